This design comes from an exercise in tuning for small area and a short achievable clock period on the open sky130 flow, not from production work. At most, simulation tests tie the RTL to the original design; equivalence was not proved. Runs are listed by start time; runs that overlapped did not see each other's results, and the first one shown may already differ from the original design. The series may have gaps, and a smaller design here may also do less where the tests do not look. The RTL of runs 9 to 11 and 18 was laid out without a check of its function. Power figures rest on the tool's default switching activity, not on a simulated workload.

### design/flow/run.sh
#!/bin/bash
# synth_recipe.tcl (not shown) runs the flow's synth.tcl, then flattens the netlist and writes it again
# the make line also repeats each setting of config.mk as NAME=value (left out here)
make -C /OpenROAD-flow-scripts/flow DESIGN_CONFIG=/design/flow/config.mk WORK_HOME=/design/flow/orfs CLKGATE_MAP_FILE= SYNTH_SCRIPT=/design/flow/synth_recipe.tcl finish
### design/flow/constraint.sdc
create_clock -name core_clock -period 8.0 [get_ports {CLOCK_50}]
set_input_delay 1.6000 -clock core_clock [delete_from_list [all_inputs] [get_ports {CLOCK_50}]]
set_output_delay 1.6000 -clock core_clock [all_outputs]
set_load 0.01 [all_outputs]
### design/flow/config.mk
export PLATFORM = sky130hd
export DESIGN_NAME = fft_peak_detect
export DESIGN_NICKNAME = fft_peak_detect
export VERILOG_FILES = /design/flow/design.v
export SDC_FILE = /design/flow/constraint.sdc
export NUM_CORES = 4
export LEC_CHECK = 0
export CAP_MARGIN = 20
export CORE_MARGIN = 2
export CORE_UTILIZATION = 40
export PLACE_DENSITY = 0.6
export SLEW_MARGIN = 20
### design/flow/design.v
package fft_peak_detect_pkg;
  typedef enum logic [1:0] {
    ST_IDLE   = 2'd0,
    ST_ACCUM  = 2'd1,
    ST_REPORT = 2'd2
  } fsm_state_t;
  function automatic integer fft_bin_w(input integer n_points);
    fft_bin_w = $clog2(n_points);
  endfunction
  function automatic integer led_index(input integer bin, input integer n_points, input integer led_w);
    integer idx;
    idx = (bin * led_w) / (n_points / 2);
    led_index = (idx > led_w - 1) ? led_w - 1 : idx;
  endfunction
endpackage
module fft_mag_sq #(
  parameter int DATA_W = 16
) (
  input  logic                     clk,
  input  logic                     rst,
  input  logic                     in_valid,
  input  logic                     in_sop,
  input  logic                     in_eop,
  input  logic signed [DATA_W-1:0] in_re,
  input  logic signed [DATA_W-1:0] in_im,
  output logic                     out_valid,
  output logic                     out_sop,
  output logic                     out_eop,
  output logic [2*DATA_W:0]        out_mag
);
  logic signed [2*DATA_W-1:0] re_ext, im_ext;
  logic        [2*DATA_W-1:0] re_sq, im_sq;
  logic                       v1, sop1, eop1;
  assign re_ext = {{DATA_W{in_re[DATA_W-1]}}, in_re};
  assign im_ext = {{DATA_W{in_im[DATA_W-1]}}, in_im};
  always_ff @(posedge clk) begin
    if (rst) begin
      v1        <= 1'b0;
      sop1      <= 1'b0;
      eop1      <= 1'b0;
      re_sq     <= '0;
      im_sq     <= '0;
      out_valid <= 1'b0;
      out_sop   <= 1'b0;
      out_eop   <= 1'b0;
      out_mag   <= '0;
    end else begin
      v1        <= in_valid;
      sop1      <= in_valid & in_sop;
      eop1      <= in_valid & in_eop;
      re_sq     <= re_ext * re_ext;
      im_sq     <= im_ext * im_ext;
      out_valid <= v1;
      out_sop   <= sop1;
      out_eop   <= eop1;
      out_mag   <= {1'b0, re_sq} + {1'b0, im_sq};
    end
  end
endmodule
module fft_peak_detect #(
  parameter int N_POINTS = 64,
  parameter int DATA_W   = 16,
  parameter int THRESH   = 1024,
  parameter int CONFIRM  = 2,
  parameter int LED_W    = 8,
  localparam int BIN_W   = fft_peak_detect_pkg::fft_bin_w(N_POINTS),
  localparam int MAG_W   = 2*DATA_W+1
) (
  input  logic                 CLOCK_50,
  input  logic                 KEY,
  input  logic                 s_valid,
  input  logic                 s_sop,
  input  logic                 s_eop,
  input  logic signed [DATA_W-1:0] s_re,
  input  logic signed [DATA_W-1:0] s_im,
  output logic                 peak_valid,
  output logic [BIN_W-1:0]     peak_bin,
  output logic [MAG_W-1:0]     peak_mag,
  output logic                 no_signal,
  output logic                 frame_err,
  output logic [LED_W-1:0]     LEDR
);
  localparam logic [BIN_W-1:0] LAST_BIN  = BIN_W'(N_POINTS - 1);
  localparam logic [BIN_W-1:0] HALF_BIN  = BIN_W'(N_POINTS / 2);
  localparam logic [MAG_W-1:0] THRESH_V  = MAG_W'(THRESH);
  localparam logic [3:0]       CONFIRM_V = 4'(CONFIRM);
  logic             d_valid, d_sop, d_eop;
  logic [MAG_W-1:0] d_mag;
  fft_mag_sq #(.DATA_W(DATA_W)) u_mag_sq (
    .clk      (CLOCK_50),
    .rst      (KEY),
    .in_valid (s_valid),
    .in_sop   (s_sop),
    .in_eop   (s_eop),
    .in_re    (s_re),
    .in_im    (s_im),
    .out_valid(d_valid),
    .out_sop  (d_sop),
    .out_eop  (d_eop),
    .out_mag  (d_mag)
  );
  fft_peak_detect_pkg::fsm_state_t       state, next_state;
  logic [BIN_W-1:0] bin_cnt, max_bin, cand_bin;
  logic [MAG_W-1:0] max_mag;
  logic [3:0]       conf_cnt, conf_next;
  logic             start, advance, good_eop, bad_frame, no_sig_now;
  always_comb begin
    next_state = state;
    start      = 1'b0;
    advance    = 1'b0;
    good_eop   = 1'b0;
    bad_frame  = 1'b0;
    case (state)
      fft_peak_detect_pkg::ST_ACCUM: begin
        if (d_valid) begin
          if (d_sop) begin
            bad_frame = 1'b1;
            start     = 1'b1;
          end else if (d_eop) begin
            if (bin_cnt == LAST_BIN) begin
              good_eop   = 1'b1;
              next_state = fft_peak_detect_pkg::ST_REPORT;
            end else begin
              bad_frame  = 1'b1;
              next_state = fft_peak_detect_pkg::ST_IDLE;
            end
          end else if (bin_cnt == LAST_BIN) begin
            bad_frame  = 1'b1;
            next_state = fft_peak_detect_pkg::ST_IDLE;
          end else begin
            advance = 1'b1;
          end
        end
      end
      default: begin
        next_state = fft_peak_detect_pkg::ST_IDLE;
        if (d_valid && d_sop) begin
          start      = 1'b1;
          next_state = fft_peak_detect_pkg::ST_ACCUM;
        end
      end
    endcase
  end
  assign no_sig_now = (max_mag < THRESH_V);
  always_comb begin
    conf_next = 4'd1;
    if (conf_cnt != 4'd0 && max_bin == cand_bin)
      conf_next = (conf_cnt >= CONFIRM_V) ? CONFIRM_V : conf_cnt + 4'd1;
  end
  always_ff @(posedge CLOCK_50) begin
    if (KEY) begin
      state      <= fft_peak_detect_pkg::ST_IDLE;
      bin_cnt    <= '0;
      max_bin    <= '0;
      max_mag    <= '0;
      cand_bin   <= '0;
      conf_cnt   <= '0;
      peak_valid <= 1'b0;
      peak_bin   <= '0;
      peak_mag   <= '0;
      no_signal  <= 1'b0;
      frame_err  <= 1'b0;
      LEDR       <= '0;
    end else begin
      state      <= next_state;
      peak_valid <= 1'b0;
      if (bad_frame)
        frame_err <= 1'b1;
      if (start) begin
        bin_cnt <= BIN_W'(1);
        max_mag <= '0;
        max_bin <= '0;
      end else if (advance) begin
        bin_cnt <= bin_cnt + BIN_W'(1);
        if (bin_cnt < HALF_BIN && d_mag > max_mag) begin
          max_mag <= d_mag;
          max_bin <= bin_cnt;
        end
      end
      if (good_eop) begin
        no_signal <= no_sig_now;
        if (no_sig_now) begin
          conf_cnt   <= '0;
          peak_bin   <= '0;
          peak_mag   <= '0;
          LEDR       <= '0;
          peak_valid <= 1'b1;
        end else begin
          conf_cnt <= conf_next;
          cand_bin <= max_bin;
          if (conf_next == CONFIRM_V) begin
            peak_bin   <= max_bin;
            peak_mag   <= max_mag;
            LEDR       <= LED_W'(1) << fft_peak_detect_pkg::led_index(int'(max_bin), N_POINTS, LED_W);
            peak_valid <= 1'b1;
          end
        end
      end
    end
  end
endmodule
==> run notes, run 1 <==
Setup path
On the critical path, the stage with the largest delay is an instance of sky130_fd_sc_hd__clkdlybuf4s50_1. The critical path contains buffers and inverters numbering 5 combined. The cell that appears most often on the critical path is sky130_fd_sc_hd__fa_1.

The minimum setup slack among reg-to-reg paths is 4.82 ns. Walking the worst path, the cells encountered are clkdlybuf4s50_1 -> and2_1 -> fa_1 -> inv_1 -> fa_1 -> fa_1 -> fa_1 -> inv_1 -> fa_1 -> inv_1 -> fa_1 -> inv_1 -> ha_1 -> o21ai_0 -> a21oi_1 -> and4_1 -> nor3_1 -> o21ai_0 -> nor4_1 -> or3_1 -> a21oi_1. The launch instance of the worst register-to-register path is bin_cnt[0].

Data arrives at the worst endpoint at 7.98 ns. The critical path in this run is classified as in -> reg. The startpoint type of the worst setup path is an input port. In this run the worst path has a maximum fanout of 12. The delay of the slowest cell on the worst path is 0.73 ns. The category of the worst setup path capture point is a flip-flop.

The first element of the critical path is s_im[10]. The data required time at the worst endpoint is 8.46 ns. On the critical path the largest part of the delay comes from adder cells.

Cells and area
The number of nets in the layout is 3752. In the layout the commonest cells are sky130_fd_sc_hd__inv_1, sky130_fd_sc_hd__fa_1, sky130_fd_sc_hd__ha_1. The commonest non-fill, non-tap cell in the layout is sky130_fd_sc_hd__inv_1.

Compared with the post-synthesis result, the final layout area differs by 11.2%. In the final layout, the share of cells above drive strength 1 is 5.14%. The multi-input combinational cells in the finished layout cover a total of 0.0194 mm². For this run, the share of the core covered by cells in the final layout is 44.9%.

The number of inserted diodes is 0. The number of fill cells is 6398. Registers take 0.00416 mm².

The finished cells cover 0.0295 mm².

Placed design
The count of input and output buffers is 86. The post-DP HPWL is 47.8 mm. Once placement finished, the instance area stood at 0.0287 mm².

The final weighted congestion of routability-driven global placement is 0.862.

Routing
Using the TritonRoute via totals, the vias-per-cell ratio works out to 4.89. The count of nets left with antenna violations once routing finished came out at 0. The total via count in the routed design is 19000. Before antenna repair, the detailed router went through 7 iterations. The total DRC errors in the routed layout is 0. The violation count after the first detailed-routing iteration is 985. The total detailed-routing wirelength is 56.8 mm.

Dividing the detail-routed wire length by the instance count gives 14.6 µm.

Synth
Yosys mapped a number of flops with a built-in enable equal to 0. After Yosys synthesis, and, or, nand and nor cells account for 12.4% of the synthesized area. Of the total synthesized cell area, the portion taken by XOR and XNOR cells is 3.60%.

Of the post-synthesis cell area, the dominant cell type holds 35.4%. The register bit total from synthesis is 208. The async set or reset register ratio after synthesis is 0%. Counting every instance in the synthesized netlist gives 2909. The synthesized design spends more area on one cell type than any other, namely sky130_fd_sc_hd__fa_1. The count of warnings emitted by yosys is 2. Measured against the total synthesized area, the mux share comes to 0.439%. The share of synthesized cell area in full adder, half adder and majority cells is 47.1%. The number of distinct library cell variants in the gate-level netlist after synthesis is 66. The mapped cell area is 0.0265 mm². In the post-synthesis netlist, the biggest area contributors are sky130_fd_sc_hd__fa_1, sky130_fd_sc_hd__dfxtp_1, sky130_fd_sc_hd__ha_1, sky130_fd_sc_hd__inv_1, sky130_fd_sc_hd__nor2_1. By area, the combinational part of the netlist is dominated by adder cells.

The most used flip-flop cell after synthesis is sky130_fd_sc_hd__dfxtp_1. The sequential area share after synthesis is 15.7%. The mean area per synthesized cell is 9.10 µm².

The complex-gate fraction of the synthesized area is 9.64%.

Worst hold path
The class of the most critical hold timing path is reg -> reg. The startpoint of the tightest hold check path is u_mag_sq.v1.

STA
Dividing the final minimum period by the clock period gives 94.0%. For the pin with the worst max-slew slack, the measured transition is 0.874 ns. The worst setup skew after layout is 0.0351 ns. Setup total negative slack on the finished layout was measured at 0 ns. The timing-limited maximum frequency is 133 MHz.

Setup repair after global routing left no endpoint under its margin. The worst path needs 7.52 ns of the cycle, external delays included. The final worst hold slack is 0.444 ns. The number of endpoints with negative hold slack in the final report is 0.

The setup violation total in the final timing report is 0. The max-slew violation total from the final report is 0. Measured against its own limit, the worst slew margin works out to 41.7%.

Floorplanning
Row generation in the floorplan step produced 94 rows. The floorplan step defined a die boundary enclosing 0.0683 mm². The effective utilization at floorplan is 40.4%. The die is 261 µm wide.

The I/O pin total is 87. The y dimension of the die is 261 µm. The region available for standard cell placement spans 0.0656 mm².

Outcome
The flow ran to the end and the layout has no timing, DRC or antenna violations.

Clock tree
The quantity of hold-fixing buffers added after cts is 0. The clock network latency to the later pin of the worst-skew pair is 0.54 ns. The number of gates resized after CTS is 0. The number of setup buffers added after CTS is 0. The cell sitting at the root of the clock tree is a sky130_fd_sc_hd__clkbuf_16. TritonCTS built the clock tree. The number of levels the H-tree was split into is 1. The buffer depth of the longest clock path is 3. The clock-pin slew on the worst setup and hold paths is 0.06 ns. The number of CTS-inserted buffers is 24.

The number of clock sinks seen by CTS is 208.

Global route
The largest net degree at the start of global routing is 84. The first-pass GRT wire length is 99.4 mm. The final global-route overflow total is 0. The all-layer global routing usage is 17.7%. The number of global-route vias before repair was 20300. The number of antenna violations at the first check in global routing is 0.

Flow run
Across the run, the number of max-cap violations was 0.
[logic make-up (layout without fill, tap and decap cells)]
logic type               count (synthesis)  after routing
AO/OA/AOI/OAI                          390            390
XOR/XNOR                               109            109
adder cells (fa/ha/maj)                715            715
buffers and inverters                  785            891
flip-flops                             208            208
multiplexers                            11             11
AND/OR/NAND/NOR                        691            691
[synth_stat cells, types with 4 or more instances]
cell,instances
sky130_fd_sc_hd__or2_2,5
sky130_fd_sc_hd__a22oi_1,37
sky130_fd_sc_hd__a32oi_1,4
sky130_fd_sc_hd__or3_1,5
sky130_fd_sc_hd__ha_1,246
sky130_fd_sc_hd__mux2i_1,6
sky130_fd_sc_hd__nor2_1,224
sky130_fd_sc_hd__xnor2_1,68
sky130_fd_sc_hd__o21a_1,12
sky130_fd_sc_hd__nor4_1,17
sky130_fd_sc_hd__buf_2,5
sky130_fd_sc_hd__a31o_2,8
sky130_fd_sc_hd__a31oi_1,9
sky130_fd_sc_hd__nor3b_1,5
sky130_fd_sc_hd__and3_1,14
sky130_fd_sc_hd__and4_1,4
sky130_fd_sc_hd__nand3_1,54
sky130_fd_sc_hd__xor2_1,41
sky130_fd_sc_hd__a21o_1,51
sky130_fd_sc_hd__inv_1,685
sky130_fd_sc_hd__nand3b_1,6
sky130_fd_sc_hd__and2_1,89
sky130_fd_sc_hd__clkbuf_1,93
sky130_fd_sc_hd__a21oi_1,111
sky130_fd_sc_hd__mux2_2,5
sky130_fd_sc_hd__nor2b_1,30
sky130_fd_sc_hd__nand4_1,23
sky130_fd_sc_hd__nand2b_1,12
sky130_fd_sc_hd__fa_1,469
sky130_fd_sc_hd__o21ai_0,80
sky130_fd_sc_hd__dfxtp_1,208
sky130_fd_sc_hd__o211ai_1,5
sky130_fd_sc_hd__a211oi_1,25
sky130_fd_sc_hd__o21bai_1,9
sky130_fd_sc_hd__nand2_1,178
sky130_fd_sc_hd__nor3_1,17
[worst register-to-register path: cells and delay by family (launching register included)]
family	cells	cell delay [ns]
simple gates	6	1.41
buf+inv	2	0.55
fa+ha+maj	2	0.46
flops	1	0.40
compound gates	2	0.29
[sequential cells by signal, summed over array words and instances (netlist names), 2 cells and up]
register          cells
bin_cnt               6
u_mag_sq.re_sq       31
max_bin               6
cand_bin              6
peak_bin              6
max_mag              33
peak_mag             33
u_mag_sq.out_mag     33
state                 2
u_mag_sq.im_sq       31
LEDR                  8
conf_cnt              4
[layer usage]
metal,vias to the layer above,global-route usage (%),wire length (µm)
met5,-,0,0
met4,0,2.81,797
met3,56,1.32,1610
met2,256,31.3,28400
met1,9472,24.3,26000
li1,9198,-,-
[path summary, 6_finish.rpt]
kind,endpoint,cells after the start
max reg2reg,LEDR[1],12
min,u_mag_sq.out_valid,1
max,u_mag_sq.im_sq[31],21
min reg2reg,u_mag_sq.out_valid,1
[metrics by stage]
stage               setup WS, ns  instances
floorplan                  0.588       2909
global placement          0.0414       3838
detailed placement       0.00208       3838
CTS                        0.521       3879
global route              0.0525       3879
finish                     0.481       3879
[area by class of cell]
type                            count  share of cell area [%]
Clock inverter                     10                   0.378
Inverter                          685                    8.73
Tap cell                          864                    3.67
Sequential cell                   208                    14.1
Clock buffer                       31                    2.23
Multi-Input combinational cell   1916                    65.8
Timing Repair Buffer              165                    5.03
Power of run 1 is left out: the tool's default activity adds up to more than one toggle a clock period on the data nets, which glitch-free logic cannot reach.
==> inputs of run 2 (changes only) <==
==> design/flow/design.v (replaced) <==
package fft_peak_detect_pkg;
  function automatic integer fft_bin_w(input integer n_points);
    fft_bin_w = $clog2(n_points);
  endfunction
endpackage
module fft_mag_sq_cs (
  input  logic [15:0] a,
  input  logic [15:0] b,
  output logic [31:0] s,
  output logic [31:0] c
);
  wire pa_0_1 = a[0] & a[1];
  wire pa_0_2 = a[0] & a[2];
  wire pa_0_3 = a[0] & a[3];
  wire pa_0_4 = a[0] & a[4];
  wire pa_0_5 = a[0] & a[5];
  wire pa_0_6 = a[0] & a[6];
  wire pa_0_7 = a[0] & a[7];
  wire pa_0_8 = a[0] & a[8];
  wire pa_0_9 = a[0] & a[9];
  wire pa_0_10 = a[0] & a[10];
  wire pa_0_11 = a[0] & a[11];
  wire pa_0_12 = a[0] & a[12];
  wire pa_0_13 = a[0] & a[13];
  wire pa_0_14 = a[0] & a[14];
  wire pa_1_2 = a[1] & a[2];
  wire pa_1_3 = a[1] & a[3];
  wire pa_1_4 = a[1] & a[4];
  wire pa_1_5 = a[1] & a[5];
  wire pa_1_6 = a[1] & a[6];
  wire pa_1_7 = a[1] & a[7];
  wire pa_1_8 = a[1] & a[8];
  wire pa_1_9 = a[1] & a[9];
  wire pa_1_10 = a[1] & a[10];
  wire pa_1_11 = a[1] & a[11];
  wire pa_1_12 = a[1] & a[12];
  wire pa_1_13 = a[1] & a[13];
  wire pa_1_14 = a[1] & a[14];
  wire pa_2_3 = a[2] & a[3];
  wire pa_2_4 = a[2] & a[4];
  wire pa_2_5 = a[2] & a[5];
  wire pa_2_6 = a[2] & a[6];
  wire pa_2_7 = a[2] & a[7];
  wire pa_2_8 = a[2] & a[8];
  wire pa_2_9 = a[2] & a[9];
  wire pa_2_10 = a[2] & a[10];
  wire pa_2_11 = a[2] & a[11];
  wire pa_2_12 = a[2] & a[12];
  wire pa_2_13 = a[2] & a[13];
  wire pa_2_14 = a[2] & a[14];
  wire pa_3_4 = a[3] & a[4];
  wire pa_3_5 = a[3] & a[5];
  wire pa_3_6 = a[3] & a[6];
  wire pa_3_7 = a[3] & a[7];
  wire pa_3_8 = a[3] & a[8];
  wire pa_3_9 = a[3] & a[9];
  wire pa_3_10 = a[3] & a[10];
  wire pa_3_11 = a[3] & a[11];
  wire pa_3_12 = a[3] & a[12];
  wire pa_3_13 = a[3] & a[13];
  wire pa_3_14 = a[3] & a[14];
  wire pa_4_5 = a[4] & a[5];
  wire pa_4_6 = a[4] & a[6];
  wire pa_4_7 = a[4] & a[7];
  wire pa_4_8 = a[4] & a[8];
  wire pa_4_9 = a[4] & a[9];
  wire pa_4_10 = a[4] & a[10];
  wire pa_4_11 = a[4] & a[11];
  wire pa_4_12 = a[4] & a[12];
  wire pa_4_13 = a[4] & a[13];
  wire pa_4_14 = a[4] & a[14];
  wire pa_5_6 = a[5] & a[6];
  wire pa_5_7 = a[5] & a[7];
  wire pa_5_8 = a[5] & a[8];
  wire pa_5_9 = a[5] & a[9];
  wire pa_5_10 = a[5] & a[10];
  wire pa_5_11 = a[5] & a[11];
  wire pa_5_12 = a[5] & a[12];
  wire pa_5_13 = a[5] & a[13];
  wire pa_5_14 = a[5] & a[14];
  wire pa_6_7 = a[6] & a[7];
  wire pa_6_8 = a[6] & a[8];
  wire pa_6_9 = a[6] & a[9];
  wire pa_6_10 = a[6] & a[10];
  wire pa_6_11 = a[6] & a[11];
  wire pa_6_12 = a[6] & a[12];
  wire pa_6_13 = a[6] & a[13];
  wire pa_6_14 = a[6] & a[14];
  wire pa_7_8 = a[7] & a[8];
  wire pa_7_9 = a[7] & a[9];
  wire pa_7_10 = a[7] & a[10];
  wire pa_7_11 = a[7] & a[11];
  wire pa_7_12 = a[7] & a[12];
  wire pa_7_13 = a[7] & a[13];
  wire pa_7_14 = a[7] & a[14];
  wire pa_8_9 = a[8] & a[9];
  wire pa_8_10 = a[8] & a[10];
  wire pa_8_11 = a[8] & a[11];
  wire pa_8_12 = a[8] & a[12];
  wire pa_8_13 = a[8] & a[13];
  wire pa_8_14 = a[8] & a[14];
  wire pa_9_10 = a[9] & a[10];
  wire pa_9_11 = a[9] & a[11];
  wire pa_9_12 = a[9] & a[12];
  wire pa_9_13 = a[9] & a[13];
  wire pa_9_14 = a[9] & a[14];
  wire pa_10_11 = a[10] & a[11];
  wire pa_10_12 = a[10] & a[12];
  wire pa_10_13 = a[10] & a[13];
  wire pa_10_14 = a[10] & a[14];
  wire pa_11_12 = a[11] & a[12];
  wire pa_11_13 = a[11] & a[13];
  wire pa_11_14 = a[11] & a[14];
  wire pa_12_13 = a[12] & a[13];
  wire pa_12_14 = a[12] & a[14];
  wire pa_13_14 = a[13] & a[14];
  wire na_0 = ~(a[0] & a[15]);
  wire na_1 = ~(a[1] & a[15]);
  wire na_2 = ~(a[2] & a[15]);
  wire na_3 = ~(a[3] & a[15]);
  wire na_4 = ~(a[4] & a[15]);
  wire na_5 = ~(a[5] & a[15]);
  wire na_6 = ~(a[6] & a[15]);
  wire na_7 = ~(a[7] & a[15]);
  wire na_8 = ~(a[8] & a[15]);
  wire na_9 = ~(a[9] & a[15]);
  wire na_10 = ~(a[10] & a[15]);
  wire na_11 = ~(a[11] & a[15]);
  wire na_12 = ~(a[12] & a[15]);
  wire na_13 = ~(a[13] & a[15]);
  wire na_14 = ~(a[14] & a[15]);
  wire pb_0_1 = b[0] & b[1];
  wire pb_0_2 = b[0] & b[2];
  wire pb_0_3 = b[0] & b[3];
  wire pb_0_4 = b[0] & b[4];
  wire pb_0_5 = b[0] & b[5];
  wire pb_0_6 = b[0] & b[6];
  wire pb_0_7 = b[0] & b[7];
  wire pb_0_8 = b[0] & b[8];
  wire pb_0_9 = b[0] & b[9];
  wire pb_0_10 = b[0] & b[10];
  wire pb_0_11 = b[0] & b[11];
  wire pb_0_12 = b[0] & b[12];
  wire pb_0_13 = b[0] & b[13];
  wire pb_0_14 = b[0] & b[14];
  wire pb_1_2 = b[1] & b[2];
  wire pb_1_3 = b[1] & b[3];
  wire pb_1_4 = b[1] & b[4];
  wire pb_1_5 = b[1] & b[5];
  wire pb_1_6 = b[1] & b[6];
  wire pb_1_7 = b[1] & b[7];
  wire pb_1_8 = b[1] & b[8];
  wire pb_1_9 = b[1] & b[9];
  wire pb_1_10 = b[1] & b[10];
  wire pb_1_11 = b[1] & b[11];
  wire pb_1_12 = b[1] & b[12];
  wire pb_1_13 = b[1] & b[13];
  wire pb_1_14 = b[1] & b[14];
  wire pb_2_3 = b[2] & b[3];
  wire pb_2_4 = b[2] & b[4];
  wire pb_2_5 = b[2] & b[5];
  wire pb_2_6 = b[2] & b[6];
  wire pb_2_7 = b[2] & b[7];
  wire pb_2_8 = b[2] & b[8];
  wire pb_2_9 = b[2] & b[9];
  wire pb_2_10 = b[2] & b[10];
  wire pb_2_11 = b[2] & b[11];
  wire pb_2_12 = b[2] & b[12];
  wire pb_2_13 = b[2] & b[13];
  wire pb_2_14 = b[2] & b[14];
  wire pb_3_4 = b[3] & b[4];
  wire pb_3_5 = b[3] & b[5];
  wire pb_3_6 = b[3] & b[6];
  wire pb_3_7 = b[3] & b[7];
  wire pb_3_8 = b[3] & b[8];
  wire pb_3_9 = b[3] & b[9];
  wire pb_3_10 = b[3] & b[10];
  wire pb_3_11 = b[3] & b[11];
  wire pb_3_12 = b[3] & b[12];
  wire pb_3_13 = b[3] & b[13];
  wire pb_3_14 = b[3] & b[14];
  wire pb_4_5 = b[4] & b[5];
  wire pb_4_6 = b[4] & b[6];
  wire pb_4_7 = b[4] & b[7];
  wire pb_4_8 = b[4] & b[8];
  wire pb_4_9 = b[4] & b[9];
  wire pb_4_10 = b[4] & b[10];
  wire pb_4_11 = b[4] & b[11];
  wire pb_4_12 = b[4] & b[12];
  wire pb_4_13 = b[4] & b[13];
  wire pb_4_14 = b[4] & b[14];
  wire pb_5_6 = b[5] & b[6];
  wire pb_5_7 = b[5] & b[7];
  wire pb_5_8 = b[5] & b[8];
  wire pb_5_9 = b[5] & b[9];
  wire pb_5_10 = b[5] & b[10];
  wire pb_5_11 = b[5] & b[11];
  wire pb_5_12 = b[5] & b[12];
  wire pb_5_13 = b[5] & b[13];
  wire pb_5_14 = b[5] & b[14];
  wire pb_6_7 = b[6] & b[7];
  wire pb_6_8 = b[6] & b[8];
  wire pb_6_9 = b[6] & b[9];
  wire pb_6_10 = b[6] & b[10];
  wire pb_6_11 = b[6] & b[11];
  wire pb_6_12 = b[6] & b[12];
  wire pb_6_13 = b[6] & b[13];
  wire pb_6_14 = b[6] & b[14];
  wire pb_7_8 = b[7] & b[8];
  wire pb_7_9 = b[7] & b[9];
  wire pb_7_10 = b[7] & b[10];
  wire pb_7_11 = b[7] & b[11];
  wire pb_7_12 = b[7] & b[12];
  wire pb_7_13 = b[7] & b[13];
  wire pb_7_14 = b[7] & b[14];
  wire pb_8_9 = b[8] & b[9];
  wire pb_8_10 = b[8] & b[10];
  wire pb_8_11 = b[8] & b[11];
  wire pb_8_12 = b[8] & b[12];
  wire pb_8_13 = b[8] & b[13];
  wire pb_8_14 = b[8] & b[14];
  wire pb_9_10 = b[9] & b[10];
  wire pb_9_11 = b[9] & b[11];
  wire pb_9_12 = b[9] & b[12];
  wire pb_9_13 = b[9] & b[13];
  wire pb_9_14 = b[9] & b[14];
  wire pb_10_11 = b[10] & b[11];
  wire pb_10_12 = b[10] & b[12];
  wire pb_10_13 = b[10] & b[13];
  wire pb_10_14 = b[10] & b[14];
  wire pb_11_12 = b[11] & b[12];
  wire pb_11_13 = b[11] & b[13];
  wire pb_11_14 = b[11] & b[14];
  wire pb_12_13 = b[12] & b[13];
  wire pb_12_14 = b[12] & b[14];
  wire pb_13_14 = b[13] & b[14];
  wire nb_0 = ~(b[0] & b[15]);
  wire nb_1 = ~(b[1] & b[15]);
  wire nb_2 = ~(b[2] & b[15]);
  wire nb_3 = ~(b[3] & b[15]);
  wire nb_4 = ~(b[4] & b[15]);
  wire nb_5 = ~(b[5] & b[15]);
  wire nb_6 = ~(b[6] & b[15]);
  wire nb_7 = ~(b[7] & b[15]);
  wire nb_8 = ~(b[8] & b[15]);
  wire nb_9 = ~(b[9] & b[15]);
  wire nb_10 = ~(b[10] & b[15]);
  wire nb_11 = ~(b[11] & b[15]);
  wire nb_12 = ~(b[12] & b[15]);
  wire nb_13 = ~(b[13] & b[15]);
  wire nb_14 = ~(b[14] & b[15]);
  wire hs0 = a[0] ^ b[0];
  wire hc0 = a[0] & b[0];
  wire fs1 = a[1] ^ b[1] ^ pa_0_1;
  wire fc1 = (a[1] & b[1]) | (a[1] & pa_0_1) | (b[1] & pa_0_1);
  wire hs2 = pb_0_1 ^ fs1;
  wire hc2 = pb_0_1 & fs1;
  wire fs3 = pa_0_2 ^ pb_0_2 ^ fc1;
  wire fc3 = (pa_0_2 & pb_0_2) | (pa_0_2 & fc1) | (pb_0_2 & fc1);
  wire hs4 = hc2 ^ fs3;
  wire hc4 = hc2 & fs3;
  wire fs5 = a[2] ^ b[2] ^ pa_0_3;
  wire fc5 = (a[2] & b[2]) | (a[2] & pa_0_3) | (b[2] & pa_0_3);
  wire fs6 = pa_1_2 ^ pb_0_3 ^ pb_1_2;
  wire fc6 = (pa_1_2 & pb_0_3) | (pa_1_2 & pb_1_2) | (pb_0_3 & pb_1_2);
  wire fs7 = fs5 ^ fs6 ^ fc3;
  wire fc7 = (fs5 & fs6) | (fs5 & fc3) | (fs6 & fc3);
  wire hs8 = hc4 ^ fs7;
  wire hc8 = hc4 & fs7;
  wire fs9 = pa_0_4 ^ pa_1_3 ^ pb_0_4;
  wire fc9 = (pa_0_4 & pa_1_3) | (pa_0_4 & pb_0_4) | (pa_1_3 & pb_0_4);
  wire fs10 = pb_1_3 ^ fc5 ^ fc6;
  wire fc10 = (pb_1_3 & fc5) | (pb_1_3 & fc6) | (fc5 & fc6);
  wire fs11 = fs9 ^ fs10 ^ fc7;
  wire fc11 = (fs9 & fs10) | (fs9 & fc7) | (fs10 & fc7);
  wire hs12 = hc8 ^ fs11;
  wire hc12 = hc8 & fs11;
  wire fs13 = a[3] ^ b[3] ^ pa_0_5;
  wire fc13 = (a[3] & b[3]) | (a[3] & pa_0_5) | (b[3] & pa_0_5);
  wire fs14 = pa_1_4 ^ pa_2_3 ^ pb_0_5;
  wire fc14 = (pa_1_4 & pa_2_3) | (pa_1_4 & pb_0_5) | (pa_2_3 & pb_0_5);
  wire fs15 = pb_1_4 ^ pb_2_3 ^ fc9;
  wire fc15 = (pb_1_4 & pb_2_3) | (pb_1_4 & fc9) | (pb_2_3 & fc9);
  wire fs16 = fs13 ^ fs14 ^ fc10;
  wire fc16 = (fs13 & fs14) | (fs13 & fc10) | (fs14 & fc10);
  wire fs17 = fs15 ^ fs16 ^ fc11;
  wire fc17 = (fs15 & fs16) | (fs15 & fc11) | (fs16 & fc11);
  wire hs18 = hc12 ^ fs17;
  wire hc18 = hc12 & fs17;
  wire fs19 = pa_0_6 ^ pa_1_5 ^ pa_2_4;
  wire fc19 = (pa_0_6 & pa_1_5) | (pa_0_6 & pa_2_4) | (pa_1_5 & pa_2_4);
  wire fs20 = pb_0_6 ^ pb_1_5 ^ pb_2_4;
  wire fc20 = (pb_0_6 & pb_1_5) | (pb_0_6 & pb_2_4) | (pb_1_5 & pb_2_4);
  wire fs21 = fc13 ^ fc14 ^ fs19;
  wire fc21 = (fc13 & fc14) | (fc13 & fs19) | (fc14 & fs19);
  wire fs22 = fs20 ^ fc15 ^ fs21;
  wire fc22 = (fs20 & fc15) | (fs20 & fs21) | (fc15 & fs21);
  wire fs23 = fc16 ^ fs22 ^ fc17;
  wire fc23 = (fc16 & fs22) | (fc16 & fc17) | (fs22 & fc17);
  wire hs24 = hc18 ^ fs23;
  wire hc24 = hc18 & fs23;
  wire fs25 = a[4] ^ b[4] ^ pa_0_7;
  wire fc25 = (a[4] & b[4]) | (a[4] & pa_0_7) | (b[4] & pa_0_7);
  wire fs26 = pa_1_6 ^ pa_2_5 ^ pa_3_4;
  wire fc26 = (pa_1_6 & pa_2_5) | (pa_1_6 & pa_3_4) | (pa_2_5 & pa_3_4);
  wire fs27 = pb_0_7 ^ pb_1_6 ^ pb_2_5;
  wire fc27 = (pb_0_7 & pb_1_6) | (pb_0_7 & pb_2_5) | (pb_1_6 & pb_2_5);
  wire fs28 = pb_3_4 ^ fc19 ^ fc20;
  wire fc28 = (pb_3_4 & fc19) | (pb_3_4 & fc20) | (fc19 & fc20);
  wire fs29 = fs25 ^ fs26 ^ fs27;
  wire fc29 = (fs25 & fs26) | (fs25 & fs27) | (fs26 & fs27);
  wire fs30 = fc21 ^ fs28 ^ fs29;
  wire fc30 = (fc21 & fs28) | (fc21 & fs29) | (fs28 & fs29);
  wire fs31 = fc22 ^ fs30 ^ fc23;
  wire fc31 = (fc22 & fs30) | (fc22 & fc23) | (fs30 & fc23);
  wire fs32 = pa_0_8 ^ pa_1_7 ^ pa_2_6;
  wire fc32 = (pa_0_8 & pa_1_7) | (pa_0_8 & pa_2_6) | (pa_1_7 & pa_2_6);
  wire fs33 = pa_3_5 ^ pb_0_8 ^ pb_1_7;
  wire fc33 = (pa_3_5 & pb_0_8) | (pa_3_5 & pb_1_7) | (pb_0_8 & pb_1_7);
  wire fs34 = pb_2_6 ^ pb_3_5 ^ fc25;
  wire fc34 = (pb_2_6 & pb_3_5) | (pb_2_6 & fc25) | (pb_3_5 & fc25);
  wire fs35 = fc26 ^ fc27 ^ fs32;
  wire fc35 = (fc26 & fc27) | (fc26 & fs32) | (fc27 & fs32);
  wire fs36 = fs33 ^ fc28 ^ fc29;
  wire fc36 = (fs33 & fc28) | (fs33 & fc29) | (fc28 & fc29);
  wire fs37 = fs34 ^ fs35 ^ fc30;
  wire fc37 = (fs34 & fs35) | (fs34 & fc30) | (fs35 & fc30);
  wire hs38 = fs36 ^ fs37;
  wire hc38 = fs36 & fs37;
  wire fs39 = a[5] ^ b[5] ^ pa_0_9;
  wire fc39 = (a[5] & b[5]) | (a[5] & pa_0_9) | (b[5] & pa_0_9);
  wire fs40 = pa_1_8 ^ pa_2_7 ^ pa_3_6;
  wire fc40 = (pa_1_8 & pa_2_7) | (pa_1_8 & pa_3_6) | (pa_2_7 & pa_3_6);
  wire fs41 = pa_4_5 ^ pb_0_9 ^ pb_1_8;
  wire fc41 = (pa_4_5 & pb_0_9) | (pa_4_5 & pb_1_8) | (pb_0_9 & pb_1_8);
  wire fs42 = pb_2_7 ^ pb_3_6 ^ pb_4_5;
  wire fc42 = (pb_2_7 & pb_3_6) | (pb_2_7 & pb_4_5) | (pb_3_6 & pb_4_5);
  wire fs43 = fc32 ^ fc33 ^ fs39;
  wire fc43 = (fc32 & fc33) | (fc32 & fs39) | (fc33 & fs39);
  wire fs44 = fs40 ^ fs41 ^ fs42;
  wire fc44 = (fs40 & fs41) | (fs40 & fs42) | (fs41 & fs42);
  wire fs45 = fc34 ^ fc35 ^ fs43;
  wire fc45 = (fc34 & fc35) | (fc34 & fs43) | (fc35 & fs43);
  wire fs46 = fs44 ^ fc36 ^ fs45;
  wire fc46 = (fs44 & fc36) | (fs44 & fs45) | (fc36 & fs45);
  wire hs47 = fc37 ^ fs46;
  wire hc47 = fc37 & fs46;
  wire fs48 = pa_0_10 ^ pa_1_9 ^ pa_2_8;
  wire fc48 = (pa_0_10 & pa_1_9) | (pa_0_10 & pa_2_8) | (pa_1_9 & pa_2_8);
  wire fs49 = pa_3_7 ^ pa_4_6 ^ pb_0_10;
  wire fc49 = (pa_3_7 & pa_4_6) | (pa_3_7 & pb_0_10) | (pa_4_6 & pb_0_10);
  wire fs50 = pb_1_9 ^ pb_2_8 ^ pb_3_7;
  wire fc50 = (pb_1_9 & pb_2_8) | (pb_1_9 & pb_3_7) | (pb_2_8 & pb_3_7);
  wire fs51 = pb_4_6 ^ fc39 ^ fc40;
  wire fc51 = (pb_4_6 & fc39) | (pb_4_6 & fc40) | (fc39 & fc40);
  wire fs52 = fc41 ^ fc42 ^ fs48;
  wire fc52 = (fc41 & fc42) | (fc41 & fs48) | (fc42 & fs48);
  wire fs53 = fs49 ^ fs50 ^ fc43;
  wire fc53 = (fs49 & fs50) | (fs49 & fc43) | (fs50 & fc43);
  wire fs54 = fc44 ^ fs51 ^ fs52;
  wire fc54 = (fc44 & fs51) | (fc44 & fs52) | (fs51 & fs52);
  wire fs55 = fc45 ^ fs53 ^ fs54;
  wire fc55 = (fc45 & fs53) | (fc45 & fs54) | (fs53 & fs54);
  wire hs56 = fc46 ^ fs55;
  wire hc56 = fc46 & fs55;
  wire fs57 = a[6] ^ b[6] ^ pa_0_11;
  wire fc57 = (a[6] & b[6]) | (a[6] & pa_0_11) | (b[6] & pa_0_11);
  wire fs58 = pa_1_10 ^ pa_2_9 ^ pa_3_8;
  wire fc58 = (pa_1_10 & pa_2_9) | (pa_1_10 & pa_3_8) | (pa_2_9 & pa_3_8);
  wire fs59 = pa_4_7 ^ pa_5_6 ^ pb_0_11;
  wire fc59 = (pa_4_7 & pa_5_6) | (pa_4_7 & pb_0_11) | (pa_5_6 & pb_0_11);
  wire fs60 = pb_1_10 ^ pb_2_9 ^ pb_3_8;
  wire fc60 = (pb_1_10 & pb_2_9) | (pb_1_10 & pb_3_8) | (pb_2_9 & pb_3_8);
  wire fs61 = pb_4_7 ^ pb_5_6 ^ fc48;
  wire fc61 = (pb_4_7 & pb_5_6) | (pb_4_7 & fc48) | (pb_5_6 & fc48);
  wire fs62 = fc49 ^ fc50 ^ fs57;
  wire fc62 = (fc49 & fc50) | (fc49 & fs57) | (fc50 & fs57);
  wire fs63 = fs58 ^ fs59 ^ fs60;
  wire fc63 = (fs58 & fs59) | (fs58 & fs60) | (fs59 & fs60);
  wire fs64 = fc51 ^ fc52 ^ fs61;
  wire fc64 = (fc51 & fc52) | (fc51 & fs61) | (fc52 & fs61);
  wire fs65 = fs62 ^ fs63 ^ fc53;
  wire fc65 = (fs62 & fs63) | (fs62 & fc53) | (fs63 & fc53);
  wire fs66 = fc54 ^ fs64 ^ fs65;
  wire fc66 = (fc54 & fs64) | (fc54 & fs65) | (fs64 & fs65);
  wire hs67 = fc55 ^ hc56;
  wire hc67 = fc55 & hc56;
  wire fs68 = pa_0_12 ^ pa_1_11 ^ pa_2_10;
  wire fc68 = (pa_0_12 & pa_1_11) | (pa_0_12 & pa_2_10) | (pa_1_11 & pa_2_10);
  wire fs69 = pa_3_9 ^ pa_4_8 ^ pa_5_7;
  wire fc69 = (pa_3_9 & pa_4_8) | (pa_3_9 & pa_5_7) | (pa_4_8 & pa_5_7);
  wire fs70 = pb_0_12 ^ pb_1_11 ^ pb_2_10;
  wire fc70 = (pb_0_12 & pb_1_11) | (pb_0_12 & pb_2_10) | (pb_1_11 & pb_2_10);
  wire fs71 = pb_3_9 ^ pb_4_8 ^ pb_5_7;
  wire fc71 = (pb_3_9 & pb_4_8) | (pb_3_9 & pb_5_7) | (pb_4_8 & pb_5_7);
  wire fs72 = fc57 ^ fc58 ^ fc59;
  wire fc72 = (fc57 & fc58) | (fc57 & fc59) | (fc58 & fc59);
  wire fs73 = fc60 ^ fs68 ^ fs69;
  wire fc73 = (fc60 & fs68) | (fc60 & fs69) | (fs68 & fs69);
  wire fs74 = fs70 ^ fs71 ^ fc61;
  wire fc74 = (fs70 & fs71) | (fs70 & fc61) | (fs71 & fc61);
  wire fs75 = fc62 ^ fc63 ^ fs72;
  wire fc75 = (fc62 & fc63) | (fc62 & fs72) | (fc63 & fs72);
  wire fs76 = fs73 ^ fc64 ^ fs74;
  wire fc76 = (fs73 & fc64) | (fs73 & fs74) | (fc64 & fs74);
  wire fs77 = fs75 ^ fc65 ^ fs76;
  wire fc77 = (fs75 & fc65) | (fs75 & fs76) | (fc65 & fs76);
  wire hs78 = fc66 ^ fs77;
  wire hc78 = fc66 & fs77;
  wire fs79 = a[7] ^ b[7] ^ pa_0_13;
  wire fc79 = (a[7] & b[7]) | (a[7] & pa_0_13) | (b[7] & pa_0_13);
  wire fs80 = pa_1_12 ^ pa_2_11 ^ pa_3_10;
  wire fc80 = (pa_1_12 & pa_2_11) | (pa_1_12 & pa_3_10) | (pa_2_11 & pa_3_10);
  wire fs81 = pa_4_9 ^ pa_5_8 ^ pa_6_7;
  wire fc81 = (pa_4_9 & pa_5_8) | (pa_4_9 & pa_6_7) | (pa_5_8 & pa_6_7);
  wire fs82 = pb_0_13 ^ pb_1_12 ^ pb_2_11;
  wire fc82 = (pb_0_13 & pb_1_12) | (pb_0_13 & pb_2_11) | (pb_1_12 & pb_2_11);
  wire fs83 = pb_3_10 ^ pb_4_9 ^ pb_5_8;
  wire fc83 = (pb_3_10 & pb_4_9) | (pb_3_10 & pb_5_8) | (pb_4_9 & pb_5_8);
  wire fs84 = pb_6_7 ^ fc68 ^ fc69;
  wire fc84 = (pb_6_7 & fc68) | (pb_6_7 & fc69) | (fc68 & fc69);
  wire fs85 = fc70 ^ fc71 ^ fs79;
  wire fc85 = (fc70 & fc71) | (fc70 & fs79) | (fc71 & fs79);
  wire fs86 = fs80 ^ fs81 ^ fs82;
  wire fc86 = (fs80 & fs81) | (fs80 & fs82) | (fs81 & fs82);
  wire fs87 = fs83 ^ fc72 ^ fc73;
  wire fc87 = (fs83 & fc72) | (fs83 & fc73) | (fc72 & fc73);
  wire fs88 = fs84 ^ fs85 ^ fs86;
  wire fc88 = (fs84 & fs85) | (fs84 & fs86) | (fs85 & fs86);
  wire fs89 = fc74 ^ fc75 ^ fs87;
  wire fc89 = (fc74 & fc75) | (fc74 & fs87) | (fc75 & fs87);
  wire fs90 = fs88 ^ fc76 ^ fs89;
  wire fc90 = (fs88 & fc76) | (fs88 & fs89) | (fc76 & fs89);
  wire hs91 = fc77 ^ fs90;
  wire hc91 = fc77 & fs90;
  wire fs92 = pa_0_14 ^ pa_1_13 ^ pa_2_12;
  wire fc92 = (pa_0_14 & pa_1_13) | (pa_0_14 & pa_2_12) | (pa_1_13 & pa_2_12);
  wire fs93 = pa_3_11 ^ pa_4_10 ^ pa_5_9;
  wire fc93 = (pa_3_11 & pa_4_10) | (pa_3_11 & pa_5_9) | (pa_4_10 & pa_5_9);
  wire fs94 = pa_6_8 ^ pb_0_14 ^ pb_1_13;
  wire fc94 = (pa_6_8 & pb_0_14) | (pa_6_8 & pb_1_13) | (pb_0_14 & pb_1_13);
  wire fs95 = pb_2_12 ^ pb_3_11 ^ pb_4_10;
  wire fc95 = (pb_2_12 & pb_3_11) | (pb_2_12 & pb_4_10) | (pb_3_11 & pb_4_10);
  wire fs96 = pb_5_9 ^ pb_6_8 ^ fc79;
  wire fc96 = (pb_5_9 & pb_6_8) | (pb_5_9 & fc79) | (pb_6_8 & fc79);
  wire fs97 = fc80 ^ fc81 ^ fc82;
  wire fc97 = (fc80 & fc81) | (fc80 & fc82) | (fc81 & fc82);
  wire fs98 = fc83 ^ fs92 ^ fs93;
  wire fc98 = (fc83 & fs92) | (fc83 & fs93) | (fs92 & fs93);
  wire fs99 = fs94 ^ fs95 ^ fc84;
  wire fc99 = (fs94 & fs95) | (fs94 & fc84) | (fs95 & fc84);
  wire fs100 = fc85 ^ fc86 ^ fs96;
  wire fc100 = (fc85 & fc86) | (fc85 & fs96) | (fc86 & fs96);
  wire fs101 = fs97 ^ fs98 ^ fc87;
  wire fc101 = (fs97 & fs98) | (fs97 & fc87) | (fs98 & fc87);
  wire fs102 = fs99 ^ fc88 ^ fs100;
  wire fc102 = (fs99 & fc88) | (fs99 & fs100) | (fc88 & fs100);
  wire fs103 = fs101 ^ fc89 ^ fs102;
  wire fc103 = (fs101 & fc89) | (fs101 & fs102) | (fc89 & fs102);
  wire hs104 = fc90 ^ fs103;
  wire hc104 = fc90 & fs103;
  wire fs105 = a[8] ^ b[8] ^ pa_1_14;
  wire fc105 = (a[8] & b[8]) | (a[8] & pa_1_14) | (b[8] & pa_1_14);
  wire fs106 = pa_2_13 ^ pa_3_12 ^ pa_4_11;
  wire fc106 = (pa_2_13 & pa_3_12) | (pa_2_13 & pa_4_11) | (pa_3_12 & pa_4_11);
  wire fs107 = pa_5_10 ^ pa_6_9 ^ pa_7_8;
  wire fc107 = (pa_5_10 & pa_6_9) | (pa_5_10 & pa_7_8) | (pa_6_9 & pa_7_8);
  wire fs108 = na_0 ^ pb_1_14 ^ pb_2_13;
  wire fc108 = (na_0 & pb_1_14) | (na_0 & pb_2_13) | (pb_1_14 & pb_2_13);
  wire fs109 = pb_3_12 ^ pb_4_11 ^ pb_5_10;
  wire fc109 = (pb_3_12 & pb_4_11) | (pb_3_12 & pb_5_10) | (pb_4_11 & pb_5_10);
  wire fs110 = pb_6_9 ^ pb_7_8 ^ nb_0;
  wire fc110 = (pb_6_9 & pb_7_8) | (pb_6_9 & nb_0) | (pb_7_8 & nb_0);
  wire fs111 = fc92 ^ fc93 ^ fc94;
  wire fc111 = (fc92 & fc93) | (fc92 & fc94) | (fc93 & fc94);
  wire fs112 = fc95 ^ fs105 ^ fs106;
  wire fc112 = (fc95 & fs105) | (fc95 & fs106) | (fs105 & fs106);
  wire fs113 = fs107 ^ fs108 ^ fs109;
  wire fc113 = (fs107 & fs108) | (fs107 & fs109) | (fs108 & fs109);
  wire fs114 = fs110 ^ fc96 ^ fc97;
  wire fc114 = (fs110 & fc96) | (fs110 & fc97) | (fc96 & fc97);
  wire fs115 = fc98 ^ fs111 ^ fs112;
  wire fc115 = (fc98 & fs111) | (fc98 & fs112) | (fs111 & fs112);
  wire fs116 = fs113 ^ fc99 ^ fc100;
  wire fc116 = (fs113 & fc99) | (fs113 & fc100) | (fc99 & fc100);
  wire fs117 = fs114 ^ fs115 ^ fc101;
  wire fc117 = (fs114 & fs115) | (fs114 & fc101) | (fs115 & fc101);
  wire fs118 = fs116 ^ fc102 ^ fs117;
  wire fc118 = (fs116 & fc102) | (fs116 & fs117) | (fc102 & fs117);
  wire hs119 = fc103 ^ hc104;
  wire hc119 = fc103 & hc104;
  wire fs120 = 1'b1 ^ pa_2_14 ^ pa_3_13;
  wire fc120 = (1'b1 & pa_2_14) | (1'b1 & pa_3_13) | (pa_2_14 & pa_3_13);
  wire fs121 = pa_4_12 ^ pa_5_11 ^ pa_6_10;
  wire fc121 = (pa_4_12 & pa_5_11) | (pa_4_12 & pa_6_10) | (pa_5_11 & pa_6_10);
  wire fs122 = pa_7_9 ^ na_1 ^ pb_2_14;
  wire fc122 = (pa_7_9 & na_1) | (pa_7_9 & pb_2_14) | (na_1 & pb_2_14);
  wire fs123 = pb_3_13 ^ pb_4_12 ^ pb_5_11;
  wire fc123 = (pb_3_13 & pb_4_12) | (pb_3_13 & pb_5_11) | (pb_4_12 & pb_5_11);
  wire fs124 = pb_6_10 ^ pb_7_9 ^ nb_1;
  wire fc124 = (pb_6_10 & pb_7_9) | (pb_6_10 & nb_1) | (pb_7_9 & nb_1);
  wire fs125 = fc105 ^ fc106 ^ fc107;
  wire fc125 = (fc105 & fc106) | (fc105 & fc107) | (fc106 & fc107);
  wire fs126 = fc108 ^ fc109 ^ fc110;
  wire fc126 = (fc108 & fc109) | (fc108 & fc110) | (fc109 & fc110);
  wire fs127 = fs120 ^ fs121 ^ fs122;
  wire fc127 = (fs120 & fs121) | (fs120 & fs122) | (fs121 & fs122);
  wire fs128 = fs123 ^ fs124 ^ fc111;
  wire fc128 = (fs123 & fs124) | (fs123 & fc111) | (fs124 & fc111);
  wire fs129 = fc112 ^ fc113 ^ fs125;
  wire fc129 = (fc112 & fc113) | (fc112 & fs125) | (fc113 & fs125);
  wire fs130 = fs126 ^ fs127 ^ fc114;
  wire fc130 = (fs126 & fs127) | (fs126 & fc114) | (fs127 & fc114);
  wire fs131 = fs128 ^ fc115 ^ fs129;
  wire fc131 = (fs128 & fc115) | (fs128 & fs129) | (fc115 & fs129);
  wire fs132 = fc116 ^ fs130 ^ fs131;
  wire fc132 = (fc116 & fs130) | (fc116 & fs131) | (fs130 & fs131);
  wire fs133 = fc117 ^ fs132 ^ fc118;
  wire fc133 = (fc117 & fs132) | (fc117 & fc118) | (fs132 & fc118);
  wire fs134 = a[9] ^ b[9] ^ pa_3_14;
  wire fc134 = (a[9] & b[9]) | (a[9] & pa_3_14) | (b[9] & pa_3_14);
  wire fs135 = pa_4_13 ^ pa_5_12 ^ pa_6_11;
  wire fc135 = (pa_4_13 & pa_5_12) | (pa_4_13 & pa_6_11) | (pa_5_12 & pa_6_11);
  wire fs136 = pa_7_10 ^ pa_8_9 ^ na_2;
  wire fc136 = (pa_7_10 & pa_8_9) | (pa_7_10 & na_2) | (pa_8_9 & na_2);
  wire fs137 = pb_3_14 ^ pb_4_13 ^ pb_5_12;
  wire fc137 = (pb_3_14 & pb_4_13) | (pb_3_14 & pb_5_12) | (pb_4_13 & pb_5_12);
  wire fs138 = pb_6_11 ^ pb_7_10 ^ pb_8_9;
  wire fc138 = (pb_6_11 & pb_7_10) | (pb_6_11 & pb_8_9) | (pb_7_10 & pb_8_9);
  wire fs139 = nb_2 ^ fc120 ^ fc121;
  wire fc139 = (nb_2 & fc120) | (nb_2 & fc121) | (fc120 & fc121);
  wire fs140 = fc122 ^ fc123 ^ fc124;
  wire fc140 = (fc122 & fc123) | (fc122 & fc124) | (fc123 & fc124);
  wire fs141 = fs134 ^ fs135 ^ fs136;
  wire fc141 = (fs134 & fs135) | (fs134 & fs136) | (fs135 & fs136);
  wire fs142 = fs137 ^ fs138 ^ fc125;
  wire fc142 = (fs137 & fs138) | (fs137 & fc125) | (fs138 & fc125);
  wire fs143 = fc126 ^ fc127 ^ fs139;
  wire fc143 = (fc126 & fc127) | (fc126 & fs139) | (fc127 & fs139);
  wire fs144 = fs140 ^ fs141 ^ fc128;
  wire fc144 = (fs140 & fs141) | (fs140 & fc128) | (fs141 & fc128);
  wire fs145 = fc129 ^ fs142 ^ fs143;
  wire fc145 = (fc129 & fs142) | (fc129 & fs143) | (fs142 & fs143);
  wire fs146 = fc130 ^ fs144 ^ fc131;
  wire fc146 = (fc130 & fs144) | (fc130 & fc131) | (fs144 & fc131);
  wire fs147 = fs145 ^ fc132 ^ fs146;
  wire fc147 = (fs145 & fc132) | (fs145 & fs146) | (fc132 & fs146);
  wire fs148 = pa_4_14 ^ pa_5_13 ^ pa_6_12;
  wire fc148 = (pa_4_14 & pa_5_13) | (pa_4_14 & pa_6_12) | (pa_5_13 & pa_6_12);
  wire fs149 = pa_7_11 ^ pa_8_10 ^ na_3;
  wire fc149 = (pa_7_11 & pa_8_10) | (pa_7_11 & na_3) | (pa_8_10 & na_3);
  wire fs150 = pb_4_14 ^ pb_5_13 ^ pb_6_12;
  wire fc150 = (pb_4_14 & pb_5_13) | (pb_4_14 & pb_6_12) | (pb_5_13 & pb_6_12);
  wire fs151 = pb_7_11 ^ pb_8_10 ^ nb_3;
  wire fc151 = (pb_7_11 & pb_8_10) | (pb_7_11 & nb_3) | (pb_8_10 & nb_3);
  wire fs152 = fc134 ^ fc135 ^ fc136;
  wire fc152 = (fc134 & fc135) | (fc134 & fc136) | (fc135 & fc136);
  wire fs153 = fc137 ^ fc138 ^ fs148;
  wire fc153 = (fc137 & fc138) | (fc137 & fs148) | (fc138 & fs148);
  wire fs154 = fs149 ^ fs150 ^ fs151;
  wire fc154 = (fs149 & fs150) | (fs149 & fs151) | (fs150 & fs151);
  wire fs155 = fc139 ^ fc140 ^ fc141;
  wire fc155 = (fc139 & fc140) | (fc139 & fc141) | (fc140 & fc141);
  wire fs156 = fs152 ^ fs153 ^ fs154;
  wire fc156 = (fs152 & fs153) | (fs152 & fs154) | (fs153 & fs154);
  wire fs157 = fc142 ^ fc143 ^ fs155;
  wire fc157 = (fc142 & fc143) | (fc142 & fs155) | (fc143 & fs155);
  wire fs158 = fs156 ^ fc144 ^ fc145;
  wire fc158 = (fs156 & fc144) | (fs156 & fc145) | (fc144 & fc145);
  wire fs159 = fs157 ^ fc146 ^ fs158;
  wire fc159 = (fs157 & fc146) | (fs157 & fs158) | (fc146 & fs158);
  wire fs160 = a[10] ^ b[10] ^ pa_5_14;
  wire fc160 = (a[10] & b[10]) | (a[10] & pa_5_14) | (b[10] & pa_5_14);
  wire fs161 = pa_6_13 ^ pa_7_12 ^ pa_8_11;
  wire fc161 = (pa_6_13 & pa_7_12) | (pa_6_13 & pa_8_11) | (pa_7_12 & pa_8_11);
  wire fs162 = pa_9_10 ^ na_4 ^ pb_5_14;
  wire fc162 = (pa_9_10 & na_4) | (pa_9_10 & pb_5_14) | (na_4 & pb_5_14);
  wire fs163 = pb_6_13 ^ pb_7_12 ^ pb_8_11;
  wire fc163 = (pb_6_13 & pb_7_12) | (pb_6_13 & pb_8_11) | (pb_7_12 & pb_8_11);
  wire fs164 = pb_9_10 ^ nb_4 ^ fc148;
  wire fc164 = (pb_9_10 & nb_4) | (pb_9_10 & fc148) | (nb_4 & fc148);
  wire fs165 = fc149 ^ fc150 ^ fc151;
  wire fc165 = (fc149 & fc150) | (fc149 & fc151) | (fc150 & fc151);
  wire fs166 = fs160 ^ fs161 ^ fs162;
  wire fc166 = (fs160 & fs161) | (fs160 & fs162) | (fs161 & fs162);
  wire fs167 = fs163 ^ fc152 ^ fc153;
  wire fc167 = (fs163 & fc152) | (fs163 & fc153) | (fc152 & fc153);
  wire fs168 = fc154 ^ fs164 ^ fs165;
  wire fc168 = (fc154 & fs164) | (fc154 & fs165) | (fs164 & fs165);
  wire fs169 = fs166 ^ fc155 ^ fc156;
  wire fc169 = (fs166 & fc155) | (fs166 & fc156) | (fc155 & fc156);
  wire fs170 = fs167 ^ fs168 ^ fc157;
  wire fc170 = (fs167 & fs168) | (fs167 & fc157) | (fs168 & fc157);
  wire fs171 = fs169 ^ fc158 ^ fs170;
  wire fc171 = (fs169 & fc158) | (fs169 & fs170) | (fc158 & fs170);
  wire fs172 = pa_6_14 ^ pa_7_13 ^ pa_8_12;
  wire fc172 = (pa_6_14 & pa_7_13) | (pa_6_14 & pa_8_12) | (pa_7_13 & pa_8_12);
  wire fs173 = pa_9_11 ^ na_5 ^ pb_6_14;
  wire fc173 = (pa_9_11 & na_5) | (pa_9_11 & pb_6_14) | (na_5 & pb_6_14);
  wire fs174 = pb_7_13 ^ pb_8_12 ^ pb_9_11;
  wire fc174 = (pb_7_13 & pb_8_12) | (pb_7_13 & pb_9_11) | (pb_8_12 & pb_9_11);
  wire fs175 = nb_5 ^ fc160 ^ fc161;
  wire fc175 = (nb_5 & fc160) | (nb_5 & fc161) | (fc160 & fc161);
  wire fs176 = fc162 ^ fc163 ^ fs172;
  wire fc176 = (fc162 & fc163) | (fc162 & fs172) | (fc163 & fs172);
  wire fs177 = fs173 ^ fs174 ^ fc164;
  wire fc177 = (fs173 & fs174) | (fs173 & fc164) | (fs174 & fc164);
  wire fs178 = fc165 ^ fc166 ^ fs175;
  wire fc178 = (fc165 & fc166) | (fc165 & fs175) | (fc166 & fs175);
  wire fs179 = fs176 ^ fc167 ^ fc168;
  wire fc179 = (fs176 & fc167) | (fs176 & fc168) | (fc167 & fc168);
  wire fs180 = fs177 ^ fs178 ^ fc169;
  wire fc180 = (fs177 & fs178) | (fs177 & fc169) | (fs178 & fc169);
  wire fs181 = fs179 ^ fc170 ^ fs180;
  wire fc181 = (fs179 & fc170) | (fs179 & fs180) | (fc170 & fs180);
  wire fs182 = a[11] ^ b[11] ^ pa_7_14;
  wire fc182 = (a[11] & b[11]) | (a[11] & pa_7_14) | (b[11] & pa_7_14);
  wire fs183 = pa_8_13 ^ pa_9_12 ^ pa_10_11;
  wire fc183 = (pa_8_13 & pa_9_12) | (pa_8_13 & pa_10_11) | (pa_9_12 & pa_10_11);
  wire fs184 = na_6 ^ pb_7_14 ^ pb_8_13;
  wire fc184 = (na_6 & pb_7_14) | (na_6 & pb_8_13) | (pb_7_14 & pb_8_13);
  wire fs185 = pb_9_12 ^ pb_10_11 ^ nb_6;
  wire fc185 = (pb_9_12 & pb_10_11) | (pb_9_12 & nb_6) | (pb_10_11 & nb_6);
  wire fs186 = fc172 ^ fc173 ^ fc174;
  wire fc186 = (fc172 & fc173) | (fc172 & fc174) | (fc173 & fc174);
  wire fs187 = fs182 ^ fs183 ^ fs184;
  wire fc187 = (fs182 & fs183) | (fs182 & fs184) | (fs183 & fs184);
  wire fs188 = fs185 ^ fc175 ^ fc176;
  wire fc188 = (fs185 & fc175) | (fs185 & fc176) | (fc175 & fc176);
  wire fs189 = fs186 ^ fs187 ^ fc177;
  wire fc189 = (fs186 & fs187) | (fs186 & fc177) | (fs187 & fc177);
  wire fs190 = fc178 ^ fs188 ^ fc179;
  wire fc190 = (fc178 & fs188) | (fc178 & fc179) | (fs188 & fc179);
  wire fs191 = fs189 ^ fc180 ^ fs190;
  wire fc191 = (fs189 & fc180) | (fs189 & fs190) | (fc180 & fs190);
  wire fs192 = pa_8_14 ^ pa_9_13 ^ pa_10_12;
  wire fc192 = (pa_8_14 & pa_9_13) | (pa_8_14 & pa_10_12) | (pa_9_13 & pa_10_12);
  wire fs193 = na_7 ^ pb_8_14 ^ pb_9_13;
  wire fc193 = (na_7 & pb_8_14) | (na_7 & pb_9_13) | (pb_8_14 & pb_9_13);
  wire fs194 = pb_10_12 ^ nb_7 ^ fc182;
  wire fc194 = (pb_10_12 & nb_7) | (pb_10_12 & fc182) | (nb_7 & fc182);
  wire fs195 = fc183 ^ fc184 ^ fc185;
  wire fc195 = (fc183 & fc184) | (fc183 & fc185) | (fc184 & fc185);
  wire fs196 = fs192 ^ fs193 ^ fc186;
  wire fc196 = (fs192 & fs193) | (fs192 & fc186) | (fs193 & fc186);
  wire fs197 = fc187 ^ fs194 ^ fs195;
  wire fc197 = (fc187 & fs194) | (fc187 & fs195) | (fs194 & fs195);
  wire fs198 = fc188 ^ fs196 ^ fs197;
  wire fc198 = (fc188 & fs196) | (fc188 & fs197) | (fs196 & fs197);
  wire fs199 = fc189 ^ fs198 ^ fc190;
  wire fc199 = (fc189 & fs198) | (fc189 & fc190) | (fs198 & fc190);
  wire fs200 = a[12] ^ b[12] ^ pa_9_14;
  wire fc200 = (a[12] & b[12]) | (a[12] & pa_9_14) | (b[12] & pa_9_14);
  wire fs201 = pa_10_13 ^ pa_11_12 ^ na_8;
  wire fc201 = (pa_10_13 & pa_11_12) | (pa_10_13 & na_8) | (pa_11_12 & na_8);
  wire fs202 = pb_9_14 ^ pb_10_13 ^ pb_11_12;
  wire fc202 = (pb_9_14 & pb_10_13) | (pb_9_14 & pb_11_12) | (pb_10_13 & pb_11_12);
  wire fs203 = nb_8 ^ fc192 ^ fc193;
  wire fc203 = (nb_8 & fc192) | (nb_8 & fc193) | (fc192 & fc193);
  wire fs204 = fs200 ^ fs201 ^ fs202;
  wire fc204 = (fs200 & fs201) | (fs200 & fs202) | (fs201 & fs202);
  wire fs205 = fc194 ^ fc195 ^ fs203;
  wire fc205 = (fc194 & fc195) | (fc194 & fs203) | (fc195 & fs203);
  wire fs206 = fs204 ^ fc196 ^ fc197;
  wire fc206 = (fs204 & fc196) | (fs204 & fc197) | (fc196 & fc197);
  wire fs207 = fs205 ^ fs206 ^ fc198;
  wire fc207 = (fs205 & fs206) | (fs205 & fc198) | (fs206 & fc198);
  wire fs208 = pa_10_14 ^ pa_11_13 ^ na_9;
  wire fc208 = (pa_10_14 & pa_11_13) | (pa_10_14 & na_9) | (pa_11_13 & na_9);
  wire fs209 = pb_10_14 ^ pb_11_13 ^ nb_9;
  wire fc209 = (pb_10_14 & pb_11_13) | (pb_10_14 & nb_9) | (pb_11_13 & nb_9);
  wire fs210 = fc200 ^ fc201 ^ fc202;
  wire fc210 = (fc200 & fc201) | (fc200 & fc202) | (fc201 & fc202);
  wire fs211 = fs208 ^ fs209 ^ fc203;
  wire fc211 = (fs208 & fs209) | (fs208 & fc203) | (fs209 & fc203);
  wire fs212 = fc204 ^ fs210 ^ fc205;
  wire fc212 = (fc204 & fs210) | (fc204 & fc205) | (fs210 & fc205);
  wire fs213 = fs211 ^ fc206 ^ fs212;
  wire fc213 = (fs211 & fc206) | (fs211 & fs212) | (fc206 & fs212);
  wire fs214 = a[13] ^ b[13] ^ pa_11_14;
  wire fc214 = (a[13] & b[13]) | (a[13] & pa_11_14) | (b[13] & pa_11_14);
  wire fs215 = pa_12_13 ^ na_10 ^ pb_11_14;
  wire fc215 = (pa_12_13 & na_10) | (pa_12_13 & pb_11_14) | (na_10 & pb_11_14);
  wire fs216 = pb_12_13 ^ nb_10 ^ fc208;
  wire fc216 = (pb_12_13 & nb_10) | (pb_12_13 & fc208) | (nb_10 & fc208);
  wire fs217 = fc209 ^ fs214 ^ fs215;
  wire fc217 = (fc209 & fs214) | (fc209 & fs215) | (fs214 & fs215);
  wire fs218 = fc210 ^ fs216 ^ fs217;
  wire fc218 = (fc210 & fs216) | (fc210 & fs217) | (fs216 & fs217);
  wire fs219 = fc211 ^ fs218 ^ fc212;
  wire fc219 = (fc211 & fs218) | (fc211 & fc212) | (fs218 & fc212);
  wire fs220 = pa_12_14 ^ na_11 ^ pb_12_14;
  wire fc220 = (pa_12_14 & na_11) | (pa_12_14 & pb_12_14) | (na_11 & pb_12_14);
  wire fs221 = nb_11 ^ fc214 ^ fc215;
  wire fc221 = (nb_11 & fc214) | (nb_11 & fc215) | (fc214 & fc215);
  wire fs222 = fs220 ^ fc216 ^ fc217;
  wire fc222 = (fs220 & fc216) | (fs220 & fc217) | (fc216 & fc217);
  wire fs223 = fs221 ^ fc218 ^ fs222;
  wire fc223 = (fs221 & fc218) | (fs221 & fs222) | (fc218 & fs222);
  wire fs224 = a[14] ^ b[14] ^ pa_13_14;
  wire fc224 = (a[14] & b[14]) | (a[14] & pa_13_14) | (b[14] & pa_13_14);
  wire fs225 = na_12 ^ pb_13_14 ^ nb_12;
  wire fc225 = (na_12 & pb_13_14) | (na_12 & nb_12) | (pb_13_14 & nb_12);
  wire fs226 = fc220 ^ fs224 ^ fs225;
  wire fc226 = (fc220 & fs224) | (fc220 & fs225) | (fs224 & fs225);
  wire fs227 = fc221 ^ fs226 ^ fc222;
  wire fc227 = (fc221 & fs226) | (fc221 & fc222) | (fs226 & fc222);
  wire fs228 = na_13 ^ nb_13 ^ fc224;
  wire fc228 = (na_13 & nb_13) | (na_13 & fc224) | (nb_13 & fc224);
  wire fs229 = fc225 ^ fc226 ^ fs228;
  wire fc229 = (fc225 & fc226) | (fc225 & fs228) | (fc226 & fs228);
  wire fs230 = a[15] ^ b[15] ^ na_14;
  wire fc230 = (a[15] & b[15]) | (a[15] & na_14) | (b[15] & na_14);
  wire fs231 = nb_14 ^ fs230 ^ fc228;
  wire fc231 = (nb_14 & fs230) | (nb_14 & fc228) | (fs230 & fc228);
  assign s = {fc230, fc229, fs229, fs227, fs223, fc213, fc207, fs207, fc191, fc181, fc171, fc159, fc147, fs147, hc119, fs118, hc91, hc78, hc67, fs66, hc47, hc38, hs38, hc24, hs24, hs18, hs12, hs8, hs4, hs2, hc0, hs0};
  assign c = {fc231, fs231, fc227, fc223, fc219, fs219, fs213, fc199, fs199, fs191, fs181, fs171, fs159, fc133, fs133, hs119, hs104, hs91, hs78, hs67, hs56, hs47, fc31, fs31, 1'b0, 1'b0, 1'b0, 1'b0, 1'b0, 1'b0, 1'b0, 1'b0};
endmodule
module fft_peak_detect #(
  parameter int N_POINTS = 64,
  parameter int DATA_W   = 16,
  parameter int THRESH   = 1024,
  parameter int CONFIRM  = 2,
  parameter int LED_W    = 8,
  localparam int BIN_W   = fft_peak_detect_pkg::fft_bin_w(N_POINTS),
  localparam int MAG_W   = 2*DATA_W+1
) (
  input  logic                 CLOCK_50,
  input  logic                 KEY,
  input  logic                 s_valid,
  input  logic                 s_sop,
  input  logic                 s_eop,
  input  logic signed [DATA_W-1:0] s_re,
  input  logic signed [DATA_W-1:0] s_im,
  output logic                 peak_valid,
  output logic [BIN_W-1:0]     peak_bin,
  output logic [MAG_W-1:0]     peak_mag,
  output logic                 no_signal,
  output logic                 frame_err,
  output logic [LED_W-1:0]     LEDR
);
  logic        k1_sop, k1_eop, k1_pl;
  logic [15:0] re1, im1;
  always_ff @(posedge CLOCK_50) begin
    if (KEY) begin
      k1_sop <= 1'b0;
      k1_eop <= 1'b0;
      k1_pl  <= 1'b0;
    end else begin
      k1_sop <= s_valid & s_sop;
      k1_eop <= s_valid & ~s_sop & s_eop;
      k1_pl  <= s_valid & ~s_sop & ~s_eop;
    end
  end
  always_ff @(posedge CLOCK_50) begin
    re1 <= s_re;
    im1 <= s_im;
  end
  logic        k2_sop, k2_eop, k2_pl;
  logic [31:0] ms_d, mc_d, ms2, mc2;
  fft_mag_sq_cs u_sq (.a(re1), .b(im1), .s(ms_d), .c(mc_d));
  always_ff @(posedge CLOCK_50) begin
    if (KEY) begin
      k2_sop <= 1'b0;
      k2_eop <= 1'b0;
      k2_pl  <= 1'b0;
    end else begin
      k2_sop <= k1_sop;
      k2_eop <= k1_eop;
      k2_pl  <= k1_pl;
    end
  end
  always_ff @(posedge CLOCK_50) begin
    ms2 <= ms_d;
    mc2 <= mc_d;
  end
  logic        inframe, first, armed;
  logic [5:0]  bin_cnt;
  logic [4:0]  max_bin, cand_bin;
  logic [31:0] max_mag, mag;
  logic        gt, compete, upd, last, good_eop, bad, no_sig_now, confirm;
  logic [31:0] dsum;
  logic [4:0]  pbin;
  logic [31:0] pmag;
  assign peak_bin = {1'b0, pbin};
  assign peak_mag = {1'b0, pmag};
  assign mag = ms2 + mc2;
  logic [31:0] cs_s, cs_c;
  assign cs_s = ms2 ^ mc2 ^ ~max_mag;
  assign cs_c = (ms2 & mc2) | (ms2 & ~max_mag) | (mc2 & ~max_mag);
  assign dsum = cs_s + {cs_c[30:0], 1'b0};
  assign gt   = ~dsum[31] & ~max_mag[31];
  assign last     = (bin_cnt == 6'd63);
  assign compete  = inframe & k2_pl & ~bin_cnt[5];
  assign upd      = compete & (first | gt);
  assign good_eop = inframe & k2_eop & last;
  assign bad      = inframe & (k2_sop | (k2_eop & ~last) | (k2_pl & last));
  assign no_sig_now = ~|max_mag[31:10];
  assign confirm  = armed & (max_bin == cand_bin);
  always_ff @(posedge CLOCK_50) begin
    if (upd) begin
      max_mag <= mag;
      max_bin <= bin_cnt[4:0];
    end
  end
  always_ff @(posedge CLOCK_50) begin
    if (k2_sop)
      bin_cnt <= 6'd1;
    else if (k2_pl)
      bin_cnt <= bin_cnt + 6'd1;
  end
  always_ff @(posedge CLOCK_50) begin
    if (k2_sop)
      first <= 1'b1;
    else if (k2_pl)
      first <= 1'b0;
  end
  always_ff @(posedge CLOCK_50) begin
    if (good_eop & ~no_sig_now)
      cand_bin <= max_bin;
  end
  always_ff @(posedge CLOCK_50) begin
    if (KEY) begin
      inframe    <= 1'b0;
      armed      <= 1'b0;
      peak_valid <= 1'b0;
      pbin       <= '0;
      pmag       <= '0;
      no_signal  <= 1'b0;
      frame_err  <= 1'b0;
      LEDR       <= '0;
    end else begin
      peak_valid <= 1'b0;
      if (k2_sop)
        inframe <= 1'b1;
      else if (inframe & ((k2_eop) | (k2_pl & last)))
        inframe <= 1'b0;
      if (bad)
        frame_err <= 1'b1;
      if (good_eop) begin
        no_signal <= no_sig_now;
        armed     <= ~no_sig_now;
        if (no_sig_now) begin
          pbin       <= '0;
          pmag       <= '0;
          LEDR       <= '0;
          peak_valid <= 1'b1;
        end else if (confirm) begin
          pbin       <= max_bin;
          pmag       <= max_mag;
          LEDR       <= LED_W'(1) << max_bin[4:2];
          peak_valid <= 1'b1;
        end
      end
    end
  end
endmodule
==> run notes, run 2 <==
STA
The worst slew margin relative to its limit is 28.1%. The worst setup skew after layout is 0.0172 ns. Setup violations remaining at the end of the flow were counted as 0. On the final layout, the worst hold slack is 0.447 ns. The period utilization is 53.8%. Setup repair after global routing left no endpoint under its margin.

The number of endpoints with negative hold slack in the final report is 0. The max-slew violation total from the final report was 0. Once routing completed, OpenROAD measured the worst setup slack at 3.69 ns.

The transition at the pin with the smallest max-transition slack is 1.08 ns. The sum of negative setup slack is 0 ns. The clock period minus final worst setup slack is 4.31 ns. The timing-limited maximum frequency is 232 MHz.

Synth
For this run, the number of Yosys warnings is 1. After Yosys synthesis, and, or, nand and nor cells account for 12.7% of the synthesized area. The share of synthesized area in the top cell type comes to 32.2%. The count of mapped cells out of synthesis is 1462. The number of distinct library cell variants in the gate-level netlist after synthesis is 57. In this run, synthesis produced a sequential element count of 193. By area, the combinational part of the netlist is dominated by adder cells. The synthesized netlist devotes 6.65% of its cell area to compound gates. After synthesis, the share of flip-flops with an asynchronous set or reset is 0%. Averaged over all synthesized cells, the footprint is 10.1 µm².

The sequential area share after synthesis is 29.1%. The most frequent cell after synthesis is sky130_fd_sc_hd__inv_1. The number of flops mapped to enable cells by yosys is 42. By area the synthesized netlist is led by sky130_fd_sc_hd__fa_1, sky130_fd_sc_hd__dfxtp_1, sky130_fd_sc_hd__edfxtp_1, sky130_fd_sc_hd__inv_1, sky130_fd_sc_hd__ha_1. Measured against the total synthesized area, the mux share comes to 0.340%. The largest total area in the synthesized netlist belongs to sky130_fd_sc_hd__fa_1. In this run the cell area of the synthesized design comes to 0.0147 mm². In the synthesized netlist, the cells that appear most often are sky130_fd_sc_hd__inv_1, sky130_fd_sc_hd__fa_1, sky130_fd_sc_hd__dfxtp_1, sky130_fd_sc_hd__nand2_1, sky130_fd_sc_hd__and2_1. The most used flip-flop cell after synthesis is sky130_fd_sc_hd__dfxtp_1. The parity-gate share of the synthesized area counting xor and xnor cells is 1.96%. The share of synthesized cell area in full adder, half adder and majority cells is 39.0%.

Cells and area
Registers take 0.00428 mm². The number of fill cells is 3456. The number of antenna diodes in the final layout is 0. In the layout the commonest cells are sky130_fd_sc_hd__inv_1, sky130_fd_sc_hd__fa_1, sky130_fd_sc_hd__dfxtp_1. The fraction of layout cells with a size suffix above 1 is 2.95%. The largest registers in the layout are max_mag (32), ms2 (32), pmag (32). At the end of the flow the core is filled with cells to 45.3%.

The commonest non-fill, non-tap cell in the layout is sky130_fd_sc_hd__inv_1. The number of nets in the layout is 1868. The combined area of the multi-input logic cells is 0.00894 mm². The relative area change from synthesis to final layout is 12.1%.

Global route
The number of antenna violations at the first check in global routing is 0. For this run the aggregate overflow at the end of global routing stands at 0. The all-layer global routing usage is 18.7%.

The largest net degree at the start of global routing is 57. The number of global-route vias before repair came to 10300. The first global-routing pass estimated 55.4 mm of wire.

Routing
In the routed layout, each cell is associated on average with a via count of 4.75. Wires add up to 33.6 mm. The number of routed nets with antenna violations is 0. The total via count in the routed design is 9474. The first detailed-routing pass took 5 iterations.

The detailed router finished its first iteration with 558 violations. The detail-routed net length per standard cell is 16.9 µm. The total DRC errors in the routed layout is 0.

Setup path
Together, buffers and inverters on the worst path number 2. The signal on the critical path passes through inv_1 -> fa_1 -> fa_1 -> fa_1 -> fa_1 -> inv_1 -> fa_1 -> fa_1 -> fa_1. The worst setup path is launched from a flip-flop. The setup check on the worst reg-to-reg path leaves a slack of 3.69 ns.

The delay of the slowest cell on the worst path is 0.76 ns. The maximum fanout along the worst path is 13. In this run the critical register-to-register path is captured at mc2[17]. STA classifies the critical path endpoint as a flip-flop. STA puts the critical path data arrival time at 4.64 ns. The largest individual stage delay along the critical path comes from the cell sky130_fd_sc_hd__dfxtp_1.

The category of the critical setup timing path is reg -> reg. The worst register-to-register path begins at im1[6]. The data required time at the worst endpoint is 8.34 ns. The depth of the worst register-to-register path is 9.

The largest delay contributor family on the critical path is adder cells. The most used cell along the critical path is sky130_fd_sc_hd__fa_1.

Floorplanning
The effective utilization at floorplan is 40.4%. The floorplan step defined a core boundary enclosing 0.0364 mm². From left edge to right edge, the die measures 196 µm. The floorplan has 70 rows. The y dimension of the die is 196 µm. In this run the count of I/O pins placed on the die edge is 87. The area of the die is 0.0383 mm².

Clock tree
The root buffer cell is sky130_fd_sc_hd__clkbuf_16. The number of clock sinks seen by CTS is 193. The number of gates resized after CTS is 0. The quantity of hold-fixing buffers added after cts is 0. The clock-pin slew on the worst setup and hold paths is 0.08 ns. The clock network latency to the later pin of the worst-skew pair is 0.46 ns. In this run the number of H-tree levels came out at 4. The number of CTS-inserted buffers is 17.

Post-CTS timing repair inserted 0 buffers for setup. The buffer depth of the longest clock path is 2. TritonCTS built the clock tree.

Worst hold path
The worst hold path begins at ms2[0]. The worst hold path belongs to the class reg -> reg. The worst hold path passes through 0 cells.

The path with the worst hold slack has its endpoint at max_mag[0].

Outcome
The run finished with no timing, DRC or antenna violations.

Placed design
The post-DP HPWL is 26.4 mm. Timing analysis after detailed placement gives a worst setup slack of 3.69 ns. The final weighted congestion of routability-driven global placement is 0.913. Buffers placed on the I/O ports in this run total 84.

Power
The peak supply drop is 0.189 mV. For this design the ratio of total power to cell area is 282 mW/mm². The leakage power figure is 7.61 nW.

Flow run
Max-cap violations in this run came to 0.
==> run 2: worst max path at each step <==
stage | start | to | slack [ns] | depth (start not counted)
floorplan | re1[13] | mc2[17] | 4.18 | 11
global placement | im1[6] | mc2[17] | 3.74 | 9
detailed placement | im1[6] | mc2[17] | 3.69 | 9
CTS | im1[6] | mc2[17] | 3.68 | 9
global route | im1[6] | mc2[17] | 3.54 | 9
finish | im1[6] | mc2[17] | 3.69 | 9
==> run 2: worst reg2reg max path, delay by kind of cell (launching register included) <==
| kind | cells | cell delay (ns) |
|---|---|---|
| fa+ha+maj | 7 | 3.07 |
| flops | 1 | 0.76 |
| buf+inv | 2 | 0.37 |
==> run 2: per-stage QoR <==
step	std cells	total power, W	instance area [µm²]
2_1_floorplan	1463	0.00320	14700
3_3_place_gp	1964	0.00376	15900
3_5_place_dp	1964	0.00384	15900
4_1_cts	1996	0.00472	16500
5_1_grt	1996	0.00519	16500
6_report	1996	0.00465	16500
==> run 2: power by group <==
group	internal (W)	switching, W
combinational	0.00107	0.00134
clock	0.000445	0.000416
sequential	0.00124	0.000143
==> run 2: cell type report <==
class,instances,share of cell area (%)
Clock buffer,20,2.90
Clock inverter,12,0.675
Inverter,331,7.53
Multi-Input combinational cell,884,54.1
Sequential cell,193,26.0
Tap cell,468,3.55
Timing Repair Buffer,88,5.25
==> run 2: routing by layer <==
layer	wire [µm]	global-route usage, %
met5	0	0
met3	1870	4.14
met1	16200	25.7
met2	15000	29.9
met4	538	5.11
==> run 2: cell families (layout without fill, tap and decap cells) <==
| group | Yosys count | in the layout |
|---|---|---|
| buffers and inverters | 386 | 451 |
| DFF | 193 | 193 |
| AOI/OAI and AO/OA | 147 | 147 |
| and+or+nand+nor | 381 | 381 |
| other | 1 | 2 |
| adders and majority gates | 316 | 316 |
| xor gates and xnor gates | 33 | 33 |
| muxes | 5 | 5 |
==> inputs of run 3 (changes only) <==
--- a/design/flow/config.mk
+++ b/design/flow/config.mk
@@ -9,4 +9,5 @@
 export CORE_MARGIN = 2
 export CORE_UTILIZATION = 40
 export PLACE_DENSITY = 0.6
+export SETUP_SLACK_MARGIN = 4.5
 export SLEW_MARGIN = 20
==> run notes, run 3 <==
Floorplanning
The floorplan has 70 rows. The effective utilization at floorplan is 40.4%. The placeable core region is 0.0364 mm². The y dimension of the die is 196 µm. The floorplan step defined a die boundary enclosing 0.0383 mm². The horizontal die dimension is 196 µm. The I/O pin total is 87.

Setup path
The critical path starts at re1[6]. STA puts the critical path data arrival time at 4.05 ns. The category of the critical setup timing path is reg -> reg.

The worst register-to-register path begins at re1[6]. STA classifies the critical path startpoint as a flip-flop. The maximum fanout along the worst path is 3.

The category of the worst setup path capture point is a flip-flop. The data required time at the worst endpoint is 8.33 ns.

Synth
For this run, asynchronously set or reset flops after synthesis account for 0%. Yosys attributes the largest share of cell area to sky130_fd_sc_hd__fa_1, sky130_fd_sc_hd__dfxtp_1, sky130_fd_sc_hd__edfxtp_1, sky130_fd_sc_hd__inv_1, sky130_fd_sc_hd__ha_1. The leading area contributor after synthesis is sky130_fd_sc_hd__fa_1. The share of the synthesized area in the top cell type is 32.2%. The mapped cell area is 0.0147 mm². The sequential area share after synthesis is 29.1%. The register bit total from synthesis is 193.

The number of flops mapped to enable cells by yosys is 42. The most common cell in the synthesized netlist is sky130_fd_sc_hd__inv_1. The number of different library cells used by synthesis comes to 57.

The mean area per synthesized cell is 10.1 µm². The count of warnings emitted by yosys is 1. The commonest cells after synthesis are sky130_fd_sc_hd__inv_1, sky130_fd_sc_hd__fa_1, sky130_fd_sc_hd__dfxtp_1, sky130_fd_sc_hd__nand2_1, sky130_fd_sc_hd__and2_1. Among all flip-flop cells after synthesis, the most frequent one is sky130_fd_sc_hd__dfxtp_1. The count of mapped cells out of synthesis is 1462.

STA
Summed over all failing endpoints, the final setup total negative slack is 0 ns. Setup violations remaining at the end of the flow were counted as 0. The worst setup skew after layout is 0.0129 ns. The worst slew margin relative to its limit is 28.8%. The number of endpoints with negative hold slack in the final report came to 0. At the pin with the least slew margin, the transition time is 1.07 ns. The worst path needs 3.72 ns of the cycle, external delays included. Setup repair after global routing could not meet its margin everywhere. Setup slack closes at 4.28 ns.

The period utilization is 46.5%. The max-slew violation total from the final report is 0. Static timing analysis puts the maximum clock frequency at 269 MHz.

Power
IR analysis of the VDD net gives a maximum drop of 0.209 mV. The cell area power density is 279 mW/mm². The leakage power figure is 7.86 nW.

Cells and area
For this run, the share of the core covered by cells in the final layout is 47.5%. The finished cells cover 0.0173 mm². The number of nets in the layout is 1925.

The area growth from synthesis to layout is 17.7%. The commonest non-fill, non-tap cell in the layout is sky130_fd_sc_hd__inv_1. The number of inserted diodes is 0.

The top cell types in the final layout, fill and taps aside, are sky130_fd_sc_hd__inv_1, sky130_fd_sc_hd__fa_1, sky130_fd_sc_hd__nand2_1. Of the cells placed in the final design, the portion with a size suffix greater than 1 is 12.7%. The largest registers in the layout are max_mag (32), ms2 (32), pmag (32).

Clock tree
The clock passes through at most 2 buffers. The CTS tree is done. The number of levels the H-tree was split into is 4. The clock-pin slew on the worst setup and hold paths is 0.08 ns. The number of CTS-inserted buffers is 17. The tree is rooted in a sky130_fd_sc_hd__clkbuf_16.

For this design, the sink count on the clock tree is 193. The clock network latency to the later pin of the worst-skew pair is 0.45 ns. The quantity of hold-fixing buffers added after cts is 0.

Global route
Entering global routing, the biggest net connects 57 pins. The number of antenna violations at the first check in global routing came to 0. The number of global-route vias before repair was 10700.

The final global-route overflow total is 0. The first-pass GRT wire length is 58.3 mm. The all-layer global routing usage is 19.7%.

Routing
The detail-routed net length per standard cell is 17.5 µm. The final layout contains routed wiring with a total length of 35.8 mm. The post-detailed-route via-to-cell ratio is 4.80.

The routed layout has 9860 vias. The violation count after the first detailed-routing iteration is 531. The total DRC errors in the routed layout is 0. The first TritonRoute pass finished after 5 iterations. In this run the remaining antenna-violating nets after routing total 0.

Placed design
The setup slack at placement is 3.72 ns. The count of input and output buffers is 84. The post-DP HPWL is 26.8 mm. Routability-driven placement finished with a final weighted congestion of 0.900.

The placed instances occupy a cell area of 0.0160 mm².

Worst hold path
The class of the most critical hold timing path is reg -> reg. The worst hold path begins at ms2[0].

Outcome
The flow ran to the end and the layout has no timing, DRC or antenna violations.

Flow run
Across the run, the number of max-cap violations was 0.
[run 3: kinds of logic (layout without fill, tap and decap cells)]
logic type | Yosys count | in the layout | synth area share (%)
xor gates and xnor gates | 33 | 33 | 1.96
adders and majority gates | 316 | 316 | 39.0
other | 1 | 2 | 0.0255
DFF | 193 | 193 | 29.1
buffers and inverters | 386 | 508 | 10.2
muxes | 5 | 5 | 0.340
and+or+nand+nor | 381 | 381 | 12.7
AOI/OAI and AO/OA | 147 | 147 | 6.65
[run 3: final cells by class]
cell class	instances	area, µm²
Inverter	331	1270
Clock buffer	19	433
Fill cell	3417	19100
Clock inverter	13	170
Multi-Input combinational cell	884	9080
Tap cell	468	586
Sequential cell	193	4400
Timing Repair Buffer	145	1380
[run 3: power by group]
part	internal [W]	switching, W	total (W)
Sequential	0.00124	0.000129	0.00136
Clock	0.000473	0.000421	0.000894
Combinational	0.00114	0.00142	0.00256
Total	0.00285	0.00197	0.00482
[run 3: repair_timing]
action,in CTS,in global routing
setup endpoints to repair,64,53
pin swaps,14,21
gates resized for setup,85,35
setup buffers,46,11
[run 3: per-stage QoR]
stage	power, W	cells	hold slack (ns)
3_3_place_gp	0.00377	1964	0.424
2_1_floorplan	0.00322	1463	0.401
5_1_grt	0.00536	2053	0.454
6_report	0.00482	2053	0.439
3_5_place_dp	0.00387	1964	0.425
4_1_cts	0.00483	2042	0.443
[run 3: final timing paths]
path	end	slack [ns]	cells past startpoint
setup / recovery	mc2[17]	4.28	11
setup reg to reg	mc2[17]	4.28	11
hold / removal	max_mag[0]	0.44	0
hold reg to reg	max_mag[0]	0.44	0
[run 3: critical path: stages (launching register included)]
cell,delay [ns]
sky130_fd_sc_hd__dfxtp_4,0.39
sky130_fd_sc_hd__buf_12,0.12
sky130_fd_sc_hd__nand2_1,0.06
sky130_fd_sc_hd__fa_2,0.37
sky130_fd_sc_hd__fa_1,0.55
sky130_fd_sc_hd__inv_2,0.04
sky130_fd_sc_hd__fa_1,0.54
sky130_fd_sc_hd__inv_1,0.07
sky130_fd_sc_hd__fa_1,0.47
sky130_fd_sc_hd__inv_1,0.05
sky130_fd_sc_hd__fa_1,0.52
sky130_fd_sc_hd__fa_1,0.41
[run 3: layer usage]
layer	vias to the layer above	track usage, %	part of all wire, %
li1	4682	-	-
met1	4893	27.0	48
met2	240	31.4	45
met3	45	4.45	5.1
met4	0	6.06	1.9
met5	-	0	0
==> inputs of run 4 (changes only) <==
--- a/design/flow/config.mk
+++ b/design/flow/config.mk
@@ -9,5 +9,5 @@
 export CORE_MARGIN = 2
 export CORE_UTILIZATION = 40
 export PLACE_DENSITY = 0.6
-export SETUP_SLACK_MARGIN = 4.5
+export SETUP_SLACK_MARGIN = 5
 export SLEW_MARGIN = 20
==> run notes, run 4 <==
Floorplanning
The horizontal die dimension is 196 µm. From bottom edge to top edge, the die measures 196 µm. The die covers 0.0383 mm².

The placeable core region is 0.0364 mm². The effective utilization at floorplan is 40.4%. The number of cell rows is 70. 87 I/O pins were placed.

Clock tree
The clock tree synthesis step divided the H-tree into 4 levels. TritonCTS built the clock tree. The clock reaches the later pin of the worst-skew pair after 0.46 ns.

Clock tree synthesis inserted a total of 17 buffers. The buffer depth of the longest clock path is 2. Counting every sink on the clock net gives 193. CTS placed an instance of sky130_fd_sc_hd__clkbuf_16 at the clock tree root.

The clock-pin slew on the worst setup and hold paths is 0.08 ns.

Synth
In the post-synthesis netlist, the cell with the most instances is sky130_fd_sc_hd__inv_1. For this run, the number of Yosys warnings is 1. The number of flops mapped to enable cells by yosys is 42. In this run, distinct cell masters in the synthesized netlist total 57. The synthesized netlist occupies a cell area of 0.0147 mm². After synthesis the netlist holds a flip-flop and latch count of 193.

For this run, asynchronously set or reset flops after synthesis account for 0%. The mean area per synthesized cell is 10.1 µm². The most used flip-flop cell after synthesis is sky130_fd_sc_hd__dfxtp_1. The leading area contributor after synthesis is sky130_fd_sc_hd__fa_1. By area the synthesized netlist is led by sky130_fd_sc_hd__fa_1, sky130_fd_sc_hd__dfxtp_1, sky130_fd_sc_hd__edfxtp_1, sky130_fd_sc_hd__inv_1, sky130_fd_sc_hd__ha_1. The share of the synthesized area in the top cell type is 32.2%.

The sequential area share after synthesis is 29.1%. The count of mapped cells out of synthesis is 1462. In the synthesized netlist, the cells that appear most often are sky130_fd_sc_hd__inv_1, sky130_fd_sc_hd__fa_1, sky130_fd_sc_hd__dfxtp_1, sky130_fd_sc_hd__nand2_1, sky130_fd_sc_hd__and2_1.

Setup path
At the worst endpoint, the required time is 8.33 ns. The category of the critical setup timing path is reg -> reg. The minimum setup slack among reg-to-reg paths is 4.37 ns. The endpoint identified for the worst register-to-register timing path is mc2[17]. The launch instance of the worst register-to-register path is re1[2]. Of all nets on the critical path, the largest fanout is 8. Data on the critical path arrives at its endpoint at 3.96 ns. The worst setup path is launched from a flip-flop. Following the worst setup path forward leads to its endpoint at mc2[17]. The depth of the worst register-to-register path is 10. Tracing the worst setup path back leads to its startpoint at re1[2]. STA classifies the critical path endpoint as a flip-flop.

Worst hold path
The worst hold path belongs to the class reg -> reg.

Routing
The number of routed nets with antenna violations is 0. The first detailed-routing pass ran for 5 iterations. The violation count after the first detailed-routing iteration is 630. Across all layers, the routed design uses 10200 vias. The total DRC errors in the routed layout is 0. Using the TritonRoute via totals, the vias-per-cell ratio works out to 4.82.

The detail-routed net length per standard cell is 17.4 µm. After detailed routing, the wire length on met1 is 16.7 mm. After detailed routing, the total wire length is 37.0 mm.

The top metal layer carrying routed signals is met4. The total met2 wirelength after detailed routing is 16.9 mm. Summed over all nets, wire length on met3 after detailed routing comes to 2.10 mm.

STA
The period utilization is 45.3%. The number of endpoints with negative hold slack in the final report came to 0. The max-slew violation total from the final report is 0. For the pin with the worst max-slew slack, the measured transition is 0.655 ns. Hold timing on the final database bottoms out at a slack of 0.441 ns. The timing-limited maximum frequency is 276 MHz. Headroom to the max-slew limit came out at 56.0%. Setup violations remaining at the end of the flow were counted as 0. Setup repair after global routing could not meet its margin everywhere. The sum of negative setup slack is 0 ns.

Between clock sinks in the finished design, the worst skew comes to 0.0176 ns. The clock period minus final worst setup slack is 3.63 ns.

Flow run
Max-cap violations in this run came to 0.

Cells and area
The top cell types in the final layout, fill and taps aside, are sky130_fd_sc_hd__inv_1, sky130_fd_sc_hd__fa_1, sky130_fd_sc_hd__nand2_1. The number of nets in the layout is 1994. The relative area change from synthesis to final layout is 25.1%. The commonest non-fill, non-tap cell in the layout is sky130_fd_sc_hd__inv_1. Cells with a size suffix above 1 make up 25.8% of the layout. The largest registers in the layout are max_mag (32), ms2 (32), pmag (32). The repair_antennas step left the layout with diodes totalling 0.

Power
The peak supply drop is 0.183 mV. In this run the power density over the cells is 272 mW/mm². Overall power consumption after layout is estimated at 0.00500 W. The leakage power figure is 8.51 nW.

Placed design
Input and output buffers added on the ports amount to 84. At the end of routability-driven placement, the weighted congestion stood at 0.923. The post-DP HPWL is 26.5 mm.

Global route
Entering global routing, the biggest net connects 57 pins. The final global-route overflow total is 0. The number of antenna violations at the first check in global routing is 0.

The number of global-route vias before repair is 10900. Global routing used 20.3% of the available tracks. The first-pass GRT wire length is 59.4 mm.

Outcome
The flow ran to the end and the layout has no timing, DRC or antenna violations.
==> run 4: routing by layer <==
metal | global-route usage, % | vias to the layer above
met5 | 0 | -
met4 | 8.42 | 0
met3 | 3.58 | 68
met2 | 32.4 | 283
met1 | 27.5 | 5060
li1 | - | 4814
==> run 4: power breakdown <==
group,leakage (nW),switching [W],total (W),internal [W]
clock network,0.287,0.000421,0.000871,0.000451
registers,1.63,0.000127,0.00137,0.00124
logic,6.59,0.00150,0.00276,0.00125
total,8.51,0.00205,0.00500,0.00295
==> run 4: how the worst min path moves through the flow <==
stage	start	slack, ns	cells past startpoint	end
2_1_floorplan	ms2[0]	0.40	0	max_mag[0]
3_3_place_gp	ms2[3]	0.44	0	max_mag[3]
3_5_place_dp	ms2[3]	0.43	0	max_mag[3]
4_1_cts	ms2[3]	0.44	0	max_mag[3]
5_1_grt	ms2[3]	0.46	0	max_mag[3]
6_report	ms2[3]	0.44	0	max_mag[3]
==> run 4: final cells by class <==
class                   instances  area (µm²)
multi-input cells             884        9450
fillers                      3315       18000
inverters                     331        1260
clock inverters                13         145
flip-flops and latches        193        4420
clock buffers                  19         443
well taps                     468         586
repair buffers                214        2110
==> run 4: cell families after synthesis <==
family                   after synthesis  synth area share, %
buffers and inverters                386                 10.2
AND/OR/NAND/NOR                      381                 12.7
adder cells (fa/ha/maj)              316                 39.0
flip-flops                           193                 29.1
AO/OA/AOI/OAI                        147                 6.65
XOR/XNOR                              33                 1.96
multiplexers                           5                0.340
other                                  1               0.0255
==> run 4: timing repair <==
action | in CTS | in global routing
gates cloned | 3 | 0
pin swaps | 61 | 38
gates resized for setup | 185 | 93
setup buffers | 94 | 29
hold buffers | 0 | 0
endpoints found under the setup margin | 79 | 97
==> run 4: worst max-delay path: stages, from the launching register on <==
cell and delay, ns:
sky130_fd_sc_hd__dfxtp_4 0.44, sky130_fd_sc_hd__nand2_2 0.07, sky130_fd_sc_hd__fa_2 0.35, sky130_fd_sc_hd__fa_1 0.55
sky130_fd_sc_hd__inv_2 0.06, sky130_fd_sc_hd__fa_1 0.48, sky130_fd_sc_hd__inv_1 0.05, sky130_fd_sc_hd__fa_2 0.52
sky130_fd_sc_hd__inv_2 0.04, sky130_fd_sc_hd__fa_2 0.52, sky130_fd_sc_hd__fa_2 0.42
==> run 4: per-stage QoR <==
step	area (µm²)	setup slack [ns]	cells	utilization (%)
after global placement	16100	3.98	1964	44.2
after detailed placement	16100	3.93	1964	44.2
after CTS	18000	4.34	2093	49.3
after global routing	18400	4.30	2122	50.5
final	18400	4.37	2122	50.5
after floorplan	15200	4.43	1463	-
==> inputs of run 5 (changes only) <==
==> design/flow/design.v (replaced) <==
package fft_peak_detect_pkg;
  function automatic integer fft_bin_w(input integer n_points);
    fft_bin_w = $clog2(n_points);
  endfunction
endpackage
module fft_mag_sq_cs (
  input  logic [15:0] a,
  input  logic [15:0] b,
  output logic [31:0] s,
  output logic [31:0] c
);
  wire pa_0_1 = a[0] & a[1];
  wire pa_0_2 = a[0] & a[2];
  wire pa_0_3 = a[0] & a[3];
  wire pa_0_4 = a[0] & a[4];
  wire pa_0_5 = a[0] & a[5];
  wire pa_0_6 = a[0] & a[6];
  wire pa_0_7 = a[0] & a[7];
  wire pa_0_8 = a[0] & a[8];
  wire pa_0_9 = a[0] & a[9];
  wire pa_0_10 = a[0] & a[10];
  wire pa_0_11 = a[0] & a[11];
  wire pa_0_12 = a[0] & a[12];
  wire pa_0_13 = a[0] & a[13];
  wire pa_0_14 = a[0] & a[14];
  wire pa_1_2 = a[1] & a[2];
  wire pa_1_3 = a[1] & a[3];
  wire pa_1_4 = a[1] & a[4];
  wire pa_1_5 = a[1] & a[5];
  wire pa_1_6 = a[1] & a[6];
  wire pa_1_7 = a[1] & a[7];
  wire pa_1_8 = a[1] & a[8];
  wire pa_1_9 = a[1] & a[9];
  wire pa_1_10 = a[1] & a[10];
  wire pa_1_11 = a[1] & a[11];
  wire pa_1_12 = a[1] & a[12];
  wire pa_1_13 = a[1] & a[13];
  wire pa_1_14 = a[1] & a[14];
  wire pa_2_3 = a[2] & a[3];
  wire pa_2_4 = a[2] & a[4];
  wire pa_2_5 = a[2] & a[5];
  wire pa_2_6 = a[2] & a[6];
  wire pa_2_7 = a[2] & a[7];
  wire pa_2_8 = a[2] & a[8];
  wire pa_2_9 = a[2] & a[9];
  wire pa_2_10 = a[2] & a[10];
  wire pa_2_11 = a[2] & a[11];
  wire pa_2_12 = a[2] & a[12];
  wire pa_2_13 = a[2] & a[13];
  wire pa_2_14 = a[2] & a[14];
  wire pa_3_4 = a[3] & a[4];
  wire pa_3_5 = a[3] & a[5];
  wire pa_3_6 = a[3] & a[6];
  wire pa_3_7 = a[3] & a[7];
  wire pa_3_8 = a[3] & a[8];
  wire pa_3_9 = a[3] & a[9];
  wire pa_3_10 = a[3] & a[10];
  wire pa_3_11 = a[3] & a[11];
  wire pa_3_12 = a[3] & a[12];
  wire pa_3_13 = a[3] & a[13];
  wire pa_3_14 = a[3] & a[14];
  wire pa_4_5 = a[4] & a[5];
  wire pa_4_6 = a[4] & a[6];
  wire pa_4_7 = a[4] & a[7];
  wire pa_4_8 = a[4] & a[8];
  wire pa_4_9 = a[4] & a[9];
  wire pa_4_10 = a[4] & a[10];
  wire pa_4_11 = a[4] & a[11];
  wire pa_4_12 = a[4] & a[12];
  wire pa_4_13 = a[4] & a[13];
  wire pa_4_14 = a[4] & a[14];
  wire pa_5_6 = a[5] & a[6];
  wire pa_5_7 = a[5] & a[7];
  wire pa_5_8 = a[5] & a[8];
  wire pa_5_9 = a[5] & a[9];
  wire pa_5_10 = a[5] & a[10];
  wire pa_5_11 = a[5] & a[11];
  wire pa_5_12 = a[5] & a[12];
  wire pa_5_13 = a[5] & a[13];
  wire pa_5_14 = a[5] & a[14];
  wire pa_6_7 = a[6] & a[7];
  wire pa_6_8 = a[6] & a[8];
  wire pa_6_9 = a[6] & a[9];
  wire pa_6_10 = a[6] & a[10];
  wire pa_6_11 = a[6] & a[11];
  wire pa_6_12 = a[6] & a[12];
  wire pa_6_13 = a[6] & a[13];
  wire pa_6_14 = a[6] & a[14];
  wire pa_7_8 = a[7] & a[8];
  wire pa_7_9 = a[7] & a[9];
  wire pa_7_10 = a[7] & a[10];
  wire pa_7_11 = a[7] & a[11];
  wire pa_7_12 = a[7] & a[12];
  wire pa_7_13 = a[7] & a[13];
  wire pa_7_14 = a[7] & a[14];
  wire pa_8_9 = a[8] & a[9];
  wire pa_8_10 = a[8] & a[10];
  wire pa_8_11 = a[8] & a[11];
  wire pa_8_12 = a[8] & a[12];
  wire pa_8_13 = a[8] & a[13];
  wire pa_8_14 = a[8] & a[14];
  wire pa_9_10 = a[9] & a[10];
  wire pa_9_11 = a[9] & a[11];
  wire pa_9_12 = a[9] & a[12];
  wire pa_9_13 = a[9] & a[13];
  wire pa_9_14 = a[9] & a[14];
  wire pa_10_11 = a[10] & a[11];
  wire pa_10_12 = a[10] & a[12];
  wire pa_10_13 = a[10] & a[13];
  wire pa_10_14 = a[10] & a[14];
  wire pa_11_12 = a[11] & a[12];
  wire pa_11_13 = a[11] & a[13];
  wire pa_11_14 = a[11] & a[14];
  wire pa_12_13 = a[12] & a[13];
  wire pa_12_14 = a[12] & a[14];
  wire pa_13_14 = a[13] & a[14];
  wire pb_0_1 = b[0] & b[1];
  wire pb_0_2 = b[0] & b[2];
  wire pb_0_3 = b[0] & b[3];
  wire pb_0_4 = b[0] & b[4];
  wire pb_0_5 = b[0] & b[5];
  wire pb_0_6 = b[0] & b[6];
  wire pb_0_7 = b[0] & b[7];
  wire pb_0_8 = b[0] & b[8];
  wire pb_0_9 = b[0] & b[9];
  wire pb_0_10 = b[0] & b[10];
  wire pb_0_11 = b[0] & b[11];
  wire pb_0_12 = b[0] & b[12];
  wire pb_0_13 = b[0] & b[13];
  wire pb_0_14 = b[0] & b[14];
  wire pb_1_2 = b[1] & b[2];
  wire pb_1_3 = b[1] & b[3];
  wire pb_1_4 = b[1] & b[4];
  wire pb_1_5 = b[1] & b[5];
  wire pb_1_6 = b[1] & b[6];
  wire pb_1_7 = b[1] & b[7];
  wire pb_1_8 = b[1] & b[8];
  wire pb_1_9 = b[1] & b[9];
  wire pb_1_10 = b[1] & b[10];
  wire pb_1_11 = b[1] & b[11];
  wire pb_1_12 = b[1] & b[12];
  wire pb_1_13 = b[1] & b[13];
  wire pb_1_14 = b[1] & b[14];
  wire pb_2_3 = b[2] & b[3];
  wire pb_2_4 = b[2] & b[4];
  wire pb_2_5 = b[2] & b[5];
  wire pb_2_6 = b[2] & b[6];
  wire pb_2_7 = b[2] & b[7];
  wire pb_2_8 = b[2] & b[8];
  wire pb_2_9 = b[2] & b[9];
  wire pb_2_10 = b[2] & b[10];
  wire pb_2_11 = b[2] & b[11];
  wire pb_2_12 = b[2] & b[12];
  wire pb_2_13 = b[2] & b[13];
  wire pb_2_14 = b[2] & b[14];
  wire pb_3_4 = b[3] & b[4];
  wire pb_3_5 = b[3] & b[5];
  wire pb_3_6 = b[3] & b[6];
  wire pb_3_7 = b[3] & b[7];
  wire pb_3_8 = b[3] & b[8];
  wire pb_3_9 = b[3] & b[9];
  wire pb_3_10 = b[3] & b[10];
  wire pb_3_11 = b[3] & b[11];
  wire pb_3_12 = b[3] & b[12];
  wire pb_3_13 = b[3] & b[13];
  wire pb_3_14 = b[3] & b[14];
  wire pb_4_5 = b[4] & b[5];
  wire pb_4_6 = b[4] & b[6];
  wire pb_4_7 = b[4] & b[7];
  wire pb_4_8 = b[4] & b[8];
  wire pb_4_9 = b[4] & b[9];
  wire pb_4_10 = b[4] & b[10];
  wire pb_4_11 = b[4] & b[11];
  wire pb_4_12 = b[4] & b[12];
  wire pb_4_13 = b[4] & b[13];
  wire pb_4_14 = b[4] & b[14];
  wire pb_5_6 = b[5] & b[6];
  wire pb_5_7 = b[5] & b[7];
  wire pb_5_8 = b[5] & b[8];
  wire pb_5_9 = b[5] & b[9];
  wire pb_5_10 = b[5] & b[10];
  wire pb_5_11 = b[5] & b[11];
  wire pb_5_12 = b[5] & b[12];
  wire pb_5_13 = b[5] & b[13];
  wire pb_5_14 = b[5] & b[14];
  wire pb_6_7 = b[6] & b[7];
  wire pb_6_8 = b[6] & b[8];
  wire pb_6_9 = b[6] & b[9];
  wire pb_6_10 = b[6] & b[10];
  wire pb_6_11 = b[6] & b[11];
  wire pb_6_12 = b[6] & b[12];
  wire pb_6_13 = b[6] & b[13];
  wire pb_6_14 = b[6] & b[14];
  wire pb_7_8 = b[7] & b[8];
  wire pb_7_9 = b[7] & b[9];
  wire pb_7_10 = b[7] & b[10];
  wire pb_7_11 = b[7] & b[11];
  wire pb_7_12 = b[7] & b[12];
  wire pb_7_13 = b[7] & b[13];
  wire pb_7_14 = b[7] & b[14];
  wire pb_8_9 = b[8] & b[9];
  wire pb_8_10 = b[8] & b[10];
  wire pb_8_11 = b[8] & b[11];
  wire pb_8_12 = b[8] & b[12];
  wire pb_8_13 = b[8] & b[13];
  wire pb_8_14 = b[8] & b[14];
  wire pb_9_10 = b[9] & b[10];
  wire pb_9_11 = b[9] & b[11];
  wire pb_9_12 = b[9] & b[12];
  wire pb_9_13 = b[9] & b[13];
  wire pb_9_14 = b[9] & b[14];
  wire pb_10_11 = b[10] & b[11];
  wire pb_10_12 = b[10] & b[12];
  wire pb_10_13 = b[10] & b[13];
  wire pb_10_14 = b[10] & b[14];
  wire pb_11_12 = b[11] & b[12];
  wire pb_11_13 = b[11] & b[13];
  wire pb_11_14 = b[11] & b[14];
  wire pb_12_13 = b[12] & b[13];
  wire pb_12_14 = b[12] & b[14];
  wire pb_13_14 = b[13] & b[14];
  wire hs0 = a[6] ^ b[6];
  wire hc0 = a[6] & b[6];
  wire fs1 = a[7] ^ b[7] ^ pa_0_13;
  wire fc1 = (a[7] & b[7]) | (a[7] & pa_0_13) | (b[7] & pa_0_13);
  wire hs2 = pa_1_12 ^ pa_2_11;
  wire hc2 = pa_1_12 & pa_2_11;
  wire fs3 = pa_0_14 ^ pa_1_13 ^ pa_2_12;
  wire fc3 = (pa_0_14 & pa_1_13) | (pa_0_14 & pa_2_12) | (pa_1_13 & pa_2_12);
  wire hs4 = pa_3_11 ^ pa_4_10;
  wire hc4 = pa_3_11 & pa_4_10;
  wire fs5 = a[8] ^ b[8] ^ pa_1_14;
  wire fc5 = (a[8] & b[8]) | (a[8] & pa_1_14) | (b[8] & pa_1_14);
  wire fs6 = pa_2_13 ^ pa_3_12 ^ pa_4_11;
  wire fc6 = (pa_2_13 & pa_3_12) | (pa_2_13 & pa_4_11) | (pa_3_12 & pa_4_11);
  wire hs7 = pa_5_10 ^ pa_6_9;
  wire hc7 = pa_5_10 & pa_6_9;
  wire fs8 = pa_2_14 ^ pa_3_13 ^ pa_4_12;
  wire fc8 = (pa_2_14 & pa_3_13) | (pa_2_14 & pa_4_12) | (pa_3_13 & pa_4_12);
  wire fs9 = a[9] ^ b[9] ^ pa_3_14;
  wire fc9 = (a[9] & b[9]) | (a[9] & pa_3_14) | (b[9] & pa_3_14);
  wire hs10 = a[4] ^ b[4];
  wire hc10 = a[4] & b[4];
  wire fs11 = a[5] ^ b[5] ^ pa_0_9;
  wire fc11 = (a[5] & b[5]) | (a[5] & pa_0_9) | (b[5] & pa_0_9);
  wire hs12 = pa_1_8 ^ pa_2_7;
  wire hc12 = pa_1_8 & pa_2_7;
  wire fs13 = pa_0_10 ^ pa_1_9 ^ pa_2_8;
  wire fc13 = (pa_0_10 & pa_1_9) | (pa_0_10 & pa_2_8) | (pa_1_9 & pa_2_8);
  wire hs14 = pa_3_7 ^ pa_4_6;
  wire hc14 = pa_3_7 & pa_4_6;
  wire fs15 = pa_0_11 ^ pa_1_10 ^ pa_2_9;
  wire fc15 = (pa_0_11 & pa_1_10) | (pa_0_11 & pa_2_9) | (pa_1_10 & pa_2_9);
  wire fs16 = pa_3_8 ^ pa_4_7 ^ pa_5_6;
  wire fc16 = (pa_3_8 & pa_4_7) | (pa_3_8 & pa_5_6) | (pa_4_7 & pa_5_6);
  wire fs17 = pb_0_11 ^ pb_1_10 ^ pb_2_9;
  wire fc17 = (pb_0_11 & pb_1_10) | (pb_0_11 & pb_2_9) | (pb_1_10 & pb_2_9);
  wire fs18 = pa_0_12 ^ pa_1_11 ^ pa_2_10;
  wire fc18 = (pa_0_12 & pa_1_11) | (pa_0_12 & pa_2_10) | (pa_1_11 & pa_2_10);
  wire fs19 = pa_3_9 ^ pa_4_8 ^ pa_5_7;
  wire fc19 = (pa_3_9 & pa_4_8) | (pa_3_9 & pa_5_7) | (pa_4_8 & pa_5_7);
  wire fs20 = pb_0_12 ^ pb_1_11 ^ pb_2_10;
  wire fc20 = (pb_0_12 & pb_1_11) | (pb_0_12 & pb_2_10) | (pb_1_11 & pb_2_10);
  wire hs21 = pb_3_9 ^ pb_4_8;
  wire hc21 = pb_3_9 & pb_4_8;
  wire fs22 = pa_3_10 ^ pa_4_9 ^ pa_5_8;
  wire fc22 = (pa_3_10 & pa_4_9) | (pa_3_10 & pa_5_8) | (pa_4_9 & pa_5_8);
  wire fs23 = pa_6_7 ^ pb_0_13 ^ pb_1_12;
  wire fc23 = (pa_6_7 & pb_0_13) | (pa_6_7 & pb_1_12) | (pb_0_13 & pb_1_12);
  wire fs24 = pb_2_11 ^ pb_3_10 ^ pb_4_9;
  wire fc24 = (pb_2_11 & pb_3_10) | (pb_2_11 & pb_4_9) | (pb_3_10 & pb_4_9);
  wire fs25 = pb_5_8 ^ pb_6_7 ^ hs2;
  wire fc25 = (pb_5_8 & pb_6_7) | (pb_5_8 & hs2) | (pb_6_7 & hs2);
  wire fs26 = pa_5_9 ^ pa_6_8 ^ pb_0_14;
  wire fc26 = (pa_5_9 & pa_6_8) | (pa_5_9 & pb_0_14) | (pa_6_8 & pb_0_14);
  wire fs27 = pb_1_13 ^ pb_2_12 ^ pb_3_11;
  wire fc27 = (pb_1_13 & pb_2_12) | (pb_1_13 & pb_3_11) | (pb_2_12 & pb_3_11);
  wire fs28 = pb_4_10 ^ pb_5_9 ^ pb_6_8;
  wire fc28 = (pb_4_10 & pb_5_9) | (pb_4_10 & pb_6_8) | (pb_5_9 & pb_6_8);
  wire fs29 = hc2 ^ hs4 ^ fc1;
  wire fc29 = (hc2 & hs4) | (hc2 & fc1) | (hs4 & fc1);
  wire fs30 = pa_7_8 ^ pb_1_14 ^ pb_2_13;
  wire fc30 = (pa_7_8 & pb_1_14) | (pa_7_8 & pb_2_13) | (pb_1_14 & pb_2_13);
  wire fs31 = pb_3_12 ^ pb_4_11 ^ pb_5_10;
  wire fc31 = (pb_3_12 & pb_4_11) | (pb_3_12 & pb_5_10) | (pb_4_11 & pb_5_10);
  wire fs32 = pb_6_9 ^ pb_7_8 ^ hc4;
  wire fc32 = (pb_6_9 & pb_7_8) | (pb_6_9 & hc4) | (pb_7_8 & hc4);
  wire fs33 = hs7 ^ fc3 ^ fs5;
  wire fc33 = (hs7 & fc3) | (hs7 & fs5) | (fc3 & fs5);
  wire fs34 = pa_5_11 ^ pa_6_10 ^ pa_7_9;
  wire fc34 = (pa_5_11 & pa_6_10) | (pa_5_11 & pa_7_9) | (pa_6_10 & pa_7_9);
  wire fs35 = pb_2_14 ^ pb_3_13 ^ pb_4_12;
  wire fc35 = (pb_2_14 & pb_3_13) | (pb_2_14 & pb_4_12) | (pb_3_13 & pb_4_12);
  wire fs36 = pb_5_11 ^ pb_6_10 ^ pb_7_9;
  wire fc36 = (pb_5_11 & pb_6_10) | (pb_5_11 & pb_7_9) | (pb_6_10 & pb_7_9);
  wire fs37 = hc7 ^ fc5 ^ fc6;
  wire fc37 = (hc7 & fc5) | (hc7 & fc6) | (fc5 & fc6);
  wire fs38 = pa_4_13 ^ pa_5_12 ^ pa_6_11;
  wire fc38 = (pa_4_13 & pa_5_12) | (pa_4_13 & pa_6_11) | (pa_5_12 & pa_6_11);
  wire fs39 = pa_7_10 ^ pa_8_9 ^ pb_3_14;
  wire fc39 = (pa_7_10 & pa_8_9) | (pa_7_10 & pb_3_14) | (pa_8_9 & pb_3_14);
  wire fs40 = pb_4_13 ^ pb_5_12 ^ pb_6_11;
  wire fc40 = (pb_4_13 & pb_5_12) | (pb_4_13 & pb_6_11) | (pb_5_12 & pb_6_11);
  wire fs41 = pb_7_10 ^ pb_8_9 ^ fc8;
  wire fc41 = (pb_7_10 & pb_8_9) | (pb_7_10 & fc8) | (pb_8_9 & fc8);
  wire fs42 = pa_4_14 ^ pa_5_13 ^ pa_6_12;
  wire fc42 = (pa_4_14 & pa_5_13) | (pa_4_14 & pa_6_12) | (pa_5_13 & pa_6_12);
  wire fs43 = pa_7_11 ^ pa_8_10 ^ pb_4_14;
  wire fc43 = (pa_7_11 & pa_8_10) | (pa_7_11 & pb_4_14) | (pa_8_10 & pb_4_14);
  wire fs44 = pb_5_13 ^ pb_6_12 ^ pb_7_11;
  wire fc44 = (pb_5_13 & pb_6_12) | (pb_5_13 & pb_7_11) | (pb_6_12 & pb_7_11);
  wire fs45 = a[10] ^ b[10] ^ pa_5_14;
  wire fc45 = (a[10] & b[10]) | (a[10] & pa_5_14) | (b[10] & pa_5_14);
  wire fs46 = pa_6_13 ^ pa_7_12 ^ pa_8_11;
  wire fc46 = (pa_6_13 & pa_7_12) | (pa_6_13 & pa_8_11) | (pa_7_12 & pa_8_11);
  wire fs47 = pa_9_10 ^ pb_5_14 ^ pb_6_13;
  wire fc47 = (pa_9_10 & pb_5_14) | (pa_9_10 & pb_6_13) | (pb_5_14 & pb_6_13);
  wire fs48 = pa_6_14 ^ pa_7_13 ^ pa_8_12;
  wire fc48 = (pa_6_14 & pa_7_13) | (pa_6_14 & pa_8_12) | (pa_7_13 & pa_8_12);
  wire fs49 = a[11] ^ b[11] ^ pa_7_14;
  wire fc49 = (a[11] & b[11]) | (a[11] & pa_7_14) | (b[11] & pa_7_14);
  wire fs50 = a[3] ^ b[3] ^ pa_0_5;
  wire fc50 = (a[3] & b[3]) | (a[3] & pa_0_5) | (b[3] & pa_0_5);
  wire hs51 = pa_0_6 ^ pa_1_5;
  wire hc51 = pa_0_6 & pa_1_5;
  wire fs52 = pa_0_7 ^ pa_1_6 ^ pa_2_5;
  wire fc52 = (pa_0_7 & pa_1_6) | (pa_0_7 & pa_2_5) | (pa_1_6 & pa_2_5);
  wire fs53 = pa_3_4 ^ pb_0_7 ^ pb_1_6;
  wire fc53 = (pa_3_4 & pb_0_7) | (pa_3_4 & pb_1_6) | (pb_0_7 & pb_1_6);
  wire fs54 = pa_0_8 ^ pa_1_7 ^ pa_2_6;
  wire fc54 = (pa_0_8 & pa_1_7) | (pa_0_8 & pa_2_6) | (pa_1_7 & pa_2_6);
  wire fs55 = pa_3_5 ^ pb_0_8 ^ pb_1_7;
  wire fc55 = (pa_3_5 & pb_0_8) | (pa_3_5 & pb_1_7) | (pb_0_8 & pb_1_7);
  wire hs56 = pb_2_6 ^ pb_3_5;
  wire hc56 = pb_2_6 & pb_3_5;
  wire fs57 = pa_3_6 ^ pa_4_5 ^ pb_0_9;
  wire fc57 = (pa_3_6 & pa_4_5) | (pa_3_6 & pb_0_9) | (pa_4_5 & pb_0_9);
  wire fs58 = pb_1_8 ^ pb_2_7 ^ pb_3_6;
  wire fc58 = (pb_1_8 & pb_2_7) | (pb_1_8 & pb_3_6) | (pb_2_7 & pb_3_6);
  wire fs59 = pb_4_5 ^ hs12 ^ fs11;
  wire fc59 = (pb_4_5 & hs12) | (pb_4_5 & fs11) | (hs12 & fs11);
  wire fs60 = pb_0_10 ^ pb_1_9 ^ pb_2_8;
  wire fc60 = (pb_0_10 & pb_1_9) | (pb_0_10 & pb_2_8) | (pb_1_9 & pb_2_8);
  wire fs61 = pb_3_7 ^ pb_4_6 ^ hc12;
  wire fc61 = (pb_3_7 & pb_4_6) | (pb_3_7 & hc12) | (pb_4_6 & hc12);
  wire fs62 = hs14 ^ fc11 ^ fs13;
  wire fc62 = (hs14 & fc11) | (hs14 & fs13) | (fc11 & fs13);
  wire fs63 = pb_3_8 ^ pb_4_7 ^ pb_5_6;
  wire fc63 = (pb_3_8 & pb_4_7) | (pb_3_8 & pb_5_6) | (pb_4_7 & pb_5_6);
  wire fs64 = hs0 ^ hc14 ^ fc13;
  wire fc64 = (hs0 & hc14) | (hs0 & fc13) | (hc14 & fc13);
  wire fs65 = fs15 ^ fs16 ^ fs17;
  wire fc65 = (fs15 & fs16) | (fs15 & fs17) | (fs16 & fs17);
  wire fs66 = pb_5_7 ^ hc0 ^ hs21;
  wire fc66 = (pb_5_7 & hc0) | (pb_5_7 & hs21) | (hc0 & hs21);
  wire fs67 = fc15 ^ fc16 ^ fc17;
  wire fc67 = (fc15 & fc16) | (fc15 & fc17) | (fc16 & fc17);
  wire fs68 = fs18 ^ fs19 ^ fs20;
  wire fc68 = (fs18 & fs19) | (fs18 & fs20) | (fs19 & fs20);
  wire fs69 = hc21 ^ fs1 ^ fc18;
  wire fc69 = (hc21 & fs1) | (hc21 & fc18) | (fs1 & fc18);
  wire fs70 = fc19 ^ fc20 ^ fs22;
  wire fc70 = (fc19 & fc20) | (fc19 & fs22) | (fc20 & fs22);
  wire fs71 = fs23 ^ fs24 ^ fs25;
  wire fc71 = (fs23 & fs24) | (fs23 & fs25) | (fs24 & fs25);
  wire fs72 = fs3 ^ fc22 ^ fc23;
  wire fc72 = (fs3 & fc22) | (fs3 & fc23) | (fc22 & fc23);
  wire fs73 = fc24 ^ fs26 ^ fs27;
  wire fc73 = (fc24 & fs26) | (fc24 & fs27) | (fs26 & fs27);
  wire fs74 = fs28 ^ fc25 ^ fs29;
  wire fc74 = (fs28 & fc25) | (fs28 & fs29) | (fc25 & fs29);
  wire fs75 = fs6 ^ fc26 ^ fc27;
  wire fc75 = (fs6 & fc26) | (fs6 & fc27) | (fc26 & fc27);
  wire fs76 = fc28 ^ fs30 ^ fs31;
  wire fc76 = (fc28 & fs30) | (fc28 & fs31) | (fs30 & fs31);
  wire fs77 = fs32 ^ fc29 ^ fs33;
  wire fc77 = (fs32 & fc29) | (fs32 & fs33) | (fc29 & fs33);
  wire fs78 = fs8 ^ fc30 ^ fc31;
  wire fc78 = (fs8 & fc30) | (fs8 & fc31) | (fc30 & fc31);
  wire fs79 = fs34 ^ fs35 ^ fs36;
  wire fc79 = (fs34 & fs35) | (fs34 & fs36) | (fs35 & fs36);
  wire fs80 = fc32 ^ fc33 ^ fs37;
  wire fc80 = (fc32 & fc33) | (fc32 & fs37) | (fc33 & fs37);
  wire fs81 = fs9 ^ fc34 ^ fc35;
  wire fc81 = (fs9 & fc34) | (fs9 & fc35) | (fc34 & fc35);
  wire fs82 = fc36 ^ fs38 ^ fs39;
  wire fc82 = (fc36 & fs38) | (fc36 & fs39) | (fs38 & fs39);
  wire fs83 = fs40 ^ fc37 ^ fs41;
  wire fc83 = (fs40 & fc37) | (fs40 & fs41) | (fc37 & fs41);
  wire fs84 = pb_8_10 ^ fc9 ^ fc38;
  wire fc84 = (pb_8_10 & fc9) | (pb_8_10 & fc38) | (fc9 & fc38);
  wire fs85 = fc39 ^ fc40 ^ fs42;
  wire fc85 = (fc39 & fc40) | (fc39 & fs42) | (fc40 & fs42);
  wire fs86 = fs43 ^ fs44 ^ fc41;
  wire fc86 = (fs43 & fs44) | (fs43 & fc41) | (fs44 & fc41);
  wire fs87 = pb_7_12 ^ pb_8_11 ^ pb_9_10;
  wire fc87 = (pb_7_12 & pb_8_11) | (pb_7_12 & pb_9_10) | (pb_8_11 & pb_9_10);
  wire fs88 = fc42 ^ fc43 ^ fc44;
  wire fc88 = (fc42 & fc43) | (fc42 & fc44) | (fc43 & fc44);
  wire fs89 = fs45 ^ fs46 ^ fs47;
  wire fc89 = (fs45 & fs46) | (fs45 & fs47) | (fs46 & fs47);
  wire fs90 = pa_9_11 ^ pb_6_14 ^ pb_7_13;
  wire fc90 = (pa_9_11 & pb_6_14) | (pa_9_11 & pb_7_13) | (pb_6_14 & pb_7_13);
  wire fs91 = pb_8_12 ^ pb_9_11 ^ fc45;
  wire fc91 = (pb_8_12 & pb_9_11) | (pb_8_12 & fc45) | (pb_9_11 & fc45);
  wire fs92 = fc46 ^ fc47 ^ fs48;
  wire fc92 = (fc46 & fc47) | (fc46 & fs48) | (fc47 & fs48);
  wire fs93 = pa_8_13 ^ pa_9_12 ^ pa_10_11;
  wire fc93 = (pa_8_13 & pa_9_12) | (pa_8_13 & pa_10_11) | (pa_9_12 & pa_10_11);
  wire fs94 = pb_7_14 ^ pb_8_13 ^ pb_9_12;
  wire fc94 = (pb_7_14 & pb_8_13) | (pb_7_14 & pb_9_12) | (pb_8_13 & pb_9_12);
  wire fs95 = pb_10_11 ^ fc48 ^ fs49;
  wire fc95 = (pb_10_11 & fc48) | (pb_10_11 & fs49) | (fc48 & fs49);
  wire fs96 = pa_8_14 ^ pa_9_13 ^ pa_10_12;
  wire fc96 = (pa_8_14 & pa_9_13) | (pa_8_14 & pa_10_12) | (pa_9_13 & pa_10_12);
  wire fs97 = pb_8_14 ^ pb_9_13 ^ pb_10_12;
  wire fc97 = (pb_8_14 & pb_9_13) | (pb_8_14 & pb_10_12) | (pb_9_13 & pb_10_12);
  wire fs98 = a[12] ^ b[12] ^ pa_9_14;
  wire fc98 = (a[12] & b[12]) | (a[12] & pa_9_14) | (b[12] & pa_9_14);
  wire fs99 = pa_10_13 ^ pa_11_12 ^ pb_9_14;
  wire fc99 = (pa_10_13 & pa_11_12) | (pa_10_13 & pb_9_14) | (pa_11_12 & pb_9_14);
  wire fs100 = a[2] ^ b[2] ^ pa_0_3;
  wire fc100 = (a[2] & b[2]) | (a[2] & pa_0_3) | (b[2] & pa_0_3);
  wire hs101 = pa_0_4 ^ pa_1_3;
  wire hc101 = pa_0_4 & pa_1_3;
  wire fs102 = pa_1_4 ^ pa_2_3 ^ pb_0_5;
  wire fc102 = (pa_1_4 & pa_2_3) | (pa_1_4 & pb_0_5) | (pa_2_3 & pb_0_5);
  wire hs103 = pb_1_4 ^ pb_2_3;
  wire hc103 = pb_1_4 & pb_2_3;
  wire fs104 = pa_2_4 ^ pb_0_6 ^ pb_1_5;
  wire fc104 = (pa_2_4 & pb_0_6) | (pa_2_4 & pb_1_5) | (pb_0_6 & pb_1_5);
  wire fs105 = pb_2_4 ^ hs51 ^ fc50;
  wire fc105 = (pb_2_4 & hs51) | (pb_2_4 & fc50) | (hs51 & fc50);
  wire fs106 = pb_2_5 ^ pb_3_4 ^ hs10;
  wire fc106 = (pb_2_5 & pb_3_4) | (pb_2_5 & hs10) | (pb_3_4 & hs10);
  wire fs107 = hc51 ^ fs52 ^ fs53;
  wire fc107 = (hc51 & fs52) | (hc51 & fs53) | (fs52 & fs53);
  wire fs108 = hc10 ^ hs56 ^ fc52;
  wire fc108 = (hc10 & hs56) | (hc10 & fc52) | (hs56 & fc52);
  wire fs109 = fc53 ^ fs54 ^ fs55;
  wire fc109 = (fc53 & fs54) | (fc53 & fs55) | (fs54 & fs55);
  wire fs110 = hc56 ^ fc54 ^ fc55;
  wire fc110 = (hc56 & fc54) | (hc56 & fc55) | (fc54 & fc55);
  wire fs111 = fs57 ^ fs58 ^ fs59;
  wire fc111 = (fs57 & fs58) | (fs57 & fs59) | (fs58 & fs59);
  wire fs112 = fc57 ^ fc58 ^ fs60;
  wire fc112 = (fc57 & fc58) | (fc57 & fs60) | (fc58 & fs60);
  wire fs113 = fs61 ^ fc59 ^ fs62;
  wire fc113 = (fs61 & fc59) | (fs61 & fs62) | (fc59 & fs62);
  wire fs114 = fc60 ^ fs63 ^ fc61;
  wire fc114 = (fc60 & fs63) | (fc60 & fc61) | (fs63 & fc61);
  wire fs115 = fc62 ^ fs64 ^ fs65;
  wire fc115 = (fc62 & fs64) | (fc62 & fs65) | (fs64 & fs65);
  wire fs116 = fc63 ^ fs66 ^ fc64;
  wire fc116 = (fc63 & fs66) | (fc63 & fc64) | (fs66 & fc64);
  wire fs117 = fc65 ^ fs67 ^ fs68;
  wire fc117 = (fc65 & fs67) | (fc65 & fs68) | (fs67 & fs68);
  wire fs118 = fc66 ^ fc67 ^ fc68;
  wire fc118 = (fc66 & fc67) | (fc66 & fc68) | (fc67 & fc68);
  wire fs119 = fs69 ^ fs70 ^ fs71;
  wire fc119 = (fs69 & fs70) | (fs69 & fs71) | (fs70 & fs71);
  wire fs120 = fc69 ^ fc70 ^ fs72;
  wire fc120 = (fc69 & fc70) | (fc69 & fs72) | (fc70 & fs72);
  wire fs121 = fs73 ^ fc71 ^ fs74;
  wire fc121 = (fs73 & fc71) | (fs73 & fs74) | (fc71 & fs74);
  wire fs122 = fc72 ^ fc73 ^ fs75;
  wire fc122 = (fc72 & fc73) | (fc72 & fs75) | (fc73 & fs75);
  wire fs123 = fs76 ^ fc74 ^ fs77;
  wire fc123 = (fs76 & fc74) | (fs76 & fs77) | (fc74 & fs77);
  wire fs124 = fc75 ^ fc76 ^ fs78;
  wire fc124 = (fc75 & fc76) | (fc75 & fs78) | (fc76 & fs78);
  wire fs125 = fs79 ^ fc77 ^ fs80;
  wire fc125 = (fs79 & fc77) | (fs79 & fs80) | (fc77 & fs80);
  wire fs126 = fc78 ^ fc79 ^ fs81;
  wire fc126 = (fc78 & fc79) | (fc78 & fs81) | (fc79 & fs81);
  wire fs127 = fs82 ^ fc80 ^ fs83;
  wire fc127 = (fs82 & fc80) | (fs82 & fs83) | (fc80 & fs83);
  wire fs128 = fc81 ^ fc82 ^ fs84;
  wire fc128 = (fc81 & fc82) | (fc81 & fs84) | (fc82 & fs84);
  wire fs129 = fs85 ^ fc83 ^ fs86;
  wire fc129 = (fs85 & fc83) | (fs85 & fs86) | (fc83 & fs86);
  wire fs130 = fs87 ^ fc84 ^ fc85;
  wire fc130 = (fs87 & fc84) | (fs87 & fc85) | (fc84 & fc85);
  wire fs131 = fs88 ^ fs89 ^ fc86;
  wire fc131 = (fs88 & fs89) | (fs88 & fc86) | (fs89 & fc86);
  wire fs132 = fc87 ^ fs90 ^ fc88;
  wire fc132 = (fc87 & fs90) | (fc87 & fc88) | (fs90 & fc88);
  wire fs133 = fc89 ^ fs91 ^ fs92;
  wire fc133 = (fc89 & fs91) | (fc89 & fs92) | (fs91 & fs92);
  wire fs134 = fc90 ^ fs93 ^ fs94;
  wire fc134 = (fc90 & fs93) | (fc90 & fs94) | (fs93 & fs94);
  wire fs135 = fc91 ^ fc92 ^ fs95;
  wire fc135 = (fc91 & fc92) | (fc91 & fs95) | (fc92 & fs95);
  wire fs136 = fc49 ^ fc93 ^ fc94;
  wire fc136 = (fc49 & fc93) | (fc49 & fc94) | (fc93 & fc94);
  wire fs137 = fs96 ^ fs97 ^ fc95;
  wire fc137 = (fs96 & fs97) | (fs96 & fc95) | (fs97 & fc95);
  wire fs138 = pb_10_13 ^ pb_11_12 ^ fc96;
  wire fc138 = (pb_10_13 & pb_11_12) | (pb_10_13 & fc96) | (pb_11_12 & fc96);
  wire fs139 = fc97 ^ fs98 ^ fs99;
  wire fc139 = (fc97 & fs98) | (fc97 & fs99) | (fs98 & fs99);
  wire fs140 = pa_10_14 ^ pa_11_13 ^ pb_10_14;
  wire fc140 = (pa_10_14 & pa_11_13) | (pa_10_14 & pb_10_14) | (pa_11_13 & pb_10_14);
  wire fs141 = pb_11_13 ^ fc98 ^ fc99;
  wire fc141 = (pb_11_13 & fc98) | (pb_11_13 & fc99) | (fc98 & fc99);
  wire fs142 = a[13] ^ b[13] ^ pa_11_14;
  wire fc142 = (a[13] & b[13]) | (a[13] & pa_11_14) | (b[13] & pa_11_14);
  wire fs143 = pa_12_13 ^ pb_11_14 ^ pb_12_13;
  wire fc143 = (pa_12_13 & pb_11_14) | (pa_12_13 & pb_12_13) | (pb_11_14 & pb_12_13);
  wire hs144 = a[1] ^ b[1];
  wire hc144 = a[1] & b[1];
  wire hs145 = pa_1_2 ^ pb_0_3;
  wire hc145 = pa_1_2 & pb_0_3;
  wire fs146 = pb_0_4 ^ pb_1_3 ^ hs101;
  wire fc146 = (pb_0_4 & pb_1_3) | (pb_0_4 & hs101) | (pb_1_3 & hs101);
  wire fs147 = hc101 ^ hs103 ^ fs50;
  wire fc147 = (hc101 & hs103) | (hc101 & fs50) | (hs103 & fs50);
  wire fs148 = hc103 ^ fc102 ^ fs104;
  wire fc148 = (hc103 & fc102) | (hc103 & fs104) | (fc102 & fs104);
  wire fs149 = fc104 ^ fs106 ^ fc105;
  wire fc149 = (fc104 & fs106) | (fc104 & fc105) | (fs106 & fc105);
  wire fs150 = fc106 ^ fc107 ^ fs108;
  wire fc150 = (fc106 & fc107) | (fc106 & fs108) | (fc107 & fs108);
  wire fs151 = fc108 ^ fc109 ^ fs110;
  wire fc151 = (fc108 & fc109) | (fc108 & fs110) | (fc109 & fs110);
  wire fs152 = fc110 ^ fs112 ^ fc111;
  wire fc152 = (fc110 & fs112) | (fc110 & fc111) | (fs112 & fc111);
  wire fs153 = fc112 ^ fs114 ^ fc113;
  wire fc153 = (fc112 & fs114) | (fc112 & fc113) | (fs114 & fc113);
  wire fs154 = fc114 ^ fc115 ^ fs116;
  wire fc154 = (fc114 & fc115) | (fc114 & fs116) | (fc115 & fs116);
  wire fs155 = fc116 ^ fc117 ^ fs118;
  wire fc155 = (fc116 & fc117) | (fc116 & fs118) | (fc117 & fs118);
  wire fs156 = fc118 ^ fs120 ^ fc119;
  wire fc156 = (fc118 & fs120) | (fc118 & fc119) | (fs120 & fc119);
  wire fs157 = fc120 ^ fs122 ^ fc121;
  wire fc157 = (fc120 & fs122) | (fc120 & fc121) | (fs122 & fc121);
  wire fs158 = fc122 ^ fs124 ^ fc123;
  wire fc158 = (fc122 & fs124) | (fc122 & fc123) | (fs124 & fc123);
  wire fs159 = fc124 ^ fs126 ^ fc125;
  wire fc159 = (fc124 & fs126) | (fc124 & fc125) | (fs126 & fc125);
  wire fs160 = fc126 ^ fs128 ^ fc127;
  wire fc160 = (fc126 & fs128) | (fc126 & fc127) | (fs128 & fc127);
  wire fs161 = fc128 ^ fs130 ^ fc129;
  wire fc161 = (fc128 & fs130) | (fc128 & fc129) | (fs130 & fc129);
  wire fs162 = fc130 ^ fs132 ^ fs133;
  wire fc162 = (fc130 & fs132) | (fc130 & fs133) | (fs132 & fs133);
  wire fs163 = fs134 ^ fc132 ^ fc133;
  wire fc163 = (fs134 & fc132) | (fs134 & fc133) | (fc132 & fc133);
  wire fs164 = fc134 ^ fs136 ^ fc135;
  wire fc164 = (fc134 & fs136) | (fc134 & fc135) | (fs136 & fc135);
  wire fs165 = fc136 ^ fs138 ^ fs139;
  wire fc165 = (fc136 & fs138) | (fc136 & fs139) | (fs138 & fs139);
  wire fs166 = fs140 ^ fc138 ^ fc139;
  wire fc166 = (fs140 & fc138) | (fs140 & fc139) | (fc138 & fc139);
  wire fs167 = fc140 ^ fs142 ^ fs143;
  wire fc167 = (fc140 & fs142) | (fc140 & fs143) | (fs142 & fs143);
  wire fs168 = pa_12_14 ^ pb_12_14 ^ fc142;
  wire fc168 = (pa_12_14 & pb_12_14) | (pa_12_14 & fc142) | (pb_12_14 & fc142);
  wire fs169 = a[14] ^ b[14] ^ pa_13_14;
  wire fc169 = (a[14] & b[14]) | (a[14] & pa_13_14) | (b[14] & pa_13_14);
  wire hs170 = pa_0_1 ^ pb_0_1;
  wire hc170 = pa_0_1 & pb_0_1;
  wire fs171 = pa_0_2 ^ pb_0_2 ^ hc144;
  wire fc171 = (pa_0_2 & pb_0_2) | (pa_0_2 & hc144) | (pb_0_2 & hc144);
  wire fs172 = pb_1_2 ^ hs145 ^ fs100;
  wire fc172 = (pb_1_2 & hs145) | (pb_1_2 & fs100) | (hs145 & fs100);
  wire fs173 = hc145 ^ fc100 ^ fs146;
  wire fc173 = (hc145 & fc100) | (hc145 & fs146) | (fc100 & fs146);
  wire fs174 = fs102 ^ fc146 ^ fs147;
  wire fc174 = (fs102 & fc146) | (fs102 & fs147) | (fc146 & fs147);
  wire fs175 = fs105 ^ fc147 ^ fs148;
  wire fc175 = (fs105 & fc147) | (fs105 & fs148) | (fc147 & fs148);
  wire fs176 = fs107 ^ fc148 ^ fs149;
  wire fc176 = (fs107 & fc148) | (fs107 & fs149) | (fc148 & fs149);
  wire fs177 = fs109 ^ fc149 ^ fs150;
  wire fc177 = (fs109 & fc149) | (fs109 & fs150) | (fc149 & fs150);
  wire fs178 = fs111 ^ fc150 ^ fs151;
  wire fc178 = (fs111 & fc150) | (fs111 & fs151) | (fc150 & fs151);
  wire fs179 = fs113 ^ fc151 ^ fs152;
  wire fc179 = (fs113 & fc151) | (fs113 & fs152) | (fc151 & fs152);
  wire fs180 = fs115 ^ fc152 ^ fs153;
  wire fc180 = (fs115 & fc152) | (fs115 & fs153) | (fc152 & fs153);
  wire fs181 = fs117 ^ fc153 ^ fs154;
  wire fc181 = (fs117 & fc153) | (fs117 & fs154) | (fc153 & fs154);
  wire fs182 = fs119 ^ fc154 ^ fs155;
  wire fc182 = (fs119 & fc154) | (fs119 & fs155) | (fc154 & fs155);
  wire fs183 = fs121 ^ fc155 ^ fs156;
  wire fc183 = (fs121 & fc155) | (fs121 & fs156) | (fc155 & fs156);
  wire fs184 = fs123 ^ fc156 ^ fs157;
  wire fc184 = (fs123 & fc156) | (fs123 & fs157) | (fc156 & fs157);
  wire fs185 = fs125 ^ fc157 ^ fs158;
  wire fc185 = (fs125 & fc157) | (fs125 & fs158) | (fc157 & fs158);
  wire fs186 = fs127 ^ fc158 ^ fs159;
  wire fc186 = (fs127 & fc158) | (fs127 & fs159) | (fc158 & fs159);
  wire fs187 = fs129 ^ fc159 ^ fs160;
  wire fc187 = (fs129 & fc159) | (fs129 & fs160) | (fc159 & fs160);
  wire fs188 = fs131 ^ fc160 ^ fs161;
  wire fc188 = (fs131 & fc160) | (fs131 & fs161) | (fc160 & fs161);
  wire fs189 = fc131 ^ fs162 ^ fc161;
  wire fc189 = (fc131 & fs162) | (fc131 & fc161) | (fs162 & fc161);
  wire fs190 = fs135 ^ fc162 ^ fs163;
  wire fc190 = (fs135 & fc162) | (fs135 & fs163) | (fc162 & fs163);
  wire fs191 = fs137 ^ fc163 ^ fs164;
  wire fc191 = (fs137 & fc163) | (fs137 & fs164) | (fc163 & fs164);
  wire fs192 = fc137 ^ fs165 ^ fc164;
  wire fc192 = (fc137 & fs165) | (fc137 & fc164) | (fs165 & fc164);
  wire fs193 = fs141 ^ fc165 ^ fs166;
  wire fc193 = (fs141 & fc165) | (fs141 & fs166) | (fc165 & fs166);
  wire fs194 = fc141 ^ fs167 ^ fc166;
  wire fc194 = (fc141 & fs167) | (fc141 & fc166) | (fs167 & fc166);
  wire fs195 = fc143 ^ fc167 ^ fs168;
  wire fc195 = (fc143 & fc167) | (fc143 & fs168) | (fc167 & fs168);
  wire fs196 = pb_13_14 ^ fs169 ^ fc168;
  wire fc196 = (pb_13_14 & fs169) | (pb_13_14 & fc168) | (fs169 & fc168);
  wire hs197 = a[0] ^ b[0];
  wire hc197 = a[0] & b[0];
  assign s = {1'b0, a[15], fc169, fc195, fs195, fc193, fs193, fc191, fc190, fs190, fc188, fc187, fc186, fc185, fc184, fc183, fc182, fc181, fc180, fc179, fc178, fc177, fc176, fc175, fc174, fc173, fc172, fc171, hc170, hs144, hc197, hs197};
  assign c = {1'b0, b[15], fc196, fs196, fc194, fs194, fc192, fs192, fs191, fc189, fs189, fs188, fs187, fs186, fs185, fs184, fs183, fs182, fs181, fs180, fs179, fs178, fs177, fs176, fs175, fs174, fs173, fs172, fs171, hs170, 1'b0, 1'b0};
endmodule
module fft_peak_detect #(
  parameter int N_POINTS = 64,
  parameter int DATA_W   = 16,
  parameter int THRESH   = 1024,
  parameter int CONFIRM  = 2,
  parameter int LED_W    = 8,
  localparam int BIN_W   = fft_peak_detect_pkg::fft_bin_w(N_POINTS),
  localparam int MAG_W   = 2*DATA_W+1
) (
  input  logic                 CLOCK_50,
  input  logic                 KEY,
  input  logic                 s_valid,
  input  logic                 s_sop,
  input  logic                 s_eop,
  input  logic signed [DATA_W-1:0] s_re,
  input  logic signed [DATA_W-1:0] s_im,
  output logic                 peak_valid,
  output logic [BIN_W-1:0]     peak_bin,
  output logic [MAG_W-1:0]     peak_mag,
  output logic                 no_signal,
  output logic                 frame_err,
  output logic [LED_W-1:0]     LEDR
);
  logic        k1_sop, k1_eop, k1_pl;
  logic [15:0] re1, im1;
  always_ff @(posedge CLOCK_50) begin
    if (KEY) begin
      k1_sop <= 1'b0;
      k1_eop <= 1'b0;
      k1_pl  <= 1'b0;
    end else begin
      k1_sop <= s_valid & s_sop;
      k1_eop <= s_valid & ~s_sop & s_eop;
      k1_pl  <= s_valid & ~s_sop & ~s_eop;
    end
  end
  always_ff @(posedge CLOCK_50) begin
    re1 <= s_re[15] ? 16'(-s_re) : s_re;
    im1 <= s_im[15] ? 16'(-s_im) : s_im;
  end
  logic        k2_sop, k2_eop, k2_pl;
  logic [31:0] ms_d, mc_d, ms2, mc2;
  fft_mag_sq_cs u_sq (.a(re1), .b(im1), .s(ms_d), .c(mc_d));
  always_ff @(posedge CLOCK_50) begin
    if (KEY) begin
      k2_sop <= 1'b0;
      k2_eop <= 1'b0;
      k2_pl  <= 1'b0;
    end else begin
      k2_sop <= k1_sop;
      k2_eop <= k1_eop;
      k2_pl  <= k1_pl;
    end
  end
  always_ff @(posedge CLOCK_50) begin
    ms2 <= ms_d;
    mc2 <= mc_d;
  end
  logic        inframe, first, armed;
  logic [5:0]  bin_cnt;
  logic [4:0]  max_bin, cand_bin;
  logic [31:0] max_mag, mag;
  logic        gt, compete, upd, last, good_eop, bad, no_sig_now, confirm;
  logic [31:0] dsum;
  logic [4:0]  pbin;
  logic [31:0] pmag;
  assign peak_bin = {1'b0, pbin};
  assign peak_mag = {1'b0, pmag};
  assign mag = ms2 + mc2;
  logic [31:0] cs_s, cs_c;
  assign cs_s = ms2 ^ mc2 ^ ~max_mag;
  assign cs_c = (ms2 & mc2) | (ms2 & ~max_mag) | (mc2 & ~max_mag);
  assign dsum = cs_s + {cs_c[30:0], 1'b0};
  assign gt   = ~dsum[31] & ~max_mag[31];
  assign last     = (bin_cnt == 6'd63);
  assign compete  = inframe & k2_pl & ~bin_cnt[5];
  assign upd      = compete & (first | gt);
  assign good_eop = inframe & k2_eop & last;
  assign bad      = inframe & (k2_sop | (k2_eop & ~last) | (k2_pl & last));
  assign no_sig_now = ~|max_mag[31:10];
  assign confirm  = armed & (max_bin == cand_bin);
  always_ff @(posedge CLOCK_50) begin
    if (upd) begin
      max_mag <= mag;
      max_bin <= bin_cnt[4:0];
    end
  end
  always_ff @(posedge CLOCK_50) begin
    if (k2_sop)
      bin_cnt <= 6'd1;
    else if (k2_pl)
      bin_cnt <= bin_cnt + 6'd1;
  end
  always_ff @(posedge CLOCK_50) begin
    if (k2_sop)
      first <= 1'b1;
    else if (k2_pl)
      first <= 1'b0;
  end
  always_ff @(posedge CLOCK_50) begin
    if (good_eop & ~no_sig_now)
      cand_bin <= max_bin;
  end
  always_ff @(posedge CLOCK_50) begin
    if (KEY) begin
      inframe    <= 1'b0;
      armed      <= 1'b0;
      peak_valid <= 1'b0;
      pbin       <= '0;
      pmag       <= '0;
      no_signal  <= 1'b0;
      frame_err  <= 1'b0;
      LEDR       <= '0;
    end else begin
      peak_valid <= 1'b0;
      if (k2_sop)
        inframe <= 1'b1;
      else if (inframe & ((k2_eop) | (k2_pl & last)))
        inframe <= 1'b0;
      if (bad)
        frame_err <= 1'b1;
      if (good_eop) begin
        no_signal <= no_sig_now;
        armed     <= ~no_sig_now;
        if (no_sig_now) begin
          pbin       <= '0;
          pmag       <= '0;
          LEDR       <= '0;
          peak_valid <= 1'b1;
        end else if (confirm) begin
          pbin       <= max_bin;
          pmag       <= max_mag;
          LEDR       <= LED_W'(1) << max_bin[4:2];
          peak_valid <= 1'b1;
        end
      end
    end
  end
endmodule
--- a/design/flow/config.mk
+++ b/design/flow/config.mk
@@ -9,5 +9,4 @@
 export CORE_MARGIN = 2
 export CORE_UTILIZATION = 40
 export PLACE_DENSITY = 0.6
-export SETUP_SLACK_MARGIN = 5
 export SLEW_MARGIN = 20
==> run notes, run 5 <==
Outcome
The run finished with no timing, DRC or antenna violations.

Synth
sky130_fd_sc_hd__inv_1 is the most common cell in the netlist. The async set or reset register ratio after synthesis is 0%. The sequential area share after synthesis is 29.8%. The most used flip-flop cell after synthesis is sky130_fd_sc_hd__dfxtp_1. The number of distinct library cell variants in the gate-level netlist after synthesis is 62. The mapped cell area is 0.0146 mm². Synthesis inferred 197 register bits. By area the synthesized netlist is led by sky130_fd_sc_hd__fa_1, sky130_fd_sc_hd__dfxtp_1, sky130_fd_sc_hd__edfxtp_1, sky130_fd_sc_hd__inv_1, sky130_fd_sc_hd__ha_1.

Synthesis produced a netlist whose cell count is 1481. The synthesized design spends more area on one cell type than any other, namely sky130_fd_sc_hd__fa_1. The commonest cells after synthesis are sky130_fd_sc_hd__inv_1, sky130_fd_sc_hd__fa_1, sky130_fd_sc_hd__dfxtp_1, sky130_fd_sc_hd__nand2_1, sky130_fd_sc_hd__and2_1. The synthesized design contains 42 enable-type register cells. The synthesized design devotes to its leading area cell type 28.8% of total area. The mean area per synthesized cell is 9.89 µm². For this run, the number of Yosys warnings is 1.

Cells and area
The number of nets in the layout is 1858. The fraction of layout cells with a size suffix above 1 is 2.91%. The relative area change from synthesis to final layout is 12.8%. The largest registers in the layout are max_mag (32), pmag (32), ms2 (31). The post-layout instance count excluding filler cells is 2012. The repair_antennas step left the layout with diodes totalling 0. The commonest non-fill, non-tap cell in the layout is sky130_fd_sc_hd__inv_1. In the layout the commonest cells are sky130_fd_sc_hd__inv_1, sky130_fd_sc_hd__fa_1, sky130_fd_sc_hd__dfxtp_1.

Floorplanning
The effective utilization at floorplan is 40.3%. The floorplan has 70 rows. The area of the die is 0.0382 mm². For this design the top-level I/O count stands at 87. The total area inside the core boundary comes to 0.0363 mm². The horizontal die dimension is 195 µm. The y dimension of the die is 195 µm.

Global route
The number of antenna violations at the first check in global routing was 0. In the global route stage, met2 resource usage came out at 30.0%. In the global route stage, met1 resource usage came out at 26.2%. The all-layer global routing usage is 18.7%. The largest net degree at the start of global routing is 57. The number of global-route vias before repair is 10700. met2 is the most crowded layer. After global routing the overflow that remains totals 0.

For this run, global-route usage on met3 was measured as 3.52%. The first global-routing pass estimated 56.1 mm of wire.

Clock tree
The clock network latency to the later pin of the worst-skew pair is 0.45 ns. The tree built by TritonCTS fans out to 197 sinks. The root buffer cell is sky130_fd_sc_hd__clkbuf_16. The number of setup buffers added after CTS is 0. The buffer depth of the longest clock path is 2.

The number of CTS-inserted buffers is 17. Clock-pin slew was measured on the worst setup and hold paths at 0.08 ns. TritonCTS built the clock tree. The number of gates resized after CTS was 0. The number of levels the H-tree was split into is 4. The quantity of hold-fixing buffers added after cts is 0.

Worst hold path
The startpoint of the tightest hold check path is im1[15]. The worst hold path terminates at mc2[30]. The worst hold path passes through 0 cells. The path class of the tightest hold or removal check is reg -> reg.

Setup path
The largest delay contributor family on the critical path is adder cells. The worst setup path is launched from a flip-flop. The data arrival time at the worst-slack endpoint is 4.26 ns. The depth of the worst register-to-register path is 8. In this run the critical register-to-register path is launched from re1[7]. The minimum setup slack among reg-to-reg paths is 4.07 ns. The worst setup path is of the reg -> reg kind. Walking the worst path, the cells encountered are inv_1 -> fa_1 -> fa_1 -> fa_1 -> fa_1 -> fa_1 -> inv_1 -> fa_1.

STA classifies the critical path endpoint as a flip-flop. For the worst setup path, the data required time is 8.33 ns. The worst register-to-register path ends at mc2[16]. The most used cell along the critical path is sky130_fd_sc_hd__fa_1. For this design, the slowest cell found on the critical path is sky130_fd_sc_hd__dfxtp_1.

The combined buffer and inverter count along the critical path is 2. The maximum fanout along the worst path is 13. The delay of the slowest cell on the worst path is 0.78 ns.

STA
The worst slew margin relative to its limit is 46.1%. At the pin with the least slew margin, the transition time is 0.807 ns. The max-slew violation total from the final report is 0.

The period utilization is 49.1%. Derived from the worst setup path, the maximum achievable clock frequency is 254 MHz. In the final timing run, aggregate negative setup slack is 0 ns. The clock period minus final worst setup slack is 3.93 ns.

The setup violation total in the final timing report is 0. The number of endpoints with negative hold slack in the final report is 0. The worst setup skew after layout is 0.0109 ns. Setup slack on the critical path of the routed design comes to 4.07 ns. Setup repair after global routing left no endpoint under its margin.

Placed design
The placed cell count is 1979. The post-DP HPWL is 25.9 mm. The final weighted congestion of routability-driven global placement is 0.919. In this run the tool buffered the top-level ports with 84 buffer cells.

Before CTS, the worst setup slack after placement is 4.14 ns.

Power
For this design the static power due to leakage is 7.33 nW. Power spread over the standard cell area amounts to 329 mW/mm². IR analysis of the VDD net gives a maximum drop of 0.159 mV.

Routing
The violation count after the first detailed-routing iteration is 451. The first detailed-routing pass took 5 iterations. The total DRC errors in the routed layout is 0. Once detail routing completed, the nets flagged for antenna violations numbered 0. In the routed layout, each cell is associated on average with a via count of 4.96.

The total via count in the routed design is 9981. The total detailed-routing wirelength is 33.8 mm. The detail-routed net length per standard cell is 16.8 µm.

Flow run
Max-cap violations in this run came to 0.
run 5: cell count changes after synthesis, moves of 5 or more:
cell,delta
sky130_fd_sc_hd__a21o_1,-15
sky130_fd_sc_hd__or3_1,+6
sky130_fd_sc_hd__a21oi_1,+17
sky130_fd_sc_hd__buf_6,-5
sky130_fd_sc_hd__o21ai_0,+12
sky130_fd_sc_hd__inv_1,-46
sky130_fd_sc_hd__fa_1,-26
sky130_fd_sc_hd__clkbuf_1,+5
sky130_fd_sc_hd__xnor2_1,+25
run 5: cell type report:
type / instances / area [µm²]
inverters: 285 / 1070
well taps: 468 / 586
clock buffers: 17 / 425
clock inverters: 15 / 191
repair buffers: 87 / 881
flip-flops and latches: 197 / 4360
fillers: 3455 / 19800
multi-input cells: 943 / 8990
run 5: how the worst max path moves through the flow:
stage           start  endpoint  cells past startpoint
2_1_floorplan  re1[8]   mc2[17]                      9
3_3_place_gp   re1[8]   mc2[17]                      8
3_5_place_dp   re1[7]   mc2[16]                      8
4_1_cts        re1[7]   mc2[16]                      8
5_1_grt        re1[7]   mc2[16]                      8
6_report       re1[7]   mc2[16]                      8
run 5: stage by stage:
step | instance area (µm²) | power (W) | hold slack [ns] | util [%]
6_report | 16500 | 0.00542 | 0.381 | 45.4
5_1_grt | 16500 | 0.00602 | 0.399 | 45.4
2_1_floorplan | 14600 | 0.00368 | 0.310 | -
4_1_cts | 16500 | 0.00549 | 0.380 | 45.3
3_5_place_dp | 15900 | 0.00457 | 0.376 | 43.6
3_3_place_gp | 15900 | 0.00445 | 0.376 | 43.6
run 5: kinds of logic (layout without fill, tap and decap cells):
logic type | count (synthesis) | after routing | synth area share [%]
DFF | 197 | 197 | 29.8
buffers and inverters | 342 | 404 | 8.95
other | 1 | 2 | 0.0256
xor gates and xnor gates | 61 | 61 | 3.65
AOI/OAI and AO/OA | 174 | 174 | 7.61
and+or+nand+nor | 413 | 413 | 14.2
adders and majority gates | 290 | 290 | 35.6
muxes | 3 | 3 | 0.205
run 5: layer usage:
layer,vias up,routed length (µm)
met2,285,15200
met3,47,1790
met4,0,612
met1,4914,16200
li1,4735,-
met5,-,0
run 5: power breakdown:
| part | total, W | switching [W] | leakage [nW] | internal (W) |
|---|---|---|---|---|
| Sequential | 0.00151 | 0.000211 | 1.65 | 0.00130 |
| Combinational | 0.00302 | 0.00171 | 5.38 | 0.00131 |
| Clock | 0.000895 | 0.000464 | 0.300 | 0.000431 |
| Total | 0.00542 | 0.00239 | 7.33 | 0.00304 |
run 5: worst reg2reg max path: cells and delay by family (launching register included):
kind / cells / cell delay (ns)
buffers and inverters: 2 / 0.27
adders and majority gates: 6 / 2.76
DFF: 1 / 0.78
==> inputs of run 6 (changes only) <==
--- a/design/flow/config.mk
+++ b/design/flow/config.mk
@@ -9,4 +9,5 @@
 export CORE_MARGIN = 2
 export CORE_UTILIZATION = 40
 export PLACE_DENSITY = 0.6
+export SETUP_SLACK_MARGIN = 4.5
 export SLEW_MARGIN = 20
==> run notes, run 6 <==
Cells and area
In the final layout, the registers with the most flip-flops are max_mag (32), pmag (32), ms2 (31). The library cells used most frequently in the layout, excluding fill and tap cells, are sky130_fd_sc_hd__inv_1, sky130_fd_sc_hd__fa_1, sky130_fd_sc_hd__nand2_1. Relative to the synthesized area, the layout overhead comes to 15.1%. Fill cells in the final layout number 3448. The multi-input combinational cells in the finished layout cover a total of 0.00903 mm².

The number of nets in the layout is 1884. The sequential standard cell area is 0.00445 mm². The repair_antennas step left the layout with diodes totalling 0. Leaving out fill and tap cells, the most frequent cell in the layout is sky130_fd_sc_hd__inv_1. The fraction of layout cells with a size suffix above 1 is 7.01%.

Floorplanning
The effective utilization at floorplan is 40.3%. The initialized floorplan defines 70 standard-cell rows. Measured along the x axis, the die boundary spans 195 µm. The die covers 0.0382 mm². In this run the count of I/O pins placed on the die edge is 87.

The y dimension of the die is 195 µm. In this run the standard cell core region covers 0.0363 mm².

Setup path
The largest single stage delay on the critical path is 0.50 ns. The category of the critical setup timing path is reg -> reg. The signal on the critical path passes through and2_1 -> fa_1 -> inv_1 -> fa_1 -> fa_1 -> fa_2 -> fa_1 -> inv_1 -> fa_1.

Data arrives at the worst endpoint at 3.74 ns. The maximum fanout along the worst path is 8. At the worst endpoint, the required time is 8.34 ns.

The most used cell along the critical path is sky130_fd_sc_hd__fa_1. For this design, the slowest cell found on the critical path is sky130_fd_sc_hd__fa_1. The startpoint type of the worst setup path is a flip-flop.

The category of the worst setup path capture point is a flip-flop.

Synth
The simple-gate share of the synthesized area is 14.2%. The mapped netlist covers 0.0146 mm². Yosys attributes the largest share of cell area to sky130_fd_sc_hd__fa_1, sky130_fd_sc_hd__dfxtp_1, sky130_fd_sc_hd__edfxtp_1, sky130_fd_sc_hd__inv_1, sky130_fd_sc_hd__ha_1. In the synthesized netlist, the cells that appear most often are sky130_fd_sc_hd__inv_1, sky130_fd_sc_hd__fa_1, sky130_fd_sc_hd__dfxtp_1, sky130_fd_sc_hd__nand2_1, sky130_fd_sc_hd__and2_1. Measured against the total synthesized area, the mux share comes to 0.205%. For this run, the number of Yosys warnings is 1. The complex-gate fraction of the synthesized area is 7.61%. The synthesized netlist contains 62 unique library cells. For this run, asynchronously set or reset flops after synthesis account for 0%. The register bit total from synthesis is 197. After synthesis, flip-flops and latches occupy 29.8% of the total area.

The synthesized netlist devotes 35.6% of its cell area to adder and majority cells. The count of mapped cells out of synthesis is 1481. The parity-gate share of the synthesized area counting xor and xnor cells is 3.65%.

Counting flops with a built-in enable in the synthesized netlist gives 42. Dividing the synthesized area by the synthesized cell count gives 9.89 µm². The top cell type by area accounts for 28.8% of the synthesized area.

The most frequent cell after synthesis is sky130_fd_sc_hd__inv_1. The largest family of logic cells by synthesized area is adder cells. The most used flip-flop cell after synthesis is sky130_fd_sc_hd__dfxtp_1. The leading area contributor after synthesis is sky130_fd_sc_hd__fa_1.

STA
Derived from the worst setup path, the maximum achievable clock frequency is 294 MHz. Setup repair after global routing left no endpoint under its margin. The sum of negative setup slack is 0 ns. The max-slew violation total from the final report was 0.

The worst path in the final design needs a cycle of 3.40 ns, including I/O delays and setup. The period utilization is 42.5%. The number of endpoints with negative hold slack in the final report is 0. Setup violations remaining at the end of the flow were counted as 0. The transition at the pin with the smallest max-transition slack is 0.653 ns.

Headroom to the max-slew limit came out at 56.1%. On the final layout, the worst clock skew is 0.0175 ns. Hold is met by 0.406 ns.

Placed design
At the end of routability-driven placement, the weighted congestion stood at 0.918. The post-DP HPWL is 25.7 mm. Input and output buffers added on the ports amount to 84.

Global route
The number of global-route vias before repair is 10500. The largest net degree at the start of global routing is 57. The first-pass GRT wire length is 55.2 mm. Global routing used 18.6% of the available tracks across all layers.

The final global-route overflow total is 0. The number of antenna violations at the first check in global routing is 0.

Routing
In this run the remaining antenna-violating nets after routing total 0. The pre-antenna-repair detailed-routing pass consisted of 5 iterations. The violation count after the first detailed-routing iteration is 528. The total DRC errors in the routed layout is 0. Detailed routing inserted a total of 10000 vias. Summed over all layers, the routed wires come to 34.1 mm. The detail-routed net length per standard cell is 16.7 µm. The post-detailed-route via-to-cell ratio is 4.92.

Clock tree
The quantity of hold-fixing buffers added after cts is 0. Counting the buffers created by CTS gives 17. In this run the number of H-tree levels came out at 4.

The CTS tree is done. The buffer depth of the longest clock path is 2. The tree is rooted in a sky130_fd_sc_hd__clkbuf_16.

The clock network latency to the later pin of the worst-skew pair is 0.46 ns. The clock-pin slew on the worst setup and hold paths is 0.08 ns. The tree built by TritonCTS fans out to 197 sinks.

Outcome
The run finished with no timing, DRC or antenna violations.

Power
The leakage power figure is 7.47 nW. In this run the power density over the cells is 326 mW/mm². The total power draw is 0.00550 W. Across the VDD grid, the largest voltage drop is 0.202 mV.

Flow run
The max-cap violation count is 0.

Worst hold path
The min-delay analysis places its worst path in the category reg -> reg.
-- run 6: cell count changes in the layout (fill, tap and decap cells not counted), sizes merged --
cell,previous run,this run
clkbuf,17,18
nand3,11,12
inv,294,291
buf,4,28
clkinv,6,7
bufinv,0,1
clkinvlp,0,1
-- run 6: path summary, 6_finish.rpt --
path,cells after the start,slack (ns),start,endpoint
worst min register to register,0,0.41,im1[15],mc2[30]
worst max register to register,9,4.60,re1[0],mc2[17]
worst min-delay path,0,0.41,im1[15],mc2[30]
worst max-delay path,9,4.60,re1[0],mc2[17]
-- run 6: layout make-up --
cell class	count	area share, %
Sequential cell	197	26.4
Multi-Input combinational cell	944	53.6
Timing Repair Buffer	112	6.27
Clock inverter	15	1.32
Inverter	285	6.37
Clock buffer	17	2.53
Tap cell	468	3.48
-- run 6: kinds of logic (layout without fill, tap and decap cells) --
family / count (synthesis) / count (layout)
and+or+nand+nor: 413 / 414
other: 1 / 2
xor gates and xnor gates: 61 / 61
adders and majority gates: 290 / 290
muxes: 3 / 3
DFF: 197 / 197
buffers and inverters: 342 / 429
AOI/OAI and AO/OA: 174 / 174
-- run 6: power by group --
group | leakage, nW | internal, W | switching [W] | total (W)
registers | 1.66 | 0.00130 | 0.000186 | 0.00148
logic | 5.50 | 0.00134 | 0.00175 | 0.00309
clock network | 0.311 | 0.000463 | 0.000461 | 0.000924
total | 7.47 | 0.00310 | 0.00240 | 0.00550
-- run 6: what timing repair did --
action	4_1_cts	5_1_grt
resized for setup	39	22
cloned	0	1
endpoints found under the setup margin	60	50
setup buffers	1	24
pin swaps	0	6
-- run 6: layer usage --
layer  wire (µm)  GRT usage (%)  part of all wire (%)
met1       15900           25.5                    47
met2       15600           30.2                    46
met3        1920           3.35                   5.7
met4         575           5.29                   1.7
met5           0              0                     0
-- run 6: through the flow --
step	cells	area, µm²	setup slack, ns	utilization (%)
final	2038	16800	4.60	46.4
after global routing	2038	16800	4.50	46.4
after CTS	2012	16600	4.45	45.6
after detailed placement	1979	15900	4.11	43.6
after global placement	1979	15900	4.13	43.6
after floorplan	1482	14600	4.51	-
-- run 6: worst max-delay path, delay by kind of cell, from the launching register on --
kind | cells | cell delay (ns)
adders and majority gates | 6 | 2.60
buffers and inverters | 2 | 0.13
DFF | 1 | 0.39
and+or+nand+nor | 1 | 0.16
==> inputs of run 7 (changes only) <==
==> design/flow/flow/run.sh (new file) <==
#!/bin/bash
# Standard ORFS layout; the only change is the cell used to buffer the ports
# (a plain buf_1 instead of the default pick, a clock delay buffer).
set -euo pipefail
bash standard.sh "BUFFER_PORTS_ARGS=-buffer_cell sky130_fd_sc_hd__buf_1" finish > flow.log 2>&1
==> design/flow/standard.sh (new file) <==
#!/bin/bash
# synth_recipe.tcl (not shown) runs the flow's synth.tcl, then flattens the netlist and writes it again
# the make line also repeats each setting of config.mk as NAME=value (left out here)
make -C /OpenROAD-flow-scripts/flow DESIGN_CONFIG=/design/flow/config.mk WORK_HOME=/design/flow/orfs CLKGATE_MAP_FILE= SYNTH_SCRIPT=/design/flow/synth_recipe.tcl "${@:-finish}"
removed: design/flow/run.sh
==> run notes, run 7 <==
Outcome
The run finished with no timing, DRC or antenna violations.

Clock tree
Counting every sink on the clock net gives 197. TritonCTS built the clock tree. The H-tree was split into 4 levels.

After clock tree synthesis, the clock-pin slew on the worst setup and hold paths is 0.08 ns. The root buffer cell is sky130_fd_sc_hd__clkbuf_16. Counting along the longest clock path gives a buffer depth of 2. Counting the buffers created by CTS gives 17. The clock network latency to the later pin of the worst-skew pair is 0.48 ns.

Setup path
The most used cell along the critical path is sky130_fd_sc_hd__fa_1. In this run the worst setup path begins at re1[8]. The setup path with the least slack is of type reg -> reg.

The critical path contains buffers and inverters numbering 2 combined. STA classifies the critical path endpoint as a flip-flop. The startpoint type of the worst setup path is a flip-flop. The largest delay contributor family on the critical path is adder cells. For the worst setup path, the data arrival time is 3.81 ns.

In this design, the stage delay of the slowest critical-path cell is 0.60 ns. The minimum setup slack among reg-to-reg paths is 4.54 ns. The number of cells on the worst reg-to-reg path is 8. Along the worst path, the maximum fanout reaches 3. The data required time at the worst endpoint is 8.36 ns. The launch instance of the worst register-to-register path is re1[8]. The worst-path cell with the longest stage delay is sky130_fd_sc_hd__fa_1. Walking the worst path, the cells encountered are inv_1 -> fa_1 -> fa_1 -> fa_1 -> fa_2 -> fa_1 -> inv_1 -> fa_1. The worst register-to-register path ends at mc2[17].

Power
Cell internal power was estimated by the tool at 0.00308 W. Combinational logic is responsible for 56.2% of the overall power. The peak supply drop is 0.194 mV. The clock network fraction of design power is 17.0%.

Net switching is 44.3% of the power. The cell area power density is 339 mW/mm². In this run the power spent charging and discharging nets is 0.00246 W.

The relative contribution of sequential cells to total power is 26.8%. For this design the static power due to leakage is 7.26 nW.

Cells and area
The sequential standard cell area is 0.00445 mm². Cells with a size suffix above 1 make up 7.44% of the layout. The largest registers in the layout are max_mag (32), pmag (32), ms2 (31).

The commonest non-fill, non-tap cell in the layout is sky130_fd_sc_hd__inv_1. The relative area change from synthesis to final layout is 11.5%. The final cell area excluding filler cells is 0.0163 mm². The number of antenna diodes in the final layout is 0.

The combined area of the multi-input logic cells is 0.00902 mm². The number of fill cells is 3473. The library cells used most frequently in the layout, excluding fill and tap cells, are sky130_fd_sc_hd__inv_1, sky130_fd_sc_hd__fa_1, sky130_fd_sc_hd__nand2_1.

The number of nets in the layout is 1886.

Global route
The number of antenna violations at the first check in global routing was 0. For this run the aggregate overflow at the end of global routing stands at 0. Entering global routing, the biggest net connects 57 pins. The number of global-route vias before repair is 10600. The first-pass GRT wire length is 56.4 mm.

The all-layer global routing usage is 19.2%.

Routing
For this block, the via count after detailed routing is 10300. After detailed routing, the total wire length is 34.8 mm. The detailed router finished its first iteration with 482 violations. The detail-routed net length per standard cell is 17.1 µm. After detailed routing, the number of remaining DRC violations is 0.

The number of optimization iterations in the first detailed-route pass is 5. The post-detailed-route via-to-cell ratio is 5.02. Once detail routing completed, the nets flagged for antenna violations numbered 0.

STA
The setup violation total in the final timing report is 0. Measured against its own limit, the worst slew margin works out to 59.5%. The timing-limited maximum frequency is 289 MHz. The max-slew violation total from the final report came to 0. The number of endpoints with negative hold slack in the final report was 0. Setup repair after global routing could not meet its margin everywhere. The sum of negative setup slack is 0 ns. The transition at the pin with the smallest max-transition slack is 0.608 ns.

The clock period minus final worst setup slack is 3.46 ns. Final hold analysis gives a worst-case slack of 0.331 ns. The period utilization is 43.2%. Clock skew on the completed layout was measured at 0.0154 ns.

Placed design
The count of input and output buffers is 84. The standard cell area after detailed placement is 0.0154 mm². The final weighted congestion of routability-driven global placement is 0.898. Once detailed placement completed, the half-perimeter wirelength came to 26.7 mm.

Worst hold path
The number of cells on the worst hold path is 0. The path class of the tightest hold or removal check is reg -> reg. The startpoint identified for the worst hold timing path is im1[15]. The worst hold path terminates at mc2[30].

Floorplanning
For this configuration, the core starts out at a cell density of 40.3%. The area of the die is 0.0382 mm². Measured along the y axis, the die boundary spans 195 µm. During I/O placement, the number of pins put on the boundary was 87. Measured along the x axis, the die boundary spans 195 µm.

After floorplanning, the core was divided into 70 placement rows. The placeable core region is 0.0363 mm².

Synth
By count the netlist is led by sky130_fd_sc_hd__inv_1, sky130_fd_sc_hd__fa_1, sky130_fd_sc_hd__dfxtp_1, sky130_fd_sc_hd__nand2_1, sky130_fd_sc_hd__and2_1. Sequential elements use 29.8% of the synthesized area. The count of warnings emitted by yosys is 1.

Synthesis inferred 197 register bits. The mean area per synthesized cell is 9.89 µm². Among all flip-flop cells after synthesis, the most frequent one is sky130_fd_sc_hd__dfxtp_1. Yosys attributes the largest share of cell area to sky130_fd_sc_hd__fa_1, sky130_fd_sc_hd__dfxtp_1, sky130_fd_sc_hd__edfxtp_1, sky130_fd_sc_hd__inv_1, sky130_fd_sc_hd__ha_1.

Synthesis produced 1481 cells. The async set or reset register ratio after synthesis is 0%. The most frequent cell after synthesis is sky130_fd_sc_hd__inv_1. Summed over its instances, the top area cell type makes up 28.8% of the synthesized netlist area.

The number of distinct library cell variants in the gate-level netlist after synthesis is 62. The leading area contributor after synthesis is sky130_fd_sc_hd__fa_1. The synthesized design contains 42 enable-type register cells. The mapped cell area is 0.0146 mm².

Flow run
The max-cap violation count is 0.
[run 7: final cells by class]
type / instances / share of cell area [%]
Sequential cell: 197 / 27.3
Clock inverter: 15 / 1.34
Clock buffer: 17 / 2.61
Timing Repair Buffer: 115 / 3.36
Tap cell: 468 / 3.59
Multi-Input combinational cell: 943 / 55.3
Inverter: 285 / 6.58
[run 7: logic make-up after synthesis]
| group | Yosys count | synth area share (%) |
|---|---|---|
| buf+inv | 342 | 8.95 |
| simple gates | 413 | 14.2 |
| other cells | 1 | 0.0256 |
| fa+ha+maj | 290 | 35.6 |
| xor+xnor | 61 | 3.65 |
| compound gates | 174 | 7.61 |
| mux | 3 | 0.205 |
| flops | 197 | 29.8 |
[run 7: how the worst max path moves through the flow]
stage,to,depth (start not counted)
6_report,mc2[17],8
3_5_place_dp,mc2[17],8
3_3_place_gp,mc2[18],10
4_1_cts,mc2[17],10
2_1_floorplan,max_bin[0],10
5_1_grt,mc2[15],12
[run 7: power by group through the flow]
stage	clock, W	combinational [W]	sequential [W]
floorplan	0	0.00228	0.00140
global placement	0	0.00293	0.00153
detailed placement	0	0.00306	0.00153
CTS	0.000965	0.00310	0.00150
global route	0.00100	0.00364	0.00151
finish	0.000939	0.00311	0.00149
[run 7: metrics by stage]
stage	utilization, %	power [W]	cells	setup WS (ns)
global placement	42.2	0.00446	1980	4.01
floorplan	-	0.00368	1482	4.51
CTS	44.4	0.00557	2023	4.44
detailed placement	42.2	0.00459	1980	3.91
global route	44.9	0.00615	2040	4.47
finish	44.9	0.00554	2040	4.54
[run 7: layer usage]
layer,wire length [µm],track usage [%],vias to the layer above
met5,0,0,-
met4,740,6.02,0
met3,1990,3.64,53
met2,15800,30.6,303
met1,16200,26.5,5103
li1,-,-,4791
[run 7: what timing repair did]
item / in CTS / in global routing
gates resized for setup: 42 / 22
pin swaps: 0 / 6
endpoints found under the setup margin: 61 / 43
hold buffers: 0 / 0
setup buffers: 11 / 17
==> inputs of run 8 (changes only) <==
==> design/flow/flow/run.sh (replaced) <==
#!/bin/bash
# Standard ORFS layout with two changes:
#  1. after the standard synthesis, flow/polarity.py flips full adders
#     (FA(~a,~b,~c) = ~FA(a,b,c)) to remove most inverters between them;
#     registers and everything else are left as synthesis made them;
#  2. the ports are buffered with buf_1 instead of the default pick.
set -euo pipefail
R=orfs/results/sky130hd/fft_peak_detect/base
bash standard.sh synth > synth.log 2>&1
cp $R/1_2_yosys.v $R/1_2_yosys.std.v
python3 flow/polarity.py $R/1_2_yosys.std.v $R/1_2_yosys.v > polarity.log 2>&1
rm -f $R/1_synth.odb
bash standard.sh "BUFFER_PORTS_ARGS=-buffer_cell sky130_fd_sc_hd__buf_1" finish > flow.log 2>&1
==> design/flow/flow/polarity.py (new file) <==
#!/usr/bin/env python3
"""Remove inverters around full adders in a Yosys netlist.

A full adder is self-dual: FA(~a, ~b, ~c) = (~sum, ~cout).  Each
sky130_fd_sc_hd__fa_* cell may therefore be flipped (all its inputs and
outputs complemented) without changing the function.  This picks flips that
minimise the number of inv_1 cells needed, then rewrites the netlist with one
inv_1 per signal that still needs its complement.

usage: polarity.py IN.v OUT.v
"""
import re, sys, random

OUT_PINS = {"X", "Y", "Q", "Q_N", "SUM", "COUT", "HI", "LO"}
INV = "sky130_fd_sc_hd__inv_1"

def main():
    src = open(sys.argv[1]).read()
    m = re.search(r"^module\s+(\w+)\s*\((.*?)\);", src, re.S | re.M)
    body_start = m.end()
    end = src.rindex("endmodule")
    ports_out = set()
    for d, rng, names in re.findall(r"^\s*(input|output)\s*(\[\d+:\d+\])?\s*([^;]+);", src, re.M):
        for n in names.split(","):
            n = n.strip()
            if d == "output":
                if rng:
                    hi, lo = map(int, rng[1:-1].split(":"))
                    for i in range(min(hi, lo), max(hi, lo) + 1):
                        ports_out.add(f"{n}[{i}]")
                ports_out.add(n)
    cell_re = re.compile(r"^\s*(sky130_fd_sc_hd__\w+)\s+(\S+)\s*\((.*?)\);\s*$", re.S | re.M)
    pin_re = re.compile(r"\.(\w+)\(\s*((?:\\\S+\s)|[^()\s]*)\s*\)")
    cells = []
    for cm in cell_re.finditer(src, body_start, end):
        typ, name, pins = cm.group(1), cm.group(2), cm.group(3)
        pl = [(p, n.strip()) for p, n in pin_re.findall(pins)]
        cells.append({"typ": typ, "name": name, "pins": pl, "span": cm.span()})
    drv = {}
    for ci, c in enumerate(cells):
        for p, n in c["pins"]:
            if p in OUT_PINS and n:
                drv[n] = (ci, p)
    isinv = lambda c: c["typ"] == INV
    isfa = lambda c: re.match(r"sky130_fd_sc_hd__fa_\d+$", c["typ"]) is not None
    root_cache = {}
    def root(n):
        if n in root_cache:
            return root_cache[n]
        d = drv.get(n)
        if d is not None and isinv(cells[d[0]]) and n not in ports_out:
            a = dict(cells[d[0]]["pins"])["A"]
            r, q = root(a)
            res = (r, q ^ 1)
        else:
            res = (n, 0)
        root_cache[n] = res
        return res
    # sinks: (cell index, pin, root, parity)
    sinks = {}
    for ci, c in enumerate(cells):
        if isinv(c) and dict(c["pins"]).get("Y") not in ports_out:
            continue  # removable inverter
        for p, n in c["pins"]:
            if p in OUT_PINS or not n or "'" in n:
                continue
            r, q = root(n)
            sinks.setdefault(r, []).append((ci, p, q))
    fas = [ci for ci, c in enumerate(cells) if isfa(c)]
    flip = {ci: 0 for ci in fas}
    locked = set()
    for ci in fas:
        for p, n in cells[ci]["pins"]:
            if p in OUT_PINS and n in ports_out:
                locked.add(ci)
    def dpol(r):
        d = drv.get(r)
        if d is not None and d[0] in flip:
            return flip[d[0]]
        return 0
    def need(ci, q):
        return q ^ flip.get(ci, 0)
    def cost_root(r):
        pd = dpol(r)
        return int(any(need(ci, q) != pd for ci, p, q in sinks.get(r, [])))
    # roots touched by each FA: its output roots and its input roots
    touch = {}
    for ci in fas:
        rs = set()
        for p, n in cells[ci]["pins"]:
            if not n or "'" in n:
                continue
            if p in OUT_PINS:
                rs.add(n)
            else:
                rs.add(root(n)[0])
        touch[ci] = rs
    allroots = set(sinks)
    def total():
        return sum(cost_root(r) for r in allroots)
    before_inv = sum(1 for c in cells if isinv(c))
    start = total()
    best = start
    best_flip = dict(flip)
    rng = random.Random(1)
    for restart in range(30):
        improved = True
        while improved:
            improved = False
            order = fas[:]
            rng.shuffle(order)
            for ci in order:
                if ci in locked:
                    continue
                rs = touch[ci]
                c0 = sum(cost_root(r) for r in rs)
                flip[ci] ^= 1
                c1 = sum(cost_root(r) for r in rs)
                if c1 < c0 or (c1 == c0 and rng.random() < 0.1 and restart > 0):
                    improved = improved or c1 < c0
                else:
                    flip[ci] ^= 1
        t = total()
        if t < best:
            best, best_flip = t, dict(flip)
        flip = dict(best_flip)
        for ci in rng.sample(fas, max(1, len(fas) // 10)):
            if ci not in locked:
                flip[ci] ^= 1
    flip = best_flip
    sys.stderr.write(f"inv_1 before: {before_inv}, signal-inverters p=0: {start}, after: {best}, flipped {sum(flip.values())} of {len(fas)} full adders\n")
    # rewrite
    newnet = {}
    extra = []
    k = 0
    conn = {}  # (ci, pin) -> net
    for r, lst in sinks.items():
        pd = dpol(r)
        for ci, p, q in lst:
            if need(ci, q) == pd:
                conn[(ci, p)] = r
            else:
                if r not in newnet:
                    nn = f"polinv_n{k}"
                    extra.append((f"polinv_c{k}", r, nn))
                    newnet[r] = nn
                    k += 1
                conn[(ci, p)] = newnet[r]
    out = [src[:body_start]]
    pos = body_start
    # declare new wires right after the header
    decl = "".join(f"\n  wire {nn};" for _, _, nn in extra)
    out.append(decl)
    for ci, c in enumerate(cells):
        s, e = c["span"]
        out.append(src[pos:s])
        pos = e
        if isinv(c) and dict(c["pins"]).get("Y") not in ports_out:
            continue
        pins = []
        for p, n in c["pins"]:
            if (ci, p) in conn:
                n = conn[(ci, p)]
            pins.append(f"    .{p}({n}{' ' if n.startswith(chr(92)) else ''})")
        out.append(f"\n  {c['typ']} {c['name']} (\n" + ",\n".join(pins) + "\n  );")
    out.append(src[pos:end])
    for name, r, nn in extra:
        out.append(f"  {INV} {name} (\n    .A({r}{' ' if r.startswith(chr(92)) else ''}),\n    .Y({nn})\n  );\n")
    out.append(src[end:])
    open(sys.argv[2], "w").write("".join(out))

main()
==> run notes, run 8 <==
Outcome
The run finished with no timing, DRC or antenna violations.

Power
The total power draw is 0.00531 W. The relative contribution of sequential cells to total power is 28.5%. Per report_power, the clock group accounts for 16.9% of the total. The leakage power figure is 6.65 nW. For this design the ratio of total power to cell area is 343 mW/mm². The cell-internal power is 0.00308 W.

The switching portion of total power is 42.0%. For this design the total switching power over the nets is 0.00223 W. The relative contribution of combinational cells to total power is 54.7%. The peak supply drop is 0.215 mV.

Clock tree
The number of clock sinks seen by CTS is 197. The clock-pin slew on the worst setup and hold paths is 0.08 ns. The number of hold buffers added after CTS was 0. The number of clock buffers added by TritonCTS is 17.

The clock network latency to the later pin of the worst-skew pair is 0.46 ns. No sink is reached through more buffers than the 2 on the longest clock path. The root buffer cell is sky130_fd_sc_hd__clkbuf_16.

TritonCTS built the clock tree. The H-tree generated during clock tree synthesis spans 4 levels.

Floorplanning
The floorplan has 68 rows. Measured along the y axis, the die boundary spans 191 µm. The initial utilization of the core area, before any placement, comes to 40.6%.

The floorplan step defined a core boundary enclosing 0.0345 mm². The horizontal die dimension is 191 µm. The area of the die is 0.0366 mm².

During I/O placement, the number of pins put on the boundary was 87.

Global route
The largest net degree at the start of global routing is 57. The number of antenna violations at the first check in global routing came to 0. Summed over all layers, the global routing overflow is 0. The first global-routing pass estimated 52.8 mm of wire.

For this run, the total global-route usage over all layers was measured as 18.8%. The number of global-route vias before repair came to 9797.

Cells and area
For this run, the post-layout net count is 1702. Leaving out fill and tap cells, the most frequent cells in the layout are sky130_fd_sc_hd__fa_1, sky130_fd_sc_hd__nand2_1, sky130_fd_sc_hd__dfxtp_1. The largest registers in the layout are max_mag (32), pmag (32), ms2 (31).

The library cell used most frequently in the layout, excluding fill and tap cells, is sky130_fd_sc_hd__fa_1. The fraction of layout cells with a size suffix above 1 is 6.05%. The relative area change from synthesis to final layout is 10.5%. Once layout is done, the placed cells without fillers occupy 0.0155 mm². The number of inserted diodes is 0.

Setup path
The combined buffer and inverter count along the critical path is 0. In this run the worst path has a maximum fanout of 15. The most used cell along the critical path is sky130_fd_sc_hd__fa_1. The data required time at the worst endpoint is 8.34 ns.

The first element of the critical path is re1[0]. For the worst setup path, the data arrival time is 3.80 ns. In this run the critical register-to-register path is launched from re1[0]. The startpoint type of the worst setup path is a flip-flop. Traced cell by cell, the critical path runs through and2_1 -> fa_1 -> fa_1 -> fa_1 -> fa_1 -> fa_1 -> fa_1.

The critical path is of the reg -> reg type. The largest delay contributor family on the critical path is adder cells. The category of the worst setup path capture point is a flip-flop. The worst-path cell with the longest stage delay is sky130_fd_sc_hd__fa_1. The delay of the slowest cell on the worst path is 0.54 ns.

STA
The number of endpoints with negative hold slack in the final report is 0. The period utilization is 43.2%. The max-slew violation total from the final report is 0. In this run the tightest slew margin relative to its limit is 59.7%. At the pin with the least slew margin, the transition time is 0.605 ns.

The clock period minus final worst setup slack is 3.46 ns. Hold timing on the final database bottoms out at a slack of 0.332 ns. Setup repair after global routing could not meet its margin everywhere. Setup violations remaining at the end of the flow were counted as 0. The final critical-path setup slack is 4.54 ns. Adding up every negative setup slack in the final design gives 0 ns. Based on the critical path, the design can be clocked at up to 289 MHz. The clock arrives with 0.0151 ns of skew.

Placed design
At the end of routability-driven placement, the weighted congestion stood at 0.907. The post-DP HPWL is 24.6 mm. The standard cell area after detailed placement is 0.0147 mm². OpenSTA, run right after detailed placement, puts the worst setup slack at 4.25 ns. The count of input and output buffers is 84.

Routing
In the routed layout, each cell is associated on average with a via count of 5.07. The total DRC errors in the routed layout is 0. In this run the remaining antenna-violating nets after routing total 0.

After detailed routing, the average wire length per cell comes to 17.5 µm. After the first detailed-routing iteration, the DRC count stood at 540. The total detailed-routing wirelength is 32.3 mm. The first detailed-routing pass ran for 4 iterations.

The total via count in the routed design is 9345.

Synth
For this run, the number of Yosys warnings is 1. The mean area per synthesized cell is 10.7 µm². The mapped cell area is 0.0140 mm². The count of mapped cells out of synthesis is 1317.

Worst hold path
The startpoint of the tightest hold check path is im1[15]. The class of the most critical hold timing path is reg -> reg.

Flow run
The max-cap violation count is 0.
==> run 8: timing repair <==
item                       4_1_cts  5_1_grt
setup endpoints to repair       54       52
setup buffers                    0        7
pin swaps                        0        2
cloned                           0        1
resized for setup               29       16
==> run 8: metrics by stage <==
| step | util (%) | cells |
|---|---|---|
| 4_1_cts | 44.5 | 1835 |
| 6_report | 44.9 | 1843 |
| 2_1_floorplan | - | 1318 |
| 5_1_grt | 44.9 | 1843 |
| 3_5_place_dp | 42.6 | 1803 |
| 3_3_place_gp | 42.6 | 1803 |
==> run 8: worst reg2reg max path, cell delays in order (launching register included) <==
cell,delay (ns)
sky130_fd_sc_hd__dfxtp_4,0.41
sky130_fd_sc_hd__and2_1,0.19
sky130_fd_sc_hd__fa_1,0.45
sky130_fd_sc_hd__fa_1,0.54
sky130_fd_sc_hd__fa_1,0.44
sky130_fd_sc_hd__fa_1,0.39
sky130_fd_sc_hd__fa_1,0.50
sky130_fd_sc_hd__fa_1,0.42
==> run 8: layer usage <==
layer  part of all wire [%]  GRT usage, %
met5                      0             0
met4                    1.6          5.38
met3                    4.1          2.63
met2                     45          29.3
met1                     49          27.2
==> run 8: power by group through the flow <==
stage	Clock [W]	Combinational (W)	Sequential (W)
floorplan	0	0.00215	0.00143
global placement	0	0.00279	0.00154
detailed placement	0	0.00288	0.00154
CTS	0.000918	0.00290	0.00152
global route	0.000955	0.00336	0.00154
finish	0.000896	0.00290	0.00151
==> run 8: final timing paths <==
check | end | slack, ns | cells after the start
worst max-delay path | mc2[17] | 4.54 | 7
worst min-delay path | mc2[30] | 0.33 | 0
worst max register to register | mc2[17] | 4.54 | 7
worst min register to register | mc2[30] | 0.33 | 0
==> run 8: layout make-up <==
class,instances,area [µm²]
timing repair buffer,94,392
tap,455,569
clock inverter,14,185
sequential,197,4430
multi-input combinational,944,9020
fill,3300,19000
clock buffer,18,439
inverter,121,454
==> inputs of run 9 (changes only) <==
--- a/design/flow/design.v
+++ b/design/flow/design.v
@@ -654,9 +654,18 @@
       k1_pl  <= s_valid & ~s_sop & ~s_eop;
     end
   end
+  logic [15:0] re_lo, im_lo;
+  always_comb begin
+    re_lo[0] = 1'b0;
+    im_lo[0] = 1'b0;
+    for (int i = 1; i < 16; i++) begin
+      re_lo[i] = re_lo[i-1] | s_re[i-1];
+      im_lo[i] = im_lo[i-1] | s_im[i-1];
+    end
+  end
   always_ff @(posedge CLOCK_50) begin
-    re1 <= s_re[15] ? 16'(-s_re) : s_re;
-    im1 <= s_im[15] ? 16'(-s_im) : s_im;
+    re1 <= s_re ^ ({16{s_re[15]}} & re_lo);
+    im1 <= s_im ^ ({16{s_im[15]}} & im_lo);
   end
   logic        k2_sop, k2_eop, k2_pl;
   logic [31:0] ms_d, mc_d, ms2, mc2;
@@ -686,7 +695,8 @@
   logic [31:0] pmag;
   assign peak_bin = {1'b0, pbin};
   assign peak_mag = {1'b0, pmag};
-  assign mag = ms2 + mc2;
+  assign LEDR     = (pbin == 5'd0) ? '0 : LED_W'(1) << pbin[4:2];
+  fft_add32 u_add (.a(ms2), .b(mc2), .s(mag));
   logic [31:0] cs_s, cs_c;
   assign cs_s = ms2 ^ mc2 ^ ~max_mag;
   assign cs_c = (ms2 & mc2) | (ms2 & ~max_mag) | (mc2 & ~max_mag);
@@ -730,7 +740,6 @@
       pmag       <= '0;
       no_signal  <= 1'b0;
       frame_err  <= 1'b0;
-      LEDR       <= '0;
     end else begin
       peak_valid <= 1'b0;
       if (k2_sop)
@@ -742,18 +751,49 @@
       if (good_eop) begin
         no_signal <= no_sig_now;
         armed     <= ~no_sig_now;
-        if (no_sig_now) begin
-          pbin       <= '0;
-          pmag       <= '0;
-          LEDR       <= '0;
-          peak_valid <= 1'b1;
-        end else if (confirm) begin
-          pbin       <= max_bin;
-          pmag       <= max_mag;
-          LEDR       <= LED_W'(1) << max_bin[4:2];
-          peak_valid <= 1'b1;
+        if (no_sig_now | confirm) begin
+          pbin          <= no_sig_now ? 5'd0 : max_bin;
+          pmag[31:10]   <= max_mag[31:10];
+          pmag[9:0]     <= no_sig_now ? 10'd0 : max_mag[9:0];
+          peak_valid    <= 1'b1;
         end
       end
     end
   end
 endmodule
+module fft_add32 (
+  input  logic [31:0] a,
+  input  logic [31:0] b,
+  output logic [31:0] s
+);
+  logic [31:0] G [0:5];
+  logic [31:0] P [0:5];
+  logic [31:0] D [0:5];
+  assign G[0] = a & b;
+  assign P[0] = a ^ b;
+  genvar l, i;
+  generate
+    for (l = 0; l < 5; l++) begin : g_up
+      for (i = 0; i < 32; i++) begin : g_bit
+        if (((i + 1) % (2 << l)) == 0) begin : g_node
+          assign G[l+1][i] = G[l][i] | (P[l][i] & G[l][i - (1 << l)]);
+          assign P[l+1][i] = P[l][i] & P[l][i - (1 << l)];
+        end else begin : g_pass
+          assign G[l+1][i] = G[l][i];
+          assign P[l+1][i] = P[l][i];
+        end
+      end
+    end
+    assign D[5] = G[5];
+    for (l = 4; l >= 0; l--) begin : g_dn
+      for (i = 0; i < 32; i++) begin : g_bit
+        if (((i + 1) % (2 << l)) == (1 << l) && i >= (2 << l)) begin : g_node
+          assign D[l][i] = D[l+1][i] | (P[l][i] & D[l+1][i - (1 << l)]);
+        end else begin : g_pass
+          assign D[l][i] = D[l+1][i];
+        end
+      end
+    end
+  endgenerate
+  assign s = P[0] ^ {D[0][30:0], 1'b0};
+endmodule
==> run notes, run 9 <==
Global route
Entering global routing, the biggest net connects 49 pins. The number of global-route vias before repair is 8910. For this run the aggregate overflow at the end of global routing stands at 0. The all-layer global routing usage is 17.4%. The first-pass GRT wire length is 47.6 mm. The number of antenna violations at the first check in global routing came to 0.

Setup path
In this run the critical register-to-register path is captured at mc2[17]. The depth of the worst register-to-register path is 6. The launch instance of the worst register-to-register path is im1[8].

The cell that appears most often on the critical path is sky130_fd_sc_hd__or4_4. The worst setup path is launched from an input port. The minimum setup slack among reg-to-reg paths is 4.47 ns.

By startpoint and endpoint, the worst setup path is classified as in -> reg. The category of the worst setup path capture point is a flip-flop. The data arrival time at the worst-slack endpoint is 3.95 ns. Walking the worst path, the cells encountered are buf_6 -> or4_4 -> or4_4 -> or3_4 -> or4_4 -> or3_4 -> nand2_2 -> xnor2_1. The delay of the slowest cell on the worst path is 0.53 ns. The maximum fanout along the worst path is 2. For this design, the slowest cell found on the critical path is sky130_fd_sc_hd__or4_4. The data required time at the worst endpoint is 8.37 ns.

Floorplanning
The number of cell rows is 67. The die is 187 µm wide. The die is 187 µm tall.

87 I/O pins were placed. The placeable core region is 0.0334 mm². The area of the die is 0.0351 mm². The initial utilization of the core area, before any placement, comes to 40.3%.

STA
The setup violation total in the final timing report is 0. The timing-limited maximum frequency is 279 MHz. Setup total negative slack on the finished layout was measured at 0 ns. The worst slew margin relative to its limit is 32.9%.

Setup repair after global routing could not meet its margin everywhere. The max-slew violation total from the final report was 0. The clock arrives with 0.0165 ns of skew. The transition at the pin with the smallest max-transition slack is 1.00 ns. The number of endpoints with negative hold slack in the final report is 0. The final critical path takes up 44.8% of the cycle.

The clock period minus final worst setup slack is 3.58 ns.

Placed design
Summed over all nets, the half-perimeter wirelength after detailed placement is 21.8 mm. The count of input and output buffers is 84. In this run the cell area measured after placement is 0.0142 mm². In this run, placement finished with an instance count of 1680.

The final weighted congestion of routability-driven global placement is 0.836.

Worst hold path
The worst hold path was traced through 0 stages. The class of the most critical hold timing path is reg -> reg. The startpoint of the tightest hold check path is im1[15]. The path with the worst hold slack has its endpoint at mc2[30].

Routing
In this run the remaining antenna-violating nets after routing total 0. The total DRC errors in the routed layout is 0. The total via count in the routed design is 8410.

After detailed routing, the number of vias per cell comes to 4.88. The total detailed-routing wirelength is 29.0 mm. The violation count after the first detailed-routing iteration is 414.

The pre-antenna-repair detailed-routing pass consisted of 4 iterations. Dividing the detail-routed wire length by the instance count gives 16.8 µm.

Cells and area
The sequential standard cell area is 0.00426 mm². Leaving out fill and tap cells, the most frequent cell in the layout is sky130_fd_sc_hd__fa_1. The number of inserted diodes is 0.

The number of nets in the layout is 1600. Of the cells placed in the final design, the portion with a size suffix greater than 1 is 8.00%. The largest registers in the layout are max_mag (32), pmag (32), ms2 (31). Leaving out fill and tap cells, the most frequent cells in the layout are sky130_fd_sc_hd__fa_1, sky130_fd_sc_hd__nand2_1, sky130_fd_sc_hd__dfxtp_1. The number of fill cells is 3161. The area growth from synthesis to layout is 11.6%. The multi-input combinational cells in the finished layout cover a total of 0.00870 mm². The final cell area excluding filler cells is 0.0150 mm².

After the flow finishes, the layout carries non-filler instances totaling 1723.

Power
IR analysis of the VDD net gives a maximum drop of 0.204 mV. For this design the static power due to leakage is 6.77 nW. Dividing total power by cell area gives a power density of 325 mW/mm².

The total power draw is 0.00488 W.

Clock tree
Clock tree synthesis inserted a total of 17 buffers. The number of levels the H-tree was split into is 4. Clock latency on the worst-skew pair, taken at its later pin, is 0.45 ns. TritonCTS built the clock tree. Counting every sink on the clock net gives 189. The clock-pin slew on the worst setup and hold paths is 0.08 ns. Counting along the longest clock path gives a buffer depth of 2. The root buffer cell is sky130_fd_sc_hd__clkbuf_16.

Synth
Summing every instance area after synthesis gives 0.0135 mm². The count of warnings emitted by yosys is 5. Averaged over all synthesized cells, the footprint is 11.3 µm². The count of mapped cells out of synthesis is 1193.

Flow run
The max-cap violation count is 0.

Outcome
The run finished with no timing, DRC or antenna violations.
[run 9: critical path, delay by kind of cell]
kind,cells,cell delay (ns)
XOR/XNOR,1,0.11
buffers and inverters,1,0.09
AND/OR/NAND/NOR,6,2.16
[run 9: stage by stage]
stage	hold slack (ns)	worst slack, ns	utilization [%]
after floorplan	0.310	4.09	-
after CTS	0.416	4.44	44.8
after global routing	0.417	4.37	45.0
after global placement	0.397	3.89	42.6
after detailed placement	0.392	3.85	42.6
final	0.431	4.42	45.0
[run 9: repair_timing]
| action | in CTS | in global routing |
|---|---|---|
| endpoints found under the setup margin | 65 | 64 |
| pin swaps | 2 | 1 |
| hold buffers | 0 | 0 |
| setup buffers | 9 | 2 |
| gates resized for setup | 42 | 21 |
| cloned | 0 | 1 |
| endpoints found under the hold margin | 0 | 0 |
[run 9: layout make-up]
cell class	count	area share, %
tap	448	3.73
multi-input combinational	841	57.9
clock buffer	20	3.11
inverter	116	2.90
clock inverter	11	0.774
timing repair buffer	98	3.23
sequential	189	28.4
[run 9: per-layer routing]
metal / part of all wire, % / routed length [µm] / vias to the layer above / global-route usage (%)
met4: 1.6 / 455 / 0 / 4.69
met3: 4.5 / 1300 / 32 / 3.85
met1: 48 / 13900 / 4232 / 23.8
li1: - / - / 3958 / -
met2: 46 / 13300 / 188 / 28.1
met5: 0 / 0 / - / 0
[run 9: worst max path at each step]
| stage | startpoint | end | slack, ns | cells past startpoint |
|---|---|---|---|---|
| final | s_re[3] | re1[14] | 4.42 | 8 |
| after global routing | s_re[3] | re1[14] | 4.37 | 8 |
| after CTS | s_re[3] | re1[14] | 4.44 | 8 |
| after detailed placement | s_re[1] | re1[15] | 3.85 | 7 |
| after global placement | s_re[1] | re1[14] | 3.89 | 8 |
| after floorplan | s_re[1] | re1[14] | 4.09 | 7 |
[run 9: where the power goes]
part | internal (W) | switching, W
sequential | 0.00126 | 0.000254
clock | 0.000440 | 0.000406
combinational | 0.00120 | 0.00132
==> inputs of run 10 (changes only) <==
--- a/design/flow/design.v
+++ b/design/flow/design.v
@@ -655,14 +655,8 @@
     end
   end
   logic [15:0] re_lo, im_lo;
-  always_comb begin
-    re_lo[0] = 1'b0;
-    im_lo[0] = 1'b0;
-    for (int i = 1; i < 16; i++) begin
-      re_lo[i] = re_lo[i-1] | s_re[i-1];
-      im_lo[i] = im_lo[i-1] | s_im[i-1];
-    end
-  end
+  fft_or_prefix u_re_lo (.x({s_re[14:0], 1'b0}), .y(re_lo));
+  fft_or_prefix u_im_lo (.x({s_im[14:0], 1'b0}), .y(im_lo));
   always_ff @(posedge CLOCK_50) begin
     re1 <= s_re ^ ({16{s_re[15]}} & re_lo);
     im1 <= s_im ^ ({16{s_im[15]}} & im_lo);
@@ -761,6 +755,26 @@
     end
   end
 endmodule
+module fft_or_prefix (
+  input  logic [15:0] x,
+  output logic [15:0] y
+);
+  logic [15:0] t [0:4];
+  assign t[0] = x;
+  genvar l, i;
+  generate
+    for (l = 0; l < 4; l++) begin : g_lvl
+      for (i = 0; i < 16; i++) begin : g_bit
+        if ((i >> l) % 2 == 1) begin : g_node
+          assign t[l+1][i] = t[l][i] | t[l][((i >> l) << l) - 1];
+        end else begin : g_pass
+          assign t[l+1][i] = t[l][i];
+        end
+      end
+    end
+  endgenerate
+  assign y = t[4];
+endmodule
 module fft_add32 (
   input  logic [31:0] a,
   input  logic [31:0] b,
==> run notes, run 10 <==
Outcome
The flow ran to the end and the layout has no timing, DRC or antenna violations.

Floorplanning
The number of cell rows is 67. The I/O pin total is 87. The effective utilization at floorplan is 40.4%. The die is 187 µm tall.

The floorplan step defined a core boundary enclosing 0.0333 mm². The die is 187 µm wide. The die covers 0.0351 mm².

Global route
Entering global routing, the biggest net connects 49 pins. The number of global-route vias before repair is 9032. The final global-route overflow total is 0. Global routing used 17.8% of the available tracks across all layers.

The number of antenna violations at the first check in global routing came to 0. The first-pass GRT wire length is 48.6 mm.

Cells and area
The area growth from synthesis to layout is 12.1%. In the final layout, the share of cells above drive strength 1 is 8.67%. The sequential standard cell area is 0.00427 mm².

Leaving out fill and tap cells, the most frequent cells in the layout are sky130_fd_sc_hd__fa_1, sky130_fd_sc_hd__nand2_1, sky130_fd_sc_hd__inv_1. The share of the core filled with cells in the final layout is 45.2%. The library cell used most frequently in the layout, excluding fill and tap cells, is sky130_fd_sc_hd__fa_1. The largest registers in the layout are max_mag (32), pmag (32), ms2 (31).

The number of fill cells is 3139. The combined area of the multi-input logic cells is 0.00868 mm². In the final design database the tool counted 1605 nets. The number of inserted diodes is 0.

Setup path
The category of the worst setup path capture point is a flip-flop. The signal on the critical path passes through buf_6 -> or4_4 -> or3_4 -> or4_4 -> or4_4 -> or2_4 -> o21ai_2 -> xnor2_1. The data required time at the worst endpoint is 8.37 ns. The delay of the slowest cell on the worst path is 0.52 ns. The maximum fanout along the worst path is 3.

Broken down by cell family, the worst path's largest delay share belongs to simple AND/OR/NAND/NOR gates. Data on the critical path arrives at its endpoint at 3.93 ns. The most used cell along the critical path is sky130_fd_sc_hd__or4_4. The startpoint type of the worst setup path is an input port. The category of the critical setup timing path is in -> reg.

The worst-path cell with the longest stage delay is sky130_fd_sc_hd__or4_4. The launch instance of the worst register-to-register path is re1[11]. Tracing the worst setup path back leads to its startpoint at s_re[3].

The number of buffers and inverters on the critical path is 1.

Routing
The final route contains 8385 vias. The number of routed nets with antenna violations is 0. The first detailed-routing pass took 5 iterations. The post-detailed-route via-to-cell ratio is 4.85.

The violation count after the first detailed-routing iteration is 480. After detailed routing, the total wire length is 29.3 mm. The detail-routed net length per standard cell is 17.0 µm. The total DRC errors in the routed layout is 0.

Clock tree
For this design, the CTS-stage hold fixing added 0 buffers. The tree built by TritonCTS fans out to 189 sinks. Clock-pin slew was measured on the worst setup and hold paths at 0.08 ns.

In this run the clock root is driven by a sky130_fd_sc_hd__clkbuf_16. No sink is reached through more buffers than the 2 on the longest clock path. The number of clock buffers added by TritonCTS is 17. The clock network latency to the later pin of the worst-skew pair is 0.45 ns. The CTS tree is done. The number of levels the H-tree was split into is 4.

Power
For this design the ratio of total power to cell area is 324 mW/mm². The peak supply drop is 0.204 mV. For this design the static power due to leakage is 6.77 nW.

Synth
The synthesized netlist occupies a cell area of 0.0134 mm². A synthesized cell averages 11.3 µm². The count of mapped cells out of synthesis is 1191. The count of warnings emitted by yosys is 7.

Flow run
Max-cap violations in this run came to 0.

STA
The timing-limited maximum frequency is 281 MHz. Setup repair after global routing could not meet its margin everywhere. The number of endpoints with negative hold slack in the final report is 0.

The max-slew violation total from the final report is 0. The clock period minus final worst setup slack is 3.56 ns. Headroom to the max-slew limit came out at 32.3%. Adding up every negative setup slack in the final design gives 0 ns. For the final database, setup skew stands at 0.0167 ns. The setup violation total in the final timing report is 0.

The worst path uses 44.5% of the clock period. The transition at the pin with the smallest max-transition slack is 1.01 ns.

Placed design
During placement, the flow inserted port buffers numbering 84. The wire-length estimate of the detail-placed layout is 22.3 mm. The final weighted congestion of routability-driven global placement is 0.840.

Worst hold path
In this run the most critical hold path is launched from re1[15]. In this run the worst hold path is classified as reg -> reg.
==> run 10: final timing paths <==
check | to | slack (ns) | cells past startpoint
worst max-delay path | re1[14] | 4.44 | 8
worst min-delay path | ms2[30] | 0.42 | 0
worst max register to register | mc2[18] | 4.51 | 7
worst min register to register | ms2[30] | 0.42 | 0
==> run 10: stage by stage <==
step / area (µm²) / hold slack, ns / setup WS, ns / total power [W] / std cells
6_report: 15100 / 0.418 / 4.44 / 0.00488 / 1729
3_3_place_gp: 14200 / 0.422 / 3.95 / 0.00394 / 1678
5_1_grt: 15100 / 0.424 / 4.39 / 0.00542 / 1729
2_1_floorplan: 13500 / 0.310 / 4.12 / 0.00329 / 1192
3_5_place_dp: 14200 / 0.419 / 3.91 / 0.00407 / 1678
4_1_cts: 14800 / 0.429 / 4.44 / 0.00490 / 1714
==> run 10: final cells by class <==
type	count	area share, %
multi-input cells	837	57.7
clock inverters	13	0.873
flip-flops and latches	189	28.4
clock buffers	19	2.88
inverters	118	2.94
well taps	448	3.72
repair buffers	105	3.48
==> run 10: repair_timing <==
item	4_1_cts	5_1_grt
resized for setup	38	32
gates cloned	0	0
setup endpoints to repair	46	73
pin swaps	2	6
setup buffers	4	15
==> run 10: power breakdown <==
group,internal [W],total (W),switching [W]
Combinational,0.00121,0.00255,0.00134
Sequential,0.00126,0.00150,0.000244
Clock,0.000413,0.000825,0.000412
Total,0.00288,0.00488,0.00200
==> run 10: layer usage <==
layer	share of wire [%]	up-vias	GRT usage, %
met5	0	-	0
met4	1.1	0	4.55
met3	5.4	25	3.25
met2	45	207	28.6
met1	48	4199	25.0
li1	-	3954	-
==> inputs of run 11 (changes only) <==
--- a/design/flow/config.mk
+++ b/design/flow/config.mk
@@ -8,6 +8,7 @@
 export CAP_MARGIN = 20
 export CORE_MARGIN = 2
 export CORE_UTILIZATION = 40
+export CTS_BUF_LIST = sky130_fd_sc_hd__clkbuf_4 sky130_fd_sc_hd__clkbuf_8
 export PLACE_DENSITY = 0.6
 export SETUP_SLACK_MARGIN = 4.5
 export SLEW_MARGIN = 20
==> run notes, run 11 <==
Routing
After detailed routing, the average wire length per cell comes to 16.9 µm. The number of optimization iterations in the first detailed-route pass is 5. The number of routed nets with antenna violations is 0. The total via count in the routed design is 8383. The total DRC errors in the routed layout is 0. The total detailed-routing wirelength is 29.3 mm. In this run, the number of DRC markers left after iteration 0 of detailed routing was 414. Dividing the detail-routed via count by the number of cells gives 4.85.

STA
The final worst hold slack is 0.436 ns. Summed over all failing endpoints, the final setup total negative slack is 0 ns. After layout, the worst path uses 44.2% of the clock period. The max-slew violation total from the final report is 0.

The number of endpoints with negative hold slack in the final report came to 0. The worst setup skew after layout is 0.0225 ns. Based on the critical path, the design can be clocked at up to 283 MHz. At the pin with the least slew margin, the transition time is 1.01 ns.

Headroom to the max-slew limit came out at 32.3%. The clock period minus final worst setup slack is 3.54 ns. Setup violations remaining at the end of the flow were counted as 0. The final critical-path setup slack is 4.46 ns. Setup repair after global routing could not meet its margin everywhere.

Synth
The synthesized netlist occupies a cell area of 0.0134 mm². The count of warnings emitted by yosys is 7. A synthesized cell averages 11.3 µm². The count of mapped cells out of synthesis is 1191.

Setup path
STA classifies the critical path endpoint as a flip-flop. The critical register-to-register path endpoint is mc2[18]. The data required time at the worst endpoint is 8.41 ns.

The worst setup path is of the in -> reg kind. The termination of the worst setup path is re1[14]. The maximum fanout along the worst path is 4. The startpoint type of the worst setup path is an input port. The critical path starts at s_re[3]. The launch instance of the worst register-to-register path is re1[11]. The worst register-to-register path has a setup slack of 4.52 ns. The worst register-to-register path has a depth of 7.

The data arrival time at the worst-slack endpoint is 3.95 ns.

Floorplanning
The number of cell rows is 67. The I/O pin total is 87. The effective utilization at floorplan is 40.4%. The die is 187 µm tall. The die covers 0.0351 mm². The total area inside the core boundary comes to 0.0333 mm². The horizontal die dimension is 187 µm.

Clock tree
Counting the buffers created by CTS gives 17. The number of clock sinks seen by CTS is 189. The clock reaches the later pin of the worst-skew pair after 0.50 ns. TritonCTS built the clock tree.

In this run the number of H-tree levels came out at 4. The clock passes through at most 2 buffers. The root buffer cell is sky130_fd_sc_hd__clkbuf_8. Clock-pin slew was measured on the worst setup and hold paths at 0.10 ns.

Placed design
The placed cell count is 1678. The post-DP HPWL is 22.3 mm. The count of input and output buffers is 84. The congestion estimate from routability-driven global placement came to 0.840. The setup slack at placement is 3.91 ns.

Cells and area
The repair_antennas step left the layout with diodes totalling 0. The relative area change from synthesis to final layout is 10.5%. The multi-input combinational cells in the finished layout cover a total of 0.00867 mm². The largest registers in the layout are max_mag (32), pmag (32), ms2 (31).

In the layout the commonest cells are sky130_fd_sc_hd__fa_1, sky130_fd_sc_hd__nand2_1, sky130_fd_sc_hd__inv_1. The number of fill cells is 3174. Cells fill 44.6% of the core in the end. After the last flow step, the layout net total stands at 1605. The sequential standard cell area is 0.00428 mm².

The commonest non-fill, non-tap cell in the layout is sky130_fd_sc_hd__fa_1. After the flow finishes, the layout carries non-filler instances totaling 1729. The fraction of layout cells with a size suffix above 1 is 8.67%.

Global route
Entering global routing, the biggest net connects 49 pins. The number of antenna violations at the first check in global routing came to 0. The number of global-route vias before repair was 8998. The first global-routing pass estimated 48.4 mm of wire. The final global-route overflow total is 0.

The all-layer global routing usage is 17.7%.

Power
The share of total power dissipated in combinational logic is 54.5%. The switching portion of total power is 42.2%. Dividing total power by cell area gives a power density of 315 mW/mm².

Summed over all cells, the static leakage comes to 6.68 nW. The clock network fraction of design power is 13.3%. Summed over all nets, the switching power comes to 0.00197 W.

Internal power comes to 0.00270 W. Across the VDD grid, the largest voltage drop is 0.152 mV. The relative contribution of sequential cells to total power is 32.2%.

Outcome
The flow ran to the end and the layout has no timing, DRC or antenna violations.

Worst hold path
The min-delay analysis places its worst path in the category reg -> reg.

Flow run
The max-cap violation count is 0.
run 11: cell count changes in the layout (fill, tap and decap cells not counted), sizes merged:
cell | before | now
buf | 104 | 103
clkbuf | 20 | 21
run 11: cell type report:
class                      instances  share of cell area (%)
inverter                         118                    2.98
clock inverter                    13                   0.885
tap                              448                    3.78
clock buffer                      19                    1.68
multi-input combinational        837                    58.4
timing repair buffer             105                    3.44
sequential                       189                    28.8
run 11: per-stage QoR:
step           area (µm²)  total power (W)
6_report            14800          0.00467
5_1_grt             14800          0.00521
3_3_place_gp        14200          0.00394
2_1_floorplan       13500          0.00329
3_5_place_dp        14200          0.00407
4_1_cts             14600          0.00469
run 11: worst min path at each step:
stage          startpoint  endpoint  slack, ns  depth (start not counted)
4_1_cts           re1[15]   ms2[30]       0.43                          0
3_5_place_dp      im1[15]   mc2[30]       0.42                          0
5_1_grt           im1[15]   mc2[30]       0.43                          0
2_1_floorplan     im1[15]   mc2[30]       0.31                          0
6_report          im1[15]   mc2[30]       0.44                          0
3_3_place_gp      im1[15]   mc2[30]       0.42                          0
run 11: power by group through the flow:
| stage | Clock, W | Combinational (W) | Sequential [W] |
|---|---|---|---|
| 2_1_floorplan | 0 | 0.00187 | 0.00142 |
| 3_3_place_gp | 0 | 0.00241 | 0.00153 |
| 3_5_place_dp | 0 | 0.00253 | 0.00154 |
| 4_1_cts | 0.000642 | 0.00253 | 0.00152 |
| 5_1_grt | 0.000679 | 0.00300 | 0.00153 |
| 6_report | 0.000623 | 0.00255 | 0.00150 |
run 11: what timing repair did:
| action | CTS | global route |
|---|---|---|
| pin swaps | 0 | 8 |
| gates resized for setup | 35 | 31 |
| setup buffers | 2 | 17 |
| hold buffers | 0 | 0 |
| endpoints found under the setup margin | 45 | 78 |
run 11: critical path, cell delays in order:
cell and delay (ns):
sky130_fd_sc_hd__buf_6 0.09, sky130_fd_sc_hd__or4_4 0.53, sky130_fd_sc_hd__or3_4 0.36, sky130_fd_sc_hd__or4_4 0.44
sky130_fd_sc_hd__or4_4 0.43, sky130_fd_sc_hd__or2_4 0.26, sky130_fd_sc_hd__o21ai_2 0.12, sky130_fd_sc_hd__xnor2_1 0.12
run 11: routing by layer:
layer	GRT usage [%]	vias up	part of all wire, %
met4	4.82	0	1.1
met5	0	-	0
met1	25.3	4223	49
met2	28.2	195	45
li1	-	3944	-
met3	2.81	21	4.4
==> inputs of run 12 (changes only) <==
--- a/design/flow/design.v
+++ b/design/flow/design.v
@@ -654,12 +654,9 @@
       k1_pl  <= s_valid & ~s_sop & ~s_eop;
     end
   end
-  logic [15:0] re_lo, im_lo;
-  fft_or_prefix u_re_lo (.x({s_re[14:0], 1'b0}), .y(re_lo));
-  fft_or_prefix u_im_lo (.x({s_im[14:0], 1'b0}), .y(im_lo));
   always_ff @(posedge CLOCK_50) begin
-    re1 <= s_re ^ ({16{s_re[15]}} & re_lo);
-    im1 <= s_im ^ ({16{s_im[15]}} & im_lo);
+    re1 <= s_re[15] ? 16'(-s_re) : s_re;
+    im1 <= s_im[15] ? 16'(-s_im) : s_im;
   end
   logic        k2_sop, k2_eop, k2_pl;
   logic [31:0] ms_d, mc_d, ms2, mc2;
@@ -755,26 +752,6 @@
     end
   end
 endmodule
-module fft_or_prefix (
-  input  logic [15:0] x,
-  output logic [15:0] y
-);
-  logic [15:0] t [0:4];
-  assign t[0] = x;
-  genvar l, i;
-  generate
-    for (l = 0; l < 4; l++) begin : g_lvl
-      for (i = 0; i < 16; i++) begin : g_bit
-        if ((i >> l) % 2 == 1) begin : g_node
-          assign t[l+1][i] = t[l][i] | t[l][((i >> l) << l) - 1];
-        end else begin : g_pass
-          assign t[l+1][i] = t[l][i];
-        end
-      end
-    end
-  endgenerate
-  assign y = t[4];
-endmodule
 module fft_add32 (
   input  logic [31:0] a,
   input  logic [31:0] b,
==> design/flow/flow/polarity.py (replaced) <==
#!/usr/bin/env python3
"""Remove inverters around full adders in a Yosys netlist (sky130hd).

A full adder is self-dual: FA(~a, ~b, ~c) = (~sum, ~cout), so each fa cell
may be flipped (all of its inputs and outputs complemented) without changing
what the circuit computes.  Simple gates may also be swapped for their
output-inverted twin (and2 <-> nand2, a21o <-> a21oi, ...).  This picks flips
and swaps that minimise cell area (inv_1 cells counted), then rewrites the
netlist with one inv_1 per signal that is still needed in both polarities.
Registers, ports and all other cells are kept as they are.

usage: polarity.py IN.v OUT.v
"""
import re, sys, random

OUT_PINS = {"X", "Y", "Q", "Q_N", "SUM", "COUT", "HI", "LO"}
P = "sky130_fd_sc_hd__"
INV = P + "inv_1"
A_INV = 3.7536
# cell -> (twin with complemented output, area delta)
PAIRS = [("and2_1", "nand2_1", 6.2560, 3.7536), ("and2_0", "nand2_1", 6.2560, 3.7536),
         ("or2_1", "nor2_1", 6.2560, 3.7536), ("or2_0", "nor2_1", 6.2560, 3.7536),
         ("xor2_1", "xnor2_1", 8.7584, 8.7584), ("and3_1", "nand3_1", 6.2560, 5.0048),
         ("or3_1", "nor3_1", 6.2560, 5.0048), ("and4_1", "nand4_1", 8.7584, 6.2560),
         ("or4_1", "nor4_1", 7.5072, 6.2560), ("a21o_1", "a21oi_1", 7.5072, 5.0048),
         ("o21a_1", "o21ai_1", 7.5072, 5.0048), ("a22o_1", "a22oi_1", 8.7584, 7.5072),
         ("a31o_1", "a31oi_1", 8.7584, 6.2560), ("o31a_1", "o31ai_1", 8.7584, 7.5072),
         ("a211o_1", "a211oi_1", 8.7584, 7.5072), ("o211a_1", "o211ai_1", 10.0096, 7.5072),
         ("mux2_1", "mux2i_1", 11.2608, 10.0096)]
TWIN = {}
for a, b, aa, ab in PAIRS:
    TWIN.setdefault(P + a, (P + b, ab - aa))
    TWIN.setdefault(P + b, (P + a, aa - ab))
TWIN[P + "o21ai_0"] = (P + "o21a_1", 7.5072 - 5.0048)


def main():
    src = open(sys.argv[1]).read()
    m = re.search(r"^module\s+(\w+)\s*\((.*?)\);", src, re.S | re.M)
    body_start = m.end()
    end = src.rindex("endmodule")
    ports = set()
    for d, rng, names in re.findall(r"^\s*(input|output)\s*(\[\d+:\d+\])?\s*([^;]+);", src, re.M):
        for n in names.split(","):
            n = n.strip()
            if rng:
                hi, lo = map(int, rng[1:-1].split(":"))
                for i in range(min(hi, lo), max(hi, lo) + 1):
                    ports.add(f"{n}[{i}]")
            ports.add(n)
    cell_re = re.compile(r"^\s*(sky130_fd_sc_hd__\w+)\s+(\S+)\s*\((.*?)\);\s*$", re.S | re.M)
    pin_re = re.compile(r"\.(\w+)\(\s*((?:\\\S+\s)|[^()\s]*)\s*\)")
    cells = []
    for cm in cell_re.finditer(src, body_start, end):
        typ, name, pins = cm.group(1), cm.group(2), cm.group(3)
        pl = [(p, n.strip()) for p, n in pin_re.findall(pins)]
        cells.append({"typ": typ, "name": name, "pins": pl, "span": cm.span()})
    drv = {}
    for ci, c in enumerate(cells):
        for p, n in c["pins"]:
            if p in OUT_PINS and n:
                drv[n] = (ci, p)

    def removable(c):
        return c["typ"] == INV and dict(c["pins"]).get("Y") not in ports

    isfa = lambda c: re.match(P + r"fa_\d+$", c["typ"]) is not None
    root_cache = {}

    def root(n):
        if n in root_cache:
            return root_cache[n]
        d = drv.get(n)
        if d is not None and removable(cells[d[0]]):
            r, q = root(dict(cells[d[0]]["pins"])["A"])
            res = (r, q ^ 1)
        else:
            res = (n, 0)
        root_cache[n] = res
        return res

    sinks = {}
    for ci, c in enumerate(cells):
        if removable(c):
            continue
        for p, n in c["pins"]:
            if p in OUT_PINS or not n or "'" in n:
                continue
            r, q = root(n)
            sinks.setdefault(r, []).append((ci, p, q))
    # variables: full adders (flip) and gates with a twin (swap)
    var = {}
    for ci, c in enumerate(cells):
        outs = [n for p, n in c["pins"] if p in OUT_PINS and n]
        if any(n in ports for n in outs):
            continue
        if isfa(c):
            var[ci] = "fa"
        elif c["typ"] in TWIN and not removable(c):
            var[ci] = "gate"
    flip = {ci: 0 for ci in var}

    def dpol(r):
        d = drv.get(r)
        if d is not None and d[0] in flip:
            return flip[d[0]]
        return 0

    def need(ci, q):
        return q ^ flip[ci] if var.get(ci) == "fa" else q

    def cost_root(r):
        pd = dpol(r)
        return int(any(need(ci, q) != pd for ci, p, q in sinks.get(r, [])))

    def area_of(ci):
        return TWIN[cells[ci]["typ"]][1] if var.get(ci) == "gate" and flip[ci] else 0.0

    touch = {}
    for ci, kind in var.items():
        rs = set()
        for p, n in cells[ci]["pins"]:
            if not n or "'" in n:
                continue
            if p in OUT_PINS:
                rs.add(n)
            elif kind == "fa":
                rs.add(root(n)[0])
        touch[ci] = rs
    allroots = set(sinks)

    def total():
        return A_INV * sum(cost_root(r) for r in allroots) + sum(area_of(ci) for ci in var)

    before_inv = sum(1 for c in cells if removable(c))
    start = total()
    best, best_flip = start, dict(flip)
    rng = random.Random(1)
    keys = list(var)
    for restart in range(40):
        improved = True
        while improved:
            improved = False
            rng.shuffle(keys)
            for ci in keys:
                rs = touch[ci]
                c0 = A_INV * sum(cost_root(r) for r in rs) + area_of(ci)
                flip[ci] ^= 1
                c1 = A_INV * sum(cost_root(r) for r in rs) + area_of(ci)
                if c1 < c0 - 1e-9:
                    improved = True
                elif c1 <= c0 + 1e-9 and restart > 0 and rng.random() < 0.1:
                    pass
                else:
                    flip[ci] ^= 1
        t = total()
        if t < best - 1e-9:
            best, best_flip = t, dict(flip)
        flip = dict(best_flip)
        for ci in rng.sample(keys, max(1, len(keys) // 10)):
            flip[ci] ^= 1
    flip = best_flip
    nfa = sum(1 for ci in var if var[ci] == "fa" and flip[ci])
    ngate = sum(1 for ci in var if var[ci] == "gate" and flip[ci])
    ninv = sum(cost_root(r) for r in allroots)
    sys.stderr.write(f"inv_1 removable: {before_inv}; kept polarity cost {start:.1f}, "
                     f"after {best:.1f}; {ninv} inverters, {nfa} adders flipped, {ngate} gates swapped\n")
    # rewrite
    newnet, extra, conn = {}, [], {}
    k = 0
    for r, lst in sinks.items():
        pd = dpol(r)
        for ci, p, q in lst:
            if need(ci, q) == pd:
                conn[(ci, p)] = r
            else:
                if r not in newnet:
                    nn = f"polinv_n{k}"
                    extra.append((f"polinv_c{k}", r, nn))
                    newnet[r] = nn
                    k += 1
                conn[(ci, p)] = newnet[r]
    esc = lambda n: n + (" " if n.startswith("\\") else "")
    out = [src[:body_start], "".join(f"\n  wire {nn};" for _, _, nn in extra)]
    pos = body_start
    for ci, c in enumerate(cells):
        s, e = c["span"]
        out.append(src[pos:s])
        pos = e
        if removable(c):
            continue
        typ = c["typ"]
        swap = var.get(ci) == "gate" and flip[ci]
        if swap:
            typ = TWIN[typ][0]
        pins = []
        for p, n in c["pins"]:
            if (ci, p) in conn:
                n = conn[(ci, p)]
            if swap and p in ("X", "Y"):
                p = "Y" if p == "X" else "X"
            pins.append(f"    .{p}({esc(n)})")
        out.append(f"\n  {typ} {c['name']} (\n" + ",\n".join(pins) + "\n  );")
    out.append(src[pos:end])
    for name, r, nn in extra:
        out.append(f"  {INV} {name} (\n    .A({esc(r)}),\n    .Y({nn})\n  );\n")
    out.append(src[end:])
    open(sys.argv[2], "w").write("".join(out))


main()
--- a/design/flow/config.mk
+++ b/design/flow/config.mk
@@ -8,7 +8,7 @@
 export CAP_MARGIN = 20
 export CORE_MARGIN = 2
 export CORE_UTILIZATION = 40
-export CTS_BUF_LIST = sky130_fd_sc_hd__clkbuf_4 sky130_fd_sc_hd__clkbuf_8
+export CTS_BUF_LIST = sky130_fd_sc_hd__clkbuf_8
 export PLACE_DENSITY = 0.6
-export SETUP_SLACK_MARGIN = 4.5
+export SETUP_SLACK_MARGIN = 4.7
 export SLEW_MARGIN = 20
==> run notes, run 12 <==
Cells and area
The commonest non-fill, non-tap cell in the layout is sky130_fd_sc_hd__fa_1. The number of nets in the layout is 1610. The largest registers in the layout are max_mag (32), pmag (32), ms2 (31). The post-layout instance count excluding filler cells is 1733. The relative area change from synthesis to final layout is 11.6%.

The library cells used most frequently in the layout, excluding fill and tap cells, are sky130_fd_sc_hd__fa_1, sky130_fd_sc_hd__and2_1, sky130_fd_sc_hd__dfxtp_1. In the final layout, the share of cells above drive strength 1 is 10.5%. After filler insertion, the fill cell instance count of the layout stands at 3129.

Routing
Dividing the detail-routed wire length by the instance count gives 17.4 µm. The total met2 wirelength after detailed routing is 13.4 mm. The met3 wire length is 1.77 mm. The top metal layer carrying routed signals is met4. The total via count in the routed design is 8605. The detailed router finished its first iteration with 514 violations. The total DRC errors in the routed layout is 0. The post-detailed-route via-to-cell ratio is 4.97. The number of optimization iterations in the first detailed-route pass is 5.

Summed over all layers, the routed wires come to 30.2 mm. The sum of routed wire segments on met1 is 14.5 mm. Once detail routing completed, the nets flagged for antenna violations numbered 0.

STA
The period utilization is 42.3%. The timing-limited maximum frequency is 296 MHz. Setup repair after global routing could not meet its margin everywhere. The worst slew margin relative to its limit is 34.7%.

The clock period minus final worst setup slack is 3.38 ns. The worst setup skew after layout is 0.0222 ns. Adding up every negative setup slack in the final design gives 0 ns. The max-slew violation total from the final report is 0. At the pin with the least slew margin, the transition time is 0.980 ns. The setup violation total in the final timing report is 0.

The number of endpoints with negative hold slack in the final report is 0.

Flow run
The max-cap violation count is 0.

Clock tree
The CTS tree is done. In this run, CTS created clock tree buffers numbering 17. The number of levels the H-tree was split into is 4. The number of clock sinks seen by CTS is 189.

The buffer depth of the longest clock path is 2. The root buffer cell is sky130_fd_sc_hd__clkbuf_8. Clock latency on the worst-skew pair, taken at its later pin, is 0.50 ns. The number of hold buffers added after CTS was 0. Clock-pin slew was measured on the worst setup and hold paths at 0.11 ns.

Setup path
The worst setup path is captured at a flip-flop. The most used cell along the critical path is sky130_fd_sc_hd__fa_2. The number of cells on the worst reg-to-reg path is 7. The critical path goes through and2_1 -> fa_2 -> fa_2 -> fa_2 -> fa_2 -> fa_2 -> fa_1.

The data arrival time at the worst-slack endpoint is 3.75 ns. The category of the critical setup timing path is reg -> reg. The minimum setup slack among reg-to-reg paths is 4.62 ns.

The data required time at the worst endpoint is 8.37 ns. The critical register-to-register path endpoint is mc2[19]. Among all stages on the critical path, the largest delay is contributed by sky130_fd_sc_hd__fa_2. The launch instance of the worst register-to-register path is re1[14]. The startpoint type of the worst setup path is a flip-flop. For this run, the slowest stage of the critical path takes 0.55 ns. Along the worst path, the maximum fanout reaches 7.

Floorplanning
The placeable core region is 0.0334 mm². From bottom edge to top edge, the die measures 188 µm. The horizontal die dimension is 188 µm. The die covers 0.0353 mm². The number of cell rows is 67. The effective utilization at floorplan is 40.4%. For this design the top-level I/O count stands at 87.

Global route
The number of antenna violations at the first check in global routing is 1. Summed over all layers, the global routing overflow is 0. The number of global-route vias before repair is 9115. The largest net degree at the start of global routing is 49. The first-pass GRT wire length is 48.9 mm.

The all-layer global routing usage is 17.9%.

Synth
Synthesis handed over a netlist of 1189 instances. The count of warnings emitted by yosys is 5. The mean area per synthesized cell is 11.4 µm². The mapped cell area is 0.0135 mm².

Placed design
The HPWL after detailed placement is 22.9 mm. The count of input and output buffers is 84. The placed cell count is 1672. At the end of routability-driven placement, the weighted congestion stood at 0.861.

Worst hold path
The startpoint of the tightest hold check path is re1[15]. The worst hold endpoint is ms2[30]. The class of the most critical hold timing path is reg -> reg.

Counting instances, the worst hold path has a depth of 0.

Power
The peak supply drop is 0.152 mV. The leakage power figure is 6.53 nW. Power spread over the standard cell area amounts to 312 mW/mm².

Outcome
The flow ran to the end and the layout has no timing, DRC or antenna violations.
[run 12: how the worst max path moves through the flow]
stage | depth (start not counted) | end | start | slack, ns
finish | 7 | mc2[19] | re1[14] | 4.62
global route | 7 | mc2[19] | re1[14] | 4.57
CTS | 6 | mc2[17] | im1[8] | 4.66
detailed placement | 9 | max_mag[2] | max_mag[30] | 4.21
global placement | 9 | max_mag[2] | max_mag[30] | 4.28
floorplan | 8 | mc2[17] | re1[14] | 4.66
[run 12: worst max-delay path: cells and delay by family (launching register included)]
family / cells / cell delay [ns]
DFF: 1 / 0.38
and+or+nand+nor: 1 / 0.18
adders and majority gates: 6 / 2.71
[run 12: stage by stage]
stage,setup slack [ns],area [µm²],util [%],hold WS [ns],power (W)
5_1_grt,4.57,15100,45.1,0.428,0.00524
3_5_place_dp,4.21,14200,42.6,0.425,0.00406
4_1_cts,4.66,14900,44.5,0.424,0.00467
2_1_floorplan,4.66,13600,-,0.310,0.00328
3_3_place_gp,4.28,14200,42.6,0.427,0.00395
6_report,4.62,15100,45.2,0.438,0.00471
[run 12: repair_timing]
item	4_1_cts	5_1_grt
setup buffers	19	7
setup endpoints to repair	72	61
pin swaps	3	17
endpoints found under the hold margin	0	0
cloned	1	1
gates resized for setup	48	43
[run 12: final cells by class]
type / instances / area (µm²) / area share (%)
timing repair buffer: 112 / 593 / 3.93
multi-input combinational: 855 / 8930 / 59.1
clock buffer: 17 / 234 / 1.55
inverter: 96 / 360 / 2.39
antenna: 1 / 2.50 / 0.0166
clock inverter: 15 / 114 / 0.754
tap: 448 / 561 / 3.71
sequential: 189 / 4310 / 28.5
[run 12: power breakdown]
part / leakage (nW) / switching, W / internal, W / total (W)
Clock: 0.187 / 0.000367 / 0.000220 / 0.000587
Sequential: 1.60 / 0.000254 / 0.00126 / 0.00151
Combinational: 4.75 / 0.00136 / 0.00125 / 0.00261
[run 12: routing by layer]
| layer | up-vias | track usage [%] |
|---|---|---|
| li1 | 4003 | - |
| met3 | 38 | 3.11 |
| met5 | - | 0 |
| met1 | 4300 | 25.9 |
| met4 | 0 | 5.42 |
| met2 | 264 | 27.5 |
==> inputs of run 13 (changes only) <==
--- a/design/flow/config.mk
+++ b/design/flow/config.mk
@@ -8,7 +8,7 @@
 export CAP_MARGIN = 20
 export CORE_MARGIN = 2
 export CORE_UTILIZATION = 40
-export CTS_BUF_LIST = sky130_fd_sc_hd__clkbuf_8
+export CTS_BUF_LIST = sky130_fd_sc_hd__clkbuf_4 sky130_fd_sc_hd__clkbuf_8
 export PLACE_DENSITY = 0.6
-export SETUP_SLACK_MARGIN = 4.7
+export SETUP_SLACK_MARGIN = 4.5
 export SLEW_MARGIN = 20
==> run notes, run 13 <==
Setup path
The slowest stage of the critical path is the sky130_fd_sc_hd__fa_1 cell. The category of the worst setup path capture point is a flip-flop. The most used cell along the critical path is sky130_fd_sc_hd__fa_1.

The worst setup path is launched from a flip-flop. The first element of the critical path is re1[13]. The startpoint identified for the worst register-to-register timing path is re1[13]. The signal on the critical path passes through and2_1 -> fa_1 -> fa_1 -> fa_1 -> fa_1 -> fa_1 -> fa_1. The category of the critical setup timing path is reg -> reg. The delay of the slowest cell on the worst path is 0.53 ns. The data arrival time at the worst-slack endpoint is 3.77 ns. The data required time at the worst endpoint is 8.36 ns. In this run the worst path has a maximum fanout of 12.

Placed design
After legalization and detailed placement, the total HPWL measured 22.9 mm. The placed cell count is 1672. At the end of routability-driven placement, the weighted congestion stood at 0.813.

The setup slack at placement is 4.15 ns. During placement, the flow inserted port buffers numbering 84. The standard cell area after detailed placement is 0.0142 mm².

Clock tree
TritonCTS built the clock tree. For this design, the sink count on the clock tree is 189. The number of levels the H-tree was split into is 4. Clock tree synthesis inserted a total of 17 buffers. CTS placed an instance of sky130_fd_sc_hd__clkbuf_8 at the clock tree root.

After clock tree synthesis, the clock-pin slew on the worst setup and hold paths is 0.11 ns. The clock reaches the later pin of the worst-skew pair after 0.49 ns. The buffer depth of the longest clock path is 2.

Cells and area
The relative area change from synthesis to final layout is 9.88%. The repair_antennas step left the layout with diodes totalling 0. The number of fill cells is 3128. In the final layout, the share of cells above drive strength 1 is 7.08%. The library cell used most frequently in the layout, excluding fill and tap cells, is sky130_fd_sc_hd__fa_1. The final cell area excluding filler cells is 0.0149 mm².

The share of the core filled with cells in the final layout is 44.4%. The post-layout instance count excluding filler cells is 1719. The number of nets in the layout is 1597.

The largest registers in the layout are max_mag (32), pmag (32), ms2 (31). The library cells used most frequently in the layout, excluding fill and tap cells, are sky130_fd_sc_hd__fa_1, sky130_fd_sc_hd__and2_1, sky130_fd_sc_hd__dfxtp_1.

Power
The analysis attributes to cell leakage a power of 6.47 nW. In this run the power density over the cells is 314 mW/mm². The peak supply drop is 0.163 mV.

STA
Setup repair after global routing left no endpoint under its margin. The max-slew violation total from the final report is 0. The timing-limited maximum frequency is 294 MHz. Across all setup checks in the final design, the least slack found is 4.60 ns. The sum of negative setup slack is 0 ns. The number of endpoints with negative hold slack in the final report came to 0. In this run the tightest slew margin relative to its limit is 32.4%. The worst setup skew after layout is 0.0257 ns.

At the pin with the least slew margin, the transition time is 1.01 ns. The clock period minus final worst setup slack is 3.40 ns. Setup violations remaining at the end of the flow were counted as 0. The period utilization is 42.5%.

Global route
The number of antenna violations at the first check in global routing is 1. The number of global-route vias before repair was 9048. The first-pass GRT wire length is 49.3 mm. The largest net degree at the start of global routing is 49. The final global-route overflow total is 0.

Global routing consumed, over all layers together, 18.1% of the routing resources.

Routing
For this run, design rule violations remaining after detail routing come to 0. The first detailed-routing pass took 5 iterations. Dividing the detail-routed wire length by the instance count gives 17.4 µm. The total via count in the routed design is 8550. The violation count after the first detailed-routing iteration is 478. The routed design has 29.9 mm of wire.

Dividing the detail-routed via count by the number of cells gives 4.97. In this run the remaining antenna-violating nets after routing total 0.

Floorplanning
The area of the die is 0.0353 mm². The number of cell rows is 67. The y dimension of the die is 188 µm. 87 I/O pins were placed. The core region is 0.0334 mm². The effective utilization at floorplan is 40.4%. In this run the horizontal extent of the chip is 188 µm.

Synth
The count of warnings emitted by yosys is 5. In the synthesized netlist, the number of instances is 1189. Summing every instance area after synthesis gives 0.0135 mm². The mean area per synthesized cell is 11.4 µm².

Worst hold path
The startpoint of the tightest hold check path is re1[15]. The worst hold path belongs to the class reg -> reg.

Flow run
The max-cap violation count is 0.

Outcome
The run finished with no timing, DRC or antenna violations.
-- run 13: layout make-up --
type                            instances  area [µm²]  area share [%]
Clock buffer                           18         241            1.62
Clock inverter                         14         153            1.03
Inverter                               96         360            2.42
Multi-Input combinational cell        855        8810            59.3
Sequential cell                       189        4270            28.7
Tap cell                              448         561            3.77
Timing Repair Buffer                   99         467            3.14
-- run 13: critical path, delay by kind of cell, from the launching register on --
| kind | cells | cell delay (ns) |
|---|---|---|
| AND/OR/NAND/NOR | 1 | 0.19 |
| flip-flops | 1 | 0.41 |
| adder cells (fa/ha/maj) | 6 | 2.69 |
-- run 13: what timing repair did --
action	in CTS	in global routing
pin swaps	2	0
setup buffers	3	11
cloned	1	0
endpoints found under the setup margin	56	56
resized for setup	32	17
hold buffers	0	0
-- run 13: worst paths after layout --
path / to / slack [ns] / depth (start not counted)
worst min register to register: ms2[30] / 0.42 / 0
worst max-delay path: mc2[17] / 4.60 / 7
worst max register to register: mc2[17] / 4.60 / 7
worst min-delay path: ms2[30] / 0.42 / 0
-- run 13: per-stage QoR --
stage | power [W] | hold slack (ns)
2_1_floorplan | 0.00326 | 0.310
3_3_place_gp | 0.00394 | 0.419
3_5_place_dp | 0.00406 | 0.412
4_1_cts | 0.00470 | 0.400
5_1_grt | 0.00519 | 0.411
6_report | 0.00466 | 0.416
-- run 13: metal layers --
metal | track usage [%] | up-vias | share of wire, %
met3 | 3.37 | 32 | 5.3
met4 | 5.12 | 0 | 1.5
met5 | 0 | - | 0
met1 | 25.6 | 4291 | 48
li1 | - | 3980 | -
met2 | 28.6 | 247 | 45
-- run 13: report_power, final --
part / internal, W / switching [W] / leakage, nW
registers: 0.00126 / 0.000263 / 1.59
logic: 0.00119 / 0.00132 / 4.67
clock network: 0.000262 / 0.000368 / 0.205
==> inputs of run 14 (changes only) <==
==> design/flow/flow/run.sh (replaced) <==
#!/bin/bash
# Standard ORFS layout with three changes:
#  1. after the standard synthesis, flow/polarity.py flips full adders
#     (FA(~a,~b,~c) = ~FA(a,b,c)) and swaps gates for their output-inverted
#     twins to remove most inverters; registers are left as synthesis made them;
#  2. flow/fapins.py connects each full adder's latest input to its fast CIN pin;
#  3. the ports are buffered with buf_1 instead of the default pick.
set -euo pipefail
R=orfs/results/sky130hd/fft_peak_detect/base
bash standard.sh synth > synth.log 2>&1
cp $R/1_2_yosys.v $R/1_2_yosys.std.v
python3 flow/polarity.py $R/1_2_yosys.std.v $R/1_2_yosys.pol.v > polarity.log 2>&1
python3 flow/fapins.py $R/1_2_yosys.pol.v $R/1_2_yosys.v > fapins.log 2>&1
rm -f $R/1_synth.odb
bash standard.sh "BUFFER_PORTS_ARGS=-buffer_cell sky130_fd_sc_hd__buf_1" finish > flow.log 2>&1
==> design/flow/flow/fapins.py (new file) <==
#!/usr/bin/env python3
"""Reorder full-adder inputs by estimated arrival time (sky130hd).

SUM and COUT of a full adder are symmetric in A, B and CIN, but CIN is the
fastest pin and A the slowest.  With a simple delay model this connects the
latest-arriving signal of each fa cell to CIN and the earliest to A.

usage: fapins.py IN.v OUT.v
"""
import re, sys
from collections import defaultdict, deque

OUT_PINS = {"X", "Y", "Q", "Q_N", "SUM", "COUT", "HI", "LO"}
P = "sky130_fd_sc_hd__"


def main():
    src = open(sys.argv[1]).read()
    m = re.search(r"^module\s+(\w+)\s*\((.*?)\);", src, re.S | re.M)
    body_start = m.end()
    end = src.rindex("endmodule")
    cell_re = re.compile(r"(sky130_fd_sc_hd__\w+)\s+(\S+)\s*\((.*?)\);", re.S)
    pin_re = re.compile(r"\.(\w+)\(\s*((?:\\\S+\s)|[^()\s]*)\s*\)")
    cells = []
    for cm in cell_re.finditer(src, body_start, end):
        typ, name, pins = cm.group(1), cm.group(2), cm.group(3)
        pl = [(p, n.strip()) for p, n in pin_re.findall(pins)]
        cells.append({"typ": typ, "name": name, "pins": pl, "span": cm.span()})
    seq = lambda c: re.match(P + r"(e?df|dl|sdf)", c["typ"]) is not None
    isfa = lambda c: re.match(P + r"fa_\d+$", c["typ"]) is not None
    drv = {}
    for ci, c in enumerate(cells):
        for p, n in c["pins"]:
            if p in OUT_PINS and n:
                drv[n] = ci
    # topological order of combinational cells
    deps = defaultdict(set)
    users = defaultdict(set)
    for ci, c in enumerate(cells):
        if seq(c):
            continue
        for p, n in c["pins"]:
            if p not in OUT_PINS and n in drv and not seq(cells[drv[n]]):
                deps[ci].add(drv[n])
                users[drv[n]].add(ci)
    indeg = {ci: len(deps[ci]) for ci in range(len(cells)) if not seq(cells[ci])}
    q = deque(ci for ci, d in indeg.items() if d == 0)
    order = []
    while q:
        ci = q.popleft()
        order.append(ci)
        for u in users[ci]:
            indeg[u] -= 1
            if indeg[u] == 0:
                q.append(u)
    arr = defaultdict(float)
    for ci, c in enumerate(cells):
        if seq(c):
            for p, n in c["pins"]:
                if p in OUT_PINS:
                    arr[n] = 0.4
    swapped = 0
    for ci in order:
        c = cells[ci]
        ins = [(p, n) for p, n in c["pins"] if p not in OUT_PINS]
        if isfa(c):
            d = dict(c["pins"])
            sig = sorted([d.get("A", ""), d.get("B", ""), d.get("CIN", "")], key=lambda n: arr[n])
            new = {"A": sig[0], "B": sig[1], "CIN": sig[2]}
            if any(new[k] != d.get(k) for k in new):
                swapped += 1
            c["pins"] = [(p, new.get(p, n)) for p, n in c["pins"]]
            a, b, ci_ = arr[sig[0]], arr[sig[1]], arr[sig[2]]
            s = max(a + 0.52, b + 0.48, ci_ + 0.42)
            co = max(a + 0.46, b + 0.45, ci_ + 0.39)
            for p, n in c["pins"]:
                if p == "SUM":
                    arr[n] = s
                elif p == "COUT":
                    arr[n] = co
            continue
        t = max([arr[n] for p, n in ins] + [0.0])
        dl = 0.07 if "__inv" in c["typ"] else 0.28 if "__ha" in c["typ"] else 0.2
        for p, n in c["pins"]:
            if p in OUT_PINS:
                arr[n] = t + dl
    sys.stderr.write(f"fa cells re-pinned: {swapped}; max estimated arrival {max(arr.values()):.2f}\n")
    esc = lambda n: n + (" " if n.startswith("\\") else "")
    out = [src[:body_start]]
    pos = body_start
    for c in cells:
        s, e = c["span"]
        out.append(src[pos:s])
        pos = e
        pins = ",\n".join(f"    .{p}({esc(n)})" for p, n in c["pins"])
        out.append(f"\n  {c['typ']} {c['name']} (\n{pins}\n  );")
    out.append(src[pos:])
    open(sys.argv[2], "w").write("".join(out))


main()
--- a/design/flow/flow/polarity.py
+++ b/design/flow/flow/polarity.py
@@ -48,7 +48,7 @@
                 for i in range(min(hi, lo), max(hi, lo) + 1):
                     ports.add(f"{n}[{i}]")
             ports.add(n)
-    cell_re = re.compile(r"^\s*(sky130_fd_sc_hd__\w+)\s+(\S+)\s*\((.*?)\);\s*$", re.S | re.M)
+    cell_re = re.compile(r"(sky130_fd_sc_hd__\w+)\s+(\S+)\s*\((.*?)\);", re.S)
     pin_re = re.compile(r"\.(\w+)\(\s*((?:\\\S+\s)|[^()\s]*)\s*\)")
     cells = []
     for cm in cell_re.finditer(src, body_start, end):
@@ -203,7 +203,7 @@
         out.append(f"\n  {typ} {c['name']} (\n" + ",\n".join(pins) + "\n  );")
     out.append(src[pos:end])
     for name, r, nn in extra:
-        out.append(f"  {INV} {name} (\n    .A({esc(r)}),\n    .Y({nn})\n  );\n")
+        out.append(f"\n  {INV} {name} (\n    .A({esc(r)}),\n    .Y({nn})\n  );\n")
     out.append(src[end:])
     open(sys.argv[2], "w").write("".join(out))
 
==> run notes, run 14 <==
Clock tree
After clock tree synthesis, the clock-pin slew on the worst setup and hold paths is 0.11 ns. The clock passes through at most 2 buffers. Buffers inserted to repair hold after CTS numbered 0. TritonCTS created 17 clock buffers. TritonCTS built the clock tree.

The later pin in the worst-skew pair is clocked with a latency of 0.49 ns. The root buffer cell is sky130_fd_sc_hd__clkbuf_8. In this run the number of H-tree levels came out at 4. Counting every sink on the clock net gives 189.

Cells and area
The number of inserted diodes is 0. The post-route netlist has 7.74% of its cells at a drive strength greater than 1. Leaving out fill and tap cells, the most frequent cells in the layout are sky130_fd_sc_hd__fa_1, sky130_fd_sc_hd__and2_1, sky130_fd_sc_hd__dfxtp_1.

The number of nets in the layout is 1605. The sequential standard cell area is 0.00429 mm². In the final layout, the multi-input gates occupy 0.00881 mm². The number of fill cells is 3156. The commonest non-fill, non-tap cell in the layout is sky130_fd_sc_hd__fa_1. The relative area change from synthesis to final layout is 10.3%. The finished layout holds 1727 standard cells, fillers aside.

The largest registers in the layout are max_mag (32), pmag (32), ms2 (31).

Synth
The mean area per synthesized cell is 11.4 µm². The mapped cell area is 0.0135 mm². The count of mapped cells out of synthesis is 1189. The Yosys step of the flow raised 5 warnings.

Setup path
The startpoint type of the worst setup path is a flip-flop. The most numerous cell type found on the critical path is sky130_fd_sc_hd__fa_1. The data arrival time at the worst-slack endpoint is 3.77 ns. The largest delay contributor family on the critical path is adder cells.

The category of the worst setup path capture point is a flip-flop. Traced cell by cell, the critical path runs through and2_1 -> fa_2 -> fa_1 -> fa_1 -> fa_1 -> fa_1 -> fa_1. The maximum fanout along the worst path is 5. The category of the critical setup timing path is reg -> reg. Together, buffers and inverters on the worst path number 0.

For the worst setup path, the data required time is 8.35 ns. The delay of the slowest cell on the worst path is 0.54 ns. On the critical path, the stage with the largest delay is an instance of sky130_fd_sc_hd__fa_1.

STA
The worst setup skew after layout is 0.0198 ns. The timing-limited maximum frequency is 293 MHz. After layout, the worst path uses 42.7% of the clock period. The max-slew violation total from the final report is 0. The worst slew margin relative to its limit is 32.7%. Setup repair after global routing left no endpoint under its margin. The worst path in the final design needs a cycle of 3.41 ns, including I/O delays and setup. The sum of negative setup slack is 0 ns. Setup violations remaining at the end of the flow were counted as 0. The final worst hold slack is 0.442 ns.

The number of endpoints with negative hold slack in the final report is 0. The transition at the pin with the smallest max-transition slack is 1.01 ns.

Floorplanning
The I/O pin total is 87. For this configuration, the core starts out at a cell density of 40.4%. The floorplan step set the die height to 188 µm. The die covers 0.0353 mm². The horizontal die dimension is 188 µm. The initialized floorplan defines 67 standard-cell rows. The placeable core region is 0.0334 mm².

Global route
Entering global routing, the biggest net connects 49 pins. Summed over all layers, the global routing overflow is 0. The first global-routing pass estimated 49.0 mm of wire. The all-layer global routing usage is 17.9%. The number of global-route vias before repair is 9077. The number of antenna violations at the first check in global routing came to 0.

Power
Power spread over the standard cell area amounts to 314 mW/mm². The peak supply drop is 0.159 mV. The leakage power figure is 6.50 nW.

Routing
The met3 wire length is 1.84 mm. The detail-routed net length per standard cell is 17.3 µm. The routed layout has 8577 vias.

The sum of routed wire segments on met1 is 14.6 mm. The post-detailed-route via-to-cell ratio is 4.97. The total met2 wirelength after detailed routing is 13.0 mm. After detailed routing, the number of remaining DRC violations is 0. The final layout contains routed wiring with a total length of 29.9 mm.

Before antenna repair, the detailed router went through 4 iterations. The number of routed nets with antenna violations is 0. Routed signal wires occupy layers up through met4. The violation count after the first detailed-routing iteration is 399.

Placed design
In this run the tool buffered the top-level ports with 84 buffer cells. In this run, placement finished with an instance count of 1672. At the end of routability-driven placement, the weighted congestion stood at 0.829. The post-DP HPWL is 22.7 mm.

Flow run
The max-cap violation count is 0.

Outcome
The run finished with no timing, DRC or antenna violations.

Worst hold path
The class of the most critical hold timing path is reg -> reg.
==> run 14: changes by cell type in the layout (fill, tap and decap cells not counted), sizes merged <==
cell | previous run | this run
inv | 102 | 104
buf | 98 | 105
clkinvlp | 0 | 1
clkinv | 7 | 4
clkbuf | 19 | 21
bufinv | 1 | 0
==> run 14: routing by layer <==
metal,vias to the layer above,GRT usage (%)
li1,4005,-
met1,4280,25.6
met2,257,27.4
met3,35,4.17
met4,0,4.66
met5,-,0
==> run 14: cell type report <==
cell class	count	area share, %
clock buffers	19	1.71
well taps	448	3.76
clock inverters	13	0.839
repair buffers	107	3.50
flip-flops and latches	189	28.7
inverters	96	2.41
multi-input cells	855	59.1
==> run 14: final timing paths <==
path | depth (start not counted) | from | slack (ns) | end
hold reg to reg | 0 | re1[15] | 0.44 | ms2[30]
setup reg to reg | 7 | re1[14] | 4.59 | mc2[19]
setup / recovery | 7 | re1[14] | 4.59 | mc2[19]
hold / removal | 0 | re1[15] | 0.44 | ms2[30]
==> run 14: power by group <==
part	total, W	internal, W	switching [W]	leakage (nW)
clock network	0.000611	0.000241	0.000371	0.194
logic	0.00257	0.00121	0.00136	4.71
registers	0.00151	0.00126	0.000249	1.59
total	0.00469	0.00271	0.00198	6.50
==> run 14: repair_timing <==
item / in CTS / in global routing
cloned: 1 / 0
pin swaps: 2 / 2
endpoints found under the setup margin: 59 / 58
setup buffers: 4 / 18
gates resized for setup: 36 / 20
==> run 14: through the flow <==
step           total power, W  utilization [%]  worst slack (ns)  instance area (µm²)
2_1_floorplan         0.00327                -              4.55                13500
3_3_place_gp          0.00396             42.5              4.18                14200
3_5_place_dp          0.00409             42.5              4.14                14200
4_1_cts               0.00471             44.1              4.50                14700
5_1_grt               0.00524             44.6              4.51                14900
6_report              0.00469             44.6              4.59                14900
==> inputs of run 15 (changes only) <==
==> design/flow/flow/polarity.py (replaced) <==
#!/usr/bin/env python3
"""Remove inverters around full adders in a Yosys netlist (sky130hd).

A full adder is self-dual: FA(~a, ~b, ~c) = (~sum, ~cout), so each fa cell
may be flipped (all of its inputs and outputs complemented) without changing
what the circuit computes.  Simple gates may be swapped for their
output-inverted twin (and2 <-> nand2, a21o <-> a21oi, ...), and AND/OR-type
gates for their De Morgan duals on complemented inputs (and2(a,b) =
nor2(~a,~b)).  Simulated annealing picks the flips and swaps that minimise
cell area (inv_1 cells counted); the netlist is then rewritten with one inv_1
per signal still needed in both polarities.  Registers, ports and all other
cells are kept as they are.

usage: polarity.py IN.v OUT.v
"""
import re, sys, math, random

OUT_PINS = {"X", "Y", "Q", "Q_N", "SUM", "COUT", "HI", "LO"}
P = "sky130_fd_sc_hd__"
INV = P + "inv_1"
A_INV = 3.7536
AREA = {"and2_1": 6.2560, "and2_0": 6.2560, "nand2_1": 3.7536, "or2_1": 6.2560,
        "or2_0": 6.2560, "nor2_1": 3.7536, "and3_1": 6.2560, "nand3_1": 5.0048,
        "or3_1": 6.2560, "nor3_1": 5.0048, "and4_1": 8.7584, "nand4_1": 6.2560,
        "or4_1": 7.5072, "nor4_1": 6.2560, "xor2_1": 8.7584, "xnor2_1": 8.7584,
        "a21o_1": 7.5072, "a21oi_1": 5.0048, "o21a_1": 7.5072, "o21ai_1": 5.0048,
        "o21ai_0": 5.0048, "a22o_1": 8.7584, "a22oi_1": 7.5072, "o22a_1": 8.7584,
        "o22ai_1": 6.2560, "a31o_1": 8.7584, "a31oi_1": 6.2560, "o31a_1": 8.7584,
        "o31ai_1": 7.5072, "a211o_1": 8.7584, "a211oi_1": 7.5072, "o211a_1": 10.0096,
        "o211ai_1": 7.5072, "mux2_1": 11.2608, "mux2i_1": 10.0096}
# AND/OR families: state (out_inv, in_inv) -> cell; and(a,b), nand, nor(=and of ~), or(=nand of ~)
FAM = {}
for n, tag in ((2, "2_1"), (3, "3_1"), (4, "4_1")):
    tbl = {(0, 0): "and" + tag, (1, 0): "nand" + tag, (0, 1): "nor" + tag, (1, 1): "or" + tag}
    for st, cell in tbl.items():
        FAM[cell] = (tbl, st)
for c0 in ("and2_0", "or2_0"):
    tbl = FAM[c0.replace("_0", "_1")][0]
    FAM[c0] = (tbl, FAM[c0.replace("_0", "_1")][1])
# output-only twins
TWIN = {}
for a, b in (("xor2_1", "xnor2_1"), ("a21o_1", "a21oi_1"), ("o21a_1", "o21ai_1"),
             ("a22o_1", "a22oi_1"), ("o22a_1", "o22ai_1"), ("a31o_1", "a31oi_1"),
             ("o31a_1", "o31ai_1"), ("a211o_1", "a211oi_1"), ("o211a_1", "o211ai_1"),
             ("mux2_1", "mux2i_1")):
    TWIN[a], TWIN[b] = b, a
TWIN["o21ai_0"] = "o21a_1"


def main():
    src = open(sys.argv[1]).read()
    m = re.search(r"^module\s+(\w+)\s*\((.*?)\);", src, re.S | re.M)
    body_start = m.end()
    end = src.rindex("endmodule")
    ports = set()
    for d, rng, names in re.findall(r"^\s*(input|output)\s*(\[\d+:\d+\])?\s*([^;]+);", src, re.M):
        for n in names.split(","):
            n = n.strip()
            if rng:
                hi, lo = map(int, rng[1:-1].split(":"))
                for i in range(min(hi, lo), max(hi, lo) + 1):
                    ports.add(f"{n}[{i}]")
            ports.add(n)
    cell_re = re.compile(r"(sky130_fd_sc_hd__\w+)\s+(\S+)\s*\((.*?)\);", re.S)
    pin_re = re.compile(r"\.(\w+)\(\s*((?:\\\S+\s)|[^()\s]*)\s*\)")
    cells = []
    for cm in cell_re.finditer(src, body_start, end):
        typ, name, pins = cm.group(1), cm.group(2), cm.group(3)
        pl = [(p, n.strip()) for p, n in pin_re.findall(pins)]
        cells.append({"typ": typ, "short": typ[len(P):], "name": name, "pins": pl, "span": cm.span()})
    drv = {}
    for ci, c in enumerate(cells):
        for p, n in c["pins"]:
            if p in OUT_PINS and n:
                drv[n] = ci

    def removable(c):
        return c["typ"] == INV and dict(c["pins"]).get("Y") not in ports

    isfa = lambda c: re.match(P + r"fa_\d+$", c["typ"]) is not None
    root_cache = {}

    def root(n):
        if n in root_cache:
            return root_cache[n]
        d = drv.get(n)
        if d is not None and removable(cells[d]):
            r, q = root(dict(cells[d]["pins"])["A"])
            res = (r, q ^ 1)
        else:
            res = (n, 0)
        root_cache[n] = res
        return res

    sinks = {}
    for ci, c in enumerate(cells):
        if removable(c):
            continue
        for p, n in c["pins"]:
            if p in OUT_PINS or not n or "'" in n:
                continue
            r, q = root(n)
            sinks.setdefault(r, []).append((ci, p, q))
    # per-cell state: o (output complemented), i (inputs complemented)
    kind, o, i = {}, {}, {}
    for ci, c in enumerate(cells):
        outs = [n for p, n in c["pins"] if p in OUT_PINS and n]
        if removable(c) or any(n in ports for n in outs):
            continue
        if isfa(c):
            kind[ci] = "fa"
        elif c["short"] in FAM:
            kind[ci] = "fam"
        elif c["short"] in TWIN:
            kind[ci] = "twin"
        else:
            continue
        o[ci] = 0
        i[ci] = 0

    def cell_type(ci):
        c = cells[ci]
        k = kind.get(ci)
        if k == "fam":
            tbl, (o0, i0) = FAM[c["short"]]
            return tbl[(o0 ^ o[ci], i0 ^ i[ci])]
        if k == "twin" and o[ci]:
            return TWIN[c["short"]]
        return c["short"]

    def area(ci):
        return AREA.get(cell_type(ci), 0.0) if kind.get(ci) in ("fam", "twin") else 0.0

    def dpol(r):
        d = drv.get(r)
        return o.get(d, 0) if d is not None else 0

    def need(ci, q):
        return q ^ i.get(ci, 0)

    def cost_root(r):
        pd = dpol(r)
        return int(any(need(ci, q) != pd for ci, p, q in sinks.get(r, [])))

    moves = []   # (cell, which) ; which: 'fa' flips o and i together
    touch = {}
    for ci, k in kind.items():
        outr = {n for p, n in cells[ci]["pins"] if p in OUT_PINS and n}
        inr = {root(n)[0] for p, n in cells[ci]["pins"] if p not in OUT_PINS and n and "'" not in n}
        if k == "fa":
            moves.append((ci, "fa"))
            touch[(ci, "fa")] = outr | inr
        else:
            moves.append((ci, "o"))
            touch[(ci, "o")] = outr
            if k == "fam":
                moves.append((ci, "i"))
                touch[(ci, "i")] = inr

    def apply(mv):
        ci, w = mv
        if w == "fa":
            o[ci] ^= 1
            i[ci] ^= 1
        elif w == "o":
            o[ci] ^= 1
        else:
            i[ci] ^= 1

    def local(mv):
        return A_INV * sum(cost_root(r) for r in touch[mv]) + area(mv[0])

    allroots = set(sinks)

    def total():
        return A_INV * sum(cost_root(r) for r in allroots) + sum(area(ci) for ci in kind)

    before_inv = sum(1 for c in cells if removable(c))
    start = total()
    cur = start
    best, best_o, best_i = start, dict(o), dict(i)
    rng = random.Random(1)
    steps = 400 * len(moves) + 20000
    t0, t1 = 4.0, 0.02
    for s in range(steps):
        temp = t0 * (t1 / t0) ** (s / steps)
        mv = moves[rng.randrange(len(moves))]
        c0 = local(mv)
        apply(mv)
        d = local(mv) - c0
        if d <= 0 or rng.random() < math.exp(-d / temp):
            cur += d
            if cur < best - 1e-9:
                best, best_o, best_i = cur, dict(o), dict(i)
        else:
            apply(mv)
    o.update(best_o)
    i.update(best_i)
    # greedy clean-up
    improved = True
    while improved:
        improved = False
        for mv in moves:
            c0 = local(mv)
            apply(mv)
            if local(mv) < c0 - 1e-9:
                improved = True
            else:
                apply(mv)
    best = total()
    ninv = sum(cost_root(r) for r in allroots)
    nfa = sum(1 for ci in kind if kind[ci] == "fa" and o[ci])
    ng = sum(1 for ci in kind if kind[ci] != "fa" and cell_type(ci) != cells[ci]["short"])
    sys.stderr.write(f"inv_1 removable: {before_inv}; area of inverters and gates considered {start:.1f} -> "
                     f"{best:.1f}; {ninv} inverters, {nfa} adders flipped, {ng} gates changed\n")
    # rewrite
    newnet, extra, conn = {}, [], {}
    k = 0
    for r, lst in sinks.items():
        pd = dpol(r)
        for ci, p, q in lst:
            if need(ci, q) == pd:
                conn[(ci, p)] = r
            else:
                if r not in newnet:
                    nn = f"polinv_n{k}"
                    extra.append((f"polinv_c{k}", r, nn))
                    newnet[r] = nn
                    k += 1
                conn[(ci, p)] = newnet[r]
    esc = lambda n: n + (" " if n.startswith("\\") else "")
    out = [src[:body_start], "".join(f"\n  wire {nn};" for _, _, nn in extra)]
    pos = body_start
    for ci, c in enumerate(cells):
        s, e = c["span"]
        out.append(src[pos:s])
        pos = e
        if removable(c):
            continue
        typ = P + cell_type(ci) if ci in kind else c["typ"]
        newout = "Y" if re.match(r"(nand|nor|xnor|a\d+oi|o\d+ai|mux2i|inv)", typ[len(P):]) else "X"
        pins = []
        for p, n in c["pins"]:
            if (ci, p) in conn:
                n = conn[(ci, p)]
            if ci in kind and kind[ci] != "fa" and p in ("X", "Y"):
                p = newout
            pins.append(f"    .{p}({esc(n)})")
        out.append(f"{typ} {c['name']} (\n" + ",\n".join(pins) + "\n  );")
    out.append(src[pos:end])
    for name, r, nn in extra:
        out.append(f"\n  {INV} {name} (\n    .A({esc(r)}),\n    .Y({nn})\n  );\n")
    out.append(src[end:])
    open(sys.argv[2], "w").write("".join(out))


main()
==> run notes, run 15 <==
Routing
For this block, the routed nets add up to 32.0 mm of wire. The total DRC errors in the routed layout is 0. The detail route stage leaves a number of antenna-violating nets equal to 0.

Dividing the detail-routed wire length by the instance count gives 18.2 µm. The post-detailed-route via-to-cell ratio is 5.04. The total via count in the routed design is 8864. The first detailed-routing pass ran for 5 iterations. In this run, the number of DRC markers left after iteration 0 of detailed routing was 655.

Setup path
The number of buffers and inverters on the critical path is 2. In this design, the stage delay of the slowest critical-path cell is 0.56 ns. Along the worst path, the maximum fanout reaches 6. The critical path goes through clkinvlp_4 -> buf_6 -> nor2_1 -> fa_2 -> fa_1 -> fa_2 -> fa_2 -> fa_1 -> fa_1. The data arrival time at the worst-slack endpoint is 3.89 ns. The category of the worst setup path capture point is a flip-flop. The startpoint type of the worst setup path is a flip-flop. Grouping stages by cell kind, the critical path spends the most delay in adder cells. On the critical path, the stage with the largest delay is an instance of sky130_fd_sc_hd__fa_1. The category of the critical setup timing path is reg -> reg. The data required time at the worst endpoint is 8.37 ns.

The minimum setup slack among reg-to-reg paths is 4.48 ns.

STA
For the pin with the worst max-slew slack, the measured transition is 0.999 ns. Final hold analysis gives a worst-case slack of 0.433 ns. The max-slew violation total from the final report is 0. Setup repair after global routing could not meet its margin everywhere. Static timing analysis puts the maximum clock frequency at 284 MHz. The number of endpoints with negative hold slack in the final report was 0. The period utilization is 44.0%. The worst setup skew after layout is 0.0200 ns. For the final routed database, the setup TNS stands at 0 ns.

Subtracting the final worst setup slack from the clock period gives 3.52 ns. Measured against its own limit, the worst slew margin works out to 33.4%. The setup violation total in the final timing report is 0.

Global route
The number of antenna violations at the first check in global routing is 1. The largest net degree at the start of global routing is 49. The final global-route overflow total is 0. For this run, the total global-route usage over all layers was measured as 19.5%.

The number of global-route vias before repair was 9318. The first-pass GRT wire length is 50.6 mm.

Power
The total power draw is 0.00472 W. The peak supply drop is 0.156 mV. The cell area power density is 317 mW/mm².

The leakage power figure is 6.47 nW.

Cells and area
The repair_antennas step left the layout with diodes totalling 0. The number of nets in the layout is 1641. Compared with the post-synthesis result, the final layout area differs by 12.6%.

The layout has 3077 filler cells. Cells with a size suffix above 1 make up 10.7% of the layout. The share of the core filled with cells in the final layout is 45.8%. In the layout the commonest cells are sky130_fd_sc_hd__nor2_1, sky130_fd_sc_hd__fa_1, sky130_fd_sc_hd__dfxtp_1.

The commonest non-fill, non-tap cell in the layout is sky130_fd_sc_hd__nor2_1. The largest registers in the layout are max_mag (32), pmag (32), ms2 (31). The count of cells in the finished layout, fillers not included, comes to 1757.

Floorplanning
The y dimension of the die is 186 µm. The die is 186 µm wide. The area of the die is 0.0345 mm². The floorplan step defined a core boundary enclosing 0.0325 mm². Once the floorplan was initialized, standard cells occupied 40.7% of the core. The I/O pin total is 87.

The number of cell rows is 66.

Clock tree
The later pin in the worst-skew pair is clocked with a latency of 0.50 ns. The clock-pin slew on the worst setup and hold paths is 0.12 ns. In this run, post-CTS hold repair placed 0 buffers.

TritonCTS built the clock tree. The H-tree generated during clock tree synthesis spans 4 levels. CTS saw 189 sinks. Clock tree synthesis selected as its root buffer the cell sky130_fd_sc_hd__clkbuf_8.

The number of CTS-inserted buffers is 17. In this run the deepest clock path goes through 2 buffers.

Synth
After synthesis the cells add up to 0.0132 mm². Synthesis handed over a netlist of 1198 instances. The mean area per synthesized cell is 11.0 µm². The count of warnings emitted by yosys is 5.

Worst hold path
The class of the most critical hold timing path is reg -> reg.

Placed design
Detailed placement finished with a half-perimeter wire length of 25.0 mm. The placed cell count is 1675. The final weighted congestion of routability-driven global placement is 0.920. The count of input and output buffers is 84.

Flow run
The max-cap violation count is 0.

Outcome
The flow ran to the end and the layout has no timing, DRC or antenna violations.
run 15: per-layer routing:
layer	vias up	GRT usage (%)	routed length, µm
met3	58	5.03	2530
met4	0	6.55	829
met2	382	29.6	13800
li1	4072	-	-
met5	-	0	0
met1	4352	27.3	14800
run 15: what timing repair did:
item | in CTS | in global routing
endpoints found under the setup margin | 50 | 63
pin swaps | 1 | 8
cloned | 1 | 1
resized for setup | 21 | 38
setup buffers | 16 | 32
run 15: area by class of cell:
class	count	area (µm²)	share of cell area, %
multi-input cells	855	8500	57.1
flip-flops and latches	189	4230	28.4
repair buffers	133	743	4.99
well taps	442	553	3.71
inverters	105	473	3.18
clock buffers	17	234	1.57
clock inverters	15	156	1.05
repair inverters	1	5.00	0.0336
run 15: metrics by stage:
stage / setup slack, ns / cell area, µm²
6_report: 4.48 / 14900
3_3_place_gp: 4.31 / 13900
3_5_place_dp: 4.27 / 13900
4_1_cts: 4.47 / 14500
5_1_grt: 4.40 / 14900
2_1_floorplan: 4.56 / 13200
run 15: power breakdown:
part / switching, W / total [W] / internal (W)
Sequential: 0.000210 / 0.00147 / 0.00126
Clock: 0.000399 / 0.000631 / 0.000232
Combinational: 0.00141 / 0.00262 / 0.00121
run 15: final timing paths:
check,startpoint,endpoint,cells past startpoint
max,re1[14],mc2[17],9
max reg2reg,re1[14],mc2[17],9
min reg2reg,re1[15],ms2[30],0
min,re1[15],ms2[30],0
==> inputs of run 16 (changes only) <==
==> design/flow/flow/run.sh (replaced) <==
#!/bin/bash
# Standard ORFS layout with two changes:
#  1. after the standard synthesis, flow/polarity.py flips full adders
#     (FA(~a,~b,~c) = ~FA(a,b,c)) to remove most inverters between them;
#     registers and everything else are left as synthesis made them;
#  2. the ports are buffered with buf_1 instead of the default pick.
set -euo pipefail
R=orfs/results/sky130hd/fft_peak_detect/base
bash standard.sh synth > synth.log 2>&1
cp $R/1_2_yosys.v $R/1_2_yosys.std.v
python3 flow/polarity.py $R/1_2_yosys.std.v $R/1_2_yosys.v > polarity.log 2>&1
rm -f $R/1_synth.odb
bash standard.sh "BUFFER_PORTS_ARGS=-buffer_cell sky130_fd_sc_hd__buf_1" finish > flow.log 2>&1
==> design/flow/flow/polarity.py: back to that of run 12 <==
--- a/design/flow/config.mk
+++ b/design/flow/config.mk
@@ -12,3 +12,4 @@
 export PLACE_DENSITY = 0.6
 export SETUP_SLACK_MARGIN = 4.5
 export SLEW_MARGIN = 20
+export TNS_END_PERCENT = 25
removed: design/flow/flow/fapins.py
==> run notes, run 16 <==
STA
Clock skew on the completed layout was measured at 0.0265 ns. Setup repair after global routing could not meet its margin everywhere. The number of endpoints with negative hold slack in the final report is 0.

The worst slew margin relative to its limit is 32.9%. The max-slew violation total from the final report came to 0. The setup violation total in the final timing report is 0. In the finished design, the share of the clock period the worst path needs comes to 43.1%. Derived from the worst setup path, the maximum achievable clock frequency is 290 MHz. The clock period minus final worst setup slack is 3.45 ns. For the pin with the worst max-slew slack, the measured transition is 1.01 ns. Adding up every negative setup slack in the final design gives 0 ns.

Setup path
The minimum setup slack among reg-to-reg paths is 4.55 ns. In this run the critical register-to-register path is launched from re1[0]. STA puts the critical path data arrival time at 3.81 ns.

The termination of the worst setup path is mc2[17]. The category of the worst setup path capture point is a flip-flop. At the worst endpoint, the required time is 8.36 ns. The first element of the critical path is re1[0]. The category of the critical setup timing path is reg -> reg.

The depth of the worst register-to-register path is 7. Along the worst path, the maximum fanout reaches 15. In this run the critical register-to-register path is captured at mc2[17]. The worst setup path is launched from a flip-flop.

Synth
The mapped cell area is 0.0135 mm². The count of mapped cells out of synthesis is 1189. In this run the mean area of a mapped cell was 11.4 µm². During synthesis, Yosys emitted a total of 5 warnings.

Routing
Using the TritonRoute via totals, the vias-per-cell ratio works out to 4.96. The detail-routed net length per standard cell is 17.4 µm. The first detailed-routing pass took 5 iterations. Once detail routing completed, the nets flagged for antenna violations numbered 0. In the routed design, unresolved DRC markers number 0. The total via count in the routed design is 8487.

After detailed routing, the total wire length is 29.8 mm. In this run, the number of DRC markers left after iteration 0 of detailed routing was 458.

Clock tree
Clock latency on the worst-skew pair, taken at its later pin, is 0.49 ns. The tree is rooted in a sky130_fd_sc_hd__clkbuf_8. The number of CTS-inserted buffers is 17.

TritonCTS built the clock tree. The number of clock sinks seen by CTS is 189. After clock tree synthesis, the clock-pin slew on the worst setup and hold paths is 0.11 ns. The number of levels the H-tree was split into is 4. The buffer depth of the longest clock path is 2.

Global route
The number of antenna violations at the first check in global routing is 1. The largest net degree at the start of global routing is 49. The all-layer global routing usage is 18.1%.

The first global-routing pass estimated 49.2 mm of wire. The final global-route overflow total is 0. The number of global-route vias before repair is 9036.

Worst hold path
In this run the worst hold path is classified as reg -> reg. The number of cells on the worst hold path is 0.

Cells and area
The relative area change from synthesis to final layout is 9.34%. The repair_antennas step left the layout with diodes totalling 0. In the layout the commonest cells are sky130_fd_sc_hd__fa_1, sky130_fd_sc_hd__and2_1, sky130_fd_sc_hd__dfxtp_1. The largest registers in the layout are max_mag (32), pmag (32), ms2 (31).

The number of nets in the layout is 1589. Cells with a size suffix above 1 make up 6.41% of the layout. Summing all non-filler instances in the final layout gives an area of 0.0148 mm². Leaving out fill and tap cells, the most frequent cell in the layout is sky130_fd_sc_hd__fa_1.

Placed design
Routability-driven placement finished with a final weighted congestion of 0.813. The post-DP HPWL is 22.9 mm. The count of input and output buffers is 84. The standard cell area after detailed placement is 0.0142 mm².

Power
Summed over all cells, the static leakage comes to 6.43 nW. For this design the total switching power over the nets is 0.00195 W. Internal power comes to 0.00270 W. Of the total power, combinational logic draws 53.6%. The switching portion of total power is 41.9%.

The share of total power dissipated in the clock network is 13.6%. Dividing total power by cell area gives a power density of 314 mW/mm². The relative contribution of sequential cells to total power is 32.8%. IR analysis of the VDD net gives a maximum drop of 0.163 mV.

Flow run
Across the run, the number of max-cap violations was 0.

Floorplanning
From bottom edge to top edge, the die measures 188 µm. From left edge to right edge, the die measures 188 µm. The I/O pin total is 87. The number of cell rows is 67. The effective utilization at floorplan is 40.4%. The placeable core region is 0.0334 mm².

The area of the die is 0.0353 mm².

Outcome
The run finished with no timing, DRC or antenna violations.
-- run 16: cell type report --
| type | count | area [µm²] |
|---|---|---|
| clock inverters | 14 | 153 |
| multi-input cells | 855 | 8800 |
| well taps | 448 | 561 |
| flip-flops and latches | 189 | 4260 |
| repair buffers | 91 | 407 |
| fillers | 3134 | 18700 |
| clock buffers | 18 | 241 |
| inverters | 96 | 360 |
-- run 16: repair_timing --
action | 4_1_cts | 5_1_grt
endpoints found under the setup margin | 56 | 64
gates cloned | 1 | 0
endpoints found under the hold margin | 0 | 0
gates resized for setup | 22 | 23
hold buffers | 0 | 0
setup buffers | 1 | 5
pin swaps | 1 | 2
-- run 16: per-stage QoR --
stage | power, W | std cells | hold slack, ns | utilization [%] | worst slack [ns]
floorplan | 0.00326 | 1190 | 0.310 | - | 4.51
global placement | 0.00394 | 1672 | 0.419 | 42.5 | 4.21
detailed placement | 0.00406 | 1672 | 0.412 | 42.5 | 4.15
CTS | 0.00470 | 1706 | 0.400 | 43.9 | 4.44
global route | 0.00519 | 1711 | 0.411 | 44.2 | 4.43
finish | 0.00465 | 1711 | 0.414 | 44.2 | 4.55
-- run 16: per-layer routing --
| metal | up-vias | routed length (µm) | global-route usage [%] |
|---|---|---|---|
| li1 | 3964 | - | - |
| met1 | 4249 | 14400 | 25.7 |
| met2 | 244 | 13400 | 28.4 |
| met3 | 30 | 1580 | 3.31 |
| met4 | 0 | 473 | 5.06 |
| met5 | - | 0 | 0 |
-- run 16: power by group through the flow --
stage / clock, W / combinational [W] / sequential (W)
floorplan: 0 / 0.00184 / 0.00142
global placement: 0 / 0.00239 / 0.00155
detailed placement: 0 / 0.00250 / 0.00155
CTS: 0.000658 / 0.00251 / 0.00153
global route: 0.000693 / 0.00294 / 0.00156
finish: 0.000630 / 0.00249 / 0.00152
-- run 16: how the worst min path moves through the flow --
| stage | from | endpoint | slack, ns |
|---|---|---|---|
| after floorplan | im1[15] | mc2[30] | 0.31 |
| after global placement | im1[15] | mc2[30] | 0.42 |
| after detailed placement | im1[15] | mc2[30] | 0.41 |
| after CTS | re1[15] | ms2[30] | 0.40 |
| after global routing | re1[15] | ms2[30] | 0.41 |
| final | im1[15] | mc2[30] | 0.41 |
-- run 16: worst max-delay path, stage by stage (launching register included) --
cell and delay (ns):
sky130_fd_sc_hd__dfxtp_4 0.42, sky130_fd_sc_hd__and2_1 0.17, sky130_fd_sc_hd__fa_1 0.45, sky130_fd_sc_hd__fa_1 0.53, sky130_fd_sc_hd__fa_1 0.43, sky130_fd_sc_hd__fa_1 0.39
sky130_fd_sc_hd__fa_1 0.51, sky130_fd_sc_hd__fa_1 0.41
==> inputs of run 17 (changes only) <==
--- a/design/flow/config.mk
+++ b/design/flow/config.mk
@@ -12,4 +12,4 @@
 export PLACE_DENSITY = 0.6
 export SETUP_SLACK_MARGIN = 4.5
 export SLEW_MARGIN = 20
-export TNS_END_PERCENT = 25
+export TNS_END_PERCENT = 5
==> run notes, run 17 <==
Placed design
The placed cell count is 1672. The final weighted congestion of routability-driven global placement is 0.813. The count of input and output buffers is 84.

Detailed placement finished with a half-perimeter wire length of 22.9 mm.

STA
At the pin with the least slew margin, the transition time is 1.01 ns. The max-slew violation total from the final report is 0. The final worst hold slack is 0.418 ns. Clock skew on the completed layout was measured at 0.0270 ns. Measured against its own limit, the worst slew margin works out to 32.8%. The timing-limited maximum frequency is 286 MHz.

Setup repair after global routing could not meet its margin everywhere. Setup total negative slack on the finished layout was measured at 0 ns. Setup violations remaining at the end of the flow were counted as 0.

The number of endpoints with negative hold slack in the final report is 0. The clock period minus final worst setup slack is 3.50 ns. The period utilization is 43.7%.

Clock tree
For this design, the sink count on the clock tree is 189. In this run the deepest clock path goes through 2 buffers. TritonCTS built the clock tree. TritonCTS created 17 clock buffers.

The root buffer cell is sky130_fd_sc_hd__clkbuf_8. The later pin in the worst-skew pair is clocked with a latency of 0.49 ns. The number of levels the H-tree was split into is 4.

Hold repair after CTS inserted 0 buffers. Clock-pin slew was measured on the worst setup and hold paths at 0.11 ns.

Worst hold path
The class of the most critical hold timing path is reg -> reg. For hold timing, the worst endpoint is mc2[30]. The worst hold path passes through 0 cells.

The worst hold path begins at im1[15].

Synth
The mapped cell area is 0.0135 mm². The Yosys step of the flow raised 5 warnings. The count of mapped cells out of synthesis is 1189. The mean area per synthesized cell is 11.4 µm².

Floorplanning
The placeable core region is 0.0334 mm². The y dimension of the die is 188 µm. The die covers 0.0353 mm². The effective utilization at floorplan is 40.4%. The floorplan has 67 rows. 87 I/O pins were placed.

The die is 188 µm wide.

Setup path
The minimum setup slack among reg-to-reg paths is 4.50 ns. The delay of the slowest cell on the worst path is 0.52 ns. The signal on the critical path passes through and2_1 -> fa_1 -> fa_1 -> fa_1 -> fa_1 -> fa_1 -> fa_1. The maximum fanout along the worst path is 15. The critical register-to-register path endpoint is mc2[19]. The data arrival time at the worst-slack endpoint is 3.85 ns. Among the stages of the critical path, the cell type that occurs most often is sky130_fd_sc_hd__fa_1. The launch instance of the worst register-to-register path is re1[13].

STA classifies the critical path startpoint as a flip-flop. The worst-path cell with the longest stage delay is sky130_fd_sc_hd__fa_1. In this design, the largest share of critical-path delay is due to adder cells. The category of the critical setup timing path is reg -> reg. The data required time at the worst endpoint is 8.36 ns. Together, buffers and inverters on the worst path number 0.

Measured in cells, the most critical reg-to-reg path has a length of 7. The category of the worst setup path capture point is a flip-flop.

Routing
The number of routed nets with antenna violations is 0. The detailed router placed 8499 vias in this run. In the routed design, unresolved DRC markers number 0. The number of optimization iterations in the first detailed-route pass is 5. The violation count after the first detailed-routing iteration is 484. Using the TritonRoute via totals, the vias-per-cell ratio works out to 4.98. The detail-routed net length per standard cell is 17.4 µm. The total detailed-routing wirelength is 29.7 mm.

Global route
The number of global-route vias before repair came to 9036. Global routing consumed, over all layers together, 18.1% of the routing resources. The first global-routing pass estimated 49.2 mm of wire.

Entering global routing, the biggest net connects 49 pins. The number of antenna violations at the first check in global routing is 1. The final global-route overflow total is 0.

Cells and area
In the final layout, the registers with the most flip-flops are max_mag (32), pmag (32), ms2 (31). The final layout contains 1586 nets. After filler insertion, the fill cell instance count of the layout stands at 3135.

The fraction of layout cells with a size suffix above 1 is 6.03%. The count of cells in the finished layout, fillers not included, comes to 1708. The area growth from synthesis to layout is 9.07%.

Leaving out fill and tap cells, the most frequent cell in the layout is sky130_fd_sc_hd__fa_1. The library cells used most frequently in the layout, excluding fill and tap cells, are sky130_fd_sc_hd__fa_1, sky130_fd_sc_hd__and2_1, sky130_fd_sc_hd__dfxtp_1. The share of the core filled with cells in the final layout is 44.1%. The number of inserted diodes is 0.

Power
Power comes to 0.00464 W. Summed over all cells, the static leakage comes to 6.41 nW. Across the VDD grid, the largest voltage drop is 0.163 mV. Power spread over the standard cell area amounts to 314 mW/mm².

Flow run
The tool flagged a number of max-cap violations equal to 0.

Outcome
The run finished with no timing, DRC or antenna violations.
run 17: worst max-delay path by stage:
stage	startpoint	end	slack, ns	cells after the start
after CTS	im1[2]	mc2[16]	4.44	7
final	re1[13]	mc2[19]	4.50	7
after global placement	max_mag[25]	max_mag[3]	4.21	9
after global routing	im1[14]	mc2[17]	4.42	6
after detailed placement	max_mag[25]	max_mag[3]	4.15	10
after floorplan	re1[14]	mc2[17]	4.51	8
run 17: stage by stage:
step / worst slack, ns / area, µm²
finish: 4.50 / 14800
global placement: 4.21 / 14200
floorplan: 4.51 / 13500
CTS: 4.44 / 14700
global route: 4.42 / 14800
detailed placement: 4.15 / 14200
run 17: repair_timing:
action                     4_1_cts  5_1_grt
setup buffers                    1        2
pin swaps                        1        1
setup endpoints to repair       56       64
gates cloned                     1        0
resized for setup               22       17
run 17: cell type report:
| class | instances | area (µm²) | share of cell area (%) |
|---|---|---|---|
| clock inverters | 14 | 153 | 1.03 |
| clock buffers | 18 | 241 | 1.64 |
| well taps | 448 | 561 | 3.80 |
| multi-input cells | 855 | 8800 | 59.7 |
| repair buffers | 88 | 384 | 2.60 |
| inverters | 96 | 360 | 2.44 |
| flip-flops and latches | 189 | 4250 | 28.8 |
run 17: power by group:
part           total, W  internal (W)  switching, W
Sequential      0.00153       0.00126      0.000270
Clock          0.000630      0.000262      0.000368
Combinational   0.00248       0.00117       0.00131
Total           0.00464       0.00269       0.00195
run 17: layer usage:
metal  vias up  wire length [µm]  global-route usage (%)
met5         -                 0                       0
met4         0               420                    5.06
met3        26              1600                    3.31
met2       231             13300                    28.4
met1      4281             14400                    25.7
li1       3961                 -                       -
==> inputs of run 18 (changes only) <==
--- a/design/flow/design.v
+++ b/design/flow/design.v
@@ -641,37 +641,33 @@
   output logic                 frame_err,
   output logic [LED_W-1:0]     LEDR
 );
-  logic        k1_sop, k1_eop, k1_pl;
+  logic [1:0]  k1;
   logic [15:0] re1, im1;
   always_ff @(posedge CLOCK_50) begin
     if (KEY) begin
-      k1_sop <= 1'b0;
-      k1_eop <= 1'b0;
-      k1_pl  <= 1'b0;
+      k1 <= 2'b00;
     end else begin
-      k1_sop <= s_valid & s_sop;
-      k1_eop <= s_valid & ~s_sop & s_eop;
-      k1_pl  <= s_valid & ~s_sop & ~s_eop;
+      k1 <= {s_valid & (s_sop | s_eop), s_valid & ~s_sop};
     end
   end
   always_ff @(posedge CLOCK_50) begin
     re1 <= s_re[15] ? 16'(-s_re) : s_re;
     im1 <= s_im[15] ? 16'(-s_im) : s_im;
   end
+  logic [1:0]  k2;
   logic        k2_sop, k2_eop, k2_pl;
   logic [31:0] ms_d, mc_d, ms2, mc2;
   fft_mag_sq_cs u_sq (.a(re1), .b(im1), .s(ms_d), .c(mc_d));
   always_ff @(posedge CLOCK_50) begin
     if (KEY) begin
-      k2_sop <= 1'b0;
-      k2_eop <= 1'b0;
-      k2_pl  <= 1'b0;
+      k2 <= 2'b00;
     end else begin
-      k2_sop <= k1_sop;
-      k2_eop <= k1_eop;
-      k2_pl  <= k1_pl;
+      k2 <= k1;
     end
   end
+  assign k2_pl  = ~k2[1] &  k2[0];
+  assign k2_sop =  k2[1] & ~k2[0];
+  assign k2_eop =  k2[1] &  k2[0];
   always_ff @(posedge CLOCK_50) begin
     ms2 <= ms_d;
     mc2 <= mc_d;
--- a/design/flow/config.mk
+++ b/design/flow/config.mk
@@ -12,4 +12,3 @@
 export PLACE_DENSITY = 0.6
 export SETUP_SLACK_MARGIN = 4.5
 export SLEW_MARGIN = 20
-export TNS_END_PERCENT = 5
==> run notes, run 18 <==
Power
The leakage power figure is 6.34 nW. Power spread over the standard cell area amounts to 316 mW/mm². The design draws 0.00467 W. The worst-case IR drop observed on VDD is 0.129 mV.

Routing
The post-detailed-route via-to-cell ratio is 4.97. The violation count after the first detailed-routing iteration is 498. Detailed routing inserted a total of 8517 vias. In the routed design, unresolved DRC markers number 0. For this run, the detailed router's first-pass iteration total came to 5. The total detailed-routing wirelength is 29.8 mm. The detail-routed net length per standard cell is 17.3 µm. The number of routed nets with antenna violations is 0.

Floorplanning
The die covers 0.0354 mm². The I/O pin total is 87. Once the floorplan was initialized, standard cells occupied 40.6% of the core.

The floorplan has 67 rows. The y dimension of the die is 188 µm. The die is 188 µm wide. The core region is 0.0334 mm².

STA
The sum of negative setup slack is 0 ns. The clock period minus final worst setup slack is 3.42 ns. The number of endpoints with negative hold slack in the final report was 0.

For the final database, setup skew stands at 0.0196 ns. The timing-limited maximum frequency is 292 MHz. Setup repair after global routing left no endpoint under its margin.

The max-slew violation total from the final report is 0. The period utilization is 42.8%. Setup violations remaining at the end of the flow were counted as 0. The transition at the pin with the smallest max-transition slack is 0.999 ns. Measured against its own limit, the worst slew margin works out to 33.1%.

Global route
The largest net degree at the start of global routing is 46. In the global route stage, overall resource usage came out at 17.6%. The first global-routing pass estimated 48.5 mm of wire. The number of antenna violations at the first check in global routing is 1.

The final global-route overflow total is 0. The number of global-route vias before repair is 9000.

Placed design
Summing all placed instances gives a cell area of 0.0143 mm². The placed cell count is 1677. The final weighted congestion of routability-driven global placement is 0.883. The count of input and output buffers is 84.

The post-DP HPWL is 22.9 mm.

Setup path
The worst setup path is launched from a flip-flop. The category of the worst setup path capture point is a flip-flop. The minimum setup slack among reg-to-reg paths is 4.58 ns. The critical path is of the reg -> reg type.

For the worst setup path, the data arrival time is 3.79 ns. At the worst endpoint, the required time is 8.37 ns. Along the worst path, the maximum fanout reaches 15.

Cells and area
The number of inserted diodes is 0. The largest registers in the layout are max_mag (32), pmag (32), ms2 (31). The commonest non-fill, non-tap cell in the layout is sky130_fd_sc_hd__fa_1. Leaving out fill and tap cells, the most frequent cells in the layout are sky130_fd_sc_hd__fa_1, sky130_fd_sc_hd__and2_1, sky130_fd_sc_hd__dfxtp_1. The combined area of the multi-input logic cells is 0.00892 mm². The final cell area excluding filler cells is 0.0148 mm². After the last flow step, the layout net total stands at 1593. The fraction of layout cells with a size suffix above 1 is 6.47%. The filler cells instantiated in the layout total 3180. The post-layout instance count excluding filler cells is 1715. Cells fill 44.3% of the core in the end. Compared with the post-synthesis result, the final layout area differs by 9.09%. The sequential standard cell area is 0.00423 mm².

Clock tree
TritonCTS built the clock tree. The number of CTS-inserted buffers is 17. The clock-pin slew on the worst setup and hold paths is 0.11 ns. The buffer depth of the longest clock path is 2. In this run the clock root is driven by a sky130_fd_sc_hd__clkbuf_8. The number of clock sinks seen by CTS is 187. For the worst-skew pair, the clock arrives at the later sink with an insertion delay of 0.49 ns.

The clock tree synthesis step divided the H-tree into 4 levels.

Synth
The mapped cell area is 0.0136 mm². The mean area per synthesized cell is 11.4 µm². The cell count after synthesis came out at 1191. The Yosys step of the flow raised 5 warnings.

Outcome
The flow ran to the end and the layout has no timing, DRC or antenna violations.

Worst hold path
The class of the most critical hold timing path is reg -> reg.

Flow run
The max-cap violation count is 0.
-- run 18: cell count changes in the layout (fill, tap and decap cells not counted), moves of 6 or more --
| cell | previous run | this run |
|---|---|---|
| sky130_fd_sc_hd__a21oi_1 | 27 | 33 |
| sky130_fd_sc_hd__a21o_1 | 16 | 5 |
| sky130_fd_sc_hd__inv_1 | 96 | 83 |
| sky130_fd_sc_hd__nor3_1 | 4 | 10 |
| sky130_fd_sc_hd__mux2i_1 | 17 | 23 |
| sky130_fd_sc_hd__nand2_1 | 90 | 76 |
| sky130_fd_sc_hd__and2_1 | 133 | 153 |
-- run 18: power by group --
| group | switching [W] | leakage [nW] | internal, W |
|---|---|---|---|
| sequential | 0.000258 | 1.58 | 0.00125 |
| combinational | 0.00134 | 4.55 | 0.00118 |
| clock | 0.000380 | 0.203 | 0.000263 |
| total | 0.00198 | 6.34 | 0.00269 |
-- run 18: path summary, 6_finish.rpt --
kind	depth (start not counted)	start	to
worst max-delay path	7	re1[13]	mc2[18]
worst min-delay path	0	im1[15]	mc2[30]
worst max register to register	7	re1[13]	mc2[18]
worst min register to register	0	im1[15]	mc2[30]
-- run 18: what timing repair did --
item	in CTS	in global routing
resized for setup	27	22
hold buffers	0	0
endpoints found under the setup margin	48	49
setup buffers	0	6
pin swaps	0	1
-- run 18: through the flow --
step / hold slack [ns] / setup slack [ns]
floorplan: 0.310 / 4.54
global route: 0.437 / 4.50
detailed placement: 0.421 / 4.27
global placement: 0.422 / 4.35
finish: 0.442 / 4.58
CTS: 0.436 / 4.49
-- run 18: worst max-delay path: stages, from the launching register on --
cell                      delay, ns
sky130_fd_sc_hd__dfxtp_4       0.41
sky130_fd_sc_hd__and2_1        0.19
sky130_fd_sc_hd__fa_1          0.43
sky130_fd_sc_hd__fa_1          0.51
sky130_fd_sc_hd__fa_1          0.44
sky130_fd_sc_hd__fa_1          0.40
sky130_fd_sc_hd__fa_1          0.52
sky130_fd_sc_hd__fa_1          0.41
-- run 18: metal layers --
layer / global-route usage [%] / vias up / share of wire (%)
met5: 0 / - / 0
met4: 4.12 / 0 / 1.0
met3: 2.98 / 21 / 4.7
met2: 28.2 / 214 / 45
met1: 25.1 / 4279 / 49
li1: - / 4003 / -
-- run 18: final cells by class --
cell class	count	share of cell area [%]
multi-input cells	873	60.3
flip-flops and latches	187	28.6
well taps	448	3.79
repair buffers	92	2.58
inverters	83	2.10
clock buffers	18	1.63
clock inverters	14	1.03
==> inputs of run 19 (changes only) <==
--- a/design/flow/design.v
+++ b/design/flow/design.v
@@ -682,7 +682,6 @@
   logic [31:0] pmag;
   assign peak_bin = {1'b0, pbin};
   assign peak_mag = {1'b0, pmag};
-  assign LEDR     = (pbin == 5'd0) ? '0 : LED_W'(1) << pbin[4:2];
   fft_add32 u_add (.a(ms2), .b(mc2), .s(mag));
   logic [31:0] cs_s, cs_c;
   assign cs_s = ms2 ^ mc2 ^ ~max_mag;
@@ -727,6 +726,7 @@
       pmag       <= '0;
       no_signal  <= 1'b0;
       frame_err  <= 1'b0;
+      LEDR       <= '0;
     end else begin
       peak_valid <= 1'b0;
       if (k2_sop)
@@ -742,6 +742,7 @@
           pbin          <= no_sig_now ? 5'd0 : max_bin;
           pmag[31:10]   <= max_mag[31:10];
           pmag[9:0]     <= no_sig_now ? 10'd0 : max_mag[9:0];
+          LEDR          <= no_sig_now ? '0 : LED_W'(1) << max_bin[4:2];
           peak_valid    <= 1'b1;
         end
       end
==> run notes, run 19 <==
Placed design
The post-DP HPWL is 23.5 mm. At the end of routability-driven placement, the weighted congestion stood at 0.866. The count of input and output buffers is 84.

Once placement finished, the instance area stood at 0.0144 mm².

Global route
The largest net degree at the start of global routing is 54. The final global-route overflow total is 0. The first global-routing pass estimated 49.8 mm of wire.

The number of antenna violations at the first check in global routing is 0. The number of global-route vias before repair came to 9134. Global routing consumed, over all layers together, 18.0% of the routing resources.

Routing
The detail-routed net length per standard cell is 17.5 µm. The routed design has 30.4 mm of wire. The violation count after the first detailed-routing iteration is 513.

For this run, design rule violations remaining after detail routing come to 0. The number of optimization iterations in the first detailed-route pass is 4. In this run the remaining antenna-violating nets after routing total 0.

The post-detailed-route via-to-cell ratio is 4.98. Detailed routing inserted a total of 8619 vias.

Clock tree
CTS built an H-tree with a depth of 4. The number of CTS-inserted buffers is 17. After clock tree synthesis, the flow added hold-fix buffers numbering 0.

The root buffer cell is sky130_fd_sc_hd__clkbuf_8. The number of clock sinks seen by CTS is 195. TritonCTS built the clock tree. After clock tree synthesis, the clock-pin slew on the worst setup and hold paths is 0.11 ns.

Clock latency on the worst-skew pair, taken at its later pin, is 0.50 ns. No sink is reached through more buffers than the 2 on the longest clock path.

Power
Power spread over the standard cell area amounts to 313 mW/mm². The leakage power figure is 6.51 nW. The peak supply drop is 0.145 mV.

Worst hold path
The class of the most critical hold timing path is reg -> reg. The worst hold endpoint is mc2[30]. The startpoint identified for the worst hold timing path is im1[15].

Counting instances, the worst hold path has a depth of 0.

Setup path
The cell that appears most often on the critical path is sky130_fd_sc_hd__fa_1. The category of the worst setup path capture point is a flip-flop. The maximum fanout along the worst path is 15. The slowest stage of the critical path belongs to the cell sky130_fd_sc_hd__dfxtp_2. On the worst path, the slowest cell contributes a delay of 0.52 ns. The data arrival time at the worst-slack endpoint is 3.80 ns. STA puts the critical path data required time at 8.39 ns.

The depth of the worst register-to-register path is 8. The launch instance of the worst register-to-register path is re1[4]. The startpoint type of the worst setup path is a flip-flop. By startpoint and endpoint, the worst setup path is classified as reg -> reg. The critical path goes through nand2_1 -> fa_1 -> inv_1 -> fa_1 -> fa_1 -> fa_1 -> fa_1 -> fa_1.

The setup check on the worst reg-to-reg path leaves a slack of 4.59 ns. The critical register-to-register path endpoint is mc2[18].

STA
Timing would allow up to 293 MHz. Headroom to the max-slew limit came out at 32.9%. The number of endpoints with negative hold slack in the final report is 0.

The sum of negative setup slack is 0 ns. The worst setup skew after layout is 0.0221 ns. The max-slew violation total from the final report is 0. The clock period minus final worst setup slack is 3.41 ns. The period utilization is 42.7%.

Setup violations remaining at the end of the flow were counted as 0. Setup repair after global routing could not meet its margin everywhere. The transition at the pin with the smallest max-transition slack is 1.01 ns.

Cells and area
In the final layout, the share of cells above drive strength 1 is 6.08%. The relative area change from synthesis to final layout is 8.91%. Leaving out fill and tap cells, the most frequent cell in the layout is sky130_fd_sc_hd__fa_1. Leaving out fill and tap cells, the most frequent cells in the layout are sky130_fd_sc_hd__fa_1, sky130_fd_sc_hd__and2_1, sky130_fd_sc_hd__dfxtp_1. In the final layout, the registers with the most flip-flops are max_mag (32), pmag (32), ms2 (31). The final cell area excluding filler cells is 0.0150 mm². The number of inserted diodes is 0.

The net count of the finished layout is 1609.

Floorplanning
The die is 189 µm tall. The number of cell rows is 67. The die covers 0.0359 mm².

For this configuration, the core starts out at a cell density of 40.8%. For this design the top-level I/O count stands at 87. The region available for standard cell placement spans 0.0337 mm². From left edge to right edge, the die measures 189 µm.

Synth
The count of warnings emitted by yosys is 5. The mean area per synthesized cell is 11.4 µm². The mapped cell area is 0.0138 mm². The count of mapped cells out of synthesis is 1203.

Outcome
The flow ran to the end and the layout has no timing, DRC or antenna violations.

Flow run
The tool flagged a number of max-cap violations equal to 0.
## run 19: metal layers
layer / vias up / global-route usage, % / part of all wire [%]
met4: 0 / 4.68 / 1.1
met3: 21 / 2.85 / 4.1
met2: 195 / 28.0 / 45
met5: - / 0 / 0
li1: 4051 / - / -
met1: 4352 / 26.2 / 50
## run 19: worst max path at each step
stage                    to     from  slack (ns)  cells past startpoint
floorplan           mc2[17]  re1[14]        4.50                      8
global placement    mc2[18]  re1[13]        4.27                      8
detailed placement  mc2[18]  re1[13]        4.25                      8
CTS                 mc2[18]  re1[13]        4.48                      8
global route        mc2[18]   re1[4]        4.47                      8
finish              mc2[18]   re1[4]        4.59                      8
## run 19: timing repair
item                                    in CTS  in global routing
resized for setup                           28                 13
setup buffers                                0                  9
endpoints found under the setup margin      18                 43
## run 19: critical path, delay by kind of cell (launching register included)
family                   cells  cell delay (ns)
flip-flops                   1             0.52
buffers and inverters        1             0.09
adder cells (fa/ha/maj)      6             2.59
AND/OR/NAND/NOR              1             0.11
## run 19: stage by stage
step,power (W),worst slack [ns],hold WS [ns],utilization (%),instances
global placement,0.00399,4.27,0.374,42.9,1690
finish,0.00470,4.59,0.392,44.5,1731
detailed placement,0.00409,4.25,0.380,42.9,1690
CTS,0.00476,4.48,0.396,44.2,1722
global route,0.00520,4.47,0.397,44.5,1731
floorplan,0.00330,4.50,0.310,-,1204
## run 19: area by class of cell
class / count / area (µm²)
fill: 3206 / 18700
multi-input combinational: 868 / 8880
sequential: 195 / 4390
tap: 448 / 561
timing repair buffer: 96 / 410
inverter: 92 / 345
clock buffer: 18 / 248
clock inverter: 14 / 156
## run 19: report_power, final
group / leakage, nW / internal (W) / total, W / switching (W)
clock: 0.201 / 0.000244 / 0.000657 / 0.000413
combinational: 4.67 / 0.00119 / 0.00250 / 0.00132
sequential: 1.64 / 0.00129 / 0.00154 / 0.000250
total: 6.51 / 0.00272 / 0.00470 / 0.00198
==> inputs of run 20 (changes only) <==
--- a/design/flow/config.mk
+++ b/design/flow/config.mk
@@ -8,7 +8,7 @@
 export CAP_MARGIN = 20
 export CORE_MARGIN = 2
 export CORE_UTILIZATION = 40
-export CTS_BUF_LIST = sky130_fd_sc_hd__clkbuf_4 sky130_fd_sc_hd__clkbuf_8
+export CTS_BUF_LIST = sky130_fd_sc_hd__clkbuf_8
 export PLACE_DENSITY = 0.6
 export SETUP_SLACK_MARGIN = 4.5
 export SLEW_MARGIN = 20
==> run notes, run 20 <==
Floorplanning
The number of cell rows is 67. The effective utilization at floorplan is 40.8%. Measured along the x axis, the die boundary spans 189 µm. In this run the count of I/O pins placed on the die edge is 87. The placeable core region is 0.0337 mm². The die is 189 µm tall. The die covers 0.0359 mm².

Cells and area
The number of nets in the layout is 1609. In the final layout, flip-flops and latches occupy 0.00439 mm². The relative area change from synthesis to final layout is 8.91%. 0 antenna diodes ended up in the layout. The commonest non-fill, non-tap cell in the layout is sky130_fd_sc_hd__fa_1.

The multi-input combinational cells in the finished layout cover a total of 0.00888 mm². The largest registers in the layout are max_mag (32), pmag (32), ms2 (31). Leaving out fill and tap cells, the most frequent cells in the layout are sky130_fd_sc_hd__fa_1, sky130_fd_sc_hd__and2_1, sky130_fd_sc_hd__dfxtp_1. The number of fill cells is 3206. The fraction of layout cells with a size suffix above 1 is 6.08%. After the flow finishes, the layout carries non-filler instances totaling 1731. The final cell area excluding filler cells is 0.0150 mm².

Worst hold path
The class of the most critical hold timing path is reg -> reg. The worst hold path terminates at mc2[30]. The worst hold path was traced through 0 stages. The startpoint of the tightest hold check path is im1[15].

Placed design
The count of input and output buffers is 84. Once placement finished, the instance area stood at 0.0144 mm². The final weighted congestion of routability-driven global placement is 0.866. Once placement completed, the tool counted placed cells totaling 1690.

The post-DP HPWL is 23.5 mm.

Synth
The Yosys step of the flow raised 5 warnings. The count of mapped cells out of synthesis is 1203. The mapped cell area is 0.0138 mm². A synthesized cell averages 11.4 µm².

Global route
Global routing consumed, over all layers together, 18.0% of the routing resources. The final global-route overflow total is 0. The first global-routing pass estimated 49.8 mm of wire.

The number of global-route vias before repair is 9134. The number of antenna violations at the first check in global routing is 0. Entering global routing, the biggest net connects 54 pins.

Power
The total power draw is 0.00470 W. For this design the static power due to leakage is 6.51 nW. Dividing total power by cell area gives a power density of 313 mW/mm².

IR analysis of the VDD net gives a maximum drop of 0.145 mV.

Routing
The number of routed nets with antenna violations is 0. The routed layout has 8619 vias. Dividing the detail-routed via count by the number of cells gives 4.98.

After detailed routing, the number of remaining DRC violations is 0. The violation count after the first detailed-routing iteration is 513. After detailed routing, the average wire length per cell comes to 17.5 µm. The total detailed-routing wirelength is 30.4 mm. The number of optimization iterations in the first detailed-route pass is 4.

STA
For the pin with the worst max-slew slack, the measured transition is 1.01 ns. The setup violation total in the final timing report is 0. The worst slew margin relative to its limit is 32.9%.

Adding up every negative setup slack in the final design gives 0 ns. For this run, the top clock speed supported by timing is 293 MHz. The clock period minus final worst setup slack is 3.41 ns.

Across the routed clock network, the largest skew measured is 0.0221 ns. Of the available clock period, the critical path in the final layout requires 42.7%. The max-slew violation total from the final report was 0. Setup repair after global routing could not meet its margin everywhere. The number of endpoints with negative hold slack in the final report is 0.

Setup path
The critical register-to-register path endpoint is mc2[18]. The most used cell along the critical path is sky130_fd_sc_hd__fa_1. The minimum setup slack among reg-to-reg paths is 4.59 ns. Data arrives at the worst endpoint at 3.80 ns. The worst setup path is captured at a flip-flop. The maximum fanout along the worst path is 15. The worst setup path is launched from a flip-flop. The worst-path cell with the longest stage delay is sky130_fd_sc_hd__dfxtp_2. The number of cells on the critical path is 8.

Walking the worst path, the cells encountered are nand2_1 -> fa_1 -> inv_1 -> fa_1 -> fa_1 -> fa_1 -> fa_1 -> fa_1. Together, buffers and inverters on the worst path number 1. In this design, the stage delay of the slowest critical-path cell is 0.52 ns. The launch instance of the worst register-to-register path is re1[4]. The largest delay contributor family on the critical path is adder cells. The category of the critical setup timing path is reg -> reg. The data required time at the worst endpoint is 8.39 ns. The number of cells on the worst reg-to-reg path is 8.

Clock tree
The quantity of hold-fixing buffers added after cts is 0. The clock-pin slew on the worst setup and hold paths is 0.11 ns. The clock drives 195 sinks. The number of CTS-inserted buffers is 17. The root buffer cell is sky130_fd_sc_hd__clkbuf_8. The clock network latency to the later pin of the worst-skew pair is 0.50 ns.

Counting along the longest clock path gives a buffer depth of 2. TritonCTS built the clock tree. The number of levels the H-tree was split into is 4.

Flow run
Across the run, the number of max-cap violations was 0.

Outcome
The flow ran to the end and the layout has no timing, DRC or antenna violations.
-- run 20: what timing repair did --
item	CTS	global route
pin swaps	0	0
endpoints found under the setup margin	18	43
resized for setup	28	13
setup buffers	0	9
-- run 20: final cells by class --
type,count,area share [%]
Multi-Input combinational cell,868,59.3
Sequential cell,195,29.3
Tap cell,448,3.74
Timing Repair Buffer,96,2.74
Clock buffer,18,1.65
Clock inverter,14,1.04
Inverter,92,2.30
-- run 20: worst register-to-register path, cell delays in order (launching register included) --
cell	delay, ns
sky130_fd_sc_hd__dfxtp_2	0.52
sky130_fd_sc_hd__nand2_1	0.12
sky130_fd_sc_hd__fa_1	0.37
sky130_fd_sc_hd__inv_1	0.09
sky130_fd_sc_hd__fa_1	0.43
sky130_fd_sc_hd__fa_1	0.47
sky130_fd_sc_hd__fa_1	0.40
sky130_fd_sc_hd__fa_1	0.52
sky130_fd_sc_hd__fa_1	0.40
-- run 20: stage by stage --
step | hold slack [ns] | utilization (%) | setup slack (ns)
detailed placement | 0.380 | 42.9 | 4.25
CTS | 0.396 | 44.2 | 4.48
finish | 0.392 | 44.5 | 4.59
global route | 0.397 | 44.5 | 4.47
floorplan | 0.310 | - | 4.50
global placement | 0.374 | 42.9 | 4.27
-- run 20: worst max-delay path by stage --
| stage | from | end | slack, ns |
|---|---|---|---|
| after detailed placement | re1[13] | mc2[18] | 4.25 |
| after floorplan | re1[14] | mc2[17] | 4.50 |
| final | re1[4] | mc2[18] | 4.59 |
| after global placement | re1[13] | mc2[18] | 4.27 |
| after CTS | re1[13] | mc2[18] | 4.48 |
| after global routing | re1[4] | mc2[18] | 4.47 |
-- run 20: report_power, final --
group / internal, W / switching (W)
registers: 0.00129 / 0.000250
logic: 0.00119 / 0.00132
clock network: 0.000244 / 0.000413
-- run 20: per-layer routing --
metal,global-route usage [%],vias up,wire [µm]
li1,-,4051,-
met1,26.2,4352,15100
met2,28.0,195,13700
met3,2.85,21,1240
met4,4.68,0,335
met5,0,-,0
==> inputs of run 21 (changes only) <==
--- a/design/flow/config.mk
+++ b/design/flow/config.mk
@@ -8,7 +8,7 @@
 export CAP_MARGIN = 20
 export CORE_MARGIN = 2
 export CORE_UTILIZATION = 40
-export CTS_BUF_LIST = sky130_fd_sc_hd__clkbuf_8
+export CTS_BUF_LIST = sky130_fd_sc_hd__clkbuf_8 sky130_fd_sc_hd__clkbuf_16
 export PLACE_DENSITY = 0.6
 export SETUP_SLACK_MARGIN = 4.5
 export SLEW_MARGIN = 20
==> run notes, run 21 <==
Global route
Summed over all layers, the global routing overflow is 0. The number of antenna violations at the first check in global routing is 0. The all-layer global routing usage is 18.0%. The first-pass GRT wire length is 49.8 mm. The number of global-route vias before repair is 9153. Entering global routing, the biggest net connects 54 pins.

Setup path
The number of cells on the critical path is 8. The worst-path cell with the longest stage delay is sky130_fd_sc_hd__fa_1. Data on the critical path is required at its endpoint by 8.34 ns. The worst setup path is launched from a flip-flop. The number of buffers and inverters on the critical path is 1. Of all nets on the critical path, the largest fanout is 15. The category of the worst setup path capture point is a flip-flop.

The setup path with the least slack is of type reg -> reg. The depth of the worst register-to-register path is 8. In this design, the critical path's most frequently occurring cell is sky130_fd_sc_hd__fa_1. The critical path goes through nand2_1 -> fa_1 -> inv_1 -> fa_1 -> fa_1 -> fa_1 -> fa_1 -> fa_1. The data arrival time at the worst-slack endpoint is 3.76 ns.

The largest single stage delay on the critical path is 0.52 ns. Grouping stages by cell kind, the critical path spends the most delay in adder cells.

STA
In the finished design, the share of the clock period the worst path needs comes to 42.8%. The number of endpoints with negative hold slack in the final report is 0. The sum of negative setup slack is 0 ns. The timing-limited maximum frequency is 292 MHz. Setup repair after global routing could not meet its margin everywhere. Setup violations remaining at the end of the flow were counted as 0. For the final database, setup skew stands at 0.0157 ns. The routed design could run at a clock period as short as 3.42 ns.

The worst slew margin relative to its limit is 33.6%. The max-slew violation total from the final report is 0. The transition at the pin with the smallest max-transition slack is 0.997 ns.

Synth
The cell count after synthesis came out at 1203. The mapped netlist covers 0.0138 mm². For this run, the number of Yosys warnings is 5.

The mean area per synthesized cell is 11.4 µm².

Routing
Summed over all layers, the routed wires come to 30.4 mm. After the first detailed-routing iteration, the DRC count stood at 546. The first detailed-routing pass took 4 iterations.

Using the TritonRoute via totals, the vias-per-cell ratio works out to 5.02. After detailed routing, the average wire length per cell comes to 17.6 µm. The total DRC errors in the routed layout is 0. Summing over every cut layer, the via total after detailed routing is 8682. The number of routed nets with antenna violations is 0.

Clock tree
The number of CTS-inserted buffers is 17. The H-tree was split into 4 levels. Hold repair after CTS inserted 0 buffers. The clock-pin slew on the worst setup and hold paths is 0.08 ns.

TritonCTS built the clock tree. The buffer depth of the longest clock path is 2. Clock tree synthesis selected as its root buffer the cell sky130_fd_sc_hd__clkbuf_16. The clock network latency to the later pin of the worst-skew pair is 0.46 ns.

The number of clock sinks seen by CTS is 195.

Placed design
The post-DP HPWL is 23.5 mm. The congestion estimate from routability-driven global placement came to 0.866. The placed instances occupy a cell area of 0.0144 mm². The count of input and output buffers is 84.

Floorplanning
The I/O pin total is 87. Measured along the y axis, the die boundary spans 189 µm. The horizontal die dimension is 189 µm. The die covers 0.0359 mm². The effective utilization at floorplan is 40.8%. The placeable core region is 0.0337 mm². The floorplan has 67 rows.

Power
The peak supply drop is 0.166 mV. The cell area power density is 323 mW/mm². Summed over all cells, the static leakage comes to 6.60 nW.

Flow run
The max-cap violation count is 0.

Cells and area
Leaving out fill and tap cells, the most frequent cells in the layout are sky130_fd_sc_hd__fa_1, sky130_fd_sc_hd__and2_1, sky130_fd_sc_hd__dfxtp_1. Compared with the post-synthesis result, the final layout area differs by 10.3%. 0 antenna diodes ended up in the layout. The largest registers in the layout are max_mag (32), pmag (32), ms2 (31). The net count of the finished layout is 1609. The final cell area excluding filler cells is 0.0152 mm².

The fraction of layout cells with a size suffix above 1 is 6.08%. The commonest non-fill, non-tap cell in the layout is sky130_fd_sc_hd__fa_1.

Worst hold path
The class of the most critical hold timing path is reg -> reg. The number of cells on the worst hold path is 0.

Outcome
The run finished with no timing, DRC or antenna violations.
run 21: path summary, 6_finish.rpt:
path	slack, ns	to	from
max	4.58	mc2[18]	re1[13]
min	0.39	mc2[30]	im1[15]
max reg2reg	4.58	mc2[18]	re1[13]
min reg2reg	0.39	mc2[30]	im1[15]
run 21: final cells by class:
| cell class | count | area [µm²] |
|---|---|---|
| clock buffers | 18 | 439 |
| clock inverters | 14 | 156 |
| fillers | 3184 | 18500 |
| inverters | 92 | 345 |
| multi-input cells | 868 | 8880 |
| flip-flops and latches | 195 | 4390 |
| well taps | 448 | 561 |
| repair buffers | 96 | 410 |
run 21: report_power, final:
group	switching (W)	total, W	leakage, nW	internal [W]
logic	0.00131	0.00250	4.67	0.00118
registers	0.000251	0.00154	1.64	0.00129
clock network	0.000443	0.000871	0.288	0.000428
run 21: repair_timing:
item | CTS | global route
setup endpoints to repair | 18 | 44
endpoints found under the hold margin | 0 | 0
resized for setup | 28 | 13
setup buffers | 0 | 9
run 21: through the flow:
| stage | utilization (%) | instances | total power [W] | worst slack, ns | hold slack [ns] |
|---|---|---|---|---|---|
| after global placement | 42.9 | 1690 | 0.00399 | 4.27 | 0.374 |
| after detailed placement | 42.9 | 1690 | 0.00409 | 4.25 | 0.380 |
| after floorplan | - | 1204 | 0.00330 | 4.50 | 0.310 |
| after CTS | 44.8 | 1722 | 0.00497 | 4.48 | 0.391 |
| after global routing | 45.0 | 1731 | 0.00541 | 4.45 | 0.392 |
| final | 45.0 | 1731 | 0.00491 | 4.58 | 0.393 |
run 21: per-layer routing:
metal  track usage, %  up-vias  routed length, µm
met5                0        -                  0
met4             4.71        0                461
met3             3.21       32               1520
met2             27.8      243              13600
met1             26.1     4347              14800
li1                 -     4060                  -
run 21: worst reg2reg max path: stages, from the launching register on:
cell,delay (ns)
sky130_fd_sc_hd__dfxtp_4,0.48
sky130_fd_sc_hd__nand2_1,0.11
sky130_fd_sc_hd__fa_1,0.42
sky130_fd_sc_hd__inv_1,0.09
sky130_fd_sc_hd__fa_1,0.42
sky130_fd_sc_hd__fa_1,0.47
sky130_fd_sc_hd__fa_1,0.40
sky130_fd_sc_hd__fa_1,0.52
sky130_fd_sc_hd__fa_1,0.40
==> inputs of run 22 (changes only) <==
--- a/design/flow/config.mk
+++ b/design/flow/config.mk
@@ -8,7 +8,6 @@
 export CAP_MARGIN = 20
 export CORE_MARGIN = 2
 export CORE_UTILIZATION = 40
-export CTS_BUF_LIST = sky130_fd_sc_hd__clkbuf_8 sky130_fd_sc_hd__clkbuf_16
 export PLACE_DENSITY = 0.6
 export SETUP_SLACK_MARGIN = 4.5
 export SLEW_MARGIN = 20
==> run notes, run 22 <==
Outcome
The run finished with no timing, DRC or antenna violations.

Cells and area
The number of antenna diodes in the final layout is 0. Counting the fill cells in the layout gives 3184. Of the cells placed in the final design, the portion with a size suffix greater than 1 is 6.08%. Leaving out fill and tap cells, the most frequent cell in the layout is sky130_fd_sc_hd__fa_1. The relative area change from synthesis to final layout is 10.3%. The largest registers in the layout are max_mag (32), pmag (32), ms2 (31). In the layout the commonest cells are sky130_fd_sc_hd__fa_1, sky130_fd_sc_hd__and2_1, sky130_fd_sc_hd__dfxtp_1. The final layout contains 1609 nets.

Synth
The count of warnings emitted by yosys is 5. The mapped cell area is 0.0138 mm². The count of mapped cells out of synthesis is 1203. In this run the mean area of a mapped cell was 11.4 µm².

Routing
The first TritonRoute pass finished after 4 iterations. After detailed routing, the average wire length per cell comes to 17.6 µm. The total detailed-routing wirelength is 30.4 mm. The number of routed nets with antenna violations is 0.

The violation count after the first detailed-routing iteration is 546. Summing over every cut layer, the via total after detailed routing is 8682. The post-detailed-route via-to-cell ratio is 5.02. The total DRC errors in the routed layout is 0.

Setup path
STA classifies the critical path startpoint as a flip-flop. Traced cell by cell, the critical path runs through nand2_1 -> fa_1 -> inv_1 -> fa_1 -> fa_1 -> fa_1 -> fa_1 -> fa_1. The combined buffer and inverter count along the critical path is 1.

Among cell families on the critical path, the largest total delay comes from adder cells. At the worst endpoint, the required time is 8.34 ns. Counting stages on the worst path, the most repeated cell is sky130_fd_sc_hd__fa_1. The setup path with the least slack is of type reg -> reg.

The slowest stage of the critical path belongs to the cell sky130_fd_sc_hd__fa_1. The data arrival time at the worst-slack endpoint is 3.76 ns. The category of the worst setup path capture point is a flip-flop.

The maximum fanout along the worst path is 15. The delay of the slowest cell on the worst path is 0.52 ns.

Placed design
The count of input and output buffers is 84. The setup slack at placement is 4.25 ns. The post-DP HPWL is 23.5 mm.

At the end of routability-driven placement, the weighted congestion stood at 0.866.

STA
The sum of negative setup slack is 0 ns. The worst slew margin relative to its limit is 33.6%. For the final database, setup skew stands at 0.0157 ns.

Setup repair after global routing could not meet its margin everywhere. Setup slack on the critical path of the routed design comes to 4.58 ns. The period utilization is 42.8%.

The max-slew violation total from the final report is 0. Setup violations remaining at the end of the flow were counted as 0. The timing-limited maximum frequency is 292 MHz. Counting I/O delays and the setup requirement, the final critical path takes 3.42 ns. The number of endpoints with negative hold slack in the final report is 0. The transition at the pin with the smallest max-transition slack is 0.997 ns.

Floorplanning
The die is 189 µm wide. The floorplan has 67 rows. The floorplan step set the die height to 189 µm. The placeable core region is 0.0337 mm².

The floorplan step defined a die boundary enclosing 0.0359 mm². The initial utilization of the core area, before any placement, comes to 40.8%. The I/O pin total is 87.

Clock tree
The number of levels the H-tree was split into is 4. For this design, the CTS-stage hold fixing added 0 buffers. The clock net in this run drives a total of 195 sinks. The clock-pin slew on the worst setup and hold paths is 0.08 ns.

For the worst-skew pair, the clock arrives at the later sink with an insertion delay of 0.46 ns. The buffer depth of the longest clock path is 2. TritonCTS built the clock tree. The number of clock buffers added by TritonCTS is 17. CTS placed an instance of sky130_fd_sc_hd__clkbuf_16 at the clock tree root.

Power
The peak supply drop is 0.166 mV. Summed over all cells, the static leakage comes to 6.60 nW. The cell area power density is 323 mW/mm².

Global route
The first global-routing pass estimated 49.8 mm of wire. The number of antenna violations at the first check in global routing was 0. The number of global-route vias before repair came to 9153. The all-layer global routing usage is 18.0%. Entering global routing, the biggest net connects 54 pins. The final global-route overflow total is 0.

Worst hold path
The class of the most critical hold timing path is reg -> reg.

Flow run
Max-cap violations in this run came to 0.
run 22: cell counts in the layout (fill, tap and decap cells not counted):
No cell type changed its count.
run 22: worst paths after layout:
kind | from | cells past startpoint | slack (ns) | end
setup / recovery | re1[13] | 8 | 4.58 | mc2[18]
hold reg to reg | im1[15] | 0 | 0.39 | mc2[30]
hold / removal | im1[15] | 0 | 0.39 | mc2[30]
setup reg to reg | re1[13] | 8 | 4.58 | mc2[18]
run 22: repair_timing:
item	4_1_cts	5_1_grt
setup buffers	0	9
setup endpoints to repair	18	44
pin swaps	0	0
gates resized for setup	28	13
run 22: where the power goes:
group	switching, W	internal, W	total (W)
Sequential	0.000251	0.00129	0.00154
Combinational	0.00131	0.00118	0.00250
Clock	0.000443	0.000428	0.000871
run 22: metrics by stage:
step	std cells	total power [W]	utilization [%]	hold WS (ns)	instance area (µm²)
floorplan	1204	0.00330	-	0.310	13800
global placement	1690	0.00399	42.9	0.374	14400
detailed placement	1690	0.00409	42.9	0.380	14400
CTS	1722	0.00497	44.8	0.391	15100
global route	1731	0.00541	45.0	0.392	15200
finish	1731	0.00491	45.0	0.393	15200
run 22: layout make-up:
cell class | instances | area [µm²] | share of cell area, %
Clock buffer | 18 | 439 | 2.89
Clock inverter | 14 | 156 | 1.03
Inverter | 92 | 345 | 2.27
Multi-Input combinational cell | 868 | 8880 | 58.5
Sequential cell | 195 | 4390 | 28.9
Tap cell | 448 | 561 | 3.69
Timing Repair Buffer | 96 | 410 | 2.70
run 22: per-layer routing:
| metal | global-route usage, % | wire length, µm |
|---|---|---|
| met3 | 3.21 | 1520 |
| met1 | 26.1 | 14800 |
| met4 | 4.71 | 461 |
| met2 | 27.8 | 13600 |
| met5 | 0 | 0 |

-- re-timing with driven ports --
Ports are ideal in the flow. The routed layouts listed here were re-timed in OpenROAD.
Step 1: set_driving_cell puts a clkbuf_16 on CLOCK_50 and a buf_2 on each other input, an assumption about the parent block.
Step 2 adds t to the input delays and takes it off the output delays; t is the mean of the earliest and latest rising clock arrival at the registers after step 1. Input paths then give back, and output paths get back, about the clock's delay inside the block.
a / b / c = ideal / step 1 / step 2; a / b = the first two.
| run | shift t [ns] | slack for setup (ns) | worst register clock-pin slew, ns | worst data-port slew with drivers (ns) | pins driven straight from the clock port |
|---|---|---|---|---|---|
| run 1 | 0.575 | 0.481 / 0.516 / -0.058 | 0.06 / 0.06 | 0.06 | 1 |
| run 2 | 0.492 | 3.695 / 3.695 / 3.695 | 0.09 / 0.09 | 0.04 | 1 |
| run 3 | 0.493 | 4.276 / 4.276 / 4.276 | 0.08 / 0.08 | 0.05 | 1 |
| run 4 | 0.493 | 4.374 / 4.374 / 4.374 | 0.08 / 0.08 | 0.04 | 1 |
| run 5 | 0.498 | 4.070 / 4.070 / 4.070 | 0.09 / 0.09 | 0.04 | 1 |
| run 6 | 0.502 | 4.598 / 4.598 / 4.405 | 0.09 / 0.09 | 0.04 | 1 |
| run 7 | 0.519 | 4.542 / 4.542 / 4.542 | 0.09 / 0.09 | 0.04 | 1 |
| run 8 | 0.502 | 4.543 / 4.543 / 4.543 | 0.08 / 0.08 | 0.03 | 1 |
| run 9 | 0.491 | 4.418 / 4.434 / 3.942 | 0.08 / 0.08 | 0.05 | 1 |
| run 10 | 0.491 | 4.437 / 4.454 / 3.962 | 0.08 / 0.08 | 0.05 | 1 |
| run 11 | 0.534 | 4.464 / 4.477 / 3.943 | 0.12 / 0.12 | 0.05 | 1 |
| run 12 | 0.532 | 4.618 / 4.618 / 4.559 | 0.11 / 0.11 | 0.03 | 1 |
| run 13 | 0.526 | 4.596 / 4.596 / 4.565 | 0.12 / 0.12 | 0.03 | 1 |
| run 14 | 0.518 | 4.587 / 4.587 / 4.587 | 0.11 / 0.11 | 0.03 | 1 |
| run 15 | 0.527 | 4.481 / 4.481 / 4.481 | 0.12 / 0.12 | 0.03 | 1 |
| run 16 | 0.530 | 4.554 / 4.554 / 4.554 | 0.12 / 0.12 | 0.03 | 1 |
| run 17 | 0.528 | 4.501 / 4.501 / 4.501 | 0.12 / 0.12 | 0.03 | 1 |
| run 18 | 0.522 | 4.575 / 4.575 / 4.457 | 0.11 / 0.11 | 0.03 | 1 |
| run 19 | 0.540 | 4.585 / 4.585 / 4.585 | 0.12 / 0.12 | 0.03 | 1 |
| run 20 | 0.540 | 4.585 / 4.585 / 4.585 | 0.12 / 0.12 | 0.03 | 1 |
| run 21 | 0.498 | 4.575 / 4.575 / 4.575 | 0.09 / 0.09 | 0.03 | 1 |
| run 22 | 0.498 | 4.575 / 4.575 / 4.575 | 0.09 / 0.09 | 0.03 | 1 |
Met with ideal ports but missed after step 2: setup timing in run 1. For run 1, which loses most, drivers alone change the setup slack by +0.035 ns; drivers and shift together by -0.539 ns.
